From an optimization exercise on the open Yosys and OpenROAD flow, aimed at small area; shortcuts taken in it are not production practice. RTL that was checked went through simulation tests only; none was proved equivalent to the original. Order is by start time. A run may have started before the one above it ended, and the first run may already hold edits. Some runs may be left out. An edit can pass the tests and still lose a function that they never use. No functional check of the RTL was part of runs 2, 3, 8, 9, 11, 14, 15 and 24. Power is estimated from default activity; no workload was simulated.

==> design/flow/config.mk <==
export PLATFORM = sky130hd
export DESIGN_NAME = synthCore
export DESIGN_NICKNAME = synthCore
export VERILOG_FILES = /design/flow/design.v
export SDC_FILE = /design/flow/constraint.sdc
export NUM_CORES = 4
export LEC_CHECK = 0
export CAP_MARGIN = 20
export CORE_MARGIN = 2
export CORE_UTILIZATION = 40
export SLEW_MARGIN = 20
==> design/flow/constraint.sdc <==
create_clock -name core_clock -period 10.0 [get_ports {MAX10_CLK2_50}]
set_input_delay 2.0000 -clock core_clock [delete_from_list [all_inputs] [get_ports {MAX10_CLK2_50}]]
set_output_delay 2.0000 -clock core_clock [all_outputs]
set_load 0.01 [all_outputs]
==> design/flow/design.v <==
`default_nettype none
package synthPkg;
	localparam int numVoices = 4;
	localparam int voiceIdxW = 2;
	localparam int phaseW = 32;
	localparam int sampleW = 16;
	localparam int noteW = 4;
	localparam int incrShift = 24;
	localparam int mixShift = 17;
	localparam int prodW = 2 * sampleW + 1;
	localparam int accW = prodW + voiceIdxW;
	typedef enum logic [1:0] {
		waveOff = 2'd0,
		waveSaw = 2'd1,
		waveSquare = 2'd2,
		waveTri = 2'd3
	} waveSel_t;
	typedef enum logic {
		targetVoice = 1'b0,
		targetAmp = 1'b1
	} cfgTarget_t;
	typedef struct packed {
		logic valid;
		logic [voiceIdxW-1:0] idx;
		logic first;
		logic last;
	} voiceTag_t;
	typedef struct packed {
		voiceTag_t tag;
		logic [sampleW-1:0] phase;
	} phaseTap_t;
	typedef struct packed {
		voiceTag_t tag;
		logic signed [sampleW-1:0] sample;
	} voiceSample_t;
	typedef struct packed {
		logic strobe;
		cfgTarget_t target;
		logic [voiceIdxW-1:0] voice;
		logic [noteW-1:0] note;
		waveSel_t wave;
		logic [sampleW-1:0] amp;
	} cfgWrite_t;
endpackage
`default_nettype wire
`timescale 1ns/10ps
`default_nettype none
module voiceConfig
(
	input logic MAX10_CLK2_50,
	input logic rstN,
	input synthPkg::cfgWrite_t cfg,
	output logic [synthPkg::numVoices-1:0][synthPkg::phaseW-1:0] phaseIncr,
	output synthPkg::waveSel_t [synthPkg::numVoices-1:0] waves,
	output logic [synthPkg::sampleW-1:0] amplitude,
	output logic [synthPkg::numVoices-1:0] retrig
);
	logic [synthPkg::numVoices-1:0][synthPkg::noteW-1:0] notes;
	always_ff @(posedge MAX10_CLK2_50 or negedge rstN) begin
		if (!rstN) begin
			notes <= '0;
			for (int i = 0; i < synthPkg::numVoices; i++) begin
				waves[i] <= synthPkg::waveOff;
			end
			amplitude <= '0;
			retrig <= '0;
		end else begin
			retrig <= '0;
			if (cfg.strobe) begin
				if (cfg.target == synthPkg::targetVoice) begin
					notes[cfg.voice] <= cfg.note;
					waves[cfg.voice] <= cfg.wave;
					retrig[cfg.voice] <= 1'b1;
				end else begin
					amplitude <= cfg.amp;
				end
			end
		end
	end
	always_ff @(posedge MAX10_CLK2_50) begin
		for (int i = 0; i < synthPkg::numVoices; i++) begin
			phaseIncr[i] <= (synthPkg::phaseW'(notes[i]) + synthPkg::phaseW'(1)) << synthPkg::incrShift;
		end
	end
endmodule
`default_nettype wire
`timescale 1ns/10ps
`default_nettype none
module voiceSequencer
(
	input logic MAX10_CLK2_50,
	input logic rstN,
	input logic sampleTick,
	output synthPkg::voiceTag_t step
);
	logic busy;
	logic [synthPkg::voiceIdxW-1:0] voiceCnt;
	always_ff @(posedge MAX10_CLK2_50 or negedge rstN) begin
		if (!rstN) begin
			busy <= 1'b0;
			voiceCnt <= '0;
			step <= '0;
		end else if (!busy) begin
			if (sampleTick) begin
				busy <= 1'b1;
				voiceCnt <= synthPkg::voiceIdxW'(1);
				step.valid <= 1'b1;
				step.idx <= '0;
				step.first <= 1'b1;
				step.last <= 1'b0;
			end else begin
				step <= '0;
			end
		end else if (step.last) begin
			busy <= 1'b0;
			step <= '0;
		end else begin
			step.valid <= 1'b1;
			step.idx <= voiceCnt;
			step.first <= 1'b0;
			step.last <= (voiceCnt == synthPkg::voiceIdxW'(synthPkg::numVoices - 1));
			voiceCnt <= voiceCnt + synthPkg::voiceIdxW'(1);
		end
	end
endmodule
`default_nettype wire
`timescale 1ns/10ps
`default_nettype none
module phaseBank
(
	input logic MAX10_CLK2_50,
	input logic rstN,
	input synthPkg::voiceTag_t step,
	input logic [synthPkg::numVoices-1:0][synthPkg::phaseW-1:0] phaseIncr,
	input logic [synthPkg::numVoices-1:0] retrig,
	output synthPkg::phaseTap_t tap
);
	logic [synthPkg::numVoices-1:0][synthPkg::phaseW-1:0] phase;
	always_ff @(posedge MAX10_CLK2_50 or negedge rstN) begin
		if (!rstN) begin
			phase <= '0;
		end else begin
			if (step.valid) begin
				phase[step.idx] <= phase[step.idx] + phaseIncr[step.idx];
			end
			for (int i = 0; i < synthPkg::numVoices; i++) begin
				if (retrig[i]) begin
					phase[i] <= '0;
				end
			end
		end
	end
	always_ff @(posedge MAX10_CLK2_50 or negedge rstN) begin
		if (!rstN) begin
			tap <= '0;
		end else begin
			tap.tag <= step;
			tap.phase <= phase[step.idx][synthPkg::phaseW-1 -: synthPkg::sampleW];
		end
	end
endmodule
`default_nettype wire
`timescale 1ns/10ps
`default_nettype none
module waveShaper
(
	input logic MAX10_CLK2_50,
	input logic rstN,
	input synthPkg::phaseTap_t tap,
	input synthPkg::waveSel_t [synthPkg::numVoices-1:0] waves,
	output synthPkg::voiceSample_t sample
);
	synthPkg::waveSel_t wave;
	logic [synthPkg::sampleW-2:0] triFold;
	logic [synthPkg::sampleW-1:0] triDbl;
	logic signed [synthPkg::sampleW-1:0] shaped;
	assign wave = waves[tap.tag.idx];
	assign triFold = tap.phase[synthPkg::sampleW-1] ? ~tap.phase[synthPkg::sampleW-2:0] : tap.phase[synthPkg::sampleW-2:0];
	assign triDbl = {triFold, 1'b0};
	always_comb begin
		case (wave)
			synthPkg::waveSaw: shaped = {~tap.phase[synthPkg::sampleW-1], tap.phase[synthPkg::sampleW-2:0]};
			synthPkg::waveSquare: shaped = tap.phase[synthPkg::sampleW-1] ? 16'sh8001 : 16'sh7FFF;
			synthPkg::waveTri: shaped = {~triDbl[synthPkg::sampleW-1], triDbl[synthPkg::sampleW-2:0]};
			default: shaped = '0;
		endcase
	end
	always_ff @(posedge MAX10_CLK2_50 or negedge rstN) begin
		if (!rstN) begin
			sample <= '0;
		end else begin
			sample.tag <= tap.tag;
			sample.sample <= shaped;
		end
	end
endmodule
`default_nettype wire
`timescale 1ns/10ps
`default_nettype none
module voiceMixer
(
	input logic MAX10_CLK2_50,
	input logic rstN,
	input synthPkg::voiceSample_t sample,
	input logic [synthPkg::sampleW-1:0] amplitude,
	output logic signed [synthPkg::sampleW-1:0] sampleOut,
	output logic sampleValid
);
	logic signed [synthPkg::prodW-1:0] prod;
	logic signed [synthPkg::accW-1:0] acc;
	logic signed [synthPkg::accW-1:0] frameSum;
	logic signed [synthPkg::accW-1:0] scaled;
	assign prod = synthPkg::prodW'($signed(sample.sample)) * synthPkg::prodW'($signed({1'b0, amplitude}));
	assign frameSum = (sample.tag.first ? synthPkg::accW'(0) : acc) + synthPkg::accW'(prod);
	assign scaled = frameSum >>> synthPkg::mixShift;
	always_ff @(posedge MAX10_CLK2_50) begin
		if (sample.tag.valid) begin
			acc <= frameSum;
		end
	end
	always_ff @(posedge MAX10_CLK2_50 or negedge rstN) begin
		if (!rstN) begin
			sampleOut <= '0;
			sampleValid <= 1'b0;
		end else begin
			sampleValid <= sample.tag.valid && sample.tag.last;
			if (sample.tag.valid && sample.tag.last) begin
				sampleOut <= scaled[synthPkg::sampleW-1:0];
			end
		end
	end
endmodule
`default_nettype wire
`timescale 1ns/10ps
`default_nettype none
module synthCore
(
	input logic MAX10_CLK2_50,
	input logic rstN,
	input logic sampleTick,
	input synthPkg::cfgWrite_t cfg,
	output logic signed [synthPkg::sampleW-1:0] sampleOut,
	output logic sampleValid
);
	logic [synthPkg::numVoices-1:0][synthPkg::phaseW-1:0] phaseIncr;
	synthPkg::waveSel_t [synthPkg::numVoices-1:0] waves;
	logic [synthPkg::sampleW-1:0] amplitude;
	logic [synthPkg::numVoices-1:0] retrig;
	synthPkg::voiceTag_t step;
	synthPkg::phaseTap_t tap;
	synthPkg::voiceSample_t sample;
	voiceSequencer sequencer (
		.MAX10_CLK2_50(MAX10_CLK2_50),
		.rstN(rstN),
		.sampleTick(sampleTick),
		.step(step)
	);
	voiceConfig config0 (
		.MAX10_CLK2_50(MAX10_CLK2_50),
		.rstN(rstN),
		.cfg(cfg),
		.phaseIncr(phaseIncr),
		.waves(waves),
		.amplitude(amplitude),
		.retrig(retrig)
	);
	phaseBank phases (
		.MAX10_CLK2_50(MAX10_CLK2_50),
		.rstN(rstN),
		.step(step),
		.phaseIncr(phaseIncr),
		.retrig(retrig),
		.tap(tap)
	);
	waveShaper shaper (
		.MAX10_CLK2_50(MAX10_CLK2_50),
		.rstN(rstN),
		.tap(tap),
		.waves(waves),
		.sample(sample)
	);
	voiceMixer mixer (
		.MAX10_CLK2_50(MAX10_CLK2_50),
		.rstN(rstN),
		.sample(sample),
		.amplitude(amplitude),
		.sampleOut(sampleOut),
		.sampleValid(sampleValid)
	);
endmodule
`default_nettype wire
==> design/flow/run.sh <==
#!/bin/bash
# synth_recipe.tcl (not shown) runs the flow's synth.tcl, then flattens the netlist and writes it again
# the make line also repeats each setting of config.mk as NAME=value (left out here)
make -C /OpenROAD-flow-scripts/flow DESIGN_CONFIG=/design/flow/config.mk WORK_HOME=/design/flow/orfs CLKGATE_MAP_FILE= SYNTH_SCRIPT=/design/flow/synth_recipe.tcl finish
==> results by group, run 1 <==
Run status
  • Outcome: no timing/DRC/antenna violations

Clock network
  • Maximum clock path buffer count: 3
  • CTS buffer count: 26
  • Hold_buf cts: 0
  • Clock slew at reported path FFs: 0.06 ns
  • Setup bufs post-CTS: 0
  • Worst skew pair latency: 0.57 ns
  • Root Driver: clkbuf_16
  • TritonCTS Sinks: 225
  • H-tree levels: 1
  • # resized after CTS: 0
  • CTS tree: done

GRT
  • First-pass GRT wire length: 74500 um
  • Initial antenna violation count: 0
  • Vias in the first global route: 14200
  • Largest net degree at the start of global routing: 71
  • GRT Total Usage: 19.4%
  • Global route overflow: 0

Placed design
  • Gpl congestion: 0.871
  • Port-buffer cells: 45
  • Detailed placement HPWL: 32600 um

Drt
  • # DRC: 0
  • WL/cell: 18.1 um
  • Drt first-iter violations: 691
  • DRT Pass-1 Iters: 5
  • Via Count: 12500
  • Vias per inst: 5.17
  • Post-Route WL: 43900 um
  • Post-route ant nets: 0

Floorplanning
  • Row count: 79
  • Io pins: 46
  • Die extent in x: 221 um
  • Die H: 221 um
  • Die ar.: 48600 sq um
  • Core area: 46500 sq um
  • Starting density of the core: 40.4%

Synth
  • Syn Area/Cell: 10.5 sq um
  • Syn_nets: 2178
  • Post-synth top area share: 24.2%
  • Yosys cell types: 65
  • XOR/XNOR Fraction of Synth Area: 1.82%
  • Synth Instances: 1782
  • Syn Std Cell Area: 18800 sq um
  • Simple-Gate Fraction of Synth Area: 12.7%
  • Largest area contributor in the netlist: fa_1
  • Syn. warnings: 5
  • Top cells by area, synth: fa_1 (24%), dfrtp_1 (23%), ha_1 (9.3%)
  • Post-synthesis sequential area ratio: 30.4%
  • EDFF count, synth: 33
  • Complex-gate fraction of the synthesized area: 9.24%
  • Yosys reg bits: 225
  • Largest family of logic cells by synthesized area: adder cells
  • Adder-Cell Fraction of Synth Area: 33.6%
  • Post-synthesis mux area share: 4.19%
  • Ys flop type: dfrtp_1
  • Ys async rst share: 76.4%

STA
  • Max-slew violation count: 0
  • Setup-failing EPs final: 0
  • Relative slew margins: 27.5%
  • RSZ-0062 raised after global routing: no
  • Worst Tran Pin Value: 1.08 ns
  • Fmax: 142 MHz
  • Setup TNS: 0 ns
  • Final period util: 70.2%
  • Hold Fails Final Rpt: 0
  • Max Clock Skew: 0.0106 ns
  • Post-layout min period: 7.02 ns

Run
  • Max-cap viol count: 0

Cells and area
  • Nets: 2190
  • Area growth syn-to-layout: 10.0%
  • # diodes: 0
  • Ratio of cells with drive above 1 in the final layout: 6.34%

Setup path
  • CP Capture Type: flip-flop
  • Delay-heaviest family, CP: adder cells
  • Worst EP required: 10.46 ns
  • Buf/Inv on CP: 3
  • Maximum fanout along the worst path: 13
  • Slowest-stage cell, CP: fa_1
  • WP data arrival: 7.48 ns
  • Worst path most repeated cell: fa_1
  • CP cell instances: inv_1 > nor2_1 > fa_1 > fa_1 > fa_1 > fa_1 > fa_1 > inv_1 > fa_1 > inv_1 > ha_1 > and4_1 > nand3_1 > a211oi_2 > o21ai_1 > a311oi_1 > xor2_1 > mux2_2
  • Crit Path Class: flip-flop to flip-flop
  • Worst setup SP type: flip-flop
  • Max stage delay on crit path: 0.54 ns

Min path
  • Worst hold path type: flip-flop to flip-flop
==> routing by layer <==
metal	share of wire [%]	vias up	wire, um	GRT usage [%]
met3	3.6	85	1600	2.34
met5	0	-	0	0
met1	44	6446	19100	25.1
met4	3.1	0	1340	6.07
li1	-	5739	-	-
met2	50	256	21800	34.1
==> Yosys cell counts, types with 7 or more instances <==
library cell  number
clkbuf_1          64
a21oi_1           28
or3_1             18
and3_1            13
ha_1             140
nand4_1            7
nand2_1          172
xnor2_1           29
edfxtp_1          33
dfrtp_1          172
fa_1             227
nand2b_1          15
mux2_2            24
a21o_1            15
xor2_1            10
dfxtp_1           20
and2_1           135
nor3_1            10
nand3_1           16
inv_1            330
nor2_1            42
mux4_2            22
a22o_1            75
a31oi_1            8
a32o_1            14
o21ai_0           40
nor2b_1           30
==> kinds of logic after synthesis <==
kind of cell | Yosys count
buffers and inverters | 403
AOI/OAI and AO/OA | 231
DFF | 225
xor gates and xnor gates | 39
muxes | 48
and+or+nand+nor | 469
adders and majority gates | 367
==> state kept, by name, summed over array words and instances (netlist names), 4 cells and up <==
signal / flops
config0.amplitude: 16
config0.notes: 16
config0.phaseIncr: 20
config0.retrig: 4
config0.waves: 8
mixer.acc: 33
mixer.sampleOut: 16
phases.phase: 64
phases.tap: 21
sequencer.step: 5
shaper.sample: 19
==> worst reg2reg max path, stage by stage (launching register included) <==
cell and delay, ns:
dfrtp_1 0.50, inv_1 0.48, nor2_1 0.15, fa_1 0.54, fa_1 0.54, fa_1 0.53
fa_1 0.52, fa_1 0.54, inv_1 0.06, fa_1 0.54, inv_1 0.05, ha_1 0.40
and4_1 0.32, nand3_1 0.13, a211oi_2 0.44, o21ai_1 0.25, a311oi_1 0.48, xor2_1 0.15
mux2_2 0.29
==> path summary, 6_finish.rpt <==
| kind | start | end | slack, ns | cells after the start |
|---|---|---|---|---|
| setup / recovery | shaper.sample[15]$_DFF_PN0_ | mixer.sampleOut[13]$_DFFE_PN0P_ | 2.98 | 18 |
| hold / removal | phases.tap[16]$_DFF_PN0_ | shaper.sample[16]$_DFF_PN0_ | 0.35 | 0 |
| setup reg to reg | shaper.sample[15]$_DFF_PN0_ | mixer.sampleOut[13]$_DFFE_PN0P_ | 2.98 | 18 |
| hold reg to reg | phases.tap[16]$_DFF_PN0_ | shaper.sample[16]$_DFF_PN0_ | 0.35 | 0 |
| max in group asynchronous | rstN | phases.phase[88]$_DFFE_PN0P_ | 6.60 | 3 |
| min in group asynchronous | rstN | mixer.sampleOut[13]$_DFFE_PN0P_ | 1.36 | 1 |
==> cell usage in the layout, fill, tap and decap left out, types with 7 or more instances in the layout <==
cell type / count
clkbuf_16: 27
xnor2_1: 29
nand3_1: 16
and3_1: 13
nor3_1: 10
nand2b_1: 15
nor2b_1: 30
fa_1: 227
a21o_1: 15
nor2_1: 42
dfxtp_1: 20
mux2_2: 24
ha_1: 140
a22o_1: 75
a21oi_1: 24
inv_1: 330
dfrtp_1: 172
o21ai_0: 39
a32o_1: 14
nand2_1: 172
or3_1: 18
edfxtp_1: 33
and2_1: 135
xor2_1: 10
mux4_2: 22
clkdlybuf4s50_1: 44
buf_4: 12
a31oi_1: 8
nand4_1: 7
==> through the flow <==
| step | worst slack (ns) | utilization [%] | hold slack [ns] | cells | instance area (sq um) |
|---|---|---|---|---|---|
| 3_3_place_gp | 3.10 | 42.6 | 0.333 | 2373 | 19800 |
| 4_1_cts | 3.00 | 44.4 | 0.349 | 2421 | 20600 |
| 2_1_floorplan | 3.71 | - | 0.331 | 1782 | 18800 |
| 6_report | 2.98 | 44.4 | 0.346 | 2421 | 20600 |
| 5_1_grt | 2.78 | 44.4 | 0.359 | 2421 | 20600 |
| 3_5_place_dp | 3.03 | 42.6 | 0.336 | 2373 | 19800 |
==> final cells by class <==
| class | instances | area [sq um] |
|---|---|---|
| fill | 4379 | 25800 |
| multi-input combinational | 1154 | 11600 |
| sequential | 225 | 5700 |
| inverter | 330 | 1240 |
| tap | 607 | 759 |
| clock buffer | 36 | 739 |
| timing repair buffer | 57 | 542 |
| clock inverter | 12 | 93.8 |
Power of run 1 is left out: the tool's default activity adds up to more than one toggle a clock period on the data nets, which glitch-free logic cannot reach.
==> run 2, diff against run 1 <==
==> design/flow/design.v (replaced) <==
`timescale 1ns/10ps
`default_nettype none
module voiceMixer
(
	input logic [15:0] A,
	input logic [4:0] one,
	input logic [4:0] two,
	input logic [4:0] neg,
	input logic [32:0] ag,
	output logic [32:0] sum
);
	wire pp0_0 = ((one[0] & A[0]) | (two[0] & 1'b0)) ^ neg[0];
	wire pp0_1 = ((one[0] & A[1]) | (two[0] & A[0])) ^ neg[0];
	wire pp0_2 = ((one[0] & A[2]) | (two[0] & A[1])) ^ neg[0];
	wire pp0_3 = ((one[0] & A[3]) | (two[0] & A[2])) ^ neg[0];
	wire pp0_4 = ((one[0] & A[4]) | (two[0] & A[3])) ^ neg[0];
	wire pp0_5 = ((one[0] & A[5]) | (two[0] & A[4])) ^ neg[0];
	wire pp0_6 = ((one[0] & A[6]) | (two[0] & A[5])) ^ neg[0];
	wire pp0_7 = ((one[0] & A[7]) | (two[0] & A[6])) ^ neg[0];
	wire pp0_8 = ((one[0] & A[8]) | (two[0] & A[7])) ^ neg[0];
	wire pp0_9 = ((one[0] & A[9]) | (two[0] & A[8])) ^ neg[0];
	wire pp0_10 = ((one[0] & A[10]) | (two[0] & A[9])) ^ neg[0];
	wire pp0_11 = ((one[0] & A[11]) | (two[0] & A[10])) ^ neg[0];
	wire pp0_12 = ((one[0] & A[12]) | (two[0] & A[11])) ^ neg[0];
	wire pp0_13 = ((one[0] & A[13]) | (two[0] & A[12])) ^ neg[0];
	wire pp0_14 = ((one[0] & A[14]) | (two[0] & A[13])) ^ neg[0];
	wire pp0_15 = ((one[0] & A[15]) | (two[0] & A[14])) ^ neg[0];
	wire pp0_16 = ((one[0] & 1'b0) | (two[0] & A[15])) ^ neg[0];
	wire ns0 = ~neg[0];
	wire pp1_0 = ((one[1] & A[0]) | (two[1] & 1'b0)) ^ neg[1];
	wire pp1_1 = ((one[1] & A[1]) | (two[1] & A[0])) ^ neg[1];
	wire pp1_2 = ((one[1] & A[2]) | (two[1] & A[1])) ^ neg[1];
	wire pp1_3 = ((one[1] & A[3]) | (two[1] & A[2])) ^ neg[1];
	wire pp1_4 = ((one[1] & A[4]) | (two[1] & A[3])) ^ neg[1];
	wire pp1_5 = ((one[1] & A[5]) | (two[1] & A[4])) ^ neg[1];
	wire pp1_6 = ((one[1] & A[6]) | (two[1] & A[5])) ^ neg[1];
	wire pp1_7 = ((one[1] & A[7]) | (two[1] & A[6])) ^ neg[1];
	wire pp1_8 = ((one[1] & A[8]) | (two[1] & A[7])) ^ neg[1];
	wire pp1_9 = ((one[1] & A[9]) | (two[1] & A[8])) ^ neg[1];
	wire pp1_10 = ((one[1] & A[10]) | (two[1] & A[9])) ^ neg[1];
	wire pp1_11 = ((one[1] & A[11]) | (two[1] & A[10])) ^ neg[1];
	wire pp1_12 = ((one[1] & A[12]) | (two[1] & A[11])) ^ neg[1];
	wire pp1_13 = ((one[1] & A[13]) | (two[1] & A[12])) ^ neg[1];
	wire pp1_14 = ((one[1] & A[14]) | (two[1] & A[13])) ^ neg[1];
	wire pp1_15 = ((one[1] & A[15]) | (two[1] & A[14])) ^ neg[1];
	wire pp1_16 = ((one[1] & 1'b0) | (two[1] & A[15])) ^ neg[1];
	wire ns1 = ~neg[1];
	wire pp2_0 = ((one[2] & A[0]) | (two[2] & 1'b0)) ^ neg[2];
	wire pp2_1 = ((one[2] & A[1]) | (two[2] & A[0])) ^ neg[2];
	wire pp2_2 = ((one[2] & A[2]) | (two[2] & A[1])) ^ neg[2];
	wire pp2_3 = ((one[2] & A[3]) | (two[2] & A[2])) ^ neg[2];
	wire pp2_4 = ((one[2] & A[4]) | (two[2] & A[3])) ^ neg[2];
	wire pp2_5 = ((one[2] & A[5]) | (two[2] & A[4])) ^ neg[2];
	wire pp2_6 = ((one[2] & A[6]) | (two[2] & A[5])) ^ neg[2];
	wire pp2_7 = ((one[2] & A[7]) | (two[2] & A[6])) ^ neg[2];
	wire pp2_8 = ((one[2] & A[8]) | (two[2] & A[7])) ^ neg[2];
	wire pp2_9 = ((one[2] & A[9]) | (two[2] & A[8])) ^ neg[2];
	wire pp2_10 = ((one[2] & A[10]) | (two[2] & A[9])) ^ neg[2];
	wire pp2_11 = ((one[2] & A[11]) | (two[2] & A[10])) ^ neg[2];
	wire pp2_12 = ((one[2] & A[12]) | (two[2] & A[11])) ^ neg[2];
	wire pp2_13 = ((one[2] & A[13]) | (two[2] & A[12])) ^ neg[2];
	wire pp2_14 = ((one[2] & A[14]) | (two[2] & A[13])) ^ neg[2];
	wire pp2_15 = ((one[2] & A[15]) | (two[2] & A[14])) ^ neg[2];
	wire pp2_16 = ((one[2] & 1'b0) | (two[2] & A[15])) ^ neg[2];
	wire ns2 = ~neg[2];
	wire pp3_0 = ((one[3] & A[0]) | (two[3] & 1'b0)) ^ neg[3];
	wire pp3_1 = ((one[3] & A[1]) | (two[3] & A[0])) ^ neg[3];
	wire pp3_2 = ((one[3] & A[2]) | (two[3] & A[1])) ^ neg[3];
	wire pp3_3 = ((one[3] & A[3]) | (two[3] & A[2])) ^ neg[3];
	wire pp3_4 = ((one[3] & A[4]) | (two[3] & A[3])) ^ neg[3];
	wire pp3_5 = ((one[3] & A[5]) | (two[3] & A[4])) ^ neg[3];
	wire pp3_6 = ((one[3] & A[6]) | (two[3] & A[5])) ^ neg[3];
	wire pp3_7 = ((one[3] & A[7]) | (two[3] & A[6])) ^ neg[3];
	wire pp3_8 = ((one[3] & A[8]) | (two[3] & A[7])) ^ neg[3];
	wire pp3_9 = ((one[3] & A[9]) | (two[3] & A[8])) ^ neg[3];
	wire pp3_10 = ((one[3] & A[10]) | (two[3] & A[9])) ^ neg[3];
	wire pp3_11 = ((one[3] & A[11]) | (two[3] & A[10])) ^ neg[3];
	wire pp3_12 = ((one[3] & A[12]) | (two[3] & A[11])) ^ neg[3];
	wire pp3_13 = ((one[3] & A[13]) | (two[3] & A[12])) ^ neg[3];
	wire pp3_14 = ((one[3] & A[14]) | (two[3] & A[13])) ^ neg[3];
	wire pp3_15 = ((one[3] & A[15]) | (two[3] & A[14])) ^ neg[3];
	wire pp3_16 = ((one[3] & 1'b0) | (two[3] & A[15])) ^ neg[3];
	wire ns3 = ~neg[3];
	wire pp4_0 = ((one[4] & A[0]) | (two[4] & 1'b0)) ^ neg[4];
	wire pp4_1 = ((one[4] & A[1]) | (two[4] & A[0])) ^ neg[4];
	wire pp4_2 = ((one[4] & A[2]) | (two[4] & A[1])) ^ neg[4];
	wire pp4_3 = ((one[4] & A[3]) | (two[4] & A[2])) ^ neg[4];
	wire pp4_4 = ((one[4] & A[4]) | (two[4] & A[3])) ^ neg[4];
	wire pp4_5 = ((one[4] & A[5]) | (two[4] & A[4])) ^ neg[4];
	wire pp4_6 = ((one[4] & A[6]) | (two[4] & A[5])) ^ neg[4];
	wire pp4_7 = ((one[4] & A[7]) | (two[4] & A[6])) ^ neg[4];
	wire pp4_8 = ((one[4] & A[8]) | (two[4] & A[7])) ^ neg[4];
	wire pp4_9 = ((one[4] & A[9]) | (two[4] & A[8])) ^ neg[4];
	wire pp4_10 = ((one[4] & A[10]) | (two[4] & A[9])) ^ neg[4];
	wire pp4_11 = ((one[4] & A[11]) | (two[4] & A[10])) ^ neg[4];
	wire pp4_12 = ((one[4] & A[12]) | (two[4] & A[11])) ^ neg[4];
	wire pp4_13 = ((one[4] & A[13]) | (two[4] & A[12])) ^ neg[4];
	wire pp4_14 = ((one[4] & A[14]) | (two[4] & A[13])) ^ neg[4];
	wire pp4_15 = ((one[4] & A[15]) | (two[4] & A[14])) ^ neg[4];
	wire pp4_16 = ((one[4] & 1'b0) | (two[4] & A[15])) ^ neg[4];
	wire ns4 = ~neg[4];
	wire ci1 = ~pp4_3;
	wire ci2 = ~pp4_3;
	wire ci3 = ~pp4_3;
	wire ci4 = ~pp4_3;
	wire ci5 = ~pp4_3;
	wire ci6 = ~pp4_3;
	wire ci7 = ~pp4_3;
	wire ci8 = ~pp4_3;
	wire ci9 = ~pp4_12;
	wire ci10 = ~pp4_14;
	wire ci11 = ~pp4_16;
	wire ci12 = ~ag[32];
	wire s13 = neg[0] ^ ag[0] ^ pp0_0;
	wire c14 = (neg[0] & ag[0]) | (neg[0] & pp0_0) | (ag[0] & pp0_0);
	wire s15 = ag[1] ^ pp0_1 ^ c14;
	wire c16 = (ag[1] & pp0_1) | (ag[1] & c14) | (pp0_1 & c14);
	wire s17 = ag[2] ^ pp0_2 ^ c16;
	wire c18 = (ag[2] & pp0_2) | (ag[2] & c16) | (pp0_2 & c16);
	wire s19 = ag[3] ^ pp0_3 ^ c18;
	wire c20 = (ag[3] & pp0_3) | (ag[3] & c18) | (pp0_3 & c18);
	wire s21 = ag[4] ^ pp0_4 ^ c20;
	wire c22 = (ag[4] & pp0_4) | (ag[4] & c20) | (pp0_4 & c20);
	wire s23 = ag[5] ^ pp0_5 ^ c22;
	wire c24 = (ag[5] & pp0_5) | (ag[5] & c22) | (pp0_5 & c22);
	wire s25 = ag[6] ^ pp0_6 ^ c24;
	wire c26 = (ag[6] & pp0_6) | (ag[6] & c24) | (pp0_6 & c24);
	wire s27 = ag[7] ^ pp0_7 ^ c26;
	wire c28 = (ag[7] & pp0_7) | (ag[7] & c26) | (pp0_7 & c26);
	wire s29 = neg[1] ^ ag[8] ^ pp0_8;
	wire c30 = (neg[1] & ag[8]) | (neg[1] & pp0_8) | (ag[8] & pp0_8);
	wire s31 = pp1_0 ^ s29 ^ c28;
	wire c32 = (pp1_0 & s29) | (pp1_0 & c28) | (s29 & c28);
	wire s33 = ag[9] ^ pp0_9 ^ pp1_1;
	wire c34 = (ag[9] & pp0_9) | (ag[9] & pp1_1) | (pp0_9 & pp1_1);
	wire s35 = c30 ^ s33 ^ c32;
	wire c36 = (c30 & s33) | (c30 & c32) | (s33 & c32);
	wire s37 = neg[2] ^ ag[10] ^ pp0_10;
	wire c38 = (neg[2] & ag[10]) | (neg[2] & pp0_10) | (ag[10] & pp0_10);
	wire s39 = pp1_2 ^ pp2_0 ^ c34;
	wire c40 = (pp1_2 & pp2_0) | (pp1_2 & c34) | (pp2_0 & c34);
	wire s41 = s37 ^ s39 ^ c36;
	wire c42 = (s37 & s39) | (s37 & c36) | (s39 & c36);
	wire s43 = ag[11] ^ pp0_11 ^ pp1_3;
	wire c44 = (ag[11] & pp0_11) | (ag[11] & pp1_3) | (pp0_11 & pp1_3);
	wire s45 = pp2_1 ^ c38 ^ s43;
	wire c46 = (pp2_1 & c38) | (pp2_1 & s43) | (c38 & s43);
	wire s47 = c40 ^ s45 ^ c42;
	wire c48 = (c40 & s45) | (c40 & c42) | (s45 & c42);
	wire s49 = neg[3] ^ ag[12] ^ pp0_12;
	wire c50 = (neg[3] & ag[12]) | (neg[3] & pp0_12) | (ag[12] & pp0_12);
	wire s51 = pp1_4 ^ pp2_2 ^ pp3_0;
	wire c52 = (pp1_4 & pp2_2) | (pp1_4 & pp3_0) | (pp2_2 & pp3_0);
	wire s53 = c44 ^ s49 ^ s51;
	wire c54 = (c44 & s49) | (c44 & s51) | (s49 & s51);
	wire s55 = c46 ^ s53 ^ c48;
	wire c56 = (c46 & s53) | (c46 & c48) | (s53 & c48);
	wire s57 = ag[13] ^ pp0_13 ^ pp1_5;
	wire c58 = (ag[13] & pp0_13) | (ag[13] & pp1_5) | (pp0_13 & pp1_5);
	wire s59 = pp2_3 ^ pp3_1 ^ c50;
	wire c60 = (pp2_3 & pp3_1) | (pp2_3 & c50) | (pp3_1 & c50);
	wire s61 = c52 ^ s57 ^ c54;
	wire c62 = (c52 & s57) | (c52 & c54) | (s57 & c54);
	wire s63 = s59 ^ s61 ^ c56;
	wire c64 = (s59 & s61) | (s59 & c56) | (s61 & c56);
	wire s65 = neg[4] ^ ag[14] ^ pp0_14;
	wire c66 = (neg[4] & ag[14]) | (neg[4] & pp0_14) | (ag[14] & pp0_14);
	wire s67 = pp1_6 ^ pp2_4 ^ pp3_2;
	wire c68 = (pp1_6 & pp2_4) | (pp1_6 & pp3_2) | (pp2_4 & pp3_2);
	wire s69 = pp4_0 ^ c58 ^ s65;
	wire c70 = (pp4_0 & c58) | (pp4_0 & s65) | (c58 & s65);
	wire s71 = s67 ^ c60 ^ s69;
	wire c72 = (s67 & c60) | (s67 & s69) | (c60 & s69);
	wire s73 = c62 ^ s71 ^ c64;
	wire c74 = (c62 & s71) | (c62 & c64) | (s71 & c64);
	wire s75 = ag[15] ^ pp0_15 ^ pp1_7;
	wire c76 = (ag[15] & pp0_15) | (ag[15] & pp1_7) | (pp0_15 & pp1_7);
	wire s77 = pp2_5 ^ pp3_3 ^ pp4_1;
	wire c78 = (pp2_5 & pp3_3) | (pp2_5 & pp4_1) | (pp3_3 & pp4_1);
	wire s79 = c66 ^ c68 ^ s75;
	wire c80 = (c66 & c68) | (c66 & s75) | (c68 & s75);
	wire s81 = s77 ^ c70 ^ s79;
	wire c82 = (s77 & c70) | (s77 & s79) | (c70 & s79);
	wire s83 = c72 ^ s81 ^ c74;
	wire c84 = (c72 & s81) | (c72 & c74) | (s81 & c74);
	wire s85 = ag[16] ^ pp0_16 ^ pp1_8;
	wire c86 = (ag[16] & pp0_16) | (ag[16] & pp1_8) | (pp0_16 & pp1_8);
	wire s87 = pp2_6 ^ pp3_4 ^ pp4_2;
	wire c88 = (pp2_6 & pp3_4) | (pp2_6 & pp4_2) | (pp3_4 & pp4_2);
	wire s89 = c76 ^ c78 ^ s85;
	wire c90 = (c76 & c78) | (c76 & s85) | (c78 & s85);
	wire s91 = s87 ^ c80 ^ s89;
	wire c92 = (s87 & c80) | (s87 & s89) | (c80 & s89);
	wire s93 = c82 ^ s91 ^ c84;
	wire c94 = (c82 & s91) | (c82 & c84) | (s91 & c84);
	wire s95 = ns0 ^ ag[17] ^ pp1_9;
	wire c96 = (ns0 & ag[17]) | (ns0 & pp1_9) | (ag[17] & pp1_9);
	wire s97 = pp2_7 ^ pp3_5 ^ ci1;
	wire c98 = (pp2_7 & pp3_5) | (pp2_7 & ci1) | (pp3_5 & ci1);
	wire s99 = c86 ^ c88 ^ s95;
	wire c100 = (c86 & c88) | (c86 & s95) | (c88 & s95);
	wire s101 = s97 ^ c90 ^ s99;
	wire c102 = (s97 & c90) | (s97 & s99) | (c90 & s99);
	wire s103 = c92 ^ s101 ^ c94;
	wire c104 = (c92 & s101) | (c92 & c94) | (s101 & c94);
	wire s105 = ag[18] ^ pp1_10 ^ pp2_8;
	wire c106 = (ag[18] & pp1_10) | (ag[18] & pp2_8) | (pp1_10 & pp2_8);
	wire s107 = pp3_6 ^ pp4_4 ^ ci2;
	wire c108 = (pp3_6 & pp4_4) | (pp3_6 & ci2) | (pp4_4 & ci2);
	wire s109 = c96 ^ s105 ^ c98;
	wire c110 = (c96 & s105) | (c96 & c98) | (s105 & c98);
	wire s111 = s107 ^ c100 ^ s109;
	wire c112 = (s107 & c100) | (s107 & s109) | (c100 & s109);
	wire s113 = c102 ^ s111 ^ c104;
	wire c114 = (c102 & s111) | (c102 & c104) | (s111 & c104);
	wire s115 = ag[19] ^ pp1_11 ^ pp2_9;
	wire c116 = (ag[19] & pp1_11) | (ag[19] & pp2_9) | (pp1_11 & pp2_9);
	wire s117 = pp3_7 ^ pp4_5 ^ ci3;
	wire c118 = (pp3_7 & pp4_5) | (pp3_7 & ci3) | (pp4_5 & ci3);
	wire s119 = c106 ^ s115 ^ c108;
	wire c120 = (c106 & s115) | (c106 & c108) | (s115 & c108);
	wire s121 = s117 ^ c110 ^ s119;
	wire c122 = (s117 & c110) | (s117 & s119) | (c110 & s119);
	wire s123 = c112 ^ s121 ^ c114;
	wire c124 = (c112 & s121) | (c112 & c114) | (s121 & c114);
	wire s125 = ag[20] ^ pp1_12 ^ pp2_10;
	wire c126 = (ag[20] & pp1_12) | (ag[20] & pp2_10) | (pp1_12 & pp2_10);
	wire s127 = pp3_8 ^ pp4_6 ^ ci4;
	wire c128 = (pp3_8 & pp4_6) | (pp3_8 & ci4) | (pp4_6 & ci4);
	wire s129 = c116 ^ s125 ^ c118;
	wire c130 = (c116 & s125) | (c116 & c118) | (s125 & c118);
	wire s131 = s127 ^ c120 ^ s129;
	wire c132 = (s127 & c120) | (s127 & s129) | (c120 & s129);
	wire s133 = c122 ^ s131 ^ c124;
	wire c134 = (c122 & s131) | (c122 & c124) | (s131 & c124);
	wire s135 = ag[21] ^ pp1_13 ^ pp2_11;
	wire c136 = (ag[21] & pp1_13) | (ag[21] & pp2_11) | (pp1_13 & pp2_11);
	wire s137 = pp3_9 ^ pp4_7 ^ ci5;
	wire c138 = (pp3_9 & pp4_7) | (pp3_9 & ci5) | (pp4_7 & ci5);
	wire s139 = c126 ^ s135 ^ c128;
	wire c140 = (c126 & s135) | (c126 & c128) | (s135 & c128);
	wire s141 = s137 ^ c130 ^ s139;
	wire c142 = (s137 & c130) | (s137 & s139) | (c130 & s139);
	wire s143 = c132 ^ s141 ^ c134;
	wire c144 = (c132 & s141) | (c132 & c134) | (s141 & c134);
	wire s145 = ag[22] ^ pp1_14 ^ pp2_12;
	wire c146 = (ag[22] & pp1_14) | (ag[22] & pp2_12) | (pp1_14 & pp2_12);
	wire s147 = pp3_10 ^ pp4_8 ^ ci6;
	wire c148 = (pp3_10 & pp4_8) | (pp3_10 & ci6) | (pp4_8 & ci6);
	wire s149 = c136 ^ s145 ^ c138;
	wire c150 = (c136 & s145) | (c136 & c138) | (s145 & c138);
	wire s151 = s147 ^ c140 ^ s149;
	wire c152 = (s147 & c140) | (s147 & s149) | (c140 & s149);
	wire s153 = c142 ^ s151 ^ c144;
	wire c154 = (c142 & s151) | (c142 & c144) | (s151 & c144);
	wire s155 = ag[23] ^ pp1_15 ^ pp2_13;
	wire c156 = (ag[23] & pp1_15) | (ag[23] & pp2_13) | (pp1_15 & pp2_13);
	wire s157 = pp3_11 ^ pp4_9 ^ ci7;
	wire c158 = (pp3_11 & pp4_9) | (pp3_11 & ci7) | (pp4_9 & ci7);
	wire s159 = c146 ^ s155 ^ c148;
	wire c160 = (c146 & s155) | (c146 & c148) | (s155 & c148);
	wire s161 = s157 ^ c150 ^ s159;
	wire c162 = (s157 & c150) | (s157 & s159) | (c150 & s159);
	wire s163 = c152 ^ s161 ^ c154;
	wire c164 = (c152 & s161) | (c152 & c154) | (s161 & c154);
	wire s165 = ag[24] ^ pp1_16 ^ pp2_14;
	wire c166 = (ag[24] & pp1_16) | (ag[24] & pp2_14) | (pp1_16 & pp2_14);
	wire s167 = pp3_12 ^ pp4_10 ^ ci8;
	wire c168 = (pp3_12 & pp4_10) | (pp3_12 & ci8) | (pp4_10 & ci8);
	wire s169 = c156 ^ s165 ^ c158;
	wire c170 = (c156 & s165) | (c156 & c158) | (s165 & c158);
	wire s171 = s167 ^ c160 ^ s169;
	wire c172 = (s167 & c160) | (s167 & s169) | (c160 & s169);
	wire s173 = c162 ^ s171 ^ c164;
	wire c174 = (c162 & s171) | (c162 & c164) | (s171 & c164);
	wire s175 = ns1 ^ ag[25] ^ pp2_15;
	wire c176 = (ns1 & ag[25]) | (ns1 & pp2_15) | (ag[25] & pp2_15);
	wire s177 = pp3_13 ^ pp4_11 ^ pp4_3;
	wire c178 = (pp3_13 & pp4_11) | (pp3_13 & pp4_3) | (pp4_11 & pp4_3);
	wire s179 = c166 ^ s175 ^ s177;
	wire c180 = (c166 & s175) | (c166 & s177) | (s175 & s177);
	wire s181 = c168 ^ s179 ^ c170;
	wire c182 = (c168 & s179) | (c168 & c170) | (s179 & c170);
	wire s183 = c172 ^ s181 ^ c174;
	wire c184 = (c172 & s181) | (c172 & c174) | (s181 & c174);
	wire s185 = ag[26] ^ pp2_16 ^ pp3_14;
	wire c186 = (ag[26] & pp2_16) | (ag[26] & pp3_14) | (pp2_16 & pp3_14);
	wire s187 = ci9 ^ c176 ^ c178;
	wire c188 = (ci9 & c176) | (ci9 & c178) | (c176 & c178);
	wire s189 = s185 ^ c180 ^ s187;
	wire c190 = (s185 & c180) | (s185 & s187) | (c180 & s187);
	wire s191 = s189 ^ c182 ^ c184;
	wire c192 = (s189 & c182) | (s189 & c184) | (c182 & c184);
	wire s193 = ns2 ^ ag[27] ^ pp3_15;
	wire c194 = (ns2 & ag[27]) | (ns2 & pp3_15) | (ag[27] & pp3_15);
	wire s195 = pp4_13 ^ pp4_12 ^ c186;
	wire c196 = (pp4_13 & pp4_12) | (pp4_13 & c186) | (pp4_12 & c186);
	wire s197 = s193 ^ c188 ^ s195;
	wire c198 = (s193 & c188) | (s193 & s195) | (c188 & s195);
	wire s199 = c190 ^ s197 ^ c192;
	wire c200 = (c190 & s197) | (c190 & c192) | (s197 & c192);
	wire s201 = ag[28] ^ pp3_16 ^ ci10;
	wire c202 = (ag[28] & pp3_16) | (ag[28] & ci10) | (pp3_16 & ci10);
	wire s203 = c194 ^ s201 ^ c196;
	wire c204 = (c194 & s201) | (c194 & c196) | (s201 & c196);
	wire s205 = c198 ^ s203 ^ c200;
	wire c206 = (c198 & s203) | (c198 & c200) | (s203 & c200);
	wire s207 = ns3 ^ ag[29] ^ pp4_15;
	wire c208 = (ns3 & ag[29]) | (ns3 & pp4_15) | (ag[29] & pp4_15);
	wire s209 = pp4_14 ^ s207 ^ c202;
	wire c210 = (pp4_14 & s207) | (pp4_14 & c202) | (s207 & c202);
	wire s211 = s209 ^ c204 ^ c206;
	wire c212 = (s209 & c204) | (s209 & c206) | (c204 & c206);
	wire s213 = ag[30] ^ ci11 ^ c208;
	wire c214 = (ag[30] & ci11) | (ag[30] & c208) | (ci11 & c208);
	wire s215 = s213 ^ c210 ^ c212;
	wire c216 = (s213 & c210) | (s213 & c212) | (c210 & c212);
	wire s217 = ns4 ^ ag[31] ^ pp4_16;
	wire c218 = (ns4 & ag[31]) | (ns4 & pp4_16) | (ag[31] & pp4_16);
	wire s219 = s217 ^ c214 ^ c216;
	wire c220 = (s217 & c214) | (s217 & c216) | (c214 & c216);
	wire s221 = ci12 ^ c218 ^ c220;
	wire c222 = (ci12 & c218) | (ci12 & c220) | (c218 & c220);
	assign sum = {s221, s219, s215, s211, s205, s199, s191, s183, s173, s163, s153, s143, s133, s123, s113, s103, s93, s83, s73, s63, s55, s47, s41, s35, s31, s27, s25, s23, s21, s19, s17, s15, s13};
endmodule
`default_nettype wire
`timescale 1ns/10ps
`default_nettype none
module synthCore
(
	input logic MAX10_CLK2_50,
	input logic rstN,
	input logic sampleTick,
	input logic [25:0] cfg,
	output logic signed [15:0] sampleOut,
	output logic sampleValid
);
	logic [3:0][3:0] notes;
	logic [3:0][1:0] waves;
	logic [15:0] amp;
	logic rtV;
	logic [1:0] rtIdx;
	logic [3:0][7:0] ph;
	logic [2:0] st;
	logic [7:0] tap;
	logic [7:0] sp;
	logic [1:0] sw;
	logic lastF;
	logic [32:0] acc;
	wire wrV = cfg[25] & ~cfg[24];
	wire wrA = cfg[25] & cfg[24];
	always_ff @(posedge MAX10_CLK2_50 or negedge rstN) begin
		if (!rstN) begin
			notes <= '0;
			waves <= '0;
			amp <= '0;
			rtV <= 1'b0;
		end else begin
			rtV <= wrV;
			if (wrV) begin
				notes[cfg[23:22]] <= cfg[21:18];
				waves[cfg[23:22]] <= cfg[17:16];
			end
			if (wrA) amp <= cfg[15:0];
		end
	end
	always_ff @(posedge MAX10_CLK2_50) rtIdx <= cfg[23:22];
	wire [1:0] vi = st[1:0];
	wire [7:0] phSel = ph[vi];
	wire [7:0] phNext = phSel + {4'b0, notes[vi]} + 8'd1;
	always_ff @(posedge MAX10_CLK2_50 or negedge rstN) begin
		if (!rstN) begin
			ph <= '0;
		end else begin
			for (int i = 0; i < 4; i++) begin
				if (rtV && rtIdx == 2'(i)) ph[i] <= '0;
				else if (st[2] && vi == 2'(i)) ph[i] <= phNext;
			end
		end
	end
	wire [1:0] tIdx = st[1:0] - 2'd1;
	always_ff @(posedge MAX10_CLK2_50) begin
		tap <= phSel;
		sp <= tap;
		sw <= waves[tIdx];
	end
	wire first = (st == 3'b110);
	logic [7:0] x;
	logic sn;
	logic [4:0] one, two, neg;
	wire isSq = (sw == 2'd2);
	wire isTri = (sw == 2'd3);
	always_comb begin
		case (sw)
			2'd1: begin x = {~sp[7], sp[6:0]}; sn = 1'b0; end
			2'd2: begin x = 8'h80; sn = ~sp[7]; end
			2'd3: begin x = {~sp[6], sp[5:0], 1'b0}; sn = sp[7]; end
			default: begin x = 8'h00; sn = 1'b0; end
		endcase
		one[0] = isSq;
		two[0] = isTri & sp[7];
		neg[0] = (isSq & ~sp[7]) | (isTri & sp[7]);
		for (int i = 0; i < 4; i++) begin
			logic b2, b1, b0;
			b2 = x[2*i+1];
			b1 = x[2*i];
			b0 = (i == 0) ? 1'b0 : x[2*i-1];
			one[i+1] = b1 ^ b0;
			two[i+1] = (b2 & ~b1 & ~b0) | (~b2 & b1 & b0);
			neg[i+1] = b2 ^ sn;
		end
	end
	wire [32:0] ag = first ? 33'd0 : acc;
	wire [32:0] sum;
	voiceMixer mac (
		.A(amp),
		.one(one),
		.two(two),
		.neg(neg),
		.ag(ag),
		.sum(sum)
	);
	always_ff @(posedge MAX10_CLK2_50) acc <= sum;
	always_ff @(posedge MAX10_CLK2_50 or negedge rstN) begin
		if (!rstN) begin
			st <= 3'b001;
			lastF <= 1'b0;
			sampleValid <= 1'b0;
			sampleOut <= '0;
		end else begin
			if (st[2]) st <= {~&st[1:0], st[1:0] + 2'd1};
			else st <= sampleTick ? 3'b100 : 3'b001;
			lastF <= (st == 3'b000);
			sampleValid <= lastF;
			if (lastF) sampleOut <= sum[32:17];
		end
	end
endmodule
`default_nettype wire
==> results by group, run 2 <==
Cells and area
  • Sequential Area: 3420 sq um (-40%)
  • Ratio of cells with drive above 1 in the final layout: 24.3% (+18 points)
  • Leading cell type in the layout, fill and taps excluded: inv_1
  • Register bank with the most flops: acc
  • Multi-input logic area: 6090 sq um (-47%)
  • Nets: 1150 (-47%)
  • Largest registers: acc: 33 flops, ph: 32 flops
  • Fillers: 2323 (-47%)
  • Post-route cell area: 12000 sq um (-42%)
  • Area growth syn-to-layout: 19.0%
  • # diodes: 0 (unchanged)
  • Most frequent cells in the layout: inv_1 (97), dfrtp_1 (93), nand2_1 (87)
  • Max reg flops: 33 (-48%)

Run
  • Max-cap viol count: 0 (unchanged)

Synth
  • Syn Std Cell Area: 10100 sq um (-46%)
  • Synth Instances: 922 (-48%)
  • Post-synth top area share: 23.1% (-1.1 points)
  • Syn. warnings: 1 (-4)
  • Syn_nets: 1066 (-51%)
  • Syn Area/Cell: 10.9 sq um (+3.6%)
  • Ys async rst share: 63.9% (-12 points)
  • Yosys cell types: 64 (-1.5%)
  • Ys flop type: dfrtp_1
  • Largest area contributor in the netlist: dfrtp_1
  • EDFF count, synth: 0 (-100%)
  • Yosys reg bits: 147 (-35%)
  • Post-synthesis sequential area ratio: 34.0% (+3.6 points)
  • Top cells by area, synth: dfrtp_1 (23%), fa_1 (21%), dfxtp_1 (11%)
  • Top-count cell post-synth: fa_1
  • Post-synth top cells: fa_1 (103), inv_1 (100), dfrtp_1 (93), nand2_1 (90), dfxtp_1 (53)

Clock network
  • H-tree levels: 4 (+3)
  • CTS buffer count: 17 (-35%)
  • TritonCTS Sinks: 147 (-35%)
  • Root Driver: clkbuf_16
  • Worst skew pair latency: 0.44 ns (-0.13 ns)
  • Maximum clock path buffer count: 2 (-1)
  • CTS tree: done
  • Hold_buf cts: 0 (unchanged)
  • Clock slew at reported path FFs: 0.07 ns (about the same)

Setup path
  • Crit Path Class: flip-flop to flip-flop
  • R2R cell count: 40 (+22)
  • Critical R2R Capture: sampleOut[15]$_DFFE_PN0P_
  • Maximum fanout along the worst path: 4 (-9)
  • CP Capture Type: flip-flop
  • FF-to-FF Start: st[0]$_DFF_PN1_
  • Max stage delay on crit path: 0.39 ns (-0.15 ns)
  • Worst setup SP type: flip-flop
  • Reg-to-reg slack, setup: -1.44 ns (-4.42 ns)
  • Worst EP required: 10.28 ns (-0.18 ns)
  • WP data arrival: 11.72 ns (+4.24 ns)
  • Worst path most repeated cell: fa_2
  • Slowest-stage cell, CP: dfstp_2

GRT
  • Vias in the first global route: 7235 (-49%)
  • Initial antenna violation count: 0 (unchanged)
  • Largest net degree at the start of global routing: 52 (-27%)
  • First-pass GRT wire length: 39600 um (-47%)
  • GRT Total Usage: 19.6% (+0.16 points)
  • Global route overflow: 0 (unchanged)

Drt
  • Via Count: 6858 (-45%)
  • Post-Route WL: 23900 um (-45%)
  • Drt first-iter violations: 462 (-33%)
  • # DRC: 0 (unchanged)
  • Post-route ant nets: 0 (unchanged)
  • Vias per inst: 5.08 (-1.7%)
  • WL/cell: 17.7 um (-2.1%)
  • DRT Pass-1 Iters: 7 (+2)

Floorplanning
  • Io pins: 46 (unchanged)
  • Die ar.: 26400 sq um (-46%)
  • Core area: 25000 sq um (-46%)
  • Starting density of the core: 40.3% (-0.093 points)
  • Die H: 163 um (-26%)
  • Die extent in x: 163 um (-26%)
  • Row count: 58 (-27%)

STA
  • Final period util: 114% (+44 points)
  • Fmax: 87.4 MHz (-39%)
  • Max Clock Skew: 0.0140 ns (+0.00339 ns)
  • RSZ-0062 raised after global routing: yes
  • Relative slew margins: 29.3% (+1.8 points)
  • Hold Fails Final Rpt: 0 (unchanged)
  • Setup-failing EPs final: 10 (+10)
  • Max-slew violation count: 0 (unchanged)
  • Post-layout min period: 11.44 ns (+4.42 ns)
  • Worst Tran Pin Value: 1.06 ns (-0.0193 ns)
  • Min Hold Slack: 0.326 ns (-0.0200 ns)
  • Worst Slack Setup Final: -1.44 ns (-4.42 ns)
  • Setup TNS: -8.28 ns (-8.28 ns)

Min path
  • Hold path startpoint: tap[4]$_DFF_P_
  • Worst hold path type: flip-flop to flip-flop
  • Hold Path Depth: 0 (unchanged)
  • Hold Path End: sp[4]$_DFF_P_

Placed design
  • Detailed placement HPWL: 17900 um (-45%)
  • Port-buffer cells: 45 (unchanged)
  • Gpl congestion: 0.834 (-4.3%)
  • Area after DPL: 11300 sq um (-43%)

Run status
  • Outcome: finished with violations
  • Failing Checks: negative setup slack
==> run 2: cell count changes in the layout (fill, tap and decap cells not counted), moves of 39 or more <==
cell     previous run  this run
a22o_1             75        29
a22oi_1             0        39
and2_1            135        21
buf_4              12        81
dfrtp_1           172        93
fa_1              227        72
ha_1              140        11
inv_1             330        97
nand2_1           172        87
==> run 2: timing repair <==
action / CTS / global route
setup buffers: 1 / 0
pin swaps: 2 / 0
setup endpoints to repair: 11 / 11
gates resized for setup: 4 / 7
==> run 2: cells by family after synthesis <==
group / Yosys count / synth area share (%)
flip-flops: 147 / 34.0
AO/OA/AOI/OAI: 180 / 13.8
multiplexers: 55 / 7.60
buffers and inverters: 163 / 7.09
XOR/XNOR: 82 / 7.29
adder cells (fa/ha/maj): 115 / 22.0
AND/OR/NAND/NOR: 180 / 8.30
==> run 2: how the worst max path moves through the flow <==
stage                               start                        end  slack [ns]  depth (start not counted)
final                     st[0]$_DFF_PN1_  sampleOut[15]$_DFFE_PN0P_       -1.44                         40
after global routing      st[0]$_DFF_PN1_  sampleOut[15]$_DFFE_PN0P_       -1.70                         40
after CTS                 st[0]$_DFF_PN1_  sampleOut[15]$_DFFE_PN0P_       -1.49                         40
after detailed placement    sw[0]$_DFF_P_  sampleOut[15]$_DFFE_PN0P_       -1.59                         41
after global placement      sw[0]$_DFF_P_  sampleOut[15]$_DFFE_PN0P_       -1.47                         41
after floorplan           st[0]$_DFF_PN1_  sampleOut[15]$_DFFE_PN0P_       -1.58                         44
==> run 2: worst max-delay path, delay by kind of cell (launching register included) <==
| family | cells | cell delay [ns] |
|---|---|---|
| adders and majority gates | 32 | 10.10 |
| DFF | 1 | 0.39 |
| and+or+nand+nor | 3 | 0.35 |
| xor gates and xnor gates | 1 | 0.17 |
| buffers and inverters | 3 | 0.16 |
| AOI/OAI and AO/OA | 1 | 0.10 |
==> run 2: cell type report <==
cell class                      instances  share of cell area, %
Inverter                              103                   3.25
Timing Repair Buffer                  125                   8.76
Clock buffer                           18                   3.67
Tap cell                              330                   3.45
Sequential cell                       147                   28.6
Clock inverter                         14                   1.48
Multi-Input combinational cell        612                   50.8
==> run 2: through the flow <==
step | cells | worst slack (ns) | util [%]
after floorplan | 922 | -1.58 | -
after global placement | 1316 | -1.47 | 45.3
after detailed placement | 1316 | -1.59 | 45.3
after CTS | 1349 | -1.49 | 47.9
after global routing | 1349 | -1.70 | 48.0
final | 1349 | -1.44 | 48.0
==> run 2: layer usage <==
metal	part of all wire (%)	up-vias	wire, um	track usage (%)
li1	-	3214	-	-
met1	48	3499	11500	28.4
met2	47	127	11100	30.5
met3	4.2	18	1000	3.64
met4	1.3	0	303	4.91
met5	0	-	0	0
Power of run 2 is left out for the same reason.
==> run 3, diff against run 2 <==
--- a/design/flow/design.v
+++ b/design/flow/design.v
@@ -323,3 +323,37 @@
 	wire c222 = (ci12 & c218) | (ci12 & c220) | (c218 & c220);
-	assign sum = {s221, s219, s215, s211, s205, s199, s191, s183, s173, s163, s153, s143, s133, s123, s113, s103, s93, s83, s73, s63, s55, s47, s41, s35, s31, s27, s25, s23, s21, s19, s17, s15, s13};
+	wire is223 = s103 ^ 1'b0;
+	wire ip224 = 1'b0 & s103;
+	wire is225 = s113 ^ ip224;
+	wire ip226 = ip224 & s113;
+	wire is227 = s123 ^ ip226;
+	wire ip228 = ip226 & s123;
+	wire is229 = s133 ^ ip228;
+	wire ip230 = ip228 & s133;
+	wire is231 = s143 ^ ip230;
+	wire ip232 = ip230 & s143;
+	wire is233 = s153 ^ ip232;
+	wire ip234 = ip232 & s153;
+	wire is235 = s163 ^ ip234;
+	wire ip236 = ip234 & s163;
+	wire is237 = s173 ^ ip236;
+	wire ip238 = ip236 & s173;
+	wire ic239 = ip238;
+	wire is240 = s183 ^ ic239;
+	wire ip241 = ic239 & s183;
+	wire is242 = s191 ^ ip241;
+	wire ip243 = ip241 & s191;
+	wire is244 = s199 ^ ip243;
+	wire ip245 = ip243 & s199;
+	wire is246 = s205 ^ ip245;
+	wire ip247 = ip245 & s205;
+	wire is248 = s211 ^ ip247;
+	wire ip249 = ip247 & s211;
+	wire is250 = s215 ^ ip249;
+	wire ip251 = ip249 & s215;
+	wire is252 = s219 ^ ip251;
+	wire ip253 = ip251 & s219;
+	wire is254 = s221 ^ ip253;
+	wire ip255 = ip253 & s221;
+	wire ic256 = ip255;
+	assign sum = {is254, is252, is250, is248, is246, is244, is242, is240, is237, is235, is233, is231, is229, is227, is225, is223, s93, s83, s73, s63, s55, s47, s41, s35, s31, s27, s25, s23, s21, s19, s17, s15, s13};
 endmodule
==> results by group, run 3 <==
Synth
  • EDFF count, synth: 0 (unchanged)
  • Syn Area/Cell: 10.9 sq um (about the same)
  • Top cells by area, synth: dfrtp_1 (23%), fa_1 (21%), dfxtp_1 (11%)
  • Yosys reg bits: 147 (unchanged)
  • Largest area contributor in the netlist: dfrtp_1
  • Post-synthesis sequential area ratio: 34.0% (+0.080 points)
  • Post-synth top area share: 23.2% (+0.055 points)
  • Syn. warnings: 1 (unchanged)
  • Syn Std Cell Area: 10000 sq um (-0.24%)
  • Syn_nets: 1064 (-0.19%)
  • Ys flop type: dfrtp_1
  • Ys async rst share: 63.9% (unchanged)
  • Synth Instances: 920 (-0.22%)
  • Yosys cell types: 61 (-4.7%)
  • Post-synth top cells: fa_1 (103), inv_1 (103), dfrtp_1 (93), nand2_1 (87), xnor2_1 (61)

GRT
  • First-pass GRT wire length: 40100 um (+1.2%)
  • GRT Total Usage: 19.7% (+0.093 points)
  • Global route overflow: 0 (unchanged)
  • Vias in the first global route: 7277 (+0.58%)
  • Initial antenna violation count: 0 (unchanged)
  • Largest net degree at the start of global routing: 76 (+46%)

Min path
  • Hold Path End: sp[3]$_DFF_P_
  • Hold Path Depth: 0 (unchanged)
  • Hold path startpoint: tap[3]$_DFF_P_
  • Worst hold path type: flip-flop to flip-flop

Drt
  • # DRC: 0 (unchanged)
  • WL/cell: 18.0 um (+1.3%)
  • Vias per inst: 5.13 (+0.93%)
  • DRT Pass-1 Iters: 5 (-2)
  • Via Count: 6865 (+0.10%)
  • Post-Route WL: 24000 um (+0.51%)
  • Drt first-iter violations: 440 (-4.8%)
  • Post-route ant nets: 0 (unchanged)

Setup path
  • Worst EP required: 10.34 ns (+0.06 ns)
  • Critical R2R Capture: sampleOut[15]$_DFFE_PN0P_
  • Reg-to-reg slack, setup: -1.48 ns (-0.04 ns)
  • WP data arrival: 11.82 ns (+0.10 ns)
  • Worst setup SP type: flip-flop
  • Slowest-stage cell, CP: dfstp_2
  • Worst path most repeated cell: fa_2
  • R2R cell count: 42 (+5.0%)
  • FF-to-FF Start: st[0]$_DFF_PN1_
  • CP Capture Type: flip-flop
  • Max stage delay on crit path: 0.38 ns (about the same)
  • Maximum fanout along the worst path: 4 (unchanged)
  • Crit Path Class: flip-flop to flip-flop

Cells and area
  • Ratio of cells with drive above 1 in the final layout: 22.3% (-2.0 points)
  • Largest registers: acc: 33 flops, ph: 32 flops
  • Nets: 1145 (-0.43%)
  • # diodes: 0 (unchanged)
  • Leading cell type in the layout, fill and taps excluded: inv_1
  • Fillers: 2225 (-4.2%)
  • Register bank with the most flops: acc
  • Max reg flops: 33 (unchanged)
  • Most frequent cells in the layout: inv_1 (100), dfrtp_1 (93), nand2_1 (85)
  • Area growth syn-to-layout: 18.1%
  • Fin cells: 1338 (-0.82%)

Floorplanning
  • Die ar.: 26400 sq um (-0.23%)
  • Row count: 57 (-1.7%)
  • Die H: 162 um (-0.12%)
  • Die extent in x: 162 um (-0.12%)
  • Core area: 24500 sq um (-2.0%)
  • Starting density of the core: 41.0% (+0.73 points)
  • Io pins: 46 (unchanged)

Placed design
  • Setup WS pre-CTS: -1.57 ns (+0.0211 ns)
  • Dpl cells: 1303 (-0.99%)
  • Gpl congestion: 0.829 (-0.62%)
  • Port-buffer cells: 45 (unchanged)
  • Detailed placement HPWL: 17600 um (-1.7%)

STA
  • Fmax: 87.1 MHz (-0.34%)
  • Max Clock Skew: 0.0206 ns (+0.00661 ns)
  • Relative slew margins: 36.6% (+7.2 points)
  • Worst Tran Pin Value: 0.949 ns (-0.111 ns)
  • Post-layout min period: 11.48 ns (+0.0393 ns)
  • Setup-failing EPs final: 10 (unchanged)
  • Worst Slack Setup Final: -1.48 ns (-0.0393 ns)
  • RSZ-0062 raised after global routing: yes
  • Min Hold Slack: 0.329 ns (+0.00264 ns)
  • Final period util: 115% (+0.39 points)
  • Hold Fails Final Rpt: 0 (unchanged)
  • Max-slew violation count: 0 (unchanged)

Run status
  • Outcome: finished with violations
  • Failing Checks: negative setup slack

Clock network
  • H-tree levels: 4 (unchanged)
  • CTS tree: done
  • CTS buffer count: 17 (unchanged)
  • Hold_buf cts: 0 (unchanged)
  • TritonCTS Sinks: 147 (unchanged)
  • Worst skew pair latency: 0.45 ns (about the same)
  • Maximum clock path buffer count: 2 (unchanged)
  • Root Driver: clkbuf_16
  • Clock slew at reported path FFs: 0.07 ns (about the same)

Run
  • Max-cap viol count: 0 (unchanged)
==> run 3: changes by cell type in the layout (fill, tap and decap cells not counted), sizes merged, moves of 5 or more <==
cell | previous run | this run
buf | 81 | 74
nor2b | 6 | 11
xor2 | 39 | 21
and2 | 22 | 27
nor2 | 41 | 25
xnor2 | 43 | 61
inv | 111 | 116
a21oi | 23 | 15
==> run 3: worst max-delay path by stage <==
stage	startpoint	endpoint	slack, ns	cells after the start
global placement	st[0]$_DFF_PN1_	sampleOut[15]$_DFFE_PN0P_	-1.45	42
CTS	st[0]$_DFF_PN1_	sampleOut[15]$_DFFE_PN0P_	-1.53	42
global route	st[0]$_DFF_PN1_	sampleOut[15]$_DFFE_PN0P_	-1.78	42
finish	st[0]$_DFF_PN1_	sampleOut[15]$_DFFE_PN0P_	-1.48	42
floorplan	st[0]$_DFF_PN1_	sampleOut[15]$_DFFE_PN0P_	-1.56	44
detailed placement	st[0]$_DFF_PN1_	sampleOut[15]$_DFFE_PN0P_	-1.57	42
==> run 3: repair_timing <==
| action | 4_1_cts | 5_1_grt |
|---|---|---|
| endpoints found under the setup margin | 11 | 12 |
| setup buffers | 1 | 2 |
| pin swaps | 2 | 1 |
| resized for setup | 3 | 1 |
==> run 3: final cells by class <==
type                            instances  area, sq um  share of cell area, %
Inverter                              106          403                   3.40
Clock buffer                           17          425                   3.59
Timing Repair Buffer                  118         1000                   8.44
Tap cell                              324          405                   3.42
Clock inverter                         15          135                   1.14
Multi-Input combinational cell        611         6060                   51.2
Sequential cell                       147         3420                   28.8
==> run 3: logic make-up after synthesis <==
group / after synthesis / share of synthesized area, %
AOI/OAI and AO/OA: 179 / 13.8
adders and majority gates: 115 / 22.0
muxes: 57 / 7.82
buffers and inverters: 162 / 6.72
DFF: 147 / 34.0
and+or+nand+nor: 178 / 8.44
xor gates and xnor gates: 82 / 7.16
==> run 3: stage by stage <==
step	area [sq um]	util (%)	setup TNS, ns
final	11800	48.4	-8.77
after floorplan	10200	-	-9.82
after detailed placement	11300	46.0	-9.33
after global placement	11300	46.0	-8.43
after global routing	11800	48.4	-11.79
after CTS	11800	48.3	-9.03
==> run 3: routing by layer <==
layer / global-route usage, % / routed length, um
met1: 27.7 / 11100
met2: 31.5 / 11500
met3: 3.59 / 1050
met4: 5.27 / 357
met5: 0 / 0
==> run 3: worst max-delay path: cells and delay by family, from the launching register on <==
kind / cells / cell delay [ns]
compound gates: 2 / 0.34
flops: 1 / 0.38
simple gates: 4 / 0.31
buf+inv: 3 / 0.16
xor+xnor: 1 / 0.16
fa+ha+maj: 32 / 10.01
Power of run 3 is left out for the same reason.
==> run 4, diff against run 3 <==
--- a/design/flow/design.v
+++ b/design/flow/design.v
@@ -203,157 +203,157 @@
 	wire c102 = (s97 & c90) | (s97 & s99) | (c90 & s99);
-	wire s103 = c92 ^ s101 ^ c94;
-	wire c104 = (c92 & s101) | (c92 & c94) | (s101 & c94);
-	wire s105 = ag[18] ^ pp1_10 ^ pp2_8;
-	wire c106 = (ag[18] & pp1_10) | (ag[18] & pp2_8) | (pp1_10 & pp2_8);
-	wire s107 = pp3_6 ^ pp4_4 ^ ci2;
-	wire c108 = (pp3_6 & pp4_4) | (pp3_6 & ci2) | (pp4_4 & ci2);
-	wire s109 = c96 ^ s105 ^ c98;
-	wire c110 = (c96 & s105) | (c96 & c98) | (s105 & c98);
-	wire s111 = s107 ^ c100 ^ s109;
-	wire c112 = (s107 & c100) | (s107 & s109) | (c100 & s109);
-	wire s113 = c102 ^ s111 ^ c104;
-	wire c114 = (c102 & s111) | (c102 & c104) | (s111 & c104);
-	wire s115 = ag[19] ^ pp1_11 ^ pp2_9;
-	wire c116 = (ag[19] & pp1_11) | (ag[19] & pp2_9) | (pp1_11 & pp2_9);
-	wire s117 = pp3_7 ^ pp4_5 ^ ci3;
-	wire c118 = (pp3_7 & pp4_5) | (pp3_7 & ci3) | (pp4_5 & ci3);
-	wire s119 = c106 ^ s115 ^ c108;
-	wire c120 = (c106 & s115) | (c106 & c108) | (s115 & c108);
-	wire s121 = s117 ^ c110 ^ s119;
-	wire c122 = (s117 & c110) | (s117 & s119) | (c110 & s119);
-	wire s123 = c112 ^ s121 ^ c114;
-	wire c124 = (c112 & s121) | (c112 & c114) | (s121 & c114);
-	wire s125 = ag[20] ^ pp1_12 ^ pp2_10;
-	wire c126 = (ag[20] & pp1_12) | (ag[20] & pp2_10) | (pp1_12 & pp2_10);
-	wire s127 = pp3_8 ^ pp4_6 ^ ci4;
-	wire c128 = (pp3_8 & pp4_6) | (pp3_8 & ci4) | (pp4_6 & ci4);
-	wire s129 = c116 ^ s125 ^ c118;
-	wire c130 = (c116 & s125) | (c116 & c118) | (s125 & c118);
-	wire s131 = s127 ^ c120 ^ s129;
-	wire c132 = (s127 & c120) | (s127 & s129) | (c120 & s129);
-	wire s133 = c122 ^ s131 ^ c124;
-	wire c134 = (c122 & s131) | (c122 & c124) | (s131 & c124);
-	wire s135 = ag[21] ^ pp1_13 ^ pp2_11;
-	wire c136 = (ag[21] & pp1_13) | (ag[21] & pp2_11) | (pp1_13 & pp2_11);
-	wire s137 = pp3_9 ^ pp4_7 ^ ci5;
-	wire c138 = (pp3_9 & pp4_7) | (pp3_9 & ci5) | (pp4_7 & ci5);
-	wire s139 = c126 ^ s135 ^ c128;
-	wire c140 = (c126 & s135) | (c126 & c128) | (s135 & c128);
-	wire s141 = s137 ^ c130 ^ s139;
-	wire c142 = (s137 & c130) | (s137 & s139) | (c130 & s139);
-	wire s143 = c132 ^ s141 ^ c134;
-	wire c144 = (c132 & s141) | (c132 & c134) | (s141 & c134);
-	wire s145 = ag[22] ^ pp1_14 ^ pp2_12;
-	wire c146 = (ag[22] & pp1_14) | (ag[22] & pp2_12) | (pp1_14 & pp2_12);
-	wire s147 = pp3_10 ^ pp4_8 ^ ci6;
-	wire c148 = (pp3_10 & pp4_8) | (pp3_10 & ci6) | (pp4_8 & ci6);
-	wire s149 = c136 ^ s145 ^ c138;
-	wire c150 = (c136 & s145) | (c136 & c138) | (s145 & c138);
-	wire s151 = s147 ^ c140 ^ s149;
-	wire c152 = (s147 & c140) | (s147 & s149) | (c140 & s149);
-	wire s153 = c142 ^ s151 ^ c144;
-	wire c154 = (c142 & s151) | (c142 & c144) | (s151 & c144);
-	wire s155 = ag[23] ^ pp1_15 ^ pp2_13;
-	wire c156 = (ag[23] & pp1_15) | (ag[23] & pp2_13) | (pp1_15 & pp2_13);
-	wire s157 = pp3_11 ^ pp4_9 ^ ci7;
-	wire c158 = (pp3_11 & pp4_9) | (pp3_11 & ci7) | (pp4_9 & ci7);
-	wire s159 = c146 ^ s155 ^ c148;
-	wire c160 = (c146 & s155) | (c146 & c148) | (s155 & c148);
-	wire s161 = s157 ^ c150 ^ s159;
-	wire c162 = (s157 & c150) | (s157 & s159) | (c150 & s159);
-	wire s163 = c152 ^ s161 ^ c154;
-	wire c164 = (c152 & s161) | (c152 & c154) | (s161 & c154);
-	wire s165 = ag[24] ^ pp1_16 ^ pp2_14;
-	wire c166 = (ag[24] & pp1_16) | (ag[24] & pp2_14) | (pp1_16 & pp2_14);
-	wire s167 = pp3_12 ^ pp4_10 ^ ci8;
-	wire c168 = (pp3_12 & pp4_10) | (pp3_12 & ci8) | (pp4_10 & ci8);
-	wire s169 = c156 ^ s165 ^ c158;
-	wire c170 = (c156 & s165) | (c156 & c158) | (s165 & c158);
-	wire s171 = s167 ^ c160 ^ s169;
-	wire c172 = (s167 & c160) | (s167 & s169) | (c160 & s169);
-	wire s173 = c162 ^ s171 ^ c164;
-	wire c174 = (c162 & s171) | (c162 & c164) | (s171 & c164);
-	wire s175 = ns1 ^ ag[25] ^ pp2_15;
-	wire c176 = (ns1 & ag[25]) | (ns1 & pp2_15) | (ag[25] & pp2_15);
-	wire s177 = pp3_13 ^ pp4_11 ^ pp4_3;
-	wire c178 = (pp3_13 & pp4_11) | (pp3_13 & pp4_3) | (pp4_11 & pp4_3);
-	wire s179 = c166 ^ s175 ^ s177;
-	wire c180 = (c166 & s175) | (c166 & s177) | (s175 & s177);
-	wire s181 = c168 ^ s179 ^ c170;
-	wire c182 = (c168 & s179) | (c168 & c170) | (s179 & c170);
-	wire s183 = c172 ^ s181 ^ c174;
-	wire c184 = (c172 & s181) | (c172 & c174) | (s181 & c174);
-	wire s185 = ag[26] ^ pp2_16 ^ pp3_14;
-	wire c186 = (ag[26] & pp2_16) | (ag[26] & pp3_14) | (pp2_16 & pp3_14);
-	wire s187 = ci9 ^ c176 ^ c178;
-	wire c188 = (ci9 & c176) | (ci9 & c178) | (c176 & c178);
-	wire s189 = s185 ^ c180 ^ s187;
-	wire c190 = (s185 & c180) | (s185 & s187) | (c180 & s187);
-	wire s191 = s189 ^ c182 ^ c184;
-	wire c192 = (s189 & c182) | (s189 & c184) | (c182 & c184);
-	wire s193 = ns2 ^ ag[27] ^ pp3_15;
-	wire c194 = (ns2 & ag[27]) | (ns2 & pp3_15) | (ag[27] & pp3_15);
-	wire s195 = pp4_13 ^ pp4_12 ^ c186;
-	wire c196 = (pp4_13 & pp4_12) | (pp4_13 & c186) | (pp4_12 & c186);
-	wire s197 = s193 ^ c188 ^ s195;
-	wire c198 = (s193 & c188) | (s193 & s195) | (c188 & s195);
-	wire s199 = c190 ^ s197 ^ c192;
-	wire c200 = (c190 & s197) | (c190 & c192) | (s197 & c192);
-	wire s201 = ag[28] ^ pp3_16 ^ ci10;
-	wire c202 = (ag[28] & pp3_16) | (ag[28] & ci10) | (pp3_16 & ci10);
-	wire s203 = c194 ^ s201 ^ c196;
-	wire c204 = (c194 & s201) | (c194 & c196) | (s201 & c196);
-	wire s205 = c198 ^ s203 ^ c200;
-	wire c206 = (c198 & s203) | (c198 & c200) | (s203 & c200);
-	wire s207 = ns3 ^ ag[29] ^ pp4_15;
-	wire c208 = (ns3 & ag[29]) | (ns3 & pp4_15) | (ag[29] & pp4_15);
-	wire s209 = pp4_14 ^ s207 ^ c202;
-	wire c210 = (pp4_14 & s207) | (pp4_14 & c202) | (s207 & c202);
-	wire s211 = s209 ^ c204 ^ c206;
-	wire c212 = (s209 & c204) | (s209 & c206) | (c204 & c206);
-	wire s213 = ag[30] ^ ci11 ^ c208;
-	wire c214 = (ag[30] & ci11) | (ag[30] & c208) | (ci11 & c208);
-	wire s215 = s213 ^ c210 ^ c212;
-	wire c216 = (s213 & c210) | (s213 & c212) | (c210 & c212);
-	wire s217 = ns4 ^ ag[31] ^ pp4_16;
-	wire c218 = (ns4 & ag[31]) | (ns4 & pp4_16) | (ag[31] & pp4_16);
-	wire s219 = s217 ^ c214 ^ c216;
-	wire c220 = (s217 & c214) | (s217 & c216) | (c214 & c216);
-	wire s221 = ci12 ^ c218 ^ c220;
-	wire c222 = (ci12 & c218) | (ci12 & c220) | (c218 & c220);
-	wire is223 = s103 ^ 1'b0;
-	wire ip224 = 1'b0 & s103;
-	wire is225 = s113 ^ ip224;
-	wire ip226 = ip224 & s113;
-	wire is227 = s123 ^ ip226;
-	wire ip228 = ip226 & s123;
-	wire is229 = s133 ^ ip228;
-	wire ip230 = ip228 & s133;
-	wire is231 = s143 ^ ip230;
-	wire ip232 = ip230 & s143;
-	wire is233 = s153 ^ ip232;
-	wire ip234 = ip232 & s153;
-	wire is235 = s163 ^ ip234;
-	wire ip236 = ip234 & s163;
-	wire is237 = s173 ^ ip236;
-	wire ip238 = ip236 & s173;
-	wire ic239 = ip238;
-	wire is240 = s183 ^ ic239;
-	wire ip241 = ic239 & s183;
-	wire is242 = s191 ^ ip241;
-	wire ip243 = ip241 & s191;
-	wire is244 = s199 ^ ip243;
-	wire ip245 = ip243 & s199;
-	wire is246 = s205 ^ ip245;
-	wire ip247 = ip245 & s205;
-	wire is248 = s211 ^ ip247;
-	wire ip249 = ip247 & s211;
-	wire is250 = s215 ^ ip249;
-	wire ip251 = ip249 & s215;
-	wire is252 = s219 ^ ip251;
-	wire ip253 = ip251 & s219;
-	wire is254 = s221 ^ ip253;
-	wire ip255 = ip253 & s221;
-	wire ic256 = ip255;
-	assign sum = {is254, is252, is250, is248, is246, is244, is242, is240, is237, is235, is233, is231, is229, is227, is225, is223, s93, s83, s73, s63, s55, s47, s41, s35, s31, s27, s25, s23, s21, s19, s17, s15, s13};
+	wire s103 = ag[18] ^ pp1_10 ^ pp2_8;
+	wire c104 = (ag[18] & pp1_10) | (ag[18] & pp2_8) | (pp1_10 & pp2_8);
+	wire s105 = pp3_6 ^ pp4_4 ^ ci2;
+	wire c106 = (pp3_6 & pp4_4) | (pp3_6 & ci2) | (pp4_4 & ci2);
+	wire s107 = c96 ^ s103 ^ c98;
+	wire c108 = (c96 & s103) | (c96 & c98) | (s103 & c98);
+	wire s109 = s105 ^ c100 ^ s107;
+	wire c110 = (s105 & c100) | (s105 & s107) | (c100 & s107);
+	wire s111 = ag[19] ^ pp1_11 ^ pp2_9;
+	wire c112 = (ag[19] & pp1_11) | (ag[19] & pp2_9) | (pp1_11 & pp2_9);
+	wire s113 = pp3_7 ^ pp4_5 ^ ci3;
+	wire c114 = (pp3_7 & pp4_5) | (pp3_7 & ci3) | (pp4_5 & ci3);
+	wire s115 = c104 ^ s111 ^ c106;
+	wire c116 = (c104 & s111) | (c104 & c106) | (s111 & c106);
+	wire s117 = s113 ^ c108 ^ s115;
+	wire c118 = (s113 & c108) | (s113 & s115) | (c108 & s115);
+	wire s119 = ag[20] ^ pp1_12 ^ pp2_10;
+	wire c120 = (ag[20] & pp1_12) | (ag[20] & pp2_10) | (pp1_12 & pp2_10);
+	wire s121 = pp3_8 ^ pp4_6 ^ ci4;
+	wire c122 = (pp3_8 & pp4_6) | (pp3_8 & ci4) | (pp4_6 & ci4);
+	wire s123 = c112 ^ s119 ^ c114;
+	wire c124 = (c112 & s119) | (c112 & c114) | (s119 & c114);
+	wire s125 = s121 ^ c116 ^ s123;
+	wire c126 = (s121 & c116) | (s121 & s123) | (c116 & s123);
+	wire s127 = ag[21] ^ pp1_13 ^ pp2_11;
+	wire c128 = (ag[21] & pp1_13) | (ag[21] & pp2_11) | (pp1_13 & pp2_11);
+	wire s129 = pp3_9 ^ pp4_7 ^ ci5;
+	wire c130 = (pp3_9 & pp4_7) | (pp3_9 & ci5) | (pp4_7 & ci5);
+	wire s131 = c120 ^ s127 ^ c122;
+	wire c132 = (c120 & s127) | (c120 & c122) | (s127 & c122);
+	wire s133 = s129 ^ c124 ^ s131;
+	wire c134 = (s129 & c124) | (s129 & s131) | (c124 & s131);
+	wire s135 = ag[22] ^ pp1_14 ^ pp2_12;
+	wire c136 = (ag[22] & pp1_14) | (ag[22] & pp2_12) | (pp1_14 & pp2_12);
+	wire s137 = pp3_10 ^ pp4_8 ^ ci6;
+	wire c138 = (pp3_10 & pp4_8) | (pp3_10 & ci6) | (pp4_8 & ci6);
+	wire s139 = c128 ^ s135 ^ c130;
+	wire c140 = (c128 & s135) | (c128 & c130) | (s135 & c130);
+	wire s141 = s137 ^ c132 ^ s139;
+	wire c142 = (s137 & c132) | (s137 & s139) | (c132 & s139);
+	wire s143 = ag[23] ^ pp1_15 ^ pp2_13;
+	wire c144 = (ag[23] & pp1_15) | (ag[23] & pp2_13) | (pp1_15 & pp2_13);
+	wire s145 = pp3_11 ^ pp4_9 ^ ci7;
+	wire c146 = (pp3_11 & pp4_9) | (pp3_11 & ci7) | (pp4_9 & ci7);
+	wire s147 = c136 ^ s143 ^ c138;
+	wire c148 = (c136 & s143) | (c136 & c138) | (s143 & c138);
+	wire s149 = s145 ^ c140 ^ s147;
+	wire c150 = (s145 & c140) | (s145 & s147) | (c140 & s147);
+	wire s151 = ag[24] ^ pp1_16 ^ pp2_14;
+	wire c152 = (ag[24] & pp1_16) | (ag[24] & pp2_14) | (pp1_16 & pp2_14);
+	wire s153 = pp3_12 ^ pp4_10 ^ ci8;
+	wire c154 = (pp3_12 & pp4_10) | (pp3_12 & ci8) | (pp4_10 & ci8);
+	wire s155 = c144 ^ s151 ^ c146;
+	wire c156 = (c144 & s151) | (c144 & c146) | (s151 & c146);
+	wire s157 = s153 ^ c148 ^ s155;
+	wire c158 = (s153 & c148) | (s153 & s155) | (c148 & s155);
+	wire s159 = ns1 ^ ag[25] ^ pp2_15;
+	wire c160 = (ns1 & ag[25]) | (ns1 & pp2_15) | (ag[25] & pp2_15);
+	wire s161 = pp3_13 ^ pp4_11 ^ pp4_3;
+	wire c162 = (pp3_13 & pp4_11) | (pp3_13 & pp4_3) | (pp4_11 & pp4_3);
+	wire s163 = c152 ^ s159 ^ s161;
+	wire c164 = (c152 & s159) | (c152 & s161) | (s159 & s161);
+	wire s165 = c154 ^ s163 ^ c156;
+	wire c166 = (c154 & s163) | (c154 & c156) | (s163 & c156);
+	wire s167 = ag[26] ^ pp2_16 ^ pp3_14;
+	wire c168 = (ag[26] & pp2_16) | (ag[26] & pp3_14) | (pp2_16 & pp3_14);
+	wire s169 = ci9 ^ c160 ^ c162;
+	wire c170 = (ci9 & c160) | (ci9 & c162) | (c160 & c162);
+	wire s171 = s167 ^ c164 ^ s169;
+	wire c172 = (s167 & c164) | (s167 & s169) | (c164 & s169);
+	wire s173 = ns2 ^ ag[27] ^ pp3_15;
+	wire c174 = (ns2 & ag[27]) | (ns2 & pp3_15) | (ag[27] & pp3_15);
+	wire s175 = pp4_13 ^ pp4_12 ^ c168;
+	wire c176 = (pp4_13 & pp4_12) | (pp4_13 & c168) | (pp4_12 & c168);
+	wire s177 = s173 ^ c170 ^ s175;
+	wire c178 = (s173 & c170) | (s173 & s175) | (c170 & s175);
+	wire s179 = ag[28] ^ pp3_16 ^ ci10;
+	wire c180 = (ag[28] & pp3_16) | (ag[28] & ci10) | (pp3_16 & ci10);
+	wire s181 = c174 ^ s179 ^ c176;
+	wire c182 = (c174 & s179) | (c174 & c176) | (s179 & c176);
+	wire s183 = ns3 ^ ag[29] ^ pp4_15;
+	wire c184 = (ns3 & ag[29]) | (ns3 & pp4_15) | (ag[29] & pp4_15);
+	wire s185 = pp4_14 ^ s183 ^ c180;
+	wire c186 = (pp4_14 & s183) | (pp4_14 & c180) | (s183 & c180);
+	wire s187 = ag[30] ^ ci11 ^ c184;
+	wire c188 = (ag[30] & ci11) | (ag[30] & c184) | (ci11 & c184);
+	wire s189 = ns4 ^ ag[31] ^ pp4_16;
+	wire c190 = (ns4 & ag[31]) | (ns4 & pp4_16) | (ag[31] & pp4_16);
+	wire rs191 = c92 ^ s101;
+	wire rc192 = c92 & s101;
+	wire rs193 = c102 ^ s109 ^ rc192;
+	wire rc194 = (c102 & s109) | (c102 & rc192) | (s109 & rc192);
+	wire rs195 = c110 ^ s117 ^ rc194;
+	wire rc196 = (c110 & s117) | (c110 & rc194) | (s117 & rc194);
+	wire rs197 = c118 ^ s125 ^ rc196;
+	wire rc198 = (c118 & s125) | (c118 & rc196) | (s125 & rc196);
+	wire rs199 = c126 ^ s133 ^ rc198;
+	wire rc200 = (c126 & s133) | (c126 & rc198) | (s133 & rc198);
+	wire rs201 = c134 ^ s141 ^ rc200;
+	wire rc202 = (c134 & s141) | (c134 & rc200) | (s141 & rc200);
+	wire rs203 = c142 ^ s149 ^ rc202;
+	wire rc204 = (c142 & s149) | (c142 & rc202) | (s149 & rc202);
+	wire rs205 = c150 ^ s157 ^ rc204;
+	wire rc206 = (c150 & s157) | (c150 & rc204) | (s157 & rc204);
+	wire is207 = rs191 ^ (c94);
+	wire ip208 = rs191;
+	wire is209 = rs193 ^ (c94 & ip208);
+	wire ip210 = ip208 & rs193;
+	wire is211 = rs195 ^ (c94 & ip210);
+	wire ip212 = ip210 & rs195;
+	wire is213 = rs197 ^ (c94 & ip212);
+	wire ip214 = ip212 & rs197;
+	wire is215 = rs199 ^ (c94 & ip214);
+	wire ip216 = ip214 & rs199;
+	wire is217 = rs201 ^ (c94 & ip216);
+	wire ip218 = ip216 & rs201;
+	wire is219 = rs203 ^ (c94 & ip218);
+	wire ip220 = ip218 & rs203;
+	wire is221 = rs205 ^ (c94 & ip220);
+	wire ip222 = ip220 & rs205;
+	wire ic223 = rc206 | (c94 & ip222);
+	wire rs224 = c158 ^ s165;
+	wire rc225 = c158 & s165;
+	wire rs226 = c166 ^ s171 ^ rc225;
+	wire rc227 = (c166 & s171) | (c166 & rc225) | (s171 & rc225);
+	wire rs228 = c172 ^ s177 ^ rc227;
+	wire rc229 = (c172 & s177) | (c172 & rc227) | (s177 & rc227);
+	wire rs230 = c178 ^ s181 ^ rc229;
+	wire rc231 = (c178 & s181) | (c178 & rc229) | (s181 & rc229);
+	wire rs232 = c182 ^ s185 ^ rc231;
+	wire rc233 = (c182 & s185) | (c182 & rc231) | (s185 & rc231);
+	wire rs234 = c186 ^ s187 ^ rc233;
+	wire rc235 = (c186 & s187) | (c186 & rc233) | (s187 & rc233);
+	wire rs236 = c188 ^ s189 ^ rc235;
+	wire rc237 = (c188 & s189) | (c188 & rc235) | (s189 & rc235);
+	wire rs238 = ci12 ^ c190 ^ rc237;
+	wire rc239 = (ci12 & c190) | (ci12 & rc237) | (c190 & rc237);
+	wire is240 = rs224 ^ (ic223);
+	wire ip241 = rs224;
+	wire is242 = rs226 ^ (ic223 & ip241);
+	wire ip243 = ip241 & rs226;
+	wire is244 = rs228 ^ (ic223 & ip243);
+	wire ip245 = ip243 & rs228;
+	wire is246 = rs230 ^ (ic223 & ip245);
+	wire ip247 = ip245 & rs230;
+	wire is248 = rs232 ^ (ic223 & ip247);
+	wire ip249 = ip247 & rs232;
+	wire is250 = rs234 ^ (ic223 & ip249);
+	wire ip251 = ip249 & rs234;
+	wire is252 = rs236 ^ (ic223 & ip251);
+	wire ip253 = ip251 & rs236;
+	wire is254 = rs238 ^ (ic223 & ip253);
+	wire ip255 = ip253 & rs238;
+	wire ic256 = rc239 | (ic223 & ip255);
+	assign sum = {is254, is252, is250, is248, is246, is244, is242, is240, is221, is219, is217, is215, is213, is211, is209, is207, s93, s83, s73, s63, s55, s47, s41, s35, s31, s27, s25, s23, s21, s19, s17, s15, s13};
 endmodule
@@ -415,2 +415,3 @@
 	wire [1:0] tIdx = st[1:0] - 2'd1;
+	wire tV = (st[2] & (st[1:0] != 2'd0)) | (st == 3'b000);
 	always_ff @(posedge MAX10_CLK2_50) begin
@@ -418,5 +419,4 @@
 		sp <= tap;
-		sw <= waves[tIdx];
+		sw <= tV ? waves[tIdx] : 2'd0;
 	end
-	wire first = (st == 3'b110);
 	logic [7:0] x;
@@ -446,3 +446,2 @@
 	end
-	wire [32:0] ag = first ? 33'd0 : acc;
 	wire [32:0] sum;
@@ -453,6 +452,6 @@
 		.neg(neg),
-		.ag(ag),
+		.ag(acc),
 		.sum(sum)
 	);
-	always_ff @(posedge MAX10_CLK2_50) acc <= sum;
+	always_ff @(posedge MAX10_CLK2_50) acc <= (lastF | ~rstN) ? 33'd0 : sum;
 	always_ff @(posedge MAX10_CLK2_50 or negedge rstN) begin
==> results by group, run 4 <==
Run status
  • Outcome: no timing/DRC/antenna violations

Cells and area
  • Most frequent cells in the layout: inv_1 (128), fa_1 (101), dfrtp_1 (93)
  • Area growth syn-to-layout: 13.4%
  • Ratio of cells with drive above 1 in the final layout: 10.8% (-12 points)
  • Leading cell type in the layout, fill and taps excluded: inv_1
  • Sequential Area: 3410 sq um (about the same)
  • Multi-input logic area: 6100 sq um (+0.70%)
  • Max reg flops: 33 (unchanged)
  • # diodes: 0 (unchanged)
  • Nets: 1148 (+0.26%)
  • Fillers: 2351 (+5.7%)
  • Largest registers: acc: 33 flops, ph: 32 flops
  • Register bank with the most flops: acc

STA
  • Worst Tran Pin Value: 0.941 ns (-0.00786 ns)
  • Min Hold Slack: 0.321 ns (-0.00753 ns)
  • Setup TNS: 0 ns (+8.77 ns)
  • Setup-failing EPs final: 0 (-10)
  • Relative slew margins: 37.1% (+0.53 points)
  • Max Clock Skew: 0.00892 ns (-0.0117 ns)
  • RSZ-0062 raised after global routing: no
  • Max-slew violation count: 0 (unchanged)
  • Fmax: 129 MHz (+48%)
  • Final period util: 77.7% (-37 points)
  • Post-layout min period: 7.77 ns (-3.71 ns)
  • Hold Fails Final Rpt: 0 (unchanged)

Floorplanning
  • Core area: 25200 sq um (+2.9%)
  • Die ar.: 26900 sq um (+1.9%)
  • Die extent in x: 164 um (+0.95%)
  • Die H: 164 um (+0.95%)
  • Starting density of the core: 40.6% (-0.39 points)
  • Row count: 58 (+1.8%)
  • Io pins: 46 (unchanged)

Clock network
  • Setup bufs post-CTS: 0 (-1)
  • H-tree levels: 4 (unchanged)
  • CTS buffer count: 17 (unchanged)
  • Hold_buf cts: 0 (unchanged)
  • Root Driver: clkbuf_16
  • Worst skew pair latency: 0.44 ns (about the same)
  • CTS tree: done
  • # resized after CTS: 0 (-3)
  • Maximum clock path buffer count: 2 (unchanged)
  • Clock slew at reported path FFs: 0.07 ns (about the same)
  • TritonCTS Sinks: 147 (unchanged)

Synth
  • Synth Instances: 981 (+6.6%)
  • Syn Std Cell Area: 10200 sq um (+2.0%)
  • Post-synth top cells: inv_1 (128), fa_1 (101), dfrtp_1 (93), nand2_1 (60), a22oi_1 (58)
  • Ys flop type: dfrtp_1
  • Syn Area/Cell: 10.4 sq um (-4.4%)
  • Largest area contributor in the netlist: dfrtp_1
  • Post-synth top area share: 22.7% (-0.45 points)
  • Ys async rst share: 63.9% (unchanged)
  • Top cells by area, synth: dfrtp_1 (23%), fa_1 (20%), dfxtp_1 (10%)
  • Yosys cell types: 53 (-13%)
  • Post-synthesis sequential area ratio: 33.4% (-0.65 points)
  • EDFF count, synth: 0 (unchanged)
  • Top-count cell post-synth: inv_1
  • Yosys reg bits: 147 (unchanged)
  • Syn_nets: 1129 (+6.1%)
  • Syn. warnings: 1 (unchanged)

Placed design
  • Gpl congestion: 0.812 (-2.0%)
  • Detailed placement HPWL: 16400 um (-7.0%)
  • Port-buffer cells: 45 (unchanged)

Drt
  • Post-Route WL: 22500 um (-6.4%)
  • Post-route ant nets: 0 (unchanged)
  • Vias per inst: 5.08 (-0.91%)
  • WL/cell: 16.8 um (-6.7%)
  • Via Count: 6828 (-0.54%)
  • DRT Pass-1 Iters: 4 (-1)
  • # DRC: 0 (unchanged)
  • Drt first-iter violations: 407 (-7.5%)

Setup path
  • CP Capture Type: flip-flop
  • R2R cell count: 24 (-43%)
  • WP data arrival: 8.10 ns (-3.72 ns)
  • Maximum fanout along the worst path: 40 (+36)
  • Worst setup SP type: flip-flop
  • Worst EP required: 10.33 ns (about the same)
  • Crit Path Class: flip-flop to flip-flop

Min path
  • Worst hold path type: flip-flop to flip-flop
  • Hold Path Depth: 0 (unchanged)

Run
  • Max-cap viol count: 0 (unchanged)

GRT
  • Initial antenna violation count: 0 (unchanged)
  • Vias in the first global route: 7226 (-0.70%)
  • GRT Total Usage: 18.5% (-1.2 points)
  • Global route overflow: 0 (unchanged)
  • Largest net degree at the start of global routing: 72 (-5.3%)
  • First-pass GRT wire length: 38400 um (-4.2%)
run 4: changes by cell type in the layout (fill, tap and decap cells not counted), moves of 17 or more:
cell / delta
buf_4: -53
xor2_1: +34
fa_2: -31
fa_1: +29
inv_1: +28
nand2_1: -25
nor2_1: +24
o21ai_0: +22
a22oi_2: -18
a22oi_1: +17
run 4: through the flow:
| step | utilization (%) | instance area [sq um] | cells | worst slack (ns) |
|---|---|---|---|---|
| floorplan | - | 10200 | 981 | 2.52 |
| global placement | 43.7 | 11000 | 1311 | 2.35 |
| detailed placement | 43.7 | 11000 | 1311 | 2.20 |
| CTS | 46.1 | 11600 | 1343 | 2.21 |
| global route | 46.1 | 11600 | 1343 | 1.78 |
| finish | 46.1 | 11600 | 1343 | 2.23 |
run 4: metal layers:
layer / routed length, um / GRT usage [%] / vias to the layer above
met5: 0 / 0 / -
met4: 371 / 4.82 / 0
met3: 756 / 3.36 / 32
met2: 11200 / 30.7 / 138
met1: 10200 / 25.0 / 3408
li1: - / - / 3250
run 4: final timing paths:
check | from | end | slack [ns]
worst max-delay path | sw[0]$_SDFF_PN0_ | sampleOut[14]$_DFFE_PN0P_ | 2.23
worst min-delay path | tap[0]$_DFF_P_ | sp[0]$_DFF_P_ | 0.32
worst max register to register | sw[0]$_SDFF_PN0_ | sampleOut[14]$_DFFE_PN0P_ | 2.23
worst min register to register | tap[0]$_DFF_P_ | sp[0]$_DFF_P_ | 0.32
max in group asynchronous | rstN | amp[6]$_DFFE_PN0P_ | 7.27
min in group asynchronous | rstN | notes[0]$_DFFE_PN0P_ | 1.48
run 4: cell type report:
type	instances	share of cell area, %
Timing Repair Buffer	64	5.09
Sequential cell	147	29.4
Multi-Input combinational cell	642	52.6
Inverter	128	4.14
Tap cell	330	3.56
Clock buffer	18	3.79
Clock inverter	14	1.36
run 4: kinds of logic after synthesis:
| group | share of synthesized area (%) |
|---|---|
| buffers and inverters | 7.19 |
| adders and majority gates | 22.0 |
| muxes | 6.97 |
| DFF | 33.4 |
| xor gates and xnor gates | 8.82 |
| AOI/OAI and AO/OA | 11.3 |
| and+or+nand+nor | 10.4 |
run 4: worst max-delay path: stages, from the launching register on:
cell	delay, ns
dfxtp_1	0.31
buf_4	0.32
inv_1	0.26
nor2_1	0.23
and2_1	0.55
a22oi_1	0.21
xnor2_1	0.21
fa_1	0.52
inv_1	0.05
fa_1	0.50
inv_1	0.05
fa_1	0.50
fa_1	0.17
inv_1	0.05
fa_1	0.37
fa_1	0.39
fa_1	0.39
fa_1	0.39
fa_1	0.39
fa_1	0.52
nor4_4	0.39
nor2_2	0.11
or3_4	0.35
xor2_1	0.15
mux2_2	0.26
Power of run 4 is left out for the same reason.
==> run 5, diff against run 4 <==
--- a/design/flow/config.mk
+++ b/design/flow/config.mk
@@ -10,2 +10,5 @@
 export CORE_UTILIZATION = 40
+export CTS_BUF_LIST = sky130_fd_sc_hd__clkbuf_8
+export CTS_CLUSTER_DIAMETER = 60
+export CTS_CLUSTER_SIZE = 30
 export SLEW_MARGIN = 20
==> results by group, run 5 <==
Synth
  • Post-synth top area share: 22.7% (unchanged)
  • Yosys cell types: 53 (unchanged)
  • Syn Std Cell Area: 10200 sq um (unchanged)
  • Top-count cell post-synth: inv_1
  • Syn Area/Cell: 10.4 sq um (unchanged)
  • Yosys reg bits: 147 (unchanged)
  • Post-synthesis sequential area ratio: 33.4% (unchanged)
  • Ys async rst share: 63.9% (unchanged)
  • Largest area contributor in the netlist: dfrtp_1
  • EDFF count, synth: 0 (unchanged)
  • Syn_nets: 1129 (unchanged)
  • Top cells by area, synth: dfrtp_1 (23%), fa_1 (20%), dfxtp_1 (10%)
  • Syn. warnings: 1 (unchanged)
  • Synth Instances: 981 (unchanged)
  • Post-synth top cells: inv_1 (128), fa_1 (101), dfrtp_1 (93), nand2_1 (60), a22oi_1 (58)
  • Ys flop type: dfrtp_1

Run status
  • Outcome: no timing/DRC/antenna violations

Cells and area
  • Multi-input logic area: 6100 sq um (unchanged)
  • Ratio of cells with drive above 1 in the final layout: 10.8% (unchanged)
  • Sequential Area: 3410 sq um (unchanged)
  • Max reg flops: 33 (unchanged)
  • Nets: 1148 (unchanged)
  • Most frequent cells in the layout: inv_1 (128), fa_1 (101), dfrtp_1 (93)
  • Fillers: 2371 (+0.85%)
  • Largest registers: acc: 33 flops, ph: 32 flops
  • Area growth syn-to-layout: 11.5%
  • Register bank with the most flops: acc
  • Leading cell type in the layout, fill and taps excluded: inv_1
  • # diodes: 0 (unchanged)

GRT
  • Largest net degree at the start of global routing: 72 (unchanged)
  • GRT Total Usage: 18.4% (-0.078 points)
  • Vias in the first global route: 7266 (+0.55%)
  • First-pass GRT wire length: 38300 um (-0.32%)
  • Global route overflow: 0 (unchanged)
  • Initial antenna violation count: 0 (unchanged)

Setup path
  • Worst path most repeated cell: fa_1
  • Reg-to-reg slack, setup: 2.18 ns (-0.05 ns)
  • CP Capture Type: flip-flop
  • R2R cell count: 24 (unchanged)
  • Max stage delay on crit path: 0.56 ns (about the same)
  • Crit Path Class: flip-flop to flip-flop
  • Worst setup SP type: flip-flop
  • CP Capture Point: sampleOut[14]$_DFFE_PN0P_
  • WP data arrival: 8.18 ns (+0.08 ns)
  • Crit path from: sw[0]$_SDFF_PN0_
  • Critical R2R Capture: sampleOut[14]$_DFFE_PN0P_
  • CP cell instances: buf_4 > inv_1 > nor2_1 > and2_1 > a22oi_1 > xnor2_1 > fa_1 > inv_1 > fa_1 > inv_1 > fa_1 > fa_1 > inv_1 > fa_1 > fa_1 > fa_1 > fa_1 > fa_1 > fa_1 > nor4_4 > nor2_2 > or3_4 > xor2_1 > mux2_2
  • Worst EP required: 10.37 ns (+0.04 ns)
  • Maximum fanout along the worst path: 40 (unchanged)
  • FF-to-FF Start: sw[0]$_SDFF_PN0_
  • Slowest-stage cell, CP: and2_1

Clock network
  • Worst skew pair latency: 0.47 ns (+0.03 ns)
  • Maximum clock path buffer count: 2 (unchanged)
  • Root Driver: clkbuf_8
  • Setup bufs post-CTS: 0 (unchanged)
  • CTS tree: done
  • # resized after CTS: 0 (unchanged)
  • TritonCTS Sinks: 147 (unchanged)
  • Clock slew at reported path FFs: 0.10 ns (+0.03 ns)
  • Hold_buf cts: 0 (unchanged)
  • CTS buffer count: 17 (unchanged)
  • H-tree levels: 4 (unchanged)

STA
  • Post-layout min period: 7.82 ns (+0.0453 ns)
  • RSZ-0062 raised after global routing: no
  • Final period util: 78.2% (+0.45 points)
  • Setup TNS: 0 ns (unchanged)
  • Max Clock Skew: 0.0173 ns (+0.00834 ns)
  • Relative slew margins: 36.6% (-0.48 points)
  • Setup-failing EPs final: 0 (unchanged)
  • Max-slew violation count: 0 (unchanged)
  • Hold Fails Final Rpt: 0 (unchanged)
  • Worst Tran Pin Value: 0.949 ns (+0.00725 ns)
  • Fmax: 128 MHz (-0.58%)

Floorplanning
  • Die extent in x: 164 um (unchanged)
  • Core area: 25200 sq um (unchanged)
  • Starting density of the core: 40.6% (unchanged)
  • Die ar.: 26900 sq um (unchanged)
  • Row count: 58 (unchanged)
  • Io pins: 46 (unchanged)
  • Die H: 164 um (unchanged)

Drt
  • # DRC: 0 (unchanged)
  • DRT Pass-1 Iters: 6 (+2)
  • Post-route ant nets: 0 (unchanged)
  • Vias per inst: 5.07 (-0.26%)
  • WL/cell: 16.7 um (-0.36%)
  • Drt first-iter violations: 445 (+9.3%)
  • Post-Route WL: 22400 um (-0.36%)
  • Via Count: 6810 (-0.26%)

Placed design
  • Detailed placement HPWL: 16400 um (unchanged)
  • Gpl congestion: 0.812 (unchanged)
  • Port-buffer cells: 45 (unchanged)

Run
  • Max-cap viol count: 0 (unchanged)

Min path
  • Worst hold path type: flip-flop to flip-flop
## run 5: cell counts after synthesis
No cell type changed its count.
## run 5: critical path: cells and delay by family, from the launching register on
kind | cells | cell delay (ns)
mux | 1 | 0.26
fa+ha+maj | 10 | 4.14
compound gates | 1 | 0.21
xor+xnor | 2 | 0.37
flops | 1 | 0.32
buf+inv | 5 | 0.73
simple gates | 5 | 1.67
## run 5: cells by family after synthesis
group / after synthesis / share of synthesized area, %
buffers and inverters: 192 / 7.19
AND/OR/NAND/NOR: 202 / 10.4
flip-flops: 147 / 33.4
XOR/XNOR: 103 / 8.82
multiplexers: 50 / 6.97
AO/OA/AOI/OAI: 168 / 11.3
adder cells (fa/ha/maj): 119 / 22.0
## run 5: area by class of cell
type / count / area share (%)
multi-input combinational: 642 / 53.5
sequential: 147 / 29.9
timing repair buffer: 64 / 5.18
inverter: 128 / 4.21
tap: 330 / 3.62
clock buffer: 18 / 2.17
clock inverter: 14 / 1.38
## run 5: worst min-delay path by stage
stage	startpoint	cells past startpoint	endpoint
after global placement	tap[2]$_DFF_P_	0	sp[2]$_DFF_P_
after detailed placement	tap[5]$_DFF_P_	0	sp[5]$_DFF_P_
after floorplan	tap[0]$_DFF_P_	0	sp[0]$_DFF_P_
after global routing	tap[0]$_DFF_P_	0	sp[0]$_DFF_P_
final	tap[0]$_DFF_P_	0	sp[0]$_DFF_P_
after CTS	tap[0]$_DFF_P_	0	sp[0]$_DFF_P_
## run 5: stage by stage
stage	hold slack (ns)	setup WS, ns	instance area [sq um]	util, %	cells
3_3_place_gp	0.311	2.35	11000	43.7	1311
5_1_grt	0.322	1.77	11400	45.3	1343
3_5_place_dp	0.312	2.20	11000	43.7	1311
6_report	0.327	2.18	11400	45.3	1343
2_1_floorplan	0.310	2.52	10200	-	981
4_1_cts	0.328	2.20	11400	45.3	1343
## run 5: per-layer routing
metal  global-route usage [%]  vias up  wire [um]
met1                     25.0     3397      10100
met5                        0        -          0
met4                     4.94        0        397
met3                     3.18       32        737
met2                     30.5      129      11200
li1                         -     3252          -
Power of run 5 is left out for the same reason.
==> run 6, diff against run 5 <==
--- a/design/flow/config.mk
+++ b/design/flow/config.mk
@@ -9,3 +9,3 @@
 export CORE_MARGIN = 2
-export CORE_UTILIZATION = 40
+export CORE_UTILIZATION = 60
 export CTS_BUF_LIST = sky130_fd_sc_hd__clkbuf_8
==> results by group, run 6 <==
Run status
  • Outcome: no timing/DRC/antenna violations

GRT
  • GRT Total Usage: 26.3% (+7.9 points)
  • Global route overflow: 0 (unchanged)
  • First-pass GRT wire length: 37100 um (-3.2%)
  • Initial antenna violation count: 0 (unchanged)
  • Largest net degree at the start of global routing: 64 (-11%)
  • Vias in the first global route: 7243 (-0.32%)

Setup path
  • Worst setup SP type: flip-flop
  • Worst EP required: 10.34 ns (-0.03 ns)
  • Worst path most repeated cell: fa_1
  • Max stage delay on crit path: 0.96 ns (+0.40 ns)
  • Delay-heaviest family, CP: adder cells
  • Crit Path Class: flip-flop to flip-flop
  • Buf/Inv on CP: 2 (-3)
  • Slowest-stage cell, CP: dfxtp_1
  • Worst path depth: 27 (+13%)
  • R2R cell count: 27 (+13%)
  • Maximum fanout along the worst path: 23 (-43%)
  • WP data arrival: 8.34 ns (+0.16 ns)
  • CP Capture Type: flip-flop

STA
  • RSZ-0062 raised after global routing: no
  • Worst Tran Pin Value: 0.956 ns (+0.00717 ns)
  • Final period util: 79.9% (+1.8 points)
  • Fmax: 125 MHz (-2.2%)
  • Worst Slack Setup Final: 2.01 ns (-0.179 ns)
  • Post-layout min period: 7.99 ns (+0.179 ns)
  • Max Clock Skew: 0.0165 ns (-0.000727 ns)
  • Relative slew margins: 36.2% (-0.41 points)
  • Setup TNS: 0 ns (unchanged)
  • Max-slew violation count: 0 (unchanged)
  • Setup-failing EPs final: 0 (unchanged)
  • Hold Fails Final Rpt: 0 (unchanged)

Clock network
  • Root Driver: clkbuf_8
  • TritonCTS Sinks: 147 (unchanged)
  • Maximum clock path buffer count: 2 (unchanged)
  • Clock slew at reported path FFs: 0.09 ns (about the same)
  • CTS tree: done
  • H-tree levels: 4 (unchanged)
  • Setup bufs post-CTS: 0 (unchanged)
  • Hold_buf cts: 0 (unchanged)
  • Worst skew pair latency: 0.46 ns (about the same)
  • # resized after CTS: 0 (unchanged)
  • CTS buffer count: 17 (unchanged)

Floorplanning
  • Io pins: 46 (unchanged)
  • Die extent in x: 135 um (-18%)
  • Starting density of the core: 61.5% (+21 points)
  • Die H: 135 um (-18%)
  • Die ar.: 18100 sq um (-33%)
  • Core area: 16600 sq um (-34%)
  • Row count: 47 (-19%)

Synth
  • Top cells by area, synth: dfrtp_1 (23%), fa_1 (20%), dfxtp_1 (10%)
  • Post-synthesis mux area share: 6.97% (unchanged)
  • Simple-Gate Fraction of Synth Area: 10.4% (unchanged)
  • Adder-Cell Fraction of Synth Area: 22.0% (unchanged)
  • Synth Instances: 981 (unchanged)
  • Top-count cell post-synth: inv_1
  • Yosys reg bits: 147 (unchanged)
  • EDFF count, synth: 0 (unchanged)
  • Yosys cell types: 53 (unchanged)
  • Syn Area/Cell: 10.4 sq um (unchanged)
  • Complex-gate fraction of the synthesized area: 11.3% (unchanged)
  • Largest family of logic cells by synthesized area: adder cells
  • Post-synth top cells: inv_1 (128), fa_1 (101), dfrtp_1 (93), nand2_1 (60), a22oi_1 (58)
  • Syn Std Cell Area: 10200 sq um (unchanged)
  • Ys flop type: dfrtp_1
  • Syn. warnings: 1 (unchanged)
  • Post-synthesis sequential area ratio: 33.4% (unchanged)
  • Syn_nets: 1129 (unchanged)
  • Largest area contributor in the netlist: dfrtp_1
  • Post-synth top area share: 22.7% (unchanged)
  • XOR/XNOR Fraction of Synth Area: 8.82% (unchanged)
  • Ys async rst share: 63.9% (unchanged)

Cells and area
  • Multi-input logic area: 6110 sq um (+0.12%)
  • Area growth syn-to-layout: 9.94%
  • Nets: 1143 (-0.44%)
  • Core Util, Final: 67.6% (+22 points)
  • Ratio of cells with drive above 1 in the final layout: 10.3% (-0.44 points)
  • Leading cell type in the layout, fill and taps excluded: inv_1
  • Register bank with the most flops: acc
  • Fin cells: 1228 (-8.6%)
  • Most frequent cells in the layout: inv_1 (129), fa_1 (101), dfrtp_1 (93)
  • # diodes: 0 (unchanged)
  • Fillers: 1262 (-47%)
  • Max reg flops: 33 (unchanged)
  • Sequential Area: 3420 sq um (about the same)
  • Largest registers: acc: 33 flops, ph: 32 flops

Min path
  • Hold Path Depth: 0 (unchanged)
  • Worst hold path type: flip-flop to flip-flop

Placed design
  • Dpl cells: 1196 (-8.8%)
  • Setup WS pre-CTS: 1.77 ns (-0.433 ns)
  • Gpl congestion: 0.864 (+6.3%)
  • Port-buffer cells: 45 (unchanged)
  • Detailed placement HPWL: 16100 um (-1.5%)

Drt
  • Via Count: 6973 (+2.4%)
  • Post-route ant nets: 0 (unchanged)
  • WL/cell: 18.0 um (+8.0%)
  • Post-Route WL: 22100 um (-1.3%)
  • Vias per inst: 5.68 (+12%)
  • DRT Pass-1 Iters: 5 (-1)
  • # DRC: 0 (unchanged)
  • Drt first-iter violations: 465 (+4.5%)

Run
  • Max-cap viol count: 0 (unchanged)
run 6: cell counts after synthesis:
Identical to the previous run, type by type.
run 6: final cells by class:
type / instances / share of cell area, %
clock buffers: 17 / 2.08
well taps: 220 / 2.45
flip-flops and latches: 147 / 30.4
inverters: 128 / 4.27
clock inverters: 15 / 1.57
multi-input cells: 642 / 54.3
repair buffers: 59 / 4.92
run 6: routing by layer:
layer  track usage (%)  part of all wire (%)
met3              3.64                   3.7
met2              45.6                    51
met4              8.42                   2.2
met1              34.4                    43
met5                 0                     0
run 6: metrics by stage:
| stage | hold slack [ns] | cell area, sq um |
|---|---|---|
| 2_1_floorplan | 0.310 | 10200 |
| 3_3_place_gp | 0.311 | 10800 |
| 3_5_place_dp | 0.315 | 10800 |
| 4_1_cts | 0.332 | 11200 |
| 5_1_grt | 0.341 | 11200 |
| 6_report | 0.330 | 11200 |
run 6: cells by family (layout without fill, tap and decap cells):
kind of cell,count (synthesis),in the layout
adder cells (fa/ha/maj),119,119
XOR/XNOR,103,103
AND/OR/NAND/NOR,202,202
AO/OA/AOI/OAI,168,168
multiplexers,50,50
flip-flops,147,147
buffers and inverters,192,219
run 6: worst paths after layout:
check	from	end	slack (ns)
hold reg to reg	tap[3]$_DFF_P_	sp[3]$_DFF_P_	0.33
min in group asynchronous	rstN	amp[3]$_DFFE_PN0P_	1.51
max in group asynchronous	rstN	notes[3]$_DFFE_PN0P_	7.31
setup / recovery	sp[7]$_DFF_P_	sampleOut[15]$_DFFE_PN0P_	2.01
hold / removal	tap[3]$_DFF_P_	sp[3]$_DFF_P_	0.33
setup reg to reg	sp[7]$_DFF_P_	sampleOut[15]$_DFFE_PN0P_	2.01
Power of run 6 is left out for the same reason.
==> run 7, diff against run 6 <==
--- a/design/flow/config.mk
+++ b/design/flow/config.mk
@@ -9,6 +9,6 @@
 export CORE_MARGIN = 2
-export CORE_UTILIZATION = 60
+export CORE_UTILIZATION = 40
 export CTS_BUF_LIST = sky130_fd_sc_hd__clkbuf_8
-export CTS_CLUSTER_DIAMETER = 60
-export CTS_CLUSTER_SIZE = 30
+export CTS_CLUSTER_DIAMETER = 150
+export CTS_CLUSTER_SIZE = 50
 export SLEW_MARGIN = 20
==> results by group, run 7 <==
Run status
  • Outcome: no timing/DRC/antenna violations

Clock network
  • Maximum clock path buffer count: 2 (unchanged)
  • CTS tree: done
  • Hold_buf cts: 0 (unchanged)
  • Clock slew at reported path FFs: 0.10 ns (about the same)
  • # resized after CTS: 0 (unchanged)
  • TritonCTS Sinks: 147 (unchanged)
  • H-tree levels: 4 (unchanged)
  • Setup bufs post-CTS: 0 (unchanged)
  • Worst skew pair latency: 0.47 ns (about the same)
  • CTS buffer count: 17 (unchanged)
  • Root Driver: clkbuf_8

Cells and area
  • Fillers: 2371 (+88%)
  • Max reg flops: 33 (unchanged)
  • Largest registers: acc: 33 flops, ph: 32 flops
  • Ratio of cells with drive above 1 in the final layout: 10.8% (+0.44 points)
  • Most frequent cells in the layout: inv_1 (128), fa_1 (101), dfrtp_1 (93)
  • Register bank with the most flops: acc
  • Area growth syn-to-layout: 11.5%
  • # diodes: 0 (unchanged)
  • Nets: 1148 (+0.44%)
  • Leading cell type in the layout, fill and taps excluded: inv_1

Synth
  • Complex-gate fraction of the synthesized area: 11.3% (unchanged)
  • Simple-Gate Fraction of Synth Area: 10.4% (unchanged)
  • Yosys cell types: 53 (unchanged)
  • Adder-Cell Fraction of Synth Area: 22.0% (unchanged)
  • Post-synthesis sequential area ratio: 33.4% (unchanged)
  • Syn Area/Cell: 10.4 sq um (unchanged)
  • Top-count cell post-synth: inv_1
  • Top cells by area, synth: dfrtp_1 (23%), fa_1 (20%), dfxtp_1 (10%)
  • Yosys reg bits: 147 (unchanged)
  • Synth Instances: 981 (unchanged)
  • Ys async rst share: 63.9% (unchanged)
  • Post-synthesis mux area share: 6.97% (unchanged)
  • Post-synth top cells: inv_1 (128), fa_1 (101), dfrtp_1 (93), nand2_1 (60), a22oi_1 (58)
  • Syn. warnings: 1 (unchanged)
  • Ys flop type: dfrtp_1
  • EDFF count, synth: 0 (unchanged)
  • Post-synth top area share: 22.7% (unchanged)
  • Syn_nets: 1129 (unchanged)
  • Largest family of logic cells by synthesized area: adder cells
  • XOR/XNOR Fraction of Synth Area: 8.82% (unchanged)
  • Largest area contributor in the netlist: dfrtp_1
  • Syn Std Cell Area: 10200 sq um (unchanged)

Drt
  • Post-route ant nets: 0 (unchanged)
  • DRT Pass-1 Iters: 6 (+1)
  • Vias per inst: 5.07 (-11%)
  • Via Count: 6810 (-2.3%)
  • WL/cell: 16.7 um (-7.4%)
  • Post-Route WL: 22400 um (+1.3%)
  • # DRC: 0 (unchanged)
  • Drt first-iter violations: 445 (-4.3%)

Setup path
  • Worst path most repeated cell: fa_1
  • Buf/Inv on CP: 5 (+3)
  • Worst setup SP type: flip-flop
  • Maximum fanout along the worst path: 40 (+74%)
  • FF-to-FF Start: sw[0]$_SDFF_PN0_
  • Critical R2R Capture: sampleOut[14]$_DFFE_PN0P_
  • Reg-to-reg slack, setup: 2.18 ns (+0.18 ns)
  • CP Capture Type: flip-flop
  • CP cell instances: buf_4 > inv_1 > nor2_1 > and2_1 > a22oi_1 > xnor2_1 > fa_1 > inv_1 > fa_1 > inv_1 > fa_1 > fa_1 > inv_1 > fa_1 > fa_1 > fa_1 > fa_1 > fa_1 > fa_1 > nor4_4 > nor2_2 > or3_4 > xor2_1 > mux2_2
  • Worst EP required: 10.37 ns (+0.03 ns)
  • Max stage delay on crit path: 0.56 ns (-0.40 ns)
  • Slowest-stage cell, CP: and2_1
  • R2R cell count: 24 (-11%)
  • WP data arrival: 8.18 ns (-0.16 ns)
  • Delay-heaviest family, CP: adder cells
  • Crit Path Class: flip-flop to flip-flop

Floorplanning
  • Row count: 58 (+23%)
  • Die ar.: 26900 sq um (+48%)
  • Core area: 25200 sq um (+51%)
  • Die H: 164 um (+22%)
  • Starting density of the core: 40.6% (-21 points)
  • Io pins: 46 (unchanged)
  • Die extent in x: 164 um (+22%)

Min path
  • Worst hold path type: flip-flop to flip-flop
  • Hold Path Depth: 0 (unchanged)
  • Hold Path End: sp[0]$_DFF_P_
  • Hold path startpoint: tap[0]$_DFF_P_

GRT
  • Largest net degree at the start of global routing: 72 (+13%)
  • Initial antenna violation count: 0 (unchanged)
  • Global route overflow: 0 (unchanged)
  • First-pass GRT wire length: 38300 um (+3.3%)
  • Vias in the first global route: 7266 (+0.32%)
  • GRT Total Usage: 18.4% (-7.9 points)

STA
  • Max Clock Skew: 0.0173 ns (+0.000727 ns)
  • RSZ-0062 raised after global routing: no
  • Setup TNS: 0 ns (unchanged)
  • Final period util: 78.2% (-1.8 points)
  • Relative slew margins: 36.6% (+0.41 points)
  • Worst Tran Pin Value: 0.949 ns (-0.00717 ns)
  • Fmax: 128 MHz (+2.3%)
  • Hold Fails Final Rpt: 0 (unchanged)
  • Post-layout min period: 7.82 ns (-0.179 ns)
  • Max-slew violation count: 0 (unchanged)
  • Setup-failing EPs final: 0 (unchanged)

Placed design
  • Port-buffer cells: 45 (unchanged)
  • Gpl congestion: 0.812 (-6.0%)
  • Detailed placement HPWL: 16400 um (+1.5%)

Run
  • Max-cap viol count: 0 (unchanged)
[run 7: cell counts after synthesis]
No cell type changed its count.
[run 7: logic make-up (layout without fill, tap and decap cells)]
logic type / after synthesis / after routing
compound gates: 168 / 168
xor+xnor: 103 / 103
fa+ha+maj: 119 / 119
buf+inv: 192 / 224
flops: 147 / 147
mux: 50 / 50
simple gates: 202 / 202
[run 7: how the worst max path moves through the flow]
stage | from | to | slack, ns | cells after the start
2_1_floorplan | sp[7]$_DFF_P_ | sampleOut[15]$_DFFE_PN0P_ | 2.52 | 30
3_3_place_gp | sw[0]$_SDFF_PN0_ | sampleOut[14]$_DFFE_PN0P_ | 2.35 | 24
3_5_place_dp | sw[0]$_SDFF_PN0_ | sampleOut[14]$_DFFE_PN0P_ | 2.20 | 24
4_1_cts | sw[0]$_SDFF_PN0_ | sampleOut[14]$_DFFE_PN0P_ | 2.20 | 24
5_1_grt | sw[0]$_SDFF_PN0_ | sampleOut[13]$_DFFE_PN0P_ | 1.77 | 26
6_report | sw[0]$_SDFF_PN0_ | sampleOut[14]$_DFFE_PN0P_ | 2.18 | 24
[run 7: routing by layer]
metal / vias up / GRT usage, % / share of wire [%]
met3: 32 / 3.18 / 3.3
met5: - / 0 / 0
met1: 3397 / 25.0 / 45
met4: 0 / 4.94 / 1.8
met2: 129 / 30.5 / 50
li1: 3252 / - / -
[run 7: layout make-up]
| cell class | count | area (sq um) | share of cell area [%] |
|---|---|---|---|
| Clock inverter | 14 | 158 | 1.38 |
| Inverter | 128 | 480 | 4.21 |
| Tap cell | 330 | 413 | 3.62 |
| Timing Repair Buffer | 64 | 591 | 5.18 |
| Multi-Input combinational cell | 642 | 6100 | 53.5 |
| Sequential cell | 147 | 3410 | 29.9 |
| Clock buffer | 18 | 248 | 2.17 |
[run 7: stage by stage]
step                cell area, sq um  util [%]  hold slack [ns]  worst slack, ns  instances
global placement               11000      43.7            0.311             2.35       1311
finish                         11400      45.3            0.327             2.18       1343
floorplan                      10200         -            0.310             2.52        981
CTS                            11400      45.3            0.328             2.20       1343
global route                   11400      45.3            0.322             1.77       1343
detailed placement             11000      43.7            0.312             2.20       1311
[run 7: worst reg2reg max path, cell delays in order, from the launching register on]
cell     delay, ns
dfxtp_1       0.32
buf_4         0.31
inv_1         0.27
nor2_1        0.24
and2_1        0.56
a22oi_1       0.22
xnor2_1       0.21
fa_1          0.52
inv_1         0.05
fa_1          0.50
inv_1         0.05
fa_1          0.50
fa_1          0.17
inv_1         0.05
fa_1          0.37
fa_1          0.39
fa_1          0.39
fa_1          0.39
fa_1          0.39
fa_1          0.52
nor4_4        0.41
nor2_2        0.11
or3_4         0.35
xor2_1        0.16
mux2_2        0.26
Power of run 7 is left out for the same reason.
==> run 8, diff against run 7 <==
==> design/flow/design.v (replaced) <==
`timescale 1ns/10ps
`default_nettype none
module voiceMixer
(
	input logic [15:0] A,
	input logic [4:0] one,
	input logic [4:0] two,
	input logic [4:0] neg,
	input logic [32:0] ag,
	output logic [32:0] sum
);
	wire pp0_0 = ((one[0] & A[0]) | (two[0] & 1'b0)) ^ neg[0];
	wire pp0_1 = ((one[0] & A[1]) | (two[0] & A[0])) ^ neg[0];
	wire pp0_2 = ((one[0] & A[2]) | (two[0] & A[1])) ^ neg[0];
	wire pp0_3 = ((one[0] & A[3]) | (two[0] & A[2])) ^ neg[0];
	wire pp0_4 = ((one[0] & A[4]) | (two[0] & A[3])) ^ neg[0];
	wire pp0_5 = ((one[0] & A[5]) | (two[0] & A[4])) ^ neg[0];
	wire pp0_6 = ((one[0] & A[6]) | (two[0] & A[5])) ^ neg[0];
	wire pp0_7 = ((one[0] & A[7]) | (two[0] & A[6])) ^ neg[0];
	wire pp0_8 = ((one[0] & A[8]) | (two[0] & A[7])) ^ neg[0];
	wire pp0_9 = ((one[0] & A[9]) | (two[0] & A[8])) ^ neg[0];
	wire pp0_10 = ((one[0] & A[10]) | (two[0] & A[9])) ^ neg[0];
	wire pp0_11 = ((one[0] & A[11]) | (two[0] & A[10])) ^ neg[0];
	wire pp0_12 = ((one[0] & A[12]) | (two[0] & A[11])) ^ neg[0];
	wire pp0_13 = ((one[0] & A[13]) | (two[0] & A[12])) ^ neg[0];
	wire pp0_14 = ((one[0] & A[14]) | (two[0] & A[13])) ^ neg[0];
	wire pp0_15 = ((one[0] & A[15]) | (two[0] & A[14])) ^ neg[0];
	wire pp0_16 = ((one[0] & 1'b0) | (two[0] & A[15])) ^ neg[0];
	wire ns0 = ~neg[0];
	wire pp1_0 = ((one[1] & A[0]) | (two[1] & 1'b0)) ^ neg[1];
	wire pp1_1 = ((one[1] & A[1]) | (two[1] & A[0])) ^ neg[1];
	wire pp1_2 = ((one[1] & A[2]) | (two[1] & A[1])) ^ neg[1];
	wire pp1_3 = ((one[1] & A[3]) | (two[1] & A[2])) ^ neg[1];
	wire pp1_4 = ((one[1] & A[4]) | (two[1] & A[3])) ^ neg[1];
	wire pp1_5 = ((one[1] & A[5]) | (two[1] & A[4])) ^ neg[1];
	wire pp1_6 = ((one[1] & A[6]) | (two[1] & A[5])) ^ neg[1];
	wire pp1_7 = ((one[1] & A[7]) | (two[1] & A[6])) ^ neg[1];
	wire pp1_8 = ((one[1] & A[8]) | (two[1] & A[7])) ^ neg[1];
	wire pp1_9 = ((one[1] & A[9]) | (two[1] & A[8])) ^ neg[1];
	wire pp1_10 = ((one[1] & A[10]) | (two[1] & A[9])) ^ neg[1];
	wire pp1_11 = ((one[1] & A[11]) | (two[1] & A[10])) ^ neg[1];
	wire pp1_12 = ((one[1] & A[12]) | (two[1] & A[11])) ^ neg[1];
	wire pp1_13 = ((one[1] & A[13]) | (two[1] & A[12])) ^ neg[1];
	wire pp1_14 = ((one[1] & A[14]) | (two[1] & A[13])) ^ neg[1];
	wire pp1_15 = ((one[1] & A[15]) | (two[1] & A[14])) ^ neg[1];
	wire pp1_16 = ((one[1] & 1'b0) | (two[1] & A[15])) ^ neg[1];
	wire ns1 = ~neg[1];
	wire pp2_0 = ((one[2] & A[0]) | (two[2] & 1'b0)) ^ neg[2];
	wire pp2_1 = ((one[2] & A[1]) | (two[2] & A[0])) ^ neg[2];
	wire pp2_2 = ((one[2] & A[2]) | (two[2] & A[1])) ^ neg[2];
	wire pp2_3 = ((one[2] & A[3]) | (two[2] & A[2])) ^ neg[2];
	wire pp2_4 = ((one[2] & A[4]) | (two[2] & A[3])) ^ neg[2];
	wire pp2_5 = ((one[2] & A[5]) | (two[2] & A[4])) ^ neg[2];
	wire pp2_6 = ((one[2] & A[6]) | (two[2] & A[5])) ^ neg[2];
	wire pp2_7 = ((one[2] & A[7]) | (two[2] & A[6])) ^ neg[2];
	wire pp2_8 = ((one[2] & A[8]) | (two[2] & A[7])) ^ neg[2];
	wire pp2_9 = ((one[2] & A[9]) | (two[2] & A[8])) ^ neg[2];
	wire pp2_10 = ((one[2] & A[10]) | (two[2] & A[9])) ^ neg[2];
	wire pp2_11 = ((one[2] & A[11]) | (two[2] & A[10])) ^ neg[2];
	wire pp2_12 = ((one[2] & A[12]) | (two[2] & A[11])) ^ neg[2];
	wire pp2_13 = ((one[2] & A[13]) | (two[2] & A[12])) ^ neg[2];
	wire pp2_14 = ((one[2] & A[14]) | (two[2] & A[13])) ^ neg[2];
	wire pp2_15 = ((one[2] & A[15]) | (two[2] & A[14])) ^ neg[2];
	wire pp2_16 = ((one[2] & 1'b0) | (two[2] & A[15])) ^ neg[2];
	wire ns2 = ~neg[2];
	wire pp3_0 = ((one[3] & A[0]) | (two[3] & 1'b0)) ^ neg[3];
	wire pp3_1 = ((one[3] & A[1]) | (two[3] & A[0])) ^ neg[3];
	wire pp3_2 = ((one[3] & A[2]) | (two[3] & A[1])) ^ neg[3];
	wire pp3_3 = ((one[3] & A[3]) | (two[3] & A[2])) ^ neg[3];
	wire pp3_4 = ((one[3] & A[4]) | (two[3] & A[3])) ^ neg[3];
	wire pp3_5 = ((one[3] & A[5]) | (two[3] & A[4])) ^ neg[3];
	wire pp3_6 = ((one[3] & A[6]) | (two[3] & A[5])) ^ neg[3];
	wire pp3_7 = ((one[3] & A[7]) | (two[3] & A[6])) ^ neg[3];
	wire pp3_8 = ((one[3] & A[8]) | (two[3] & A[7])) ^ neg[3];
	wire pp3_9 = ((one[3] & A[9]) | (two[3] & A[8])) ^ neg[3];
	wire pp3_10 = ((one[3] & A[10]) | (two[3] & A[9])) ^ neg[3];
	wire pp3_11 = ((one[3] & A[11]) | (two[3] & A[10])) ^ neg[3];
	wire pp3_12 = ((one[3] & A[12]) | (two[3] & A[11])) ^ neg[3];
	wire pp3_13 = ((one[3] & A[13]) | (two[3] & A[12])) ^ neg[3];
	wire pp3_14 = ((one[3] & A[14]) | (two[3] & A[13])) ^ neg[3];
	wire pp3_15 = ((one[3] & A[15]) | (two[3] & A[14])) ^ neg[3];
	wire pp3_16 = ((one[3] & 1'b0) | (two[3] & A[15])) ^ neg[3];
	wire ns3 = ~neg[3];
	wire pp4_0 = ((one[4] & A[0]) | (two[4] & 1'b0)) ^ neg[4];
	wire pp4_1 = ((one[4] & A[1]) | (two[4] & A[0])) ^ neg[4];
	wire pp4_2 = ((one[4] & A[2]) | (two[4] & A[1])) ^ neg[4];
	wire pp4_3 = ((one[4] & A[3]) | (two[4] & A[2])) ^ neg[4];
	wire pp4_4 = ((one[4] & A[4]) | (two[4] & A[3])) ^ neg[4];
	wire pp4_5 = ((one[4] & A[5]) | (two[4] & A[4])) ^ neg[4];
	wire pp4_6 = ((one[4] & A[6]) | (two[4] & A[5])) ^ neg[4];
	wire pp4_7 = ((one[4] & A[7]) | (two[4] & A[6])) ^ neg[4];
	wire pp4_8 = ((one[4] & A[8]) | (two[4] & A[7])) ^ neg[4];
	wire pp4_9 = ((one[4] & A[9]) | (two[4] & A[8])) ^ neg[4];
	wire pp4_10 = ((one[4] & A[10]) | (two[4] & A[9])) ^ neg[4];
	wire pp4_11 = ((one[4] & A[11]) | (two[4] & A[10])) ^ neg[4];
	wire pp4_12 = ((one[4] & A[12]) | (two[4] & A[11])) ^ neg[4];
	wire pp4_13 = ((one[4] & A[13]) | (two[4] & A[12])) ^ neg[4];
	wire pp4_14 = ((one[4] & A[14]) | (two[4] & A[13])) ^ neg[4];
	wire pp4_15 = ((one[4] & A[15]) | (two[4] & A[14])) ^ neg[4];
	wire pp4_16 = ((one[4] & 1'b0) | (two[4] & A[15])) ^ neg[4];
	wire ns4 = ~neg[4];
	wire s1 = ag[0] ^ neg[0] ^ pp0_0;
	wire c2 = (ag[0] & neg[0]) | (ag[0] & pp0_0) | (neg[0] & pp0_0);
	wire s3 = ag[1] ^ pp0_1 ^ c2;
	wire c4 = (ag[1] & pp0_1) | (ag[1] & c2) | (pp0_1 & c2);
	wire s5 = ag[2] ^ pp0_2 ^ c4;
	wire c6 = (ag[2] & pp0_2) | (ag[2] & c4) | (pp0_2 & c4);
	wire s7 = ag[3] ^ pp0_3 ^ c6;
	wire c8 = (ag[3] & pp0_3) | (ag[3] & c6) | (pp0_3 & c6);
	wire s9 = ag[4] ^ pp0_4 ^ c8;
	wire c10 = (ag[4] & pp0_4) | (ag[4] & c8) | (pp0_4 & c8);
	wire s11 = ag[5] ^ pp0_5 ^ c10;
	wire c12 = (ag[5] & pp0_5) | (ag[5] & c10) | (pp0_5 & c10);
	wire s13 = ag[6] ^ pp0_6 ^ c12;
	wire c14 = (ag[6] & pp0_6) | (ag[6] & c12) | (pp0_6 & c12);
	wire s15 = ag[7] ^ pp0_7 ^ c14;
	wire c16 = (ag[7] & pp0_7) | (ag[7] & c14) | (pp0_7 & c14);
	wire s17 = ag[8] ^ neg[1] ^ pp0_8;
	wire c18 = (ag[8] & neg[1]) | (ag[8] & pp0_8) | (neg[1] & pp0_8);
	wire s19 = pp1_0 ^ s17 ^ c16;
	wire c20 = (pp1_0 & s17) | (pp1_0 & c16) | (s17 & c16);
	wire s21 = ag[9] ^ pp0_9 ^ pp1_1;
	wire c22 = (ag[9] & pp0_9) | (ag[9] & pp1_1) | (pp0_9 & pp1_1);
	wire s23 = c18 ^ s21 ^ c20;
	wire c24 = (c18 & s21) | (c18 & c20) | (s21 & c20);
	wire s25 = ag[10] ^ neg[2] ^ pp0_10;
	wire c26 = (ag[10] & neg[2]) | (ag[10] & pp0_10) | (neg[2] & pp0_10);
	wire s27 = pp1_2 ^ pp2_0 ^ c22;
	wire c28 = (pp1_2 & pp2_0) | (pp1_2 & c22) | (pp2_0 & c22);
	wire s29 = s25 ^ s27 ^ c24;
	wire c30 = (s25 & s27) | (s25 & c24) | (s27 & c24);
	wire s31 = ag[11] ^ pp0_11 ^ pp1_3;
	wire c32 = (ag[11] & pp0_11) | (ag[11] & pp1_3) | (pp0_11 & pp1_3);
	wire s33 = pp2_1 ^ c26 ^ s31;
	wire c34 = (pp2_1 & c26) | (pp2_1 & s31) | (c26 & s31);
	wire s35 = c28 ^ s33 ^ c30;
	wire c36 = (c28 & s33) | (c28 & c30) | (s33 & c30);
	wire s37 = ag[12] ^ neg[3] ^ pp0_12;
	wire c38 = (ag[12] & neg[3]) | (ag[12] & pp0_12) | (neg[3] & pp0_12);
	wire s39 = pp1_4 ^ pp2_2 ^ pp3_0;
	wire c40 = (pp1_4 & pp2_2) | (pp1_4 & pp3_0) | (pp2_2 & pp3_0);
	wire s41 = c32 ^ s37 ^ s39;
	wire c42 = (c32 & s37) | (c32 & s39) | (s37 & s39);
	wire s43 = c34 ^ s41 ^ c36;
	wire c44 = (c34 & s41) | (c34 & c36) | (s41 & c36);
	wire s45 = ag[13] ^ pp0_13 ^ pp1_5;
	wire c46 = (ag[13] & pp0_13) | (ag[13] & pp1_5) | (pp0_13 & pp1_5);
	wire s47 = pp2_3 ^ pp3_1 ^ c38;
	wire c48 = (pp2_3 & pp3_1) | (pp2_3 & c38) | (pp3_1 & c38);
	wire s49 = c40 ^ s45 ^ c42;
	wire c50 = (c40 & s45) | (c40 & c42) | (s45 & c42);
	wire s51 = s47 ^ s49 ^ c44;
	wire c52 = (s47 & s49) | (s47 & c44) | (s49 & c44);
	wire s53 = ag[14] ^ neg[4] ^ pp0_14;
	wire c54 = (ag[14] & neg[4]) | (ag[14] & pp0_14) | (neg[4] & pp0_14);
	wire s55 = pp1_6 ^ pp2_4 ^ pp3_2;
	wire c56 = (pp1_6 & pp2_4) | (pp1_6 & pp3_2) | (pp2_4 & pp3_2);
	wire s57 = pp4_0 ^ c46 ^ s53;
	wire c58 = (pp4_0 & c46) | (pp4_0 & s53) | (c46 & s53);
	wire s59 = s55 ^ c48 ^ s57;
	wire c60 = (s55 & c48) | (s55 & s57) | (c48 & s57);
	wire s61 = c50 ^ s59 ^ c52;
	wire c62 = (c50 & s59) | (c50 & c52) | (s59 & c52);
	wire s63 = ag[15] ^ pp0_15 ^ pp1_7;
	wire c64 = (ag[15] & pp0_15) | (ag[15] & pp1_7) | (pp0_15 & pp1_7);
	wire s65 = pp2_5 ^ pp3_3 ^ pp4_1;
	wire c66 = (pp2_5 & pp3_3) | (pp2_5 & pp4_1) | (pp3_3 & pp4_1);
	wire s67 = c54 ^ c56 ^ s63;
	wire c68 = (c54 & c56) | (c54 & s63) | (c56 & s63);
	wire s69 = s65 ^ c58 ^ s67;
	wire c70 = (s65 & c58) | (s65 & s67) | (c58 & s67);
	wire s71 = c60 ^ s69 ^ c62;
	wire c72 = (c60 & s69) | (c60 & c62) | (s69 & c62);
	wire s73 = ag[16] ^ pp0_16 ^ pp1_8;
	wire c74 = (ag[16] & pp0_16) | (ag[16] & pp1_8) | (pp0_16 & pp1_8);
	wire s75 = pp2_6 ^ pp3_4 ^ pp4_2;
	wire c76 = (pp2_6 & pp3_4) | (pp2_6 & pp4_2) | (pp3_4 & pp4_2);
	wire s77 = c64 ^ c66 ^ s73;
	wire c78 = (c64 & c66) | (c64 & s73) | (c66 & s73);
	wire s79 = s75 ^ c68 ^ s77;
	wire c80 = (s75 & c68) | (s75 & s77) | (c68 & s77);
	wire s81 = c70 ^ s79 ^ c72;
	wire c82 = (c70 & s79) | (c70 & c72) | (s79 & c72);
	wire s83 = ~(ag[17] ^ ns0);
	wire c84 = ag[17] | ns0;
	wire s85 = pp1_9 ^ pp2_7 ^ pp3_5;
	wire c86 = (pp1_9 & pp2_7) | (pp1_9 & pp3_5) | (pp2_7 & pp3_5);
	wire s87 = pp4_3 ^ s83 ^ c74;
	wire c88 = (pp4_3 & s83) | (pp4_3 & c74) | (s83 & c74);
	wire s89 = c76 ^ s85 ^ c78;
	wire c90 = (c76 & s85) | (c76 & c78) | (s85 & c78);
	wire s91 = s87 ^ c80 ^ s89;
	wire c92 = (s87 & c80) | (s87 & s89) | (c80 & s89);
	wire s93 = ~(ag[18] ^ pp1_10);
	wire c94 = ag[18] | pp1_10;
	wire s95 = pp2_8 ^ pp3_6 ^ pp4_4;
	wire c96 = (pp2_8 & pp3_6) | (pp2_8 & pp4_4) | (pp3_6 & pp4_4);
	wire s97 = c84 ^ c86 ^ s93;
	wire c98 = (c84 & c86) | (c84 & s93) | (c86 & s93);
	wire s99 = s95 ^ c88 ^ s97;
	wire c100 = (s95 & c88) | (s95 & s97) | (c88 & s97);
	wire s101 = c90 ^ s99;
	wire c102 = c90 & s99;
	wire s103 = ~(ag[19] ^ pp1_11);
	wire c104 = ag[19] | pp1_11;
	wire s105 = pp2_9 ^ pp3_7 ^ pp4_5;
	wire c106 = (pp2_9 & pp3_7) | (pp2_9 & pp4_5) | (pp3_7 & pp4_5);
	wire s107 = c94 ^ c96 ^ s103;
	wire c108 = (c94 & c96) | (c94 & s103) | (c96 & s103);
	wire s109 = s105 ^ c98 ^ s107;
	wire c110 = (s105 & c98) | (s105 & s107) | (c98 & s107);
	wire s111 = c100 ^ s109;
	wire c112 = c100 & s109;
	wire s113 = ~(ag[20] ^ pp1_12);
	wire c114 = ag[20] | pp1_12;
	wire s115 = pp2_10 ^ pp3_8 ^ pp4_6;
	wire c116 = (pp2_10 & pp3_8) | (pp2_10 & pp4_6) | (pp3_8 & pp4_6);
	wire s117 = c104 ^ c106 ^ s113;
	wire c118 = (c104 & c106) | (c104 & s113) | (c106 & s113);
	wire s119 = s115 ^ c108 ^ s117;
	wire c120 = (s115 & c108) | (s115 & s117) | (c108 & s117);
	wire s121 = c110 ^ s119;
	wire c122 = c110 & s119;
	wire s123 = ~(ag[21] ^ pp1_13);
	wire c124 = ag[21] | pp1_13;
	wire s125 = pp2_11 ^ pp3_9 ^ pp4_7;
	wire c126 = (pp2_11 & pp3_9) | (pp2_11 & pp4_7) | (pp3_9 & pp4_7);
	wire s127 = c114 ^ c116 ^ s123;
	wire c128 = (c114 & c116) | (c114 & s123) | (c116 & s123);
	wire s129 = s125 ^ c118 ^ s127;
	wire c130 = (s125 & c118) | (s125 & s127) | (c118 & s127);
	wire s131 = c120 ^ s129;
	wire c132 = c120 & s129;
	wire s133 = ~(ag[22] ^ pp1_14);
	wire c134 = ag[22] | pp1_14;
	wire s135 = pp2_12 ^ pp3_10 ^ pp4_8;
	wire c136 = (pp2_12 & pp3_10) | (pp2_12 & pp4_8) | (pp3_10 & pp4_8);
	wire s137 = c124 ^ c126 ^ s133;
	wire c138 = (c124 & c126) | (c124 & s133) | (c126 & s133);
	wire s139 = s135 ^ c128 ^ s137;
	wire c140 = (s135 & c128) | (s135 & s137) | (c128 & s137);
	wire s141 = c130 ^ s139;
	wire c142 = c130 & s139;
	wire s143 = ~(ag[23] ^ pp1_15);
	wire c144 = ag[23] | pp1_15;
	wire s145 = pp2_13 ^ pp3_11 ^ pp4_9;
	wire c146 = (pp2_13 & pp3_11) | (pp2_13 & pp4_9) | (pp3_11 & pp4_9);
	wire s147 = c134 ^ c136 ^ s143;
	wire c148 = (c134 & c136) | (c134 & s143) | (c136 & s143);
	wire s149 = s145 ^ c138 ^ s147;
	wire c150 = (s145 & c138) | (s145 & s147) | (c138 & s147);
	wire s151 = c140 ^ s149;
	wire c152 = c140 & s149;
	wire s153 = ~(ag[24] ^ pp1_16);
	wire c154 = ag[24] | pp1_16;
	wire s155 = pp2_14 ^ pp3_12 ^ pp4_10;
	wire c156 = (pp2_14 & pp3_12) | (pp2_14 & pp4_10) | (pp3_12 & pp4_10);
	wire s157 = c144 ^ c146 ^ s153;
	wire c158 = (c144 & c146) | (c144 & s153) | (c146 & s153);
	wire s159 = s155 ^ c148 ^ s157;
	wire c160 = (s155 & c148) | (s155 & s157) | (c148 & s157);
	wire s161 = c150 ^ s159;
	wire c162 = c150 & s159;
	wire s163 = ag[25] ^ ns1 ^ pp2_15;
	wire c164 = (ag[25] & ns1) | (ag[25] & pp2_15) | (ns1 & pp2_15);
	wire s165 = pp3_13 ^ pp4_11 ^ c154;
	wire c166 = (pp3_13 & pp4_11) | (pp3_13 & c154) | (pp4_11 & c154);
	wire s167 = c156 ^ s163 ^ c158;
	wire c168 = (c156 & s163) | (c156 & c158) | (s163 & c158);
	wire s169 = s165 ^ c160 ^ s167;
	wire c170 = (s165 & c160) | (s165 & s167) | (c160 & s167);
	wire s171 = ~(ag[26] ^ pp2_16);
	wire c172 = ag[26] | pp2_16;
	wire s173 = pp3_14 ^ pp4_12 ^ c164;
	wire c174 = (pp3_14 & pp4_12) | (pp3_14 & c164) | (pp4_12 & c164);
	wire s175 = s171 ^ c166 ^ s173;
	wire c176 = (s171 & c166) | (s171 & s173) | (c166 & s173);
	wire s177 = c168 ^ s175;
	wire c178 = c168 & s175;
	wire s179 = ag[27] ^ ns2 ^ pp3_15;
	wire c180 = (ag[27] & ns2) | (ag[27] & pp3_15) | (ns2 & pp3_15);
	wire s181 = pp4_13 ^ c172 ^ s179;
	wire c182 = (pp4_13 & c172) | (pp4_13 & s179) | (c172 & s179);
	wire s183 = c174 ^ s181 ^ c176;
	wire c184 = (c174 & s181) | (c174 & c176) | (s181 & c176);
	wire s185 = ~(ag[28] ^ pp3_16);
	wire c186 = ag[28] | pp3_16;
	wire s187 = pp4_14 ^ c180 ^ s185;
	wire c188 = (pp4_14 & c180) | (pp4_14 & s185) | (c180 & s185);
	wire s189 = c182 ^ s187;
	wire c190 = c182 & s187;
	wire s191 = ag[29] ^ ns3 ^ pp4_15;
	wire c192 = (ag[29] & ns3) | (ag[29] & pp4_15) | (ns3 & pp4_15);
	wire s193 = c186 ^ s191 ^ c188;
	wire c194 = (c186 & s191) | (c186 & c188) | (s191 & c188);
	wire s195 = ~(ag[30] ^ pp4_16);
	wire c196 = ag[30] | pp4_16;
	wire s197 = c192 ^ s195;
	wire c198 = c192 & s195;
	wire s199 = ag[31] ^ ns4 ^ c196;
	wire c200 = (ag[31] & ns4) | (ag[31] & c196) | (ns4 & c196);
	wire s201 = ~ag[32];
	wire c202 = ag[32];
	wire s203 = c92 ^ s101;
	wire c204 = c92 & s101;
	wire s205 = c102 ^ s111 ^ c204;
	wire c206 = (c102 & s111) | (c102 & c204) | (s111 & c204);
	wire s207 = c112 ^ s121 ^ c206;
	wire c208 = (c112 & s121) | (c112 & c206) | (s121 & c206);
	wire s209 = c122 ^ s131 ^ c208;
	wire c210 = (c122 & s131) | (c122 & c208) | (s131 & c208);
	wire s211 = c132 ^ s141 ^ c210;
	wire c212 = (c132 & s141) | (c132 & c210) | (s141 & c210);
	wire s213 = c142 ^ s151 ^ c212;
	wire c214 = (c142 & s151) | (c142 & c212) | (s151 & c212);
	wire s215 = c152 ^ s161 ^ c214;
	wire c216 = (c152 & s161) | (c152 & c214) | (s161 & c214);
	wire is217 = s91 ^ (c82);
	wire ip218 = s91;
	wire is219 = s203 ^ (c82 & ip218);
	wire ip220 = ip218 & s203;
	wire is221 = s205 ^ (c82 & ip220);
	wire ip222 = ip220 & s205;
	wire is223 = s207 ^ (c82 & ip222);
	wire ip224 = ip222 & s207;
	wire is225 = s209 ^ (c82 & ip224);
	wire ip226 = ip224 & s209;
	wire is227 = s211 ^ (c82 & ip226);
	wire ip228 = ip226 & s211;
	wire is229 = s213 ^ (c82 & ip228);
	wire ip230 = ip228 & s213;
	wire is231 = s215 ^ (c82 & ip230);
	wire ip232 = ip230 & s215;
	wire ic233 = c216 | (c82 & ip232);
	wire s234 = c162 ^ s169;
	wire c235 = c162 & s169;
	wire s236 = c170 ^ s177 ^ c235;
	wire c237 = (c170 & s177) | (c170 & c235) | (s177 & c235);
	wire s238 = c178 ^ s183 ^ c237;
	wire c239 = (c178 & s183) | (c178 & c237) | (s183 & c237);
	wire s240 = c184 ^ s189 ^ c239;
	wire c241 = (c184 & s189) | (c184 & c239) | (s189 & c239);
	wire s242 = c190 ^ s193 ^ c241;
	wire c243 = (c190 & s193) | (c190 & c241) | (s193 & c241);
	wire s244 = c194 ^ s197 ^ c243;
	wire c245 = (c194 & s197) | (c194 & c243) | (s197 & c243);
	wire s246 = c198 ^ s199 ^ c245;
	wire c247 = (c198 & s199) | (c198 & c245) | (s199 & c245);
	wire s248 = c200 ^ s201 ^ c247;
	wire c249 = (c200 & s201) | (c200 & c247) | (s201 & c247);
	wire is250 = s234 ^ (ic233);
	wire ip251 = s234;
	wire is252 = s236 ^ (ic233 & ip251);
	wire ip253 = ip251 & s236;
	wire is254 = s238 ^ (ic233 & ip253);
	wire ip255 = ip253 & s238;
	wire is256 = s240 ^ (ic233 & ip255);
	wire ip257 = ip255 & s240;
	wire is258 = s242 ^ (ic233 & ip257);
	wire ip259 = ip257 & s242;
	wire is260 = s244 ^ (ic233 & ip259);
	wire ip261 = ip259 & s244;
	wire is262 = s246 ^ (ic233 & ip261);
	wire ip263 = ip261 & s246;
	wire is264 = s248 ^ (ic233 & ip263);
	wire ip265 = ip263 & s248;
	wire ic266 = c249 | (ic233 & ip265);
	assign sum = {is264, is262, is260, is258, is256, is254, is252, is250, is231, is229, is227, is225, is223, is221, is219, is217, s81, s71, s61, s51, s43, s35, s29, s23, s19, s15, s13, s11, s9, s7, s5, s3, s1};
endmodule
`default_nettype wire
`timescale 1ns/10ps
`default_nettype none
module synthCore
(
	input logic MAX10_CLK2_50,
	input logic rstN,
	input logic sampleTick,
	input logic [25:0] cfg,
	output logic signed [15:0] sampleOut,
	output logic sampleValid
);
	logic [3:0][3:0] notes;
	logic [3:0][1:0] waves;
	logic [15:0] amp;
	logic rtV;
	logic [1:0] rtIdx;
	logic [3:0][7:0] ph;
	logic [2:0] st;
	logic [7:0] tap;
	logic [7:0] sp;
	logic [1:0] sw;
	logic lastF;
	logic [32:0] acc;
	wire wrV = cfg[25] & ~cfg[24];
	wire wrA = cfg[25] & cfg[24];
	always_ff @(posedge MAX10_CLK2_50) begin
		if (!rstN) begin
			notes <= '0;
			waves <= '0;
			amp <= '0;
			rtV <= 1'b0;
		end else begin
			rtV <= wrV;
			if (wrV) begin
				notes[cfg[23:22]] <= cfg[21:18];
				waves[cfg[23:22]] <= cfg[17:16];
			end
			if (wrA) amp <= cfg[15:0];
		end
	end
	always_ff @(posedge MAX10_CLK2_50) rtIdx <= cfg[23:22];
	wire [1:0] vi = st[1:0];
	wire [7:0] phSel = ph[vi];
	wire [7:0] phNext = phSel + {4'b0, notes[vi]} + 8'd1;
	always_ff @(posedge MAX10_CLK2_50) begin
		if (!rstN) begin
			ph <= '0;
		end else begin
			for (int i = 0; i < 4; i++) begin
				if (rtV && rtIdx == 2'(i)) ph[i] <= '0;
				else if (st[2] && vi == 2'(i)) ph[i] <= phNext;
			end
		end
	end
	wire [1:0] tIdx = st[1:0] - 2'd1;
	wire tV = (st[2] & (st[1:0] != 2'd0)) | (st == 3'b000);
	always_ff @(posedge MAX10_CLK2_50) begin
		tap <= phSel;
		sp <= tap;
		sw <= tV ? waves[tIdx] : 2'd0;
	end
	logic [7:0] x;
	logic sn;
	logic [4:0] one, two, neg;
	wire isSq = (sw == 2'd2);
	wire isTri = (sw == 2'd3);
	always_comb begin
		case (sw)
			2'd1: begin x = {~sp[7], sp[6:0]}; sn = 1'b0; end
			2'd2: begin x = 8'h80; sn = ~sp[7]; end
			2'd3: begin x = {~sp[6], sp[5:0], 1'b0}; sn = sp[7]; end
			default: begin x = 8'h00; sn = 1'b0; end
		endcase
		one[0] = isSq;
		two[0] = isTri & sp[7];
		neg[0] = (isSq & ~sp[7]) | (isTri & sp[7]);
		for (int i = 0; i < 4; i++) begin
			logic b2, b1, b0;
			b2 = x[2*i+1];
			b1 = x[2*i];
			b0 = (i == 0) ? 1'b0 : x[2*i-1];
			one[i+1] = b1 ^ b0;
			two[i+1] = (b2 & ~b1 & ~b0) | (~b2 & b1 & b0);
			neg[i+1] = b2 ^ sn;
		end
	end
	wire [32:0] sum;
	voiceMixer mac (
		.A(amp),
		.one(one),
		.two(two),
		.neg(neg),
		.ag(acc),
		.sum(sum)
	);
	always_ff @(posedge MAX10_CLK2_50) acc <= (lastF | ~rstN) ? 33'd0 : sum;
	always_ff @(posedge MAX10_CLK2_50 or negedge rstN) begin
		if (!rstN) begin
			st <= 3'b001;
			lastF <= 1'b0;
			sampleValid <= 1'b0;
			sampleOut <= '0;
		end else begin
			if (st[2]) st <= {~&st[1:0], st[1:0] + 2'd1};
			else st <= sampleTick ? 3'b100 : 3'b001;
			lastF <= (st == 3'b000);
			sampleValid <= lastF;
			if (lastF) sampleOut <= sum[32:17];
		end
	end
endmodule
`default_nettype wire
--- a/design/flow/config.mk
+++ b/design/flow/config.mk
@@ -9,6 +9,4 @@
 export CORE_MARGIN = 2
-export CORE_UTILIZATION = 40
+export CORE_UTILIZATION = 60
 export CTS_BUF_LIST = sky130_fd_sc_hd__clkbuf_8
-export CTS_CLUSTER_DIAMETER = 150
-export CTS_CLUSTER_SIZE = 50
 export SLEW_MARGIN = 20
==> results by group, run 8 <==
Drt
  • Vias per inst: 5.59 (+10%)
  • WL/cell: 17.4 um (+4.3%)
  • # DRC: 0 (unchanged)
  • Post-route ant nets: 0 (unchanged)
  • Drt first-iter violations: 488 (+9.7%)
  • Via Count: 7219 (+6.0%)
  • Post-Route WL: 22500 um (+0.36%)
  • DRT Pass-1 Iters: 5 (-1)

Synth
  • Post-synth top cells: dfxtp_1 (126), inv_1 (116), nand2_1 (92), fa_1 (91), nor2_1 (86)
  • Syn. warnings: 1 (unchanged)
  • Syn_nets: 1209 (+7.1%)
  • Synth Instances: 1050 (+7.0%)
  • Ys async rst share: 14.3% (-50 points)
  • Syn Std Cell Area: 10100 sq um (-1.5%)
  • Syn Area/Cell: 9.60 sq um (-8.0%)
  • Post-synthesis sequential area ratio: 30.3% (-3.1 points)
  • Top cells by area, synth: dfxtp_1 (25%), fa_1 (18%), xnor2_1 (7.1%)
  • Top-count cell post-synth: dfxtp_1
  • Ys flop type: dfxtp_1
  • EDFF count, synth: 0 (unchanged)
  • Post-synth top area share: 25.0% (+2.3 points)
  • Largest area contributor in the netlist: dfxtp_1
  • Yosys reg bits: 147 (unchanged)
  • Yosys cell types: 57 (+7.5%)

GRT
  • Global route overflow: 0 (unchanged)
  • First-pass GRT wire length: 37900 um (-0.85%)
  • GRT Total Usage: 27.1% (+8.7 points)
  • Largest net degree at the start of global routing: 68 (-5.6%)
  • Vias in the first global route: 7101 (-2.3%)
  • Initial antenna violation count: 0 (unchanged)

STA
  • Setup TNS: 0 ns (unchanged)
  • Worst Tran Pin Value: 0.971 ns (+0.0218 ns)
  • Setup-failing EPs final: 0 (unchanged)
  • Max-slew violation count: 0 (unchanged)
  • Min Hold Slack: 0.331 ns (+0.00391 ns)
  • Final period util: 85.2% (+7.1 points)
  • RSZ-0062 raised after global routing: no
  • Fmax: 117 MHz (-8.3%)
  • Relative slew margins: 35.2% (-1.4 points)
  • Max Clock Skew: 0.0116 ns (-0.00567 ns)
  • Post-layout min period: 8.52 ns (+0.708 ns)
  • Hold Fails Final Rpt: 0 (unchanged)

Cells and area
  • Largest registers: acc: 33 flops, ph: 32 flops
  • Fillers: 1395 (-41%)
  • Ratio of cells with drive above 1 in the final layout: 7.84% (-2.9 points)
  • Nets: 1219 (+6.2%)
  • Register bank with the most flops: acc
  • Area growth syn-to-layout: 9.05%
  • Most frequent cells in the layout: dfxtp_1 (126), inv_1 (116), nand2_1 (92)
  • Max reg flops: 33 (unchanged)
  • Leading cell type in the layout, fill and taps excluded: dfxtp_1
  • # diodes: 0 (unchanged)

Setup path
  • Reg-to-reg slack, setup: 1.48 ns (-0.71 ns)
  • Critical R2R Capture: sampleOut[8]$_DFFE_PN0P_
  • Worst EP required: 10.35 ns (-0.02 ns)
  • Slowest-stage cell, CP: dfxtp_1
  • Crit Path Class: flip-flop to flip-flop
  • Max stage delay on crit path: 0.75 ns (+0.19 ns)
  • CP Capture Type: flip-flop
  • R2R cell count: 28 (+17%)
  • FF-to-FF Start: sp[7]$_DFF_P_
  • Worst path most repeated cell: fa_1
  • WP data arrival: 8.87 ns (+0.69 ns)
  • Maximum fanout along the worst path: 18 (-55%)
  • Worst setup SP type: flip-flop

Power
  • Power density cells: 256 nW/um^2
  • LEAKAGE: 0.00429 uW
  • Peak VDD IR: 0.183 mV

Clock network
  • Root Driver: clkbuf_8
  • Setup bufs post-CTS: 0 (unchanged)
  • CTS buffer count: 17 (unchanged)
  • # resized after CTS: 0 (unchanged)
  • TritonCTS Sinks: 147 (unchanged)
  • Worst skew pair latency: 0.46 ns (about the same)
  • Hold_buf cts: 0 (unchanged)
  • Clock slew at reported path FFs: 0.09 ns (about the same)
  • CTS tree: done
  • Maximum clock path buffer count: 2 (unchanged)
  • H-tree levels: 4 (unchanged)

Placed design
  • Detailed placement HPWL: 16400 um (-0.12%)
  • Port-buffer cells: 45 (unchanged)
  • Gpl congestion: 0.855 (+5.3%)

Min path
  • Hold Path End: sp[4]$_DFF_P_
  • Worst hold path type: flip-flop to flip-flop
  • Hold Path Depth: 0 (unchanged)
  • Hold path startpoint: tap[4]$_DFF_P_

Floorplanning
  • Io pins: 46 (unchanged)
  • Die H: 134 um (-19%)
  • Starting density of the core: 61.0% (+20 points)
  • Core area: 16500 sq um (-34%)
  • Die ar.: 17800 sq um (-34%)
  • Row count: 47 (-19%)
  • Die extent in x: 134 um (-19%)

Run status
  • Outcome: no timing/DRC/antenna violations

Run
  • Max-cap viol count: 0 (unchanged)
==> run 8: cell count changes after synthesis, moves of 17 or more <==
cell,delta
o21ai_0,-41
a22o_1,-30
dfxtp_1,+73
ha_1,+21
nand2_1,+32
xor2_1,-43
xnor2_1,+33
a21boi_0,+20
nor2_1,+41
nand3b_1,-17
dfrtp_1,-73
a21oi_1,+30
mux2_2,-22
nor2b_1,+21
==> run 8: area by class of cell <==
class | instances | area, sq um | area share (%)
Sequential cell | 147 | 3050 | 27.8
Clock inverter | 13 | 164 | 1.49
Tap cell | 220 | 275 | 2.51
Timing Repair Buffer | 56 | 528 | 4.81
Clock buffer | 18 | 248 | 2.25
Multi-Input combinational cell | 716 | 6270 | 57.0
Inverter | 122 | 458 | 4.17
==> run 8: how the worst max path moves through the flow <==
stage                  startpoint                         to  slack (ns)  cells past startpoint
floorplan           sp[7]$_DFF_P_   sampleOut[8]$_DFFE_PN0P_        2.69                     30
global placement    sp[7]$_DFF_P_   sampleOut[8]$_DFFE_PN0P_        1.70                     28
detailed placement  sp[7]$_DFF_P_   sampleOut[8]$_DFFE_PN0P_        1.59                     28
CTS                 sp[7]$_DFF_P_   sampleOut[8]$_DFFE_PN0P_        1.54                     28
global route        sp[7]$_DFF_P_  sampleOut[10]$_DFFE_PN0P_        0.91                     29
finish              sp[7]$_DFF_P_   sampleOut[8]$_DFFE_PN0P_        1.48                     28
==> run 8: worst max-delay path, delay by kind of cell (launching register included) <==
| kind | cells | cell delay (ns) |
|---|---|---|
| buf+inv | 4 | 0.66 |
| flops | 1 | 0.75 |
| mux | 1 | 0.26 |
| fa+ha+maj | 17 | 5.45 |
| compound gates | 2 | 0.38 |
| simple gates | 4 | 0.88 |
==> run 8: through the flow <==
stage,area [sq um],cells,util (%),setup WS [ns],power [uW]
final,11000,1292,66.5,1.48,2820
after global routing,11000,1292,66.5,0.909,3090
after CTS,11000,1292,66.5,1.54,2850
after detailed placement,10600,1261,64.0,1.59,2350
after global placement,10600,1261,64.0,1.70,2310
after floorplan,10100,1050,-,2.69,1970
==> run 8: power breakdown <==
group	internal (uW)	switching [uW]
Clock	237	260
Sequential	720	116
Combinational	681	804
Total	1640	1180
==> run 8: logic make-up after synthesis <==
family | count (synthesis) | share of synthesized area [%]
and+or+nand+nor | 261 | 11.9
adders and majority gates | 130 | 22.9
DFF | 147 | 30.3
AOI/OAI and AO/OA | 198 | 14.1
buffers and inverters | 187 | 7.55
muxes | 34 | 5.17
xor gates and xnor gates | 93 | 8.08
==> run 8: metal layers <==
metal,routed length [um],GRT usage (%),vias up,part of all wire [%]
li1,-,-,3471,-
met1,10100,38.5,3504,45
met2,10900,43.3,214,48
met3,1160,5.10,30,5.1
met4,320,6.68,0,1.4
met5,0,0,-,0
==> run 9, diff against run 8 <==
==> design/flow/flow/run.sh (new file) <==
#!/bin/bash
# Standard ORFS layout with two changes: the port buffers are the smallest
# buffer cell, and clock tree synthesis inserts no dummy loads.
set -euo pipefail
cat >> config.mk <<'EOC'
export BUFFER_PORTS_ARGS = -buffer_cell sky130_fd_sc_hd__buf_1
export CTS_ARGS = -sink_clustering_enable -repair_clock_nets -dont_use_dummy_load -buf_list sky130_fd_sc_hd__clkbuf_8
EOC
bash standard.sh finish > flow.log 2>&1
==> design/flow/standard.sh (new file) <==
#!/bin/bash
# synth_recipe.tcl (not shown) runs the flow's synth.tcl, then flattens the netlist and writes it again
# the make line also repeats each setting of config.mk as NAME=value (left out here)
make -C /OpenROAD-flow-scripts/flow DESIGN_CONFIG=/design/flow/config.mk WORK_HOME=/design/flow/orfs CLKGATE_MAP_FILE= SYNTH_SCRIPT=/design/flow/synth_recipe.tcl "${@:-finish}"
--- a/design/flow/config.mk
+++ b/design/flow/config.mk
@@ -12 +12,3 @@
 export SLEW_MARGIN = 20
+export BUFFER_PORTS_ARGS = -buffer_cell sky130_fd_sc_hd__buf_1
+export CTS_ARGS = -sink_clustering_enable -repair_clock_nets -dont_use_dummy_load -buf_list sky130_fd_sc_hd__clkbuf_8
removed: design/flow/run.sh
==> results by group, run 9 <==
Run status
  • Outcome: no timing/DRC/antenna violations

Setup path
  • Maximum fanout along the worst path: 18 (unchanged)
  • Slowest-stage cell, CP: dfxtp_1
  • Worst path most repeated cell: fa_1
  • WP data arrival: 8.82 ns (-0.05 ns)
  • Max stage delay on crit path: 0.75 ns (about the same)
  • Crit Path Class: flip-flop to flip-flop
  • CP Capture Type: flip-flop
  • Worst setup SP type: flip-flop
  • Worst EP required: 10.34 ns (about the same)

Cells and area
  • # diodes: 0 (unchanged)
  • Most frequent cells in the layout: dfxtp_1 (126), inv_1 (116), nand2_1 (92)
  • Post-route cell area: 10500 sq um (-4.1%)
  • Area growth syn-to-layout: 4.56%
  • Ratio of cells with drive above 1 in the final layout: 6.62% (-1.2 points)
  • Nets: 1219 (unchanged)
  • Leading cell type in the layout, fill and taps excluded: dfxtp_1
  • Largest registers: acc: 33 flops, ph: 32 flops
  • Register bank with the most flops: acc
  • Max reg flops: 33 (unchanged)

Drt
  • Via Count: 7142 (-1.1%)
  • DRT Pass-1 Iters: 6 (+1)
  • Drt first-iter violations: 441 (-9.6%)
  • # DRC: 0 (unchanged)
  • Post-Route WL: 22300 um (-0.96%)
  • Metal-1 WL: 10100 um (-0.34%)
  • Vias per inst: 5.59 (about the same)
  • Max Used Layer: met4
  • DR WL met2: 10700 um (-1.6%)
  • WL/cell: 17.4 um (+0.12%)
  • Post-route ant nets: 0 (unchanged)
  • Met3 routed WL: 1010 um (-12%)

STA
  • Hold Fails Final Rpt: 0 (unchanged)
  • Final period util: 84.8% (-0.42 points)
  • Min Hold Slack: 0.322 ns (-0.00855 ns)
  • Relative slew margins: 34.0% (-1.2 points)
  • Setup TNS: 0 ns (unchanged)
  • RSZ-0062 raised after global routing: no
  • Worst Tran Pin Value: 0.990 ns (+0.0193 ns)
  • Fmax: 118 MHz (+0.49%)
  • Max Clock Skew: 0.0340 ns (+0.0224 ns)
  • Setup-failing EPs final: 0 (unchanged)
  • Max-slew violation count: 0 (unchanged)
  • Post-layout min period: 8.48 ns (-0.0419 ns)

Floorplanning
  • Row count: 47 (unchanged)
  • Die H: 134 um (unchanged)
  • Starting density of the core: 61.0% (unchanged)
  • Core area: 16500 sq um (unchanged)
  • Die extent in x: 134 um (unchanged)
  • Io pins: 46 (unchanged)
  • Die ar.: 17800 sq um (unchanged)

Placed design
  • Gpl congestion: 0.850 (-0.57%)
  • Detailed placement HPWL: 16300 um (-0.56%)
  • Area after DPL: 10300 sq um (-2.6%)
  • Port-buffer cells: 45 (unchanged)

GRT
  • First-pass GRT wire length: 36700 um (-3.2%)
  • Initial antenna violation count: 0 (unchanged)
  • Vias in the first global route: 7101 (unchanged)
  • Global route overflow: 0 (unchanged)
  • GRT Total Usage: 26.5% (-0.65 points)
  • Largest net degree at the start of global routing: 69 (+1.5%)

Synth
  • Ys async rst share: 14.3% (unchanged)
  • Yosys reg bits: 147 (unchanged)
  • Top-count cell post-synth: dfxtp_1
  • Syn_nets: 1209 (unchanged)
  • Post-synthesis sequential area ratio: 30.3% (unchanged)
  • Synth Instances: 1050 (unchanged)
  • EDFF count, synth: 0 (unchanged)
  • Ys flop type: dfxtp_1
  • Yosys cell types: 57 (unchanged)
  • Largest area contributor in the netlist: dfxtp_1
  • Top cells by area, synth: dfxtp_1 (25%), fa_1 (18%), xnor2_1 (7.1%)
  • Syn. warnings: 1 (unchanged)
  • Post-synth top cells: dfxtp_1 (126), inv_1 (116), nand2_1 (92), fa_1 (91), nor2_1 (86)
  • Syn Area/Cell: 9.60 sq um (unchanged)
  • Post-synth top area share: 25.0% (unchanged)
  • Syn Std Cell Area: 10100 sq um (unchanged)

Clock network
  • CTS buffer count: 17 (unchanged)
  • Setup bufs post-CTS: 0 (unchanged)
  • CTS tree: done
  • Maximum clock path buffer count: 2 (unchanged)
  • Clock slew at reported path FFs: 0.07 ns (-0.02 ns)
  • Root Driver: clkbuf_8
  • Hold_buf cts: 0 (unchanged)
  • Worst skew pair latency: 0.46 ns (about the same)
  • # resized after CTS: 0 (unchanged)
  • H-tree levels: 4 (unchanged)
  • TritonCTS Sinks: 147 (unchanged)

Power
  • PnR Total Power: 2620 uW (-7.0%)
  • Peak VDD IR: 0.197 mV (+7.9%)
  • LEAKAGE: 0.00409 uW (-4.7%)
  • Clock Power Share: 13.3% (-4.3 points)
  • Seq pwr share: 31.8% (+2.1 points)
  • Switching Power: 1120 uW (-5.1%)
  • Combinational group share of total power: 54.9% (+2.2 points)
  • Cell internal pwr: 1500 uW (-8.3%)
  • Sw Share: 42.7% (+0.82 points)
  • Power density cells: 249 nW/um^2 (-3.0%)

Min path
  • Worst hold path type: flip-flop to flip-flop

Run
  • Max-cap viol count: 0 (unchanged)
[run 9: changes by cell type in the layout (fill, tap and decap cells not counted), sizes merged]
cell and delta:
clkdlybuf4s50 -44, clkinvlp -2, inv -8, buf +43
bufinv -2, clkinv -1
[run 9: worst paths after layout]
check	to	slack (ns)	start	cells past startpoint
worst max-delay path	sampleOut[8]$_DFFE_PN0P_	1.52	sp[7]$_DFF_P_	28
worst min-delay path	sp[1]$_DFF_P_	0.32	tap[1]$_DFF_P_	0
worst max register to register	sampleOut[8]$_DFFE_PN0P_	1.52	sp[7]$_DFF_P_	28
worst min register to register	sp[1]$_DFF_P_	0.32	tap[1]$_DFF_P_	0
max in group asynchronous	st[2]$_DFF_PN0_	7.85	rstN	2
min in group asynchronous	sampleOut[1]$_DFFE_PN0P_	1.67	rstN	2
[run 9: logic make-up after synthesis]
kind of cell | share of synthesized area (%)
xor gates and xnor gates | 8.08
DFF | 30.3
buffers and inverters | 7.55
adders and majority gates | 22.9
and+or+nand+nor | 11.9
muxes | 5.17
AOI/OAI and AO/OA | 14.1
[run 9: per-layer routing]
metal	up-vias	GRT usage [%]
met5	-	0
met4	0	8.92
met3	29	3.84
met2	194	42.2
met1	3457	37.3
li1	3462	-
[run 9: power groups by stage]
stage | Clock [uW] | Sequential [uW] | Combinational [uW]
6_report | 348 | 835 | 1440
5_1_grt | 379 | 853 | 1650
4_1_cts | 359 | 835 | 1460
3_5_place_dp | 0 | 846 | 1450
3_3_place_gp | 0 | 845 | 1420
2_1_floorplan | 0 | 798 | 1170
[run 9: layout make-up]
class / instances / area [sq um]
flip-flops and latches: 147 / 3050
multi-input cells: 716 / 6270
clock buffers: 17 / 234
inverters: 122 / 458
fillers: 1442 / 5990
well taps: 220 / 275
repair buffers: 56 / 253
[run 9: worst max-delay path, delay by kind of cell (launching register included)]
family,cells,cell delay [ns]
AND/OR/NAND/NOR,4,0.86
buffers and inverters,4,0.67
flip-flops,1,0.75
AO/OA/AOI/OAI,2,0.37
adder cells (fa/ha/maj),17,5.46
multiplexers,1,0.26
[run 9: stage by stage]
| step | instances | util, % | setup WS, ns |
|---|---|---|---|
| CTS | 1278 | 63.8 | 1.57 |
| finish | 1278 | 63.8 | 1.52 |
| detailed placement | 1261 | 62.3 | 1.62 |
| global route | 1278 | 63.8 | 1.06 |
| floorplan | 1050 | - | 2.69 |
| global placement | 1261 | 62.3 | 1.69 |
==> run 10, diff against run 9 <==
--- a/design/flow/design.v
+++ b/design/flow/design.v
@@ -395,3 +395,3 @@
 	wire wrA = cfg[25] & cfg[24];
-	always_ff @(posedge MAX10_CLK2_50) begin
+	always_ff @(posedge MAX10_CLK2_50 or negedge rstN) begin
 		if (!rstN) begin
@@ -414,3 +414,3 @@
 	wire [7:0] phNext = phSel + {4'b0, notes[vi]} + 8'd1;
-	always_ff @(posedge MAX10_CLK2_50) begin
+	always_ff @(posedge MAX10_CLK2_50 or negedge rstN) begin
 		if (!rstN) begin
==> design/flow/run.sh (new file) <==
#!/bin/bash
# synth_recipe.tcl (not shown) runs the flow's synth.tcl, then flattens the netlist and writes it again
# the make line also repeats each setting of config.mk as NAME=value (left out here)
make -C /OpenROAD-flow-scripts/flow DESIGN_CONFIG=/design/flow/config.mk WORK_HOME=/design/flow/orfs CLKGATE_MAP_FILE= SYNTH_SCRIPT=/design/flow/synth_recipe.tcl finish
--- a/design/flow/config.mk
+++ b/design/flow/config.mk
@@ -12,3 +12 @@
 export SLEW_MARGIN = 20
-export BUFFER_PORTS_ARGS = -buffer_cell sky130_fd_sc_hd__buf_1
-export CTS_ARGS = -sink_clustering_enable -repair_clock_nets -dont_use_dummy_load -buf_list sky130_fd_sc_hd__clkbuf_8
removed: design/flow/flow/run.sh
removed: design/flow/standard.sh
==> results by group, run 10 <==
Drt
  • Vias per inst: 5.82 (+4.2%)
  • Via Count: 7142 (unchanged)
  • WL/cell: 18.8 um (+7.9%)
  • Drt first-iter violations: 478 (+8.4%)
  • Post-route ant nets: 0 (unchanged)
  • # DRC: 0 (unchanged)
  • Post-Route WL: 23100 um (+3.6%)
  • DRT Pass-1 Iters: 6 (unchanged)

Setup path
  • Slowest-stage cell, CP: dfxtp_1
  • Crit Path Class: flip-flop to flip-flop
  • Buf/Inv on CP: 3 (-1)
  • Maximum fanout along the worst path: 25 (+7)
  • Max stage delay on crit path: 0.71 ns (-0.04 ns)
  • CP Capture Type: flip-flop
  • Delay-heaviest family, CP: adder cells
  • Worst setup SP type: flip-flop
  • Worst path depth: 27 (-3.6%)
  • R2R cell count: 27 (-3.6%)
  • Worst EP required: 10.36 ns (+0.02 ns)
  • WP data arrival: 8.87 ns (+0.05 ns)
  • Worst path most repeated cell: fa_1

Floorplanning
  • Io pins: 46 (unchanged)
  • Die extent in x: 134 um (+0.61%)
  • Starting density of the core: 61.5% (+0.55 points)
  • Die ar.: 18100 sq um (+1.2%)
  • Die H: 134 um (+0.61%)
  • Row count: 47 (unchanged)
  • Core area: 16600 sq um (+0.36%)

Synth
  • Top-count cell post-synth: inv_1
  • Synth Instances: 976 (-7.0%)
  • Syn_nets: 1135 (-6.1%)
  • Syn. warnings: 1 (unchanged)
  • Yosys cell types: 55 (-3.5%)
  • Yosys reg bits: 147 (unchanged)
  • Ys flop type: dfrtp_1
  • EDFF count, synth: 0 (unchanged)
  • Post-synthesis sequential area ratio: 33.5% (+3.2 points)
  • Ys async rst share: 63.9% (+50 points)
  • Post-synth top cells: inv_1 (115), dfrtp_1 (93), fa_1 (91), xnor2_1 (77), nand2_1 (76)
  • Top cells by area, synth: dfrtp_1 (23%), fa_1 (18%), dfxtp_1 (10%)
  • Largest area contributor in the netlist: dfrtp_1
  • Syn Std Cell Area: 10200 sq um (+1.3%)
  • Syn Area/Cell: 10.5 sq um (+8.9%)
  • Post-synth top area share: 22.8% (-2.2 points)

STA
  • Fmax: 118 MHz (-0.32%)
  • Post-layout min period: 8.51 ns (+0.0269 ns)
  • Max-slew violation count: 0 (unchanged)
  • Worst Tran Pin Value: 0.963 ns (-0.0270 ns)
  • Setup TNS: 0 ns (unchanged)
  • Setup-failing EPs final: 0 (unchanged)
  • Max Clock Skew: 0.0195 ns (-0.0144 ns)
  • Final period util: 85.1% (+0.27 points)
  • RSZ-0062 raised after global routing: no
  • Hold Fails Final Rpt: 0 (unchanged)
  • Relative slew margins: 35.7% (+1.6 points)

Min path
  • Worst hold path type: flip-flop to flip-flop
  • Hold Path Depth: 0 (unchanged)

Placed design
  • Gpl congestion: 0.884 (+3.9%)
  • Detailed placement HPWL: 16800 um (+3.1%)
  • Port-buffer cells: 45 (unchanged)

Cells and area
  • Most frequent cells in the layout: inv_1 (115), dfrtp_1 (93), fa_1 (91)
  • Area growth syn-to-layout: 9.08%
  • Ratio of cells with drive above 1 in the final layout: 10.2% (+3.6 points)
  • Leading cell type in the layout, fill and taps excluded: inv_1
  • Nets: 1153 (-5.4%)
  • Fillers: 1335 (-7.4%)
  • Largest registers: acc: 33 flops, ph: 32 flops
  • # diodes: 0 (unchanged)
  • Max reg flops: 33 (unchanged)
  • Register bank with the most flops: acc

Clock network
  • CTS tree: done
  • Hold_buf cts: 0 (unchanged)
  • # resized after CTS: 0 (unchanged)
  • Root Driver: clkbuf_8
  • Worst skew pair latency: 0.47 ns (about the same)
  • CTS buffer count: 17 (unchanged)
  • Setup bufs post-CTS: 0 (unchanged)
  • Maximum clock path buffer count: 2 (unchanged)
  • Clock slew at reported path FFs: 0.10 ns (+0.03 ns)
  • TritonCTS Sinks: 147 (unchanged)
  • H-tree levels: 4 (unchanged)

Run status
  • Outcome: no timing/DRC/antenna violations

Run
  • Max-cap viol count: 0 (unchanged)

GRT
  • Global route overflow: 0 (unchanged)
  • Initial antenna violation count: 0 (unchanged)
  • First-pass GRT wire length: 38500 um (+4.7%)
  • Largest net degree at the start of global routing: 65 (-5.8%)
  • Vias in the first global route: 7427 (+4.6%)
  • GRT Total Usage: 27.3% (+0.89 points)
==> run 10: worst reg2reg max path: stages, from the launching register on <==
cell and delay, ns:
dfxtp_1 0.71, inv_1 0.59, nand2_1 0.57, nor2_1 0.08, a21oi_1 0.13, nor2_1 0.08, fa_1 0.41, inv_1 0.08
fa_1 0.19, fa_1 0.20, fa_1 0.20, fa_1 0.20, fa_1 0.19, fa_1 0.16, inv_1 0.05, fa_1 0.38
fa_1 0.40, fa_1 0.39, fa_1 0.39, fa_1 0.40, fa_1 0.39, fa_1 0.39, fa_1 0.40, fa_1 0.45
nand3_1 0.25, o41ai_4 0.16, ha_1 0.32, mux2_2 0.26
==> run 10: cell type report <==
class / instances / area [sq um] / share of cell area (%)
multi-input combinational: 654 / 6060 / 54.4
sequential: 147 / 3410 / 30.7
timing repair buffer: 55 / 523 / 4.70
inverter: 119 / 449 / 4.04
tap: 220 / 275 / 2.47
clock buffer: 18 / 248 / 2.23
clock inverter: 14 / 163 / 1.46
==> run 10: logic make-up (layout without fill, tap and decap cells) <==
logic type,after synthesis,after routing,synth area share (%)
AO/OA/AOI/OAI,180,180,12.8
XOR/XNOR,94,94,8.07
adder cells (fa/ha/maj),130,130,22.6
buffers and inverters,175,206,7.20
flip-flops,147,147,33.5
multiplexers,48,48,6.70
AND/OR/NAND/NOR,202,202,9.11
==> run 10: final timing paths <==
check / start / end / slack [ns]
min in group asynchronous: rstN / sampleOut[1]$_DFFE_PN0P_ / 1.46
max in group asynchronous: rstN / ph[1]$_DFFE_PN0P_ / 7.38
min: tap[2]$_DFF_P_ / sp[2]$_DFF_P_ / 0.33
max: sw[0]$_SDFF_PN0_ / sampleOut[8]$_DFFE_PN0P_ / 1.49
max reg2reg: sw[0]$_SDFF_PN0_ / sampleOut[8]$_DFFE_PN0P_ / 1.49
min reg2reg: tap[2]$_DFF_P_ / sp[2]$_DFF_P_ / 0.33
==> run 10: through the flow <==
stage	cell area, sq um	worst slack [ns]	utilization, %	instances	hold WS, ns
global route	11100	1.08	67.1	1227	0.340
global placement	10700	1.81	64.6	1195	0.311
floorplan	10200	2.69	-	976	0.310
finish	11100	1.49	67.1	1227	0.327
CTS	11100	1.59	67.1	1227	0.333
detailed placement	10700	1.59	64.6	1195	0.312
==> run 10: metal layers <==
metal | track usage (%) | routed length (um) | vias up
met5 | 0 | 0 | -
met4 | 9.12 | 464 | 0
met3 | 4.27 | 1210 | 39
met2 | 46.7 | 11700 | 241
met1 | 36.0 | 9730 | 3606
li1 | - | - | 3256
Power of run 10 is left out: the tool's default activity adds up to more than one toggle a clock period on the data nets, which glitch-free logic cannot reach.
==> run 11, diff against run 10 <==
--- a/design/flow/design.v
+++ b/design/flow/design.v
@@ -395,3 +395,3 @@
 	wire wrA = cfg[25] & cfg[24];
-	always_ff @(posedge MAX10_CLK2_50 or negedge rstN) begin
+	always_ff @(posedge MAX10_CLK2_50) begin
 		if (!rstN) begin
@@ -414,3 +414,3 @@
 	wire [7:0] phNext = phSel + {4'b0, notes[vi]} + 8'd1;
-	always_ff @(posedge MAX10_CLK2_50 or negedge rstN) begin
+	always_ff @(posedge MAX10_CLK2_50) begin
 		if (!rstN) begin
==> design/flow/flow/run.sh (new file) <==
#!/bin/bash
# The standard ORFS layout with these changes:
# - synthesis: the standard flow's script, but without Yosys's generic ABC pass before
#   full-adder extraction (it scrambles the polarity of the adder logic);
#   then fapol.py picks each full adder's polarity to need fewest inverters;
# - the port buffers are the smallest buffer cell;
# - clock tree synthesis inserts no dummy loads.
set -euo pipefail
cat >> config.mk <<'EOC'
export BUFFER_PORTS_ARGS = -buffer_cell sky130_fd_sc_hd__buf_1
export CTS_ARGS = -sink_clustering_enable -repair_clock_nets -dont_use_dummy_load -buf_list sky130_fd_sc_hd__clkbuf_8
EOC
sed '1s/.*/proc synth {args} { yosys synth -nofsm -noshare -noabc {*}$args }/' synth_recipe.tcl > own_synth.tcl
sed 's#synth_recipe.tcl#own_synth.tcl#' standard.sh > own_standard.sh
bash own_standard.sh synth > synth.log 2>&1
R=orfs/results/sky130hd/synthCore/base
cp $R/1_2_yosys.v $R/1_2_yosys.orig.v
python3 flow/fapol.py $R/1_2_yosys.orig.v $R/1_2_yosys.v > fapol.log 2>&1
rm -f $R/1_synth.odb
bash own_standard.sh finish > flow.log 2>&1
==> design/flow/flow/fapol.py (new file) <==
#!/usr/bin/env python3
"""Choose the polarity of each full-adder cell in a mapped netlist to need as
few inverters as possible. A full adder is self-dual: FA(~a,~b,~c) gives ~sum
and ~carry, so a cell can take the complements of its inputs and give the
complements of its outputs. Inverter cells are dissolved into polarities,
the polarities chosen, and one inverter is put back for each net that some
load needs in the other polarity.

usage: fapol.py IN.v OUT.v
"""
import re
import sys

src = open(sys.argv[1]).read()
m = re.search(r'^module\s+(\w+)\((.*?)\);\n', src, re.M | re.S)
head_end = m.end()
body_start = head_end
# split declarations and cells
cell_re = re.compile(r'  (sky130_fd_sc_hd__\w+)\s+(\S+)\s*\(\n(.*?)\n  \);\n', re.S)
pin_re = re.compile(r'\.(\w+)\((.*?)\)(?:,)?\s*$', re.M)
decls = []
cells = []
pos = head_end
rest = src[head_end:]
end_idx = rest.rindex('endmodule')
rest_body = rest[:end_idx]
i = 0
for mm in cell_re.finditer(rest_body):
    pre = rest_body[i:mm.start()]
    if pre.strip():
        decls.append(pre)
    pins = [(p, n.strip()) for p, n in pin_re.findall(mm.group(3))]
    cells.append([mm.group(1), mm.group(2), pins])
    i = mm.end()
tail = rest_body[i:]
assert not re.search(r'\bassign\b', rest_body), "assign statements not handled"
assert tail.strip() == '', tail[:200]

OUTPINS = {'X', 'Y', 'Q', 'Q_N', 'SUM', 'COUT', 'HI', 'LO'}


def is_inv(t):
    return re.fullmatch(r'sky130_fd_sc_hd__(inv|clkinv)_\d+', t) is not None


def is_fa(t):
    return re.fullmatch(r'sky130_fd_sc_hd__fa_\d+', t) is not None


ports_out = set()
for mm in re.finditer(r'^\s*output\s+(?:\[(\d+):(\d+)\]\s+)?(\w+);', src, re.M):
    if mm.group(1):
        hi, lo = int(mm.group(1)), int(mm.group(2))
        for b in range(min(hi, lo), max(hi, lo) + 1):
            ports_out.add(f"{mm.group(3)}[{b}]")
    else:
        ports_out.add(mm.group(3))

driver = {}
for ci, (t, n, pins) in enumerate(cells):
    for p, net in pins:
        if p in OUTPINS:
            driver[net] = (ci, p)

# literal of a net: (base net, parity)
memo = {}


def lit(net):
    if net in memo:
        return memo[net]
    d = driver.get(net)
    if d is not None and is_inv(cells[d[0]][0]) and net not in ports_out:
        a = dict(cells[d[0]][2])['A']
        b, p = lit(a)
        r = (b, p ^ 1)
    else:
        r = (net, 0)
    memo[net] = r
    return r


fas = [ci for ci, c in enumerate(cells) if is_fa(c[0])]
fa_of_out = {}
for ci in fas:
    for p, net in cells[ci][2]:
        if p in ('SUM', 'COUT'):
            fa_of_out[net] = ci

# demands: list of (consumer cell or None for port, pin, base, parity)
demands = []
for ci, (t, n, pins) in enumerate(cells):
    if is_inv(t) and dict(pins)['Y'] not in ports_out:
        continue  # dissolved
    for p, net in pins:
        if p in OUTPINS:
            continue
        b, par = lit(net)
        demands.append((ci, p, b, par))
for net in ports_out:
    b, par = lit(net)
    if (b, par) != (net, 0):
        demands.append((None, net, b, par))

flip = {ci: 0 for ci in fas}
by_base = {}
for k, (ci, p, b, par) in enumerate(demands):
    by_base.setdefault(b, []).append(k)
fa_in_demands = {ci: [] for ci in fas}
for k, (ci, p, b, par) in enumerate(demands):
    if ci in flip:
        fa_in_demands[ci].append(k)


def phys(b):
    ci = fa_of_out.get(b)
    return flip[ci] if ci is not None else 0


def need(k):
    ci, p, b, par = demands[k]
    return par ^ (flip[ci] if ci in flip else 0)


def base_cost(b):
    ph = phys(b)
    return 1 if any(need(k) != ph for k in by_base.get(b, [])) else 0


def fa_cost(ci):
    bs = set(demands[k][2] for k in fa_in_demands[ci])
    for p, net in cells[ci][2]:
        if p in ('SUM', 'COUT'):
            bs.add(net)
    return bs


def total():
    return sum(base_cost(b) for b in by_base)


before = total()
changed = True
rounds = 0
while changed and rounds < 50:
    changed = False
    rounds += 1
    for ci in fas:
        bs = fa_cost(ci)
        c0 = sum(base_cost(b) for b in bs)
        flip[ci] ^= 1
        c1 = sum(base_cost(b) for b in bs)
        if c1 < c0:
            changed = True
        else:
            flip[ci] ^= 1
after = total()
print(f"fapol: {len(fas)} full adders, {sum(flip.values())} flipped, inverted nets {before} -> {after}", file=sys.stderr)

# rebuild
cnt = [0]


def fresh(tag):
    cnt[0] += 1
    return f"_fapol_{tag}{cnt[0]}_"


newwires = []
newcells = []
P = {}
N = {}


def pnet(b):
    if b not in P:
        if phys(b):
            # the flipped adder drives ~b; b itself through an inverter
            P[b] = b
        else:
            P[b] = b
    return P[b]


flipped_out = {}
for ci in fas:
    if flip[ci]:
        for p, net in cells[ci][2]:
            if p in ('SUM', 'COUT'):
                nn = fresh('n')
                newwires.append(nn)
                flipped_out[net] = nn


def get(b, want):
    """Physical net that carries b ^ want."""
    ph = phys(b)
    if ph:
        if want == 1:
            return flipped_out[b]
        key = (b, 0)
        if key not in N:
            N[key] = b
            newcells.append(('sky130_fd_sc_hd__inv_1', fresh('i'), [('A', flipped_out[b]), ('Y', b)]))
        return N[key]
    if want == 0:
        return b
    key = (b, 1)
    if key not in N:
        nn = fresh('n')
        newwires.append(nn)
        newcells.append(('sky130_fd_sc_hd__inv_1', fresh('i'), [('A', b), ('Y', nn)]))
        N[key] = nn
    return N[key]


out_cells = []
for ci, (t, n, pins) in enumerate(cells):
    if is_inv(t) and dict(pins)['Y'] not in ports_out:
        continue
    np = []
    for p, net in pins:
        if p in OUTPINS:
            if ci in flip and flip[ci] and p in ('SUM', 'COUT'):
                np.append((p, flipped_out[net]))
            else:
                np.append((p, net))
        else:
            b, par = lit(net)
            want = par ^ (flip[ci] if ci in flip else 0)
            np.append((p, get(b, want)))
    out_cells.append((t, n, np))
for net in ports_out:
    b, par = lit(net)
    if (b, par) != (net, 0):
        # port driven through an inverter chain: keep one inverter
        out_cells.append(('sky130_fd_sc_hd__inv_1', fresh('i'), [('A', get(b, par ^ 1)), ('Y', net)]))
out_cells += newcells


def fmt(t, n, pins):
    ps = ",\n".join(f"    .{p}({net}{' ' if net.startswith(chr(92)) else ''})" for p, net in pins)
    return f"  {t} {n} (\n{ps}\n  );\n"


with open(sys.argv[2], 'w') as f:
    f.write(src[:head_end])
    f.write("".join(decls))
    for w in newwires:
        f.write(f"  wire {w};\n")
    for c in out_cells:
        f.write(fmt(*c))
    f.write("endmodule\n")
==> design/flow/standard.sh (new file) <==
#!/bin/bash
# synth_recipe.tcl (not shown) runs the flow's synth.tcl, then flattens the netlist and writes it again
# the make line also repeats each setting of config.mk as NAME=value (left out here)
make -C /OpenROAD-flow-scripts/flow DESIGN_CONFIG=/design/flow/config.mk WORK_HOME=/design/flow/orfs CLKGATE_MAP_FILE= SYNTH_SCRIPT=/design/flow/synth_recipe.tcl "${@:-finish}"
--- a/design/flow/config.mk
+++ b/design/flow/config.mk
@@ -12 +12,3 @@
 export SLEW_MARGIN = 20
+export BUFFER_PORTS_ARGS = -buffer_cell sky130_fd_sc_hd__buf_1
+export CTS_ARGS = -sink_clustering_enable -repair_clock_nets -dont_use_dummy_load -buf_list sky130_fd_sc_hd__clkbuf_8
removed: design/flow/run.sh
==> results by group, run 11 <==
Cells and area
  • Leading cell type in the layout, fill and taps excluded: dfxtp_1
  • Core Util, Final: 63.9% (-3.3 points)
  • # diodes: 0 (unchanged)
  • Area growth syn-to-layout: 5.18%
  • Multi-input logic area: 6380 sq um (+5.3%)
  • Register bank with the most flops: acc
  • Nets: 1176 (+2.0%)
  • Sequential Area: 3050 sq um (-11%)
  • Largest registers: acc: 33 flops, ph: 32 flops
  • Ratio of cells with drive above 1 in the final layout: 8.01% (-2.2 points)
  • Max reg flops: 33 (unchanged)
  • Fillers: 1359 (+1.8%)
  • Most frequent cells in the layout: dfxtp_1 (126), nor2_1 (101), fa_1 (92)

Synth
  • Syn Std Cell Area: 9960 sq um (-2.4%)
  • Syn Area/Cell: 9.98 sq um (-4.5%)
  • Synth Instances: 998 (+2.3%)
  • Syn_nets: 1161 (+2.3%)
  • Syn. warnings: 1 (unchanged)

GRT
  • Largest net degree at the start of global routing: 65 (unchanged)
  • First-pass GRT wire length: 37000 um (-3.8%)
  • Initial antenna violation count: 0 (unchanged)
  • GRT Total Usage: 26.7% (-0.61 points)
  • Global route overflow: 0 (unchanged)
  • Vias in the first global route: 7265 (-2.2%)

Setup path
  • CP Capture Type: flip-flop
  • FF-to-FF Start: sw[0]$_SDFF_PN0_
  • Crit Path Class: flip-flop to flip-flop
  • R2R cell count: 27 (unchanged)
  • Slowest-stage cell, CP: fa_1
  • Worst path most repeated cell: fa_1
  • Worst EP required: 10.32 ns (-0.04 ns)
  • Max stage delay on crit path: 0.48 ns (-0.23 ns)
  • Maximum fanout along the worst path: 11 (-56%)
  • Reg-to-reg slack, setup: 0.51 ns (-0.99 ns)
  • WP data arrival: 9.81 ns (+0.94 ns)
  • Critical R2R Capture: sampleOut[8]$_DFFE_PN0P_
  • Worst setup SP type: flip-flop

Floorplanning
  • Die H: 133 um (-1.2%)
  • Core area: 16400 sq um (-1.1%)
  • Die extent in x: 133 um (-1.2%)
  • Io pins: 46 (unchanged)
  • Starting density of the core: 60.7% (-0.81 points)
  • Die ar.: 17600 sq um (-2.3%)
  • Row count: 47 (unchanged)

Drt
  • Post-route ant nets: 0 (unchanged)
  • # DRC: 0 (unchanged)
  • WL/cell: 18.2 um (-3.3%)
  • Post-Route WL: 22400 um (-3.0%)
  • DRT Pass-1 Iters: 6 (unchanged)
  • Via Count: 7120 (-0.31%)
  • Drt first-iter violations: 544 (+14%)
  • Vias per inst: 5.78 (-0.63%)

Clock network
  • H-tree levels: 4 (unchanged)
  • Worst skew pair latency: 0.46 ns (about the same)
  • Hold_buf cts: 0 (unchanged)
  • TritonCTS Sinks: 147 (unchanged)
  • Setup bufs post-CTS: 0 (unchanged)
  • # resized after CTS: 0 (unchanged)
  • Maximum clock path buffer count: 2 (unchanged)
  • CTS buffer count: 17 (unchanged)
  • CTS tree: done
  • Clock slew at reported path FFs: 0.07 ns (-0.03 ns)
  • Root Driver: clkbuf_8

Power
  • PnR Total Power: 2770 uW
  • LEAKAGE: 0.00421 uW
  • Power density cells: 264 nW/um^2
  • Peak VDD IR: 0.178 mV

STA
  • Final period util: 94.9% (+9.9 points)
  • Relative slew margins: 34.8% (-0.81 points)
  • Hold Fails Final Rpt: 0 (unchanged)
  • Fmax: 105 MHz (-10%)
  • Setup-failing EPs final: 0 (unchanged)
  • Min Hold Slack: 0.329 ns (+0.00175 ns)
  • Max-slew violation count: 0 (unchanged)
  • Setup TNS: 0 ns (unchanged)
  • Post-layout min period: 9.49 ns (+0.985 ns)
  • Max Clock Skew: 0.0258 ns (+0.00626 ns)
  • Worst Tran Pin Value: 0.970 ns (+0.00709 ns)
  • Worst Slack Setup Final: 0.506 ns (-0.985 ns)
  • RSZ-0062 raised after global routing: no

Min path
  • Hold Path Depth: 0 (unchanged)
  • Worst hold path type: flip-flop to flip-flop
  • Hold path startpoint: tap[3]$_DFF_P_
  • Hold Path End: sp[3]$_DFF_P_

Placed design
  • Gpl congestion: 0.848 (-4.1%)
  • Setup WS pre-CTS: 0.336 ns (-1.26 ns)
  • Detailed placement HPWL: 16400 um (-2.3%)
  • Port-buffer cells: 45 (unchanged)

Run
  • Max-cap viol count: 0 (unchanged)

Run status
  • Outcome: no timing/DRC/antenna violations
[run 11: cell type report]
type / instances / share of cell area, %
multi-input cells: 722 / 60.9
flip-flops and latches: 147 / 29.1
repair buffers: 64 / 2.99
well taps: 220 / 2.63
clock buffers: 17 / 2.23
inverters: 61 / 2.19
[run 11: power by group]
group | switching [uW] | internal [uW]
clock network | 195 | 150
logic | 882 | 691
registers | 119 | 728
[run 11: per-layer routing]
layer | routed length, um | global-route usage (%) | up-vias
li1 | - | - | 3360
met2 | 11700 | 46.5 | 192
met4 | 355 | 8.30 | 0
met3 | 943 | 4.56 | 33
met1 | 9470 | 34.2 | 3535
met5 | 0 | 0 | -
[run 11: stage by stage]
step,cells,cell area (sq um)
4_1_cts,1231,10500
2_1_floorplan,998,9960
6_report,1231,10500
5_1_grt,1231,10500
3_3_place_gp,1214,10200
3_5_place_dp,1214,10200
[run 11: worst max-delay path by stage]
stage / start / to / slack (ns) / depth (start not counted)
after detailed placement: sw[0]$_SDFF_PN0_ / sampleOut[8]$_DFFE_PN0P_ / 0.34 / 27
after global routing: sw[0]$_SDFF_PN0_ / sampleOut[8]$_DFFE_PN0P_ / 0.05 / 27
after global placement: sw[0]$_SDFF_PN0_ / sampleOut[8]$_DFFE_PN0P_ / 0.41 / 27
final: sw[0]$_SDFF_PN0_ / sampleOut[8]$_DFFE_PN0P_ / 0.51 / 27
after floorplan: sp[7]$_DFF_P_ / sampleOut[8]$_DFFE_PN0P_ / 0.12 / 30
after CTS: sw[0]$_SDFF_PN0_ / sampleOut[8]$_DFFE_PN0P_ / 0.31 / 27
[run 11: worst max-delay path: cells and delay by family, from the launching register on]
family | cells | cell delay, ns
fa+ha+maj | 19 | 7.72
compound gates | 2 | 0.39
flops | 1 | 0.35
simple gates | 2 | 0.33
buf+inv | 3 | 0.30
mux | 1 | 0.27
==> run 12, diff against run 11 <==
--- a/design/flow/design.v
+++ b/design/flow/design.v
@@ -395,3 +395,3 @@
 	wire wrA = cfg[25] & cfg[24];
-	always_ff @(posedge MAX10_CLK2_50) begin
+	always_ff @(posedge MAX10_CLK2_50 or negedge rstN) begin
 		if (!rstN) begin
@@ -414,3 +414,3 @@
 	wire [7:0] phNext = phSel + {4'b0, notes[vi]} + 8'd1;
-	always_ff @(posedge MAX10_CLK2_50) begin
+	always_ff @(posedge MAX10_CLK2_50 or negedge rstN) begin
 		if (!rstN) begin
==> design/flow/flow/run.sh (replaced) <==
#!/bin/bash
# The standard ORFS layout (standard.sh, standard synthesis) with two
# changes: the port buffers are the smallest buffer cell, and clock tree
# synthesis inserts no dummy loads.
set -euo pipefail
cat >> config.mk <<'EOC'
export BUFFER_PORTS_ARGS = -buffer_cell sky130_fd_sc_hd__buf_1
export CTS_ARGS = -sink_clustering_enable -repair_clock_nets -dont_use_dummy_load -buf_list sky130_fd_sc_hd__clkbuf_8 -sink_clustering_size 40 -sink_clustering_max_diameter 120
EOC
bash standard.sh finish > flow.log 2>&1
--- a/design/flow/config.mk
+++ b/design/flow/config.mk
@@ -13,2 +13,2 @@
 export BUFFER_PORTS_ARGS = -buffer_cell sky130_fd_sc_hd__buf_1
-export CTS_ARGS = -sink_clustering_enable -repair_clock_nets -dont_use_dummy_load -buf_list sky130_fd_sc_hd__clkbuf_8
+export CTS_ARGS = -sink_clustering_enable -repair_clock_nets -dont_use_dummy_load -buf_list sky130_fd_sc_hd__clkbuf_8 -sink_clustering_size 40 -sink_clustering_max_diameter 120
removed: design/flow/flow/fapol.py
==> results by group, run 12 <==
Clock network
  • Clock slew at reported path FFs: 0.08 ns (about the same)
  • Root Driver: clkbuf_8
  • Hold_buf cts: 0 (unchanged)
  • Maximum clock path buffer count: 2 (unchanged)
  • CTS tree: done
  • TritonCTS Sinks: 147 (unchanged)
  • Worst skew pair latency: 0.46 ns (about the same)
  • Setup bufs post-CTS: 0 (unchanged)
  • # resized after CTS: 0 (unchanged)
  • CTS buffer count: 17 (unchanged)
  • H-tree levels: 4 (unchanged)

STA
  • Fmax: 117 MHz (+11%)
  • Final period util: 85.6% (-9.4 points)
  • Max-slew violation count: 0 (unchanged)
  • Max Clock Skew: 0.0282 ns (+0.00241 ns)
  • Setup TNS: 0 ns (unchanged)
  • Relative slew margins: 38.5% (+3.6 points)
  • Hold Fails Final Rpt: 0 (unchanged)
  • Worst Tran Pin Value: 0.921 ns (-0.0494 ns)
  • Setup-failing EPs final: 0 (unchanged)
  • RSZ-0062 raised after global routing: no
  • Post-layout min period: 8.56 ns (-0.938 ns)

Cells and area
  • Max reg flops: 33 (unchanged)
  • Ratio of cells with drive above 1 in the final layout: 8.88% (+0.87 points)
  • Most frequent cells in the layout: inv_1 (115), dfrtp_1 (93), fa_1 (91)
  • Leading cell type in the layout, fill and taps excluded: inv_1
  • Post-route cell area: 10700 sq um (+1.8%)
  • Register bank with the most flops: acc
  • Fin cells: 1211 (-1.6%)
  • Nets: 1152 (-2.0%)
  • Largest registers: acc: 33 flops, ph: 32 flops
  • # diodes: 0 (unchanged)
  • Area growth syn-to-layout: 4.57%

Synth
  • Synth Instances: 976 (-2.2%)
  • Syn Std Cell Area: 10200 sq um (+2.4%)
  • Largest area contributor in the netlist: dfrtp_1
  • Syn Area/Cell: 10.5 sq um (+4.7%)
  • Yosys cell types: 55
  • Post-synth top cells: inv_1 (115), dfrtp_1 (93), fa_1 (91), xnor2_1 (77), nand2_1 (76)
  • Post-synthesis sequential area ratio: 33.5%
  • Top-count cell post-synth: inv_1
  • Syn_nets: 1135 (-2.2%)
  • Post-synth top area share: 22.8%
  • Ys async rst share: 63.9%
  • Top cells by area, synth: dfrtp_1 (23%), fa_1 (18%), dfxtp_1 (10%)
  • EDFF count, synth: 0
  • Syn. warnings: 1 (unchanged)
  • Ys flop type: dfrtp_1
  • Yosys reg bits: 147

GRT
  • Largest net degree at the start of global routing: 65 (unchanged)
  • Vias in the first global route: 7333 (+0.94%)
  • Initial antenna violation count: 0 (unchanged)
  • Global route overflow: 0 (unchanged)
  • First-pass GRT wire length: 37700 um (+1.8%)
  • GRT Total Usage: 26.8% (+0.095 points)

Drt
  • DRT Pass-1 Iters: 6 (unchanged)
  • Via Count: 6974 (-2.1%)
  • WL/cell: 18.6 um (+2.3%)
  • Post-Route WL: 22600 um (+0.66%)
  • Drt first-iter violations: 402 (-26%)
  • Post-route ant nets: 0 (unchanged)
  • Vias per inst: 5.76 (-0.43%)
  • # DRC: 0 (unchanged)

Floorplanning
  • Die H: 134 um (+1.2%)
  • Die ar.: 18100 sq um (+2.4%)
  • Io pins: 46 (unchanged)
  • Starting density of the core: 61.5% (+0.81 points)
  • Die extent in x: 134 um (+1.2%)
  • Core area: 16600 sq um (+1.1%)
  • Row count: 47 (unchanged)

Run status
  • Outcome: no timing/DRC/antenna violations

Setup path
  • CP Capture Type: flip-flop
  • WP data arrival: 8.88 ns (-0.93 ns)
  • Buf/Inv on CP: 3 (unchanged)
  • Max stage delay on crit path: 0.70 ns (+0.22 ns)
  • Slowest-stage cell, CP: dfxtp_1
  • Crit Path Class: flip-flop to flip-flop
  • Worst path most repeated cell: fa_1
  • Worst EP required: 10.32 ns (about the same)
  • Worst setup SP type: flip-flop
  • Delay-heaviest family, CP: adder cells
  • Maximum fanout along the worst path: 25 (+14)

Placed design
  • Gpl congestion: 0.868 (+2.4%)
  • Dpl cells: 1194 (-1.6%)
  • Area after DPL: 10400 sq um (+2.0%)
  • Port-buffer cells: 45 (unchanged)
  • Detailed placement HPWL: 16900 um (+3.3%)

Min path
  • Worst hold path type: flip-flop to flip-flop

Run
  • Max-cap viol count: 0 (unchanged)
## run 12: cells by family after synthesis
family	after synthesis	synth area share, %
multiplexers	48	6.70
flip-flops	147	33.5
buffers and inverters	175	7.20
AND/OR/NAND/NOR	202	9.11
AO/OA/AOI/OAI	180	12.8
XOR/XNOR	94	8.07
adder cells (fa/ha/maj)	130	22.6
## run 12: final timing paths
kind | to | depth (start not counted) | start | slack (ns)
max | sampleOut[8]$_DFFE_PN0P_ | 27 | sw[0]$_SDFF_PN0_ | 1.44
min in group asynchronous | ph[14]$_DFFE_PN0P_ | 1 | rstN | 1.53
max reg2reg | sampleOut[8]$_DFFE_PN0P_ | 27 | sw[0]$_SDFF_PN0_ | 1.44
max in group asynchronous | lastF$_DFF_PN0_ | 2 | rstN | 7.29
min reg2reg | sp[7]$_DFF_P_ | 0 | tap[7]$_DFF_P_ | 0.32
min | sp[7]$_DFF_P_ | 0 | tap[7]$_DFF_P_ | 0.32
## run 12: through the flow
| step | hold slack (ns) | worst slack [ns] | utilization (%) |
|---|---|---|---|
| after floorplan | 0.310 | 2.69 | - |
| after global placement | 0.311 | 1.81 | 62.9 |
| after detailed placement | 0.313 | 1.55 | 62.9 |
| after CTS | 0.316 | 1.50 | 64.3 |
| after global routing | 0.314 | 0.965 | 64.3 |
| final | 0.317 | 1.44 | 64.3 |
## run 12: area by class of cell
class	instances	area, sq um
fillers	1388	5910
flip-flops and latches	147	3410
repair buffers	54	240
inverters	119	449
well taps	220	275
multi-input cells	654	6060
clock buffers	17	234
## run 12: worst register-to-register path: stages, from the launching register on
cell and delay [ns]:
dfxtp_1 0.70, inv_1 0.58, nand2_1 0.56, nor2_1 0.08
a21oi_1 0.13, nor2_1 0.07, fa_1 0.41, inv_1 0.08
fa_1 0.19, fa_1 0.19, fa_1 0.20, fa_1 0.22
fa_1 0.20, fa_1 0.18, inv_1 0.05, fa_1 0.37
fa_1 0.40, fa_1 0.40, fa_1 0.39, fa_1 0.41
fa_1 0.39, fa_1 0.41, fa_1 0.40, fa_1 0.43
nand3_1 0.23, o41ai_4 0.17, ha_1 0.33, mux2_2 0.27
## run 12: metal layers
layer  track usage, %  vias up  wire length, um
met2             46.3      187            11600
li1                 -     3233                -
met4             7.25        0              429
met5                0        -                0
met1             34.7     3525             9430
met3             5.40       29             1130
Power of run 12 is left out: the tool's default activity adds up to more than one toggle a clock period on the data nets, which glitch-free logic cannot reach.
==> run 13, diff against run 12 <==
--- a/design/flow/flow/run.sh
+++ b/design/flow/flow/run.sh
@@ -7,3 +7,3 @@
 export BUFFER_PORTS_ARGS = -buffer_cell sky130_fd_sc_hd__buf_1
-export CTS_ARGS = -sink_clustering_enable -repair_clock_nets -dont_use_dummy_load -buf_list sky130_fd_sc_hd__clkbuf_8 -sink_clustering_size 40 -sink_clustering_max_diameter 120
+export CTS_ARGS = -sink_clustering_enable -repair_clock_nets -dont_use_dummy_load -buf_list {sky130_fd_sc_hd__clkbuf_4 sky130_fd_sc_hd__clkbuf_8}
 EOC
--- a/design/flow/config.mk
+++ b/design/flow/config.mk
@@ -13,2 +13,2 @@
 export BUFFER_PORTS_ARGS = -buffer_cell sky130_fd_sc_hd__buf_1
-export CTS_ARGS = -sink_clustering_enable -repair_clock_nets -dont_use_dummy_load -buf_list sky130_fd_sc_hd__clkbuf_8 -sink_clustering_size 40 -sink_clustering_max_diameter 120
+export CTS_ARGS = -sink_clustering_enable -repair_clock_nets -dont_use_dummy_load -buf_list {sky130_fd_sc_hd__clkbuf_4 sky130_fd_sc_hd__clkbuf_8}
==> results by group, run 13 <==
Run status
  • Outcome: no timing/DRC/antenna violations

Synth
  • Post-synth top area share: 22.8% (unchanged)
  • EDFF count, synth: 0 (unchanged)
  • Post-synthesis sequential area ratio: 33.5% (unchanged)
  • Post-synth top cells: inv_1 (115), dfrtp_1 (93), fa_1 (91), xnor2_1 (77), nand2_1 (76)
  • Syn. warnings: 1 (unchanged)
  • Top-count cell post-synth: inv_1
  • Yosys reg bits: 147 (unchanged)
  • Syn_nets: 1135 (unchanged)
  • Ys async rst share: 63.9% (unchanged)
  • Synth Instances: 976 (unchanged)
  • Ys flop type: dfrtp_1
  • Syn Area/Cell: 10.5 sq um (unchanged)
  • Top cells by area, synth: dfrtp_1 (23%), fa_1 (18%), dfxtp_1 (10%)
  • Largest area contributor in the netlist: dfrtp_1
  • Syn Std Cell Area: 10200 sq um (unchanged)
  • Yosys cell types: 55 (unchanged)

Drt
  • Via Count: 6974 (unchanged)
  • DRT Pass-1 Iters: 6 (unchanged)
  • Drt first-iter violations: 402 (unchanged)
  • # DRC: 0 (unchanged)
  • Post-route ant nets: 0 (unchanged)
  • Vias per inst: 5.76 (unchanged)
  • WL/cell: 18.6 um (unchanged)
  • Post-Route WL: 22600 um (unchanged)

Min path
  • Hold Path Depth: 0 (unchanged)
  • Worst hold path type: flip-flop to flip-flop

Setup path
  • R2R cell count: 27 (unchanged)
  • WP data arrival: 8.88 ns (about the same)
  • Maximum fanout along the worst path: 25 (unchanged)
  • CP Capture Type: flip-flop
  • Worst EP required: 10.32 ns (about the same)
  • Worst setup SP type: flip-flop
  • Crit Path Class: flip-flop to flip-flop

Placed design
  • Port-buffer cells: 45 (unchanged)
  • Gpl congestion: 0.868 (unchanged)
  • Detailed placement HPWL: 16900 um (unchanged)

Clock network
  • TritonCTS Sinks: 147 (unchanged)
  • Root Driver: clkbuf_8
  • Maximum clock path buffer count: 2 (unchanged)
  • CTS tree: done
  • Clock slew at reported path FFs: 0.08 ns (about the same)
  • H-tree levels: 4 (unchanged)
  • CTS buffer count: 17 (unchanged)
  • Hold_buf cts: 0 (unchanged)
  • # resized after CTS: 0 (unchanged)
  • Setup bufs post-CTS: 0 (unchanged)
  • Worst skew pair latency: 0.46 ns (about the same)

Cells and area
  • Core Util, Final: 64.3% (unchanged)
  • Largest registers: acc: 33 flops, ph: 32 flops
  • Max reg flops: 33 (unchanged)
  • Nets: 1152 (unchanged)
  • Ratio of cells with drive above 1 in the final layout: 8.88% (unchanged)
  • Most frequent cells in the layout: inv_1 (115), dfrtp_1 (93), fa_1 (91)
  • Area growth syn-to-layout: 4.57% (unchanged)
  • Leading cell type in the layout, fill and taps excluded: inv_1
  • Register bank with the most flops: acc
  • # diodes: 0 (unchanged)

Floorplanning
  • Io pins: 46 (unchanged)
  • Die extent in x: 134 um (unchanged)
  • Die H: 134 um (unchanged)
  • Die ar.: 18100 sq um (unchanged)
  • Row count: 47 (unchanged)
  • Core area: 16600 sq um (unchanged)
  • Starting density of the core: 61.5% (unchanged)

STA
  • Setup TNS: 0 ns (unchanged)
  • Final period util: 85.6% (unchanged)
  • Setup-failing EPs final: 0 (unchanged)
  • Relative slew margins: 38.5% (unchanged)
  • Hold Fails Final Rpt: 0 (unchanged)
  • Fmax: 117 MHz (unchanged)
  • Max Clock Skew: 0.0282 ns (unchanged)
  • Max-slew violation count: 0 (unchanged)
  • Worst Tran Pin Value: 0.921 ns (unchanged)
  • RSZ-0062 raised after global routing: no
  • Post-layout min period: 8.56 ns (unchanged)

GRT
  • GRT Total Usage: 26.8% (unchanged)
  • Initial antenna violation count: 0 (unchanged)
  • First-pass GRT wire length: 37700 um (unchanged)
  • Vias in the first global route: 7333 (unchanged)
  • Largest net degree at the start of global routing: 65 (unchanged)
  • Global route overflow: 0 (unchanged)

Run
  • Max-cap viol count: 0 (unchanged)
## run 13: cell counts after synthesis
Identical to the previous run, type by type.
## run 13: final timing paths
check,from,to,slack [ns]
min,tap[7]$_DFF_P_,sp[7]$_DFF_P_,0.32
max,sw[0]$_SDFF_PN0_,sampleOut[8]$_DFFE_PN0P_,1.44
min in group asynchronous,rstN,ph[14]$_DFFE_PN0P_,1.53
max in group asynchronous,rstN,lastF$_DFF_PN0_,7.29
max reg2reg,sw[0]$_SDFF_PN0_,sampleOut[8]$_DFFE_PN0P_,1.44
min reg2reg,tap[7]$_DFF_P_,sp[7]$_DFF_P_,0.32
## run 13: kinds of logic (layout without fill, tap and decap cells)
kind of cell | after synthesis | count (layout) | synth area share, %
buf+inv | 175 | 190 | 7.20
xor+xnor | 94 | 94 | 8.07
fa+ha+maj | 130 | 130 | 22.6
compound gates | 180 | 180 | 12.8
mux | 48 | 48 | 6.70
flops | 147 | 147 | 33.5
simple gates | 202 | 202 | 9.11
## run 13: critical path: stages (launching register included)
cell and delay, ns:
dfxtp_1 0.70, inv_1 0.58, nand2_1 0.56, nor2_1 0.08, a21oi_1 0.13, nor2_1 0.07
fa_1 0.41, inv_1 0.08, fa_1 0.19, fa_1 0.19, fa_1 0.20, fa_1 0.22
fa_1 0.20, fa_1 0.18, inv_1 0.05, fa_1 0.37, fa_1 0.40, fa_1 0.40
fa_1 0.39, fa_1 0.41, fa_1 0.39, fa_1 0.41, fa_1 0.40, fa_1 0.43
nand3_1 0.23, o41ai_4 0.17, ha_1 0.33, mux2_2 0.27
## run 13: layer usage
metal  vias up  share of wire [%]  GRT usage [%]
li1       3233                  -              -
met1      3525                 42           34.7
met2       187                 51           46.3
met3        29                5.0           5.40
met4         0                1.9           7.25
met5         -                  0              0
## run 13: final cells by class
| type | count | area, sq um |
|---|---|---|
| timing repair buffer | 54 | 240 |
| multi-input combinational | 654 | 6060 |
| fill | 1388 | 5910 |
| clock buffer | 17 | 234 |
| sequential | 147 | 3410 |
| tap | 220 | 275 |
| inverter | 119 | 449 |
## run 13: metrics by stage
stage / instances / area [sq um] / setup slack, ns / hold WS [ns]
after global routing: 1211 / 10700 / 0.965 / 0.314
after detailed placement: 1194 / 10400 / 1.55 / 0.313
after floorplan: 976 / 10200 / 2.69 / 0.310
final: 1211 / 10700 / 1.44 / 0.317
after CTS: 1211 / 10700 / 1.50 / 0.316
after global placement: 1194 / 10400 / 1.81 / 0.311
Power of run 13 is left out for the same reason.
==> run 14, diff against run 13 <==
--- a/design/flow/design.v
+++ b/design/flow/design.v
@@ -388,3 +388,2 @@
 	logic [2:0] st;
-	logic [7:0] tap;
 	logic [7:0] sp;
@@ -412,4 +411,9 @@
 	wire [1:0] vi = st[1:0];
-	wire [7:0] phSel = ph[vi];
-	wire [7:0] phNext = phSel + {4'b0, notes[vi]} + 8'd1;
+	wire enV = st[2];
+	wire [1:0] tIdx = st[1:0] - 2'd1;
+	wire tV = (st[2] & (st[1:0] != 2'd0)) | (st == 3'b000);
+	logic pzT;
+	wire [7:0] phSel = ph[tIdx];
+	wire [7:0] phNext = phSel + {4'b0, notes[tIdx]} + 8'd1;
+	wire [3:0] hit = rtV ? (4'b0001 << rtIdx) : 4'b0000;
 	always_ff @(posedge MAX10_CLK2_50 or negedge rstN) begin
@@ -419,4 +423,4 @@
 			for (int i = 0; i < 4; i++) begin
-				if (rtV && rtIdx == 2'(i)) ph[i] <= '0;
-				else if (st[2] && vi == 2'(i)) ph[i] <= phNext;
+				if (tV && tIdx == 2'(i)) ph[i] <= (pzT | hit[i]) ? 8'd0 : phNext;
+				else if (hit[i] && !(enV && vi == 2'(i))) ph[i] <= '0;
 			end
@@ -424,7 +428,5 @@
 	end
-	wire [1:0] tIdx = st[1:0] - 2'd1;
-	wire tV = (st[2] & (st[1:0] != 2'd0)) | (st == 3'b000);
 	always_ff @(posedge MAX10_CLK2_50) begin
-		tap <= phSel;
-		sp <= tap;
+		pzT <= hit[vi];
+		sp <= phSel;
 		sw <= tV ? waves[tIdx] : 2'd0;
==> results by group, run 14 <==
Synth
  • Post-synthesis sequential area ratio: 31.9% (-1.6 points)
  • Syn Std Cell Area: 10300 sq um (+0.72%)
  • Synth Instances: 977 (+0.10%)
  • EDFF count, synth: 0 (unchanged)
  • Post-synth top area share: 22.6% (-0.16 points)
  • Top-count cell post-synth: inv_1
  • Syn Area/Cell: 10.5 sq um (+0.62%)
  • Post-synth top cells: inv_1 (113), dfrtp_1 (93), fa_1 (91), nand2_1 (78), xnor2_1 (54)
  • Ys async rst share: 67.1% (+3.2 points)
  • Ys flop type: dfrtp_1
  • Syn. warnings: 1 (unchanged)
  • Yosys reg bits: 140 (-4.8%)
  • Largest area contributor in the netlist: dfrtp_1
  • Syn_nets: 1137 (+0.18%)
  • Top cells by area, synth: dfrtp_1 (23%), fa_1 (18%), dfxtp_1 (9.0%)
  • Yosys cell types: 60 (+9.1%)

STA
  • RSZ-0062 raised after global routing: no
  • Post-layout min period: 8.19 ns (-0.368 ns)
  • Min Hold Slack: 0.478 ns (+0.161 ns)
  • Setup TNS: 0 ns (unchanged)
  • Fmax: 122 MHz (+4.5%)
  • Hold Fails Final Rpt: 0 (unchanged)
  • Final period util: 81.9% (-3.7 points)
  • Relative slew margins: 27.4% (-11 points)
  • Setup-failing EPs final: 0 (unchanged)
  • Worst Tran Pin Value: 1.09 ns (+0.169 ns)
  • Max-slew violation count: 0 (unchanged)
  • Max Clock Skew: 0.0310 ns (+0.00275 ns)

GRT
  • Initial antenna violation count: 0 (unchanged)
  • First-pass GRT wire length: 37500 um (-0.46%)
  • GRT Total Usage: 26.9% (+0.10 points)
  • Vias in the first global route: 7403 (+0.95%)
  • Global route overflow: 0 (unchanged)
  • Largest net degree at the start of global routing: 67 (+3.1%)

Cells and area
  • Area growth syn-to-layout: 3.48%
  • Register bank with the most flops: acc
  • Leading cell type in the layout, fill and taps excluded: inv_1
  • Nets: 1148 (-0.35%)
  • Multi-input logic area: 6190 sq um (+2.2%)
  • Max reg flops: 33 (unchanged)
  • Sequential Area: 3270 sq um (-4.1%)
  • Most frequent cells in the layout: inv_1 (113), dfrtp_1 (93), fa_1 (91)
  • Fillers: 1392 (+0.29%)
  • # diodes: 0 (unchanged)
  • Ratio of cells with drive above 1 in the final layout: 10.4% (+1.6 points)
  • Largest registers: acc: 33 flops, ph: 32 flops

Floorplanning
  • Io pins: 46 (unchanged)
  • Core area: 16600 sq um (+0.35%)
  • Row count: 47 (unchanged)
  • Die H: 135 um (+0.35%)
  • Die extent in x: 135 um (+0.35%)
  • Starting density of the core: 61.7% (+0.23 points)
  • Die ar.: 18200 sq um (+0.70%)

Setup path
  • Maximum fanout along the worst path: 22 (-12%)
  • WP data arrival: 8.51 ns (-0.37 ns)
  • Crit Path Class: flip-flop to flip-flop
  • Worst setup SP type: flip-flop
  • FF-to-FF Start: sp[7]$_DFF_P_
  • CP Capture Type: flip-flop
  • Crit path from: sp[7]$_DFF_P_
  • Worst EP required: 10.32 ns (about the same)

Clock network
  • Setup bufs post-CTS: 0 (unchanged)
  • # resized after CTS: 0 (unchanged)
  • Clock slew at reported path FFs: 0.07 ns (about the same)
  • Worst skew pair latency: 0.45 ns (about the same)
  • Maximum clock path buffer count: 2 (unchanged)
  • TritonCTS Sinks: 140 (-4.8%)
  • Root Driver: clkbuf_8
  • CTS tree: done
  • H-tree levels: 4 (unchanged)
  • Hold_buf cts: 0 (unchanged)
  • CTS buffer count: 17 (unchanged)

Min path
  • Hold path startpoint: ph[9]$_DFFE_PN0P_
  • Worst hold path type: flip-flop to flip-flop

Drt
  • Vias per inst: 5.73 (-0.45%)
  • Drt first-iter violations: 364 (-9.5%)
  • Post-Route WL: 22700 um (+0.73%)
  • Post-route ant nets: 0 (unchanged)
  • # DRC: 0 (unchanged)
  • Via Count: 6914 (-0.86%)
  • WL/cell: 18.8 um (+1.1%)
  • DRT Pass-1 Iters: 5 (-1)

Run status
  • Outcome: no timing/DRC/antenna violations

Placed design
  • Port-buffer cells: 45 (unchanged)
  • Gpl congestion: 0.890 (+2.6%)
  • Detailed placement HPWL: 16800 um (-0.42%)

Run
  • Max-cap viol count: 0 (unchanged)
==> run 14: changes by cell type in the layout (fill, tap and decap cells not counted), sizes merged, moves of 5 or more <==
cell and change:
dfxtp -7, xor2 +36, nor2b -5, mux2i -8, xnor2 -22, and3 +7
or3 +5, nor2 -8
==> run 14: kinds of logic after synthesis <==
| group | synth area share, % |
|---|---|
| AND/OR/NAND/NOR | 9.24 |
| flip-flops | 31.9 |
| buffers and inverters | 8.00 |
| XOR/XNOR | 9.35 |
| AO/OA/AOI/OAI | 13.0 |
| adder cells (fa/ha/maj) | 22.6 |
| multiplexers | 5.98 |
==> run 14: critical path, stage by stage (launching register included) <==
cell and delay, ns:
dfxtp_1 1.02, inv_1 0.34, o31a_1 0.34, o221ai_2 0.74
a22oi_2 0.11, xnor2_1 0.23, fa_1 0.20, inv_1 0.06
fa_1 0.49, inv_1 0.05, fa_1 0.39, fa_1 0.42
ha_1 0.20, inv_1 0.06, fa_1 0.15, inv_1 0.05
fa_1 0.37, fa_1 0.38, fa_1 0.38, fa_1 0.36
inv_1 0.07, fa_1 0.44, nand2b_1 0.16, o31a_1 0.34
inv_2 0.12, nand4_1 0.14, xnor2_1 0.17, mux2_2 0.27
==> run 14: path summary, 6_finish.rpt <==
kind                                        endpoint  slack (ns)  depth (start not counted)
min in group asynchronous   sampleOut[8]$_DFFE_PN0P_        1.56                          1
setup / recovery           sampleOut[15]$_DFFE_PN0P_        1.81                         27
hold reg to reg                    ph[9]$_DFFE_PN0P_        0.48                          2
setup reg to reg           sampleOut[15]$_DFFE_PN0P_        1.81                         27
hold / removal                     ph[9]$_DFFE_PN0P_        0.48                          2
max in group asynchronous         ph[30]$_DFFE_PN0P_        7.25                          2
==> run 14: stage by stage <==
step	utilization, %	worst slack, ns	instances	instance area [sq um]
6_report	63.9	1.81	1206	10600
2_1_floorplan	-	2.76	977	10300
5_1_grt	63.9	1.35	1206	10600
3_3_place_gp	62.5	2.09	1189	10400
3_5_place_dp	62.5	1.88	1189	10400
4_1_cts	63.9	1.86	1206	10600
==> run 14: cell type report <==
type	count	share of cell area, %
Sequential cell	140	30.8
Inverter	117	4.15
Clock buffer	17	2.20
Multi-Input combinational cell	661	58.2
Tap cell	220	2.59
Timing Repair Buffer	51	2.05
==> run 14: metal layers <==
metal | vias to the layer above | global-route usage [%] | wire [um]
met2 | 152 | 47.1 | 11900
met1 | 3501 | 33.3 | 9380
li1 | 3220 | - | -
met5 | - | 0 | 0
met3 | 41 | 4.88 | 879
met4 | 0 | 10.4 | 595
Power of run 14 is left out for the same reason.
==> run 15, diff against run 14 <==
--- a/design/flow/flow/run.sh
+++ b/design/flow/flow/run.sh
@@ -7,3 +7,3 @@
 export BUFFER_PORTS_ARGS = -buffer_cell sky130_fd_sc_hd__buf_1
-export CTS_ARGS = -sink_clustering_enable -repair_clock_nets -dont_use_dummy_load -buf_list {sky130_fd_sc_hd__clkbuf_4 sky130_fd_sc_hd__clkbuf_8}
+export CTS_ARGS = -sink_clustering_enable -repair_clock_nets -dont_use_dummy_load -buf_list sky130_fd_sc_hd__clkbuf_16
 EOC
--- a/design/flow/config.mk
+++ b/design/flow/config.mk
@@ -13,2 +13,2 @@
 export BUFFER_PORTS_ARGS = -buffer_cell sky130_fd_sc_hd__buf_1
-export CTS_ARGS = -sink_clustering_enable -repair_clock_nets -dont_use_dummy_load -buf_list {sky130_fd_sc_hd__clkbuf_4 sky130_fd_sc_hd__clkbuf_8}
+export CTS_ARGS = -sink_clustering_enable -repair_clock_nets -dont_use_dummy_load -buf_list sky130_fd_sc_hd__clkbuf_16
==> results by group, run 15 <==
Cells and area
  • Nets: 1148 (unchanged)
  • # diodes: 0 (unchanged)
  • Ratio of cells with drive above 1 in the final layout: 10.4% (unchanged)
  • Register bank with the most flops: acc
  • Leading cell type in the layout, fill and taps excluded: inv_1
  • Area growth syn-to-layout: 5.35%
  • Fillers: 1354 (-2.7%)
  • Largest registers: acc: 33 flops, ph: 32 flops
  • Most frequent cells in the layout: inv_1 (113), dfrtp_1 (93), fa_1 (91)
  • Core Util, Final: 65.0% (+1.2 points)
  • Max reg flops: 33 (unchanged)

Synth
  • Syn. warnings: 1 (unchanged)
  • EDFF count, synth: 0 (unchanged)
  • Post-synth top cells: inv_1 (113), dfrtp_1 (93), fa_1 (91), nand2_1 (78), xnor2_1 (54)
  • Ys flop type: dfrtp_1
  • Yosys cell types: 60 (unchanged)
  • Synth Instances: 977 (unchanged)
  • Post-synth top area share: 22.6% (unchanged)
  • Yosys reg bits: 140 (unchanged)
  • Top-count cell post-synth: inv_1
  • Top cells by area, synth: dfrtp_1 (23%), fa_1 (18%), dfxtp_1 (9.0%)
  • Largest area contributor in the netlist: dfrtp_1
  • Ys async rst share: 67.1% (unchanged)
  • Syn Std Cell Area: 10300 sq um (unchanged)
  • Syn Area/Cell: 10.5 sq um (unchanged)
  • Post-synthesis sequential area ratio: 31.9% (unchanged)
  • Syn_nets: 1137 (unchanged)

Floorplanning
  • Core area: 16600 sq um (unchanged)
  • Row count: 47 (unchanged)
  • Io pins: 46 (unchanged)
  • Die H: 135 um (unchanged)
  • Die extent in x: 135 um (unchanged)
  • Die ar.: 18200 sq um (unchanged)
  • Starting density of the core: 61.7% (unchanged)

Placed design
  • Detailed placement HPWL: 16800 um (unchanged)
  • Gpl congestion: 0.890 (unchanged)
  • Port-buffer cells: 45 (unchanged)
  • Setup WS pre-CTS: 1.88 ns (unchanged)

Setup path
  • FF-to-FF Start: sp[7]$_DFF_P_
  • Crit path from: sp[7]$_DFF_P_
  • Crit Path Class: flip-flop to flip-flop
  • Delay-heaviest family, CP: adder cells
  • Buf/Inv on CP: 7 (unchanged)
  • Maximum fanout along the worst path: 22 (unchanged)
  • Worst EP required: 10.30 ns (-0.02 ns)
  • Worst setup SP type: flip-flop
  • CP Capture Type: flip-flop
  • WP data arrival: 8.47 ns (-0.04 ns)
  • Max stage delay on crit path: 1.01 ns (about the same)
  • Slowest-stage cell, CP: dfxtp_1
  • Worst path most repeated cell: fa_1

Clock network
  • Maximum clock path buffer count: 2 (unchanged)
  • CTS tree: done
  • Clock slew at reported path FFs: 0.05 ns (-0.02 ns)
  • # resized after CTS: 0 (unchanged)
  • Worst skew pair latency: 0.43 ns (-0.02 ns)
  • Setup bufs post-CTS: 0 (unchanged)
  • H-tree levels: 4 (unchanged)
  • CTS buffer count: 17 (unchanged)
  • TritonCTS Sinks: 140 (unchanged)
  • Root Driver: clkbuf_16
  • Hold_buf cts: 0 (unchanged)

GRT
  • First-pass GRT wire length: 37700 um (+0.66%)
  • Initial antenna violation count: 0 (unchanged)
  • Vias in the first global route: 7386 (-0.23%)
  • Global route overflow: 0 (unchanged)
  • Largest net degree at the start of global routing: 67 (unchanged)
  • GRT Total Usage: 27.2% (+0.22 points)

STA
  • Max-slew violation count: 0 (unchanged)
  • Max Clock Skew: 0.0220 ns (-0.00898 ns)
  • Fmax: 122 MHz (+0.26%)
  • Setup-failing EPs final: 0 (unchanged)
  • Setup TNS: 0 ns (unchanged)
  • Final period util: 81.7% (-0.21 points)
  • Hold Fails Final Rpt: 0 (unchanged)
  • Worst Tran Pin Value: 1.05 ns (-0.0368 ns)
  • Worst Slack Setup Final: 1.83 ns (+0.0211 ns)
  • RSZ-0062 raised after global routing: no
  • Min Hold Slack: 0.473 ns (-0.00476 ns)
  • Relative slew margins: 29.8% (+2.4 points)
  • Post-layout min period: 8.17 ns (-0.0211 ns)

Run status
  • Outcome: no timing/DRC/antenna violations

Min path
  • Worst hold path type: flip-flop to flip-flop
  • Hold path startpoint: ph[9]$_DFFE_PN0P_

Drt
  • DRT Pass-1 Iters: 5 (unchanged)
  • WL/cell: 19.0 um (+0.68%)
  • DR WL met2: 12200 um (+2.5%)
  • Vias per inst: 5.73 (about the same)
  • Post-route ant nets: 0 (unchanged)
  • Post-Route WL: 22900 um (+0.68%)
  • Met3 routed WL: 895 um (+1.8%)
  • Via Count: 6915 (+0.014%)
  • Drt first-iter violations: 304 (-16%)
  • Max Used Layer: met4
  • # DRC: 0 (unchanged)
  • Metal-1 WL: 9370 um (-0.20%)

Run
  • Max-cap viol count: 0 (unchanged)
-- run 15: logic make-up (layout without fill, tap and decap cells) --
| group | count (synthesis) | in the layout | share of synthesized area, % |
|---|---|---|---|
| muxes | 41 | 41 | 5.98 |
| xor gates and xnor gates | 108 | 108 | 9.35 |
| buffers and inverters | 176 | 185 | 8.00 |
| and+or+nand+nor | 203 | 203 | 9.24 |
| AOI/OAI and AO/OA | 178 | 178 | 13.0 |
| adders and majority gates | 131 | 131 | 22.6 |
| DFF | 140 | 140 | 31.9 |
-- run 15: layout make-up --
type	instances	area (sq um)	area share [%]
clock buffers	17	425	3.93
inverters	117	442	4.08
multi-input cells	661	6190	57.2
flip-flops and latches	140	3270	30.2
well taps	220	275	2.54
repair buffers	51	218	2.01
-- run 15: final timing paths --
check                                             to  slack, ns  depth (start not counted)
max                        sampleOut[15]$_DFFE_PN0P_       1.83                         27
max reg2reg                sampleOut[15]$_DFFE_PN0P_       1.83                         27
max in group asynchronous         ph[30]$_DFFE_PN0P_       7.25                          2
min                                ph[9]$_DFFE_PN0P_       0.47                          2
min reg2reg                        ph[9]$_DFFE_PN0P_       0.47                          2
min in group asynchronous      notes[15]$_DFFE_PN0P_       1.58                          1
-- run 15: per-layer routing --
layer	up-vias	track usage, %
met5	-	0
met4	0	8.19
met3	34	5.26
met2	134	48.7
met1	3527	33.2
li1	3220	-
-- run 15: tightest hold or removal path, stage by stage (launching register included) --
cell and delay (ns):
dfrtp_1 0.33, nand2_1 0.05, o21ai_0 0.06
-- run 15: metrics by stage --
stage / instances / area (sq um)
2_1_floorplan: 977 / 10300
4_1_cts: 1206 / 10800
3_5_place_dp: 1189 / 10400
6_report: 1206 / 10800
3_3_place_gp: 1189 / 10400
5_1_grt: 1206 / 10800
Power of run 15 is left out for the same reason.
==> run 16, diff against run 15 <==
--- a/design/flow/design.v
+++ b/design/flow/design.v
@@ -183,187 +183,165 @@
 	wire c82 = (c70 & s79) | (c70 & c72) | (s79 & c72);
-	wire s83 = ~(ag[17] ^ ns0);
-	wire c84 = ag[17] | ns0;
-	wire s85 = pp1_9 ^ pp2_7 ^ pp3_5;
-	wire c86 = (pp1_9 & pp2_7) | (pp1_9 & pp3_5) | (pp2_7 & pp3_5);
-	wire s87 = pp4_3 ^ s83 ^ c74;
-	wire c88 = (pp4_3 & s83) | (pp4_3 & c74) | (s83 & c74);
-	wire s89 = c76 ^ s85 ^ c78;
-	wire c90 = (c76 & s85) | (c76 & c78) | (s85 & c78);
-	wire s91 = s87 ^ c80 ^ s89;
-	wire c92 = (s87 & c80) | (s87 & s89) | (c80 & s89);
-	wire s93 = ~(ag[18] ^ pp1_10);
-	wire c94 = ag[18] | pp1_10;
-	wire s95 = pp2_8 ^ pp3_6 ^ pp4_4;
-	wire c96 = (pp2_8 & pp3_6) | (pp2_8 & pp4_4) | (pp3_6 & pp4_4);
-	wire s97 = c84 ^ c86 ^ s93;
-	wire c98 = (c84 & c86) | (c84 & s93) | (c86 & s93);
-	wire s99 = s95 ^ c88 ^ s97;
-	wire c100 = (s95 & c88) | (s95 & s97) | (c88 & s97);
-	wire s101 = c90 ^ s99;
-	wire c102 = c90 & s99;
-	wire s103 = ~(ag[19] ^ pp1_11);
-	wire c104 = ag[19] | pp1_11;
-	wire s105 = pp2_9 ^ pp3_7 ^ pp4_5;
-	wire c106 = (pp2_9 & pp3_7) | (pp2_9 & pp4_5) | (pp3_7 & pp4_5);
-	wire s107 = c94 ^ c96 ^ s103;
-	wire c108 = (c94 & c96) | (c94 & s103) | (c96 & s103);
-	wire s109 = s105 ^ c98 ^ s107;
-	wire c110 = (s105 & c98) | (s105 & s107) | (c98 & s107);
-	wire s111 = c100 ^ s109;
-	wire c112 = c100 & s109;
-	wire s113 = ~(ag[20] ^ pp1_12);
-	wire c114 = ag[20] | pp1_12;
-	wire s115 = pp2_10 ^ pp3_8 ^ pp4_6;
-	wire c116 = (pp2_10 & pp3_8) | (pp2_10 & pp4_6) | (pp3_8 & pp4_6);
-	wire s117 = c104 ^ c106 ^ s113;
-	wire c118 = (c104 & c106) | (c104 & s113) | (c106 & s113);
-	wire s119 = s115 ^ c108 ^ s117;
-	wire c120 = (s115 & c108) | (s115 & s117) | (c108 & s117);
-	wire s121 = c110 ^ s119;
-	wire c122 = c110 & s119;
-	wire s123 = ~(ag[21] ^ pp1_13);
-	wire c124 = ag[21] | pp1_13;
-	wire s125 = pp2_11 ^ pp3_9 ^ pp4_7;
-	wire c126 = (pp2_11 & pp3_9) | (pp2_11 & pp4_7) | (pp3_9 & pp4_7);
-	wire s127 = c114 ^ c116 ^ s123;
-	wire c128 = (c114 & c116) | (c114 & s123) | (c116 & s123);
-	wire s129 = s125 ^ c118 ^ s127;
-	wire c130 = (s125 & c118) | (s125 & s127) | (c118 & s127);
-	wire s131 = c120 ^ s129;
-	wire c132 = c120 & s129;
-	wire s133 = ~(ag[22] ^ pp1_14);
-	wire c134 = ag[22] | pp1_14;
-	wire s135 = pp2_12 ^ pp3_10 ^ pp4_8;
-	wire c136 = (pp2_12 & pp3_10) | (pp2_12 & pp4_8) | (pp3_10 & pp4_8);
-	wire s137 = c124 ^ c126 ^ s133;
-	wire c138 = (c124 & c126) | (c124 & s133) | (c126 & s133);
-	wire s139 = s135 ^ c128 ^ s137;
-	wire c140 = (s135 & c128) | (s135 & s137) | (c128 & s137);
-	wire s141 = c130 ^ s139;
-	wire c142 = c130 & s139;
-	wire s143 = ~(ag[23] ^ pp1_15);
-	wire c144 = ag[23] | pp1_15;
-	wire s145 = pp2_13 ^ pp3_11 ^ pp4_9;
-	wire c146 = (pp2_13 & pp3_11) | (pp2_13 & pp4_9) | (pp3_11 & pp4_9);
-	wire s147 = c134 ^ c136 ^ s143;
-	wire c148 = (c134 & c136) | (c134 & s143) | (c136 & s143);
-	wire s149 = s145 ^ c138 ^ s147;
-	wire c150 = (s145 & c138) | (s145 & s147) | (c138 & s147);
-	wire s151 = c140 ^ s149;
-	wire c152 = c140 & s149;
-	wire s153 = ~(ag[24] ^ pp1_16);
-	wire c154 = ag[24] | pp1_16;
-	wire s155 = pp2_14 ^ pp3_12 ^ pp4_10;
-	wire c156 = (pp2_14 & pp3_12) | (pp2_14 & pp4_10) | (pp3_12 & pp4_10);
-	wire s157 = c144 ^ c146 ^ s153;
-	wire c158 = (c144 & c146) | (c144 & s153) | (c146 & s153);
-	wire s159 = s155 ^ c148 ^ s157;
-	wire c160 = (s155 & c148) | (s155 & s157) | (c148 & s157);
-	wire s161 = c150 ^ s159;
-	wire c162 = c150 & s159;
-	wire s163 = ag[25] ^ ns1 ^ pp2_15;
-	wire c164 = (ag[25] & ns1) | (ag[25] & pp2_15) | (ns1 & pp2_15);
-	wire s165 = pp3_13 ^ pp4_11 ^ c154;
-	wire c166 = (pp3_13 & pp4_11) | (pp3_13 & c154) | (pp4_11 & c154);
-	wire s167 = c156 ^ s163 ^ c158;
-	wire c168 = (c156 & s163) | (c156 & c158) | (s163 & c158);
-	wire s169 = s165 ^ c160 ^ s167;
-	wire c170 = (s165 & c160) | (s165 & s167) | (c160 & s167);
-	wire s171 = ~(ag[26] ^ pp2_16);
-	wire c172 = ag[26] | pp2_16;
-	wire s173 = pp3_14 ^ pp4_12 ^ c164;
-	wire c174 = (pp3_14 & pp4_12) | (pp3_14 & c164) | (pp4_12 & c164);
-	wire s175 = s171 ^ c166 ^ s173;
-	wire c176 = (s171 & c166) | (s171 & s173) | (c166 & s173);
-	wire s177 = c168 ^ s175;
-	wire c178 = c168 & s175;
-	wire s179 = ag[27] ^ ns2 ^ pp3_15;
-	wire c180 = (ag[27] & ns2) | (ag[27] & pp3_15) | (ns2 & pp3_15);
-	wire s181 = pp4_13 ^ c172 ^ s179;
-	wire c182 = (pp4_13 & c172) | (pp4_13 & s179) | (c172 & s179);
-	wire s183 = c174 ^ s181 ^ c176;
-	wire c184 = (c174 & s181) | (c174 & c176) | (s181 & c176);
-	wire s185 = ~(ag[28] ^ pp3_16);
-	wire c186 = ag[28] | pp3_16;
-	wire s187 = pp4_14 ^ c180 ^ s185;
-	wire c188 = (pp4_14 & c180) | (pp4_14 & s185) | (c180 & s185);
-	wire s189 = c182 ^ s187;
-	wire c190 = c182 & s187;
-	wire s191 = ag[29] ^ ns3 ^ pp4_15;
-	wire c192 = (ag[29] & ns3) | (ag[29] & pp4_15) | (ns3 & pp4_15);
-	wire s193 = c186 ^ s191 ^ c188;
-	wire c194 = (c186 & s191) | (c186 & c188) | (s191 & c188);
-	wire s195 = ~(ag[30] ^ pp4_16);
-	wire c196 = ag[30] | pp4_16;
-	wire s197 = c192 ^ s195;
-	wire c198 = c192 & s195;
-	wire s199 = ag[31] ^ ns4 ^ c196;
-	wire c200 = (ag[31] & ns4) | (ag[31] & c196) | (ns4 & c196);
-	wire s201 = ~ag[32];
-	wire c202 = ag[32];
-	wire s203 = c92 ^ s101;
-	wire c204 = c92 & s101;
-	wire s205 = c102 ^ s111 ^ c204;
-	wire c206 = (c102 & s111) | (c102 & c204) | (s111 & c204);
-	wire s207 = c112 ^ s121 ^ c206;
-	wire c208 = (c112 & s121) | (c112 & c206) | (s121 & c206);
-	wire s209 = c122 ^ s131 ^ c208;
-	wire c210 = (c122 & s131) | (c122 & c208) | (s131 & c208);
-	wire s211 = c132 ^ s141 ^ c210;
-	wire c212 = (c132 & s141) | (c132 & c210) | (s141 & c210);
-	wire s213 = c142 ^ s151 ^ c212;
-	wire c214 = (c142 & s151) | (c142 & c212) | (s151 & c212);
-	wire s215 = c152 ^ s161 ^ c214;
-	wire c216 = (c152 & s161) | (c152 & c214) | (s161 & c214);
-	wire is217 = s91 ^ (c82);
-	wire ip218 = s91;
-	wire is219 = s203 ^ (c82 & ip218);
-	wire ip220 = ip218 & s203;
-	wire is221 = s205 ^ (c82 & ip220);
-	wire ip222 = ip220 & s205;
-	wire is223 = s207 ^ (c82 & ip222);
-	wire ip224 = ip222 & s207;
-	wire is225 = s209 ^ (c82 & ip224);
-	wire ip226 = ip224 & s209;
-	wire is227 = s211 ^ (c82 & ip226);
-	wire ip228 = ip226 & s211;
-	wire is229 = s213 ^ (c82 & ip228);
-	wire ip230 = ip228 & s213;
-	wire is231 = s215 ^ (c82 & ip230);
-	wire ip232 = ip230 & s215;
-	wire ic233 = c216 | (c82 & ip232);
-	wire s234 = c162 ^ s169;
-	wire c235 = c162 & s169;
-	wire s236 = c170 ^ s177 ^ c235;
-	wire c237 = (c170 & s177) | (c170 & c235) | (s177 & c235);
-	wire s238 = c178 ^ s183 ^ c237;
-	wire c239 = (c178 & s183) | (c178 & c237) | (s183 & c237);
-	wire s240 = c184 ^ s189 ^ c239;
-	wire c241 = (c184 & s189) | (c184 & c239) | (s189 & c239);
-	wire s242 = c190 ^ s193 ^ c241;
-	wire c243 = (c190 & s193) | (c190 & c241) | (s193 & c241);
-	wire s244 = c194 ^ s197 ^ c243;
-	wire c245 = (c194 & s197) | (c194 & c243) | (s197 & c243);
-	wire s246 = c198 ^ s199 ^ c245;
-	wire c247 = (c198 & s199) | (c198 & c245) | (s199 & c245);
-	wire s248 = c200 ^ s201 ^ c247;
-	wire c249 = (c200 & s201) | (c200 & c247) | (s201 & c247);
-	wire is250 = s234 ^ (ic233);
-	wire ip251 = s234;
-	wire is252 = s236 ^ (ic233 & ip251);
-	wire ip253 = ip251 & s236;
-	wire is254 = s238 ^ (ic233 & ip253);
-	wire ip255 = ip253 & s238;
-	wire is256 = s240 ^ (ic233 & ip255);
-	wire ip257 = ip255 & s240;
-	wire is258 = s242 ^ (ic233 & ip257);
-	wire ip259 = ip257 & s242;
-	wire is260 = s244 ^ (ic233 & ip259);
-	wire ip261 = ip259 & s244;
-	wire is262 = s246 ^ (ic233 & ip261);
-	wire ip263 = ip261 & s246;
-	wire is264 = s248 ^ (ic233 & ip263);
-	wire ip265 = ip263 & s248;
-	wire ic266 = c249 | (ic233 & ip265);
-	assign sum = {is264, is262, is260, is258, is256, is254, is252, is250, is231, is229, is227, is225, is223, is221, is219, is217, s81, s71, s61, s51, s43, s35, s29, s23, s19, s15, s13, s11, s9, s7, s5, s3, s1};
+	wire s83 = ag[17] ^ ns0 ^ pp1_9;
+	wire c84 = (ag[17] & ns0) | (ag[17] & pp1_9) | (ns0 & pp1_9);
+	wire s85 = pp2_7 ^ pp3_5 ^ pp4_3;
+	wire c86 = (pp2_7 & pp3_5) | (pp2_7 & pp4_3) | (pp3_5 & pp4_3);
+	wire s87 = c74 ^ c76 ^ s83;
+	wire c88 = (c74 & c76) | (c74 & s83) | (c76 & s83);
+	wire s89 = s85 ^ c78 ^ s87;
+	wire c90 = (s85 & c78) | (s85 & s87) | (c78 & s87);
+	wire s91 = ag[18] ^ pp1_10 ^ pp2_8;
+	wire c92 = (ag[18] & pp1_10) | (ag[18] & pp2_8) | (pp1_10 & pp2_8);
+	wire s93 = pp3_6 ^ pp4_4 ^ c84;
+	wire c94 = (pp3_6 & pp4_4) | (pp3_6 & c84) | (pp4_4 & c84);
+	wire s95 = c86 ^ s91 ^ c88;
+	wire c96 = (c86 & s91) | (c86 & c88) | (s91 & c88);
+	wire s97 = s93 ^ c90 ^ s95;
+	wire c98 = (s93 & c90) | (s93 & s95) | (c90 & s95);
+	wire s99 = ag[19] ^ pp1_11 ^ pp2_9;
+	wire c100 = (ag[19] & pp1_11) | (ag[19] & pp2_9) | (pp1_11 & pp2_9);
+	wire s101 = pp3_7 ^ pp4_5 ^ c92;
+	wire c102 = (pp3_7 & pp4_5) | (pp3_7 & c92) | (pp4_5 & c92);
+	wire s103 = s99 ^ c94 ^ s101;
+	wire c104 = (s99 & c94) | (s99 & s101) | (c94 & s101);
+	wire s105 = c96 ^ s103;
+	wire c106 = c96 & s103;
+	wire s107 = ag[20] ^ pp1_12 ^ pp2_10;
+	wire c108 = (ag[20] & pp1_12) | (ag[20] & pp2_10) | (pp1_12 & pp2_10);
+	wire s109 = pp3_8 ^ pp4_6 ^ c100;
+	wire c110 = (pp3_8 & pp4_6) | (pp3_8 & c100) | (pp4_6 & c100);
+	wire s111 = s107 ^ c102 ^ s109;
+	wire c112 = (s107 & c102) | (s107 & s109) | (c102 & s109);
+	wire s113 = c104 ^ s111;
+	wire c114 = c104 & s111;
+	wire s115 = ag[21] ^ pp1_13 ^ pp2_11;
+	wire c116 = (ag[21] & pp1_13) | (ag[21] & pp2_11) | (pp1_13 & pp2_11);
+	wire s117 = pp3_9 ^ pp4_7 ^ c108;
+	wire c118 = (pp3_9 & pp4_7) | (pp3_9 & c108) | (pp4_7 & c108);
+	wire s119 = s115 ^ c110 ^ s117;
+	wire c120 = (s115 & c110) | (s115 & s117) | (c110 & s117);
+	wire s121 = c112 ^ s119;
+	wire c122 = c112 & s119;
+	wire s123 = ag[22] ^ pp1_14 ^ pp2_12;
+	wire c124 = (ag[22] & pp1_14) | (ag[22] & pp2_12) | (pp1_14 & pp2_12);
+	wire s125 = pp3_10 ^ pp4_8 ^ c116;
+	wire c126 = (pp3_10 & pp4_8) | (pp3_10 & c116) | (pp4_8 & c116);
+	wire s127 = s123 ^ c118 ^ s125;
+	wire c128 = (s123 & c118) | (s123 & s125) | (c118 & s125);
+	wire s129 = c120 ^ s127;
+	wire c130 = c120 & s127;
+	wire s131 = ag[23] ^ pp1_15 ^ pp2_13;
+	wire c132 = (ag[23] & pp1_15) | (ag[23] & pp2_13) | (pp1_15 & pp2_13);
+	wire s133 = pp3_11 ^ pp4_9 ^ c124;
+	wire c134 = (pp3_11 & pp4_9) | (pp3_11 & c124) | (pp4_9 & c124);
+	wire s135 = s131 ^ c126 ^ s133;
+	wire c136 = (s131 & c126) | (s131 & s133) | (c126 & s133);
+	wire s137 = c128 ^ s135;
+	wire c138 = c128 & s135;
+	wire s139 = ag[24] ^ pp1_16 ^ pp2_14;
+	wire c140 = (ag[24] & pp1_16) | (ag[24] & pp2_14) | (pp1_16 & pp2_14);
+	wire s141 = pp3_12 ^ pp4_10 ^ c132;
+	wire c142 = (pp3_12 & pp4_10) | (pp3_12 & c132) | (pp4_10 & c132);
+	wire s143 = s139 ^ c134 ^ s141;
+	wire c144 = (s139 & c134) | (s139 & s141) | (c134 & s141);
+	wire s145 = c136 ^ s143;
+	wire c146 = c136 & s143;
+	wire s147 = ag[25] ^ ns1 ^ pp2_15;
+	wire c148 = (ag[25] & ns1) | (ag[25] & pp2_15) | (ns1 & pp2_15);
+	wire s149 = pp3_13 ^ pp4_11 ^ c140;
+	wire c150 = (pp3_13 & pp4_11) | (pp3_13 & c140) | (pp4_11 & c140);
+	wire s151 = s147 ^ c142 ^ s149;
+	wire c152 = (s147 & c142) | (s147 & s149) | (c142 & s149);
+	wire s153 = c144 ^ s151;
+	wire c154 = c144 & s151;
+	wire s155 = ag[26] ^ pp2_16 ^ pp3_14;
+	wire c156 = (ag[26] & pp2_16) | (ag[26] & pp3_14) | (pp2_16 & pp3_14);
+	wire s157 = pp4_12 ^ c148 ^ s155;
+	wire c158 = (pp4_12 & c148) | (pp4_12 & s155) | (c148 & s155);
+	wire s159 = c150 ^ s157 ^ c152;
+	wire c160 = (c150 & s157) | (c150 & c152) | (s157 & c152);
+	wire s161 = ag[27] ^ ns2 ^ pp3_15;
+	wire c162 = (ag[27] & ns2) | (ag[27] & pp3_15) | (ns2 & pp3_15);
+	wire s163 = pp4_13 ^ c156 ^ s161;
+	wire c164 = (pp4_13 & c156) | (pp4_13 & s161) | (c156 & s161);
+	wire s165 = c158 ^ s163;
+	wire c166 = c158 & s163;
+	wire s167 = ag[28] ^ pp3_16 ^ pp4_14;
+	wire c168 = (ag[28] & pp3_16) | (ag[28] & pp4_14) | (pp3_16 & pp4_14);
+	wire s169 = c162 ^ s167 ^ c164;
+	wire c170 = (c162 & s167) | (c162 & c164) | (s167 & c164);
+	wire s171 = ag[29] ^ ns3 ^ pp4_15;
+	wire c172 = (ag[29] & ns3) | (ag[29] & pp4_15) | (ns3 & pp4_15);
+	wire s173 = c168 ^ s171;
+	wire c174 = c168 & s171;
+	wire s175 = ag[30] ^ pp4_16 ^ c172;
+	wire c176 = (ag[30] & pp4_16) | (ag[30] & c172) | (pp4_16 & c172);
+	wire s177 = ag[31] ^ ns4;
+	wire c178 = ag[31] & ns4;
+	wire s179 = c80 ^ s89;
+	wire c180 = c80 & s89;
+	wire s181 = s97 ^ c180;
+	wire c182 = s97 & c180;
+	wire s183 = c98 ^ s105 ^ c182;
+	wire c184 = (c98 & s105) | (c98 & c182) | (s105 & c182);
+	wire s185 = c106 ^ s113 ^ c184;
+	wire c186 = (c106 & s113) | (c106 & c184) | (s113 & c184);
+	wire s187 = c114 ^ s121 ^ c186;
+	wire c188 = (c114 & s121) | (c114 & c186) | (s121 & c186);
+	wire s189 = c122 ^ s129 ^ c188;
+	wire c190 = (c122 & s129) | (c122 & c188) | (s129 & c188);
+	wire s191 = c130 ^ s137 ^ c190;
+	wire c192 = (c130 & s137) | (c130 & c190) | (s137 & c190);
+	wire s193 = c138 ^ s145 ^ c192;
+	wire c194 = (c138 & s145) | (c138 & c192) | (s145 & c192);
+	wire is195 = s179 ^ (c82);
+	wire ip196 = s179;
+	wire is197 = s181 ^ (c82 & ip196);
+	wire ip198 = ip196 & s181;
+	wire is199 = s183 ^ (c82 & ip198);
+	wire ip200 = ip198 & s183;
+	wire is201 = s185 ^ (c82 & ip200);
+	wire ip202 = ip200 & s185;
+	wire is203 = s187 ^ (c82 & ip202);
+	wire ip204 = ip202 & s187;
+	wire is205 = s189 ^ (c82 & ip204);
+	wire ip206 = ip204 & s189;
+	wire is207 = s191 ^ (c82 & ip206);
+	wire ip208 = ip206 & s191;
+	wire is209 = s193 ^ (c82 & ip208);
+	wire ip210 = ip208 & s193;
+	wire ic211 = c194 | (c82 & ip210);
+	wire s212 = c146 ^ s153;
+	wire c213 = c146 & s153;
+	wire s214 = c154 ^ s159 ^ c213;
+	wire c215 = (c154 & s159) | (c154 & c213) | (s159 & c213);
+	wire s216 = c160 ^ s165 ^ c215;
+	wire c217 = (c160 & s165) | (c160 & c215) | (s165 & c215);
+	wire s218 = c166 ^ s169 ^ c217;
+	wire c219 = (c166 & s169) | (c166 & c217) | (s169 & c217);
+	wire s220 = c170 ^ s173 ^ c219;
+	wire c221 = (c170 & s173) | (c170 & c219) | (s173 & c219);
+	wire s222 = c174 ^ s175 ^ c221;
+	wire c223 = (c174 & s175) | (c174 & c221) | (s175 & c221);
+	wire s224 = c176 ^ s177 ^ c223;
+	wire c225 = (c176 & s177) | (c176 & c223) | (s177 & c223);
+	wire s226 = ag[32] ^ c178 ^ c225;
+	wire c227 = (ag[32] & c178) | (ag[32] & c225) | (c178 & c225);
+	wire is228 = s212 ^ (ic211);
+	wire ip229 = s212;
+	wire is230 = s214 ^ (ic211 & ip229);
+	wire ip231 = ip229 & s214;
+	wire is232 = s216 ^ (ic211 & ip231);
+	wire ip233 = ip231 & s216;
+	wire is234 = s218 ^ (ic211 & ip233);
+	wire ip235 = ip233 & s218;
+	wire is236 = s220 ^ (ic211 & ip235);
+	wire ip237 = ip235 & s220;
+	wire is238 = s222 ^ (ic211 & ip237);
+	wire ip239 = ip237 & s222;
+	wire is240 = s224 ^ (ic211 & ip239);
+	wire ip241 = ip239 & s224;
+	wire is242 = s226 ^ (ic211 & ip241);
+	wire ip243 = ip241 & s226;
+	wire ic244 = c227 | (ic211 & ip243);
+	assign sum = {is242, is240, is238, is236, is234, is232, is230, is228, is209, is207, is205, is203, is201, is199, is197, is195, s81, s71, s61, s51, s43, s35, s29, s23, s19, s15, s13, s11, s9, s7, s5, s3, s1};
 endmodule
@@ -431,3 +409,3 @@
 		sp <= phSel;
-		sw <= tV ? waves[tIdx] : 2'd0;
+		sw <= waves[tIdx];
 	end
@@ -459,2 +437,5 @@
 	wire [32:0] sum;
+	localparam logic [32:0] frameBias = 33'h157f80000;
+	wire first = (st == 3'b110);
+	wire [32:0] ag = first ? frameBias : acc;
 	voiceMixer mac (
@@ -464,6 +445,6 @@
 		.neg(neg),
-		.ag(acc),
+		.ag(ag),
 		.sum(sum)
 	);
-	always_ff @(posedge MAX10_CLK2_50) acc <= (lastF | ~rstN) ? 33'd0 : sum;
+	always_ff @(posedge MAX10_CLK2_50) acc <= sum;
 	always_ff @(posedge MAX10_CLK2_50 or negedge rstN) begin
--- a/design/flow/flow/run.sh
+++ b/design/flow/flow/run.sh
@@ -7,3 +7,3 @@
 export BUFFER_PORTS_ARGS = -buffer_cell sky130_fd_sc_hd__buf_1
-export CTS_ARGS = -sink_clustering_enable -repair_clock_nets -dont_use_dummy_load -buf_list sky130_fd_sc_hd__clkbuf_16
+export CTS_ARGS = -sink_clustering_enable -repair_clock_nets -dont_use_dummy_load -buf_list {sky130_fd_sc_hd__clkbuf_4 sky130_fd_sc_hd__clkbuf_8}
 EOC
--- a/design/flow/config.mk
+++ b/design/flow/config.mk
@@ -13,2 +13,2 @@
 export BUFFER_PORTS_ARGS = -buffer_cell sky130_fd_sc_hd__buf_1
-export CTS_ARGS = -sink_clustering_enable -repair_clock_nets -dont_use_dummy_load -buf_list sky130_fd_sc_hd__clkbuf_16
+export CTS_ARGS = -sink_clustering_enable -repair_clock_nets -dont_use_dummy_load -buf_list {sky130_fd_sc_hd__clkbuf_4 sky130_fd_sc_hd__clkbuf_8}
==> results by group, run 16 <==
Run status
  • Outcome: no timing/DRC/antenna violations

Cells and area
  • Sequential Area: 3270 sq um (unchanged)
  • Multi-input logic area: 6000 sq um (-3.1%)
  • Largest registers: acc: 33 flops, ph: 32 flops
  • # diodes: 0 (unchanged)
  • Ratio of cells with drive above 1 in the final layout: 10.1% (-0.35 points)
  • Leading cell type in the layout, fill and taps excluded: inv_1
  • Fillers: 1348 (-0.44%)
  • Max reg flops: 33 (unchanged)
  • Most frequent cells in the layout: inv_1 (103), dfrtp_1 (93), fa_1 (91)
  • Nets: 1113 (-3.0%)
  • Register bank with the most flops: acc
  • Area growth syn-to-layout: 4.29%

Clock network
  • Worst skew pair latency: 0.45 ns (+0.02 ns)
  • Clock slew at reported path FFs: 0.06 ns (about the same)
  • CTS buffer count: 17 (unchanged)
  • # resized after CTS: 0 (unchanged)
  • Root Driver: clkbuf_8
  • TritonCTS Sinks: 140 (unchanged)
  • Setup bufs post-CTS: 0 (unchanged)
  • Hold_buf cts: 0 (unchanged)
  • Maximum clock path buffer count: 2 (unchanged)
  • CTS tree: done
  • H-tree levels: 4 (unchanged)

Synth
  • EDFF count, synth: 0 (unchanged)
  • Yosys reg bits: 140 (unchanged)
  • Syn Area/Cell: 10.6 sq um (+0.91%)
  • Syn_nets: 1093 (-3.9%)
  • Syn Std Cell Area: 10000 sq um (-2.6%)
  • Post-synth top cells: inv_1 (103), dfrtp_1 (93), fa_1 (91), nand2_1 (84), xnor2_1 (83)
  • Ys flop type: dfrtp_1
  • Syn. warnings: 1 (unchanged)
  • Top-count cell post-synth: inv_1
  • Ys async rst share: 67.1% (unchanged)
  • Yosys cell types: 58 (-3.3%)
  • Post-synthesis sequential area ratio: 32.7% (+0.85 points)
  • Post-synth top area share: 23.3% (+0.61 points)
  • Synth Instances: 943 (-3.5%)
  • Largest area contributor in the netlist: dfrtp_1
  • Top cells by area, synth: dfrtp_1 (23%), fa_1 (18%), dfxtp_1 (9.2%)

Drt
  • Post-route ant nets: 0 (unchanged)
  • Vias per inst: 5.75 (+0.33%)
  • Via Count: 6794 (-1.7%)
  • DRT Pass-1 Iters: 5 (unchanged)
  • Drt first-iter violations: 575 (+89%)
  • Post-Route WL: 22400 um (-2.3%)
  • WL/cell: 18.9 um (-0.25%)
  • # DRC: 0 (unchanged)

GRT
  • Met3 Use GR: 5.82% (+0.57 points)
  • GRT busiest layer: met2
  • Vias in the first global route: 7332 (-0.73%)
  • Largest net degree at the start of global routing: 74 (+10%)
  • First-pass GRT wire length: 37500 um (-0.73%)
  • GRT Total Usage: 27.3% (+0.13 points)
  • Global route overflow: 0 (unchanged)
  • GRT met1 Usage: 34.5% (+1.2 points)
  • Met2 usage: 47.0% (-1.8 points)
  • Initial antenna violation count: 0 (unchanged)

Floorplanning
  • Die ar.: 17700 sq um (-2.5%)
  • Starting density of the core: 60.8% (-0.96 points)
  • Row count: 47 (unchanged)
  • Io pins: 46 (unchanged)
  • Die H: 133 um (-1.3%)
  • Core area: 16500 sq um (-1.1%)
  • Die extent in x: 133 um (-1.3%)

STA
  • Setup TNS: 0 ns (unchanged)
  • Post-layout min period: 8.42 ns (+0.251 ns)
  • Final period util: 84.2% (+2.5 points)
  • Max Clock Skew: 0.0315 ns (+0.00958 ns)
  • Max-slew violation count: 0 (unchanged)
  • Hold Fails Final Rpt: 0 (unchanged)
  • Fmax: 119 MHz (-3.0%)
  • RSZ-0062 raised after global routing: no
  • Worst Tran Pin Value: 0.947 ns (-0.105 ns)
  • Setup-failing EPs final: 0 (unchanged)
  • Relative slew margins: 36.9% (+7.1 points)

Setup path
  • Max stage delay on crit path: 0.82 ns (-0.19 ns)
  • Worst setup SP type: flip-flop
  • Crit Path Class: flip-flop to flip-flop
  • WP data arrival: 8.74 ns (+0.27 ns)
  • Worst EP required: 10.32 ns (+0.02 ns)
  • Maximum fanout along the worst path: 27 (+23%)
  • Slowest-stage cell, CP: dfxtp_1
  • Delay-heaviest family, CP: adder cells
  • FF-to-FF Start: sw[0]$_DFF_P_
  • Worst path most repeated cell: fa_1
  • R2R cell count: 22 (-19%)
  • Critical R2R Capture: sampleOut[13]$_DFFE_PN0P_
  • Reg-to-reg slack, setup: 1.58 ns (-0.25 ns)
  • CP Capture Type: flip-flop
  • CP cell instances: inv_1 > nor3_4 > a22oi_1 > xnor2_1 > fa_1 > inv_1 > fa_1 > fa_1 > inv_1 > fa_1 > ha_1 > fa_1 > fa_1 > fa_1 > fa_1 > fa_1 > inv_1 > fa_1 > o41ai_4 > nand4b_1 > xnor2_1 > mux2_2
  • Buf/Inv on CP: 4 (-3)

Min path
  • Hold Path Depth: 2 (unchanged)
  • Hold path startpoint: ph[9]$_DFFE_PN0P_
  • Hold Path End: ph[9]$_DFFE_PN0P_
  • Worst hold path type: flip-flop to flip-flop

Placed design
  • Gpl congestion: 0.842 (-5.4%)
  • Port-buffer cells: 45 (unchanged)
  • Detailed placement HPWL: 16400 um (-2.9%)

Run
  • Max-cap viol count: 0 (unchanged)
[run 16: worst max-delay path by stage]
stage                               start                        end  cells after the start
after floorplan           st[0]$_DFF_PN1_   sampleOut[9]$_DFFE_PN0P_                     30
after global placement      sw[0]$_DFF_P_   sampleOut[9]$_DFFE_PN0P_                     28
after detailed placement    sw[0]$_DFF_P_  sampleOut[13]$_DFFE_PN0P_                     22
after CTS                   sw[0]$_DFF_P_  sampleOut[13]$_DFFE_PN0P_                     22
after global routing      st[0]$_DFF_PN1_  sampleOut[13]$_DFFE_PN0P_                     29
final                       sw[0]$_DFF_P_  sampleOut[13]$_DFFE_PN0P_                     22
[run 16: cell families (layout without fill, tap and decap cells)]
group                    Yosys count  in the layout  synth area share, %
flip-flops                       140            140                 32.7
buffers and inverters            162            180                 7.43
AO/OA/AOI/OAI                    173            173                 12.2
AND/OR/NAND/NOR                  194            194                 9.45
multiplexers                      56             56                 7.79
XOR/XNOR                          97             97                 8.49
adder cells (fa/ha/maj)          121            121                 22.0
[run 16: area by class of cell]
| cell class | instances | share of cell area, % |
|---|---|---|
| Clock buffer | 17 | 2.24 |
| Inverter | 107 | 3.85 |
| Tap cell | 220 | 2.64 |
| Sequential cell | 140 | 31.4 |
| Timing Repair Buffer | 56 | 2.45 |
| Multi-Input combinational cell | 641 | 57.5 |
[run 16: per-stage QoR]
stage	utilization, %	instance area [sq um]	hold WS [ns]	cells	worst slack [ns]
2_1_floorplan	-	10000	0.352	943	2.56
3_3_place_gp	61.9	10200	0.457	1164	1.83
3_5_place_dp	62.0	10200	0.466	1164	1.59
4_1_cts	63.4	10400	0.480	1181	1.58
5_1_grt	63.4	10400	0.493	1181	1.11
6_report	63.4	10400	0.474	1181	1.58
[run 16: metal layers]
metal	vias to the layer above	part of all wire, %	routed length (um)
met2	215	52	11500
met4	0	2.2	481
li1	3148	-	-
met3	36	5.2	1150
met5	-	0	0
met1	3395	41	9200
[run 16: worst reg2reg max path, stage by stage (launching register included)]
cell and delay, ns:
dfxtp_1 0.82, inv_1 0.59, nor3_4 0.73, a22oi_1 0.18
xnor2_1 0.20, fa_1 0.43, inv_1 0.08, fa_1 0.43
fa_1 0.37, inv_1 0.08, fa_1 0.43, ha_1 0.24
fa_1 0.39, fa_1 0.40, fa_1 0.40, fa_1 0.39
fa_1 0.36, inv_1 0.07, fa_1 0.47, o41ai_4 0.59
nand4b_1 0.20, xnor2_1 0.18, mux2_2 0.26
Power of run 16 is left out for the same reason.
==> run 17, diff against run 16 <==
==> design/flow/flow/run.sh (replaced) <==
#!/bin/bash
# The standard layout (standard.sh, with its standard synthesis) with
# these changes:
# - after synthesis, fapol.py picks each full adder's polarity (a full adder
#   is self-dual) so the netlist needs fewer inverters, and turns half adders
#   with one output in use into plain gates; registers are not touched;
# - the port buffers are the smallest buffer cell;
# - clock tree synthesis inserts no dummy loads.
# Each tool's output goes to a log file here: synth.log, fapol.log, flow.log.
set -euo pipefail
cat >> config.mk <<'EOC'
export BUFFER_PORTS_ARGS = -buffer_cell sky130_fd_sc_hd__buf_1
export CTS_ARGS = -sink_clustering_enable -repair_clock_nets -dont_use_dummy_load -buf_list {sky130_fd_sc_hd__clkbuf_4 sky130_fd_sc_hd__clkbuf_8}
EOC
bash standard.sh synth > synth.log 2>&1
R=orfs/results/sky130hd/synthCore/base
cp $R/1_2_yosys.v $R/1_2_yosys.orig.v
python3 flow/fapol.py $R/1_2_yosys.orig.v $R/1_2_yosys.v > fapol.log 2>&1
rm -f $R/1_synth.odb
bash standard.sh finish > flow.log 2>&1
==> design/flow/flow/fapol.py (new file) <==
#!/usr/bin/env python3
"""Choose the polarity of each full-adder cell in a mapped netlist to need as
few inverters as possible. A full adder is self-dual: FA(~a,~b,~c) gives ~sum
and ~carry, so a cell can take the complements of its inputs and give the
complements of its outputs. Inverter cells are dissolved into polarities,
the polarities chosen, and one inverter is put back for each net that some
load needs in the other polarity.

usage: fapol.py IN.v OUT.v
"""
import os
import re
import sys

src = open(sys.argv[1]).read()
m = re.search(r'^module\s+(\w+)\((.*?)\);\n', src, re.M | re.S)
head_end = m.end()
body_start = head_end
# split declarations and cells
cell_re = re.compile(r'  (sky130_fd_sc_hd__\w+)\s+(\S+)\s*\(\n(.*?)\n  \);\n', re.S)
pin_re = re.compile(r'\.(\w+)\((.*?)\)(?:,)?\s*$', re.M)
decls = []
cells = []
pos = head_end
rest = src[head_end:]
end_idx = rest.rindex('endmodule')
rest_body = rest[:end_idx]
i = 0
for mm in cell_re.finditer(rest_body):
    pre = rest_body[i:mm.start()]
    if pre.strip():
        decls.append(pre)
    pins = [(p, n.strip()) for p, n in pin_re.findall(mm.group(3))]
    cells.append([mm.group(1), mm.group(2), pins])
    i = mm.end()
tail = rest_body[i:]
assert not re.search(r'\bassign\b', rest_body), "assign statements not handled"
assert tail.strip() == '', tail[:200]

OUTPINS = {'X', 'Y', 'Q', 'Q_N', 'SUM', 'COUT', 'HI', 'LO'}

# half adders with one output in use become a plain xor2 or and2, whose input
# polarities are free (xor2/xnor2, and2/and2b/nor2)
_used = {}
for t, n, pins in cells:
    for p, net in pins:
        if p not in OUTPINS:
            _used[net] = _used.get(net, 0) + 1
for mm in re.finditer(r'^\s*output\s+(?:\[(\d+):(\d+)\]\s+)?(\w+);', src, re.M):
    if mm.group(1):
        for b in range(min(int(mm.group(1)), int(mm.group(2))), max(int(mm.group(1)), int(mm.group(2))) + 1):
            _used[f"{mm.group(3)}[{b}]"] = 1
    else:
        _used[mm.group(3)] = 1
_keep = []
nconv = 0
for c in cells:
    t, n, pins = c
    if re.fullmatch(r'sky130_fd_sc_hd__ha_\d+', t):
        d = dict(pins)
        su, co = _used.get(d.get('SUM'), 0), _used.get(d.get('COUT'), 0)
        if su and not co:
            c[0] = 'sky130_fd_sc_hd__xor2_1'
            c[2] = [('A', d['A']), ('B', d['B']), ('X', d['SUM'])]
            nconv += 1
        elif co and not su:
            c[0] = 'sky130_fd_sc_hd__and2_1'
            c[2] = [('A', d['A']), ('B', d['B']), ('X', d['COUT'])]
            nconv += 1
        elif not su and not co:
            nconv += 1
            continue
    _keep.append(c)
cells = _keep


def is_inv(t):
    return re.fullmatch(r'sky130_fd_sc_hd__(inv|clkinv)_\d+', t) is not None


def is_x(t):
    return re.fullmatch(r'sky130_fd_sc_hd__x(n?)or2_\d+', t) is not None


def toggle_x(t):
    return t.replace('xnor2', 'XOR2').replace('xor2', 'xnor2').replace('XOR2', 'xor2')


def is_and(t):
    return t == 'sky130_fd_sc_hd__and2_1' and not os.environ.get('FAPOL_NOAND')


def is_fa(t):
    return re.fullmatch(r'sky130_fd_sc_hd__fa_\d+', t) is not None


ports_out = set()
for mm in re.finditer(r'^\s*output\s+(?:\[(\d+):(\d+)\]\s+)?(\w+);', src, re.M):
    if mm.group(1):
        hi, lo = int(mm.group(1)), int(mm.group(2))
        for b in range(min(hi, lo), max(hi, lo) + 1):
            ports_out.add(f"{mm.group(3)}[{b}]")
    else:
        ports_out.add(mm.group(3))

driver = {}
for ci, (t, n, pins) in enumerate(cells):
    for p, net in pins:
        if p in OUTPINS:
            driver[net] = (ci, p)

# literal of a net: (base net, parity)
memo = {}


def lit(net):
    if net in memo:
        return memo[net]
    d = driver.get(net)
    if d is not None and is_inv(cells[d[0]][0]) and net not in ports_out:
        a = dict(cells[d[0]][2])['A']
        b, p = lit(a)
        r = (b, p ^ 1)
    else:
        r = (net, 0)
    memo[net] = r
    return r


fas = [ci for ci, c in enumerate(cells) if is_fa(c[0])]
fa_of_out = {}
for ci in fas:
    for p, net in cells[ci][2]:
        if p in ('SUM', 'COUT'):
            fa_of_out[net] = ci

# demands: list of (consumer cell or None for port, pin, base, parity)
demands = []
for ci, (t, n, pins) in enumerate(cells):
    if is_inv(t) and dict(pins)['Y'] not in ports_out:
        continue  # dissolved
    for p, net in pins:
        if p in OUTPINS:
            continue
        b, par = lit(net)
        demands.append((ci, p, b, par))
for net in ports_out:
    b, par = lit(net)
    if (b, par) != (net, 0):
        demands.append((None, net, b, par))

flip = {ci: 0 for ci in fas}
by_base = {}
for k, (ci, p, b, par) in enumerate(demands):
    by_base.setdefault(b, []).append(k)
fa_in_demands = {ci: [] for ci in fas}
for k, (ci, p, b, par) in enumerate(demands):
    if ci in flip:
        fa_in_demands[ci].append(k)


def phys(b):
    ci = fa_of_out.get(b)
    return flip[ci] if ci is not None else 0


def need(k):
    ci, p, b, par = demands[k]
    return par ^ (flip[ci] if ci in flip else 0)


import os
NOX = os.environ.get('FAPOL_NOX')
if NOX:
    is_x = lambda t: False
free = set(k for k, (ci, p, b, par) in enumerate(demands) if ci is not None and (is_x(cells[ci][0]) or is_and(cells[ci][0])))


def base_cost(b):
    ph = phys(b)
    return 1 if any(need(k) != ph for k in by_base.get(b, []) if k not in free) else 0


def fa_cost(ci):
    bs = set(demands[k][2] for k in fa_in_demands[ci])
    for p, net in cells[ci][2]:
        if p in ('SUM', 'COUT'):
            bs.add(net)
    return bs


def total():
    return sum(base_cost(b) for b in by_base)


before = total()
changed = True
rounds = 0
while changed and rounds < (0 if os.environ.get('FAPOL_NOFLIP') else 50):
    changed = False
    rounds += 1
    for ci in fas:
        bs = fa_cost(ci)
        c0 = sum(base_cost(b) for b in bs)
        flip[ci] ^= 1
        c1 = sum(base_cost(b) for b in bs)
        if c1 < c0:
            changed = True
        else:
            flip[ci] ^= 1
import random
rng = random.Random(1)
best = total()
best_flip = dict(flip)
cur = best
T = 1.0
for it in range(20000 if not os.environ.get('FAPOL_NOFLIP') else 0):
    ci = rng.choice(fas)
    bs = fa_cost(ci)
    c0 = sum(base_cost(b) for b in bs)
    flip[ci] ^= 1
    c1 = sum(base_cost(b) for b in bs)
    d = c1 - c0
    if d <= 0 or rng.random() < pow(2.718, -d / T):
        cur += d
        if cur < best:
            best = cur
            best_flip = dict(flip)
    else:
        flip[ci] ^= 1
    T = max(0.05, T * 0.9997)
flip.update(best_flip)
after = total()
print(f"fapol: {nconv} half adders made plain, {len(fas)} full adders, {sum(flip.values())} flipped, inverted nets {before} -> {after}", file=sys.stderr)

# rebuild
cnt = [0]


def fresh(tag):
    cnt[0] += 1
    return f"_fapol_{tag}{cnt[0]}_"


newwires = []
newcells = []
P = {}
N = {}


def pnet(b):
    if b not in P:
        if phys(b):
            # the flipped adder drives ~b; b itself through an inverter
            P[b] = b
        else:
            P[b] = b
    return P[b]


flipped_out = {}
for ci in fas:
    if flip[ci]:
        for p, net in cells[ci][2]:
            if p in ('SUM', 'COUT'):
                nn = fresh('n')
                newwires.append(nn)
                flipped_out[net] = nn


def get(b, want):
    """Physical net that carries b ^ want."""
    ph = phys(b)
    if ph:
        if want == 1:
            return flipped_out[b]
        key = (b, 0)
        if key not in N:
            N[key] = b
            newcells.append(('sky130_fd_sc_hd__inv_1', fresh('i'), [('A', flipped_out[b]), ('Y', b)]))
        return N[key]
    if want == 0:
        return b
    key = (b, 1)
    if key not in N:
        nn = fresh('n')
        newwires.append(nn)
        newcells.append(('sky130_fd_sc_hd__inv_1', fresh('i'), [('A', b), ('Y', nn)]))
        N[key] = nn
    return N[key]


out_cells = []
for ci, (t, n, pins) in enumerate(cells):
    if is_inv(t) and dict(pins)['Y'] not in ports_out:
        continue
    np = []
    andpol = []
    for p, net in pins:
        if p in OUTPINS:
            if ci in flip and flip[ci] and p in ('SUM', 'COUT'):
                np.append((p, flipped_out[net]))
            else:
                np.append((p, net))
        elif is_and(t):
            b, par = lit(net)
            have = phys(b)
            np.append((p, flipped_out[b] if have else b))
            andpol.append(have != par)
        elif is_x(t):
            b, par = lit(net)
            have = phys(b)
            np.append((p, flipped_out[b] if have else b))
            if have != par:
                t = toggle_x(t)
        else:
            b, par = lit(net)
            want = par ^ (flip[ci] if ci in flip else 0)
            np.append((p, get(b, want)))
    if is_and(t):
        (pa, na), (pb, nb2) = [(q, x) for q, x in np if q in ('A', 'B')]
        out = [x for q, x in np if q == 'X'][0]
        ia, ib = andpol
        if not ia and not ib:
            t, np = 'sky130_fd_sc_hd__and2_1', [('A', na), ('B', nb2), ('X', out)]
        elif ia and ib:
            t, np = 'sky130_fd_sc_hd__nor2_1', [('A', na), ('B', nb2), ('Y', out)]
        elif ia:
            t, np = 'sky130_fd_sc_hd__and2b_1', [('A_N', na), ('B', nb2), ('X', out)]
        else:
            t, np = 'sky130_fd_sc_hd__and2b_1', [('A_N', nb2), ('B', na), ('X', out)]
    if is_x(t):
        op = 'Y' if 'xnor2' in t else 'X'
        np = [((op if q in ('X', 'Y') else q), net) for q, net in np]
    out_cells.append((t, n, np))
for net in ports_out:
    b, par = lit(net)
    if (b, par) != (net, 0):
        # port driven through an inverter chain: keep one inverter
        out_cells.append(('sky130_fd_sc_hd__inv_1', fresh('i'), [('A', get(b, par ^ 1)), ('Y', net)]))
out_cells += newcells


def fmt(t, n, pins):
    ps = ",\n".join(f"    .{p}({net}{' ' if net.startswith(chr(92)) else ''})" for p, net in pins)
    return f"  {t} {n} (\n{ps}\n  );\n"


with open(sys.argv[2], 'w') as f:
    f.write(src[:head_end])
    f.write("".join(decls))
    for w in newwires:
        f.write(f"  wire {w};\n")
    for c in out_cells:
        f.write(fmt(*c))
    f.write("endmodule\n")
==> results by group, run 17 <==
STA
  • Max Clock Skew: 0.0317 ns (+0.000145 ns)
  • Setup-failing EPs final: 0 (unchanged)
  • Fmax: 115 MHz (-3.5%)
  • RSZ-0062 raised after global routing: no
  • Post-layout min period: 8.72 ns (+0.302 ns)
  • Worst Slack Setup Final: 1.28 ns (-0.302 ns)
  • Max-slew violation count: 0 (unchanged)
  • Hold Fails Final Rpt: 0 (unchanged)
  • Final period util: 87.2% (+3.0 points)
  • Relative slew margins: 32.3% (-4.6 points)
  • Worst Tran Pin Value: 1.01 ns (+0.0675 ns)
  • Setup TNS: 0 ns (unchanged)

Clock network
  • Worst skew pair latency: 0.46 ns (about the same)
  • Hold_buf cts: 0 (unchanged)
  • # resized after CTS: 0 (unchanged)
  • TritonCTS Sinks: 140 (unchanged)
  • CTS buffer count: 17 (unchanged)
  • Maximum clock path buffer count: 2 (unchanged)
  • CTS tree: done
  • Setup bufs post-CTS: 0 (unchanged)
  • H-tree levels: 4 (unchanged)
  • Root Driver: clkbuf_8
  • Clock slew at reported path FFs: 0.07 ns (about the same)

Cells and area
  • Sequential Area: 3270 sq um (unchanged)
  • Largest registers: acc: 33 flops, ph: 32 flops
  • Nets: 1064 (-4.4%)
  • Leading cell type in the layout, fill and taps excluded: dfrtp_1
  • Area growth syn-to-layout: 4.31% (about the same)
  • Max reg flops: 33 (unchanged)
  • Ratio of cells with drive above 1 in the final layout: 10.2% (+0.12 points)
  • # diodes: 0 (unchanged)
  • Multi-input logic area: 5970 sq um (-0.44%)
  • Register bank with the most flops: acc
  • Fillers: 1322 (-1.9%)
  • Most frequent cells in the layout: dfrtp_1 (93), fa_1 (91), nand2_1 (84)

Drt
  • Post-Route WL: 22200 um (-0.80%)
  • Post-route ant nets: 0 (unchanged)
  • Via Count: 6731 (-0.93%)
  • Drt first-iter violations: 571 (-0.70%)
  • # DRC: 0 (unchanged)
  • DRT Pass-1 Iters: 5 (unchanged)
  • WL/cell: 19.5 um (+3.1%)
  • Vias per inst: 5.93 (+3.0%)

Setup path
  • Worst EP required: 10.33 ns (about the same)
  • Crit Path Class: flip-flop to flip-flop
  • CP cell instances: inv_1 > o311a_2 > nor3_4 > a22oi_1 > xor2_1 > fa_1 > fa_1 > fa_1 > fa_1 > ha_1 > fa_1 > fa_1 > fa_1 > fa_1 > fa_1 > fa_1 > inv_1 > o41ai_4 > nand4b_1 > xnor2_1 > mux2_2
  • WP data arrival: 9.05 ns (+0.31 ns)
  • Max stage delay on crit path: 0.97 ns (+0.15 ns)
  • Delay-heaviest family, CP: adder cells
  • Buf/Inv on CP: 2 (-2)
  • Worst path most repeated cell: fa_1
  • Worst setup SP type: flip-flop
  • Maximum fanout along the worst path: 27 (unchanged)
  • CP Capture Type: flip-flop
  • Slowest-stage cell, CP: dfxtp_1

Floorplanning
  • Die H: 132 um (-0.93%)
  • Io pins: 46 (unchanged)
  • Die extent in x: 132 um (-0.93%)
  • Die ar.: 17400 sq um (-1.8%)
  • Row count: 46 (-2.1%)
  • Starting density of the core: 61.6% (+0.80 points)
  • Core area: 15900 sq um (-3.2%)

GRT
  • Global route overflow: 0 (unchanged)
  • Initial antenna violation count: 0 (unchanged)
  • Largest net degree at the start of global routing: 76 (+2.7%)
  • First-pass GRT wire length: 37000 um (-1.1%)
  • GRT Total Usage: 27.3% (about the same)
  • Vias in the first global route: 7160 (-2.3%)

Placed design
  • Setup WS pre-CTS: 1.33 ns (-0.259 ns)
  • Port-buffer cells: 45 (unchanged)
  • Gpl congestion: 0.856 (+1.6%)
  • Detailed placement HPWL: 16500 um (+0.55%)

Synth
  • Syn_nets: 1047 (-4.2%)
  • Synth Instances: 905 (-4.0%)
  • Syn Area/Cell: 10.8 sq um (+2.2%)
  • Syn. warnings: 1 (unchanged)
  • Syn Std Cell Area: 9820 sq um (-1.9%)

Run
  • Max-cap viol count: 0 (unchanged)

Min path
  • Worst hold path type: flip-flop to flip-flop

Run status
  • Outcome: no timing/DRC/antenna violations
[run 17: worst register-to-register path, cell delays in order (launching register included)]
cell	delay, ns
dfxtp_1	0.97
inv_1	0.44
o311a_2	0.48
nor3_4	0.57
a22oi_1	0.18
xor2_1	0.21
fa_1	0.45
fa_1	0.48
fa_1	0.40
fa_1	0.47
ha_1	0.22
fa_1	0.39
fa_1	0.39
fa_1	0.38
fa_1	0.39
fa_1	0.39
fa_1	0.53
inv_1	0.07
o41ai_4	0.52
nand4b_1	0.21
xnor2_1	0.18
mux2_2	0.27
[run 17: final cells by class]
class                   instances  area share, %
clock buffers                  17           2.28
repair buffers                 53           2.27
flip-flops and latches        140           32.0
multi-input cells             641           58.3
inverters                      69           2.53
well taps                     216           2.64
[run 17: through the flow]
stage                     utilization [%]  std cells  instance area (sq um)  hold WS [ns]
final                                64.2       1136                  10200         0.483
after global routing                 64.2       1136                  10200         0.518
after CTS                            64.2       1136                  10200         0.484
after detailed placement             62.7       1119                  10000         0.469
after global placement               62.7       1119                   9990         0.458
after floorplan                         -        905                   9820         0.352
[run 17: final timing paths]
path,from,endpoint,slack [ns],cells past startpoint
max in group asynchronous,rstN,rtV$_DFF_PN0_,7.27,2
hold / removal,ph[10]$_DFFE_PN0P_,ph[10]$_DFFE_PN0P_,0.48,2
setup / recovery,sw[1]$_DFF_P_,sampleOut[13]$_DFFE_PN0P_,1.28,21
setup reg to reg,sw[1]$_DFF_P_,sampleOut[13]$_DFFE_PN0P_,1.28,21
min in group asynchronous,rstN,sampleOut[9]$_DFFE_PN0P_,1.48,1
hold reg to reg,ph[10]$_DFFE_PN0P_,ph[10]$_DFFE_PN0P_,0.48,2
[run 17: metal layers]
layer / GRT usage [%] / vias to the layer above / routed length [um]
met4: 8.88 / 0 / 443
li1: - / 3071 / -
met2: 46.6 / 218 / 11400
met3: 4.88 / 36 / 1150
met5: 0 / - / 0
met1: 35.5 / 3406 / 9180
Power of run 17 is left out for the same reason.
==> run 18, diff against run 17 <==
--- a/design/flow/design.v
+++ b/design/flow/design.v
@@ -366,3 +366,2 @@
 	logic [2:0] st;
-	logic [7:0] sp;
 	logic [1:0] sw;
@@ -392,6 +391,10 @@
 	wire tV = (st[2] & (st[1:0] != 2'd0)) | (st == 3'b000);
-	logic pzT;
-	wire [7:0] phSel = ph[tIdx];
-	wire [7:0] phNext = phSel + {4'b0, notes[tIdx]} + 8'd1;
-	wire [3:0] hit = rtV ? (4'b0001 << rtIdx) : 4'b0000;
+	wire [1:0] sIdx = {lastF | ~st[1], lastF | st[0]};
+	wire sV = lastF | (st[2] & st[1]) | (st == 3'b000);
+	wire [1:0] rot = sV ? sIdx : 2'd0;
+	logic pzT, pzS;
+	wire [7:0] sp = ph[0];
+	wire [7:0] phNext = (pzS | (rtV && rtIdx == sIdx)) ? 8'd0 : (sp + {4'b0, notes[sIdx]} + 8'd1);
+	wire [1:0] zSlot = rtIdx - rot - {1'b0, sV};
+	wire zEn = rtV && !(enV && rtIdx == vi) && !(tV && rtIdx == tIdx);
 	always_ff @(posedge MAX10_CLK2_50 or negedge rstN) begin
@@ -400,5 +403,5 @@
 		end else begin
-			for (int i = 0; i < 4; i++) begin
-				if (tV && tIdx == 2'(i)) ph[i] <= (pzT | hit[i]) ? 8'd0 : phNext;
-				else if (hit[i] && !(enV && vi == 2'(i))) ph[i] <= '0;
+			for (int k = 0; k < 4; k++) begin
+				if (zEn && zSlot == 2'(k)) ph[k] <= '0;
+				else if (sV) ph[k] <= (k == 3) ? phNext : ph[(k + 1) % 4];
 			end
@@ -407,4 +410,4 @@
 	always_ff @(posedge MAX10_CLK2_50) begin
-		pzT <= hit[vi];
-		sp <= phSel;
+		pzT <= rtV && rtIdx == vi;
+		pzS <= pzT | (rtV && rtIdx == tIdx);
 		sw <= waves[tIdx];
==> results by group, run 18 <==
Clock network
  • Root Driver: clkbuf_8
  • H-tree levels: 4 (unchanged)
  • CTS tree: done
  • Worst skew pair latency: 0.46 ns (about the same)
  • TritonCTS Sinks: 133 (-5.0%)
  • # resized after CTS: 0 (unchanged)
  • Hold_buf cts: 0 (unchanged)
  • CTS buffer count: 17 (unchanged)
  • Setup bufs post-CTS: 0 (unchanged)
  • Clock slew at reported path FFs: 0.07 ns (about the same)
  • Maximum clock path buffer count: 2 (unchanged)

STA
  • Max-slew violation count: 0 (unchanged)
  • Max Clock Skew: 0.0319 ns (+0.000214 ns)
  • RSZ-0062 raised after global routing: no
  • Final period util: 86.8% (-0.41 points)
  • Fmax: 115 MHz (+0.47%)
  • Setup-failing EPs final: 0 (unchanged)
  • Post-layout min period: 8.68 ns (-0.0407 ns)
  • Min Hold Slack: 0.457 ns (-0.0254 ns)
  • Hold Fails Final Rpt: 0 (unchanged)
  • Setup TNS: 0 ns (unchanged)
  • Relative slew margins: 30.5% (-1.8 points)
  • Worst Tran Pin Value: 1.04 ns (+0.0231 ns)

GRT
  • Met2 usage: 45.5% (-1.1 points)
  • GRT busiest layer: met2
  • GRT Total Usage: 27.4% (+0.081 points)
  • GRT met1 Usage: 36.6% (+1.1 points)
  • Largest net degree at the start of global routing: 63 (-17%)
  • First-pass GRT wire length: 37400 um (+1.1%)
  • Vias in the first global route: 7325 (+2.3%)
  • Global route overflow: 0 (unchanged)
  • Met3 Use GR: 5.54% (+0.65 points)
  • Initial antenna violation count: 0 (unchanged)

Synth
  • Syn_nets: 1114 (+6.4%)
  • Synth Instances: 970 (+7.2%)
  • Syn Std Cell Area: 9850 sq um (+0.31%)
  • Syn Area/Cell: 10.2 sq um (-6.4%)
  • Syn. warnings: 1 (unchanged)

Floorplanning
  • Core area: 15900 sq um (unchanged)
  • Io pins: 46 (unchanged)
  • Starting density of the core: 61.8% (+0.19 points)
  • Die extent in x: 132 um (+0.15%)
  • Die H: 132 um (+0.15%)
  • Row count: 46 (unchanged)
  • Die ar.: 17500 sq um (+0.30%)

Cells and area
  • Nets: 1127 (+5.9%)
  • # diodes: 0 (unchanged)
  • Core Util, Final: 64.4% (+0.16 points)
  • Largest registers: acc: 33 flops, ph: 32 flops
  • Most frequent cells in the layout: nand2_1 (125), dfrtp_1 (93), fa_1 (91)
  • Register bank with the most flops: acc
  • Ratio of cells with drive above 1 in the final layout: 9.58% (-0.64 points)
  • Leading cell type in the layout, fill and taps excluded: nand2_1
  • Area growth syn-to-layout: 4.24% (about the same)
  • Max reg flops: 33 (unchanged)
  • Fillers: 1351 (+2.2%)

Drt
  • Post-route ant nets: 0 (unchanged)
  • Post-Route WL: 22500 um (+1.7%)
  • DRT Pass-1 Iters: 5 (unchanged)
  • Drt first-iter violations: 525 (-8.1%)
  • Vias per inst: 5.89 (-0.61%)
  • # DRC: 0 (unchanged)
  • WL/cell: 18.8 um (-3.5%)
  • Via Count: 7049 (+4.7%)

Setup path
  • Worst EP required: 10.32 ns (about the same)
  • Crit path from: ph[7]$_DFFE_PN0P_
  • Slowest-stage cell, CP: dfrtp_1
  • Worst path depth: 30 (+43%)
  • R2R cell count: 30 (+43%)
  • FF-to-FF Start: ph[7]$_DFFE_PN0P_
  • Buf/Inv on CP: 3 (+1)
  • Worst path most repeated cell: fa_1
  • Crit Path Class: flip-flop to flip-flop
  • Maximum fanout along the worst path: 27 (unchanged)
  • CP Capture Type: flip-flop
  • Worst setup SP type: flip-flop
  • Max stage delay on crit path: 0.83 ns (-0.14 ns)
  • WP data arrival: 9.00 ns (-0.05 ns)
  • Delay-heaviest family, CP: adder cells

Min path
  • Worst hold path type: flip-flop to flip-flop
  • Hold Path Depth: 1 (-1)
  • Hold path startpoint: pzT$_DFF_P_

Run status
  • Outcome: no timing/DRC/antenna violations

Placed design
  • Port-buffer cells: 45 (unchanged)
  • Gpl congestion: 0.956 (+12%)
  • Detailed placement HPWL: 16700 um (+1.6%)

Run
  • Max-cap viol count: 0 (unchanged)
-- run 18: cell types whose count changed in the layout (fill, tap and decap cells not counted), moves of 12 or more --
cell     delta
a21oi_1    +25
a22oi_1    -15
mux4_2     -12
o21ai_0    -24
o22ai_1    +34
nand2_1    +41
-- run 18: layout make-up --
| class | count | area, sq um | area share [%] |
|---|---|---|---|
| multi-input cells | 709 | 6130 | 59.7 |
| flip-flops and latches | 133 | 3130 | 30.5 |
| well taps | 216 | 270 | 2.63 |
| inverters | 67 | 251 | 2.45 |
| repair buffers | 55 | 248 | 2.41 |
| clock buffers | 17 | 234 | 2.28 |
-- run 18: final timing paths --
| kind | slack [ns] | to |
|---|---|---|
| min in group asynchronous | 1.55 | notes[7]$_DFFE_PN0P_ |
| worst max register to register | 1.32 | sampleOut[9]$_DFFE_PN0P_ |
| max in group asynchronous | 7.28 | amp[13]$_DFFE_PN0P_ |
| worst min-delay path | 0.46 | pzS$_DFF_P_ |
| worst min register to register | 0.46 | pzS$_DFF_P_ |
| worst max-delay path | 1.32 | sampleOut[9]$_DFFE_PN0P_ |
-- run 18: layer usage --
metal | share of wire, % | vias to the layer above
met3 | 5.7 | 37
met4 | 2.0 | 0
met1 | 43 | 3495
li1 | - | 3268
met2 | 49 | 249
met5 | 0 | -
-- run 18: metrics by stage --
step / setup WS [ns] / area, sq um / cells
final: 1.32 / 10300 / 1197
after CTS: 1.39 / 10300 / 1197
after global routing: 0.791 / 10300 / 1197
after global placement: 1.62 / 10000 / 1180
after detailed placement: 1.42 / 10000 / 1180
after floorplan: 2.36 / 9850 / 970
-- run 18: worst reg2reg max path: cells and delay by family, from the launching register on --
family | cells | cell delay (ns)
AO/OA/AOI/OAI | 3 | 0.44
XOR/XNOR | 1 | 0.16
adder cells (fa/ha/maj) | 17 | 5.33
buffers and inverters | 3 | 0.48
flip-flops | 1 | 0.83
multiplexers | 1 | 0.26
AND/OR/NAND/NOR | 5 | 1.05
Power of run 18 is left out for the same reason.
==> run 19, diff against run 18 <==
--- a/design/flow/design.v
+++ b/design/flow/design.v
@@ -366,2 +366,3 @@
 	logic [2:0] st;
+	logic [7:0] sp;
 	logic [1:0] sw;
@@ -391,10 +392,8 @@
 	wire tV = (st[2] & (st[1:0] != 2'd0)) | (st == 3'b000);
-	wire [1:0] sIdx = {lastF | ~st[1], lastF | st[0]};
-	wire sV = lastF | (st[2] & st[1]) | (st == 3'b000);
-	wire [1:0] rot = sV ? sIdx : 2'd0;
-	logic pzT, pzS;
-	wire [7:0] sp = ph[0];
-	wire [7:0] phNext = (pzS | (rtV && rtIdx == sIdx)) ? 8'd0 : (sp + {4'b0, notes[sIdx]} + 8'd1);
-	wire [1:0] zSlot = rtIdx - rot - {1'b0, sV};
-	wire zEn = rtV && !(enV && rtIdx == vi) && !(tV && rtIdx == tIdx);
+	wire [1:0] rot = tV ? tIdx : 2'd0;
+	logic pzT;
+	wire [7:0] phSel = ph[0];
+	wire [7:0] phNext = (pzT | (rtV && rtIdx == tIdx)) ? 8'd0 : (phSel + {4'b0, notes[tIdx]} + 8'd1);
+	wire [1:0] zSlot = rtIdx - rot - {1'b0, tV};
+	wire zEn = rtV && !(enV && rtIdx == vi);
 	always_ff @(posedge MAX10_CLK2_50 or negedge rstN) begin
@@ -405,3 +404,3 @@
 				if (zEn && zSlot == 2'(k)) ph[k] <= '0;
-				else if (sV) ph[k] <= (k == 3) ? phNext : ph[(k + 1) % 4];
+				else if (tV) ph[k] <= (k == 3) ? phNext : ph[(k + 1) % 4];
 			end
@@ -411,3 +410,3 @@
 		pzT <= rtV && rtIdx == vi;
-		pzS <= pzT | (rtV && rtIdx == tIdx);
+		sp <= phSel;
 		sw <= waves[tIdx];
--- a/design/flow/flow/run.sh
+++ b/design/flow/flow/run.sh
@@ -12,3 +12,3 @@
 export BUFFER_PORTS_ARGS = -buffer_cell sky130_fd_sc_hd__buf_1
-export CTS_ARGS = -sink_clustering_enable -repair_clock_nets -dont_use_dummy_load -buf_list {sky130_fd_sc_hd__clkbuf_4 sky130_fd_sc_hd__clkbuf_8}
+export CTS_ARGS = -sink_clustering_enable -repair_clock_nets -dont_use_dummy_load -buf_list sky130_fd_sc_hd__clkbuf_8 -sink_clustering_levels 1 -sink_clustering_size 30 -sink_clustering_max_diameter 100
 EOC
--- a/design/flow/config.mk
+++ b/design/flow/config.mk
@@ -13,2 +13,2 @@
 export BUFFER_PORTS_ARGS = -buffer_cell sky130_fd_sc_hd__buf_1
-export CTS_ARGS = -sink_clustering_enable -repair_clock_nets -dont_use_dummy_load -buf_list {sky130_fd_sc_hd__clkbuf_4 sky130_fd_sc_hd__clkbuf_8}
+export CTS_ARGS = -sink_clustering_enable -repair_clock_nets -dont_use_dummy_load -buf_list sky130_fd_sc_hd__clkbuf_8 -sink_clustering_levels 1 -sink_clustering_size 30 -sink_clustering_max_diameter 100
==> results by group, run 19 <==
GRT
  • First-pass GRT wire length: 36000 um (-3.9%)
  • Met3 Use GR: 5.09% (-0.44 points)
  • GRT met1 Usage: 34.2% (-2.4 points)
  • Largest net degree at the start of global routing: 65 (+3.2%)
  • GRT Total Usage: 26.3% (-1.0 points)
  • Global route overflow: 0 (unchanged)
  • Initial antenna violation count: 0 (unchanged)
  • Vias in the first global route: 7009 (-4.3%)
  • Met2 usage: 44.5% (-0.98 points)
  • GRT busiest layer: met2

Clock network
  • CTS buffer count: 17 (unchanged)
  • # resized after CTS: 0 (unchanged)
  • Root Driver: clkbuf_8
  • H-tree levels: 4 (unchanged)
  • Setup bufs post-CTS: 0 (unchanged)
  • Maximum clock path buffer count: 2 (unchanged)
  • TritonCTS Sinks: 140 (+5.3%)
  • Worst skew pair latency: 0.47 ns (about the same)
  • Clock slew at reported path FFs: 0.07 ns (about the same)
  • CTS tree: done
  • Hold_buf cts: 0 (unchanged)

Cells and area
  • Ratio of cells with drive above 1 in the final layout: 9.99% (+0.41 points)
  • Post-route cell area: 10200 sq um (-0.44%)
  • Largest registers: acc: 33 flops, ph: 32 flops
  • Max reg flops: 33 (unchanged)
  • Register bank with the most flops: acc
  • Leading cell type in the layout, fill and taps excluded: dfrtp_1
  • Area growth syn-to-layout: 4.80%
  • Nets: 1047 (-7.1%)
  • Fillers: 1347 (-0.30%)
  • # diodes: 0 (unchanged)
  • Most frequent cells in the layout: dfrtp_1 (93), fa_1 (91), nand2_1 (68)
  • Fin cells: 1117 (-6.7%)

Floorplanning
  • Row count: 46 (unchanged)
  • Die extent in x: 131 um (-0.47%)
  • Starting density of the core: 61.4% (-0.37 points)
  • Die H: 131 um (-0.47%)
  • Core area: 15900 sq um (-0.36%)
  • Die ar.: 17300 sq um (-0.94%)
  • Io pins: 46 (unchanged)

Synth
  • Syn Area/Cell: 11.0 sq um (+7.9%)
  • Syn. warnings: 1 (unchanged)
  • Syn Std Cell Area: 9750 sq um (-0.97%)
  • Synth Instances: 890 (-8.2%)
  • Syn_nets: 1034 (-7.2%)

STA
  • Max-slew violation count: 0 (unchanged)
  • Relative slew margins: 29.1% (-1.4 points)
  • Max Clock Skew: 0.0273 ns (-0.00458 ns)
  • Setup-failing EPs final: 0 (unchanged)
  • Fmax: 118 MHz (+2.0%)
  • Worst Slack Setup Final: 1.49 ns (+0.169 ns)
  • Worst Tran Pin Value: 1.06 ns (+0.0218 ns)
  • RSZ-0062 raised after global routing: no
  • Post-layout min period: 8.51 ns (-0.169 ns)
  • Setup TNS: 0 ns (unchanged)
  • Hold Fails Final Rpt: 0 (unchanged)
  • Final period util: 85.1% (-1.7 points)

Setup path
  • Max stage delay on crit path: 1.01 ns (+0.18 ns)
  • CP Capture Type: flip-flop
  • WP data arrival: 8.85 ns (-0.15 ns)
  • FF-to-FF Start: sw[0]$_DFF_P_
  • Slowest-stage cell, CP: nor3b_2
  • Maximum fanout along the worst path: 31 (+15%)
  • Delay-heaviest family, CP: adder cells
  • R2R cell count: 21 (-30%)
  • Worst path most repeated cell: fa_1
  • Critical R2R Capture: sampleOut[15]$_DFFE_PN0P_
  • Crit Path Class: flip-flop to flip-flop
  • Worst path depth: 21 (-30%)
  • Worst setup SP type: flip-flop
  • Worst EP required: 10.34 ns (+0.02 ns)
  • Reg-to-reg slack, setup: 1.49 ns (+0.17 ns)
  • Buf/Inv on CP: 3 (unchanged)
  • CP cell instances: inv_1 > nor3b_2 > a22oi_1 > xor2_1 > fa_1 > inv_1 > fa_1 > fa_1 > fa_1 > ha_1 > fa_1 > fa_1 > fa_1 > fa_1 > fa_1 > fa_1 > inv_1 > o41ai_4 > nand4b_1 > xnor2_1 > mux2_2

Min path
  • Hold path startpoint: ph[0]$_DFFE_PN0P_
  • Worst hold path type: flip-flop to flip-flop
  • Hold Path Depth: 0 (-1)
  • Hold Path End: sp[0]$_DFF_P_

Run status
  • Outcome: no timing/DRC/antenna violations

Run
  • Max-cap viol count: 0 (unchanged)

Drt
  • Post-route ant nets: 0 (unchanged)
  • DRT Pass-1 Iters: 6 (+1)
  • Post-Route WL: 20900 um (-7.2%)
  • Drt first-iter violations: 366 (-30%)
  • WL/cell: 18.7 um (-0.53%)
  • # DRC: 0 (unchanged)
  • Vias per inst: 5.74 (-2.6%)
  • Via Count: 6410 (-9.1%)

Placed design
  • Gpl congestion: 0.902 (-5.6%)
  • Port-buffer cells: 45 (unchanged)
  • Area after DPL: 9990 sq um (-0.46%)
  • Dpl cells: 1100 (-6.8%)
  • Setup WS pre-CTS: 1.57 ns (+0.145 ns)
  • Detailed placement HPWL: 15600 um (-7.0%)
-- run 19: changes by cell type in the layout (fill, tap and decap cells not counted), moves of 7 or more --
cell / delta
o211ai_1: -7
a21oi_1: -40
a22oi_1: +9
o2bb2ai_1: +8
xor2_1: +7
xnor2_1: +7
nand2_1: -57
o22ai_1: -30
mux2i_1: +19
-- run 19: worst reg2reg max path: stages, from the launching register on --
cell	delay, ns
dfxtp_1	0.59
inv_1	0.55
nor3b_2	1.01
a22oi_1	0.19
xor2_1	0.21
fa_1	0.51
inv_1	0.07
fa_1	0.44
fa_1	0.40
fa_1	0.47
ha_1	0.22
fa_1	0.38
fa_1	0.39
fa_1	0.39
fa_1	0.39
fa_1	0.40
fa_1	0.54
inv_1	0.08
o41ai_4	0.52
nand4b_1	0.21
xnor2_1	0.19
mux2_2	0.27
-- run 19: layout make-up --
cell class | count | area (sq um) | area share, %
Multi-Input combinational cell | 623 | 5950 | 58.2
Inverter | 66 | 248 | 2.42
Tap cell | 216 | 270 | 2.64
Timing Repair Buffer | 55 | 248 | 2.42
Clock buffer | 17 | 234 | 2.29
Sequential cell | 140 | 3280 | 32.0
-- run 19: routing by layer --
metal	up-vias	part of all wire, %	wire (um)
met5	-	0	0
met4	0	1.9	398
met3	31	4.3	898
met2	141	51	10600
met1	3266	43	8990
li1	2972	-	-
-- run 19: worst max path at each step --
| stage | end | slack (ns) | start |
|---|---|---|---|
| 2_1_floorplan | sampleOut[15]$_DFFE_PN0P_ | 2.80 | sw[1]$_DFF_P_ |
| 3_3_place_gp | sampleOut[15]$_DFFE_PN0P_ | 1.70 | sw[0]$_DFF_P_ |
| 3_5_place_dp | sampleOut[15]$_DFFE_PN0P_ | 1.57 | sw[0]$_DFF_P_ |
| 4_1_cts | sampleOut[15]$_DFFE_PN0P_ | 1.56 | sw[1]$_DFF_P_ |
| 5_1_grt | sampleOut[15]$_DFFE_PN0P_ | 0.97 | sw[0]$_DFF_P_ |
| 6_report | sampleOut[15]$_DFFE_PN0P_ | 1.49 | sw[0]$_DFF_P_ |
-- run 19: metrics by stage --
step	hold slack (ns)	utilization [%]
floorplan	0.352	-
global placement	0.396	62.9
detailed placement	0.395	62.9
CTS	0.409	64.3
global route	0.415	64.3
finish	0.410	64.3
Power of run 19 is left out for the same reason.
==> run 20, diff against run 19 <==
--- a/design/flow/flow/run.sh
+++ b/design/flow/flow/run.sh
@@ -12,3 +12,3 @@
 export BUFFER_PORTS_ARGS = -buffer_cell sky130_fd_sc_hd__buf_1
-export CTS_ARGS = -sink_clustering_enable -repair_clock_nets -dont_use_dummy_load -buf_list sky130_fd_sc_hd__clkbuf_8 -sink_clustering_levels 1 -sink_clustering_size 30 -sink_clustering_max_diameter 100
+export CTS_ARGS = -repair_clock_nets -dont_use_dummy_load -buf_list sky130_fd_sc_hd__clkbuf_8
 EOC
--- a/design/flow/config.mk
+++ b/design/flow/config.mk
@@ -13,2 +13,2 @@
 export BUFFER_PORTS_ARGS = -buffer_cell sky130_fd_sc_hd__buf_1
-export CTS_ARGS = -sink_clustering_enable -repair_clock_nets -dont_use_dummy_load -buf_list sky130_fd_sc_hd__clkbuf_8 -sink_clustering_levels 1 -sink_clustering_size 30 -sink_clustering_max_diameter 100
+export CTS_ARGS = -repair_clock_nets -dont_use_dummy_load -buf_list sky130_fd_sc_hd__clkbuf_8
==> results by group, run 20 <==
Clock network
  • TritonCTS Sinks: 140 (unchanged)
  • Maximum clock path buffer count: 2 (unchanged)
  • H-tree levels: 4 (unchanged)
  • # resized after CTS: 0 (unchanged)
  • CTS tree: done
  • Setup bufs post-CTS: 0 (unchanged)
  • Hold_buf cts: 0 (unchanged)
  • Root Driver: clkbuf_8
  • Clock slew at reported path FFs: 0.07 ns (about the same)
  • Worst skew pair latency: 0.47 ns (about the same)
  • CTS buffer count: 17 (unchanged)

STA
  • Final period util: 85.1% (unchanged)
  • Max Clock Skew: 0.0273 ns (unchanged)
  • Fmax: 118 MHz (unchanged)
  • Max-slew violation count: 0 (unchanged)
  • Worst Slack Setup Final: 1.49 ns (unchanged)
  • Hold Fails Final Rpt: 0 (unchanged)
  • Worst Tran Pin Value: 1.06 ns (unchanged)
  • Setup-failing EPs final: 0 (unchanged)
  • Post-layout min period: 8.51 ns (unchanged)
  • RSZ-0062 raised after global routing: no
  • Relative slew margins: 29.1% (unchanged)
  • Setup TNS: 0 ns (unchanged)

Floorplanning
  • Row count: 46 (unchanged)
  • Core area: 15900 sq um (unchanged)
  • Die extent in x: 131 um (unchanged)
  • Io pins: 46 (unchanged)
  • Die ar.: 17300 sq um (unchanged)
  • Die H: 131 um (unchanged)
  • Starting density of the core: 61.4% (unchanged)

Synth
  • Syn. warnings: 1 (unchanged)
  • Syn Area/Cell: 11.0 sq um (unchanged)
  • Synth Instances: 890 (unchanged)
  • Syn Std Cell Area: 9750 sq um (unchanged)
  • Syn_nets: 1034 (unchanged)

Cells and area
  • Leading cell type in the layout, fill and taps excluded: dfrtp_1
  • Nets: 1047 (unchanged)
  • Fin cells: 1117 (unchanged)
  • Max reg flops: 33 (unchanged)
  • # diodes: 0 (unchanged)
  • Area growth syn-to-layout: 4.80% (unchanged)
  • Post-route cell area: 10200 sq um (unchanged)
  • Most frequent cells in the layout: dfrtp_1 (93), fa_1 (91), nand2_1 (68)
  • Ratio of cells with drive above 1 in the final layout: 9.99% (unchanged)
  • Largest registers: acc: 33 flops, ph: 32 flops
  • Register bank with the most flops: acc

Drt
  • Vias per inst: 5.74 (unchanged)
  • DRT Pass-1 Iters: 6 (unchanged)
  • WL/cell: 18.7 um (unchanged)
  • Post-Route WL: 20900 um (unchanged)
  • Drt first-iter violations: 366 (unchanged)
  • Post-route ant nets: 0 (unchanged)
  • # DRC: 0 (unchanged)
  • Via Count: 6410 (unchanged)

GRT
  • Met3 Use GR: 5.09% (unchanged)
  • Met2 usage: 44.5% (unchanged)
  • GRT Total Usage: 26.3% (unchanged)
  • Initial antenna violation count: 0 (unchanged)
  • Vias in the first global route: 7009 (unchanged)
  • Global route overflow: 0 (unchanged)
  • GRT busiest layer: met2
  • GRT met1 Usage: 34.2% (unchanged)
  • First-pass GRT wire length: 36000 um (unchanged)
  • Largest net degree at the start of global routing: 65 (unchanged)

Placed design
  • Setup WS pre-CTS: 1.57 ns (unchanged)
  • Detailed placement HPWL: 15600 um (unchanged)
  • Area after DPL: 9990 sq um (unchanged)
  • Dpl cells: 1100 (unchanged)
  • Port-buffer cells: 45 (unchanged)
  • Gpl congestion: 0.902 (unchanged)

Setup path
  • WP data arrival: 8.85 ns (about the same)
  • Max stage delay on crit path: 1.01 ns (about the same)
  • Buf/Inv on CP: 3 (unchanged)
  • Crit Path Class: flip-flop to flip-flop
  • R2R cell count: 21 (unchanged)
  • CP cell instances: inv_1 > nor3b_2 > a22oi_1 > xor2_1 > fa_1 > inv_1 > fa_1 > fa_1 > fa_1 > ha_1 > fa_1 > fa_1 > fa_1 > fa_1 > fa_1 > fa_1 > inv_1 > o41ai_4 > nand4b_1 > xnor2_1 > mux2_2
  • Worst EP required: 10.34 ns (about the same)
  • Slowest-stage cell, CP: nor3b_2
  • Worst path depth: 21 (unchanged)
  • CP Capture Type: flip-flop
  • Maximum fanout along the worst path: 31 (unchanged)
  • Worst path most repeated cell: fa_1
  • Worst setup SP type: flip-flop
  • Delay-heaviest family, CP: adder cells

Run status
  • Outcome: no timing/DRC/antenna violations

Run
  • Max-cap viol count: 0 (unchanged)

Min path
  • Hold Path Depth: 0 (unchanged)
  • Worst hold path type: flip-flop to flip-flop
## run 20: layout make-up
| class | count | area, sq um |
|---|---|---|
| multi-input combinational | 623 | 5950 |
| fill | 1347 | 5660 |
| sequential | 140 | 3280 |
| tap | 216 | 270 |
| timing repair buffer | 55 | 248 |
| inverter | 66 | 248 |
| clock buffer | 17 | 234 |
## run 20: metrics by stage
stage                     utilization, %  hold slack (ns)
after global routing                64.3            0.415
after floorplan                        -            0.352
after CTS                           64.3            0.409
after global placement              62.9            0.396
after detailed placement            62.9            0.395
final                               64.3            0.410
## run 20: routing by layer
| layer | vias to the layer above | routed length (um) |
|---|---|---|
| li1 | 2972 | - |
| met2 | 141 | 10600 |
| met5 | - | 0 |
| met4 | 0 | 398 |
| met3 | 31 | 898 |
| met1 | 3266 | 8990 |
## run 20: worst paths after layout
kind                                        start                   endpoint  slack [ns]
worst min register to register  ph[0]$_DFFE_PN0P_              sp[0]$_DFF_P_        0.41
min in group asynchronous                    rstN         ph[21]$_DFFE_PN0P_        1.48
worst min-delay path            ph[0]$_DFFE_PN0P_              sp[0]$_DFF_P_        0.41
worst max-delay path                sw[0]$_DFF_P_  sampleOut[15]$_DFFE_PN0P_        1.49
max in group asynchronous                    rstN   sampleOut[1]$_DFFE_PN0P_        7.31
worst max register to register      sw[0]$_DFF_P_  sampleOut[15]$_DFFE_PN0P_        1.49
## run 20: worst reg2reg max path: cells and delay by family, from the launching register on
family,cells,cell delay (ns)
fa+ha+maj,11,4.53
xor+xnor,2,0.40
compound gates,2,0.71
buf+inv,3,0.70
mux,1,0.27
flops,1,0.59
simple gates,2,1.22
Power of run 20 is left out for the same reason.
==> run 21, diff against run 20 <==
--- a/design/flow/flow/run.sh
+++ b/design/flow/flow/run.sh
@@ -12,3 +12,3 @@
 export BUFFER_PORTS_ARGS = -buffer_cell sky130_fd_sc_hd__buf_1
-export CTS_ARGS = -repair_clock_nets -dont_use_dummy_load -buf_list sky130_fd_sc_hd__clkbuf_8
+export CTS_ARGS = -sink_clustering_enable -repair_clock_nets -dont_use_dummy_load -buf_list {sky130_fd_sc_hd__clkbuf_4 sky130_fd_sc_hd__clkbuf_8}
 EOC
--- a/design/flow/config.mk
+++ b/design/flow/config.mk
@@ -13,2 +13,2 @@
 export BUFFER_PORTS_ARGS = -buffer_cell sky130_fd_sc_hd__buf_1
-export CTS_ARGS = -repair_clock_nets -dont_use_dummy_load -buf_list sky130_fd_sc_hd__clkbuf_8
+export CTS_ARGS = -sink_clustering_enable -repair_clock_nets -dont_use_dummy_load -buf_list {sky130_fd_sc_hd__clkbuf_4 sky130_fd_sc_hd__clkbuf_8}
==> results by group, run 21 <==
Clock network
  • Hold_buf cts: 0 (unchanged)
  • TritonCTS Sinks: 140 (unchanged)
  • Worst skew pair latency: 0.47 ns (about the same)
  • H-tree levels: 4 (unchanged)
  • Setup bufs post-CTS: 0 (unchanged)
  • # resized after CTS: 0 (unchanged)
  • CTS buffer count: 17 (unchanged)
  • Root Driver: clkbuf_8
  • Maximum clock path buffer count: 2 (unchanged)
  • Clock slew at reported path FFs: 0.07 ns (about the same)
  • CTS tree: done

STA
  • Setup TNS: 0 ns (unchanged)
  • Post-layout min period: 8.51 ns (unchanged)
  • Hold Fails Final Rpt: 0 (unchanged)
  • Relative slew margins: 29.1% (unchanged)
  • Worst Tran Pin Value: 1.06 ns (unchanged)
  • Final period util: 85.1% (unchanged)
  • Max-slew violation count: 0 (unchanged)
  • RSZ-0062 raised after global routing: no
  • Setup-failing EPs final: 0 (unchanged)
  • Max Clock Skew: 0.0273 ns (unchanged)
  • Fmax: 118 MHz (unchanged)

Cells and area
  • Largest registers: acc: 33 flops, ph: 32 flops
  • Register bank with the most flops: acc
  • Fin cells: 1117 (unchanged)
  • Area growth syn-to-layout: 4.80% (unchanged)
  • Multi-input logic area: 5950 sq um (unchanged)
  • Max reg flops: 33 (unchanged)
  • Leading cell type in the layout, fill and taps excluded: dfrtp_1
  • Nets: 1047 (unchanged)
  • Sequential Area: 3280 sq um (unchanged)
  • Ratio of cells with drive above 1 in the final layout: 9.99% (unchanged)
  • Most frequent cells in the layout: dfrtp_1 (93), fa_1 (91), nand2_1 (68)
  • Fillers: 1347 (unchanged)
  • # diodes: 0 (unchanged)

GRT
  • GRT Total Usage: 26.3% (unchanged)
  • Vias in the first global route: 7009 (unchanged)
  • Global route overflow: 0 (unchanged)
  • Largest net degree at the start of global routing: 65 (unchanged)
  • Initial antenna violation count: 0 (unchanged)
  • First-pass GRT wire length: 36000 um (unchanged)

Synth
  • Syn Area/Cell: 11.0 sq um (unchanged)
  • Syn Std Cell Area: 9750 sq um (unchanged)
  • Syn_nets: 1034 (unchanged)
  • Syn. warnings: 1 (unchanged)
  • Synth Instances: 890 (unchanged)

Drt
  • Drt first-iter violations: 366 (unchanged)
  • Via Count: 6410 (unchanged)
  • Post-route ant nets: 0 (unchanged)
  • WL/cell: 18.7 um (unchanged)
  • DRT Pass-1 Iters: 6 (unchanged)
  • Post-Route WL: 20900 um (unchanged)
  • Vias per inst: 5.74 (unchanged)
  • # DRC: 0 (unchanged)

Min path
  • Worst hold path type: flip-flop to flip-flop
  • Hold Path Depth: 0 (unchanged)
  • Hold path startpoint: ph[0]$_DFFE_PN0P_
  • Hold Path End: sp[0]$_DFF_P_

Setup path
  • Worst setup SP type: flip-flop
  • FF-to-FF Start: sw[0]$_DFF_P_
  • R2R cell count: 21 (unchanged)
  • Worst EP required: 10.34 ns (about the same)
  • Max stage delay on crit path: 1.01 ns (about the same)
  • Crit Path Class: flip-flop to flip-flop
  • Maximum fanout along the worst path: 31 (unchanged)
  • CP Capture Type: flip-flop
  • Slowest-stage cell, CP: nor3b_2
  • Worst path most repeated cell: fa_1
  • CP cell instances: inv_1 > nor3b_2 > a22oi_1 > xor2_1 > fa_1 > inv_1 > fa_1 > fa_1 > fa_1 > ha_1 > fa_1 > fa_1 > fa_1 > fa_1 > fa_1 > fa_1 > inv_1 > o41ai_4 > nand4b_1 > xnor2_1 > mux2_2
  • Critical R2R Capture: sampleOut[15]$_DFFE_PN0P_
  • WP data arrival: 8.85 ns (about the same)
  • Reg-to-reg slack, setup: 1.49 ns (about the same)

Floorplanning
  • Starting density of the core: 61.4% (unchanged)
  • Core area: 15900 sq um (unchanged)
  • Die extent in x: 131 um (unchanged)
  • Die ar.: 17300 sq um (unchanged)
  • Io pins: 46 (unchanged)
  • Row count: 46 (unchanged)
  • Die H: 131 um (unchanged)

Run
  • Max-cap viol count: 0 (unchanged)

Placed design
  • Dpl cells: 1100 (unchanged)
  • Gpl congestion: 0.902 (unchanged)
  • Detailed placement HPWL: 15600 um (unchanged)
  • Port-buffer cells: 45 (unchanged)

Run status
  • Outcome: no timing/DRC/antenna violations
==> run 21: final cells by class <==
cell class / count / area share [%]
Inverter: 66 / 2.42
Timing Repair Buffer: 55 / 2.42
Clock buffer: 17 / 2.29
Sequential cell: 140 / 32.0
Tap cell: 216 / 2.64
Multi-Input combinational cell: 623 / 58.2
==> run 21: stage by stage <==
step / instance area [sq um] / utilization (%) / setup slack [ns] / hold slack, ns
after CTS: 10200 / 64.3 / 1.56 / 0.409
after detailed placement: 9990 / 62.9 / 1.57 / 0.395
after global routing: 10200 / 64.3 / 0.968 / 0.415
after global placement: 9990 / 62.9 / 1.70 / 0.396
after floorplan: 9750 / - / 2.80 / 0.352
final: 10200 / 64.3 / 1.49 / 0.410
==> run 21: metal layers <==
layer  track usage [%]  wire length, um  up-vias
met5                 0                0        -
met4              8.76              398        0
met3              5.09              898       31
li1                  -                -     2972
met2              44.5            10600      141
met1              34.2             8990     3266
==> run 21: worst max-delay path, delay by kind of cell (launching register included) <==
family | cells | cell delay [ns]
compound gates | 2 | 0.70
xor+xnor | 2 | 0.40
fa+ha+maj | 11 | 4.53
buf+inv | 3 | 0.70
flops | 1 | 0.59
mux | 1 | 0.27
simple gates | 2 | 1.21
==> run 21: worst max-delay path by stage <==
stage                  start  depth (start not counted)                   endpoint  slack, ns
6_report       sw[0]$_DFF_P_                         21  sampleOut[15]$_DFFE_PN0P_       1.49
5_1_grt        sw[0]$_DFF_P_                         21  sampleOut[15]$_DFFE_PN0P_       0.97
4_1_cts        sw[1]$_DFF_P_                         22  sampleOut[15]$_DFFE_PN0P_       1.56
3_5_place_dp   sw[0]$_DFF_P_                         21  sampleOut[15]$_DFFE_PN0P_       1.57
3_3_place_gp   sw[0]$_DFF_P_                         21  sampleOut[15]$_DFFE_PN0P_       1.70
2_1_floorplan  sw[1]$_DFF_P_                         24  sampleOut[15]$_DFFE_PN0P_       2.80
Power of run 21 is left out for the same reason.
==> run 22, diff against run 21 <==
--- a/design/flow/config.mk
+++ b/design/flow/config.mk
@@ -7,2 +7,3 @@
 export LEC_CHECK = 0
+export ABC_AREA = 1
 export CAP_MARGIN = 20
==> results by group, run 22 <==
GRT
  • Largest net degree at the start of global routing: 77 (+18%)
  • First-pass GRT wire length: 40900 um (+13%)
  • Vias in the first global route: 8231 (+17%)
  • GRT Total Usage: 29.1% (+2.7 points)
  • Global route overflow: 0 (unchanged)
  • Initial antenna violation count: 0 (unchanged)

Placed design
  • Port-buffer cells: 45 (unchanged)
  • Detailed placement HPWL: 18100 um (+16%)
  • Gpl congestion: 0.884 (-2.1%)

Drt
  • Metal-1 WL: 10100 um (+12%)
  • WL/cell: 16.0 um (-15%)
  • DR WL met2: 11800 um (+11%)
  • Via Count: 8265 (+29%)
  • Post-Route WL: 23900 um (+14%)
  • DRT Pass-1 Iters: 7 (+1)
  • Met3 routed WL: 1100 um (+22%)
  • Vias per inst: 5.54 (-3.5%)
  • # DRC: 0 (unchanged)
  • Post-route ant nets: 0 (unchanged)
  • Max Used Layer: met4
  • Drt first-iter violations: 583 (+59%)

Cells and area
  • Most frequent cells in the layout: nand2_1 (373), inv_1 (135), nand3_1 (131)
  • Ratio of cells with drive above 1 in the final layout: 3.38% (-6.6 points)
  • Register bank with the most flops: acc
  • Largest registers: acc: 33 flops, ph: 32 flops
  • Leading cell type in the layout, fill and taps excluded: nand2_1
  • Nets: 1419 (+36%)
  • # diodes: 0 (unchanged)
  • Max reg flops: 33 (unchanged)
  • Area growth syn-to-layout: 4.91%

Floorplanning
  • Die H: 134 um (+1.8%)
  • Die extent in x: 134 um (+1.8%)
  • Die ar.: 17900 sq um (+3.7%)
  • Core area: 16500 sq um (+4.0%)
  • Starting density of the core: 61.3% (-0.13 points)
  • Row count: 47 (+2.2%)
  • Io pins: 46 (unchanged)

STA
  • Fmax: 121 MHz (+2.7%)
  • Post-layout min period: 8.29 ns (-0.222 ns)
  • Final period util: 82.9% (-2.2 points)
  • Max Clock Skew: 0.0311 ns (+0.00372 ns)
  • Setup TNS: 0 ns (unchanged)
  • Worst Tran Pin Value: 0.937 ns (-0.122 ns)
  • Max-slew violation count: 0 (unchanged)
  • RSZ-0062 raised after global routing: no
  • Hold Fails Final Rpt: 0 (unchanged)
  • Relative slew margins: 37.4% (+8.3 points)
  • Setup-failing EPs final: 0 (unchanged)

Setup path
  • Maximum fanout along the worst path: 23 (-26%)
  • Worst EP required: 10.33 ns (about the same)
  • Worst setup SP type: flip-flop
  • CP Capture Type: flip-flop
  • Max stage delay on crit path: 0.72 ns (-0.29 ns)
  • Crit Path Class: flip-flop to flip-flop
  • Worst path most repeated cell: fa_1
  • WP data arrival: 8.62 ns (-0.23 ns)
  • Slowest-stage cell, CP: inv_1

Clock network
  • Root Driver: clkbuf_8
  • # resized after CTS: 0 (unchanged)
  • Setup bufs post-CTS: 0 (unchanged)
  • H-tree levels: 4 (unchanged)
  • TritonCTS Sinks: 140 (unchanged)
  • Clock slew at reported path FFs: 0.06 ns (about the same)
  • Maximum clock path buffer count: 2 (unchanged)
  • CTS buffer count: 17 (unchanged)
  • CTS tree: done
  • Worst skew pair latency: 0.47 ns (about the same)
  • Hold_buf cts: 0 (unchanged)

Synth
  • Syn_nets: 1395 (+35%)
  • Synth Instances: 1251 (+41%)
  • Syn. warnings: 1 (unchanged)
  • Syn Std Cell Area: 10100 sq um (+3.8%)
  • Syn Area/Cell: 8.09 sq um (-26%)

Run status
  • Outcome: no timing/DRC/antenna violations

Run
  • Max-cap viol count: 0 (unchanged)

Min path
  • Worst hold path type: flip-flop to flip-flop
## run 22: per-layer routing
metal,vias up,track usage (%)
met5,-,0
met1,3958,37.7
met3,62,5.10
met4,0,10.5
li1,4002,-
met2,243,49.3
## run 22: worst paths after layout
path                            depth (start not counted)                         to         startpoint  slack, ns
worst min-delay path                                    0              sp[0]$_DFF_P_  ph[0]$_DFFE_PN0P_       0.40
worst max register to register                         30   sampleOut[9]$_DFFE_PN0P_    st[0]$_DFF_PN1_       1.71
worst max-delay path                                   30   sampleOut[9]$_DFFE_PN0P_    st[0]$_DFF_PN1_       1.71
max in group asynchronous                               2  sampleOut[10]$_DFFE_PN0P_               rstN       7.47
min in group asynchronous                               1   sampleOut[4]$_DFFE_PN0P_               rstN       1.45
worst min register to register                          0              sp[0]$_DFF_P_  ph[0]$_DFFE_PN0P_       0.40
## run 22: cell type report
class | count | area (sq um)
multi-input combinational | 931 | 6120
sequential | 140 | 3270
timing repair buffer | 50 | 214
inverter | 135 | 507
clock buffer | 17 | 234
tap | 220 | 275
fill | 1520 | 5900
## run 22: stage by stage
stage	cells	utilization, %	setup WS, ns	hold slack [ns]	instance area (sq um)
floorplan	1251	-	2.61	0.345	10100
global placement	1476	62.8	1.83	0.383	10400
detailed placement	1476	62.8	1.69	0.389	10400
CTS	1493	64.2	1.69	0.407	10600
global route	1493	64.3	1.10	0.427	10600
finish	1493	64.3	1.71	0.404	10600
## run 22: critical path, delay by kind of cell (launching register included)
| kind | cells | cell delay, ns |
|---|---|---|
| flops | 1 | 0.47 |
| buf+inv | 3 | 0.88 |
| fa+ha+maj | 17 | 5.39 |
| simple gates | 9 | 1.25 |
| xor+xnor | 1 | 0.17 |
Power of run 22 is left out for the same reason.
==> run 23, diff against run 22 <==
--- a/design/flow/config.mk
+++ b/design/flow/config.mk
@@ -7,7 +7,7 @@
 export LEC_CHECK = 0
-export ABC_AREA = 1
 export CAP_MARGIN = 20
 export CORE_MARGIN = 2
-export CORE_UTILIZATION = 60
+export CORE_UTILIZATION = 75
 export CTS_BUF_LIST = sky130_fd_sc_hd__clkbuf_8
+export PLACE_DENSITY = 0.85
 export SLEW_MARGIN = 20
==> results by group, run 23 <==
Run status
  • Outcome: no timing/DRC/antenna violations

Clock network
  • # resized after CTS: 0 (unchanged)
  • CTS buffer count: 17 (unchanged)
  • Maximum clock path buffer count: 2 (unchanged)
  • Clock slew at reported path FFs: 0.07 ns (about the same)
  • Setup bufs post-CTS: 0 (unchanged)
  • Worst skew pair latency: 0.45 ns (-0.02 ns)
  • Hold_buf cts: 0 (unchanged)
  • CTS tree: done
  • H-tree levels: 4 (unchanged)
  • TritonCTS Sinks: 140 (unchanged)
  • Root Driver: clkbuf_8

Synth
  • Syn Std Cell Area: 9750 sq um (-3.7%)
  • Synth Instances: 890 (-29%)
  • Syn_nets: 1034 (-26%)
  • Syn. warnings: 1 (unchanged)
  • Syn Area/Cell: 11.0 sq um (+35%)

Drt
  • Post-route ant nets: 0 (unchanged)
  • WL/cell: 19.3 um (+20%)
  • Metal-1 WL: 8220 um (-19%)
  • Via Count: 6618 (-20%)
  • Met3 routed WL: 1200 um (+9.3%)
  • Drt first-iter violations: 543 (-6.9%)
  • # DRC: 0 (unchanged)
  • DR WL met2: 10600 um (-10%)
  • DRT Pass-1 Iters: 6 (-1)
  • Max Used Layer: met4
  • Post-Route WL: 20700 um (-13%)
  • Vias per inst: 6.17 (+12%)

Setup path
  • Slowest-stage cell, CP: dfxtp_1
  • Max stage delay on crit path: 0.84 ns (+0.12 ns)
  • Maximum fanout along the worst path: 20 (-13%)
  • WP data arrival: 8.75 ns (+0.13 ns)
  • CP Capture Type: flip-flop
  • Worst path most repeated cell: fa_1
  • Reg-to-reg slack, setup: 1.56 ns (-0.15 ns)
  • Crit Path Class: flip-flop to flip-flop
  • Worst setup SP type: flip-flop
  • Worst EP required: 10.32 ns (about the same)

Cells and area
  • Ratio of cells with drive above 1 in the final layout: 10.0% (+6.6 points)
  • Multi-input logic area: 5950 sq um (-2.7%)
  • Area growth syn-to-layout: 4.22%
  • # diodes: 0 (unchanged)
  • Sequential Area: 3280 sq um (about the same)
  • Fillers: 805 (-47%)
  • Nets: 1046 (-26%)
  • Leading cell type in the layout, fill and taps excluded: dfrtp_1
  • Register bank with the most flops: acc
  • Largest registers: acc: 33 flops, ph: 32 flops
  • Most frequent cells in the layout: dfrtp_1 (93), fa_1 (91), nand2_1 (68)
  • Max reg flops: 33 (unchanged)

STA
  • Setup-failing EPs final: 0 (unchanged)
  • RSZ-0062 raised after global routing: no
  • Max Clock Skew: 0.0258 ns (-0.00526 ns)
  • Setup TNS: 0 ns (unchanged)
  • Final period util: 84.4% (+1.5 points)
  • Max-slew violation count: 0 (unchanged)
  • Post-layout min period: 8.44 ns (+0.151 ns)
  • Fmax: 119 MHz (-1.8%)
  • Hold Fails Final Rpt: 0 (unchanged)
  • Relative slew margins: 29.9% (-7.5 points)
  • Worst Tran Pin Value: 1.05 ns (+0.114 ns)

GRT
  • Vias in the first global route: 7157 (-13%)
  • Initial antenna violation count: 0 (unchanged)
  • Largest net degree at the start of global routing: 69 (-10%)
  • Global route overflow: 0 (unchanged)
  • First-pass GRT wire length: 35100 um (-14%)
  • GRT Total Usage: 32.2% (+3.1 points)

Min path
  • Worst hold path type: flip-flop to flip-flop

Floorplanning
  • Die H: 118 um (-12%)
  • Io pins: 46 (unchanged)
  • Die ar.: 13900 sq um (-22%)
  • Die extent in x: 118 um (-12%)
  • Row count: 41 (-13%)
  • Core area: 12700 sq um (-23%)
  • Starting density of the core: 77.0% (+16 points)

Placed design
  • Gpl congestion: 0.946 (+7.1%)
  • Port-buffer cells: 45 (unchanged)
  • Detailed placement HPWL: 15300 um (-16%)

Run
  • Max-cap viol count: 0 (unchanged)
==> run 23: critical path: cells and delay by family (launching register included) <==
kind	cells	cell delay [ns]
AO/OA/AOI/OAI	3	0.50
XOR/XNOR	1	0.17
adder cells (fa/ha/maj)	17	5.38
buffers and inverters	3	0.52
flip-flops	1	0.84
multiplexers	1	0.26
AND/OR/NAND/NOR	3	0.67
==> run 23: through the flow <==
stage	util [%]	std cells	cell area [sq um]	hold WS [ns]	setup slack, ns
finish	80.2	1072	10200	0.411	1.56
floorplan	-	890	9750	0.352	2.80
global placement	78.3	1055	9920	0.388	1.69
global route	80.2	1072	10200	0.426	1.14
CTS	80.2	1072	10200	0.415	1.46
detailed placement	78.4	1055	9930	0.395	1.51
==> run 23: metal layers <==
layer	vias up	track usage [%]
li1	2981	-
met5	-	0
met4	0	12.6
met3	57	6.49
met2	237	54.4
met1	3343	41.1
==> run 23: cell type report <==
type,instances,share of cell area (%)
tap,172,2.12
sequential,140,32.2
inverter,66,2.44
multi-input combinational,623,58.6
timing repair buffer,54,2.36
clock buffer,17,2.30
==> run 23: final timing paths <==
path                                            end         startpoint  depth (start not counted)
setup / recovery           sampleOut[9]$_DFFE_PN0P_      sp[7]$_DFF_P_                         28
hold / removal                        sp[0]$_DFF_P_  ph[0]$_DFFE_PN0P_                          0
setup reg to reg           sampleOut[9]$_DFFE_PN0P_      sp[7]$_DFF_P_                         28
hold reg to reg                       sp[0]$_DFF_P_  ph[0]$_DFFE_PN0P_                          0
max in group asynchronous  sampleOut[8]$_DFFE_PN0P_               rstN                          2
min in group asynchronous        ph[21]$_DFFE_PN0P_               rstN                          1
Power of run 23 is left out for the same reason.
==> run 24, diff against run 23 <==
--- a/design/flow/design.v
+++ b/design/flow/design.v
@@ -372,3 +372,3 @@
 	wire wrA = cfg[25] & cfg[24];
-	always_ff @(posedge MAX10_CLK2_50 or negedge rstN) begin
+	always_ff @(posedge MAX10_CLK2_50) begin
 		if (!rstN) begin
@@ -398,3 +398,3 @@
 	wire zEn = rtV && !(enV && rtIdx == vi);
-	always_ff @(posedge MAX10_CLK2_50 or negedge rstN) begin
+	always_ff @(posedge MAX10_CLK2_50) begin
 		if (!rstN) begin
--- a/design/flow/config.mk
+++ b/design/flow/config.mk
@@ -9,5 +9,4 @@
 export CORE_MARGIN = 2
-export CORE_UTILIZATION = 75
+export CORE_UTILIZATION = 60
 export CTS_BUF_LIST = sky130_fd_sc_hd__clkbuf_8
-export PLACE_DENSITY = 0.85
 export SLEW_MARGIN = 20
==> results by group, run 24 <==
Floorplanning
  • Die ar.: 17000 sq um (+22%)
  • Io pins: 46 (unchanged)
  • Core area: 15800 sq um (+24%)
  • Starting density of the core: 60.8% (-16 points)
  • Die H: 130 um (+11%)
  • Die extent in x: 130 um (+11%)
  • Row count: 46 (+12%)

Power
  • Switching Power: 1030 uW
  • Cell internal pwr: 1440 uW
  • LEAKAGE: 0.00405 uW
  • Power density cells: 245 nW/um^2
  • Peak VDD IR: 0.162 mV
  • Clock Power Share: 13.5%
  • Combinational group share of total power: 55.0%
  • Sw Share: 41.7%
  • PnR Total Power: 2460 uW
  • Seq pwr share: 31.4%

Setup path
  • Worst EP required: 10.33 ns (about the same)
  • WP data arrival: 8.63 ns (-0.12 ns)
  • Maximum fanout along the worst path: 28 (+40%)
  • Worst setup SP type: flip-flop
  • Crit Path Class: flip-flop to flip-flop
  • CP Capture Type: flip-flop

STA
  • Max-slew violation count: 0 (unchanged)
  • RSZ-0062 raised after global routing: no
  • Relative slew margins: 28.6% (-1.2 points)
  • Worst Tran Pin Value: 1.07 ns (+0.0183 ns)
  • Min Hold Slack: 0.376 ns (-0.0353 ns)
  • Final period util: 83.0% (-1.4 points)
  • Setup TNS: 0 ns (unchanged)
  • Max Clock Skew: 0.0365 ns (+0.0107 ns)
  • Hold Fails Final Rpt: 0 (unchanged)
  • Post-layout min period: 8.30 ns (-0.139 ns)
  • Setup-failing EPs final: 0 (unchanged)
  • Fmax: 121 MHz (+1.7%)

Cells and area
  • Max reg flops: 33 (unchanged)
  • Core Util, Final: 63.8% (-16 points)
  • Fillers: 1333 (+66%)
  • Largest registers: acc: 33 flops, ph: 32 flops
  • Most frequent cells in the layout: dfxtp_1 (119), fa_1 (91), nand2_1 (84), a22oi_1 (84), nor2_1 (74)
  • Ratio of cells with drive above 1 in the final layout: 7.88% (-2.1 points)
  • Register bank with the most flops: acc
  • Leading cell type in the layout, fill and taps excluded: dfxtp_1
  • Area growth syn-to-layout: 4.79%
  • # diodes: 0 (unchanged)
  • Nets: 1110 (+6.1%)

Clock network
  • CTS tree: done
  • Hold_buf cts: 0 (unchanged)
  • CTS buffer count: 17 (unchanged)
  • Setup bufs post-CTS: 0 (unchanged)
  • # resized after CTS: 0 (unchanged)
  • Maximum clock path buffer count: 2 (unchanged)
  • Root Driver: clkbuf_8
  • TritonCTS Sinks: 140 (unchanged)
  • H-tree levels: 4 (unchanged)
  • Worst skew pair latency: 0.45 ns (about the same)
  • Clock slew at reported path FFs: 0.07 ns (about the same)

Min path
  • Worst hold path type: flip-flop to flip-flop

Drt
  • WL/cell: 17.8 um (-7.6%)
  • Post-route ant nets: 0 (unchanged)
  • Drt first-iter violations: 426 (-22%)
  • Vias per inst: 5.70 (-7.7%)
  • Via Count: 6724 (+1.6%)
  • # DRC: 0 (unchanged)
  • Post-Route WL: 21000 um (+1.7%)
  • DRT Pass-1 Iters: 5 (-1)

Synth
  • Syn. warnings: 1 (unchanged)
  • Syn Area/Cell: 10.0 sq um (-8.4%)
  • Synth Instances: 956 (+7.4%)
  • Syn_nets: 1100 (+6.4%)
  • Syn Std Cell Area: 9600 sq um (-1.6%)

Run status
  • Outcome: no timing/DRC/antenna violations

Placed design
  • Gpl congestion: 0.892 (-5.8%)
  • Port-buffer cells: 45 (unchanged)
  • Detailed placement HPWL: 15500 um (+1.6%)

Run
  • Max-cap viol count: 0 (unchanged)

GRT
  • GRT Total Usage: 26.2% (-5.9 points)
  • Initial antenna violation count: 0 (unchanged)
  • First-pass GRT wire length: 34400 um (-2.0%)
  • Global route overflow: 0 (unchanged)
  • Largest net degree at the start of global routing: 67 (-2.9%)
  • Vias in the first global route: 6813 (-4.8%)
run 24: routing by layer:
layer,GRT usage [%],vias to the layer above,wire length [um]
li1,-,3184,-
met1,33.1,3334,8960
met2,44.6,169,10400
met3,5.17,37,968
met4,10.6,0,663
met5,0,-,0
run 24: per-stage QoR:
step | area (sq um) | std cells | setup WS (ns)
after CTS | 10100 | 1180 | 1.80
after global placement | 9820 | 1163 | 2.00
final | 10100 | 1180 | 1.70
after detailed placement | 9820 | 1163 | 1.79
after global routing | 10100 | 1180 | 1.29
after floorplan | 9600 | 956 | 2.75
run 24: worst paths after layout:
check	cells past startpoint	start	endpoint	slack, ns
min in group asynchronous	2	rstN	sampleOut[13]$_DFFE_PN0P_	1.65
max	20	sw[1]$_DFF_P_	sampleOut[12]$_DFFE_PN0P_	1.70
min	0	ph[0]$_SDFFE_PP0N_	sp[0]$_DFF_P_	0.38
max reg2reg	20	sw[1]$_DFF_P_	sampleOut[12]$_DFFE_PN0P_	1.70
max in group asynchronous	2	rstN	st[1]$_DFF_PN0_	7.86
min reg2reg	0	ph[0]$_SDFFE_PP0N_	sp[0]$_DFF_P_	0.38
run 24: area by class of cell:
class                      count  area (sq um)  share of cell area [%]
clock buffer                  17           234                    2.33
inverter                      65           244                    2.43
multi-input combinational    687          6150                    61.2
sequential                   140          2910                    28.9
tap                          216           270                    2.69
timing repair buffer          55           245                    2.44
run 24: critical path: stages (launching register included):
cell      delay, ns
dfxtp_1        0.93
inv_1          0.43
o221ai_2       0.77
a22oi_1        0.20
xnor2_1        0.20
fa_1           0.43
fa_1           0.43
fa_1           0.51
fa_1           0.41
ha_1           0.22
fa_1           0.39
fa_1           0.39
fa_1           0.39
fa_1           0.39
fa_1           0.40
fa_1           0.53
inv_1          0.06
o31a_4         0.40
nor4b_4        0.27
xor2_1         0.13
mux2_4         0.27
run 24: power groups by stage:
stage	Clock [uW]	Sequential [uW]	Combinational, uW
after global placement	0	784	1330
final	333	774	1360
after CTS	345	776	1380
after floorplan	0	758	1090
after global routing	365	789	1530
after detailed placement	0	788	1370
==> run 25, diff against run 24 <==
--- a/design/flow/design.v
+++ b/design/flow/design.v
@@ -372,3 +372,3 @@
 	wire wrA = cfg[25] & cfg[24];
-	always_ff @(posedge MAX10_CLK2_50) begin
+	always_ff @(posedge MAX10_CLK2_50 or negedge rstN) begin
 		if (!rstN) begin
@@ -398,3 +398,3 @@
 	wire zEn = rtV && !(enV && rtIdx == vi);
-	always_ff @(posedge MAX10_CLK2_50) begin
+	always_ff @(posedge MAX10_CLK2_50 or negedge rstN) begin
 		if (!rstN) begin
--- a/design/flow/flow/run.sh
+++ b/design/flow/flow/run.sh
@@ -1,7 +1,9 @@
 #!/bin/bash
-# The standard layout (standard.sh, with its standard synthesis) with
-# these changes:
+# The standard layout (standard.sh) with these changes:
+# - synthesis: the standard flow's synthesis script, except that the final ABC mapping
+#   uses flow/abc_area.script (area-oriented mapping, no upsizing) instead of
+#   ORFS's speed script; registers are not touched;
 # - after synthesis, fapol.py picks each full adder's polarity (a full adder
 #   is self-dual) so the netlist needs fewer inverters, and turns half adders
-#   with one output in use into plain gates; registers are not touched;
+#   with one output in use into plain gates;
 # - the port buffers are the smallest buffer cell;
@@ -10,2 +12,3 @@
 set -euo pipefail
+W=$(pwd)
 cat >> config.mk <<'EOC'
@@ -14,3 +17,10 @@
 EOC
-bash standard.sh synth > synth.log 2>&1
+{
+  head -n 1 synth_recipe.tcl
+  echo "proc abc {args} { set i [lsearch \$args -script]; if {\$i >= 0} { lset args [expr {\$i + 1}] $W/flow/abc_area.script }; yosys abc {*}\$args }"
+  tail -n +2 synth_recipe.tcl
+} > own_synth.tcl
+sed "s#$W/synth_recipe.tcl#$W/own_synth.tcl#" standard.sh > own_standard.sh
+grep -q own_synth.tcl own_standard.sh
+bash own_standard.sh synth > synth.log 2>&1
 R=orfs/results/sky130hd/synthCore/base
@@ -19,2 +29,2 @@
 rm -f $R/1_synth.odb
-bash standard.sh finish > flow.log 2>&1
+bash own_standard.sh finish > flow.log 2>&1
==> design/flow/flow/abc_area.script (new file) <==
strash
&get -n
&st
&dch
&nf -a
&put
topo
==> results by group, run 25 <==
Run status
  • Outcome: no timing/DRC/antenna violations

STA
  • Relative slew margins: 29.7% (+1.1 points)
  • Max-slew violation count: 0 (unchanged)
  • Fmax: 121 MHz (+0.56%)
  • Setup TNS: 0 ns (unchanged)
  • Hold Fails Final Rpt: 0 (unchanged)
  • Post-layout min period: 8.25 ns (-0.0465 ns)
  • RSZ-0062 raised after global routing: no
  • Setup-failing EPs final: 0 (unchanged)
  • Worst Tran Pin Value: 1.05 ns (-0.0191 ns)
  • Final period util: 82.5% (-0.46 points)
  • Max Clock Skew: 0.0237 ns (-0.0128 ns)

Placed design
  • Port-buffer cells: 45 (unchanged)
  • Gpl congestion: 0.851 (-4.6%)
  • Detailed placement HPWL: 15000 um (-3.7%)
  • Area after DPL: 9760 sq um (-0.62%)
  • Dpl cells: 1080 (-7.1%)

Clock network
  • Maximum clock path buffer count: 2 (unchanged)
  • H-tree levels: 4 (unchanged)
  • CTS tree: done
  • TritonCTS Sinks: 140 (unchanged)
  • Root Driver: clkbuf_8
  • Setup bufs post-CTS: 0 (unchanged)
  • Clock slew at reported path FFs: 0.08 ns (about the same)
  • CTS buffer count: 17 (unchanged)
  • Hold_buf cts: 0 (unchanged)
  • # resized after CTS: 0 (unchanged)
  • Worst skew pair latency: 0.45 ns (about the same)

Setup path
  • Slowest-stage cell, CP: and3_1
  • Maximum fanout along the worst path: 17 (-39%)
  • Worst EP required: 10.31 ns (-0.02 ns)
  • Max stage delay on crit path: 0.60 ns (-0.33 ns)
  • CP Capture Type: flip-flop
  • WP data arrival: 8.56 ns (-0.07 ns)
  • Worst setup SP type: flip-flop
  • Worst path most repeated cell: fa_1
  • Crit Path Class: flip-flop to flip-flop

GRT
  • Global route overflow: 0 (unchanged)
  • Largest net degree at the start of global routing: 66 (-1.5%)
  • Vias in the first global route: 6899 (+1.3%)
  • First-pass GRT wire length: 35200 um (+2.4%)
  • GRT Total Usage: 28.1% (+1.8 points)
  • Initial antenna violation count: 0 (unchanged)

Cells and area
  • Most frequent cells in the layout: dfrtp_1 (93), fa_1 (91), nand2_1 (77)
  • Fin cells: 1097 (-7.0%)
  • Max reg flops: 33 (unchanged)
  • Register bank with the most flops: acc
  • # diodes: 0 (unchanged)
  • Largest registers: acc: 33 flops, ph: 32 flops
  • Leading cell type in the layout, fill and taps excluded: dfrtp_1
  • Area growth syn-to-layout: 8.53%
  • Nets: 1055 (-5.0%)
  • Ratio of cells with drive above 1 in the final layout: 4.95% (-2.9 points)
  • Post-route cell area: 10000 sq um (-0.56%)

Drt
  • Post-Route WL: 20600 um (-2.2%)
  • WL/cell: 18.7 um (+5.2%)
  • Post-route ant nets: 0 (unchanged)
  • DRT Pass-1 Iters: 5 (unchanged)
  • # DRC: 0 (unchanged)
  • Via Count: 6460 (-3.9%)
  • Drt first-iter violations: 432 (+1.4%)
  • Vias per inst: 5.89 (+3.3%)

Synth
  • Syn Std Cell Area: 9210 sq um (-4.0%)
  • Syn_nets: 977 (-11%)
  • Syn. warnings: 1 (unchanged)
  • Syn Area/Cell: 11.1 sq um (+10%)
  • Synth Instances: 833 (-13%)

Floorplanning
  • Die extent in x: 128 um (-2.0%)
  • Die ar.: 16400 sq um (-3.9%)
  • Io pins: 46 (unchanged)
  • Row count: 45 (-2.2%)
  • Core area: 15100 sq um (-4.3%)
  • Starting density of the core: 61.1% (+0.21 points)
  • Die H: 128 um (-2.0%)

Min path
  • Worst hold path type: flip-flop to flip-flop

Run
  • Max-cap viol count: 0 (unchanged)
==> run 25: layout make-up <==
cell class                      instances  area, sq um
Clock buffer                           17          234
Fill cell                            1198         5090
Inverter                               65          244
Multi-Input combinational cell        628         5730
Sequential cell                       140         3270
Tap cell                              188          235
Timing Repair Buffer                   59          278
==> run 25: path summary, 6_finish.rpt <==
kind                                             to  cells after the start  slack, ns              start
max                        sampleOut[8]$_DFFE_PN0P_                     27       1.75      sw[0]$_DFF_P_
min                                   sp[3]$_DFF_P_                      0       0.41  ph[3]$_DFFE_PN0P_
max in group asynchronous       amp[11]$_DFFE_PN0P_                      2       7.29               rstN
min in group asynchronous        amp[0]$_DFFE_PN0P_                      1       1.54               rstN
max reg2reg                sampleOut[8]$_DFFE_PN0P_                     27       1.75      sw[0]$_DFF_P_
min reg2reg                           sp[3]$_DFF_P_                      0       0.41  ph[3]$_DFFE_PN0P_
==> run 25: routing by layer <==
layer	vias to the layer above	track usage, %	share of wire [%]
met5	-	0	0
met4	0	10.1	2.2
met3	29	5.63	4.6
met2	167	45.7	50
met1	3270	37.8	44
li1	2994	-	-
==> run 25: stage by stage <==
step / setup slack, ns / hold slack [ns] / utilization [%]
after floorplan: 0.186 / 0.367 / -
after global placement: 2.03 / 0.400 / 64.7
after detailed placement: 1.84 / 0.395 / 64.7
after CTS: 1.77 / 0.409 / 66.2
after global routing: 1.27 / 0.427 / 66.3
final: 1.75 / 0.412 / 66.3
==> run 25: worst max-delay path, delay by kind of cell (launching register included) <==
kind / cells / cell delay (ns)
fa+ha+maj: 17 / 5.38
simple gates: 3 / 1.03
flops: 1 / 0.58
buf+inv: 3 / 0.32
compound gates: 2 / 0.30
mux: 1 / 0.30
xor+xnor: 1 / 0.19
Power of run 25 is left out: the tool's default activity adds up to more than one toggle a clock period on the data nets, which glitch-free logic cannot reach.
==> run 26, diff against run 25 <==
==> design/flow/flow/abc_area.script (replaced) <==
strash
dch
map -a
topo
==> results by group, run 26 <==
Drt
  • Vias per inst: 5.52 (-6.2%)
  • Via Count: 6816 (+5.5%)
  • Met3 routed WL: 1230 um (+31%)
  • Post-route ant nets: 0 (unchanged)
  • Max Used Layer: met4
  • Drt first-iter violations: 418 (-3.2%)
  • DRT Pass-1 Iters: 5 (unchanged)
  • # DRC: 0 (unchanged)
  • Post-Route WL: 20800 um (+1.2%)
  • Metal-1 WL: 9540 um (+6.3%)
  • DR WL met2: 9600 um (-5.8%)
  • WL/cell: 16.9 um (-10%)

Cells and area
  • # diodes: 0 (unchanged)
  • Ratio of cells with drive above 1 in the final layout: 4.49% (-0.46 points)
  • Largest registers: acc: 33 flops, ph: 32 flops
  • Max reg flops: 33 (unchanged)
  • Register bank with the most flops: acc
  • Nets: 1192 (+13%)
  • Area growth syn-to-layout: 7.95%
  • Leading cell type in the layout, fill and taps excluded: inv_1
  • Most frequent cells in the layout: inv_1 (157), nor2_1 (109), dfrtp_1 (93)

Clock network
  • # resized after CTS: 0 (unchanged)
  • Clock slew at reported path FFs: 0.07 ns (about the same)
  • Hold_buf cts: 0 (unchanged)
  • Root Driver: clkbuf_8
  • Worst skew pair latency: 0.46 ns (about the same)
  • H-tree levels: 4 (unchanged)
  • TritonCTS Sinks: 140 (unchanged)
  • CTS tree: done
  • Maximum clock path buffer count: 2 (unchanged)
  • Setup bufs post-CTS: 0 (unchanged)
  • CTS buffer count: 17 (unchanged)

Synth
  • Syn. warnings: 1 (unchanged)
  • Syn Std Cell Area: 9180 sq um (-0.35%)
  • Syn Area/Cell: 9.43 sq um (-15%)
  • Synth Instances: 974 (+17%)
  • Syn_nets: 1118 (+14%)

Setup path
  • CP Capture Type: flip-flop
  • Maximum fanout along the worst path: 24 (+7)
  • Worst EP required: 10.33 ns (+0.02 ns)
  • WP data arrival: 8.70 ns (+0.14 ns)
  • Crit Path Class: flip-flop to flip-flop
  • Worst setup SP type: flip-flop
  • Max stage delay on crit path: 0.44 ns (-0.16 ns)
  • Worst path most repeated cell: fa_1
  • Delay-heaviest family, CP: adder cells
  • Slowest-stage cell, CP: fa_1
  • Buf/Inv on CP: 6 (+3)

STA
  • Max Clock Skew: 0.0190 ns (-0.00473 ns)
  • Final period util: 83.7% (+1.2 points)
  • RSZ-0062 raised after global routing: no
  • Setup-failing EPs final: 0 (unchanged)
  • Fmax: 119 MHz (-1.4%)
  • Post-layout min period: 8.37 ns (+0.118 ns)
  • Hold Fails Final Rpt: 0 (unchanged)
  • Relative slew margins: 30.9% (+1.1 points)
  • Worst Tran Pin Value: 1.03 ns (-0.0155 ns)
  • Worst Slack Setup Final: 1.63 ns (-0.118 ns)
  • Setup TNS: 0 ns (unchanged)
  • Max-slew violation count: 0 (unchanged)

Floorplanning
  • Die H: 128 um (-0.17%)
  • Row count: 45 (unchanged)
  • Core area: 15100 sq um (unchanged)
  • Io pins: 46 (unchanged)
  • Die extent in x: 128 um (-0.17%)
  • Starting density of the core: 60.8% (-0.22 points)
  • Die ar.: 16300 sq um (-0.34%)

Placed design
  • Port-buffer cells: 45 (unchanged)
  • Detailed placement HPWL: 15200 um (+1.5%)
  • Gpl congestion: 0.885 (+4.1%)
  • Setup WS pre-CTS: 1.73 ns (-0.106 ns)

GRT
  • Initial antenna violation count: 0 (unchanged)
  • Largest net degree at the start of global routing: 69 (+4.5%)
  • Vias in the first global route: 6937 (+0.55%)
  • Global route overflow: 0 (unchanged)
  • First-pass GRT wire length: 35100 um (-0.49%)
  • GRT Total Usage: 28.0% (-0.10 points)

Min path
  • Worst hold path type: flip-flop to flip-flop

Run
  • Max-cap viol count: 0 (unchanged)

Run status
  • Outcome: no timing/DRC/antenna violations
## run 26: area by class of cell
cell class | instances | area [sq um]
Clock buffer | 17 | 234
Multi-Input combinational cell | 677 | 5330
Tap cell | 188 | 235
Sequential cell | 140 | 3270
Fill cell | 1281 | 5180
Timing Repair Buffer | 55 | 248
Inverter | 157 | 589
## run 26: metrics by stage
stage / utilization [%] / instances / hold slack (ns) / instance area (sq um)
2_1_floorplan: - / 974 / 0.347 / 9180
3_3_place_gp: 64.1 / 1217 / 0.353 / 9680
6_report: 65.7 / 1234 / 0.385 / 9910
3_5_place_dp: 64.1 / 1217 / 0.363 / 9680
4_1_cts: 65.7 / 1234 / 0.380 / 9910
5_1_grt: 65.7 / 1234 / 0.387 / 9910
## run 26: worst paths after layout
check	startpoint	cells past startpoint	slack, ns	end
min in group asynchronous	rstN	1	1.51	amp[5]$_DFFE_PN0P_
max in group asynchronous	rstN	2	7.29	ph[18]$_DFFE_PN0P_
worst max register to register	sw[1]$_DFF_P_	36	1.63	sampleOut[9]$_DFFE_PN0P_
worst max-delay path	sw[1]$_DFF_P_	36	1.63	sampleOut[9]$_DFFE_PN0P_
worst min-delay path	ph[0]$_DFFE_PN0P_	0	0.38	sp[0]$_DFF_P_
worst min register to register	ph[0]$_DFFE_PN0P_	0	0.38	sp[0]$_DFF_P_
## run 26: per-layer routing
metal	up-vias	global-route usage, %
met5	-	0
met4	0	8.92
met2	200	44.2
met1	3270	39.0
li1	3321	-
met3	25	6.09
Power of run 26 is left out for the same reason.
==> run 27, diff against run 26 <==
--- a/design/flow/flow/run.sh
+++ b/design/flow/flow/run.sh
@@ -3,3 +3,3 @@
 # - synthesis: the standard flow's synthesis script, except that the final ABC mapping
-#   uses flow/abc_area.script (area-oriented mapping, no upsizing) instead of
+#   uses flow/abc_area.script (area-oriented amap mapping, no upsizing) instead of
 #   ORFS's speed script; registers are not touched;
==> design/flow/flow/abc_area.script (replaced) <==
strash
dch
amap
topo
==> results by group, run 27 <==
Setup path
  • Critical R2R Capture: sampleOut[15]$_DFFE_PN0P_
  • R2R cell count: 35 (-2.8%)
  • Max stage delay on crit path: 0.74 ns (+0.30 ns)
  • Delay-heaviest family, CP: adder cells
  • Reg-to-reg slack, setup: 0.80 ns (-0.83 ns)
  • Worst setup SP type: flip-flop
  • Slowest-stage cell, CP: or2_0
  • Worst EP required: 10.32 ns (about the same)
  • CP Capture Type: flip-flop
  • Worst path most repeated cell: fa_1
  • Crit Path Class: flip-flop to flip-flop
  • Buf/Inv on CP: 6 (unchanged)
  • WP data arrival: 9.51 ns (+0.81 ns)
  • Maximum fanout along the worst path: 23 (-4.2%)
  • FF-to-FF Start: sw[0]$_DFF_P_

Drt
  • Vias per inst: 5.87 (+6.3%)
  • Drt first-iter violations: 536 (+28%)
  • DRT Pass-1 Iters: 7 (+2)
  • WL/cell: 17.3 um (+2.8%)
  • Post-Route WL: 21600 um (+3.9%)
  • Via Count: 7324 (+7.5%)
  • Post-route ant nets: 0 (unchanged)
  • # DRC: 0 (unchanged)

GRT
  • Global route overflow: 0 (unchanged)
  • First-pass GRT wire length: 36400 um (+3.8%)
  • Largest net degree at the start of global routing: 65 (-5.8%)
  • GRT Total Usage: 29.0% (+1.1 points)
  • Initial antenna violation count: 0 (unchanged)
  • Vias in the first global route: 7254 (+4.6%)

Cells and area
  • Register bank with the most flops: acc
  • Multi-input logic area: 5170 sq um (-2.9%)
  • Ratio of cells with drive above 1 in the final layout: 3.29% (-1.2 points)
  • Area growth syn-to-layout: 8.26%
  • Sequential Area: 3270 sq um (unchanged)
  • Leading cell type in the layout, fill and taps excluded: inv_1
  • Max reg flops: 33 (unchanged)
  • Most frequent cells in the layout: inv_1 (176), o22ai_1 (123), nor2_1 (119)
  • Nets: 1209 (+1.4%)
  • # diodes: 0 (unchanged)
  • Fillers: 1259 (-1.7%)
  • Largest registers: acc: 33 flops, ph: 32 flops
  • Fin cells: 1247 (+1.1%)

Min path
  • Hold Path Depth: 0 (unchanged)
  • Worst hold path type: flip-flop to flip-flop
  • Hold Path End: sp[0]$_DFF_P_
  • Hold path startpoint: ph[0]$_DFFE_PN0P_

Run
  • Max-cap viol count: 0 (unchanged)

STA
  • Worst Slack Setup Final: 0.802 ns (-0.828 ns)
  • Worst Tran Pin Value: 1.15 ns (+0.112 ns)
  • Max-slew violation count: 0 (unchanged)
  • Hold Fails Final Rpt: 0 (unchanged)
  • Setup TNS: 0 ns (unchanged)
  • Max Clock Skew: 0.0320 ns (+0.0130 ns)
  • RSZ-0062 raised after global routing: no
  • Setup-failing EPs final: 0 (unchanged)
  • Min Hold Slack: 0.404 ns (+0.0188 ns)
  • Fmax: 109 MHz (-9.0%)
  • Relative slew margins: 23.6% (-7.3 points)
  • Post-layout min period: 9.20 ns (+0.828 ns)
  • Final period util: 92.0% (+8.3 points)

Floorplanning
  • Row count: 44 (-2.2%)
  • Die extent in x: 127 um (-0.58%)
  • Die ar.: 16100 sq um (-1.2%)
  • Core area: 14600 sq um (-3.0%)
  • Io pins: 46 (unchanged)
  • Die H: 127 um (-0.58%)
  • Starting density of the core: 61.9% (+1.1 points)

Clock network
  • Root Driver: clkbuf_8
  • # resized after CTS: 0 (unchanged)
  • Clock slew at reported path FFs: 0.09 ns (+0.02 ns)
  • Maximum clock path buffer count: 2 (unchanged)
  • H-tree levels: 4 (unchanged)
  • CTS buffer count: 17 (unchanged)
  • CTS tree: done
  • TritonCTS Sinks: 140 (unchanged)
  • Setup bufs post-CTS: 0 (unchanged)
  • Worst skew pair latency: 0.46 ns (about the same)
  • Hold_buf cts: 0 (unchanged)

Placed design
  • Detailed placement HPWL: 15500 um (+2.3%)
  • Gpl congestion: 0.854 (-3.6%)
  • Setup WS pre-CTS: 1.02 ns (-0.712 ns)
  • Dpl cells: 1230 (+1.1%)
  • Port-buffer cells: 45 (unchanged)

Synth
  • Syn Std Cell Area: 9070 sq um (-1.2%)
  • Syn. warnings: 1 (unchanged)
  • Syn Area/Cell: 9.15 sq um (-2.9%)
  • Synth Instances: 991 (+1.7%)
  • Syn_nets: 1135 (+1.5%)

Run status
  • Outcome: no timing/DRC/antenna violations
-- run 27: worst max-delay path by stage --
stage,start,depth (start not counted),endpoint,slack (ns)
floorplan,sw[1]$_DFF_P_,24,sampleOut[10]$_DFFE_PN0P_,1.08
global placement,sw[1]$_DFF_P_,24,sampleOut[10]$_DFFE_PN0P_,1.24
detailed placement,sw[0]$_DFF_P_,35,sampleOut[15]$_DFFE_PN0P_,1.02
CTS,sw[0]$_DFF_P_,35,sampleOut[15]$_DFFE_PN0P_,0.90
global route,sw[1]$_DFF_P_,36,sampleOut[15]$_DFFE_PN0P_,0.14
finish,sw[0]$_DFF_P_,35,sampleOut[15]$_DFFE_PN0P_,0.80
-- run 27: area by class of cell --
type / count / share of cell area, %
sequential: 140 / 33.3
multi-input combinational: 675 / 52.7
clock buffer: 17 / 2.38
timing repair buffer: 55 / 2.52
tap: 184 / 2.34
inverter: 176 / 6.73
-- run 27: worst register-to-register path: cells and delay by family, from the launching register on --
kind	cells	cell delay, ns
fa+ha+maj	16	5.11
simple gates	9	1.91
buf+inv	6	1.15
compound gates	4	0.51
flops	1	0.40
-- run 27: stage by stage --
step,area (sq um),util [%]
floorplan,9070,-
global placement,9580,65.4
detailed placement,9580,65.4
CTS,9820,67.0
global route,9820,67.1
finish,9820,67.1
-- run 27: routing by layer --
metal / GRT usage, % / part of all wire [%] / vias up
met5: 0 / 0 / -
met4: 8.92 / 2.1 / 0
met3: 5.48 / 5.7 / 46
met2: 48.6 / 49 / 237
met1: 38.9 / 43 / 3491
li1: - / - / 3550
Power of run 27 is left out for the same reason.
==> run 28, diff against run 27 <==
--- a/design/flow/design.v
+++ b/design/flow/design.v
@@ -366,3 +366,2 @@
 	logic [2:0] st;
-	logic [7:0] sp;
 	logic [1:0] sw;
@@ -392,8 +391,10 @@
 	wire tV = (st[2] & (st[1:0] != 2'd0)) | (st == 3'b000);
-	wire [1:0] rot = tV ? tIdx : 2'd0;
-	logic pzT;
-	wire [7:0] phSel = ph[0];
-	wire [7:0] phNext = (pzT | (rtV && rtIdx == tIdx)) ? 8'd0 : (phSel + {4'b0, notes[tIdx]} + 8'd1);
-	wire [1:0] zSlot = rtIdx - rot - {1'b0, tV};
-	wire zEn = rtV && !(enV && rtIdx == vi);
+	wire [1:0] sIdx = {lastF | ~st[1], lastF | st[0]};
+	wire sV = lastF | (st[2] & st[1]) | (st == 3'b000);
+	wire [1:0] rot = sV ? sIdx : 2'd0;
+	logic pzT, pzS;
+	wire [7:0] sp = ph[0];
+	wire [7:0] phNext = (pzS | (rtV && rtIdx == sIdx)) ? 8'd0 : (sp + {4'b0, notes[sIdx]} + 8'd1);
+	wire [1:0] zSlot = rtIdx - rot - {1'b0, sV};
+	wire zEn = rtV && !(enV && rtIdx == vi) && !(tV && rtIdx == tIdx);
 	always_ff @(posedge MAX10_CLK2_50 or negedge rstN) begin
@@ -404,3 +405,3 @@
 				if (zEn && zSlot == 2'(k)) ph[k] <= '0;
-				else if (tV) ph[k] <= (k == 3) ? phNext : ph[(k + 1) % 4];
+				else if (sV) ph[k] <= (k == 3) ? phNext : ph[(k + 1) % 4];
 			end
@@ -410,3 +411,3 @@
 		pzT <= rtV && rtIdx == vi;
-		sp <= phSel;
+		pzS <= pzT | (rtV && rtIdx == tIdx);
 		sw <= waves[tIdx];
==> results by group, run 28 <==
Run status
  • Outcome: no timing/DRC/antenna violations

GRT
  • GRT Total Usage: 29.1% (about the same)
  • Initial antenna violation count: 0 (unchanged)
  • First-pass GRT wire length: 36300 um (-0.38%)
  • Largest net degree at the start of global routing: 68 (+4.6%)
  • Vias in the first global route: 7223 (-0.43%)
  • Global route overflow: 0 (unchanged)

Placed design
  • Gpl congestion: 0.909 (+6.5%)
  • Port-buffer cells: 45 (unchanged)
  • Dpl cells: 1220 (-0.81%)
  • Area after DPL: 9450 sq um (-1.4%)
  • Detailed placement HPWL: 15700 um (+1.4%)

Floorplanning
  • Row count: 44 (unchanged)
  • Die extent in x: 126 um (-0.70%)
  • Die H: 126 um (-0.70%)
  • Die ar.: 15900 sq um (-1.4%)
  • Io pins: 46 (unchanged)
  • Core area: 14500 sq um (-0.75%)
  • Starting density of the core: 61.5% (-0.43 points)

Clock network
  • Worst skew pair latency: 0.47 ns (about the same)
  • Clock slew at reported path FFs: 0.08 ns (about the same)
  • Maximum clock path buffer count: 2 (unchanged)
  • Root Driver: clkbuf_8
  • CTS buffer count: 17 (unchanged)
  • Hold_buf cts: 0 (unchanged)
  • Setup bufs post-CTS: 0 (unchanged)
  • CTS tree: done
  • # resized after CTS: 0 (unchanged)
  • TritonCTS Sinks: 133 (-5.0%)
  • H-tree levels: 4 (unchanged)

Cells and area
  • Sequential Area: 3130 sq um (-4.3%)
  • Fin cells: 1237 (-0.80%)
  • Max reg flops: 33 (unchanged)
  • Fillers: 1242 (-1.4%)
  • Post-route cell area: 9680 sq um (-1.4%)
  • Leading cell type in the layout, fill and taps excluded: inv_1
  • Register bank with the most flops: acc
  • Area growth syn-to-layout: 8.27% (about the same)
  • Nets: 1199 (-0.83%)
  • # diodes: 0 (unchanged)
  • Multi-input logic area: 5220 sq um (+0.87%)
  • Most frequent cells in the layout: inv_1 (164), nor2_1 (130), o22ai_1 (112)
  • Ratio of cells with drive above 1 in the final layout: 3.23% (-0.064 points)
  • Largest registers: acc: 33 flops, ph: 32 flops

STA
  • Worst Tran Pin Value: 1.14 ns (-0.00501 ns)
  • Post-layout min period: 9.08 ns (-0.116 ns)
  • Final period util: 90.8% (-1.2 points)
  • Min Hold Slack: 0.416 ns (+0.0120 ns)
  • Setup-failing EPs final: 0 (unchanged)
  • Relative slew margins: 23.9% (+0.33 points)
  • Max-slew violation count: 0 (unchanged)
  • Fmax: 110 MHz (+1.3%)
  • RSZ-0062 raised after global routing: no
  • Setup TNS: 0 ns (unchanged)
  • Max Clock Skew: 0.0407 ns (+0.00866 ns)
  • Hold Fails Final Rpt: 0 (unchanged)

Drt
  • Drt first-iter violations: 563 (+5.0%)
  • Post-Route WL: 21500 um (-0.52%)
  • WL/cell: 17.4 um (+0.28%)
  • # DRC: 0 (unchanged)
  • Via Count: 7263 (-0.83%)
  • Vias per inst: 5.87 (about the same)
  • Post-route ant nets: 0 (unchanged)
  • DRT Pass-1 Iters: 5 (-2)

Setup path
  • Maximum fanout along the worst path: 33 (+43%)
  • WP data arrival: 9.41 ns (-0.10 ns)
  • R2R cell count: 35 (unchanged)
  • Critical R2R Capture: sampleOut[15]$_DFFE_PN0P_
  • FF-to-FF Start: sw[1]$_DFF_P_
  • Crit Path Class: flip-flop to flip-flop
  • Worst path most repeated cell: fa_1
  • CP Capture Type: flip-flop
  • Max stage delay on crit path: 0.72 ns (-0.02 ns)
  • Reg-to-reg slack, setup: 0.92 ns (+0.12 ns)
  • Worst setup SP type: flip-flop
  • Worst EP required: 10.33 ns (about the same)
  • Slowest-stage cell, CP: or2_0

Min path
  • Hold Path Depth: 1 (+1)
  • Hold path startpoint: pzT$_DFF_P_
  • Hold Path End: pzS$_DFF_P_
  • Worst hold path type: flip-flop to flip-flop

Synth
  • Syn. warnings: 1 (unchanged)
  • Syn Area/Cell: 9.11 sq um (-0.43%)
  • Syn_nets: 1125 (-0.88%)
  • Syn Std Cell Area: 8940 sq um (-1.4%)
  • Synth Instances: 981 (-1.0%)

Run
  • Max-cap viol count: 0 (unchanged)
## run 28: worst max path at each step
| stage | from | end | slack (ns) | depth (start not counted) |
|---|---|---|---|---|
| final | sw[1]$_DFF_P_ | sampleOut[15]$_DFFE_PN0P_ | 0.92 | 35 |
| after global routing | sw[1]$_DFF_P_ | sampleOut[15]$_DFFE_PN0P_ | 0.15 | 35 |
| after CTS | sw[1]$_DFF_P_ | sampleOut[15]$_DFFE_PN0P_ | 0.97 | 35 |
| after detailed placement | sw[0]$_DFF_P_ | sampleOut[15]$_DFFE_PN0P_ | 1.02 | 34 |
| after global placement | sw[1]$_DFF_P_ | sampleOut[15]$_DFFE_PN0P_ | 1.30 | 35 |
| after floorplan | sw[1]$_DFF_P_ | sampleOut[10]$_DFFE_PN0P_ | 0.70 | 23 |
## run 28: routing by layer
layer	routed length, um	track usage, %
met5	0	0
met2	9960	46.5
met4	741	11.7
met3	1300	5.95
met1	9490	39.2
## run 28: through the flow
| stage | setup WS (ns) | util, % |
|---|---|---|
| 2_1_floorplan | 0.703 | - |
| 3_3_place_gp | 1.30 | 65.0 |
| 3_5_place_dp | 1.02 | 65.0 |
| 4_1_cts | 0.974 | 66.6 |
| 5_1_grt | 0.151 | 66.6 |
| 6_report | 0.918 | 66.6 |
## run 28: layout make-up
| class | instances | share of cell area (%) |
|---|---|---|
| Timing Repair Buffer | 55 | 2.56 |
| Multi-Input combinational cell | 684 | 53.9 |
| Tap cell | 184 | 2.38 |
| Clock buffer | 17 | 2.42 |
| Inverter | 164 | 6.36 |
| Sequential cell | 133 | 32.4 |
## run 28: worst max-delay path: cells and delay by family, from the launching register on
family                   cells  cell delay (ns)
AO/OA/AOI/OAI                5             0.78
flip-flops                   1             0.33
buffers and inverters        7             1.32
adder cells (fa/ha/maj)     16             5.15
AND/OR/NAND/NOR              7             1.37
Power of run 28 is left out for the same reason.
==> run 29, diff against run 28 <==
--- a/design/flow/flow/run.sh
+++ b/design/flow/flow/run.sh
@@ -3,3 +3,3 @@
 # - synthesis: the standard flow's synthesis script, except that the final ABC mapping
-#   uses flow/abc_area.script (area-oriented amap mapping, no upsizing) instead of
+#   uses flow/abc_area.script (area-oriented mapping, no upsizing) instead of
 #   ORFS's speed script; registers are not touched;
==> design/flow/flow/abc_area.script (replaced) <==
strash
dch
map -a
topo
==> results by group, run 29 <==
Clock network
  • TritonCTS Sinks: 133 (unchanged)
  • Root Driver: clkbuf_8
  • Worst skew pair latency: 0.45 ns (-0.02 ns)
  • CTS tree: done
  • Clock slew at reported path FFs: 0.07 ns (about the same)
  • Hold_buf cts: 0 (unchanged)
  • # resized after CTS: 0 (unchanged)
  • H-tree levels: 4 (unchanged)
  • Setup bufs post-CTS: 0 (unchanged)
  • CTS buffer count: 17 (unchanged)
  • Maximum clock path buffer count: 2 (unchanged)

Setup path
  • Crit Path Class: flip-flop to flip-flop
  • WP data arrival: 8.76 ns (-0.65 ns)
  • Slowest-stage cell, CP: inv_1
  • Worst setup SP type: flip-flop
  • Worst EP required: 10.33 ns (about the same)
  • Max stage delay on crit path: 0.73 ns (about the same)
  • Maximum fanout along the worst path: 24 (-27%)
  • CP Capture Type: flip-flop
  • Worst path most repeated cell: fa_1

Synth
  • Synth Instances: 965 (-1.6%)
  • Syn Area/Cell: 9.38 sq um (+2.9%)
  • Syn Std Cell Area: 9050 sq um (+1.2%)
  • Syn. warnings: 1 (unchanged)
  • Syn_nets: 1109 (-1.4%)

Cells and area
  • Ratio of cells with drive above 1 in the final layout: 4.91% (+1.7 points)
  • Fin cells: 1222 (-1.2%)
  • Register bank with the most flops: acc
  • Most frequent cells in the layout: inv_1 (149), nor2_1 (108), dfrtp_1 (93)
  • Core Util, Final: 66.8% (+0.22 points)
  • Nets: 1184 (-1.3%)
  • Area growth syn-to-layout: 8.13%
  • Max reg flops: 33 (unchanged)
  • Largest registers: acc: 33 flops, ph: 32 flops
  • Leading cell type in the layout, fill and taps excluded: inv_1
  • Fillers: 1277 (+2.8%)
  • Post-route cell area: 9790 sq um (+1.1%)
  • # diodes: 0 (unchanged)

Floorplanning
  • Row count: 44 (unchanged)
  • Die ar.: 16100 sq um (+1.2%)
  • Io pins: 46 (unchanged)
  • Core area: 14600 sq um (+0.76%)
  • Die extent in x: 127 um (+0.59%)
  • Die H: 127 um (+0.59%)
  • Starting density of the core: 61.8% (+0.28 points)

Placed design
  • Port-buffer cells: 45 (unchanged)
  • Detailed placement HPWL: 15000 um (-4.8%)
  • Gpl congestion: 0.849 (-6.6%)
  • Area after DPL: 9550 sq um (+1.1%)
  • Dpl cells: 1205 (-1.2%)

Run status
  • Outcome: no timing/DRC/antenna violations

STA
  • Setup-failing EPs final: 0 (unchanged)
  • Hold Fails Final Rpt: 0 (unchanged)
  • Fmax: 119 MHz (+7.7%)
  • Post-layout min period: 8.43 ns (-0.649 ns)
  • RSZ-0062 raised after global routing: no
  • Setup TNS: 0 ns (unchanged)
  • Max Clock Skew: 0.0284 ns (-0.0123 ns)
  • Relative slew margins: 31.1% (+7.2 points)
  • Final period util: 84.3% (-6.5 points)
  • Worst Tran Pin Value: 1.03 ns (-0.110 ns)
  • Max-slew violation count: 0 (unchanged)

GRT
  • GRT Total Usage: 27.7% (-1.4 points)
  • Largest net degree at the start of global routing: 71 (+4.4%)
  • Global route overflow: 0 (unchanged)
  • Initial antenna violation count: 0 (unchanged)
  • First-pass GRT wire length: 34700 um (-4.3%)
  • Vias in the first global route: 6971 (-3.5%)

Run
  • Max-cap viol count: 0 (unchanged)

Drt
  • Via Count: 6894 (-5.1%)
  • WL/cell: 16.9 um (-2.6%)
  • Post-route ant nets: 0 (unchanged)
  • DRT Pass-1 Iters: 6 (+1)
  • Vias per inst: 5.64 (-3.9%)
  • Drt first-iter violations: 483 (-14%)
  • # DRC: 0 (unchanged)
  • Post-Route WL: 20700 um (-3.8%)

Min path
  • Worst hold path type: flip-flop to flip-flop
==> run 29: cell types whose count changed in the layout (fill, tap and decap cells not counted), sizes merged, moves of 15 or more <==
cell   delta
inv      -15
nand3    +22
xnor2    +54
nor2b    -23
o32ai    -33
a21oi    -29
o22ai    -29
o21ai    +22
xor2     +45
nor2     -19
==> run 29: per-layer routing <==
metal  part of all wire, %  up-vias  global-route usage, %
met2                    49      198                   45.6
met1                    44     3337                   36.9
met4                   2.1        0                   9.89
met5                     0        -                      0
met3                   5.1       34                   5.27
li1                      -     3325                      -
==> run 29: area by class of cell <==
type | count | area (sq um) | share of cell area (%)
multi-input cells | 683 | 5370 | 54.9
flip-flops and latches | 133 | 3130 | 32.0
inverters | 149 | 559 | 5.72
repair buffers | 56 | 255 | 2.61
clock buffers | 17 | 234 | 2.39
well taps | 184 | 230 | 2.35
==> run 29: final timing paths <==
kind / from / to / slack (ns) / depth (start not counted)
min: pzT$_DFF_P_ / pzS$_DFF_P_ / 0.43 / 1
max: st[0]$_DFF_PN1_ / sampleOut[12]$_DFFE_PN0P_ / 1.57 / 32
max in group asynchronous: rstN / waves[4]$_DFFE_PN0P_ / 7.26 / 2
min in group asynchronous: rstN / notes[3]$_DFFE_PN0P_ / 1.50 / 1
max reg2reg: st[0]$_DFF_PN1_ / sampleOut[12]$_DFFE_PN0P_ / 1.57 / 32
min reg2reg: pzT$_DFF_P_ / pzS$_DFF_P_ / 0.43 / 1
==> run 29: worst max-delay path: cells and delay by family, from the launching register on <==
kind / cells / cell delay, ns
AO/OA/AOI/OAI: 1 / 0.09
adder cells (fa/ha/maj): 16 / 5.16
buffers and inverters: 4 / 1.05
flip-flops: 1 / 0.40
multiplexers: 1 / 0.26
AND/OR/NAND/NOR: 10 / 1.37
==> run 29: metrics by stage <==
step | setup slack (ns) | hold slack, ns
detailed placement | 1.51 | 0.418
floorplan | 1.28 | 0.395
finish | 1.57 | 0.429
global placement | 1.73 | 0.400
global route | 1.12 | 0.458
CTS | 1.52 | 0.435
Power of run 29 is left out for the same reason.
==> run 30, diff against run 29 <==
--- a/design/flow/flow/run.sh
+++ b/design/flow/flow/run.sh
@@ -2,4 +2,6 @@
 # The standard layout (standard.sh) with these changes:
-# - synthesis: the standard flow's synthesis script, except that the final ABC mapping
-#   uses flow/abc_area.script (area-oriented mapping, no upsizing) instead of
+# - synthesis: the standard flow's synthesis script, except that Yosys's generic ABC pass
+#   before full-adder extraction is skipped (it scrambles the adders'
+#   polarity), and the final ABC mapping
+#   uses flow/abc_area.script (area-oriented amap mapping, no upsizing) instead of
 #   ORFS's speed script; registers are not touched;
@@ -18,3 +20,4 @@
 {
-  head -n 1 synth_recipe.tcl
+  # The standard flow's synth wrapper, plus -noabc: no generic ABC pass before full-adder extraction
+  echo 'proc synth {args} { yosys synth -nofsm -noshare -noabc {*}$args }'
   echo "proc abc {args} { set i [lsearch \$args -script]; if {\$i >= 0} { lset args [expr {\$i + 1}] $W/flow/abc_area.script }; yosys abc {*}\$args }"
==> design/flow/flow/abc_area.script (replaced) <==
strash
dc2
dch
amap
topo
==> results by group, run 30 <==
Drt
  • DRT Pass-1 Iters: 5 (-1)
  • WL/cell: 18.4 um (+8.6%)
  • Vias per inst: 6.09 (+8.0%)
  • Post-route ant nets: 0 (unchanged)
  • Via Count: 7321 (+6.2%)
  • Post-Route WL: 22100 um (+6.8%)
  • Drt first-iter violations: 788 (+63%)
  • # DRC: 0 (unchanged)

Setup path
  • CP Capture Type: flip-flop
  • WP data arrival: 9.97 ns (+1.21 ns)
  • Buf/Inv on CP: 2 (-2)
  • Reg-to-reg slack, setup: 0.43 ns (-1.13 ns)
  • Worst setup SP type: flip-flop
  • Delay-heaviest family, CP: adder cells
  • Max stage delay on crit path: 0.42 ns (-0.31 ns)
  • Slowest-stage cell, CP: fa_1
  • Crit path from: sw[1]$_DFF_P_
  • Maximum fanout along the worst path: 4 (-83%)
  • Crit Path Class: flip-flop to flip-flop
  • Worst EP required: 10.40 ns (+0.07 ns)
  • FF-to-FF Start: sw[1]$_DFF_P_
  • Worst path most repeated cell: fa_2

STA
  • Fmax: 105 MHz (-12%)
  • Hold Fails Final Rpt: 0 (unchanged)
  • Worst Tran Pin Value: 1.11 ns (+0.0798 ns)
  • Relative slew margins: 25.1% (-5.9 points)
  • RSZ-0062 raised after global routing: no
  • Max Clock Skew: 0.0379 ns (+0.00946 ns)
  • Max-slew violation count: 0 (unchanged)
  • Final period util: 95.7% (+11 points)
  • Post-layout min period: 9.57 ns (+1.13 ns)
  • Setup-failing EPs final: 0 (unchanged)

Floorplanning
  • Starting density of the core: 60.9% (-0.88 points)
  • Row count: 44 (unchanged)
  • Die ar.: 15600 sq um (-2.8%)
  • Io pins: 46 (unchanged)
  • Die extent in x: 125 um (-1.4%)
  • Die H: 125 um (-1.4%)
  • Core area: 14400 sq um (-1.5%)

GRT
  • Global route overflow: 0 (unchanged)
  • First-pass GRT wire length: 37300 um (+7.5%)
  • Largest net degree at the start of global routing: 77 (+8.5%)
  • GRT Total Usage: 30.0% (+2.4 points)
  • Vias in the first global route: 7315 (+4.9%)
  • Initial antenna violation count: 0 (unchanged)

Synth
  • Syn. warnings: 1 (unchanged)
  • Syn Std Cell Area: 8790 sq um (-2.9%)
  • Syn Area/Cell: 9.43 sq um (+0.53%)
  • Synth Instances: 932 (-3.4%)
  • Syn_nets: 1077 (-2.9%)

Cells and area
  • Nets: 1165 (-1.6%)
  • Fillers: 1170 (-8.4%)
  • Max reg flops: 33 (unchanged)
  • Multi-input logic area: 5380 sq um (+0.14%)
  • Ratio of cells with drive above 1 in the final layout: 7.07% (+2.2 points)
  • Leading cell type in the layout, fill and taps excluded: nor2_1
  • Register bank with the most flops: acc
  • Largest registers: acc: 33 flops, ph: 32 flops
  • Most frequent cells in the layout: nor2_1 (172), o22ai_1 (111), a21oi_1 (109)
  • # diodes: 0 (unchanged)
  • Area growth syn-to-layout: 10.5%
  • Post-route cell area: 9710 sq um (-0.81%)
  • Sequential Area: 3140 sq um (about the same)

Placed design
  • Port-buffer cells: 45 (unchanged)
  • Area after DPL: 9420 sq um (-1.4%)
  • Detailed placement HPWL: 16100 um (+7.4%)
  • Gpl congestion: 0.905 (+6.5%)

Clock network
  • Maximum clock path buffer count: 2 (unchanged)
  • Hold_buf cts: 0 (unchanged)
  • CTS tree: done
  • Root Driver: clkbuf_8
  • TritonCTS Sinks: 133 (unchanged)
  • Worst skew pair latency: 0.45 ns (about the same)
  • CTS buffer count: 17 (unchanged)
  • Clock slew at reported path FFs: 0.09 ns (+0.02 ns)
  • H-tree levels: 4 (unchanged)

Min path
  • Worst hold path type: flip-flop to flip-flop
  • Hold path startpoint: pzT$_DFF_P_

Run
  • Max-cap viol count: 0 (unchanged)

Run status
  • Outcome: no timing/DRC/antenna violations
run 30: worst paths after layout:
path                                             end  depth (start not counted)
max                        sampleOut[15]$_DFFE_PN0P_                         34
min                                      pzS$_DFF_P_                          1
max in group asynchronous        amp[15]$_DFFE_PN0P_                          2
min reg2reg                              pzS$_DFF_P_                          1
min in group asynchronous  sampleOut[12]$_DFFE_PN0P_                          1
max reg2reg                sampleOut[15]$_DFFE_PN0P_                         34
run 30: timing repair:
| item | CTS | global route |
|---|---|---|
| endpoints found under the setup margin | 2 | 9 |
| pin swaps | 0 | 2 |
| setup buffers | 0 | 0 |
| resized for setup | 2 | 12 |
run 30: area by class of cell:
cell class	count	share of cell area, %
sequential	133	32.3
tap	184	2.37
timing repair buffer	69	3.69
clock buffer	17	2.41
inverter	98	3.79
multi-input combinational	701	55.4
run 30: metal layers:
metal	up-vias	global-route usage (%)	wire length, um
met5	-	0	0
met4	0	10.1	628
met3	52	5.82	1300
met2	277	47.2	10600
met1	3527	42.5	9610
li1	3465	-	-
run 30: per-stage QoR:
step           hold slack [ns]  util [%]  setup TNS [ns]  worst slack [ns]  instances
6_report                 0.431      67.3               0             0.433       1202
5_1_grt                  0.449      67.3               0            0.0532       1202
4_1_cts                  0.430      67.0               0            0.0297       1200
3_5_place_dp             0.414      65.3         -0.0827           -0.0787       1183
3_3_place_gp             0.406      65.3               0            0.0579       1183
2_1_floorplan            0.395         -               0            0.0309        932
Power of run 30 is left out for the same reason.
==> run 31, diff against run 30 <==
--- a/design/flow/flow/run.sh
+++ b/design/flow/flow/run.sh
@@ -2,5 +2,3 @@
 # The standard layout (standard.sh) with these changes:
-# - synthesis: the standard flow's synthesis script, except that Yosys's generic ABC pass
-#   before full-adder extraction is skipped (it scrambles the adders'
-#   polarity), and the final ABC mapping
+# - synthesis: the standard flow's synthesis script, except that the final ABC mapping
 #   uses flow/abc_area.script (area-oriented amap mapping, no upsizing) instead of
@@ -20,4 +18,3 @@
 {
-  # The standard flow's synth wrapper, plus -noabc: no generic ABC pass before full-adder extraction
-  echo 'proc synth {args} { yosys synth -nofsm -noshare -noabc {*}$args }'
+  head -n 1 synth_recipe.tcl
   echo "proc abc {args} { set i [lsearch \$args -script]; if {\$i >= 0} { lset args [expr {\$i + 1}] $W/flow/abc_area.script }; yosys abc {*}\$args }"
==> results by group, run 31 <==
Run status
  • Outcome: no timing/DRC/antenna violations

Synth
  • Syn_nets: 1113 (+3.3%)
  • Syn. warnings: 1 (unchanged)
  • Syn Std Cell Area: 8880 sq um (+1.0%)
  • Syn Area/Cell: 9.16 sq um (-2.8%)
  • Synth Instances: 969 (+4.0%)

GRT
  • Global route overflow: 0 (unchanged)
  • GRT Total Usage: 29.3% (-0.71 points)
  • Largest net degree at the start of global routing: 64 (-17%)
  • First-pass GRT wire length: 36400 um (-2.5%)
  • Initial antenna violation count: 0 (unchanged)
  • Vias in the first global route: 7158 (-2.1%)

Setup path
  • R2R cell count: 32 (-5.9%)
  • Slowest-stage cell, CP: fa_1
  • Critical R2R Capture: sampleOut[15]$_DFFE_PN0P_
  • Reg-to-reg slack, setup: 0.92 ns (+0.49 ns)
  • WP data arrival: 9.45 ns (-0.52 ns)
  • Worst setup SP type: flip-flop
  • Max stage delay on crit path: 0.48 ns (+0.06 ns)
  • Worst EP required: 10.37 ns (-0.03 ns)
  • FF-to-FF Start: ph[7]$_DFFE_PN0P_
  • CP Capture Type: flip-flop
  • Crit Path Class: flip-flop to flip-flop
  • Worst path most repeated cell: fa_1
  • Maximum fanout along the worst path: 35 (+31)

Cells and area
  • Area growth syn-to-layout: 8.72%
  • Largest registers: acc: 33 flops, ph: 32 flops
  • # diodes: 0 (unchanged)
  • Max reg flops: 33 (unchanged)
  • Fillers: 1247 (+6.6%)
  • Ratio of cells with drive above 1 in the final layout: 3.73% (-3.3 points)
  • Register bank with the most flops: acc
  • Most frequent cells in the layout: nor2_1 (150), inv_1 (138), o22ai_1 (105)
  • Nets: 1192 (+2.3%)
  • Leading cell type in the layout, fill and taps excluded: nor2_1

Clock network
  • H-tree levels: 4 (unchanged)
  • Worst skew pair latency: 0.45 ns (about the same)
  • # resized after CTS: 0 (-2)
  • Clock slew at reported path FFs: 0.07 ns (-0.02 ns)
  • Hold_buf cts: 0 (unchanged)
  • CTS buffer count: 17 (unchanged)
  • Setup bufs post-CTS: 0 (unchanged)
  • TritonCTS Sinks: 133 (unchanged)
  • CTS tree: done
  • Maximum clock path buffer count: 2 (unchanged)
  • Root Driver: clkbuf_8

STA
  • Relative slew margins: 38.9% (+14 points)
  • Setup-failing EPs final: 0 (unchanged)
  • Fmax: 110 MHz (+5.4%)
  • Max-slew violation count: 0 (unchanged)
  • Final period util: 90.8% (-4.9 points)
  • Hold Fails Final Rpt: 0 (unchanged)
  • RSZ-0062 raised after global routing: no
  • Worst Slack Setup Final: 0.920 ns (+0.487 ns)
  • Max Clock Skew: 0.0285 ns (-0.00937 ns)
  • Setup TNS: 0 ns (unchanged)
  • Post-layout min period: 9.08 ns (-0.487 ns)
  • Worst Tran Pin Value: 0.917 ns (-0.194 ns)

Min path
  • Hold path startpoint: pzT$_DFF_P_
  • Hold Path Depth: 1 (unchanged)
  • Worst hold path type: flip-flop to flip-flop
  • Hold Path End: pzS$_DFF_P_

Floorplanning
  • Core area: 14500 sq um (+0.38%)
  • Io pins: 46 (unchanged)
  • Die H: 126 um (+0.50%)
  • Row count: 44 (unchanged)
  • Starting density of the core: 61.3% (+0.40 points)
  • Die ar.: 15800 sq um (+1.0%)
  • Die extent in x: 126 um (+0.50%)

Drt
  • # DRC: 0 (unchanged)
  • Via Count: 7204 (-1.6%)
  • WL/cell: 17.5 um (-4.8%)
  • Post-route ant nets: 0 (unchanged)
  • Post-Route WL: 21500 um (-2.6%)
  • Vias per inst: 5.86 (-3.8%)
  • DRT Pass-1 Iters: 5 (unchanged)
  • Drt first-iter violations: 546 (-31%)

Placed design
  • Gpl congestion: 0.877 (-3.0%)
  • Port-buffer cells: 45 (unchanged)
  • Detailed placement HPWL: 15700 um (-2.7%)
  • Setup WS pre-CTS: 0.853 ns (+0.932 ns)

Run
  • Max-cap viol count: 0 (unchanged)
[run 31: final cells by class]
type	instances	area [sq um]	area share, %
clock buffer	17	234	2.42
inverter	138	518	5.37
multi-input combinational	698	5250	54.4
sequential	133	3130	32.5
tap	184	230	2.38
timing repair buffer	60	285	2.96
[run 31: through the flow]
stage          cell area [sq um]  utilization [%]  instances  hold slack (ns)
4_1_cts                     9640             66.6       1230            0.436
5_1_grt                     9650             66.7       1230            0.443
2_1_floorplan               8880                -        969            0.395
3_3_place_gp                9410             65.0       1213            0.403
6_report                    9650             66.7       1230            0.432
3_5_place_dp                9410             65.0       1213            0.427
[run 31: critical path, delay by kind of cell (launching register included)]
family | cells | cell delay (ns)
adders and majority gates | 11 | 4.45
and+or+nand+nor | 10 | 1.54
AOI/OAI and AO/OA | 6 | 1.33
buffers and inverters | 5 | 1.22
DFF | 1 | 0.44
[run 31: metal layers]
| metal | routed length [um] | global-route usage [%] | part of all wire (%) |
|---|---|---|---|
| met5 | 0 | 0 | 0 |
| met4 | 445 | 9.15 | 2.1 |
| met3 | 1170 | 5.35 | 5.4 |
| met2 | 10100 | 46.4 | 47 |
| met1 | 9810 | 41.7 | 46 |
[run 31: worst max-delay path by stage]
stage / startpoint / end / slack (ns)
4_1_cts: sw[1]$_DFF_P_ / sampleOut[15]$_DFFE_PN0P_ / 0.84
6_report: ph[7]$_DFFE_PN0P_ / sampleOut[15]$_DFFE_PN0P_ / 0.92
2_1_floorplan: ph[7]$_DFFE_PN0P_ / sampleOut[15]$_DFFE_PN0P_ / 0.86
5_1_grt: ph[7]$_DFFE_PN0P_ / sampleOut[15]$_DFFE_PN0P_ / 0.01
3_5_place_dp: ph[7]$_DFFE_PN0P_ / sampleOut[15]$_DFFE_PN0P_ / 0.85
3_3_place_gp: ph[7]$_DFFE_PN0P_ / sampleOut[15]$_DFFE_PN0P_ / 1.08
Power of run 31 is left out for the same reason.

==> port drivers added, routing unchanged <==
The flow's constraints put no driver on any port. The routed layouts listed below were extracted and timed again, unchanged, in two steps.
Step 1: set_driving_cell puts a clkbuf_16 on MAX10_CLK2_50 and a buf_2 on each other input, an assumption about the parent block.
Step 2 times the ports against the registers' clock, not the clock port: input delays grow and output delays shrink by t, the midpoint of the rising clock arrivals with the driver on.
Slacks: ideal / step 1 / step 2; pairs: ideal / step 1.
run | t, ns | setup slack, ns | worst data-port slew with drivers (ns)
run 1 | 0.619 | 2.977 / 2.977 / 2.977 | 0.06
run 2 | 0.477 | -1.442 / -1.442 / -1.442 | 0.04
run 3 | 0.482 | -1.481 / -1.481 / -1.481 | 0.04
run 4 | 0.479 | 2.230 / 2.230 / 2.230 | 0.05
run 5 | 0.506 | 2.184 / 2.184 / 2.184 | 0.06
run 6 | 0.496 | 2.006 / 2.006 / 2.006 | 0.04
run 7 | 0.506 | 2.184 / 2.184 / 2.184 | 0.06
run 8 | 0.489 | 1.476 / 1.476 / 1.476 | 0.04
run 9 | 0.488 | 1.518 / 1.518 / 1.518 | 0.03
run 10 | 0.503 | 1.491 / 1.491 / 1.491 | 0.05
run 11 | 0.484 | 0.506 / 0.506 / 0.506 | 0.03
run 12 | 0.475 | 1.444 / 1.444 / 1.444 | 0.03
run 13 | 0.475 | 1.444 / 1.444 / 1.444 | 0.03
run 14 | 0.477 | 1.812 / 1.812 / 1.812 | 0.03
run 15 | 0.462 | 1.833 / 1.833 / 1.833 | 0.03
run 16 | 0.475 | 1.582 / 1.582 / 1.582 | 0.04
run 17 | 0.486 | 1.281 / 1.281 / 1.281 | 0.04
run 18 | 0.484 | 1.321 / 1.321 / 1.321 | 0.04
run 19 | 0.490 | 1.491 / 1.491 / 1.491 | 0.03
run 20 | 0.490 | 1.491 / 1.491 / 1.491 | 0.03
run 21 | 0.490 | 1.491 / 1.491 / 1.491 | 0.03
run 22 | 0.488 | 1.713 / 1.713 / 1.713 | 0.03
run 23 | 0.471 | 1.562 / 1.562 / 1.562 | 0.04
run 24 | 0.473 | 1.702 / 1.702 / 1.702 | 0.04
run 25 | 0.476 | 1.748 / 1.748 / 1.748 | 0.03
run 26 | 0.483 | 1.630 / 1.630 / 1.630 | 0.03
run 27 | 0.485 | 0.802 / 0.802 / 0.802 | 0.04
run 28 | 0.484 | 0.918 / 0.918 / 0.918 | 0.03
run 29 | 0.476 | 1.567 / 1.567 / 1.567 | 0.03
run 30 | 0.475 | 0.433 / 0.433 / 0.433 | 0.06
run 31 | 0.480 | 0.920 / 0.920 / 0.920 | 0.04
